Source: an optimization exercise on an open RTL-to-GDS flow (aim: small area, a short achievable clock period and few clock cycles per item). Production flows keep margins and buffers that such runs may drop.
At most, simulation tests tie the RTL to the original design; equivalence was not proved.
The runs stand in the order in which they began. Some may have run side by side, so a run need not build on the results above it, and the first need not be the original design.
Some runs may be left out. An edit can pass the tests and still lose a function that they never use.
For runs 3 to 8, 13 to 19, 22, 23, 25, 37 and 42, only the layout was checked, not whether the RTL still works.

==> flow/design.v <==
`default_nettype none
package fpu_pkg;
   localparam int FP_W       = 32;
   localparam int EXP_MSB    = 30;
   localparam int EXP_LSB    = 23;
   localparam int SIGN_BIT   = 31;
   localparam int MAX_REQ    = 8;
   localparam int MULT_CUT_W = 135;
endpackage
`default_nettype wire
`default_nettype none
module fpu_fa (
   input  wire a,
   input  wire b,
   input  wire c,
   output wire s,
   output wire co
);
   assign s  = a ^ b ^ c;
   assign co = (a & b) | (a & c) | (b & c);
endmodule
module fpu_mult_sa (
   input  wire [22:0] ma,
   input  wire [22:0] mb,
   output wire [134:0] cut
);
   wire pp1 = ~(ma[0] & mb[0]);
   wire pp2 = ~(ma[0] & mb[1]);
   wire pp3 = ~(ma[0] & mb[2]);
   wire pp4 = ~(ma[0] & mb[3]);
   wire pp5 = ~(ma[0] & mb[4]);
   wire pp6 = ~(ma[0] & mb[5]);
   wire pp7 = ~(ma[0] & mb[6]);
   wire pp8 = ~(ma[0] & mb[7]);
   wire pp9 = ~(ma[0] & mb[8]);
   wire pp10 = ~(ma[0] & mb[9]);
   wire pp11 = ~(ma[0] & mb[10]);
   wire pp12 = ~(ma[0] & mb[11]);
   wire pp13 = ~(ma[0] & mb[12]);
   wire pp14 = ~(ma[0] & mb[13]);
   wire pp15 = ~(ma[0] & mb[14]);
   wire pp16 = ~(ma[0] & mb[15]);
   wire pp17 = ~(ma[0] & mb[16]);
   wire pp18 = ~(ma[0] & mb[17]);
   wire pp19 = ~(ma[0] & mb[18]);
   wire pp20 = ~(ma[0] & mb[19]);
   wire pp21 = ~(ma[0] & mb[20]);
   wire pp22 = ~(ma[0] & mb[21]);
   wire pp23 = ~(ma[0] & mb[22]);
   wire pp24 = ~(ma[1] & mb[0]);
   wire pp25 = ~(ma[1] & mb[1]);
   wire pp26 = ~(ma[1] & mb[2]);
   wire pp27 = ~(ma[1] & mb[3]);
   wire pp28 = ~(ma[1] & mb[4]);
   wire pp29 = ~(ma[1] & mb[5]);
   wire pp30 = ~(ma[1] & mb[6]);
   wire pp31 = ~(ma[1] & mb[7]);
   wire pp32 = ~(ma[1] & mb[8]);
   wire pp33 = ~(ma[1] & mb[9]);
   wire pp34 = ~(ma[1] & mb[10]);
   wire pp35 = ~(ma[1] & mb[11]);
   wire pp36 = ~(ma[1] & mb[12]);
   wire pp37 = ~(ma[1] & mb[13]);
   wire pp38 = ~(ma[1] & mb[14]);
   wire pp39 = ~(ma[1] & mb[15]);
   wire pp40 = ~(ma[1] & mb[16]);
   wire pp41 = ~(ma[1] & mb[17]);
   wire pp42 = ~(ma[1] & mb[18]);
   wire pp43 = ~(ma[1] & mb[19]);
   wire pp44 = ~(ma[1] & mb[20]);
   wire pp45 = ~(ma[1] & mb[21]);
   wire pp46 = ~(ma[1] & mb[22]);
   wire pp47 = ~(ma[2] & mb[0]);
   wire pp48 = ~(ma[2] & mb[1]);
   wire pp49 = ~(ma[2] & mb[2]);
   wire pp50 = ~(ma[2] & mb[3]);
   wire pp51 = ~(ma[2] & mb[4]);
   wire pp52 = ~(ma[2] & mb[5]);
   wire pp53 = ~(ma[2] & mb[6]);
   wire pp54 = ~(ma[2] & mb[7]);
   wire pp55 = ~(ma[2] & mb[8]);
   wire pp56 = ~(ma[2] & mb[9]);
   wire pp57 = ~(ma[2] & mb[10]);
   wire pp58 = ~(ma[2] & mb[11]);
   wire pp59 = ~(ma[2] & mb[12]);
   wire pp60 = ~(ma[2] & mb[13]);
   wire pp61 = ~(ma[2] & mb[14]);
   wire pp62 = ~(ma[2] & mb[15]);
   wire pp63 = ~(ma[2] & mb[16]);
   wire pp64 = ~(ma[2] & mb[17]);
   wire pp65 = ~(ma[2] & mb[18]);
   wire pp66 = ~(ma[2] & mb[19]);
   wire pp67 = ~(ma[2] & mb[20]);
   wire pp68 = ~(ma[2] & mb[21]);
   wire pp69 = ~(ma[2] & mb[22]);
   wire pp70 = ~(ma[3] & mb[0]);
   wire pp71 = ~(ma[3] & mb[1]);
   wire pp72 = ~(ma[3] & mb[2]);
   wire pp73 = ~(ma[3] & mb[3]);
   wire pp74 = ~(ma[3] & mb[4]);
   wire pp75 = ~(ma[3] & mb[5]);
   wire pp76 = ~(ma[3] & mb[6]);
   wire pp77 = ~(ma[3] & mb[7]);
   wire pp78 = ~(ma[3] & mb[8]);
   wire pp79 = ~(ma[3] & mb[9]);
   wire pp80 = ~(ma[3] & mb[10]);
   wire pp81 = ~(ma[3] & mb[11]);
   wire pp82 = ~(ma[3] & mb[12]);
   wire pp83 = ~(ma[3] & mb[13]);
   wire pp84 = ~(ma[3] & mb[14]);
   wire pp85 = ~(ma[3] & mb[15]);
   wire pp86 = ~(ma[3] & mb[16]);
   wire pp87 = ~(ma[3] & mb[17]);
   wire pp88 = ~(ma[3] & mb[18]);
   wire pp89 = ~(ma[3] & mb[19]);
   wire pp90 = ~(ma[3] & mb[20]);
   wire pp91 = ~(ma[3] & mb[21]);
   wire pp92 = ~(ma[3] & mb[22]);
   wire pp93 = ~(ma[4] & mb[0]);
   wire pp94 = ~(ma[4] & mb[1]);
   wire pp95 = ~(ma[4] & mb[2]);
   wire pp96 = ~(ma[4] & mb[3]);
   wire pp97 = ~(ma[4] & mb[4]);
   wire pp98 = ~(ma[4] & mb[5]);
   wire pp99 = ~(ma[4] & mb[6]);
   wire pp100 = ~(ma[4] & mb[7]);
   wire pp101 = ~(ma[4] & mb[8]);
   wire pp102 = ~(ma[4] & mb[9]);
   wire pp103 = ~(ma[4] & mb[10]);
   wire pp104 = ~(ma[4] & mb[11]);
   wire pp105 = ~(ma[4] & mb[12]);
   wire pp106 = ~(ma[4] & mb[13]);
   wire pp107 = ~(ma[4] & mb[14]);
   wire pp108 = ~(ma[4] & mb[15]);
   wire pp109 = ~(ma[4] & mb[16]);
   wire pp110 = ~(ma[4] & mb[17]);
   wire pp111 = ~(ma[4] & mb[18]);
   wire pp112 = ~(ma[4] & mb[19]);
   wire pp113 = ~(ma[4] & mb[20]);
   wire pp114 = ~(ma[4] & mb[21]);
   wire pp115 = ~(ma[4] & mb[22]);
   wire pp116 = ~(ma[5] & mb[0]);
   wire pp117 = ~(ma[5] & mb[1]);
   wire pp118 = ~(ma[5] & mb[2]);
   wire pp119 = ~(ma[5] & mb[3]);
   wire pp120 = ~(ma[5] & mb[4]);
   wire pp121 = ~(ma[5] & mb[5]);
   wire pp122 = ~(ma[5] & mb[6]);
   wire pp123 = ~(ma[5] & mb[7]);
   wire pp124 = ~(ma[5] & mb[8]);
   wire pp125 = ~(ma[5] & mb[9]);
   wire pp126 = ~(ma[5] & mb[10]);
   wire pp127 = ~(ma[5] & mb[11]);
   wire pp128 = ~(ma[5] & mb[12]);
   wire pp129 = ~(ma[5] & mb[13]);
   wire pp130 = ~(ma[5] & mb[14]);
   wire pp131 = ~(ma[5] & mb[15]);
   wire pp132 = ~(ma[5] & mb[16]);
   wire pp133 = ~(ma[5] & mb[17]);
   wire pp134 = ~(ma[5] & mb[18]);
   wire pp135 = ~(ma[5] & mb[19]);
   wire pp136 = ~(ma[5] & mb[20]);
   wire pp137 = ~(ma[5] & mb[21]);
   wire pp138 = ~(ma[5] & mb[22]);
   wire pp139 = ~(ma[6] & mb[0]);
   wire pp140 = ~(ma[6] & mb[1]);
   wire pp141 = ~(ma[6] & mb[2]);
   wire pp142 = ~(ma[6] & mb[3]);
   wire pp143 = ~(ma[6] & mb[4]);
   wire pp144 = ~(ma[6] & mb[5]);
   wire pp145 = ~(ma[6] & mb[6]);
   wire pp146 = ~(ma[6] & mb[7]);
   wire pp147 = ~(ma[6] & mb[8]);
   wire pp148 = ~(ma[6] & mb[9]);
   wire pp149 = ~(ma[6] & mb[10]);
   wire pp150 = ~(ma[6] & mb[11]);
   wire pp151 = ~(ma[6] & mb[12]);
   wire pp152 = ~(ma[6] & mb[13]);
   wire pp153 = ~(ma[6] & mb[14]);
   wire pp154 = ~(ma[6] & mb[15]);
   wire pp155 = ~(ma[6] & mb[16]);
   wire pp156 = ~(ma[6] & mb[17]);
   wire pp157 = ~(ma[6] & mb[18]);
   wire pp158 = ~(ma[6] & mb[19]);
   wire pp159 = ~(ma[6] & mb[20]);
   wire pp160 = ~(ma[6] & mb[21]);
   wire pp161 = ~(ma[6] & mb[22]);
   wire pp162 = ~(ma[7] & mb[0]);
   wire pp163 = ~(ma[7] & mb[1]);
   wire pp164 = ~(ma[7] & mb[2]);
   wire pp165 = ~(ma[7] & mb[3]);
   wire pp166 = ~(ma[7] & mb[4]);
   wire pp167 = ~(ma[7] & mb[5]);
   wire pp168 = ~(ma[7] & mb[6]);
   wire pp169 = ~(ma[7] & mb[7]);
   wire pp170 = ~(ma[7] & mb[8]);
   wire pp171 = ~(ma[7] & mb[9]);
   wire pp172 = ~(ma[7] & mb[10]);
   wire pp173 = ~(ma[7] & mb[11]);
   wire pp174 = ~(ma[7] & mb[12]);
   wire pp175 = ~(ma[7] & mb[13]);
   wire pp176 = ~(ma[7] & mb[14]);
   wire pp177 = ~(ma[7] & mb[15]);
   wire pp178 = ~(ma[7] & mb[16]);
   wire pp179 = ~(ma[7] & mb[17]);
   wire pp180 = ~(ma[7] & mb[18]);
   wire pp181 = ~(ma[7] & mb[19]);
   wire pp182 = ~(ma[7] & mb[20]);
   wire pp183 = ~(ma[7] & mb[21]);
   wire pp184 = ~(ma[7] & mb[22]);
   wire pp185 = ~(ma[8] & mb[0]);
   wire pp186 = ~(ma[8] & mb[1]);
   wire pp187 = ~(ma[8] & mb[2]);
   wire pp188 = ~(ma[8] & mb[3]);
   wire pp189 = ~(ma[8] & mb[4]);
   wire pp190 = ~(ma[8] & mb[5]);
   wire pp191 = ~(ma[8] & mb[6]);
   wire pp192 = ~(ma[8] & mb[7]);
   wire pp193 = ~(ma[8] & mb[8]);
   wire pp194 = ~(ma[8] & mb[9]);
   wire pp195 = ~(ma[8] & mb[10]);
   wire pp196 = ~(ma[8] & mb[11]);
   wire pp197 = ~(ma[8] & mb[12]);
   wire pp198 = ~(ma[8] & mb[13]);
   wire pp199 = ~(ma[8] & mb[14]);
   wire pp200 = ~(ma[8] & mb[15]);
   wire pp201 = ~(ma[8] & mb[16]);
   wire pp202 = ~(ma[8] & mb[17]);
   wire pp203 = ~(ma[8] & mb[18]);
   wire pp204 = ~(ma[8] & mb[19]);
   wire pp205 = ~(ma[8] & mb[20]);
   wire pp206 = ~(ma[8] & mb[21]);
   wire pp207 = ~(ma[8] & mb[22]);
   wire pp208 = ~(ma[9] & mb[0]);
   wire pp209 = ~(ma[9] & mb[1]);
   wire pp210 = ~(ma[9] & mb[2]);
   wire pp211 = ~(ma[9] & mb[3]);
   wire pp212 = ~(ma[9] & mb[4]);
   wire pp213 = ~(ma[9] & mb[5]);
   wire pp214 = ~(ma[9] & mb[6]);
   wire pp215 = ~(ma[9] & mb[7]);
   wire pp216 = ~(ma[9] & mb[8]);
   wire pp217 = ~(ma[9] & mb[9]);
   wire pp218 = ~(ma[9] & mb[10]);
   wire pp219 = ~(ma[9] & mb[11]);
   wire pp220 = ~(ma[9] & mb[12]);
   wire pp221 = ~(ma[9] & mb[13]);
   wire pp222 = ~(ma[9] & mb[14]);
   wire pp223 = ~(ma[9] & mb[15]);
   wire pp224 = ~(ma[9] & mb[16]);
   wire pp225 = ~(ma[9] & mb[17]);
   wire pp226 = ~(ma[9] & mb[18]);
   wire pp227 = ~(ma[9] & mb[19]);
   wire pp228 = ~(ma[9] & mb[20]);
   wire pp229 = ~(ma[9] & mb[21]);
   wire pp230 = ~(ma[9] & mb[22]);
   wire pp231 = ~(ma[10] & mb[0]);
   wire pp232 = ~(ma[10] & mb[1]);
   wire pp233 = ~(ma[10] & mb[2]);
   wire pp234 = ~(ma[10] & mb[3]);
   wire pp235 = ~(ma[10] & mb[4]);
   wire pp236 = ~(ma[10] & mb[5]);
   wire pp237 = ~(ma[10] & mb[6]);
   wire pp238 = ~(ma[10] & mb[7]);
   wire pp239 = ~(ma[10] & mb[8]);
   wire pp240 = ~(ma[10] & mb[9]);
   wire pp241 = ~(ma[10] & mb[10]);
   wire pp242 = ~(ma[10] & mb[11]);
   wire pp243 = ~(ma[10] & mb[12]);
   wire pp244 = ~(ma[10] & mb[13]);
   wire pp245 = ~(ma[10] & mb[14]);
   wire pp246 = ~(ma[10] & mb[15]);
   wire pp247 = ~(ma[10] & mb[16]);
   wire pp248 = ~(ma[10] & mb[17]);
   wire pp249 = ~(ma[10] & mb[18]);
   wire pp250 = ~(ma[10] & mb[19]);
   wire pp251 = ~(ma[10] & mb[20]);
   wire pp252 = ~(ma[10] & mb[21]);
   wire pp253 = ~(ma[10] & mb[22]);
   wire pp254 = ~(ma[11] & mb[0]);
   wire pp255 = ~(ma[11] & mb[1]);
   wire pp256 = ~(ma[11] & mb[2]);
   wire pp257 = ~(ma[11] & mb[3]);
   wire pp258 = ~(ma[11] & mb[4]);
   wire pp259 = ~(ma[11] & mb[5]);
   wire pp260 = ~(ma[11] & mb[6]);
   wire pp261 = ~(ma[11] & mb[7]);
   wire pp262 = ~(ma[11] & mb[8]);
   wire pp263 = ~(ma[11] & mb[9]);
   wire pp264 = ~(ma[11] & mb[10]);
   wire pp265 = ~(ma[11] & mb[11]);
   wire pp266 = ~(ma[11] & mb[12]);
   wire pp267 = ~(ma[11] & mb[13]);
   wire pp268 = ~(ma[11] & mb[14]);
   wire pp269 = ~(ma[11] & mb[15]);
   wire pp270 = ~(ma[11] & mb[16]);
   wire pp271 = ~(ma[11] & mb[17]);
   wire pp272 = ~(ma[11] & mb[18]);
   wire pp273 = ~(ma[11] & mb[19]);
   wire pp274 = ~(ma[11] & mb[20]);
   wire pp275 = ~(ma[11] & mb[21]);
   wire pp276 = ~(ma[11] & mb[22]);
   wire pp277 = ~(ma[12] & mb[0]);
   wire pp278 = ~(ma[12] & mb[1]);
   wire pp279 = ~(ma[12] & mb[2]);
   wire pp280 = ~(ma[12] & mb[3]);
   wire pp281 = ~(ma[12] & mb[4]);
   wire pp282 = ~(ma[12] & mb[5]);
   wire pp283 = ~(ma[12] & mb[6]);
   wire pp284 = ~(ma[12] & mb[7]);
   wire pp285 = ~(ma[12] & mb[8]);
   wire pp286 = ~(ma[12] & mb[9]);
   wire pp287 = ~(ma[12] & mb[10]);
   wire pp288 = ~(ma[12] & mb[11]);
   wire pp289 = ~(ma[12] & mb[12]);
   wire pp290 = ~(ma[12] & mb[13]);
   wire pp291 = ~(ma[12] & mb[14]);
   wire pp292 = ~(ma[12] & mb[15]);
   wire pp293 = ~(ma[12] & mb[16]);
   wire pp294 = ~(ma[12] & mb[17]);
   wire pp295 = ~(ma[12] & mb[18]);
   wire pp296 = ~(ma[12] & mb[19]);
   wire pp297 = ~(ma[12] & mb[20]);
   wire pp298 = ~(ma[12] & mb[21]);
   wire pp299 = ~(ma[12] & mb[22]);
   wire pp300 = ~(ma[13] & mb[0]);
   wire pp301 = ~(ma[13] & mb[1]);
   wire pp302 = ~(ma[13] & mb[2]);
   wire pp303 = ~(ma[13] & mb[3]);
   wire pp304 = ~(ma[13] & mb[4]);
   wire pp305 = ~(ma[13] & mb[5]);
   wire pp306 = ~(ma[13] & mb[6]);
   wire pp307 = ~(ma[13] & mb[7]);
   wire pp308 = ~(ma[13] & mb[8]);
   wire pp309 = ~(ma[13] & mb[9]);
   wire pp310 = ~(ma[13] & mb[10]);
   wire pp311 = ~(ma[13] & mb[11]);
   wire pp312 = ~(ma[13] & mb[12]);
   wire pp313 = ~(ma[13] & mb[13]);
   wire pp314 = ~(ma[13] & mb[14]);
   wire pp315 = ~(ma[13] & mb[15]);
   wire pp316 = ~(ma[13] & mb[16]);
   wire pp317 = ~(ma[13] & mb[17]);
   wire pp318 = ~(ma[13] & mb[18]);
   wire pp319 = ~(ma[13] & mb[19]);
   wire pp320 = ~(ma[13] & mb[20]);
   wire pp321 = ~(ma[13] & mb[21]);
   wire pp322 = ~(ma[13] & mb[22]);
   wire pp323 = ~(ma[14] & mb[0]);
   wire pp324 = ~(ma[14] & mb[1]);
   wire pp325 = ~(ma[14] & mb[2]);
   wire pp326 = ~(ma[14] & mb[3]);
   wire pp327 = ~(ma[14] & mb[4]);
   wire pp328 = ~(ma[14] & mb[5]);
   wire pp329 = ~(ma[14] & mb[6]);
   wire pp330 = ~(ma[14] & mb[7]);
   wire pp331 = ~(ma[14] & mb[8]);
   wire pp332 = ~(ma[14] & mb[9]);
   wire pp333 = ~(ma[14] & mb[10]);
   wire pp334 = ~(ma[14] & mb[11]);
   wire pp335 = ~(ma[14] & mb[12]);
   wire pp336 = ~(ma[14] & mb[13]);
   wire pp337 = ~(ma[14] & mb[14]);
   wire pp338 = ~(ma[14] & mb[15]);
   wire pp339 = ~(ma[14] & mb[16]);
   wire pp340 = ~(ma[14] & mb[17]);
   wire pp341 = ~(ma[14] & mb[18]);
   wire pp342 = ~(ma[14] & mb[19]);
   wire pp343 = ~(ma[14] & mb[20]);
   wire pp344 = ~(ma[14] & mb[21]);
   wire pp345 = ~(ma[14] & mb[22]);
   wire pp346 = ~(ma[15] & mb[0]);
   wire pp347 = ~(ma[15] & mb[1]);
   wire pp348 = ~(ma[15] & mb[2]);
   wire pp349 = ~(ma[15] & mb[3]);
   wire pp350 = ~(ma[15] & mb[4]);
   wire pp351 = ~(ma[15] & mb[5]);
   wire pp352 = ~(ma[15] & mb[6]);
   wire pp353 = ~(ma[15] & mb[7]);
   wire pp354 = ~(ma[15] & mb[8]);
   wire pp355 = ~(ma[15] & mb[9]);
   wire pp356 = ~(ma[15] & mb[10]);
   wire pp357 = ~(ma[15] & mb[11]);
   wire pp358 = ~(ma[15] & mb[12]);
   wire pp359 = ~(ma[15] & mb[13]);
   wire pp360 = ~(ma[15] & mb[14]);
   wire pp361 = ~(ma[15] & mb[15]);
   wire pp362 = ~(ma[15] & mb[16]);
   wire pp363 = ~(ma[15] & mb[17]);
   wire pp364 = ~(ma[15] & mb[18]);
   wire pp365 = ~(ma[15] & mb[19]);
   wire pp366 = ~(ma[15] & mb[20]);
   wire pp367 = ~(ma[15] & mb[21]);
   wire pp368 = ~(ma[15] & mb[22]);
   wire pp369 = ~(ma[16] & mb[0]);
   wire pp370 = ~(ma[16] & mb[1]);
   wire pp371 = ~(ma[16] & mb[2]);
   wire pp372 = ~(ma[16] & mb[3]);
   wire pp373 = ~(ma[16] & mb[4]);
   wire pp374 = ~(ma[16] & mb[5]);
   wire pp375 = ~(ma[16] & mb[6]);
   wire pp376 = ~(ma[16] & mb[7]);
   wire pp377 = ~(ma[16] & mb[8]);
   wire pp378 = ~(ma[16] & mb[9]);
   wire pp379 = ~(ma[16] & mb[10]);
   wire pp380 = ~(ma[16] & mb[11]);
   wire pp381 = ~(ma[16] & mb[12]);
   wire pp382 = ~(ma[16] & mb[13]);
   wire pp383 = ~(ma[16] & mb[14]);
   wire pp384 = ~(ma[16] & mb[15]);
   wire pp385 = ~(ma[16] & mb[16]);
   wire pp386 = ~(ma[16] & mb[17]);
   wire pp387 = ~(ma[16] & mb[18]);
   wire pp388 = ~(ma[16] & mb[19]);
   wire pp389 = ~(ma[16] & mb[20]);
   wire pp390 = ~(ma[16] & mb[21]);
   wire pp391 = ~(ma[16] & mb[22]);
   wire pp392 = ~(ma[17] & mb[0]);
   wire pp393 = ~(ma[17] & mb[1]);
   wire pp394 = ~(ma[17] & mb[2]);
   wire pp395 = ~(ma[17] & mb[3]);
   wire pp396 = ~(ma[17] & mb[4]);
   wire pp397 = ~(ma[17] & mb[5]);
   wire pp398 = ~(ma[17] & mb[6]);
   wire pp399 = ~(ma[17] & mb[7]);
   wire pp400 = ~(ma[17] & mb[8]);
   wire pp401 = ~(ma[17] & mb[9]);
   wire pp402 = ~(ma[17] & mb[10]);
   wire pp403 = ~(ma[17] & mb[11]);
   wire pp404 = ~(ma[17] & mb[12]);
   wire pp405 = ~(ma[17] & mb[13]);
   wire pp406 = ~(ma[17] & mb[14]);
   wire pp407 = ~(ma[17] & mb[15]);
   wire pp408 = ~(ma[17] & mb[16]);
   wire pp409 = ~(ma[17] & mb[17]);
   wire pp410 = ~(ma[17] & mb[18]);
   wire pp411 = ~(ma[17] & mb[19]);
   wire pp412 = ~(ma[17] & mb[20]);
   wire pp413 = ~(ma[17] & mb[21]);
   wire pp414 = ~(ma[17] & mb[22]);
   wire pp415 = ~(ma[18] & mb[0]);
   wire pp416 = ~(ma[18] & mb[1]);
   wire pp417 = ~(ma[18] & mb[2]);
   wire pp418 = ~(ma[18] & mb[3]);
   wire pp419 = ~(ma[18] & mb[4]);
   wire pp420 = ~(ma[18] & mb[5]);
   wire pp421 = ~(ma[18] & mb[6]);
   wire pp422 = ~(ma[18] & mb[7]);
   wire pp423 = ~(ma[18] & mb[8]);
   wire pp424 = ~(ma[18] & mb[9]);
   wire pp425 = ~(ma[18] & mb[10]);
   wire pp426 = ~(ma[18] & mb[11]);
   wire pp427 = ~(ma[18] & mb[12]);
   wire pp428 = ~(ma[18] & mb[13]);
   wire pp429 = ~(ma[18] & mb[14]);
   wire pp430 = ~(ma[18] & mb[15]);
   wire pp431 = ~(ma[18] & mb[16]);
   wire pp432 = ~(ma[18] & mb[17]);
   wire pp433 = ~(ma[18] & mb[18]);
   wire pp434 = ~(ma[18] & mb[19]);
   wire pp435 = ~(ma[18] & mb[20]);
   wire pp436 = ~(ma[18] & mb[21]);
   wire pp437 = ~(ma[18] & mb[22]);
   wire pp438 = ~(ma[19] & mb[0]);
   wire pp439 = ~(ma[19] & mb[1]);
   wire pp440 = ~(ma[19] & mb[2]);
   wire pp441 = ~(ma[19] & mb[3]);
   wire pp442 = ~(ma[19] & mb[4]);
   wire pp443 = ~(ma[19] & mb[5]);
   wire pp444 = ~(ma[19] & mb[6]);
   wire pp445 = ~(ma[19] & mb[7]);
   wire pp446 = ~(ma[19] & mb[8]);
   wire pp447 = ~(ma[19] & mb[9]);
   wire pp448 = ~(ma[19] & mb[10]);
   wire pp449 = ~(ma[19] & mb[11]);
   wire pp450 = ~(ma[19] & mb[12]);
   wire pp451 = ~(ma[19] & mb[13]);
   wire pp452 = ~(ma[19] & mb[14]);
   wire pp453 = ~(ma[19] & mb[15]);
   wire pp454 = ~(ma[19] & mb[16]);
   wire pp455 = ~(ma[19] & mb[17]);
   wire pp456 = ~(ma[19] & mb[18]);
   wire pp457 = ~(ma[19] & mb[19]);
   wire pp458 = ~(ma[19] & mb[20]);
   wire pp459 = ~(ma[19] & mb[21]);
   wire pp460 = ~(ma[19] & mb[22]);
   wire pp461 = ~(ma[20] & mb[0]);
   wire pp462 = ~(ma[20] & mb[1]);
   wire pp463 = ~(ma[20] & mb[2]);
   wire pp464 = ~(ma[20] & mb[3]);
   wire pp465 = ~(ma[20] & mb[4]);
   wire pp466 = ~(ma[20] & mb[5]);
   wire pp467 = ~(ma[20] & mb[6]);
   wire pp468 = ~(ma[20] & mb[7]);
   wire pp469 = ~(ma[20] & mb[8]);
   wire pp470 = ~(ma[20] & mb[9]);
   wire pp471 = ~(ma[20] & mb[10]);
   wire pp472 = ~(ma[20] & mb[11]);
   wire pp473 = ~(ma[20] & mb[12]);
   wire pp474 = ~(ma[20] & mb[13]);
   wire pp475 = ~(ma[20] & mb[14]);
   wire pp476 = ~(ma[20] & mb[15]);
   wire pp477 = ~(ma[20] & mb[16]);
   wire pp478 = ~(ma[20] & mb[17]);
   wire pp479 = ~(ma[20] & mb[18]);
   wire pp480 = ~(ma[20] & mb[19]);
   wire pp481 = ~(ma[20] & mb[20]);
   wire pp482 = ~(ma[20] & mb[21]);
   wire pp483 = ~(ma[20] & mb[22]);
   wire pp484 = ~(ma[21] & mb[0]);
   wire pp485 = ~(ma[21] & mb[1]);
   wire pp486 = ~(ma[21] & mb[2]);
   wire pp487 = ~(ma[21] & mb[3]);
   wire pp488 = ~(ma[21] & mb[4]);
   wire pp489 = ~(ma[21] & mb[5]);
   wire pp490 = ~(ma[21] & mb[6]);
   wire pp491 = ~(ma[21] & mb[7]);
   wire pp492 = ~(ma[21] & mb[8]);
   wire pp493 = ~(ma[21] & mb[9]);
   wire pp494 = ~(ma[21] & mb[10]);
   wire pp495 = ~(ma[21] & mb[11]);
   wire pp496 = ~(ma[21] & mb[12]);
   wire pp497 = ~(ma[21] & mb[13]);
   wire pp498 = ~(ma[21] & mb[14]);
   wire pp499 = ~(ma[21] & mb[15]);
   wire pp500 = ~(ma[21] & mb[16]);
   wire pp501 = ~(ma[21] & mb[17]);
   wire pp502 = ~(ma[21] & mb[18]);
   wire pp503 = ~(ma[21] & mb[19]);
   wire pp504 = ~(ma[21] & mb[20]);
   wire pp505 = ~(ma[21] & mb[21]);
   wire pp506 = ~(ma[21] & mb[22]);
   wire pp507 = ~(ma[22] & mb[0]);
   wire pp508 = ~(ma[22] & mb[1]);
   wire pp509 = ~(ma[22] & mb[2]);
   wire pp510 = ~(ma[22] & mb[3]);
   wire pp511 = ~(ma[22] & mb[4]);
   wire pp512 = ~(ma[22] & mb[5]);
   wire pp513 = ~(ma[22] & mb[6]);
   wire pp514 = ~(ma[22] & mb[7]);
   wire pp515 = ~(ma[22] & mb[8]);
   wire pp516 = ~(ma[22] & mb[9]);
   wire pp517 = ~(ma[22] & mb[10]);
   wire pp518 = ~(ma[22] & mb[11]);
   wire pp519 = ~(ma[22] & mb[12]);
   wire pp520 = ~(ma[22] & mb[13]);
   wire pp521 = ~(ma[22] & mb[14]);
   wire pp522 = ~(ma[22] & mb[15]);
   wire pp523 = ~(ma[22] & mb[16]);
   wire pp524 = ~(ma[22] & mb[17]);
   wire pp525 = ~(ma[22] & mb[18]);
   wire pp526 = ~(ma[22] & mb[19]);
   wire pp527 = ~(ma[22] & mb[20]);
   wire pp528 = ~(ma[22] & mb[21]);
   wire pp529 = ~(ma[22] & mb[22]);
   wire s530 = ~(pp20 ^ pp42);
   wire c531 = pp20 | pp42;
   wire s532, c533;
   fpu_fa u_s532 (.a(pp21), .b(pp43), .c(pp65), .s(s532), .co(c533));
   wire s534 = ~(pp87 ^ pp109);
   wire c535 = pp87 | pp109;
   wire s536, c537;
   fpu_fa u_s536 (.a(pp22), .b(pp44), .c(pp66), .s(s536), .co(c537));
   wire s538, c539;
   fpu_fa u_s538 (.a(pp88), .b(pp110), .c(pp132), .s(s538), .co(c539));
   wire s540 = ~(pp154 ^ pp176);
   wire c541 = pp154 | pp176;
   wire s542, c543;
   fpu_fa u_s542 (.a(pp23), .b(pp45), .c(pp67), .s(s542), .co(c543));
   wire s544, c545;
   fpu_fa u_s544 (.a(pp89), .b(pp111), .c(pp133), .s(s544), .co(c545));
   wire s546, c547;
   fpu_fa u_s546 (.a(pp155), .b(pp177), .c(pp199), .s(s546), .co(c547));
   wire s548 = ~(pp221 ^ pp243);
   wire c549 = pp221 | pp243;
   wire iv550 = ~ma[0];
   wire iv551 = ~mb[0];
   wire s552, c553;
   fpu_fa u_s552 (.a(iv550), .b(iv551), .c(pp46), .s(s552), .co(c553));
   wire s554, c555;
   fpu_fa u_s554 (.a(pp68), .b(pp90), .c(pp112), .s(s554), .co(c555));
   wire s556, c557;
   fpu_fa u_s556 (.a(pp134), .b(pp156), .c(pp178), .s(s556), .co(c557));
   wire s558, c559;
   fpu_fa u_s558 (.a(pp200), .b(pp222), .c(pp244), .s(s558), .co(c559));
   wire s560 = ~(pp266 ^ pp288);
   wire c561 = pp266 | pp288;
   wire iv562 = ~ma[1];
   wire iv563 = ~mb[1];
   wire s564, c565;
   fpu_fa u_s564 (.a(iv562), .b(iv563), .c(pp69), .s(s564), .co(c565));
   wire s566, c567;
   fpu_fa u_s566 (.a(pp91), .b(pp113), .c(pp135), .s(s566), .co(c567));
   wire s568, c569;
   fpu_fa u_s568 (.a(pp157), .b(pp179), .c(pp201), .s(s568), .co(c569));
   wire s570, c571;
   fpu_fa u_s570 (.a(pp223), .b(pp245), .c(pp267), .s(s570), .co(c571));
   wire s572 = ~(pp289 ^ pp311);
   wire c573 = pp289 | pp311;
   wire iv574 = ~ma[2];
   wire iv575 = ~mb[2];
   wire s576, c577;
   fpu_fa u_s576 (.a(iv574), .b(iv575), .c(pp92), .s(s576), .co(c577));
   wire s578, c579;
   fpu_fa u_s578 (.a(pp114), .b(pp136), .c(pp158), .s(s578), .co(c579));
   wire s580, c581;
   fpu_fa u_s580 (.a(pp180), .b(pp202), .c(pp224), .s(s580), .co(c581));
   wire s582, c583;
   fpu_fa u_s582 (.a(pp246), .b(pp268), .c(pp290), .s(s582), .co(c583));
   wire iv584 = ~ma[3];
   wire iv585 = ~mb[3];
   wire s586, c587;
   fpu_fa u_s586 (.a(iv584), .b(iv585), .c(pp115), .s(s586), .co(c587));
   wire s588, c589;
   fpu_fa u_s588 (.a(pp137), .b(pp159), .c(pp181), .s(s588), .co(c589));
   wire s590, c591;
   fpu_fa u_s590 (.a(pp203), .b(pp225), .c(pp247), .s(s590), .co(c591));
   wire iv592 = ~ma[4];
   wire iv593 = ~mb[4];
   wire s594, c595;
   fpu_fa u_s594 (.a(iv592), .b(iv593), .c(pp138), .s(s594), .co(c595));
   wire s596, c597;
   fpu_fa u_s596 (.a(pp160), .b(pp182), .c(pp204), .s(s596), .co(c597));
   wire iv598 = ~ma[5];
   wire iv599 = ~mb[5];
   wire s600, c601;
   fpu_fa u_s600 (.a(iv598), .b(iv599), .c(pp161), .s(s600), .co(c601));
   wire iv602 = ~ma[6];
   wire iv603 = ~mb[6];
   wire iv604 = ~ma[7];
   wire iv605 = ~mb[7];
   wire iv606 = ~ma[8];
   wire iv607 = ~mb[8];
   wire iv608 = ~ma[9];
   wire iv609 = ~mb[9];
   wire iv610 = ~ma[10];
   wire iv611 = ~mb[10];
   wire iv612 = ~ma[11];
   wire iv613 = ~mb[11];
   wire iv614 = ~ma[12];
   wire iv615 = ~mb[12];
   wire iv616 = ~ma[13];
   wire iv617 = ~mb[13];
   wire iv618 = ~ma[14];
   wire iv619 = ~mb[14];
   wire iv620 = ~ma[15];
   wire iv621 = ~mb[15];
   wire iv622 = ~ma[16];
   wire iv623 = ~mb[16];
   wire iv624 = ~ma[17];
   wire iv625 = ~mb[17];
   wire iv626 = ~ma[18];
   wire iv627 = ~mb[18];
   wire iv628 = ~ma[19];
   wire iv629 = ~mb[19];
   wire iv630 = ~pp506;
   wire iv631 = ~pp528;
   wire iv632 = ~pp529;
   wire s633 = ~(pp14 ^ pp36);
   wire c634 = pp14 | pp36;
   wire s635, c636;
   fpu_fa u_s635 (.a(pp15), .b(pp37), .c(pp59), .s(s635), .co(c636));
   wire s637 = ~(pp81 ^ pp103);
   wire c638 = pp81 | pp103;
   wire s639, c640;
   fpu_fa u_s639 (.a(pp16), .b(pp38), .c(pp60), .s(s639), .co(c640));
   wire s641, c642;
   fpu_fa u_s641 (.a(pp82), .b(pp104), .c(pp126), .s(s641), .co(c642));
   wire s643 = ~(pp148 ^ pp170);
   wire c644 = pp148 | pp170;
   wire s645, c646;
   fpu_fa u_s645 (.a(pp17), .b(pp39), .c(pp61), .s(s645), .co(c646));
   wire s647, c648;
   fpu_fa u_s647 (.a(pp83), .b(pp105), .c(pp127), .s(s647), .co(c648));
   wire s649, c650;
   fpu_fa u_s649 (.a(pp149), .b(pp171), .c(pp193), .s(s649), .co(c650));
   wire s651 = ~(pp215 ^ pp237);
   wire c652 = pp215 | pp237;
   wire s653, c654;
   fpu_fa u_s653 (.a(pp18), .b(pp40), .c(pp62), .s(s653), .co(c654));
   wire s655, c656;
   fpu_fa u_s655 (.a(pp84), .b(pp106), .c(pp128), .s(s655), .co(c656));
   wire s657, c658;
   fpu_fa u_s657 (.a(pp150), .b(pp172), .c(pp194), .s(s657), .co(c658));
   wire s659, c660;
   fpu_fa u_s659 (.a(pp216), .b(pp238), .c(pp260), .s(s659), .co(c660));
   wire s661 = ~(pp282 ^ pp304);
   wire c662 = pp282 | pp304;
   wire s663, c664;
   fpu_fa u_s663 (.a(pp19), .b(pp41), .c(pp63), .s(s663), .co(c664));
   wire s665, c666;
   fpu_fa u_s665 (.a(pp85), .b(pp107), .c(pp129), .s(s665), .co(c666));
   wire s667, c668;
   fpu_fa u_s667 (.a(pp151), .b(pp173), .c(pp195), .s(s667), .co(c668));
   wire s669, c670;
   fpu_fa u_s669 (.a(pp217), .b(pp239), .c(pp261), .s(s669), .co(c670));
   wire s671, c672;
   fpu_fa u_s671 (.a(pp283), .b(pp305), .c(pp327), .s(s671), .co(c672));
   wire s673 = ~(pp349 ^ pp371);
   wire c674 = pp349 | pp371;
   wire s675, c676;
   fpu_fa u_s675 (.a(pp64), .b(pp86), .c(pp108), .s(s675), .co(c676));
   wire s677, c678;
   fpu_fa u_s677 (.a(pp130), .b(pp152), .c(pp174), .s(s677), .co(c678));
   wire s679, c680;
   fpu_fa u_s679 (.a(pp196), .b(pp218), .c(pp240), .s(s679), .co(c680));
   wire s681, c682;
   fpu_fa u_s681 (.a(pp262), .b(pp284), .c(pp306), .s(s681), .co(c682));
   wire s683, c684;
   fpu_fa u_s683 (.a(pp328), .b(pp350), .c(pp372), .s(s683), .co(c684));
   wire s685, c686;
   fpu_fa u_s685 (.a(pp394), .b(pp416), .c(pp438), .s(s685), .co(c686));
   wire s687, c688;
   fpu_fa u_s687 (.a(pp131), .b(pp153), .c(pp175), .s(s687), .co(c688));
   wire s689, c690;
   fpu_fa u_s689 (.a(pp197), .b(pp219), .c(pp241), .s(s689), .co(c690));
   wire s691, c692;
   fpu_fa u_s691 (.a(pp263), .b(pp285), .c(pp307), .s(s691), .co(c692));
   wire s693, c694;
   fpu_fa u_s693 (.a(pp329), .b(pp351), .c(pp373), .s(s693), .co(c694));
   wire s695, c696;
   fpu_fa u_s695 (.a(pp395), .b(pp417), .c(pp439), .s(s695), .co(c696));
   wire s697, c698;
   fpu_fa u_s697 (.a(pp461), .b(c531), .c(s534), .s(s697), .co(c698));
   wire s699, c700;
   fpu_fa u_s699 (.a(pp198), .b(pp220), .c(pp242), .s(s699), .co(c700));
   wire s701, c702;
   fpu_fa u_s701 (.a(pp264), .b(pp286), .c(pp308), .s(s701), .co(c702));
   wire s703, c704;
   fpu_fa u_s703 (.a(pp330), .b(pp352), .c(pp374), .s(s703), .co(c704));
   wire s705, c706;
   fpu_fa u_s705 (.a(pp396), .b(pp418), .c(pp440), .s(s705), .co(c706));
   wire s707, c708;
   fpu_fa u_s707 (.a(pp462), .b(pp484), .c(c535), .s(s707), .co(c708));
   wire s709, c710;
   fpu_fa u_s709 (.a(s540), .b(c533), .c(s536), .s(s709), .co(c710));
   wire s711, c712;
   fpu_fa u_s711 (.a(pp265), .b(pp287), .c(pp309), .s(s711), .co(c712));
   wire s713, c714;
   fpu_fa u_s713 (.a(pp331), .b(pp353), .c(pp375), .s(s713), .co(c714));
   wire s715, c716;
   fpu_fa u_s715 (.a(pp397), .b(pp419), .c(pp441), .s(s715), .co(c716));
   wire s717, c718;
   fpu_fa u_s717 (.a(pp463), .b(pp485), .c(pp507), .s(s717), .co(c718));
   wire s719, c720;
   fpu_fa u_s719 (.a(c541), .b(s548), .c(c537), .s(s719), .co(c720));
   wire s721, c722;
   fpu_fa u_s721 (.a(c539), .b(s542), .c(s544), .s(s721), .co(c722));
   wire s723, c724;
   fpu_fa u_s723 (.a(pp310), .b(pp332), .c(pp354), .s(s723), .co(c724));
   wire s725, c726;
   fpu_fa u_s725 (.a(pp376), .b(pp398), .c(pp420), .s(s725), .co(c726));
   wire s727, c728;
   fpu_fa u_s727 (.a(pp442), .b(pp464), .c(pp486), .s(s727), .co(c728));
   wire s729, c730;
   fpu_fa u_s729 (.a(pp508), .b(c549), .c(s560), .s(s729), .co(c730));
   wire s731, c732;
   fpu_fa u_s731 (.a(c543), .b(c545), .c(c547), .s(s731), .co(c732));
   wire s733, c734;
   fpu_fa u_s733 (.a(s552), .b(s554), .c(s556), .s(s733), .co(c734));
   wire s735, c736;
   fpu_fa u_s735 (.a(pp333), .b(pp355), .c(pp377), .s(s735), .co(c736));
   wire s737, c738;
   fpu_fa u_s737 (.a(pp399), .b(pp421), .c(pp443), .s(s737), .co(c738));
   wire s739, c740;
   fpu_fa u_s739 (.a(pp465), .b(pp487), .c(pp509), .s(s739), .co(c740));
   wire s741, c742;
   fpu_fa u_s741 (.a(c561), .b(s572), .c(c553), .s(s741), .co(c742));
   wire s743, c744;
   fpu_fa u_s743 (.a(c555), .b(c557), .c(c559), .s(s743), .co(c744));
   wire s745, c746;
   fpu_fa u_s745 (.a(s564), .b(s566), .c(s568), .s(s745), .co(c746));
   wire s747, c748;
   fpu_fa u_s747 (.a(pp312), .b(pp334), .c(pp356), .s(s747), .co(c748));
   wire s749, c750;
   fpu_fa u_s749 (.a(pp378), .b(pp400), .c(pp422), .s(s749), .co(c750));
   wire s751, c752;
   fpu_fa u_s751 (.a(pp444), .b(pp466), .c(pp488), .s(s751), .co(c752));
   wire s753, c754;
   fpu_fa u_s753 (.a(pp510), .b(c573), .c(c565), .s(s753), .co(c754));
   wire s755, c756;
   fpu_fa u_s755 (.a(c567), .b(c569), .c(c571), .s(s755), .co(c756));
   wire s757, c758;
   fpu_fa u_s757 (.a(s576), .b(s578), .c(s580), .s(s757), .co(c758));
   wire s759, c760;
   fpu_fa u_s759 (.a(pp269), .b(pp291), .c(pp313), .s(s759), .co(c760));
   wire s761, c762;
   fpu_fa u_s761 (.a(pp335), .b(pp357), .c(pp379), .s(s761), .co(c762));
   wire s763, c764;
   fpu_fa u_s763 (.a(pp401), .b(pp423), .c(pp445), .s(s763), .co(c764));
   wire s765, c766;
   fpu_fa u_s765 (.a(pp467), .b(pp489), .c(pp511), .s(s765), .co(c766));
   wire s767, c768;
   fpu_fa u_s767 (.a(c577), .b(c579), .c(c581), .s(s767), .co(c768));
   wire s769, c770;
   fpu_fa u_s769 (.a(c583), .b(s586), .c(s588), .s(s769), .co(c770));
   wire s771, c772;
   fpu_fa u_s771 (.a(pp226), .b(pp248), .c(pp270), .s(s771), .co(c772));
   wire s773, c774;
   fpu_fa u_s773 (.a(pp292), .b(pp314), .c(pp336), .s(s773), .co(c774));
   wire s775, c776;
   fpu_fa u_s775 (.a(pp358), .b(pp380), .c(pp402), .s(s775), .co(c776));
   wire s777, c778;
   fpu_fa u_s777 (.a(pp424), .b(pp446), .c(pp468), .s(s777), .co(c778));
   wire s779, c780;
   fpu_fa u_s779 (.a(pp490), .b(pp512), .c(c587), .s(s779), .co(c780));
   wire s781, c782;
   fpu_fa u_s781 (.a(c589), .b(c591), .c(s594), .s(s781), .co(c782));
   wire s783, c784;
   fpu_fa u_s783 (.a(pp183), .b(pp205), .c(pp227), .s(s783), .co(c784));
   wire s785, c786;
   fpu_fa u_s785 (.a(pp249), .b(pp271), .c(pp293), .s(s785), .co(c786));
   wire s787, c788;
   fpu_fa u_s787 (.a(pp315), .b(pp337), .c(pp359), .s(s787), .co(c788));
   wire s789, c790;
   fpu_fa u_s789 (.a(pp381), .b(pp403), .c(pp425), .s(s789), .co(c790));
   wire s791, c792;
   fpu_fa u_s791 (.a(pp447), .b(pp469), .c(pp491), .s(s791), .co(c792));
   wire s793, c794;
   fpu_fa u_s793 (.a(pp513), .b(c595), .c(c597), .s(s793), .co(c794));
   wire s795, c796;
   fpu_fa u_s795 (.a(iv602), .b(iv603), .c(pp184), .s(s795), .co(c796));
   wire s797, c798;
   fpu_fa u_s797 (.a(pp206), .b(pp228), .c(pp250), .s(s797), .co(c798));
   wire s799, c800;
   fpu_fa u_s799 (.a(pp272), .b(pp294), .c(pp316), .s(s799), .co(c800));
   wire s801, c802;
   fpu_fa u_s801 (.a(pp338), .b(pp360), .c(pp382), .s(s801), .co(c802));
   wire s803, c804;
   fpu_fa u_s803 (.a(pp404), .b(pp426), .c(pp448), .s(s803), .co(c804));
   wire s805, c806;
   fpu_fa u_s805 (.a(pp470), .b(pp492), .c(pp514), .s(s805), .co(c806));
   wire s807, c808;
   fpu_fa u_s807 (.a(iv604), .b(iv605), .c(pp207), .s(s807), .co(c808));
   wire s809, c810;
   fpu_fa u_s809 (.a(pp229), .b(pp251), .c(pp273), .s(s809), .co(c810));
   wire s811, c812;
   fpu_fa u_s811 (.a(pp295), .b(pp317), .c(pp339), .s(s811), .co(c812));
   wire s813, c814;
   fpu_fa u_s813 (.a(pp361), .b(pp383), .c(pp405), .s(s813), .co(c814));
   wire s815, c816;
   fpu_fa u_s815 (.a(pp427), .b(pp449), .c(pp471), .s(s815), .co(c816));
   wire s817, c818;
   fpu_fa u_s817 (.a(iv606), .b(iv607), .c(pp230), .s(s817), .co(c818));
   wire s819, c820;
   fpu_fa u_s819 (.a(pp252), .b(pp274), .c(pp296), .s(s819), .co(c820));
   wire s821, c822;
   fpu_fa u_s821 (.a(pp318), .b(pp340), .c(pp362), .s(s821), .co(c822));
   wire s823, c824;
   fpu_fa u_s823 (.a(pp384), .b(pp406), .c(pp428), .s(s823), .co(c824));
   wire s825, c826;
   fpu_fa u_s825 (.a(iv608), .b(iv609), .c(pp253), .s(s825), .co(c826));
   wire s827, c828;
   fpu_fa u_s827 (.a(pp275), .b(pp297), .c(pp319), .s(s827), .co(c828));
   wire s829, c830;
   fpu_fa u_s829 (.a(pp341), .b(pp363), .c(pp385), .s(s829), .co(c830));
   wire s831, c832;
   fpu_fa u_s831 (.a(iv610), .b(iv611), .c(pp276), .s(s831), .co(c832));
   wire s833, c834;
   fpu_fa u_s833 (.a(pp298), .b(pp320), .c(pp342), .s(s833), .co(c834));
   wire s835, c836;
   fpu_fa u_s835 (.a(iv612), .b(iv613), .c(pp299), .s(s835), .co(c836));
   wire s837 = ~(pp10 ^ pp32);
   wire c838 = pp10 | pp32;
   wire s839, c840;
   fpu_fa u_s839 (.a(pp11), .b(pp33), .c(pp55), .s(s839), .co(c840));
   wire s841 = ~(pp77 ^ pp99);
   wire c842 = pp77 | pp99;
   wire s843, c844;
   fpu_fa u_s843 (.a(pp12), .b(pp34), .c(pp56), .s(s843), .co(c844));
   wire s845, c846;
   fpu_fa u_s845 (.a(pp78), .b(pp100), .c(pp122), .s(s845), .co(c846));
   wire s847 = ~(pp144 ^ pp166);
   wire c848 = pp144 | pp166;
   wire s849, c850;
   fpu_fa u_s849 (.a(pp13), .b(pp35), .c(pp57), .s(s849), .co(c850));
   wire s851, c852;
   fpu_fa u_s851 (.a(pp79), .b(pp101), .c(pp123), .s(s851), .co(c852));
   wire s853, c854;
   fpu_fa u_s853 (.a(pp145), .b(pp167), .c(pp189), .s(s853), .co(c854));
   wire s855 = ~(pp211 ^ pp233);
   wire c856 = pp211 | pp233;
   wire s857, c858;
   fpu_fa u_s857 (.a(pp58), .b(pp80), .c(pp102), .s(s857), .co(c858));
   wire s859, c860;
   fpu_fa u_s859 (.a(pp124), .b(pp146), .c(pp168), .s(s859), .co(c860));
   wire s861, c862;
   fpu_fa u_s861 (.a(pp190), .b(pp212), .c(pp234), .s(s861), .co(c862));
   wire s863, c864;
   fpu_fa u_s863 (.a(pp256), .b(pp278), .c(pp300), .s(s863), .co(c864));
   wire s865, c866;
   fpu_fa u_s865 (.a(pp125), .b(pp147), .c(pp169), .s(s865), .co(c866));
   wire s867, c868;
   fpu_fa u_s867 (.a(pp191), .b(pp213), .c(pp235), .s(s867), .co(c868));
   wire s869, c870;
   fpu_fa u_s869 (.a(pp257), .b(pp279), .c(pp301), .s(s869), .co(c870));
   wire s871, c872;
   fpu_fa u_s871 (.a(pp323), .b(c634), .c(s637), .s(s871), .co(c872));
   wire s873, c874;
   fpu_fa u_s873 (.a(pp192), .b(pp214), .c(pp236), .s(s873), .co(c874));
   wire s875, c876;
   fpu_fa u_s875 (.a(pp258), .b(pp280), .c(pp302), .s(s875), .co(c876));
   wire s877, c878;
   fpu_fa u_s877 (.a(pp324), .b(pp346), .c(c638), .s(s877), .co(c878));
   wire s879, c880;
   fpu_fa u_s879 (.a(s643), .b(c636), .c(s639), .s(s879), .co(c880));
   wire s881, c882;
   fpu_fa u_s881 (.a(pp259), .b(pp281), .c(pp303), .s(s881), .co(c882));
   wire s883, c884;
   fpu_fa u_s883 (.a(pp325), .b(pp347), .c(pp369), .s(s883), .co(c884));
   wire s885, c886;
   fpu_fa u_s885 (.a(c644), .b(s651), .c(c640), .s(s885), .co(c886));
   wire s887, c888;
   fpu_fa u_s887 (.a(c642), .b(s645), .c(s647), .s(s887), .co(c888));
   wire s889, c890;
   fpu_fa u_s889 (.a(pp326), .b(pp348), .c(pp370), .s(s889), .co(c890));
   wire s891, c892;
   fpu_fa u_s891 (.a(pp392), .b(c652), .c(s661), .s(s891), .co(c892));
   wire s893, c894;
   fpu_fa u_s893 (.a(c646), .b(c648), .c(c650), .s(s893), .co(c894));
   wire s895, c896;
   fpu_fa u_s895 (.a(s653), .b(s655), .c(s657), .s(s895), .co(c896));
   wire s897, c898;
   fpu_fa u_s897 (.a(pp393), .b(pp415), .c(c662), .s(s897), .co(c898));
   wire s899, c900;
   fpu_fa u_s899 (.a(s673), .b(c654), .c(c656), .s(s899), .co(c900));
   wire s901, c902;
   fpu_fa u_s901 (.a(c658), .b(c660), .c(s663), .s(s901), .co(c902));
   wire s903, c904;
   fpu_fa u_s903 (.a(s665), .b(s667), .c(s669), .s(s903), .co(c904));
   wire s905, c906;
   fpu_fa u_s905 (.a(c674), .b(s530), .c(c664), .s(s905), .co(c906));
   wire s907, c908;
   fpu_fa u_s907 (.a(c666), .b(c668), .c(c670), .s(s907), .co(c908));
   wire s909, c910;
   fpu_fa u_s909 (.a(c672), .b(s675), .c(s677), .s(s909), .co(c910));
   wire s911, c912;
   fpu_fa u_s911 (.a(s679), .b(s681), .c(s683), .s(s911), .co(c912));
   wire s913, c914;
   fpu_fa u_s913 (.a(c676), .b(c678), .c(c680), .s(s913), .co(c914));
   wire s915, c916;
   fpu_fa u_s915 (.a(c682), .b(c684), .c(c686), .s(s915), .co(c916));
   wire s917, c918;
   fpu_fa u_s917 (.a(s687), .b(s689), .c(s691), .s(s917), .co(c918));
   wire s919, c920;
   fpu_fa u_s919 (.a(s693), .b(s695), .c(s532), .s(s919), .co(c920));
   wire s921, c922;
   fpu_fa u_s921 (.a(c688), .b(c690), .c(c692), .s(s921), .co(c922));
   wire s923, c924;
   fpu_fa u_s923 (.a(c694), .b(c696), .c(s699), .s(s923), .co(c924));
   wire s925, c926;
   fpu_fa u_s925 (.a(s701), .b(s703), .c(s705), .s(s925), .co(c926));
   wire s927, c928;
   fpu_fa u_s927 (.a(s538), .b(c698), .c(s707), .s(s927), .co(c928));
   wire s929, c930;
   fpu_fa u_s929 (.a(c700), .b(c702), .c(c704), .s(s929), .co(c930));
   wire s931, c932;
   fpu_fa u_s931 (.a(c706), .b(s711), .c(s713), .s(s931), .co(c932));
   wire s933, c934;
   fpu_fa u_s933 (.a(s715), .b(s717), .c(s546), .s(s933), .co(c934));
   wire s935, c936;
   fpu_fa u_s935 (.a(c708), .b(c710), .c(s719), .s(s935), .co(c936));
   wire s937, c938;
   fpu_fa u_s937 (.a(c712), .b(c714), .c(c716), .s(s937), .co(c938));
   wire s939, c940;
   fpu_fa u_s939 (.a(c718), .b(s723), .c(s725), .s(s939), .co(c940));
   wire s941, c942;
   fpu_fa u_s941 (.a(s727), .b(s558), .c(s729), .s(s941), .co(c942));
   wire s943, c944;
   fpu_fa u_s943 (.a(c720), .b(c722), .c(s731), .s(s943), .co(c944));
   wire s945, c946;
   fpu_fa u_s945 (.a(c724), .b(c726), .c(c728), .s(s945), .co(c946));
   wire s947, c948;
   fpu_fa u_s947 (.a(s735), .b(s737), .c(s739), .s(s947), .co(c948));
   wire s949, c950;
   fpu_fa u_s949 (.a(s570), .b(c730), .c(c732), .s(s949), .co(c950));
   wire s951, c952;
   fpu_fa u_s951 (.a(c734), .b(s741), .c(s743), .s(s951), .co(c952));
   wire s953, c954;
   fpu_fa u_s953 (.a(c736), .b(c738), .c(c740), .s(s953), .co(c954));
   wire s955, c956;
   fpu_fa u_s955 (.a(s747), .b(s749), .c(s751), .s(s955), .co(c956));
   wire s957, c958;
   fpu_fa u_s957 (.a(s582), .b(c742), .c(c744), .s(s957), .co(c958));
   wire s959, c960;
   fpu_fa u_s959 (.a(c746), .b(s753), .c(s755), .s(s959), .co(c960));
   wire s961, c962;
   fpu_fa u_s961 (.a(c748), .b(c750), .c(c752), .s(s961), .co(c962));
   wire s963, c964;
   fpu_fa u_s963 (.a(s759), .b(s761), .c(s763), .s(s963), .co(c964));
   wire s965, c966;
   fpu_fa u_s965 (.a(s765), .b(s590), .c(c754), .s(s965), .co(c966));
   wire s967, c968;
   fpu_fa u_s967 (.a(c756), .b(c758), .c(s767), .s(s967), .co(c968));
   wire s969, c970;
   fpu_fa u_s969 (.a(c760), .b(c762), .c(c764), .s(s969), .co(c970));
   wire s971, c972;
   fpu_fa u_s971 (.a(c766), .b(s771), .c(s773), .s(s971), .co(c972));
   wire s973, c974;
   fpu_fa u_s973 (.a(s775), .b(s777), .c(s596), .s(s973), .co(c974));
   wire s975, c976;
   fpu_fa u_s975 (.a(c768), .b(c770), .c(s779), .s(s975), .co(c976));
   wire s977, c978;
   fpu_fa u_s977 (.a(c772), .b(c774), .c(c776), .s(s977), .co(c978));
   wire s979, c980;
   fpu_fa u_s979 (.a(c778), .b(s783), .c(s785), .s(s979), .co(c980));
   wire s981, c982;
   fpu_fa u_s981 (.a(s787), .b(s789), .c(s791), .s(s981), .co(c982));
   wire s983, c984;
   fpu_fa u_s983 (.a(s600), .b(c780), .c(c782), .s(s983), .co(c984));
   wire s985, c986;
   fpu_fa u_s985 (.a(c784), .b(c786), .c(c788), .s(s985), .co(c986));
   wire s987, c988;
   fpu_fa u_s987 (.a(c790), .b(c792), .c(c601), .s(s987), .co(c988));
   wire s989, c990;
   fpu_fa u_s989 (.a(s795), .b(s797), .c(s799), .s(s989), .co(c990));
   wire s991, c992;
   fpu_fa u_s991 (.a(s801), .b(s803), .c(s805), .s(s991), .co(c992));
   wire s993, c994;
   fpu_fa u_s993 (.a(pp493), .b(pp515), .c(c796), .s(s993), .co(c994));
   wire s995, c996;
   fpu_fa u_s995 (.a(c798), .b(c800), .c(c802), .s(s995), .co(c996));
   wire s997, c998;
   fpu_fa u_s997 (.a(c804), .b(c806), .c(s807), .s(s997), .co(c998));
   wire s999, c1000;
   fpu_fa u_s999 (.a(s809), .b(s811), .c(s813), .s(s999), .co(c1000));
   wire s1001, c1002;
   fpu_fa u_s1001 (.a(pp450), .b(pp472), .c(pp494), .s(s1001), .co(c1002));
   wire s1003, c1004;
   fpu_fa u_s1003 (.a(pp516), .b(c808), .c(c810), .s(s1003), .co(c1004));
   wire s1005, c1006;
   fpu_fa u_s1005 (.a(c812), .b(c814), .c(c816), .s(s1005), .co(c1006));
   wire s1007, c1008;
   fpu_fa u_s1007 (.a(s817), .b(s819), .c(s821), .s(s1007), .co(c1008));
   wire s1009, c1010;
   fpu_fa u_s1009 (.a(pp407), .b(pp429), .c(pp451), .s(s1009), .co(c1010));
   wire s1011, c1012;
   fpu_fa u_s1011 (.a(pp473), .b(pp495), .c(pp517), .s(s1011), .co(c1012));
   wire s1013, c1014;
   fpu_fa u_s1013 (.a(c818), .b(c820), .c(c822), .s(s1013), .co(c1014));
   wire s1015, c1016;
   fpu_fa u_s1015 (.a(c824), .b(s825), .c(s827), .s(s1015), .co(c1016));
   wire s1017, c1018;
   fpu_fa u_s1017 (.a(pp364), .b(pp386), .c(pp408), .s(s1017), .co(c1018));
   wire s1019, c1020;
   fpu_fa u_s1019 (.a(pp430), .b(pp452), .c(pp474), .s(s1019), .co(c1020));
   wire s1021, c1022;
   fpu_fa u_s1021 (.a(pp496), .b(pp518), .c(c826), .s(s1021), .co(c1022));
   wire s1023, c1024;
   fpu_fa u_s1023 (.a(c828), .b(c830), .c(s831), .s(s1023), .co(c1024));
   wire s1025, c1026;
   fpu_fa u_s1025 (.a(pp321), .b(pp343), .c(pp365), .s(s1025), .co(c1026));
   wire s1027, c1028;
   fpu_fa u_s1027 (.a(pp387), .b(pp409), .c(pp431), .s(s1027), .co(c1028));
   wire s1029, c1030;
   fpu_fa u_s1029 (.a(pp453), .b(pp475), .c(pp497), .s(s1029), .co(c1030));
   wire s1031, c1032;
   fpu_fa u_s1031 (.a(pp519), .b(c832), .c(c834), .s(s1031), .co(c1032));
   wire s1033, c1034;
   fpu_fa u_s1033 (.a(iv614), .b(iv615), .c(pp322), .s(s1033), .co(c1034));
   wire s1035, c1036;
   fpu_fa u_s1035 (.a(pp344), .b(pp366), .c(pp388), .s(s1035), .co(c1036));
   wire s1037, c1038;
   fpu_fa u_s1037 (.a(pp410), .b(pp432), .c(pp454), .s(s1037), .co(c1038));
   wire s1039, c1040;
   fpu_fa u_s1039 (.a(pp476), .b(pp498), .c(pp520), .s(s1039), .co(c1040));
   wire s1041, c1042;
   fpu_fa u_s1041 (.a(iv616), .b(iv617), .c(pp345), .s(s1041), .co(c1042));
   wire s1043, c1044;
   fpu_fa u_s1043 (.a(pp367), .b(pp389), .c(pp411), .s(s1043), .co(c1044));
   wire s1045, c1046;
   fpu_fa u_s1045 (.a(pp433), .b(pp455), .c(pp477), .s(s1045), .co(c1046));
   wire s1047, c1048;
   fpu_fa u_s1047 (.a(iv618), .b(iv619), .c(pp368), .s(s1047), .co(c1048));
   wire s1049, c1050;
   fpu_fa u_s1049 (.a(pp390), .b(pp412), .c(pp434), .s(s1049), .co(c1050));
   wire s1051, c1052;
   fpu_fa u_s1051 (.a(iv620), .b(iv621), .c(pp391), .s(s1051), .co(c1052));
   wire s1053 = ~(pp7 ^ pp29);
   wire c1054 = pp7 | pp29;
   wire s1055, c1056;
   fpu_fa u_s1055 (.a(pp8), .b(pp30), .c(pp52), .s(s1055), .co(c1056));
   wire s1057 = ~(pp74 ^ pp96);
   wire c1058 = pp74 | pp96;
   wire s1059, c1060;
   fpu_fa u_s1059 (.a(pp9), .b(pp31), .c(pp53), .s(s1059), .co(c1060));
   wire s1061, c1062;
   fpu_fa u_s1061 (.a(pp75), .b(pp97), .c(pp119), .s(s1061), .co(c1062));
   wire s1063 = ~(pp141 ^ pp163);
   wire c1064 = pp141 | pp163;
   wire s1065, c1066;
   fpu_fa u_s1065 (.a(pp54), .b(pp76), .c(pp98), .s(s1065), .co(c1066));
   wire s1067, c1068;
   fpu_fa u_s1067 (.a(pp120), .b(pp142), .c(pp164), .s(s1067), .co(c1068));
   wire s1069, c1070;
   fpu_fa u_s1069 (.a(pp186), .b(pp208), .c(s837), .s(s1069), .co(c1070));
   wire s1071, c1072;
   fpu_fa u_s1071 (.a(pp121), .b(pp143), .c(pp165), .s(s1071), .co(c1072));
   wire s1073, c1074;
   fpu_fa u_s1073 (.a(pp187), .b(pp209), .c(pp231), .s(s1073), .co(c1074));
   wire s1075, c1076;
   fpu_fa u_s1075 (.a(c838), .b(s841), .c(s839), .s(s1075), .co(c1076));
   wire s1077, c1078;
   fpu_fa u_s1077 (.a(pp188), .b(pp210), .c(pp232), .s(s1077), .co(c1078));
   wire s1079, c1080;
   fpu_fa u_s1079 (.a(pp254), .b(c842), .c(s847), .s(s1079), .co(c1080));
   wire s1081, c1082;
   fpu_fa u_s1081 (.a(c840), .b(s843), .c(s845), .s(s1081), .co(c1082));
   wire s1083, c1084;
   fpu_fa u_s1083 (.a(pp255), .b(pp277), .c(c848), .s(s1083), .co(c1084));
   wire s1085, c1086;
   fpu_fa u_s1085 (.a(s855), .b(c844), .c(c846), .s(s1085), .co(c1086));
   wire s1087, c1088;
   fpu_fa u_s1087 (.a(s849), .b(s851), .c(s853), .s(s1087), .co(c1088));
   wire s1089, c1090;
   fpu_fa u_s1089 (.a(c856), .b(s633), .c(c850), .s(s1089), .co(c1090));
   wire s1091, c1092;
   fpu_fa u_s1091 (.a(c852), .b(c854), .c(s857), .s(s1091), .co(c1092));
   wire s1093, c1094;
   fpu_fa u_s1093 (.a(s859), .b(s861), .c(s863), .s(s1093), .co(c1094));
   wire s1095, c1096;
   fpu_fa u_s1095 (.a(c858), .b(c860), .c(c862), .s(s1095), .co(c1096));
   wire s1097, c1098;
   fpu_fa u_s1097 (.a(c864), .b(s865), .c(s867), .s(s1097), .co(c1098));
   wire s1099, c1100;
   fpu_fa u_s1099 (.a(s869), .b(s635), .c(s871), .s(s1099), .co(c1100));
   wire s1101, c1102;
   fpu_fa u_s1101 (.a(c866), .b(c868), .c(c870), .s(s1101), .co(c1102));
   wire s1103, c1104;
   fpu_fa u_s1103 (.a(s873), .b(s875), .c(s641), .s(s1103), .co(c1104));
   wire s1105, c1106;
   fpu_fa u_s1105 (.a(c872), .b(s877), .c(s879), .s(s1105), .co(c1106));
   wire s1107, c1108;
   fpu_fa u_s1107 (.a(c874), .b(c876), .c(s881), .s(s1107), .co(c1108));
   wire s1109, c1110;
   fpu_fa u_s1109 (.a(s883), .b(s649), .c(c878), .s(s1109), .co(c1110));
   wire s1111, c1112;
   fpu_fa u_s1111 (.a(c880), .b(s885), .c(s887), .s(s1111), .co(c1112));
   wire s1113, c1114;
   fpu_fa u_s1113 (.a(c882), .b(c884), .c(s889), .s(s1113), .co(c1114));
   wire s1115, c1116;
   fpu_fa u_s1115 (.a(s659), .b(s891), .c(c886), .s(s1115), .co(c1116));
   wire s1117, c1118;
   fpu_fa u_s1117 (.a(c888), .b(s893), .c(s895), .s(s1117), .co(c1118));
   wire s1119, c1120;
   fpu_fa u_s1119 (.a(c890), .b(s671), .c(c892), .s(s1119), .co(c1120));
   wire s1121, c1122;
   fpu_fa u_s1121 (.a(s897), .b(c894), .c(c896), .s(s1121), .co(c1122));
   wire s1123, c1124;
   fpu_fa u_s1123 (.a(s899), .b(s901), .c(s903), .s(s1123), .co(c1124));
   wire s1125, c1126;
   fpu_fa u_s1125 (.a(s685), .b(c898), .c(c900), .s(s1125), .co(c1126));
   wire s1127, c1128;
   fpu_fa u_s1127 (.a(c902), .b(c904), .c(s905), .s(s1127), .co(c1128));
   wire s1129, c1130;
   fpu_fa u_s1129 (.a(s907), .b(s909), .c(s911), .s(s1129), .co(c1130));
   wire s1131, c1132;
   fpu_fa u_s1131 (.a(s697), .b(c906), .c(c908), .s(s1131), .co(c1132));
   wire s1133, c1134;
   fpu_fa u_s1133 (.a(c910), .b(c912), .c(s913), .s(s1133), .co(c1134));
   wire s1135, c1136;
   fpu_fa u_s1135 (.a(s915), .b(s917), .c(s919), .s(s1135), .co(c1136));
   wire s1137, c1138;
   fpu_fa u_s1137 (.a(c914), .b(c916), .c(c918), .s(s1137), .co(c1138));
   wire s1139, c1140;
   fpu_fa u_s1139 (.a(c920), .b(s921), .c(s923), .s(s1139), .co(c1140));
   wire s1141, c1142;
   fpu_fa u_s1141 (.a(s925), .b(s709), .c(s927), .s(s1141), .co(c1142));
   wire s1143, c1144;
   fpu_fa u_s1143 (.a(c922), .b(c924), .c(c926), .s(s1143), .co(c1144));
   wire s1145, c1146;
   fpu_fa u_s1145 (.a(s929), .b(s931), .c(s933), .s(s1145), .co(c1146));
   wire s1147, c1148;
   fpu_fa u_s1147 (.a(s721), .b(c928), .c(s935), .s(s1147), .co(c1148));
   wire s1149, c1150;
   fpu_fa u_s1149 (.a(c930), .b(c932), .c(c934), .s(s1149), .co(c1150));
   wire s1151, c1152;
   fpu_fa u_s1151 (.a(s937), .b(s939), .c(s733), .s(s1151), .co(c1152));
   wire s1153, c1154;
   fpu_fa u_s1153 (.a(s941), .b(c936), .c(s943), .s(s1153), .co(c1154));
   wire s1155, c1156;
   fpu_fa u_s1155 (.a(c938), .b(c940), .c(s945), .s(s1155), .co(c1156));
   wire s1157, c1158;
   fpu_fa u_s1157 (.a(s947), .b(s745), .c(c942), .s(s1157), .co(c1158));
   wire s1159, c1160;
   fpu_fa u_s1159 (.a(c944), .b(s949), .c(s951), .s(s1159), .co(c1160));
   wire s1161, c1162;
   fpu_fa u_s1161 (.a(c946), .b(c948), .c(s953), .s(s1161), .co(c1162));
   wire s1163, c1164;
   fpu_fa u_s1163 (.a(s955), .b(s757), .c(c950), .s(s1163), .co(c1164));
   wire s1165, c1166;
   fpu_fa u_s1165 (.a(c952), .b(s957), .c(s959), .s(s1165), .co(c1166));
   wire s1167, c1168;
   fpu_fa u_s1167 (.a(c954), .b(c956), .c(s961), .s(s1167), .co(c1168));
   wire s1169, c1170;
   fpu_fa u_s1169 (.a(s963), .b(s769), .c(c958), .s(s1169), .co(c1170));
   wire s1171, c1172;
   fpu_fa u_s1171 (.a(c960), .b(s965), .c(s967), .s(s1171), .co(c1172));
   wire s1173, c1174;
   fpu_fa u_s1173 (.a(c962), .b(c964), .c(s969), .s(s1173), .co(c1174));
   wire s1175, c1176;
   fpu_fa u_s1175 (.a(s971), .b(s973), .c(s781), .s(s1175), .co(c1176));
   wire s1177, c1178;
   fpu_fa u_s1177 (.a(c966), .b(c968), .c(s975), .s(s1177), .co(c1178));
   wire s1179, c1180;
   fpu_fa u_s1179 (.a(c970), .b(c972), .c(c974), .s(s1179), .co(c1180));
   wire s1181, c1182;
   fpu_fa u_s1181 (.a(s977), .b(s793), .c(s979), .s(s1181), .co(c1182));
   wire s1183, c1184;
   fpu_fa u_s1183 (.a(s981), .b(c976), .c(s983), .s(s1183), .co(c1184));
   wire s1185, c1186;
   fpu_fa u_s1185 (.a(c978), .b(c794), .c(c980), .s(s1185), .co(c1186));
   wire s1187, c1188;
   fpu_fa u_s1187 (.a(c982), .b(s985), .c(s987), .s(s1187), .co(c1188));
   wire s1189, c1190;
   fpu_fa u_s1189 (.a(s989), .b(s991), .c(c984), .s(s1189), .co(c1190));
   wire s1191, c1192;
   fpu_fa u_s1191 (.a(s815), .b(c986), .c(c988), .s(s1191), .co(c1192));
   wire s1193, c1194;
   fpu_fa u_s1193 (.a(c990), .b(c992), .c(s993), .s(s1193), .co(c1194));
   wire s1195, c1196;
   fpu_fa u_s1195 (.a(s995), .b(s997), .c(s999), .s(s1195), .co(c1196));
   wire s1197, c1198;
   fpu_fa u_s1197 (.a(s1001), .b(s823), .c(c994), .s(s1197), .co(c1198));
   wire s1199, c1200;
   fpu_fa u_s1199 (.a(c996), .b(c998), .c(c1000), .s(s1199), .co(c1200));
   wire s1201, c1202;
   fpu_fa u_s1201 (.a(s1003), .b(s1005), .c(s1007), .s(s1201), .co(c1202));
   wire s1203, c1204;
   fpu_fa u_s1203 (.a(c1002), .b(s1009), .c(s1011), .s(s1203), .co(c1204));
   wire s1205, c1206;
   fpu_fa u_s1205 (.a(s829), .b(c1004), .c(c1006), .s(s1205), .co(c1206));
   wire s1207, c1208;
   fpu_fa u_s1207 (.a(c1008), .b(s1013), .c(s1015), .s(s1207), .co(c1208));
   wire s1209, c1210;
   fpu_fa u_s1209 (.a(c1010), .b(c1012), .c(s1017), .s(s1209), .co(c1210));
   wire s1211, c1212;
   fpu_fa u_s1211 (.a(s1019), .b(s833), .c(c1014), .s(s1211), .co(c1212));
   wire s1213, c1214;
   fpu_fa u_s1213 (.a(c1016), .b(s1021), .c(s1023), .s(s1213), .co(c1214));
   wire s1215, c1216;
   fpu_fa u_s1215 (.a(c1018), .b(c1020), .c(s1025), .s(s1215), .co(c1216));
   wire s1217, c1218;
   fpu_fa u_s1217 (.a(s1027), .b(s1029), .c(s835), .s(s1217), .co(c1218));
   wire s1219, c1220;
   fpu_fa u_s1219 (.a(c1022), .b(c1024), .c(s1031), .s(s1219), .co(c1220));
   wire s1221, c1222;
   fpu_fa u_s1221 (.a(c1026), .b(c1028), .c(c1030), .s(s1221), .co(c1222));
   wire s1223, c1224;
   fpu_fa u_s1223 (.a(c836), .b(s1033), .c(s1035), .s(s1223), .co(c1224));
   wire s1225, c1226;
   fpu_fa u_s1225 (.a(s1037), .b(s1039), .c(c1032), .s(s1225), .co(c1226));
   wire s1227, c1228;
   fpu_fa u_s1227 (.a(pp499), .b(pp521), .c(c1034), .s(s1227), .co(c1228));
   wire s1229, c1230;
   fpu_fa u_s1229 (.a(c1036), .b(c1038), .c(c1040), .s(s1229), .co(c1230));
   wire s1231, c1232;
   fpu_fa u_s1231 (.a(s1041), .b(s1043), .c(s1045), .s(s1231), .co(c1232));
   wire s1233, c1234;
   fpu_fa u_s1233 (.a(pp456), .b(pp478), .c(pp500), .s(s1233), .co(c1234));
   wire s1235, c1236;
   fpu_fa u_s1235 (.a(pp522), .b(c1042), .c(c1044), .s(s1235), .co(c1236));
   wire s1237, c1238;
   fpu_fa u_s1237 (.a(c1046), .b(s1047), .c(s1049), .s(s1237), .co(c1238));
   wire s1239, c1240;
   fpu_fa u_s1239 (.a(pp413), .b(pp435), .c(pp457), .s(s1239), .co(c1240));
   wire s1241, c1242;
   fpu_fa u_s1241 (.a(pp479), .b(pp501), .c(pp523), .s(s1241), .co(c1242));
   wire s1243, c1244;
   fpu_fa u_s1243 (.a(c1048), .b(c1050), .c(s1051), .s(s1243), .co(c1244));
   wire s1245, c1246;
   fpu_fa u_s1245 (.a(iv622), .b(iv623), .c(pp414), .s(s1245), .co(c1246));
   wire s1247, c1248;
   fpu_fa u_s1247 (.a(pp436), .b(pp458), .c(pp480), .s(s1247), .co(c1248));
   wire s1249, c1250;
   fpu_fa u_s1249 (.a(pp502), .b(pp524), .c(c1052), .s(s1249), .co(c1250));
   wire s1251, c1252;
   fpu_fa u_s1251 (.a(iv624), .b(iv625), .c(pp437), .s(s1251), .co(c1252));
   wire s1253, c1254;
   fpu_fa u_s1253 (.a(pp459), .b(pp481), .c(pp503), .s(s1253), .co(c1254));
   wire s1255, c1256;
   fpu_fa u_s1255 (.a(iv626), .b(iv627), .c(pp460), .s(s1255), .co(c1256));
   wire s1257 = ~(pp5 ^ pp27);
   wire c1258 = pp5 | pp27;
   wire s1259, c1260;
   fpu_fa u_s1259 (.a(pp6), .b(pp28), .c(pp50), .s(s1259), .co(c1260));
   wire s1261 = ~(pp72 ^ pp94);
   wire c1262 = pp72 | pp94;
   wire s1263, c1264;
   fpu_fa u_s1263 (.a(pp51), .b(pp73), .c(pp95), .s(s1263), .co(c1264));
   wire s1265, c1266;
   fpu_fa u_s1265 (.a(pp117), .b(pp139), .c(s1053), .s(s1265), .co(c1266));
   wire s1267, c1268;
   fpu_fa u_s1267 (.a(pp118), .b(pp140), .c(pp162), .s(s1267), .co(c1268));
   wire s1269, c1270;
   fpu_fa u_s1269 (.a(c1054), .b(s1057), .c(s1055), .s(s1269), .co(c1270));
   wire s1271, c1272;
   fpu_fa u_s1271 (.a(pp185), .b(c1058), .c(s1063), .s(s1271), .co(c1272));
   wire s1273, c1274;
   fpu_fa u_s1273 (.a(c1056), .b(s1059), .c(s1061), .s(s1273), .co(c1274));
   wire s1275, c1276;
   fpu_fa u_s1275 (.a(c1064), .b(c1060), .c(c1062), .s(s1275), .co(c1276));
   wire s1277, c1278;
   fpu_fa u_s1277 (.a(s1065), .b(s1067), .c(s1069), .s(s1277), .co(c1278));
   wire s1279, c1280;
   fpu_fa u_s1279 (.a(c1066), .b(c1068), .c(s1071), .s(s1279), .co(c1280));
   wire s1281, c1282;
   fpu_fa u_s1281 (.a(s1073), .b(c1070), .c(s1075), .s(s1281), .co(c1282));
   wire s1283, c1284;
   fpu_fa u_s1283 (.a(c1072), .b(c1074), .c(s1077), .s(s1283), .co(c1284));
   wire s1285, c1286;
   fpu_fa u_s1285 (.a(s1079), .b(c1076), .c(s1081), .s(s1285), .co(c1286));
   wire s1287, c1288;
   fpu_fa u_s1287 (.a(c1078), .b(c1080), .c(s1083), .s(s1287), .co(c1288));
   wire s1289, c1290;
   fpu_fa u_s1289 (.a(c1082), .b(s1085), .c(s1087), .s(s1289), .co(c1290));
   wire s1291, c1292;
   fpu_fa u_s1291 (.a(c1084), .b(c1086), .c(c1088), .s(s1291), .co(c1292));
   wire s1293, c1294;
   fpu_fa u_s1293 (.a(s1089), .b(s1091), .c(s1093), .s(s1293), .co(c1294));
   wire s1295, c1296;
   fpu_fa u_s1295 (.a(c1090), .b(c1092), .c(c1094), .s(s1295), .co(c1296));
   wire s1297, c1298;
   fpu_fa u_s1297 (.a(s1095), .b(s1097), .c(s1099), .s(s1297), .co(c1298));
   wire s1299, c1300;
   fpu_fa u_s1299 (.a(c1096), .b(c1098), .c(s1101), .s(s1299), .co(c1300));
   wire s1301, c1302;
   fpu_fa u_s1301 (.a(s1103), .b(c1100), .c(s1105), .s(s1301), .co(c1302));
   wire s1303, c1304;
   fpu_fa u_s1303 (.a(c1102), .b(c1104), .c(s1107), .s(s1303), .co(c1304));
   wire s1305, c1306;
   fpu_fa u_s1305 (.a(s1109), .b(c1106), .c(s1111), .s(s1305), .co(c1306));
   wire s1307, c1308;
   fpu_fa u_s1307 (.a(c1108), .b(s1113), .c(c1110), .s(s1307), .co(c1308));
   wire s1309, c1310;
   fpu_fa u_s1309 (.a(s1115), .b(c1112), .c(s1117), .s(s1309), .co(c1310));
   wire s1311, c1312;
   fpu_fa u_s1311 (.a(c1114), .b(s1119), .c(c1116), .s(s1311), .co(c1312));
   wire s1313, c1314;
   fpu_fa u_s1313 (.a(c1118), .b(s1121), .c(s1123), .s(s1313), .co(c1314));
   wire s1315, c1316;
   fpu_fa u_s1315 (.a(c1120), .b(c1122), .c(s1125), .s(s1315), .co(c1316));
   wire s1317, c1318;
   fpu_fa u_s1317 (.a(c1124), .b(s1127), .c(s1129), .s(s1317), .co(c1318));
   wire s1319, c1320;
   fpu_fa u_s1319 (.a(c1126), .b(c1128), .c(s1131), .s(s1319), .co(c1320));
   wire s1321, c1322;
   fpu_fa u_s1321 (.a(c1130), .b(s1133), .c(s1135), .s(s1321), .co(c1322));
   wire s1323, c1324;
   fpu_fa u_s1323 (.a(c1132), .b(c1134), .c(c1136), .s(s1323), .co(c1324));
   wire s1325, c1326;
   fpu_fa u_s1325 (.a(s1137), .b(s1139), .c(s1141), .s(s1325), .co(c1326));
   wire s1327, c1328;
   fpu_fa u_s1327 (.a(c1138), .b(c1140), .c(s1143), .s(s1327), .co(c1328));
   wire s1329, c1330;
   fpu_fa u_s1329 (.a(s1145), .b(c1142), .c(s1147), .s(s1329), .co(c1330));
   wire s1331, c1332;
   fpu_fa u_s1331 (.a(c1144), .b(c1146), .c(s1149), .s(s1331), .co(c1332));
   wire s1333, c1334;
   fpu_fa u_s1333 (.a(s1151), .b(c1148), .c(s1153), .s(s1333), .co(c1334));
   wire s1335, c1336;
   fpu_fa u_s1335 (.a(c1150), .b(c1152), .c(s1155), .s(s1335), .co(c1336));
   wire s1337, c1338;
   fpu_fa u_s1337 (.a(s1157), .b(c1154), .c(s1159), .s(s1337), .co(c1338));
   wire s1339, c1340;
   fpu_fa u_s1339 (.a(c1156), .b(s1161), .c(c1158), .s(s1339), .co(c1340));
   wire s1341, c1342;
   fpu_fa u_s1341 (.a(s1163), .b(c1160), .c(s1165), .s(s1341), .co(c1342));
   wire s1343, c1344;
   fpu_fa u_s1343 (.a(c1162), .b(s1167), .c(c1164), .s(s1343), .co(c1344));
   wire s1345, c1346;
   fpu_fa u_s1345 (.a(s1169), .b(c1166), .c(s1171), .s(s1345), .co(c1346));
   wire s1347, c1348;
   fpu_fa u_s1347 (.a(c1168), .b(s1173), .c(s1175), .s(s1347), .co(c1348));
   wire s1349, c1350;
   fpu_fa u_s1349 (.a(c1170), .b(c1172), .c(s1177), .s(s1349), .co(c1350));
   wire s1351, c1352;
   fpu_fa u_s1351 (.a(c1174), .b(c1176), .c(s1179), .s(s1351), .co(c1352));
   wire s1353, c1354;
   fpu_fa u_s1353 (.a(s1181), .b(c1178), .c(s1183), .s(s1353), .co(c1354));
   wire s1355, c1356;
   fpu_fa u_s1355 (.a(c1180), .b(c1182), .c(s1185), .s(s1355), .co(c1356));
   wire s1357, c1358;
   fpu_fa u_s1357 (.a(s1187), .b(s1189), .c(c1184), .s(s1357), .co(c1358));
   wire s1359, c1360;
   fpu_fa u_s1359 (.a(c1186), .b(c1188), .c(s1191), .s(s1359), .co(c1360));
   wire s1361, c1362;
   fpu_fa u_s1361 (.a(s1193), .b(s1195), .c(c1190), .s(s1361), .co(c1362));
   wire s1363, c1364;
   fpu_fa u_s1363 (.a(c1192), .b(c1194), .c(s1197), .s(s1363), .co(c1364));
   wire s1365, c1366;
   fpu_fa u_s1365 (.a(c1196), .b(s1199), .c(s1201), .s(s1365), .co(c1366));
   wire s1367, c1368;
   fpu_fa u_s1367 (.a(s1203), .b(c1198), .c(c1200), .s(s1367), .co(c1368));
   wire s1369, c1370;
   fpu_fa u_s1369 (.a(s1205), .b(c1202), .c(s1207), .s(s1369), .co(c1370));
   wire s1371, c1372;
   fpu_fa u_s1371 (.a(c1204), .b(s1209), .c(c1206), .s(s1371), .co(c1372));
   wire s1373, c1374;
   fpu_fa u_s1373 (.a(s1211), .b(c1208), .c(s1213), .s(s1373), .co(c1374));
   wire s1375, c1376;
   fpu_fa u_s1375 (.a(c1210), .b(s1215), .c(s1217), .s(s1375), .co(c1376));
   wire s1377, c1378;
   fpu_fa u_s1377 (.a(c1212), .b(c1214), .c(s1219), .s(s1377), .co(c1378));
   wire s1379, c1380;
   fpu_fa u_s1379 (.a(c1216), .b(c1218), .c(s1221), .s(s1379), .co(c1380));
   wire s1381, c1382;
   fpu_fa u_s1381 (.a(s1223), .b(c1220), .c(s1225), .s(s1381), .co(c1382));
   wire s1383, c1384;
   fpu_fa u_s1383 (.a(c1222), .b(c1224), .c(s1227), .s(s1383), .co(c1384));
   wire s1385, c1386;
   fpu_fa u_s1385 (.a(s1229), .b(s1231), .c(c1226), .s(s1385), .co(c1386));
   wire s1387, c1388;
   fpu_fa u_s1387 (.a(s1233), .b(c1228), .c(c1230), .s(s1387), .co(c1388));
   wire s1389, c1390;
   fpu_fa u_s1389 (.a(c1232), .b(s1235), .c(s1237), .s(s1389), .co(c1390));
   wire s1391, c1392;
   fpu_fa u_s1391 (.a(c1234), .b(s1239), .c(s1241), .s(s1391), .co(c1392));
   wire s1393, c1394;
   fpu_fa u_s1393 (.a(c1236), .b(c1238), .c(s1243), .s(s1393), .co(c1394));
   wire s1395, c1396;
   fpu_fa u_s1395 (.a(c1240), .b(c1242), .c(s1245), .s(s1395), .co(c1396));
   wire s1397, c1398;
   fpu_fa u_s1397 (.a(s1247), .b(c1244), .c(s1249), .s(s1397), .co(c1398));
   wire s1399, c1400;
   fpu_fa u_s1399 (.a(pp525), .b(c1246), .c(c1248), .s(s1399), .co(c1400));
   wire s1401, c1402;
   fpu_fa u_s1401 (.a(s1251), .b(s1253), .c(c1250), .s(s1401), .co(c1402));
   wire s1403, c1404;
   fpu_fa u_s1403 (.a(pp482), .b(pp504), .c(pp526), .s(s1403), .co(c1404));
   wire s1405, c1406;
   fpu_fa u_s1405 (.a(c1252), .b(c1254), .c(s1255), .s(s1405), .co(c1406));
   wire s1407, c1408;
   fpu_fa u_s1407 (.a(iv628), .b(iv629), .c(pp483), .s(s1407), .co(c1408));
   wire s1409, c1410;
   fpu_fa u_s1409 (.a(pp505), .b(pp527), .c(c1256), .s(s1409), .co(c1410));
   wire s1411, c1412;
   fpu_fa u_s1411 (.a(ma[20]), .b(mb[20]), .c(iv630), .s(s1411), .co(c1412));
   wire s1413 = ~(pp4 ^ pp26);
   wire c1414 = pp4 | pp26;
   wire s1415, c1416;
   fpu_fa u_s1415 (.a(pp49), .b(pp71), .c(pp93), .s(s1415), .co(c1416));
   wire s1417, c1418;
   fpu_fa u_s1417 (.a(pp116), .b(c1258), .c(s1261), .s(s1417), .co(c1418));
   wire s1419, c1420;
   fpu_fa u_s1419 (.a(c1262), .b(c1260), .c(s1263), .s(s1419), .co(c1420));
   wire s1421, c1422;
   fpu_fa u_s1421 (.a(c1264), .b(s1267), .c(c1266), .s(s1421), .co(c1422));
   wire s1423, c1424;
   fpu_fa u_s1423 (.a(c1268), .b(s1271), .c(c1270), .s(s1423), .co(c1424));
   wire s1425, c1426;
   fpu_fa u_s1425 (.a(c1272), .b(c1274), .c(s1275), .s(s1425), .co(c1426));
   wire s1427, c1428;
   fpu_fa u_s1427 (.a(c1276), .b(s1279), .c(c1278), .s(s1427), .co(c1428));
   wire s1429, c1430;
   fpu_fa u_s1429 (.a(c1280), .b(s1283), .c(c1282), .s(s1429), .co(c1430));
   wire s1431, c1432;
   fpu_fa u_s1431 (.a(c1284), .b(s1287), .c(c1286), .s(s1431), .co(c1432));
   wire s1433, c1434;
   fpu_fa u_s1433 (.a(c1288), .b(c1290), .c(s1291), .s(s1433), .co(c1434));
   wire s1435, c1436;
   fpu_fa u_s1435 (.a(c1292), .b(c1294), .c(s1295), .s(s1435), .co(c1436));
   wire s1437, c1438;
   fpu_fa u_s1437 (.a(c1296), .b(s1299), .c(c1298), .s(s1437), .co(c1438));
   wire s1439, c1440;
   fpu_fa u_s1439 (.a(c1300), .b(s1303), .c(c1302), .s(s1439), .co(c1440));
   wire s1441, c1442;
   fpu_fa u_s1441 (.a(c1304), .b(s1307), .c(c1306), .s(s1441), .co(c1442));
   wire s1443, c1444;
   fpu_fa u_s1443 (.a(c1308), .b(s1311), .c(c1310), .s(s1443), .co(c1444));
   wire s1445, c1446;
   fpu_fa u_s1445 (.a(c1312), .b(s1315), .c(c1314), .s(s1445), .co(c1446));
   wire s1447, c1448;
   fpu_fa u_s1447 (.a(c1316), .b(s1319), .c(c1318), .s(s1447), .co(c1448));
   wire s1449, c1450;
   fpu_fa u_s1449 (.a(c1320), .b(s1323), .c(c1322), .s(s1449), .co(c1450));
   wire s1451, c1452;
   fpu_fa u_s1451 (.a(c1324), .b(s1327), .c(c1326), .s(s1451), .co(c1452));
   wire s1453, c1454;
   fpu_fa u_s1453 (.a(c1328), .b(s1331), .c(c1330), .s(s1453), .co(c1454));
   wire s1455, c1456;
   fpu_fa u_s1455 (.a(c1332), .b(s1335), .c(c1334), .s(s1455), .co(c1456));
   wire s1457, c1458;
   fpu_fa u_s1457 (.a(c1336), .b(s1339), .c(c1338), .s(s1457), .co(c1458));
   wire s1459, c1460;
   fpu_fa u_s1459 (.a(c1340), .b(s1343), .c(c1342), .s(s1459), .co(c1460));
   wire s1461, c1462;
   fpu_fa u_s1461 (.a(s1347), .b(c1344), .c(c1346), .s(s1461), .co(c1462));
   wire s1463, c1464;
   fpu_fa u_s1463 (.a(s1351), .b(c1348), .c(c1350), .s(s1463), .co(c1464));
   wire s1465, c1466;
   fpu_fa u_s1465 (.a(c1352), .b(s1355), .c(c1354), .s(s1465), .co(c1466));
   wire s1467, c1468;
   fpu_fa u_s1467 (.a(s1359), .b(c1356), .c(c1358), .s(s1467), .co(c1468));
   wire s1469, c1470;
   fpu_fa u_s1469 (.a(c1360), .b(s1363), .c(s1365), .s(s1469), .co(c1470));
   wire s1471, c1472;
   fpu_fa u_s1471 (.a(c1364), .b(s1367), .c(c1366), .s(s1471), .co(c1472));
   wire s1473, c1474;
   fpu_fa u_s1473 (.a(s1371), .b(c1368), .c(c1370), .s(s1473), .co(c1474));
   wire s1475, c1476;
   fpu_fa u_s1475 (.a(s1375), .b(c1372), .c(s1377), .s(s1475), .co(c1476));
   wire s1477, c1478;
   fpu_fa u_s1477 (.a(c1376), .b(s1379), .c(s1381), .s(s1477), .co(c1478));
   wire s1479, c1480;
   fpu_fa u_s1479 (.a(c1380), .b(s1383), .c(s1385), .s(s1479), .co(c1480));
   wire s1481, c1482;
   fpu_fa u_s1481 (.a(c1384), .b(s1387), .c(s1389), .s(s1481), .co(c1482));
   wire s1483, c1484;
   fpu_fa u_s1483 (.a(s1391), .b(c1388), .c(c1390), .s(s1483), .co(c1484));
   wire s1485, c1486;
   fpu_fa u_s1485 (.a(c1392), .b(s1395), .c(c1394), .s(s1485), .co(c1486));
   wire s1487, c1488;
   fpu_fa u_s1487 (.a(c1396), .b(s1399), .c(c1398), .s(s1487), .co(c1488));
   wire s1489, c1490;
   fpu_fa u_s1489 (.a(s1403), .b(c1400), .c(s1405), .s(s1489), .co(c1490));
   wire s1491, c1492;
   fpu_fa u_s1491 (.a(c1404), .b(s1407), .c(c1406), .s(s1491), .co(c1492));
   wire iv1493 = ~c1408;
   wire iv1494 = ~c1410;
   wire s1495, c1496;
   fpu_fa u_s1495 (.a(iv631), .b(iv1493), .c(s1411), .s(s1495), .co(c1496));
   wire s1497, c1498;
   fpu_fa u_s1497 (.a(ma[21]), .b(mb[21]), .c(iv632), .s(s1497), .co(c1498));
   assign cut[0] = pp1;
   assign cut[1] = pp2;
   assign cut[2] = pp24;
   assign cut[3] = pp3;
   assign cut[4] = pp25;
   assign cut[5] = pp47;
   assign cut[6] = s1413;
   assign cut[7] = pp48;
   assign cut[8] = pp70;
   assign cut[9] = c1414;
   assign cut[10] = s1415;
   assign cut[11] = s1257;
   assign cut[12] = c1416;
   assign cut[13] = s1417;
   assign cut[14] = s1259;
   assign cut[15] = c1418;
   assign cut[16] = s1419;
   assign cut[17] = s1265;
   assign cut[18] = c1420;
   assign cut[19] = s1421;
   assign cut[20] = s1269;
   assign cut[21] = c1422;
   assign cut[22] = s1423;
   assign cut[23] = s1273;
   assign cut[24] = c1424;
   assign cut[25] = s1425;
   assign cut[26] = s1277;
   assign cut[27] = c1426;
   assign cut[28] = s1427;
   assign cut[29] = s1281;
   assign cut[30] = c1428;
   assign cut[31] = s1429;
   assign cut[32] = s1285;
   assign cut[33] = c1430;
   assign cut[34] = s1431;
   assign cut[35] = s1289;
   assign cut[36] = c1432;
   assign cut[37] = s1433;
   assign cut[38] = s1293;
   assign cut[39] = c1434;
   assign cut[40] = s1435;
   assign cut[41] = s1297;
   assign cut[42] = c1436;
   assign cut[43] = s1437;
   assign cut[44] = s1301;
   assign cut[45] = c1438;
   assign cut[46] = s1439;
   assign cut[47] = s1305;
   assign cut[48] = c1440;
   assign cut[49] = s1441;
   assign cut[50] = s1309;
   assign cut[51] = c1442;
   assign cut[52] = s1443;
   assign cut[53] = s1313;
   assign cut[54] = c1444;
   assign cut[55] = s1445;
   assign cut[56] = s1317;
   assign cut[57] = c1446;
   assign cut[58] = s1447;
   assign cut[59] = s1321;
   assign cut[60] = c1448;
   assign cut[61] = s1449;
   assign cut[62] = s1325;
   assign cut[63] = c1450;
   assign cut[64] = s1451;
   assign cut[65] = s1329;
   assign cut[66] = c1452;
   assign cut[67] = s1453;
   assign cut[68] = s1333;
   assign cut[69] = c1454;
   assign cut[70] = s1455;
   assign cut[71] = s1337;
   assign cut[72] = c1456;
   assign cut[73] = s1457;
   assign cut[74] = s1341;
   assign cut[75] = c1458;
   assign cut[76] = s1459;
   assign cut[77] = s1345;
   assign cut[78] = c1460;
   assign cut[79] = s1461;
   assign cut[80] = s1349;
   assign cut[81] = c1462;
   assign cut[82] = s1463;
   assign cut[83] = s1353;
   assign cut[84] = c1464;
   assign cut[85] = s1465;
   assign cut[86] = s1357;
   assign cut[87] = c1466;
   assign cut[88] = s1467;
   assign cut[89] = s1361;
   assign cut[90] = c1468;
   assign cut[91] = s1469;
   assign cut[92] = c1362;
   assign cut[93] = c1470;
   assign cut[94] = s1471;
   assign cut[95] = s1369;
   assign cut[96] = c1472;
   assign cut[97] = s1473;
   assign cut[98] = s1373;
   assign cut[99] = c1474;
   assign cut[100] = s1475;
   assign cut[101] = c1374;
   assign cut[102] = c1476;
   assign cut[103] = s1477;
   assign cut[104] = c1378;
   assign cut[105] = c1478;
   assign cut[106] = s1479;
   assign cut[107] = c1382;
   assign cut[108] = c1480;
   assign cut[109] = s1481;
   assign cut[110] = c1386;
   assign cut[111] = c1482;
   assign cut[112] = s1483;
   assign cut[113] = s1393;
   assign cut[114] = c1484;
   assign cut[115] = s1485;
   assign cut[116] = s1397;
   assign cut[117] = c1486;
   assign cut[118] = s1487;
   assign cut[119] = s1401;
   assign cut[120] = c1488;
   assign cut[121] = s1489;
   assign cut[122] = c1402;
   assign cut[123] = c1490;
   assign cut[124] = s1491;
   assign cut[125] = s1409;
   assign cut[126] = c1492;
   assign cut[127] = s1495;
   assign cut[128] = iv1494;
   assign cut[129] = c1496;
   assign cut[130] = s1497;
   assign cut[131] = c1412;
   assign cut[132] = c1498;
   assign cut[133] = ma[22];
   assign cut[134] = mb[22];
endmodule
module fpu_mult_sb (
   input  wire [134:0] cut,
   output wire [24:0] hi
);
   wire s1499 = ~(cut[3] ^ cut[4]);
   wire c1500 = cut[3] | cut[4];
   wire s1501, c1502;
   fpu_fa u_s1501 (.a(cut[6]), .b(cut[7]), .c(cut[8]), .s(s1501), .co(c1502));
   wire s1503, c1504;
   fpu_fa u_s1503 (.a(cut[9]), .b(cut[10]), .c(cut[11]), .s(s1503), .co(c1504));
   wire s1505, c1506;
   fpu_fa u_s1505 (.a(cut[12]), .b(cut[13]), .c(cut[14]), .s(s1505), .co(c1506));
   wire s1507, c1508;
   fpu_fa u_s1507 (.a(cut[15]), .b(cut[16]), .c(cut[17]), .s(s1507), .co(c1508));
   wire s1509, c1510;
   fpu_fa u_s1509 (.a(cut[18]), .b(cut[19]), .c(cut[20]), .s(s1509), .co(c1510));
   wire s1511, c1512;
   fpu_fa u_s1511 (.a(cut[21]), .b(cut[22]), .c(cut[23]), .s(s1511), .co(c1512));
   wire s1513, c1514;
   fpu_fa u_s1513 (.a(cut[24]), .b(cut[25]), .c(cut[26]), .s(s1513), .co(c1514));
   wire s1515, c1516;
   fpu_fa u_s1515 (.a(cut[27]), .b(cut[28]), .c(cut[29]), .s(s1515), .co(c1516));
   wire s1517, c1518;
   fpu_fa u_s1517 (.a(cut[30]), .b(cut[31]), .c(cut[32]), .s(s1517), .co(c1518));
   wire s1519, c1520;
   fpu_fa u_s1519 (.a(cut[33]), .b(cut[34]), .c(cut[35]), .s(s1519), .co(c1520));
   wire s1521, c1522;
   fpu_fa u_s1521 (.a(cut[36]), .b(cut[37]), .c(cut[38]), .s(s1521), .co(c1522));
   wire s1523, c1524;
   fpu_fa u_s1523 (.a(cut[39]), .b(cut[40]), .c(cut[41]), .s(s1523), .co(c1524));
   wire s1525, c1526;
   fpu_fa u_s1525 (.a(cut[42]), .b(cut[43]), .c(cut[44]), .s(s1525), .co(c1526));
   wire s1527, c1528;
   fpu_fa u_s1527 (.a(cut[45]), .b(cut[46]), .c(cut[47]), .s(s1527), .co(c1528));
   wire s1529, c1530;
   fpu_fa u_s1529 (.a(cut[48]), .b(cut[49]), .c(cut[50]), .s(s1529), .co(c1530));
   wire s1531, c1532;
   fpu_fa u_s1531 (.a(cut[51]), .b(cut[52]), .c(cut[53]), .s(s1531), .co(c1532));
   wire s1533, c1534;
   fpu_fa u_s1533 (.a(cut[54]), .b(cut[55]), .c(cut[56]), .s(s1533), .co(c1534));
   wire s1535, c1536;
   fpu_fa u_s1535 (.a(cut[57]), .b(cut[58]), .c(cut[59]), .s(s1535), .co(c1536));
   wire s1537, c1538;
   fpu_fa u_s1537 (.a(cut[60]), .b(cut[61]), .c(cut[62]), .s(s1537), .co(c1538));
   wire s1539, c1540;
   fpu_fa u_s1539 (.a(cut[63]), .b(cut[64]), .c(cut[65]), .s(s1539), .co(c1540));
   wire s1541, c1542;
   fpu_fa u_s1541 (.a(cut[66]), .b(cut[67]), .c(cut[68]), .s(s1541), .co(c1542));
   wire s1543, c1544;
   fpu_fa u_s1543 (.a(cut[69]), .b(cut[70]), .c(cut[71]), .s(s1543), .co(c1544));
   wire s1545, c1546;
   fpu_fa u_s1545 (.a(cut[72]), .b(cut[73]), .c(cut[74]), .s(s1545), .co(c1546));
   wire s1547, c1548;
   fpu_fa u_s1547 (.a(cut[75]), .b(cut[76]), .c(cut[77]), .s(s1547), .co(c1548));
   wire s1549, c1550;
   fpu_fa u_s1549 (.a(cut[78]), .b(cut[79]), .c(cut[80]), .s(s1549), .co(c1550));
   wire s1551, c1552;
   fpu_fa u_s1551 (.a(cut[81]), .b(cut[82]), .c(cut[83]), .s(s1551), .co(c1552));
   wire s1553, c1554;
   fpu_fa u_s1553 (.a(cut[84]), .b(cut[85]), .c(cut[86]), .s(s1553), .co(c1554));
   wire s1555, c1556;
   fpu_fa u_s1555 (.a(cut[87]), .b(cut[88]), .c(cut[89]), .s(s1555), .co(c1556));
   wire s1557, c1558;
   fpu_fa u_s1557 (.a(cut[90]), .b(cut[91]), .c(cut[92]), .s(s1557), .co(c1558));
   wire s1559, c1560;
   fpu_fa u_s1559 (.a(cut[93]), .b(cut[94]), .c(cut[95]), .s(s1559), .co(c1560));
   wire s1561, c1562;
   fpu_fa u_s1561 (.a(cut[96]), .b(cut[97]), .c(cut[98]), .s(s1561), .co(c1562));
   wire s1563, c1564;
   fpu_fa u_s1563 (.a(cut[99]), .b(cut[100]), .c(cut[101]), .s(s1563), .co(c1564));
   wire s1565, c1566;
   fpu_fa u_s1565 (.a(cut[102]), .b(cut[103]), .c(cut[104]), .s(s1565), .co(c1566));
   wire s1567, c1568;
   fpu_fa u_s1567 (.a(cut[105]), .b(cut[106]), .c(cut[107]), .s(s1567), .co(c1568));
   wire s1569, c1570;
   fpu_fa u_s1569 (.a(cut[108]), .b(cut[109]), .c(cut[110]), .s(s1569), .co(c1570));
   wire s1571, c1572;
   fpu_fa u_s1571 (.a(cut[111]), .b(cut[112]), .c(cut[113]), .s(s1571), .co(c1572));
   wire s1573, c1574;
   fpu_fa u_s1573 (.a(cut[114]), .b(cut[115]), .c(cut[116]), .s(s1573), .co(c1574));
   wire s1575, c1576;
   fpu_fa u_s1575 (.a(cut[117]), .b(cut[118]), .c(cut[119]), .s(s1575), .co(c1576));
   wire s1577, c1578;
   fpu_fa u_s1577 (.a(cut[120]), .b(cut[121]), .c(cut[122]), .s(s1577), .co(c1578));
   wire s1579, c1580;
   fpu_fa u_s1579 (.a(cut[123]), .b(cut[124]), .c(cut[125]), .s(s1579), .co(c1580));
   wire iv1581 = ~cut[126];
   wire s1582, c1583;
   fpu_fa u_s1582 (.a(iv1581), .b(cut[127]), .c(cut[128]), .s(s1582), .co(c1583));
   wire s1584, c1585;
   fpu_fa u_s1584 (.a(cut[129]), .b(cut[130]), .c(cut[131]), .s(s1584), .co(c1585));
   wire s1586, c1587;
   fpu_fa u_s1586 (.a(cut[132]), .b(cut[133]), .c(cut[134]), .s(s1586), .co(c1587));
   wire [47:0] x = {1'b0, c1587, c1585, c1583, ~c1580, ~c1578, ~c1576, ~c1574, ~c1572, ~c1570, ~c1568, ~c1566, ~c1564, ~c1562, ~c1560, ~c1558, ~c1556, ~c1554, ~c1552, ~c1550, ~c1548, ~c1546, ~c1544, ~c1542, ~c1540, ~c1538, ~c1536, ~c1534, ~c1532, ~c1530, ~c1528, ~c1526, ~c1524, ~c1522, ~c1520, ~c1518, ~c1516, ~c1514, ~c1512, ~c1510, ~c1508, ~c1506, ~c1504, ~c1502, ~c1500, ~s1499, ~cut[1], ~cut[0]};
   wire [47:0] y = {1'b0, 1'b1, s1586, s1584, s1582, ~s1579, ~s1577, ~s1575, ~s1573, ~s1571, ~s1569, ~s1567, ~s1565, ~s1563, ~s1561, ~s1559, ~s1557, ~s1555, ~s1553, ~s1551, ~s1549, ~s1547, ~s1545, ~s1543, ~s1541, ~s1539, ~s1537, ~s1535, ~s1533, ~s1531, ~s1529, ~s1527, ~s1525, ~s1523, ~s1521, ~s1519, ~s1517, ~s1515, ~s1513, ~s1511, ~s1509, ~s1507, ~s1505, ~s1503, ~s1501, ~cut[5], ~cut[2], 1'b0};
   wire [47:0] g = x & y;
   wire [47:0] p = x ^ y;
   wire G0_1 = g[1] | (p[1] & g[0]);
   wire P0_1 = p[1] & p[0];
   wire G0_3 = g[3] | (p[3] & g[2]);
   wire P0_3 = p[3] & p[2];
   wire G0_5 = g[5] | (p[5] & g[4]);
   wire P0_5 = p[5] & p[4];
   wire G0_7 = g[7] | (p[7] & g[6]);
   wire P0_7 = p[7] & p[6];
   wire G0_9 = g[9] | (p[9] & g[8]);
   wire P0_9 = p[9] & p[8];
   wire G0_11 = g[11] | (p[11] & g[10]);
   wire P0_11 = p[11] & p[10];
   wire G0_13 = g[13] | (p[13] & g[12]);
   wire P0_13 = p[13] & p[12];
   wire G0_15 = g[15] | (p[15] & g[14]);
   wire P0_15 = p[15] & p[14];
   wire G0_17 = g[17] | (p[17] & g[16]);
   wire P0_17 = p[17] & p[16];
   wire G0_19 = g[19] | (p[19] & g[18]);
   wire P0_19 = p[19] & p[18];
   wire G0_21 = g[21] | (p[21] & g[20]);
   wire P0_21 = p[21] & p[20];
   wire G0_23 = g[23] | (p[23] & g[22]);
   wire P0_23 = p[23] & p[22];
   wire G0_25 = g[25] | (p[25] & g[24]);
   wire P0_25 = p[25] & p[24];
   wire G0_27 = g[27] | (p[27] & g[26]);
   wire P0_27 = p[27] & p[26];
   wire G0_29 = g[29] | (p[29] & g[28]);
   wire P0_29 = p[29] & p[28];
   wire G0_31 = g[31] | (p[31] & g[30]);
   wire P0_31 = p[31] & p[30];
   wire G0_33 = g[33] | (p[33] & g[32]);
   wire P0_33 = p[33] & p[32];
   wire G0_35 = g[35] | (p[35] & g[34]);
   wire P0_35 = p[35] & p[34];
   wire G0_37 = g[37] | (p[37] & g[36]);
   wire P0_37 = p[37] & p[36];
   wire G0_39 = g[39] | (p[39] & g[38]);
   wire P0_39 = p[39] & p[38];
   wire G0_41 = g[41] | (p[41] & g[40]);
   wire P0_41 = p[41] & p[40];
   wire G0_43 = g[43] | (p[43] & g[42]);
   wire P0_43 = p[43] & p[42];
   wire G0_45 = g[45] | (p[45] & g[44]);
   wire P0_45 = p[45] & p[44];
   wire G0_47 = g[47] | (p[47] & g[46]);
   wire P0_47 = p[47] & p[46];
   wire G1_2 = g[2] | (p[2] & G0_1);
   wire P1_2 = p[2] & P0_1;
   wire G1_3 = G0_3 | (P0_3 & G0_1);
   wire P1_3 = P0_3 & P0_1;
   wire G1_6 = g[6] | (p[6] & G0_5);
   wire P1_6 = p[6] & P0_5;
   wire G1_7 = G0_7 | (P0_7 & G0_5);
   wire P1_7 = P0_7 & P0_5;
   wire G1_10 = g[10] | (p[10] & G0_9);
   wire P1_10 = p[10] & P0_9;
   wire G1_11 = G0_11 | (P0_11 & G0_9);
   wire P1_11 = P0_11 & P0_9;
   wire G1_14 = g[14] | (p[14] & G0_13);
   wire P1_14 = p[14] & P0_13;
   wire G1_15 = G0_15 | (P0_15 & G0_13);
   wire P1_15 = P0_15 & P0_13;
   wire G1_18 = g[18] | (p[18] & G0_17);
   wire P1_18 = p[18] & P0_17;
   wire G1_19 = G0_19 | (P0_19 & G0_17);
   wire P1_19 = P0_19 & P0_17;
   wire G1_22 = g[22] | (p[22] & G0_21);
   wire P1_22 = p[22] & P0_21;
   wire G1_23 = G0_23 | (P0_23 & G0_21);
   wire P1_23 = P0_23 & P0_21;
   wire G1_26 = g[26] | (p[26] & G0_25);
   wire P1_26 = p[26] & P0_25;
   wire G1_27 = G0_27 | (P0_27 & G0_25);
   wire P1_27 = P0_27 & P0_25;
   wire G1_30 = g[30] | (p[30] & G0_29);
   wire P1_30 = p[30] & P0_29;
   wire G1_31 = G0_31 | (P0_31 & G0_29);
   wire P1_31 = P0_31 & P0_29;
   wire G1_34 = g[34] | (p[34] & G0_33);
   wire P1_34 = p[34] & P0_33;
   wire G1_35 = G0_35 | (P0_35 & G0_33);
   wire P1_35 = P0_35 & P0_33;
   wire G1_38 = g[38] | (p[38] & G0_37);
   wire P1_38 = p[38] & P0_37;
   wire G1_39 = G0_39 | (P0_39 & G0_37);
   wire P1_39 = P0_39 & P0_37;
   wire G1_42 = g[42] | (p[42] & G0_41);
   wire P1_42 = p[42] & P0_41;
   wire G1_43 = G0_43 | (P0_43 & G0_41);
   wire P1_43 = P0_43 & P0_41;
   wire G1_46 = g[46] | (p[46] & G0_45);
   wire P1_46 = p[46] & P0_45;
   wire G1_47 = G0_47 | (P0_47 & G0_45);
   wire P1_47 = P0_47 & P0_45;
   wire G2_4 = g[4] | (p[4] & G1_3);
   wire P2_4 = p[4] & P1_3;
   wire G2_5 = G0_5 | (P0_5 & G1_3);
   wire P2_5 = P0_5 & P1_3;
   wire G2_6 = G1_6 | (P1_6 & G1_3);
   wire P2_6 = P1_6 & P1_3;
   wire G2_7 = G1_7 | (P1_7 & G1_3);
   wire P2_7 = P1_7 & P1_3;
   wire G2_12 = g[12] | (p[12] & G1_11);
   wire P2_12 = p[12] & P1_11;
   wire G2_13 = G0_13 | (P0_13 & G1_11);
   wire P2_13 = P0_13 & P1_11;
   wire G2_14 = G1_14 | (P1_14 & G1_11);
   wire P2_14 = P1_14 & P1_11;
   wire G2_15 = G1_15 | (P1_15 & G1_11);
   wire P2_15 = P1_15 & P1_11;
   wire G2_20 = g[20] | (p[20] & G1_19);
   wire P2_20 = p[20] & P1_19;
   wire G2_21 = G0_21 | (P0_21 & G1_19);
   wire P2_21 = P0_21 & P1_19;
   wire G2_22 = G1_22 | (P1_22 & G1_19);
   wire P2_22 = P1_22 & P1_19;
   wire G2_23 = G1_23 | (P1_23 & G1_19);
   wire P2_23 = P1_23 & P1_19;
   wire G2_28 = g[28] | (p[28] & G1_27);
   wire P2_28 = p[28] & P1_27;
   wire G2_29 = G0_29 | (P0_29 & G1_27);
   wire P2_29 = P0_29 & P1_27;
   wire G2_30 = G1_30 | (P1_30 & G1_27);
   wire P2_30 = P1_30 & P1_27;
   wire G2_31 = G1_31 | (P1_31 & G1_27);
   wire P2_31 = P1_31 & P1_27;
   wire G2_36 = g[36] | (p[36] & G1_35);
   wire P2_36 = p[36] & P1_35;
   wire G2_37 = G0_37 | (P0_37 & G1_35);
   wire P2_37 = P0_37 & P1_35;
   wire G2_38 = G1_38 | (P1_38 & G1_35);
   wire P2_38 = P1_38 & P1_35;
   wire G2_39 = G1_39 | (P1_39 & G1_35);
   wire P2_39 = P1_39 & P1_35;
   wire G2_44 = g[44] | (p[44] & G1_43);
   wire P2_44 = p[44] & P1_43;
   wire G2_45 = G0_45 | (P0_45 & G1_43);
   wire P2_45 = P0_45 & P1_43;
   wire G2_46 = G1_46 | (P1_46 & G1_43);
   wire P2_46 = P1_46 & P1_43;
   wire G2_47 = G1_47 | (P1_47 & G1_43);
   wire P2_47 = P1_47 & P1_43;
   wire G3_8 = g[8] | (p[8] & G2_7);
   wire P3_8 = p[8] & P2_7;
   wire G3_9 = G0_9 | (P0_9 & G2_7);
   wire P3_9 = P0_9 & P2_7;
   wire G3_10 = G1_10 | (P1_10 & G2_7);
   wire P3_10 = P1_10 & P2_7;
   wire G3_11 = G1_11 | (P1_11 & G2_7);
   wire P3_11 = P1_11 & P2_7;
   wire G3_12 = G2_12 | (P2_12 & G2_7);
   wire P3_12 = P2_12 & P2_7;
   wire G3_13 = G2_13 | (P2_13 & G2_7);
   wire P3_13 = P2_13 & P2_7;
   wire G3_14 = G2_14 | (P2_14 & G2_7);
   wire P3_14 = P2_14 & P2_7;
   wire G3_15 = G2_15 | (P2_15 & G2_7);
   wire P3_15 = P2_15 & P2_7;
   wire G3_24 = g[24] | (p[24] & G2_23);
   wire P3_24 = p[24] & P2_23;
   wire G3_25 = G0_25 | (P0_25 & G2_23);
   wire P3_25 = P0_25 & P2_23;
   wire G3_26 = G1_26 | (P1_26 & G2_23);
   wire P3_26 = P1_26 & P2_23;
   wire G3_27 = G1_27 | (P1_27 & G2_23);
   wire P3_27 = P1_27 & P2_23;
   wire G3_28 = G2_28 | (P2_28 & G2_23);
   wire P3_28 = P2_28 & P2_23;
   wire G3_29 = G2_29 | (P2_29 & G2_23);
   wire P3_29 = P2_29 & P2_23;
   wire G3_30 = G2_30 | (P2_30 & G2_23);
   wire P3_30 = P2_30 & P2_23;
   wire G3_31 = G2_31 | (P2_31 & G2_23);
   wire P3_31 = P2_31 & P2_23;
   wire G3_40 = g[40] | (p[40] & G2_39);
   wire P3_40 = p[40] & P2_39;
   wire G3_41 = G0_41 | (P0_41 & G2_39);
   wire P3_41 = P0_41 & P2_39;
   wire G3_42 = G1_42 | (P1_42 & G2_39);
   wire P3_42 = P1_42 & P2_39;
   wire G3_43 = G1_43 | (P1_43 & G2_39);
   wire P3_43 = P1_43 & P2_39;
   wire G3_44 = G2_44 | (P2_44 & G2_39);
   wire P3_44 = P2_44 & P2_39;
   wire G3_45 = G2_45 | (P2_45 & G2_39);
   wire P3_45 = P2_45 & P2_39;
   wire G3_46 = G2_46 | (P2_46 & G2_39);
   wire P3_46 = P2_46 & P2_39;
   wire G3_47 = G2_47 | (P2_47 & G2_39);
   wire P3_47 = P2_47 & P2_39;
   wire G4_16 = g[16] | (p[16] & G3_15);
   wire P4_16 = p[16] & P3_15;
   wire G4_17 = G0_17 | (P0_17 & G3_15);
   wire P4_17 = P0_17 & P3_15;
   wire G4_18 = G1_18 | (P1_18 & G3_15);
   wire P4_18 = P1_18 & P3_15;
   wire G4_19 = G1_19 | (P1_19 & G3_15);
   wire P4_19 = P1_19 & P3_15;
   wire G4_20 = G2_20 | (P2_20 & G3_15);
   wire P4_20 = P2_20 & P3_15;
   wire G4_21 = G2_21 | (P2_21 & G3_15);
   wire P4_21 = P2_21 & P3_15;
   wire G4_22 = G2_22 | (P2_22 & G3_15);
   wire P4_22 = P2_22 & P3_15;
   wire G4_23 = G2_23 | (P2_23 & G3_15);
   wire P4_23 = P2_23 & P3_15;
   wire G4_24 = G3_24 | (P3_24 & G3_15);
   wire P4_24 = P3_24 & P3_15;
   wire G4_25 = G3_25 | (P3_25 & G3_15);
   wire P4_25 = P3_25 & P3_15;
   wire G4_26 = G3_26 | (P3_26 & G3_15);
   wire P4_26 = P3_26 & P3_15;
   wire G4_27 = G3_27 | (P3_27 & G3_15);
   wire P4_27 = P3_27 & P3_15;
   wire G4_28 = G3_28 | (P3_28 & G3_15);
   wire P4_28 = P3_28 & P3_15;
   wire G4_29 = G3_29 | (P3_29 & G3_15);
   wire P4_29 = P3_29 & P3_15;
   wire G4_30 = G3_30 | (P3_30 & G3_15);
   wire P4_30 = P3_30 & P3_15;
   wire G4_31 = G3_31 | (P3_31 & G3_15);
   wire P4_31 = P3_31 & P3_15;
   wire G5_32 = g[32] | (p[32] & G4_31);
   wire P5_32 = p[32] & P4_31;
   wire G5_33 = G0_33 | (P0_33 & G4_31);
   wire P5_33 = P0_33 & P4_31;
   wire G5_34 = G1_34 | (P1_34 & G4_31);
   wire P5_34 = P1_34 & P4_31;
   wire G5_35 = G1_35 | (P1_35 & G4_31);
   wire P5_35 = P1_35 & P4_31;
   wire G5_36 = G2_36 | (P2_36 & G4_31);
   wire P5_36 = P2_36 & P4_31;
   wire G5_37 = G2_37 | (P2_37 & G4_31);
   wire P5_37 = P2_37 & P4_31;
   wire G5_38 = G2_38 | (P2_38 & G4_31);
   wire P5_38 = P2_38 & P4_31;
   wire G5_39 = G2_39 | (P2_39 & G4_31);
   wire P5_39 = P2_39 & P4_31;
   wire G5_40 = G3_40 | (P3_40 & G4_31);
   wire P5_40 = P3_40 & P4_31;
   wire G5_41 = G3_41 | (P3_41 & G4_31);
   wire P5_41 = P3_41 & P4_31;
   wire G5_42 = G3_42 | (P3_42 & G4_31);
   wire P5_42 = P3_42 & P4_31;
   wire G5_43 = G3_43 | (P3_43 & G4_31);
   wire P5_43 = P3_43 & P4_31;
   wire G5_44 = G3_44 | (P3_44 & G4_31);
   wire P5_44 = P3_44 & P4_31;
   wire G5_45 = G3_45 | (P3_45 & G4_31);
   wire P5_45 = P3_45 & P4_31;
   wire G5_46 = G3_46 | (P3_46 & G4_31);
   wire P5_46 = P3_46 & P4_31;
   wire G5_47 = G3_47 | (P3_47 & G4_31);
   wire P5_47 = P3_47 & P4_31;
   assign hi[0] = p[23] ^ G4_22;
   assign hi[1] = p[24] ^ G4_23;
   assign hi[2] = p[25] ^ G4_24;
   assign hi[3] = p[26] ^ G4_25;
   assign hi[4] = p[27] ^ G4_26;
   assign hi[5] = p[28] ^ G4_27;
   assign hi[6] = p[29] ^ G4_28;
   assign hi[7] = p[30] ^ G4_29;
   assign hi[8] = p[31] ^ G4_30;
   assign hi[9] = p[32] ^ G4_31;
   assign hi[10] = p[33] ^ G5_32;
   assign hi[11] = p[34] ^ G5_33;
   assign hi[12] = p[35] ^ G5_34;
   assign hi[13] = p[36] ^ G5_35;
   assign hi[14] = p[37] ^ G5_36;
   assign hi[15] = p[38] ^ G5_37;
   assign hi[16] = p[39] ^ G5_38;
   assign hi[17] = p[40] ^ G5_39;
   assign hi[18] = p[41] ^ G5_40;
   assign hi[19] = p[42] ^ G5_41;
   assign hi[20] = p[43] ^ G5_42;
   assign hi[21] = p[44] ^ G5_43;
   assign hi[22] = p[45] ^ G5_44;
   assign hi[23] = p[46] ^ G5_45;
   assign hi[24] = p[47] ^ G5_46;
endmodule
`default_nettype wire
`default_nettype none
import fpu_pkg::*;
module fpu_mult_arb
#(
   parameter int NUM_REQ = 4
)(
   input  logic                    clk,
   input  logic                    rst,
   input  logic [NUM_REQ-1:0]      req_valid,
   output logic [NUM_REQ-1:0]      req_ready,
   input  logic [NUM_REQ*FP_W-1:0] req_a,
   input  logic [NUM_REQ*FP_W-1:0] req_b,
   output logic [NUM_REQ-1:0]      rsp_valid,
   input  logic [NUM_REQ-1:0]      rsp_ready,
   output logic [FP_W-1:0]         rsp_data,
   output logic                    busy
);
   localparam int NC = MULT_CUT_W;
   logic [3:0]  r_ptr;       
   logic        r_v1;        
   logic        r_v2;        
   logic [3:0]  r_hown;      
   logic        r_kv;        
   logic [3:0]  r_kown;      
   logic        r_busy;
   logic [22:0] r1_ma, r1_mb;
   logic [7:0]  r1_ea, r1_eb;
   logic        r1_s;
   logic [NC-1:0] r2_cut;
   logic [7:0]  r2_e;
   logic        r2_s;
   logic [31:0] r_hdata, r_kdata;
   wire [3:0] w_own1 = {r_ptr[0], r_ptr[3:1]};
   wire [3:0] w_own2 = {r_ptr[1:0], r_ptr[3:2]};
   logic [31:0] w_a, w_b;
   always_comb begin
      w_a = '0;
      w_b = '0;
      for (int i = 0; i < 4; i++) begin
         w_a = w_a | (req_a[i*32 +: 32] & {32{r_ptr[i]}});
         w_b = w_b | (req_b[i*32 +: 32] & {32{r_ptr[i]}});
      end
   end
   logic [NC-1:0] w_cut;
   fpu_mult_sa u_sa (.ma(r1_ma), .mb(r1_mb), .cut(w_cut));
   logic [24:0] w_hi;
   fpu_mult_sb u_sb (.cut(r2_cut), .hi(w_hi));
   wire [7:0]  w_e1  = r2_e + 8'd1;
   wire [31:0] w_res = w_hi[24] ? {r2_s, w_e1, w_hi[23:1]} : {r2_s, r2_e, w_hi[22:0]};
   wire w_taken = |(r_hown & rsp_ready);
   wire w_hfree = ~(|r_hown) | w_taken;
   wire w_acc   = r_v2;
   wire w_kv_n  = w_hfree ? (r_kv & w_acc) : (r_kv | w_acc);
   wire w_drop  = r_v1 & w_kv_n;
   always_ff @(posedge clk or posedge rst) begin
      if (rst) begin
         r_ptr  <= 4'b0001;
         r_v1   <= 1'b0;
         r_v2   <= 1'b0;
         r_hown <= '0;
         r_kv   <= 1'b0;
         r_kown <= '0;
         r_busy <= 1'b0;
      end else begin
         if (w_hfree) begin
            if (r_kv) begin
               r_hown <= r_kown;
               r_kown <= w_own2;
            end else begin
               r_hown <= w_acc ? w_own2 : 4'b0;
            end
         end else if (w_acc) begin
            r_kown <= w_own2;
         end
         r_kv   <= w_kv_n;
         r_busy <= ~w_hfree | r_kv | w_acc;
         if (w_drop) begin
            r_v1  <= 1'b0;
            r_v2  <= 1'b0;
            r_ptr <= w_own1;
         end else begin
            r_v1  <= |(req_valid & r_ptr);
            r_v2  <= r_v1;
            r_ptr <= {r_ptr[2:0], r_ptr[3]};
         end
      end
   end
   always_ff @(posedge clk) begin
      r1_ma  <= w_a[22:0];
      r1_mb  <= w_b[22:0];
      r1_ea  <= w_a[30:23];
      r1_eb  <= w_b[30:23];
      r1_s   <= w_a[31] ^ w_b[31];
      r2_cut <= w_cut;
      r2_e   <= r1_ea + r1_eb + 8'd129;
      r2_s   <= r1_s;
      if (w_hfree)
         r_hdata <= r_kv ? r_kdata : w_res;
      if (~(r_kv & ~w_hfree))
         r_kdata <= w_res;
   end
   assign req_ready = {4{r_v2}} & w_own2;
   assign rsp_valid = r_hown;
   assign rsp_data  = r_hdata;
   assign busy      = r_busy;
endmodule
`default_nettype wire
==> flow/run.sh <==
#!/bin/bash
# synth_recipe.tcl (not shown) runs the flow's synth.tcl, then flattens the netlist and writes it again
# the make line also repeats each setting of config.mk as NAME=value (left out here)
make -C /OpenROAD-flow-scripts/flow DESIGN_CONFIG=/design/flow/config.mk WORK_HOME=/design/flow/orfs CLKGATE_MAP_FILE= SYNTH_SCRIPT=/design/flow/synth_recipe.tcl finish
==> flow/config.mk <==
export PLATFORM = sky130hd
export DESIGN_NAME = fpu_mult_arb
export DESIGN_NICKNAME = fpu_mult_arb
export VERILOG_FILES = /design/flow/design.v
export SDC_FILE = /design/flow/constraint.sdc
export NUM_CORES = 4
export LEC_CHECK = 0
export CAP_MARGIN = 20
export CORE_MARGIN = 2
export CORE_UTILIZATION = 40
export SLEW_MARGIN = 20
export SYNTH_HIERARCHICAL = 1
export SYNTH_MINIMUM_KEEP_SIZE = 0
==> flow/constraint.sdc <==
create_clock -name core_clock -period 9.0 [get_ports {clk}]
set_input_delay 1.8000 -clock core_clock [delete_from_list [all_inputs] [get_ports {clk}]]
set_output_delay 1.8000 -clock core_clock [all_outputs]
set_load 0.01 [all_outputs]
==> run notes, run 1 <==
TritonCTS Buffers=30; Final Hold Fails=0; fmax=195.8 MHz; reg-to-reg startpoint=r2_cut[6]$_DFF_P_; Finish-stage setup viols=0; setup TNS=0 ns; fin crit period=5.108 ns; row cnt=a little over 90; Die H=between 200 and 300 µm; initial antenna violation count=6; setup ws final=3.892 ns; WP data required=9.34 ns; R2R Path End=r_hdata[30]$_DFFE_PN_; worst skew pair latency=around 0.6 ns; Hold-fix buffers, CTS=0; CTS H-tree depth=1; vias after detailed routing=17.36k; number of global-route vias before repair=19.78k; CP max FO=29; classification of the worst setup path=flop to flop; Critical Path AT=5.45 ns; hold_sp=r1_s$_DFF_P_; Synth Area per Inst=10.98 µm²; actual slew at the worst max-slew pin=1.047 ns; vias per cell=roughly 5.3; CTS root buf=clkbuf_16; CP dominant cell by count=a21oi_1; Post-CTS Resized=0; Layout Nets=3247; CP max stage delay=0.83 ns; maximum clock path buffer count=3; core footprint=a little over 60000 µm²; Detail Route Antenna Nets=0; Critical Path End Type=flop; share of layout cells above drive strength 1=0.07348; DRC=0; pre-CTS WS=3.857 ns; Routability Congestion=approximately 0.86; P&R area growth vs syn=14.22%; crit-path cells=fa_1, inv_1, ha_1, nand2_1, o31ai_1, a21oi_1, o41ai_1, o2111a_1, o211a_1, a21oi_1, o21ai_0, or2_2, nand4_1, nor3_1, xor2_1, mux2_2; routed wire length=74260 µm; fin crit share=0.5675; clk sink count=286; RSZ-0062 raised after global routing=no; startpoint types=flop; R2R setup slack=around 4 ns; crit path launch=r2_cut[6]$_DFF_P_; status=complete, no violations; I/O pins=307; Wirelength per Cell=~23 µm; delay-heaviest family, CP=compound AO/OA/AOI/OAI gates; post-CTS setup buffer count=0; WP buf/inv=1; Max-cap violations=0; drt pass-1 iters=6; first-pass GRT wire length=114800 µm; min-delay worst type=flop to flop; DRT iter0 DRCs=about 1.3k; starting density of the core=0.4067; Post-Syn Instances=2294; Slew Viols, Final=0; DIE AREA=approximately 65000 µm²; hold-critical path endpoint=r2_s$_DFF_P_; Die X-Extent=255.0 µm; Hold Path Cell Cnt=0; gr ovfl total=0; clock skew=0.01484 ns; Post-Synthesis Cell Area=25190 µm²; clock-pin slew on the worst setup and hold paths=0.06 ns; r2r worst-path depth=16; Slew headroom=0.3022; largest net degree at the start of global routing=70; CTS tree=built; post-DP HPWL=~53000 µm; YS warnings=7; Slowest cell on crit path=o41ai_1; # port buffers=slightly above 300; gr usage total=0.2338
## state kept, by name, summed over array words and instances (netlist names)
signal   cells
r2_cut     134
r_hdata     32
r_kdata     32
r1_ma       23
r1_mb       23
r1_ea        8
r1_eb        8
r2_e         8
r_hown       4
r_kown       4
r_ptr        4
r1_s         1
r2_s         1
r_busy       1
r_kv         1
r_v1         1
r_v2         1
## placed cells by master (no fill, tap or decap), drive strengths merged, types with 5 or more instances in the layout
cell type	instances
buf	51
xnor2	21
and2	54
a22oi	128
o21ai	13
and3	7
clkbuf	47
clkdlybuf4s50	306
a21o	11
fa	485
nor2	11
clkinv	5
nand2	567
mux2i	5
inv	184
dfxtp	206
xor2	15
edfxtp	64
nand3	8
ha	81
dfrtp	15
or2	5
a21oi	27
mux2	64
## worst max path at each step
stage / cells after the start / slack (ns) / to
2_1_floorplan: 17 / 4.86 / r_hdata[9]$_DFFE_PN_
3_3_place_gp: 16 / 3.85 / r_hdata[30]$_DFFE_PN_
3_5_place_dp: 16 / 3.86 / r_hdata[30]$_DFFE_PN_
4_1_cts: 16 / 3.85 / r_hdata[30]$_DFFE_PN_
5_1_grt: 16 / 3.58 / r_hdata[30]$_DFFE_PN_
6_report: 16 / 3.89 / r_hdata[30]$_DFFE_PN_
## worst reg2reg max path, cell delays in order, from the launching register on
cell	delay (ns)
dfxtp_1	0.31
fa_1	0.52
inv_1	0.04
ha_1	0.28
nand2_1	0.05
o31ai_1	0.20
a21oi_1	0.18
o41ai_1	0.83
o2111a_1	0.32
o211a_1	0.22
a21oi_1	0.08
o21ai_0	0.23
or2_2	0.64
nand4_1	0.30
nor3_1	0.26
xor2_1	0.11
mux2_2	0.26
## per-stage QoR
step           cells  hold slack [ns]  area, µm²  utilization
3_3_place_gp    3220           0.3183      27790       0.4487
4_1_cts         3273           0.3288      28770       0.4644
6_report        3275           0.3275      28770       0.4645
3_5_place_dp    3220           0.3136      27790       0.4487
2_1_floorplan   2294           0.3096      25190            -
5_1_grt         3275           0.3461      28770       0.4645
## cell type report
class / instances / area (µm²)
fillers: 5664 / 33170
well taps: 837 / 1047
multi-input cells: 1555 / 16150
clock buffers: 47 / 869.6
flip-flops and latches: 286 / 6452
repair buffers: 357 / 3446
diodes: 2 / 5.005
clock inverters: 6 / 108.9
inverters: 185 / 695.7
## per-layer routing
metal | global-route usage | wire length [µm] | share of wire | vias up
li1 | - | - | - | 7361
met1 | 0.3021 | 28980 | 0.39 | 8818
met2 | 0.3873 | 35560 | 0.48 | 1014
met3 | 0.05482 | 7135 | 0.096 | 164
met4 | 0.07903 | 2580 | 0.035 | 0
met5 | 0 | 0 | 0 | -
Testbench counts, summed over its fixed seeds: cycles 3,224, items 3,200.
Power of run 1 is not shown: the default activity estimate is doubtful for this run.
==> run 2, diff against run 1 <==
--- a/flow/config.mk
+++ b/flow/config.mk
@@ -10,2 +10,3 @@
 export CORE_UTILIZATION = 40
+export SETUP_SLACK_MARGIN = 5
 export SLEW_MARGIN = 20
==> run 2 against run 1 <==
Against the previous run: clock skew about the same; final cell count up 0.85%; synthesized area unchanged; via count up 1.4%; critical endpoint is now r_hdata[22]$_DFFE_PN_; critical path depth down 2; die area unchanged; routed wire length up 3.9%; setup slack better by 1.0 ns; flip-flop and latch count unchanged; first-iteration DRC count up 2.9%; hold slack better by 0.0024 ns.
==> run notes, run 2 <==
min-delay worst type=flop to flop; CP endpoint=r_hdata[22]$_DFFE_PN_; fmax=243.3 MHz; routed wire length=between 70000 and 80000 µm; clock skew=0.01435 ns; Critical Path AT=4.46 ns; P&R area growth vs syn=17.66%; Post-Synthesis Cell Area=25190 µm²; initial antenna violation count=6; post-DP HPWL=53850 µm; Slew Viols, Final=0; maximum clock path buffer count=3; I/O pins=roughly 310; reg-to-reg startpoint=r2_cut[64]$_DFF_P_; Finish-stage setup viols=0; # port buffers=306; CTS root buf=clkbuf_16; core footprint=around 62000 µm²; TritonCTS Buffers=30; worst skew pair latency=0.60 ns; Wirelength per Cell=23.36 µm; DIE AREA=65000 µm²; actual slew at the worst max-slew pin=1.036 ns; Post-Syn Instances=2294; number of global-route vias before repair=20.02k; startpoint types=flop; Layout Nets=3270; Final Hold Fails=0; starting density of the core=0.4067; largest registers=r2_cut x134, r_hdata x32, r_kdata x32; r2r worst-path depth=14; Hold-fix buffers, CTS=0; classification of the worst setup path=flop to flop; CP max FO=3; first-pass GRT wire length=approximately 120000 µm; number of flip-flops in the largest register=134; Biggest register=r2_cut; Fin Hold WS=0.3298 ns; commonest non-fill, non-tap cell in the layout=nand2_1; share of layout cells above drive strength 1=0.1141; Critical Path End Type=flop; clk sink count=286; Synth Area per Inst=around 11 µm²; Slew headroom=0.3093; Detail Route Antenna Nets=0; gr usage total=0.2383; Die X-Extent=255.0 µm; Routability Congestion=0.8566; largest net degree at the start of global routing=70; R2R Path End=r_hdata[22]$_DFFE_PN_; CTS tree=built; drt pass-1 iters=6; row cnt=91; vias after detailed routing=17.60k; YS warnings=7; WP data required=just over 9 ns; fin crit period=4.110 ns; gr ovfl total=0; DRC=0; CTS H-tree depth=1; RSZ-0062 raised after global routing=yes; most frequent cells in the layout=nand2_1 (563), fa_1 (484), clkdlybuf4s50_1 (306), dfxtp_1 (202), inv_1 (179); DRT iter0 DRCs=between 1k and 1.5k; clock-pin slew on the worst setup and hold paths=around 0.060 ns; crit path launch=r2_cut[64]$_DFF_P_; Max-cap violations=0; Die H=255.0 µm; R2R setup slack=4.89 ns; fin crit share=0.4567; vias per cell=5.329; status=complete, no violations; setup TNS=0 ns
## run 2: cell count changes in the layout (fill, tap and decap cells not counted), moves of 7 or more
cell      change
mux2_2        -7
ha_4         +10
a21oi_2      +12
clkbuf_1      -7
buf_4        +11
a21oi_1      -15
ha_1         -11
mux2_4        +7
## run 2: worst min-delay path by stage
stage	start	endpoint	slack, ns	cells after the start
2_1_floorplan	r1_s$_DFF_P_	r2_s$_DFF_P_	0.31	0
3_3_place_gp	r1_s$_DFF_P_	r2_s$_DFF_P_	0.32	0
3_5_place_dp	r1_s$_DFF_P_	r2_s$_DFF_P_	0.32	0
4_1_cts	r1_s$_DFF_P_	r2_s$_DFF_P_	0.33	0
5_1_grt	r1_s$_DFF_P_	r2_s$_DFF_P_	0.34	0
6_report	r1_s$_DFF_P_	r2_s$_DFF_P_	0.33	0
## run 2: final cells by class
cell class / count / area, µm²
clock buffers: 38 / 833.3
multi-input cells: 1557 / 16640
diodes: 4 / 10.01
inverters: 185 / 695.7
fillers: 5612 / 32300
flip-flops and latches: 286 / 6457
well taps: 837 / 1047
repair buffers: 378 / 3705
clock inverters: 18 / 246.5
## run 2: timing repair
| item | in CTS | in global routing |
|---|---|---|
| gates cloned | 3 | 1 |
| gates resized for setup | 52 | 55 |
| setup buffers | 9 | 10 |
| setup endpoints to repair | 64 | 31 |
| pin swaps | 13 | 33 |
## run 2: critical path, stage by stage, from the launching register on
cell	delay (ns)
dfxtp_1	0.32
fa_1	0.57
inv_2	0.05
ha_4	0.25
a21oi_4	0.14
a21boi_2	0.10
a311oi_4	0.25
o41ai_4	0.18
or2_4	0.30
a2111o_1	0.47
a311o_1	0.41
a21oi_2	0.19
xnor2_2	0.10
mux2_4	0.28
mux2_2	0.26
## run 2: metrics by stage
stage,setup slack (ns),instance area (µm²),util,std cells
after global placement,3.854,27790,0.4487,3220
after detailed placement,3.891,27790,0.4487,3220
after global routing,4.803,29640,0.4785,3303
after floorplan,5.012,25190,-,2294
final,4.890,29640,0.4785,3303
after CTS,4.964,29280,0.4728,3288
## run 2: layer usage
layer  vias up  routed length (µm)  GRT usage
li1       7409                   -          -
met3       186                6575    0.05329
met1      9037               30180     0.2990
met5         -                   0  0.0007519
met4         0                2836    0.08638
met2       969               37580     0.4040
Power of run 2 is not shown: the default activity estimate is doubtful for this run.
==> run 3, diff against run 2 <==
--- a/flow/design.v
+++ b/flow/design.v
@@ -2060,3 +2060,3 @@
    logic        r_v1;        
-   logic        r_v2;        
+   logic [3:0]  r_rdy;       
    logic [3:0]  r_hown;      
@@ -2066,3 +2066,3 @@
    logic [22:0] r1_ma, r1_mb;
-   logic [7:0]  r1_ea, r1_eb;
+   logic [7:0]  r1_e;
    logic        r1_s;
@@ -2073,3 +2073,3 @@
    wire [3:0] w_own1 = {r_ptr[0], r_ptr[3:1]};
-   wire [3:0] w_own2 = {r_ptr[1:0], r_ptr[3:2]};
+   wire [3:0] w_own2 = r_rdy;
    logic [31:0] w_a, w_b;
@@ -2091,3 +2091,3 @@
    wire w_hfree = ~(|r_hown) | w_taken;
-   wire w_acc   = r_v2;
+   wire w_acc   = |r_rdy;
    wire w_kv_n  = w_hfree ? (r_kv & w_acc) : (r_kv | w_acc);
@@ -2098,3 +2098,3 @@
          r_v1   <= 1'b0;
-         r_v2   <= 1'b0;
+         r_rdy  <= '0;
          r_hown <= '0;
@@ -2118,3 +2118,3 @@
             r_v1  <= 1'b0;
-            r_v2  <= 1'b0;
+            r_rdy <= '0;
             r_ptr <= w_own1;
@@ -2122,3 +2122,3 @@
             r_v1  <= |(req_valid & r_ptr);
-            r_v2  <= r_v1;
+            r_rdy <= {4{r_v1}} & w_own1;
             r_ptr <= {r_ptr[2:0], r_ptr[3]};
@@ -2130,7 +2130,6 @@
       r1_mb  <= w_b[22:0];
-      r1_ea  <= w_a[30:23];
-      r1_eb  <= w_b[30:23];
+      r1_e   <= w_a[30:23] + w_b[30:23] + 8'd129;    
       r1_s   <= w_a[31] ^ w_b[31];
       r2_cut <= w_cut;
-      r2_e   <= r1_ea + r1_eb + 8'd129;
+      r2_e   <= r1_e;
       r2_s   <= r1_s;
@@ -2141,3 +2140,3 @@
    end
-   assign req_ready = {4{r_v2}} & w_own2;
+   assign req_ready = r_rdy;
    assign rsp_valid = r_hown;
==> flow/flow/run.sh (new file) <==
#!/bin/bash
# Layout flow: the standard layout (standard.sh: the standard synthesis,
# floorplan, power grid, placement, CTS and routing, all unchanged) with two
# settings of how the layout is made:
#   - every input and output port still gets its own buffer, but a
#     sky130_fd_sc_hd__buf_1 instead of the delay cell buffer_ports picks;
set -euo pipefail
MARGIN=5.5
cd "$(dirname "$0")/.."
bash standard.sh "BUFFER_PORTS_ARGS=-buffer_cell sky130_fd_sc_hd__buf_1" \
   "SETUP_SLACK_MARGIN=$MARGIN" finish > standard.log 2>&1
==> flow/standard.sh (new file) <==
#!/bin/bash
# synth_recipe.tcl (not shown) runs the flow's synth.tcl, then flattens the netlist and writes it again
# the make line also repeats each setting of config.mk as NAME=value (left out here)
make -C /OpenROAD-flow-scripts/flow DESIGN_CONFIG=/design/flow/config.mk WORK_HOME=/design/flow/orfs CLKGATE_MAP_FILE= SYNTH_SCRIPT=/design/flow/synth_recipe.tcl "${@:-finish}"
--- a/flow/config.mk
+++ b/flow/config.mk
@@ -10,3 +10,2 @@
 export CORE_UTILIZATION = 40
-export SETUP_SLACK_MARGIN = 5
 export SLEW_MARGIN = 20
removed: flow/run.sh
==> run 3 against run 2 <==
Against the previous run: register-to-register slack better by 0.12 ns; via count rose by 0.76%; critical path type unchanged; final cell count is 1.3% higher; routed wire length is 0.48% lower; clock skew increased by 0.016 ns; flip-flop and latch count is 5 lower; first-iteration DRC count rose by 14%; critical endpoint unchanged; hold slack got worse by 0.0049 ns; synthesized area down 0.47%; sequential share of layout area rose by 0.34 points.
==> run notes, run 3 <==
status=complete, no violations; number of global-route vias before repair=19.63k; Wirelength per Cell=between 20 and 25 µm; I/O pins=between 300 and 400; R2R setup slack=roughly 5 ns; worst skew pair latency=0.56 ns; hold_sp=r1_e[1]$_DFF_P_; clk sink count=281; drt pass-1 iters=6; largest registers=r2_cut x134, r_hdata x32, r_kdata x32; vias per cell=between 5 and 6; r2r worst-path depth=13; Slew Viols, Final=0; CP max FO=3; CTS H-tree depth=2; largest net degree at the start of global routing=55; most frequent cells in the layout=nand2_1 (554), fa_1 (451), buf_1 (306), inv_1 (178), dfxtp_1 (163); Post-Syn Instances=roughly 2.3k; clock skew=0.03011 ns; gr ovfl total=0; maximum clock path buffer count=3; Critical Path AT=4.30 ns; hold-critical path endpoint=r2_e[1]$_DFF_P_; DIE AREA=between 60000 and 70000 µm²; Slew headroom=0.4629; CP max stage delay=0.53 ns; routed wire length=76800 µm; Critical Path End Type=flop; Hold-fix buffers, CTS=0; n_diodes=0; row cnt=91; DRC=0; initial antenna violation count=1; fin crit share=0.4437; Max-cap violations=0; first-pass GRT wire length=between 100000 and 150000 µm; Finish-stage setup viols=0; share of layout cells above drive strength 1=0.1583; Crit path depth=13; Routability Congestion=0.8609; RSZ-0062 raised after global routing=yes; number of flip-flops in the largest register=134; R2R Path End=r_hdata[22]$_DFFE_PN_; Final Hold Fails=0; starting density of the core=0.4055; fin crit period=3.993 ns; commonest non-fill, non-tap cell in the layout=nand2_1; WP buf/inv=1; setup TNS=0 ns; fmax=roughly 250 MHz; startpoint types=flop; Synth Area per Inst=11.03 µm²; Layout fillers=5560; delay-heaviest family, CP=compound AO/OA/AOI/OAI gates; post-DP HPWL=approximately 49000 µm; DRT iter0 DRCs=1568; min-delay worst type=flop to flop; vias after detailed routing=17.73k; gr usage total=0.2335; Post-Synthesis Cell Area=roughly 25000 µm²; Slowest cell on crit path=fa_1; # port buffers=306; clock-pin slew on the worst setup and hold paths=0.06 ns; Die H=254.4 µm; Die X-Extent=between 200 and 300 µm; YS warnings=7; CTS tree=built; WP data required=approximately 9.3 ns; Detail Route Antenna Nets=0; Hold Path Cell Cnt=0; Biggest register=r2_cut; P&R area growth vs syn=16.82%; reg-to-reg startpoint=r2_cut[59]$_DFF_P_; CTS root buf=clkbuf_16; TritonCTS Buffers=35; Layout Nets=3316; core footprint=61830 µm²; actual slew at the worst max-slew pin=between 0.8 and 0.9 ns; crit-path cells=fa_1, inv_1, ha_1, and3_4, a311oi_4, o41ai_4, or2_4, a2111o_1, a311o_1, a21oi_2, xnor2_1, mux2_4, mux2_2; classification of the worst setup path=flop to flop
## run 3: metal layers
metal	global-route usage	up-vias	wire length [µm]
met5	0	-	0
met4	0.08941	0	3101
met3	0.05338	205	8024
met2	0.3798	1123	34840
met1	0.3042	8914	30830
li1	-	7492	-
## run 3: layout make-up
| class | instances | area [µm²] | share of cell area |
|---|---|---|---|
| clock buffers | 55 | 1096 | 0.03742 |
| clock inverters | 6 | 95.09 | 0.003247 |
| inverters | 183 | 689.4 | 0.02354 |
| multi-input cells | 1547 | 16750 | 0.5721 |
| flip-flops and latches | 281 | 6480 | 0.2212 |
| well taps | 837 | 1047 | 0.03576 |
| repair buffers | 436 | 3126 | 0.1067 |
## run 3: per-stage QoR
step | cell area (µm²) | worst slack [ns] | hold WS [ns] | cells | utilization
2_1_floorplan | 25270 | 5.142 | 0.3096 | 2273 | -
3_3_place_gp | 25890 | 4.228 | 0.3170 | 3201 | 0.4188
3_5_place_dp | 25890 | 4.192 | 0.3143 | 3201 | 0.4188
4_1_cts | 28370 | 4.992 | 0.3270 | 3304 | 0.4588
5_1_grt | 29290 | 4.893 | 0.3386 | 3345 | 0.4737
6_report | 29290 | 5.007 | 0.3249 | 3345 | 0.4737
## run 3: worst max path at each step
stage | start | end | slack (ns)
floorplan | r2_cut[24]$_DFF_P_ | r_hdata[10]$_DFFE_PN_ | 5.14
global placement | r2_cut[6]$_DFF_P_ | r_hdata[30]$_DFFE_PN_ | 4.23
detailed placement | r2_cut[6]$_DFF_P_ | r_hdata[30]$_DFFE_PN_ | 4.19
CTS | r2_cut[63]$_DFF_P_ | r_hdata[22]$_DFFE_PN_ | 4.99
global route | r2_cut[8]$_DFF_P_ | r_hdata[30]$_DFFE_PN_ | 4.89
finish | r2_cut[59]$_DFF_P_ | r_hdata[22]$_DFFE_PN_ | 5.01
## run 3: repair_timing
| action | CTS | global route |
|---|---|---|
| setup endpoints to repair | 92 | 78 |
| resized for setup | 149 | 108 |
| setup buffers | 26 | 31 |
| cloned | 16 | 10 |
| pin swaps | 23 | 29 |
Power of run 3 is not shown: the default activity estimate is doubtful for this run.
==> run 4: too many edits to list; what changed since run 3 <==
flow/design.v: 2146 -> 1816 lines; modules unchanged: 2
  fpu_bpp: new, 10 lines
  fpu_mult_sa: edited, 1639 -> 1296 lines, shown in part
  fpu_mult_sb: edited, 379 -> 382 lines, not shown
  code outside the modules changed too, not shown
==> module fpu_bpp as of run 4 <==
module fpu_bpp (
   input  wire one,
   input  wire two,
   input  wire neg,
   input  wire a0,
   input  wire a1,
   output wire p
);
   assign p = ((one & a0) | (two & a1)) ^ neg;
endmodule
==> module fpu_mult_sa as of run 4, first 17 of 1296 lines <==
module fpu_mult_sa (
   input  wire [22:0] ma,
   input  wire [22:0] mb,
   output wire [139:0] cut
);
   wire [24:0] B = {1'b0, 1'b1, mb};
   wire [24:0] A = {1'b0, 1'b1, ma};
   wire neg0 = B[1];
   wire one0 = B[0] ^ 1'b0;
   wire two0 = (B[1] & ~B[0] & ~1'b0) | (~B[1] & B[0] & 1'b0);
   wire bp1;
   fpu_bpp u_bp1 (.one(one0), .two(two0), .neg(neg0), .a0(A[0]), .a1(1'b0), .p(bp1));
   wire bp2;
   fpu_bpp u_bp2 (.one(one0), .two(two0), .neg(neg0), .a0(A[1]), .a1(A[0]), .p(bp2));
   wire bp3;
   fpu_bpp u_bp3 (.one(one0), .two(two0), .neg(neg0), .a0(A[2]), .a1(A[1]), .p(bp3));
   wire bp4;
==> run 4 against run 3 <==
Against the previous run: synthesized area decreased by 3.7%; non-clock buffer count fell by 18; first-iteration DRC count decreased by 29%; largest cell class unchanged; setup slack gained 0.081 ns; die area fell by 3.7%; clock skew is 0.0076 ns lower; global-route usage rose by 1.2 points; via count fell by 2.4%; hold slack got worse by 0.00068 ns; critical path type unchanged; sequential share of layout area grew 0.70 points; cell area decreased by 2.2%; highest routed layer unchanged; routed wire length is 0.12% higher.
==> run notes, run 4 <==
status=complete, no violations; Final Hold Fails=0; most common cell in the synthesized netlist=xnor2_1; gr usage total=0.2453; setup TNS=0 ns; Wirelength per Cell=24.71 µm; routed wire length=76890 µm; P&R area growth vs syn=18.71%; min-delay worst type=flop to flop; hold-critical path endpoint=r2_e[4]$_DFF_P_; # port buffers=306; clk sink count=287; RSZ-0062 raised after global routing=yes; Max-area cell class=multi-input gates; clk tree area frac=0.04096; CTS tree=built; Critical Path AT=4.21 ns; Biggest register=r2_cut; Hold Path Cell Cnt=0; n_diodes=4; starting density of the core=0.4021; WP data required=9.30 ns; Slew Viols, Final=0; multi-input gate share of total cell area=0.6097; maximum clock path buffer count=3; Tap Cells=782; Non-clock buffers=418; CP max FO=3; Die X-Extent=249.6 µm; Multi-Input Combinational=1529; Register Area=around 6500 µm²; share of layout cells above drive strength 1=0.2906; clock-pin slew on the worst setup and hold paths=0.06 ns; classification of the worst setup path=flop to flop; Synth Area per Inst=12.43 µm²; clock skew=0.02256 ns; post-DP HPWL=51000 µm; Detail Route Antenna Nets=0; DRC=0; DRT iter0 DRCs=1114; I/O pins=307; YS warnings=7; dpl cell area=26460 µm²; number of synthesized flops with an enable pin=64; inverters=30; hold_sp=r1_e[4]$_DFF_P_; Die H=249.6 µm; reg-to-reg startpoint=r2_cut[43]$_DFF_P_; Max-cap violations=0; vias per cell=5.562; ys flop type=dfxtp_1; Multi-input gate area=17470 µm²; cell accounting for the most synthesized area=fa_1; Layout Nets=approximately 2.9k; Critical Path End Type=flop; sequential cell area fraction in the yosys report=0.2686; R2R setup slack=5.09 ns; layout clock buffer count=45; Post-Synthesis Cell Area=approximately 24000 µm²; count of cell types in the netlist=between 50 and 60; first-pass GRT wire length=between 100000 and 150000 µm; sequential share of cell area=0.2283; signal buffers share of area=0.08254; fin crit share=0.4347; startpoint types=flop; vias after detailed routing=~17k; initial antenna violation count=7; r2r worst-path depth=17; core footprint=60020 µm²; TritonCTS Buffers=34; fin crit period=3.912 ns; seq_cells=~290; row cnt=90; Area contributors post-synth=fa_1 (22%), dfxtp_1 (17%), a22oi_2 (16%); largest net degree at the start of global routing=slightly below 70; CTS root buf=clkbuf_16; commonest non-fill, non-tap cell in the layout=xnor2_1; CTS H-tree depth=2; Routability Congestion=0.9219; most common library cells after synthesis=xnor2_1 (328), a22oi_2 (300), fa_1 (266); Finish-stage setup viols=0; Post-Syn Instances=about 2k; worst skew pair latency=0.55 ns; Layout fillers=5395; Slew headroom=0.3026; largest registers=r2_cut x140, r_hdata x32, r_kdata x32; number of global-route vias before repair=19.00k; Seq cells post-synth=287; DIE AREA=62320 µm²; number of flip-flops in the largest register=140; share of the synthesized area in the top cell type=0.2206; R2R Path End=r_hdata[26]$_DFFE_PN_; Async S/R FF share, synth=0.06620; drt pass-1 iters=5; actual slew at the worst max-slew pin=around 1.0 ns; gr ovfl total=0; fmax=255.6 MHz; fin area=28650 µm²; most frequent cells in the layout=xnor2_1 (324), buf_1 (306), a22oi_2 (302), fa_1 (224), dfxtp_1 (184)
==> run 4: metal layers <==
layer	GRT usage	vias to the layer above	part of all wire
li1	-	7570	-
met1	0.3090	8807	0.41
met2	0.4186	781	0.49
met3	0.04464	150	0.068
met4	0.09243	0	0.035
met5	0	-	0
==> run 4: what timing repair did <==
item | in CTS | in global routing
setup buffers | 38 | 19
setup endpoints to repair | 118 | 82
hold buffers | 0 | 0
gates cloned | 1 | 2
pin swaps | 16 | 11
resized for setup | 48 | 48
==> run 4: critical path, stage by stage (launching register included) <==
cell and delay (ns):
dfxtp_2 0.32, fa_1 0.52, ha_4 0.30, nand4_1 0.14
a31oi_1 0.21, o21bai_1 0.09, buf_4 0.16, nand4_4 0.08
a41o_4 0.24, a31oi_4 0.09, a311oi_2 0.39, xnor2_2 0.19
buf_6 0.17, and3_4 0.20, buf_4 0.10, nand2_2 0.06
xnor2_2 0.15, mux2_2 0.26
==> run 4: how the worst max path moves through the flow <==
stage	from	endpoint	depth (start not counted)
final	r2_cut[43]$_DFF_P_	r_hdata[26]$_DFFE_PN_	17
after detailed placement	r2_cut[41]$_DFF_P_	r_hdata[0]$_DFFE_PN_	13
after floorplan	r1_mb[7]$_DFF_P_	r2_cut[69]$_DFF_P_	9
after CTS	r2_cut[41]$_DFF_P_	r_hdata[0]$_DFFE_PN_	14
after global routing	r2_cut[43]$_DFF_P_	r_hdata[30]$_DFFE_PN_	16
after global placement	r2_cut[41]$_DFF_P_	r_hdata[3]$_DFFE_PN_	13
==> run 4: cell families (layout without fill, tap and decap cells) <==
| kind of cell | after synthesis | count (layout) | share of synthesized area |
|---|---|---|---|
| AO/OA/AOI/OAI | 512 | 512 | 0.2181 |
| adder cells (fa/ha/maj) | 354 | 354 | 0.2663 |
| XOR/XNOR | 347 | 347 | 0.1259 |
| flip-flops | 287 | 287 | 0.2686 |
| buffers and inverters | 206 | 510 | 0.05428 |
| AND/OR/NAND/NOR | 165 | 165 | 0.03318 |
| multiplexers | 69 | 69 | 0.03339 |
| other | 2 | 86 | 0.0003112 |
==> run 4: stage by stage <==
step           setup WS (ns)    util  cells  hold slack, ns
4_1_cts                5.133  0.4719   3087          0.3248
3_3_place_gp           4.512  0.4408   2986          0.3122
6_report               5.088  0.4774   3112          0.3242
3_5_place_dp           4.403  0.4408   2986          0.3121
2_1_floorplan          5.241       -   2022          0.3096
5_1_grt                4.931  0.4773   3110          0.3279
Power of run 4 is not shown: the default activity estimate is doubtful for this run.
==> run 5, diff against run 4 <==
==> flow/design.v: back to that of run 3 <==
--- a/flow/config.mk
+++ b/flow/config.mk
@@ -7,2 +7,3 @@
 export LEC_CHECK = 0
+export ABC_CLOCK_PERIOD_IN_PS = 3500
 export CAP_MARGIN = 20
==> run 5 against run 4 <==
Against the previous run: critical path depth down 4; routed wire length down 0.12%; global-route usage down 1.2 points; setup slack worse by 0.081 ns; cell area up 2.2%; critical path type unchanged; highest routed layer unchanged.
==> run notes, run 5 <==
status=complete, no violations; post-DP HPWL=about 49000 µm; Layout fillers=around 5.6k; Critical Path AT=about 4.3 ns; Slowest cell on crit path=fa_1; Die X-Extent=around 250 µm; actual slew at the worst max-slew pin=a little over 0.8 ns; min-delay worst type=flop to flop; number of flip-flops in the largest register=134; gr usage total=0.2335; clock skew=approximately 0.03 ns; Synth Area per Inst=11.03 µm²; DIE AREA=around 65000 µm²; CP max FO=3; clock-pin slew on the worst setup and hold paths=0.06 ns; number of global-route vias before repair=19.63k; Post-Syn Instances=2273; classification of the worst setup path=flop to flop; Critical Path End Type=flop; Register Area=between 6000 and 7000 µm²; crit-path cells=fa_1, inv_1, ha_1, and3_4, a311oi_4, o41ai_4, or2_4, a2111o_1, a311o_1, a21oi_2, xnor2_1, mux2_4, mux2_2; Final Hold Fails=0; clk sink count=281; n_diodes=0; TritonCTS Buffers=35; most frequent cells in the layout=nand2_1 (554), fa_1 (451), buf_1 (306), inv_1 (178), dfxtp_1 (163); CTS root buf=clkbuf_16; DRC=0; setup ws final=roughly 5.0 ns; reg-to-reg startpoint=r2_cut[59]$_DFF_P_; Hold-fix buffers, CTS=0; initial antenna violation count=1; CTS H-tree depth=2; startpoint types=flop; P&R area growth vs syn=16.82%; first-pass GRT wire length=around 110000 µm; Detail Route Antenna Nets=0; CTS tree=built; worst skew pair latency=0.56 ns; largest registers=r2_cut x134, r_hdata x32, r_kdata x32; starting density of the core=0.4055; Die H=254.4 µm; vias per cell=5.302; CP max stage delay=approximately 0.53 ns; delay-heaviest family, CP=compound AO/OA/AOI/OAI gates; YS warnings=7; Slew headroom=0.4629; largest net degree at the start of global routing=55; fin crit period=3.993 ns; WP buf/inv=1; # port buffers=306; DRT iter0 DRCs=1568; Routability Congestion=around 0.86; pre-CTS WS=4.192 ns; commonest non-fill, non-tap cell in the layout=nand2_1; Wirelength per Cell=22.96 µm; Max-cap violations=0; Post-Synthesis Cell Area=25070 µm²; Slew Viols, Final=0; core footprint=61830 µm²; routed wire length=76800 µm; I/O pins=307; RSZ-0062 raised after global routing=yes; Biggest register=r2_cut; fmax=about 250 MHz; vias after detailed routing=17.73k; crit path launch=r2_cut[59]$_DFF_P_; maximum clock path buffer count=3; hold_sp=r1_e[1]$_DFF_P_; drt pass-1 iters=6; Layout Nets=~3.3k; row cnt=91; Multi-input gate area=between 15000 and 20000 µm²; share of layout cells above drive strength 1=0.1583; Finish-stage setup viols=0; fin crit share=0.4437; WP data required=9.31 ns; gr ovfl total=0; setup TNS=0 ns
run 5: cell count changes in the layout (fill, tap and decap cells not counted), sizes merged, moves of 49 or more:
cell | previous run | this run
and2 | 1 | 50
nand2 | 80 | 561
xnor2 | 328 | 25
inv | 32 | 184
conb | 82 | 0
fa | 266 | 485
a22oi | 418 | 118
run 5: final timing paths:
| kind | end | slack [ns] | cells after the start |
|---|---|---|---|
| worst min register to register | r2_e[1]$_DFF_P_ | 0.32 | 0 |
| worst min-delay path | r2_e[1]$_DFF_P_ | 0.32 | 0 |
| max in group asynchronous | r_ptr[3]$_DFF_PP0_ | 7.12 | 2 |
| worst max-delay path | r_hdata[22]$_DFFE_PN_ | 5.01 | 13 |
| worst max register to register | r_hdata[22]$_DFFE_PN_ | 5.01 | 13 |
| min in group asynchronous | r_ptr[2]$_DFF_PP0_ | 1.35 | 2 |
run 5: per-layer routing:
| layer | global-route usage | vias to the layer above | wire length [µm] |
|---|---|---|---|
| met3 | 0.05338 | 205 | 8024 |
| met1 | 0.3042 | 8914 | 30830 |
| met5 | 0 | - | 0 |
| met2 | 0.3798 | 1123 | 34840 |
| li1 | - | 7492 | - |
| met4 | 0.08941 | 0 | 3101 |
run 5: repair_timing:
action	4_1_cts	5_1_grt
resized for setup	149	108
hold endpoints to repair	0	0
endpoints found under the setup margin	92	78
pin swaps	23	29
setup buffers	26	31
gates cloned	16	10
run 5: per-stage QoR:
step	util	instance area [µm²]	cells	hold slack (ns)
floorplan	-	25270	2273	0.3096
global placement	0.4188	25890	3201	0.3170
detailed placement	0.4188	25890	3201	0.3143
CTS	0.4588	28370	3304	0.3270
global route	0.4737	29290	3345	0.3386
finish	0.4737	29290	3345	0.3249
run 5: layout make-up:
type | count | share of cell area
well taps | 837 | 0.03576
flip-flops and latches | 281 | 0.2212
clock inverters | 6 | 0.003247
clock buffers | 55 | 0.03742
inverters | 183 | 0.02354
multi-input cells | 1547 | 0.5721
repair buffers | 436 | 0.1067
Power of run 5 is not shown: the default activity estimate is doubtful for this run.
==> run 6, diff against run 5 <==
--- a/flow/design.v
+++ b/flow/design.v
@@ -2061,5 +2061,7 @@
    logic [3:0]  r_rdy;       
-   logic [3:0]  r_hown;      
-   logic        r_kv;        
-   logic [3:0]  r_kown;      
+   logic [1:0]  r_f;         
+   logic [3:0]  r_o0, r_o1;  
+   logic        r_wp;        
+   logic        r_rp;        
+   logic [3:0]  r_rv;        
    logic        r_busy;
@@ -2071,5 +2073,4 @@
    logic        r2_s;
-   logic [31:0] r_hdata, r_kdata;
+   logic [31:0] r_d0, r_d1;   
    wire [3:0] w_own1 = {r_ptr[0], r_ptr[3:1]};
-   wire [3:0] w_own2 = r_rdy;
    logic [31:0] w_a, w_b;
@@ -2089,7 +2090,12 @@
    wire [31:0] w_res = w_hi[24] ? {r2_s, w_e1, w_hi[23:1]} : {r2_s, r2_e, w_hi[22:0]};
-   wire w_taken = |(r_hown & rsp_ready);
-   wire w_hfree = ~(|r_hown) | w_taken;
-   wire w_acc   = |r_rdy;
-   wire w_kv_n  = w_hfree ? (r_kv & w_acc) : (r_kv | w_acc);
-   wire w_drop  = r_v1 & w_kv_n;
+   wire       w_taken = |(r_rv & rsp_ready);
+   wire       w_acc   = |r_rdy;
+   wire [1:0] w_wr    = {w_acc & r_wp, w_acc & ~r_wp};
+   wire [1:0] w_rd    = {w_taken & r_rp, w_taken & ~r_rp};
+   wire [1:0] w_f_n   = (r_f & ~w_rd) | w_wr;
+   wire       w_rp_n  = r_rp ^ w_taken;
+   wire [3:0] w_o0_n  = w_wr[0] ? r_rdy : r_o0;
+   wire [3:0] w_o1_n  = w_wr[1] ? r_rdy : r_o1;
+   wire       w_full  = &w_f_n;         
+   wire       w_drop  = r_v1 & w_full;
    always_ff @(posedge clk or posedge rst) begin
@@ -2099,19 +2105,17 @@
          r_rdy  <= '0;
-         r_hown <= '0;
-         r_kv   <= 1'b0;
-         r_kown <= '0;
+         r_f    <= '0;
+         r_o0   <= '0;
+         r_o1   <= '0;
+         r_wp   <= 1'b0;
+         r_rp   <= 1'b0;
+         r_rv   <= '0;
          r_busy <= 1'b0;
       end else begin
-         if (w_hfree) begin
-            if (r_kv) begin
-               r_hown <= r_kown;
-               r_kown <= w_own2;
-            end else begin
-               r_hown <= w_acc ? w_own2 : 4'b0;
-            end
-         end else if (w_acc) begin
-            r_kown <= w_own2;
-         end
-         r_kv   <= w_kv_n;
-         r_busy <= ~w_hfree | r_kv | w_acc;
+         r_f    <= w_f_n;
+         r_o0   <= w_o0_n;
+         r_o1   <= w_o1_n;
+         r_wp   <= r_wp ^ w_acc;
+         r_rp   <= w_rp_n;
+         r_rv   <= w_rp_n ? (w_f_n[1] ? w_o1_n : 4'b0) : (w_f_n[0] ? w_o0_n : 4'b0);
+         r_busy <= |w_f_n;
          if (w_drop) begin
@@ -2135,10 +2139,10 @@
       r2_s   <= r1_s;
-      if (w_hfree)
-         r_hdata <= r_kv ? r_kdata : w_res;
-      if (~(r_kv & ~w_hfree))
-         r_kdata <= w_res;
+      if (w_wr[0])
+         r_d0 <= w_res;
+      if (w_wr[1])
+         r_d1 <= w_res;
    end
    assign req_ready = r_rdy;
-   assign rsp_valid = r_hown;
-   assign rsp_data  = r_hdata;
+   assign rsp_valid = r_rv;
+   assign rsp_data  = r_rp ? r_d1 : r_d0;
    assign busy      = r_busy;
--- a/flow/config.mk
+++ b/flow/config.mk
@@ -7,3 +7,2 @@
 export LEC_CHECK = 0
-export ABC_CLOCK_PERIOD_IN_PS = 3500
 export CAP_MARGIN = 20
==> run 6 against run 5 <==
Against the previous run: via count rose by 4.5%; die area rose by 0.70%; first-iteration DRC count rose by 16%; critical path depth rose by 2; global-route usage rose by 1.1 points; synthesized cell count rose by 0.75%; final cell count rose by 2.0%; largest cell class unchanged; non-clock buffer count rose by 32; cell area rose by 2.7%; critical path type unchanged.
==> run notes, run 6 <==
status=complete, no violations; Slew Viols, Final=0; clock skew=0.01493 ns; vias per cell=approximately 5.4; P&R area growth vs syn=19.14%; Slew headroom=0.4996; Layout Nets=3367; DIE AREA=about 65000 µm²; routed wl met3=9182 µm; fin crit period=about 3.8 ns; Routability Congestion=0.9240; # port buffers=306; initial antenna violation count=10; Finish-stage setup viols=0; largest registers=r2_cut x134, r_d0 x32, r_d1 x32; Placed Cells=3226; number of flip-flops in the largest register=134; CTS tree=built; YS warnings=7; core footprint=62740 µm²; setup TNS=0 ns; pre-CTS WS=4.537 ns; Final Non-Filler Cells=3411; M1 WL=30870 µm; setup ws final=around 5.2 ns; actual slew at the worst max-slew pin=0.7505 ns; Die X-Extent=255.2 µm; DRT iter0 DRCs=roughly 1.8k; clk sink count=about 290; gr usage total=0.2445; drt pass-1 iters=7; Hold-fix buffers, CTS=0; Synth Area per Inst=11.03 µm²; Max-cap violations=0; Post-Syn Instances=2290; fin crit share=0.4264; Top Metal Used=met4; RSZ-0062 raised after global routing=yes; Wirelength per Cell=24.12 µm; gr ovfl total=0; startpoint types=flop; CTS root buf=clkbuf_16; routed wire length=82260 µm; fin util=0.4795; Final Hold Fails=0; maximum clock path buffer count=3; commonest non-fill, non-tap cell in the layout=nand2_1; row cnt=92; Layout fillers=5563; min-delay worst type=flop to flop; post-DP HPWL=about 52000 µm; share of layout cells above drive strength 1=0.1866; WP data required=9.35 ns; Post-Synthesis Cell Area=25250 µm²; starting density of the core=0.4025; most frequent cells in the layout=nand2_1 (550), fa_1 (446), buf_1 (274), inv_1 (186), dfxtp_1 (160); Biggest register=r2_cut; crit path launch=r2_cut[48]$_DFF_P_; first-pass GRT wire length=118500 µm; hold_sp=r1_e[5]$_DFF_P_; clock-pin slew on the worst setup and hold paths=~0.060 ns; TritonCTS Buffers=31; CTS H-tree depth=1; I/O pins=307; Detail Route Antenna Nets=0; Die H=255.2 µm; DRC=0; largest net degree at the start of global routing=66; fmax=260.6 MHz; Critical Path End Type=flop; number of global-route vias before repair=roughly 20k; routed wl met2=38290 µm; classification of the worst setup path=flop to flop; CP max FO=6; vias after detailed routing=approximately 19k; reg-to-reg startpoint=r2_cut[48]$_DFF_P_; Critical Path AT=around 4.2 ns; worst skew pair latency=0.61 ns
run 6: cell type report:
| type | count | area, µm² | share of cell area |
|---|---|---|---|
| inverters | 194 | 728.2 | 0.02421 |
| repair buffers | 468 | 3761 | 0.1250 |
| clock buffers | 39 | 825.8 | 0.02745 |
| well taps | 846 | 1059 | 0.03519 |
| multi-input cells | 1548 | 16850 | 0.5602 |
| flip-flops and latches | 288 | 6663 | 0.2215 |
| clock inverters | 19 | 172.7 | 0.005740 |
| diodes | 9 | 22.52 | 0.0007487 |
run 6: what timing repair did:
action                                  CTS  global route
pin swaps                                27            50
gates cloned                             22            11
setup buffers                            33            51
gates resized for setup                 271           133
endpoints found under the setup margin  128           111
run 6: critical path, stage by stage, from the launching register on:
cell and delay [ns]:
dfxtp_2 0.33, fa_1 0.58, inv_2 0.06, ha_4 0.21
a21oi_2 0.13, o21ai_2 0.10, a311oi_2 0.36, o41ai_4 0.18
o2111a_1 0.29, o211a_1 0.28, a21oi_2 0.17, o21ai_2 0.07
or2_4 0.26, buf_6 0.13, buf_16 0.13, mux2_4 0.31
run 6: path summary, 6_finish.rpt:
check,endpoint,slack [ns],cells after the start
max,r_d0[21]$_DFFE_PP_,5.16,15
min,r2_e[5]$_DFF_P_,0.32,0
max reg2reg,r_d0[21]$_DFFE_PP_,5.16,15
min reg2reg,r2_e[5]$_DFF_P_,0.32,0
max in group asynchronous,r_ptr[0]$_DFF_PP1_,7.36,3
min in group asynchronous,r_rv[1]$_DFF_PP0_,1.12,2
run 6: through the flow:
step                hold WS [ns]  instance area (µm²)
floorplan                 0.3096                25390
detailed placement        0.3128                26020
CTS                       0.3207                28940
global route              0.3302                30080
global placement          0.3181                26020
finish                    0.3198                30080
run 6: layer usage:
| metal | global-route usage | up-vias |
|---|---|---|
| li1 | - | 7625 |
| met1 | 0.3112 | 9374 |
| met2 | 0.3996 | 1266 |
| met3 | 0.05827 | 261 |
| met4 | 0.1034 | 0 |
| met5 | 0 | - |
Power of run 6 is not shown: the default activity estimate is doubtful for this run.
==> run 7: too many edits to list; what changed since run 6 <==
flow/design.v: 2150 -> 1784 lines; modules unchanged: 2
  fpu_bpp: new, 10 lines
  fpu_mult_sa: edited, 1639 -> 1260 lines, not shown
  fpu_mult_sb: edited, 379 -> 382 lines, not shown
  code outside the modules changed too, not shown
==> module fpu_bpp as of run 7 <==
module fpu_bpp (
   input  wire one,
   input  wire two,
   input  wire neg,
   input  wire a0,
   input  wire a1,
   output wire p
);
   assign p = ((one & a0) | (two & a1)) ^ neg;
endmodule
==> run 7 against run 6 <==
Against the previous run: largest cell class unchanged; still clean on timing, DRC and antenna; setup slack improved by 0.067 ns; hold slack improved by 0.015 ns; count of clock-buffer cells in the layout increased by 8; first-iteration DRC count decreased by 23%.
==> run notes, run 7 <==
status=complete, no violations; setup TNS=0 ns; Max-cap violations=0; starting density of the core=0.4027; fin crit period=3.771 ns; delay-heaviest family, CP=compound AO/OA/AOI/OAI gates; # port buffers=306; WP buf/inv=3; fmax=around 270 MHz; most common cell in the synthesized netlist=xnor2_1; Die H=250.0 µm; cell accounting for the most synthesized area=fa_1; DRC=0; Die X-Extent=250.0 µm; startpoint types=flop; CP max stage delay=0.52 ns; classification of the worst setup path=flop to flop; Routability Congestion=between 0.9 and 1; Post-Synthesis Cell Area=24210 µm²; I/O pins=307; commonest non-fill, non-tap cell in the layout=xnor2_1; DRT iter0 DRCs=1403; CP max FO=8; Biggest register=r2_cut; post-DP HPWL=50520 µm; crit-path cells=fa_1, ha_4, nand4_1, a31oi_2, o21bai_2, buf_6, nand4_4, a41o_4, a31oi_4, a311oi_2, xnor2_2, buf_4, buf_12, nand3_4, nor2_4, nand3_2, xnor2_2; row cnt=90; RSZ-0062 raised after global routing=yes; Critical Path AT=between 4 and 5 ns; vias per cell=around 5.7; CTS root buf=clkbuf_16; clk sink count=just under 300; Final Non-Filler Cells=3137; core footprint=~60000 µm²; fin crit share=0.4190; Seq cells post-synth=294; Post-Syn Instances=roughly 2.0k; YS warnings=7; ys flop type=dfxtp_1; maximum clock path buffer count=3; largest registers=r2_cut x140, r_d0 x32, r_d1 x32; Placed Cells=about 3.0k; Slew headroom=0.3282; actual slew at the worst max-slew pin=1.008 ns; Wirelength per Cell=25.58 µm; Hold-fix buffers, CTS=0; Critical Path End Type=flop; Final Hold Fails=0; gr ovfl total=0; share of layout cells above drive strength 1=0.2836; gr usage total=0.2522; clock-pin slew on the worst setup and hold paths=approximately 0.06 ns; Async S/R FF share, synth=0.08844; vias after detailed routing=roughly 18k; Layout Nets=2949; largest net degree at the start of global routing=50; most common library cells after synthesis=xnor2_1 (301), a22oi_2 (264), fa_1 (260); most frequent cells in the layout=xnor2_1 (296), buf_1 (290), a22oi_2 (264), fa_1 (219), dfxtp_1 (181); worst skew pair latency=0.57 ns; routed wire length=80260 µm; CTS tree=built; Slowest cell on crit path=fa_1; clock skew=0.02131 ns; number of global-route vias before repair=19.23k; min-delay worst type=flop to flop; WP data required=9.30 ns; TritonCTS Buffers=35; P&R area growth vs syn=19.23%; first-pass GRT wire length=118600 µm; share of the synthesized area in the top cell type=0.2150; number of synthesized flops with an enable pin=64; Detail Route Antenna Nets=0; Area contributors post-synth=fa_1 (21%), dfxtp_1 (17%), a22oi_2 (14%); count of cell types in the netlist=54; drt pass-1 iters=5; initial antenna violation count=3; CP dominant cell by count=xnor2_2; sequential cell area fraction in the yosys report=0.2749; number of flip-flops in the largest register=between 100 and 150; Fin Hold WS=0.3346 ns; Slew Viols, Final=0; Synth Area per Inst=roughly 12 µm²; CTS H-tree depth=2; Finish-stage setup viols=0; DIE AREA=62520 µm²
-- run 7: what timing repair did --
action,CTS,global route
setup buffers,57,15
pin swaps,22,9
gates resized for setup,110,55
endpoints found under the setup margin,162,114
gates cloned,9,0
-- run 7: cell type report --
type                       instances  area (µm²)
antenna                            3       7.507
clock buffer                      47       983.4
clock inverter                    17       236.5
fill                            5453       31260
inverter                          60       229.0
multi-input combinational       1506       17030
sequential                       294        6724
tap                              782       978.4
timing repair buffer             428        2686
-- run 7: per-module statistics from Yosys (local to each module, per instance) --
module,flip-flops and latches,times used,area [µm²],cells inside
fpu_mult_sa,0,1,2510,371
fpu_mult_arb,294,1,9444,678
fpu_mult_sb,0,1,1480,191
fpu_fa,0,258,20.02,1
fpu_bpp,0,264,21.27,2
-- run 7: path summary, 6_finish.rpt --
path | start | to | slack, ns | cells past startpoint
max | r2_cut[42]$_DFF_P_ | r_d1[30]$_DFFE_PP_ | 5.23 | 17
min | r1_e[0]$_DFF_P_ | r2_e[0]$_DFF_P_ | 0.33 | 0
max reg2reg | r2_cut[42]$_DFF_P_ | r_d1[30]$_DFFE_PP_ | 5.23 | 17
min reg2reg | r1_e[0]$_DFF_P_ | r2_e[0]$_DFF_P_ | 0.33 | 0
max in group asynchronous | rst | r_ptr[0]$_DFF_PP1_ | 7.25 | 3
min in group asynchronous | rst | r_o1[3]$_DFF_PP0_ | 1.19 | 2
-- run 7: metal layers --
metal	share of wire	up-vias	GRT usage
met5	0	-	0
met3	0.083	182	0.05277
met4	0.040	0	0.09752
met2	0.47	945	0.4116
li1	-	7723	-
met1	0.41	9140	0.3287
-- run 7: through the flow --
step	util	worst slack [ns]	area, µm²
detailed placement	0.4324	4.642	26000
global placement	0.4324	4.717	26000
floorplan	-	5.245	24870
global route	0.4801	5.065	28870
finish	0.4801	5.229	28870
CTS	0.4747	5.275	28540
-- run 7: cells by family (layout without fill, tap and decap cells) --
logic type / count (synthesis) / in the layout / share of synthesized area
other: 2 / 28 / 0.0003101
xor gates and xnor gates: 322 / 323 / 0.1165
buffers and inverters: 254 / 552 / 0.06309
DFF: 294 / 294 / 0.2749
muxes: 68 / 68 / 0.03142
adders and majority gates: 360 / 360 / 0.2664
AOI/OAI and AO/OA: 517 / 520 / 0.2085
and+or+nand+nor: 209 / 210 / 0.03886
Power of run 7 is not shown: the default activity estimate is doubtful for this run.
==> run 8: too many edits to list; what changed since run 7 <==
flow/design.v: 1784 -> 1796 lines; modules unchanged: 2
  fpu_mult_pre: new, 54 lines, not shown
  fpu_mult_sa: edited, 1260 -> 1306 lines, not shown
  fpu_mult_sb: edited, 382 -> 290 lines, not shown
  fpu_mult_arb: edited, 107 -> 110 lines, not shown
  code outside the modules changed too, not shown
==> run 8 against run 7 <==
Against the previous run: via count decreased by 2.5%; flip-flop and latch count decreased by 24; die area down 2.3%; cell area is 1.2% lower; hold slack gained 0.0033 ns; first-iteration DRC count shrank 2.2%.
==> run notes, run 8 <==
commonest non-fill, non-tap cell in the layout=xnor2_1; CP max stage delay=0.39 ns; cell accounting for the most synthesized area=fa_1; Fin Hold WS=0.3379 ns; Layout Nets=2913; r2r worst-path depth=13; Die X-Extent=247.2 µm; count of cell types in the netlist=63; Detail Route Antenna Nets=0; I/O pins=307; fin util=0.4862; min-delay worst type=flop to flop; first-pass GRT wire length=112300 µm; vias after detailed routing=17.55k; worst skew pair latency=approximately 0.6 ns; fin area=28530 µm²; # port buffers=306; largest registers=r2_cut x95, r1_bs x36; Final Non-Filler Cells=a little over 3k; fmax=281.1 MHz; clock skew=0.01185 ns; share of the synthesized area in the top cell type=0.2201; number of synthesized flops with an enable pin=between 60 and 70; sequential cell area fraction in the yosys report=0.2612; classification of the worst setup path=flop to flop; Seq cells post-synth=270; YS warnings=7; post-DP HPWL=between 40000 and 50000 µm; crit path launch=r2_cut[33]$_DFF_P_; Wirelength per Cell=about 25 µm; setup ws final=5.443 ns; DRT iter0 DRCs=1372; Async S/R FF share, synth=0.09630; Slew Viols, Final=0; most common library cells after synthesis=xnor2_1 (318), a22oi_2 (264), fa_1 (260); Critical Path End Type=flop; reg-to-reg startpoint=r2_cut[33]$_DFF_P_; Critical Path AT=3.90 ns; vias per cell=around 5.7; Biggest register=r2_cut; row cnt=89; starting density of the core=0.4030; crit-path cells=ha_1, nand4_1, nor4_2, o21ai_1, o211ai_2, a31oi_4, a211o_1, nand2_2, o41a_1, xnor2_4, buf_4, clkbuf_16, mux2_2; drt pass-1 iters=5; startpoint types=flop; Hold-fix buffers, CTS=0; most common cell in the synthesized netlist=xnor2_1; dpl cell area=24930 µm²; actual slew at the worst max-slew pin=roughly 1.1 ns; fin crit period=between 3 and 4 ns; Routability Congestion=0.9224; P&R area growth vs syn=20.65%; Placed Cells=2874; routed wire length=78010 µm; largest net degree at the start of global routing=67; fin crit share=0.3952; Final Hold Fails=0; Area contributors post-synth=fa_1 (22%), dfxtp_1 (15%), a22oi_2 (14%); DRC=0; ys flop type=dfxtp_1; Max-cap violations=0; clock-pin slew on the worst setup and hold paths=0.06 ns; core footprint=a little under 60000 µm²; maximum clock path buffer count=3; CTS tree=built; Synth Area per Inst=~12 µm²; DIE AREA=61080 µm²; number of flip-flops in the largest register=95; Post-Synthesis Cell Area=23650 µm²; R2R Path End=r_d0[12]$_DFFE_PP_; RSZ-0062 raised after global routing=yes; Slowest cell on crit path=a211o_1; status=complete, no violations; WP data required=between 9 and 10 ns; most frequent cells in the layout=xnor2_1 (310), buf_1 (306), a22oi_2 (264), fa_1 (254), dfxtp_1 (122); CP max FO=6; pre-CTS WS=4.770 ns; Post-Syn Instances=around 1.9k; number of global-route vias before repair=between 15k and 20k; CP endpoint=r_d0[12]$_DFFE_PP_; R2R setup slack=5.44 ns; Slew headroom=0.2990; Finish-stage setup viols=0; setup TNS=0 ns; share of layout cells above drive strength 1=0.2889; clk sink count=270; TritonCTS Buffers=29; Die H=247.2 µm; initial antenna violation count=4; gr ovfl total=0; CTS root buf=clkbuf_16; gr usage total=0.2451; CTS H-tree depth=1
## run 8: repair_timing
item,CTS,global route
pin swaps,4,17
resized for setup,38,62
setup buffers,50,102
gates cloned,0,4
endpoints found under the setup margin,130,124
## run 8: cell type report
class / instances / area [µm²]
fill: 5144 / 30150
multi-input combinational: 1447 / 16390
sequential: 270 / 6381
timing repair buffer: 479 / 3615
tap: 773 / 967.2
clock buffer: 41 / 790.8
inverter: 62 / 232.7
clock inverter: 13 / 150.1
antenna: 3 / 7.507
## run 8: worst min-delay path by stage
stage	slack, ns	startpoint	depth (start not counted)	end
3_3_place_gp	0.31	r1_s$_DFF_P_	0	r2_s$_DFF_P_
5_1_grt	0.35	r1_s$_DFF_P_	0	r2_s$_DFF_P_
6_report	0.34	r1_s$_DFF_P_	0	r2_s$_DFF_P_
3_5_place_dp	0.32	r1_s$_DFF_P_	0	r2_s$_DFF_P_
2_1_floorplan	0.31	r1_s$_DFF_P_	0	r2_s$_DFF_P_
4_1_cts	0.33	r1_s$_DFF_P_	0	r2_s$_DFF_P_
## run 8: modules after synthesis (local to each module, per instance)
module,flops+latches,times used,cells
fpu_mult_pre,0,1,81
fpu_mult_sa,0,1,226
fpu_mult_sb,0,1,196
fpu_fa,0,258,1
fpu_mult_arb,270,1,658
fpu_bpp,0,264,2
## run 8: cells by family after synthesis
logic type                 share of synthesized area
AOI/OAI and AO/OA                             0.2109
xor gates and xnor gates                      0.1274
adders and majority gates                     0.2719
buffers and inverters                        0.05830
DFF                                           0.2612
muxes                                        0.03550
other                                      0.0003176
and+or+nand+nor                              0.03444
## run 8: metal layers
layer  routed length [µm]  GRT usage  part of all wire  vias to the layer above
met3                 6950    0.05383             0.089                      198
met2                36480     0.3948              0.47                      971
li1                     -          -                 -                     7551
met5                   13          0           0.00017                        -
met1                30980     0.3184              0.40                     8824
met4                 3587     0.1006             0.046                        2
## run 8: worst max-delay path, delay by kind of cell (launching register included)
family / cells / cell delay (ns)
compound gates: 5 / 1.24
xor+xnor: 1 / 0.14
fa+ha+maj: 1 / 0.30
buf+inv: 2 / 0.30
flops: 1 / 0.30
mux: 1 / 0.34
simple gates: 3 / 0.67
Power of run 8 is not shown: the default activity estimate is doubtful for this run.
==> run 9, diff against run 8 <==
--- a/flow/design.v
+++ b/flow/design.v
@@ -7,3 +7,3 @@
    localparam int MAX_REQ    = 8;
-   localparam int MULT_CUT_W = 95;
+   localparam int MULT_CUT_W = 140;
    localparam int MULT_B_W   = 36;
@@ -89,3 +89,3 @@
    input  wire [35:0] bs,
-   output wire [94:0] cut
+   output wire [139:0] cut
 );
@@ -1204,196 +1204,241 @@
    wire c811 = A[22] & 1'b1;
-   wire s812 = bp3 ^ bp26;
-   wire c813 = bp3 & bp26;
-   wire s814 = bp4 ^ bp27;
-   wire c815 = bp4 & bp27;
+   assign cut[0] = bp1;
+   assign cut[1] = neg0;
+   assign cut[2] = bp2;
+   assign cut[3] = bp3;
+   assign cut[4] = bp26;
+   assign cut[5] = neg1;
+   assign cut[6] = bp4;
+   assign cut[7] = bp27;
+   assign cut[8] = s726;
+   assign cut[9] = bp52;
+   assign cut[10] = neg2;
+   assign cut[11] = c727;
+   assign cut[12] = s728;
+   assign cut[13] = bp53;
+   assign cut[14] = c729;
+   assign cut[15] = s730;
+   assign cut[16] = s578;
+   assign cut[17] = c731;
+   assign cut[18] = s732;
+   assign cut[19] = s580;
+   assign cut[20] = c733;
+   assign cut[21] = s734;
+   assign cut[22] = s582;
+   assign cut[23] = c735;
+   assign cut[24] = s736;
+   assign cut[25] = s586;
+   assign cut[26] = c737;
+   assign cut[27] = s738;
+   assign cut[28] = s592;
+   assign cut[29] = c739;
+   assign cut[30] = s740;
+   assign cut[31] = s596;
+   assign cut[32] = c741;
+   assign cut[33] = s742;
+   assign cut[34] = s600;
+   assign cut[35] = c743;
+   assign cut[36] = s744;
+   assign cut[37] = s604;
+   assign cut[38] = c745;
+   assign cut[39] = s746;
+   assign cut[40] = s608;
+   assign cut[41] = c747;
+   assign cut[42] = s748;
+   assign cut[43] = s612;
+   assign cut[44] = c749;
+   assign cut[45] = s750;
+   assign cut[46] = s616;
+   assign cut[47] = c751;
+   assign cut[48] = s752;
+   assign cut[49] = s620;
+   assign cut[50] = c753;
+   assign cut[51] = s754;
+   assign cut[52] = s624;
+   assign cut[53] = c755;
+   assign cut[54] = s756;
+   assign cut[55] = s628;
+   assign cut[56] = c757;
+   assign cut[57] = s758;
+   assign cut[58] = s632;
+   assign cut[59] = c759;
+   assign cut[60] = s760;
+   assign cut[61] = s636;
+   assign cut[62] = c761;
+   assign cut[63] = s762;
+   assign cut[64] = s640;
+   assign cut[65] = c763;
+   assign cut[66] = s764;
+   assign cut[67] = s644;
+   assign cut[68] = c765;
+   assign cut[69] = s766;
+   assign cut[70] = s648;
+   assign cut[71] = c767;
+   assign cut[72] = s768;
+   assign cut[73] = s652;
+   assign cut[74] = c769;
+   assign cut[75] = s770;
+   assign cut[76] = s656;
+   assign cut[77] = c771;
+   assign cut[78] = s772;
+   assign cut[79] = s660;
+   assign cut[80] = c773;
+   assign cut[81] = s774;
+   assign cut[82] = s664;
+   assign cut[83] = c775;
+   assign cut[84] = s776;
+   assign cut[85] = s668;
+   assign cut[86] = c777;
+   assign cut[87] = s778;
+   assign cut[88] = s672;
+   assign cut[89] = c779;
+   assign cut[90] = s780;
+   assign cut[91] = s676;
+   assign cut[92] = c781;
+   assign cut[93] = s782;
+   assign cut[94] = s680;
+   assign cut[95] = c783;
+   assign cut[96] = s784;
+   assign cut[97] = s684;
+   assign cut[98] = c785;
+   assign cut[99] = s786;
+   assign cut[100] = s688;
+   assign cut[101] = c787;
+   assign cut[102] = s788;
+   assign cut[103] = s692;
+   assign cut[104] = c789;
+   assign cut[105] = s790;
+   assign cut[106] = c693;
+   assign cut[107] = c791;
+   assign cut[108] = s792;
+   assign cut[109] = s700;
+   assign cut[110] = c793;
+   assign cut[111] = s794;
+   assign cut[112] = s704;
+   assign cut[113] = c795;
+   assign cut[114] = s796;
+   assign cut[115] = s708;
+   assign cut[116] = c797;
+   assign cut[117] = s798;
+   assign cut[118] = s712;
+   assign cut[119] = c799;
+   assign cut[120] = s800;
+   assign cut[121] = c713;
+   assign cut[122] = c801;
+   assign cut[123] = s802;
+   assign cut[124] = s718;
+   assign cut[125] = c803;
+   assign cut[126] = s804;
+   assign cut[127] = s722;
+   assign cut[128] = c805;
+   assign cut[129] = s806;
+   assign cut[130] = c723;
+   assign cut[131] = c807;
+   assign cut[132] = s808;
+   assign cut[133] = bp309;
+   assign cut[134] = c809;
+   assign cut[135] = s810;
+   assign cut[136] = bp310;
+   assign cut[137] = c811;
+   assign cut[138] = A[23];
+   assign cut[139] = se311;
+endmodule
+module fpu_mult_sb (
+   input  wire [139:0] cut,
+   output wire [24:0] hi
+);
+   wire s812 = cut[3] ^ cut[4];
+   wire c813 = cut[3] & cut[4];
+   wire s814 = cut[6] ^ cut[7];
+   wire c815 = cut[6] & cut[7];
    wire s816, c817;
-   fpu_fa u_s816 (.a(bp52), .b(neg2), .c(s726), .s(s816), .co(c817));
+   fpu_fa u_s816 (.a(cut[8]), .b(cut[9]), .c(cut[10]), .s(s816), .co(c817));
    wire s818, c819;
-   fpu_fa u_s818 (.a(bp53), .b(c727), .c(s728), .s(s818), .co(c819));
+   fpu_fa u_s818 (.a(cut[11]), .b(cut[12]), .c(cut[13]), .s(s818), .co(c819));
    wire s820, c821;
-   fpu_fa u_s820 (.a(c729), .b(s578), .c(s730), .s(s820), .co(c821));
+   fpu_fa u_s820 (.a(cut[14]), .b(cut[15]), .c(cut[16]), .s(s820), .co(c821));
    wire s822, c823;
-   fpu_fa u_s822 (.a(s580), .b(c731), .c(s732), .s(s822), .co(c823));
+   fpu_fa u_s822 (.a(cut[17]), .b(cut[18]), .c(cut[19]), .s(s822), .co(c823));
    wire s824, c825;
-   fpu_fa u_s824 (.a(s582), .b(c733), .c(s734), .s(s824), .co(c825));
+   fpu_fa u_s824 (.a(cut[20]), .b(cut[21]), .c(cut[22]), .s(s824), .co(c825));
    wire s826, c827;
-   fpu_fa u_s826 (.a(s586), .b(c735), .c(s736), .s(s826), .co(c827));
+   fpu_fa u_s826 (.a(cut[23]), .b(cut[24]), .c(cut[25]), .s(s826), .co(c827));
    wire s828, c829;
-   fpu_fa u_s828 (.a(s592), .b(c737), .c(s738), .s(s828), .co(c829));
+   fpu_fa u_s828 (.a(cut[26]), .b(cut[27]), .c(cut[28]), .s(s828), .co(c829));
    wire s830, c831;
-   fpu_fa u_s830 (.a(s596), .b(c739), .c(s740), .s(s830), .co(c831));
+   fpu_fa u_s830 (.a(cut[29]), .b(cut[30]), .c(cut[31]), .s(s830), .co(c831));
    wire s832, c833;
-   fpu_fa u_s832 (.a(s600), .b(c741), .c(s742), .s(s832), .co(c833));
+   fpu_fa u_s832 (.a(cut[32]), .b(cut[33]), .c(cut[34]), .s(s832), .co(c833));
    wire s834, c835;
-   fpu_fa u_s834 (.a(s604), .b(c743), .c(s744), .s(s834), .co(c835));
+   fpu_fa u_s834 (.a(cut[35]), .b(cut[36]), .c(cut[37]), .s(s834), .co(c835));
    wire s836, c837;
-   fpu_fa u_s836 (.a(s608), .b(c745), .c(s746), .s(s836), .co(c837));
+   fpu_fa u_s836 (.a(cut[38]), .b(cut[39]), .c(cut[40]), .s(s836), .co(c837));
    wire s838, c839;
-   fpu_fa u_s838 (.a(s612), .b(c747), .c(s748), .s(s838), .co(c839));
+   fpu_fa u_s838 (.a(cut[41]), .b(cut[42]), .c(cut[43]), .s(s838), .co(c839));
    wire s840, c841;
-   fpu_fa u_s840 (.a(s616), .b(c749), .c(s750), .s(s840), .co(c841));
+   fpu_fa u_s840 (.a(cut[44]), .b(cut[45]), .c(cut[46]), .s(s840), .co(c841));
    wire s842, c843;
-   fpu_fa u_s842 (.a(s620), .b(c751), .c(s752), .s(s842), .co(c843));
+   fpu_fa u_s842 (.a(cut[47]), .b(cut[48]), .c(cut[49]), .s(s842), .co(c843));
    wire s844, c845;
-   fpu_fa u_s844 (.a(s624), .b(c753), .c(s754), .s(s844), .co(c845));
+   fpu_fa u_s844 (.a(cut[50]), .b(cut[51]), .c(cut[52]), .s(s844), .co(c845));
    wire s846, c847;
-   fpu_fa u_s846 (.a(s628), .b(c755), .c(s756), .s(s846), .co(c847));
+   fpu_fa u_s846 (.a(cut[53]), .b(cut[54]), .c(cut[55]), .s(s846), .co(c847));
    wire s848, c849;
-   fpu_fa u_s848 (.a(s632), .b(c757), .c(s758), .s(s848), .co(c849));
+   fpu_fa u_s848 (.a(cut[56]), .b(cut[57]), .c(cut[58]), .s(s848), .co(c849));
    wire s850, c851;
-   fpu_fa u_s850 (.a(s636), .b(c759), .c(s760), .s(s850), .co(c851));
+   fpu_fa u_s850 (.a(cut[59]), .b(cut[60]), .c(cut[61]), .s(s850), .co(c851));
    wire s852, c853;
-   fpu_fa u_s852 (.a(s640), .b(c761), .c(s762), .s(s852), .co(c853));
+   fpu_fa u_s852 (.a(cut[62]), .b(cut[63]), .c(cut[64]), .s(s852), .co(c853));
    wire s854, c855;
-   fpu_fa u_s854 (.a(s644), .b(c763), .c(s764), .s(s854), .co(c855));
+   fpu_fa u_s854 (.a(cut[65]), .b(cut[66]), .c(cut[67]), .s(s854), .co(c855));
    wire s856, c857;
-   fpu_fa u_s856 (.a(s648), .b(c765), .c(s766), .s(s856), .co(c857));
+   fpu_fa u_s856 (.a(cut[68]), .b(cut[69]), .c(cut[70]), .s(s856), .co(c857));
    wire s858, c859;
-   fpu_fa u_s858 (.a(s652), .b(c767), .c(s768), .s(s858), .co(c859));
+   fpu_fa u_s858 (.a(cut[71]), .b(cut[72]), .c(cut[73]), .s(s858), .co(c859));
    wire s860, c861;
-   fpu_fa u_s860 (.a(s656), .b(c769), .c(s770), .s(s860), .co(c861));
+   fpu_fa u_s860 (.a(cut[74]), .b(cut[75]), .c(cut[76]), .s(s860), .co(c861));
    wire s862, c863;
-   fpu_fa u_s862 (.a(s660), .b(c771), .c(s772), .s(s862), .co(c863));
+   fpu_fa u_s862 (.a(cut[77]), .b(cut[78]), .c(cut[79]), .s(s862), .co(c863));
    wire s864, c865;
-   fpu_fa u_s864 (.a(s664), .b(c773), .c(s774), .s(s864), .co(c865));
+   fpu_fa u_s864 (.a(cut[80]), .b(cut[81]), .c(cut[82]), .s(s864), .co(c865));
    wire s866, c867;
-   fpu_fa u_s866 (.a(s668), .b(c775), .c(s776), .s(s866), .co(c867));
+   fpu_fa u_s866 (.a(cut[83]), .b(cut[84]), .c(cut[85]), .s(s866), .co(c867));
    wire s868, c869;
-   fpu_fa u_s868 (.a(s672), .b(c777), .c(s778), .s(s868), .co(c869));
+   fpu_fa u_s868 (.a(cut[86]), .b(cut[87]), .c(cut[88]), .s(s868), .co(c869));
    wire s870, c871;
-   fpu_fa u_s870 (.a(s676), .b(c779), .c(s780), .s(s870), .co(c871));
+   fpu_fa u_s870 (.a(cut[89]), .b(cut[90]), .c(cut[91]), .s(s870), .co(c871));
    wire s872, c873;
-   fpu_fa u_s872 (.a(s680), .b(c781), .c(s782), .s(s872), .co(c873));
+   fpu_fa u_s872 (.a(cut[92]), .b(cut[93]), .c(cut[94]), .s(s872), .co(c873));
    wire s874, c875;
-   fpu_fa u_s874 (.a(s684), .b(c783), .c(s784), .s(s874), .co(c875));
+   fpu_fa u_s874 (.a(cut[95]), .b(cut[96]), .c(cut[97]), .s(s874), .co(c875));
    wire s876, c877;
-   fpu_fa u_s876 (.a(s688), .b(c785), .c(s786), .s(s876), .co(c877));
+   fpu_fa u_s876 (.a(cut[98]), .b(cut[99]), .c(cut[100]), .s(s876), .co(c877));
    wire s878, c879;
-   fpu_fa u_s878 (.a(s692), .b(c787), .c(s788), .s(s878), .co(c879));
+   fpu_fa u_s878 (.a(cut[101]), .b(cut[102]), .c(cut[103]), .s(s878), .co(c879));
    wire s880, c881;
-   fpu_fa u_s880 (.a(c693), .b(s790), .c(c789), .s(s880), .co(c881));
+   fpu_fa u_s880 (.a(cut[104]), .b(cut[105]), .c(cut[106]), .s(s880), .co(c881));
    wire s882, c883;
-   fpu_fa u_s882 (.a(s700), .b(c791), .c(s792), .s(s882), .co(c883));
+   fpu_fa u_s882 (.a(cut[107]), .b(cut[108]), .c(cut[109]), .s(s882), .co(c883));
    wire s884, c885;
-   fpu_fa u_s884 (.a(s704), .b(c793), .c(s794), .s(s884), .co(c885));
+   fpu_fa u_s884 (.a(cut[110]), .b(cut[111]), .c(cut[112]), .s(s884), .co(c885));
    wire s886, c887;
-   fpu_fa u_s886 (.a(s708), .b(c795), .c(s796), .s(s886), .co(c887));
+   fpu_fa u_s886 (.a(cut[113]), .b(cut[114]), .c(cut[115]), .s(s886), .co(c887));
    wire s888, c889;
-   fpu_fa u_s888 (.a(s712), .b(c797), .c(s798), .s(s888), .co(c889));
+   fpu_fa u_s888 (.a(cut[116]), .b(cut[117]), .c(cut[118]), .s(s888), .co(c889));
    wire s890, c891;
-   fpu_fa u_s890 (.a(c713), .b(s800), .c(c799), .s(s890), .co(c891));
+   fpu_fa u_s890 (.a(cut[119]), .b(cut[120]), .c(cut[121]), .s(s890), .co(c891));
    wire s892, c893;
-   fpu_fa u_s892 (.a(s718), .b(c801), .c(s802), .s(s892), .co(c893));
+   fpu_fa u_s892 (.a(cut[122]), .b(cut[123]), .c(cut[124]), .s(s892), .co(c893));
    wire s894, c895;
-   fpu_fa u_s894 (.a(s722), .b(c803), .c(s804), .s(s894), .co(c895));
+   fpu_fa u_s894 (.a(cut[125]), .b(cut[126]), .c(cut[127]), .s(s894), .co(c895));
    wire s896, c897;
-   fpu_fa u_s896 (.a(c723), .b(s806), .c(c805), .s(s896), .co(c897));
+   fpu_fa u_s896 (.a(cut[128]), .b(cut[129]), .c(cut[130]), .s(s896), .co(c897));
    wire s898, c899;
-   fpu_fa u_s898 (.a(bp309), .b(c807), .c(s808), .s(s898), .co(c899));
+   fpu_fa u_s898 (.a(cut[131]), .b(cut[132]), .c(cut[133]), .s(s898), .co(c899));
    wire s900, c901;
-   fpu_fa u_s900 (.a(s810), .b(bp310), .c(c809), .s(s900), .co(c901));
+   fpu_fa u_s900 (.a(cut[134]), .b(cut[135]), .c(cut[136]), .s(s900), .co(c901));
    wire s902, c903;
-   fpu_fa u_s902 (.a(A[23]), .b(c811), .c(se311), .s(s902), .co(c903));
-   assign cut[0] = bp1;
-   assign cut[1] = neg0;
-   assign cut[2] = bp2;
-   assign cut[3] = s812;
-   assign cut[4] = neg1;
-   assign cut[5] = c813;
-   assign cut[6] = s814;
-   assign cut[7] = c815;
-   assign cut[8] = s816;
-   assign cut[9] = c817;
-   assign cut[10] = s818;
-   assign cut[11] = c819;
-   assign cut[12] = s820;
-   assign cut[13] = c821;
-   assign cut[14] = s822;
-   assign cut[15] = c823;
-   assign cut[16] = s824;
-   assign cut[17] = c825;
-   assign cut[18] = s826;
-   assign cut[19] = c827;
-   assign cut[20] = s828;
-   assign cut[21] = c829;
-   assign cut[22] = s830;
-   assign cut[23] = c831;
-   assign cut[24] = s832;
-   assign cut[25] = c833;
-   assign cut[26] = s834;
-   assign cut[27] = c835;
-   assign cut[28] = s836;
-   assign cut[29] = c837;
-   assign cut[30] = s838;
-   assign cut[31] = c839;
-   assign cut[32] = s840;
-   assign cut[33] = c841;
-   assign cut[34] = s842;
-   assign cut[35] = c843;
-   assign cut[36] = s844;
-   assign cut[37] = c845;
-   assign cut[38] = s846;
-   assign cut[39] = c847;
-   assign cut[40] = s848;
-   assign cut[41] = c849;
-   assign cut[42] = s850;
-   assign cut[43] = c851;
-   assign cut[44] = s852;
-   assign cut[45] = c853;
-   assign cut[46] = s854;
-   assign cut[47] = c855;
-   assign cut[48] = s856;
-   assign cut[49] = c857;
-   assign cut[50] = s858;
-   assign cut[51] = c859;
-   assign cut[52] = s860;
-   assign cut[53] = c861;
-   assign cut[54] = s862;
-   assign cut[55] = c863;
-   assign cut[56] = s864;
-   assign cut[57] = c865;
-   assign cut[58] = s866;
-   assign cut[59] = c867;
-   assign cut[60] = s868;
-   assign cut[61] = c869;
-   assign cut[62] = s870;
-   assign cut[63] = c871;
-   assign cut[64] = s872;
-   assign cut[65] = c873;
-   assign cut[66] = s874;
-   assign cut[67] = c875;
-   assign cut[68] = s876;
-   assign cut[69] = c877;
-   assign cut[70] = s878;
-   assign cut[71] = c879;
-   assign cut[72] = s880;
-   assign cut[73] = c881;
-   assign cut[74] = s882;
-   assign cut[75] = c883;
-   assign cut[76] = s884;
-   assign cut[77] = c885;
-   assign cut[78] = s886;
-   assign cut[79] = c887;
-   assign cut[80] = s888;
-   assign cut[81] = c889;
-   assign cut[82] = s890;
-   assign cut[83] = c891;
-   assign cut[84] = s892;
-   assign cut[85] = c893;
-   assign cut[86] = s894;
-   assign cut[87] = c895;
-   assign cut[88] = s896;
-   assign cut[89] = c897;
-   assign cut[90] = s898;
-   assign cut[91] = c899;
-   assign cut[92] = s900;
-   assign cut[93] = c901;
-   assign cut[94] = s902;
-endmodule
-module fpu_mult_sb (
-   input  wire [94:0] cut,
-   output wire [24:0] hi
-);
-   wire [47:0] x = {cut[93], cut[91], cut[89], cut[87], cut[85], cut[83], cut[81], cut[79], cut[77], cut[75], cut[73], cut[71], cut[69], cut[67], cut[65], cut[63], cut[61], cut[59], cut[57], cut[55], cut[53], cut[51], cut[49], cut[47], cut[45], cut[43], cut[41], cut[39], cut[37], cut[35], cut[33], cut[31], cut[29], cut[27], cut[25], cut[23], cut[21], cut[19], cut[17], cut[15], cut[13], cut[11], cut[9], cut[7], cut[5], cut[3], cut[2], cut[0]};
-   wire [47:0] y = {cut[94], cut[92], cut[90], cut[88], cut[86], cut[84], cut[82], cut[80], cut[78], cut[76], cut[74], cut[72], cut[70], cut[68], cut[66], cut[64], cut[62], cut[60], cut[58], cut[56], cut[54], cut[52], cut[50], cut[48], cut[46], cut[44], cut[42], cut[40], cut[38], cut[36], cut[34], cut[32], cut[30], cut[28], cut[26], cut[24], cut[22], cut[20], cut[18], cut[16], cut[14], cut[12], cut[10], cut[8], cut[6], cut[4], 1'b0, cut[1]};
+   fpu_fa u_s902 (.a(cut[137]), .b(cut[138]), .c(cut[139]), .s(s902), .co(c903));
+   wire [47:0] x = {c901, c899, c897, c895, c893, c891, c889, c887, c885, c883, c881, c879, c877, c875, c873, c871, c869, c867, c865, c863, c861, c859, c857, c855, c853, c851, c849, c847, c845, c843, c841, c839, c837, c835, c833, c831, c829, c827, c825, c823, c821, c819, c817, c815, c813, s812, cut[2], cut[0]};
+   wire [47:0] y = {s902, s900, s898, s896, s894, s892, s890, s888, s886, s884, s882, s880, s878, s876, s874, s872, s870, s868, s866, s864, s862, s860, s858, s856, s854, s852, s850, s848, s846, s844, s842, s840, s838, s836, s834, s832, s830, s828, s826, s824, s822, s820, s818, s816, s814, cut[5], 1'b0, cut[1]};
    wire [47:0] g = x & y;
--- a/flow/flow/run.sh
+++ b/flow/flow/run.sh
@@ -7,3 +7,3 @@
 set -euo pipefail
-MARGIN=5.5
+MARGIN=5.0
 cd "$(dirname "$0")/.."
==> run 9 against run 8 <==
Against the previous run: final cell count fell by 1.5%; clock skew rose by 0.016 ns; global-route usage fell by 2.1 points; cell area fell by 4.9%; register-to-register slack got worse by 0.30 ns; die area rose by 4.9%; first-iteration DRC count fell by 11%; critical path depth fell by 1; largest cell class unchanged.
==> run notes, run 9 <==
status=complete, no violations; startpoint types=flop; initial antenna violation count=0; gr usage total=0.2243; Routability Congestion=approximately 0.90; Finish-stage setup viols=0; XOR/XNOR share of the synthesized area=0.1221; maximum clock path buffer count=3; Fin Hold WS=about 0.33 ns; Wirelength per Cell=23.50 µm; sequential cell area fraction in the yosys report=0.2851; worst skew pair latency=0.56 ns; I/O pins=307; Synth Area per Inst=12.23 µm²; number of global-route vias before repair=approximately 18k; largest registers=r2_cut x140, r1_bs x36; fin crit period=around 3.9 ns; first-pass GRT wire length=between 100000 and 150000 µm; fmax=between 200 and 300 MHz; ys flop type=dfxtp_1; DRT iter0 DRCs=1219; row cnt=around 90; Detail Route Antenna Nets=0; DRC=0; WP data required=9.28 ns; Layout Nets=around 2.8k; Final Non-Filler Cells=3042; routed wire length=71490 µm; Placed Cells=2976; Slew headroom=0.3601; Area contributors post-synth=fa_1 (21%), dfxtp_1 (18%), a22oi_2 (13%); fin util=0.4413; most common library cells after synthesis=xnor2_1 (320), a22oi_2 (264), fa_1 (260); number of synthesized flops with an enable pin=64; CTS H-tree depth=2; cell accounting for the most synthesized area=fa_1; Biggest register=r2_cut; post-synthesis adder-cell area fraction=0.2590; clock-pin slew on the worst setup and hold paths=roughly 0.06 ns; Layout fillers=5677; setup TNS=0 ns; RSZ-0062 raised after global routing=no; CTS root buf=clkbuf_16; Slowest cell on crit path=fa_1; CP dominant cell by count=a21o_1; clk sink count=315; actual slew at the worst max-slew pin=0.9599 ns; CP max stage delay=between 0.4 and 0.5 ns; Max-cap violations=0; Compound-Gate Fraction of Synth Area=0.1984; clock skew=0.02749 ns; post-CTS setup buffer count=0; P&R area growth vs syn=9.299%; classification of the worst setup path=flop to flop; CTS tree=built; largest net degree at the start of global routing=67; share of the synthesized area in the top cell type=0.2097; Post-Syn Instances=about 2.0k; starting density of the core=0.4038; post-synthesis simple-gate area fraction=0.03200; drt pass-1 iters=7; post-DP HPWL=47100 µm; crit-path cells=fa_1, ha_1, a21o_1, a21o_1, nor2_1, nand4_2, a41o_2, a31oi_1, a311oi_2, xnor2_2, buf_12, mux2_2; Post-Synthesis Cell Area=24830 µm²; core footprint=61480 µm²; DIE AREA=64070 µm²; min-delay worst type=flop to flop; Async S/R FF share, synth=0.08254; vias after detailed routing=17.27k; number of flip-flops in the largest register=140; most frequent cells in the layout=xnor2_1 (319), buf_1 (306), a22oi_2 (264), fa_1 (260), dfxtp_1 (222); fin crit share=0.4284; Critical Path AT=4.14 ns; commonest non-fill, non-tap cell in the layout=xnor2_1; CP max FO=31; Final Hold Fails=0; YS warnings=7; Seq cells post-synth=315; # port buffers=306; largest family of logic cells by synthesized area=adder cells; mux cell area share after synthesis=0.03382; most common cell in the synthesized netlist=xnor2_1; Slew Viols, Final=0; share of layout cells above drive strength 1=0.2155; gr ovfl total=0; Die H=253.1 µm; Die X-Extent=253.1 µm; TritonCTS Buffers=36; count of cell types in the netlist=53; vias per cell=5.676; Critical Path End Type=flop
[run 9: critical path: cells and delay by family, from the launching register on]
kind            cells  cell delay [ns]
compound gates      5             1.20
fa+ha+maj           2             0.78
simple gates        2             0.47
mux                 1             0.37
flops               1             0.31
buf+inv             1             0.23
xor+xnor            1             0.20
[run 9: worst paths after layout]
path / startpoint / to / slack (ns) / cells after the start
worst max-delay path: r2_cut[59]$_DFF_P_ / r_d0[3]$_DFFE_PP_ / 5.14 / 12
worst min-delay path: r1_s$_DFF_P_ / r2_s$_DFF_P_ / 0.33 / 0
worst max register to register: r2_cut[59]$_DFF_P_ / r_d0[3]$_DFFE_PP_ / 5.14 / 12
worst min register to register: r1_s$_DFF_P_ / r2_s$_DFF_P_ / 0.33 / 0
max in group asynchronous: rst / r_ptr[1]$_DFF_PP0_ / 6.92 / 2
min in group asynchronous: rst / r_rdy[0]$_DFF_PP0_ / 1.44 / 2
[run 9: timing repair]
action / in CTS / in global routing
endpoints found under the hold margin: 0 / 0
resized for setup: 2 / 8
endpoints found under the setup margin: 62 / 62
pin swaps: 0 / 1
hold buffers: 0 / 0
[run 9: through the flow]
step / setup WS, ns / area, µm²
6_report: 5.144 / 27130
5_1_grt: 5.009 / 27130
4_1_cts: 5.036 / 27110
3_5_place_dp: 4.912 / 25970
3_3_place_gp: 4.971 / 25970
2_1_floorplan: 5.352 / 24830
[run 9: layout make-up]
| cell class | instances | area [µm²] | share of cell area |
|---|---|---|---|
| Timing Repair Buffer | 369 | 1634 | 0.06022 |
| Antenna cell | 1 | 2.502 | 0.00009222 |
| Sequential cell | 315 | 7086 | 0.2611 |
| Inverter | 62 | 232.7 | 0.008577 |
| Clock buffer | 42 | 963.4 | 0.03551 |
| Tap cell | 790 | 988.4 | 0.03643 |
| Multi-Input combinational cell | 1440 | 16060 | 0.5917 |
| Clock inverter | 23 | 172.7 | 0.006363 |
[run 9: modules after synthesis, one instance, submodules excluded]
module	flops+latches	area, µm²	times used
fpu_bpp	0	21.27	264
fpu_fa	0	20.02	258
fpu_mult_arb	315	9935	1
fpu_mult_pre	0	575.6	1
fpu_mult_sa	0	2056	1
fpu_mult_sb	0	1480	1
[run 9: per-layer routing]
layer | vias up | part of all wire | GRT usage
met1 | 8911 | 0.41 | 0.2834
met4 | 0 | 0.027 | 0.07219
li1 | 7459 | - | -
met5 | - | 0 | 0
met2 | 728 | 0.49 | 0.3890
met3 | 169 | 0.068 | 0.03855
Testbench counts for the RTL of run 9, summed over its fixed seeds: cycles 3,224, items 3,200.
Power of run 9 is not shown: the default activity estimate is doubtful for this run.
==> run 10, diff against run 9 <==
--- a/flow/flow/run.sh
+++ b/flow/flow/run.sh
@@ -7,3 +7,3 @@
 set -euo pipefail
-MARGIN=5.0
+MARGIN=6.0
 cd "$(dirname "$0")/.."
==> run 10 against run 9 <==
Against the previous run: largest cell class unchanged; flip-flop and latch count is the same; synthesized area is the same; global-route usage grew 2.8 points; clock skew shrank 0.0036 ns.
==> run notes, run 10 <==
maximum clock path buffer count=3; CTS H-tree depth=2; crit-path cells=fa_1, ha_1, nand4_1, nor3_2, o21ai_2, nand4_4, a41o_4, a31oi_4, a311oi_4, xnor2_2, buf_6, buf_12, mux2_4; WP data required=9.31 ns; Die X-Extent=between 200 and 300 µm; number of synthesized flops with an enable pin=64; Biggest register=r2_cut; commonest non-fill, non-tap cell in the layout=xnor2_1; Slew Viols, Final=0; fin crit share=0.4059; largest net degree at the start of global routing=67; CP max FO=8; Synth Area per Inst=~12 µm²; Detail Route Antenna Nets=0; post-DP HPWL=47510 µm; clk sink count=315; startpoint types=flop; routed wire length=83290 µm; initial antenna violation count=0; CTS root buf=clkbuf_16; vias per cell=5.719; min-delay worst type=flop to flop; Hold-fix buffers, CTS=0; I/O pins=307; CP max stage delay=roughly 0.50 ns; sequential cell area fraction in the yosys report=0.2851; core footprint=61480 µm²; share of the synthesized area in the top cell type=0.2097; Post-Synthesis Cell Area=about 25000 µm²; clock-pin slew on the worst setup and hold paths=0.06 ns; number of flip-flops in the largest register=140; most common library cells after synthesis=xnor2_1 (320), a22oi_2 (264), fa_1 (260); R2R Path End=r_d1[26]$_DFFE_PP_; DRC=0; Post-Syn Instances=between 2k and 2.5k; classification of the worst setup path=flop to flop; fin crit period=between 3 and 4 ns; starting density of the core=0.4038; YS warnings=7; clock skew=0.02392 ns; delay-heaviest family, CP=compound AO/OA/AOI/OAI gates; R2R setup slack=around 5.3 ns; Critical Path AT=3.96 ns; Layout Nets=2974; gr usage total=0.2523; gr ovfl total=0; share of layout cells above drive strength 1=0.3124; Area contributors post-synth=fa_1 (21%), dfxtp_1 (18%), a22oi_2 (13%); Slew headroom=0.3098; CTS tree=built; Fin Hold WS=0.3994 ns; r2r worst-path depth=13; reg-to-reg startpoint=r2_cut[37]$_DFF_P_; Routability Congestion=between 0.9 and 1; Hold Path Cell Cnt=0; worst skew pair latency=~0.57 ns; Die H=253.1 µm; DRT iter0 DRCs=1379; most common cell in the synthesized netlist=xnor2_1; drt pass-1 iters=6; Seq cells post-synth=315; vias after detailed routing=roughly 18k; Finish-stage setup viols=0; row cnt=91; DIE AREA=64070 µm²; actual slew at the worst max-slew pin=~1.0 ns; Slowest cell on crit path=fa_1; number of global-route vias before repair=18.86k; crit path launch=r2_cut[37]$_DFF_P_; Critical Path End Type=flop; count of cell types in the netlist=between 50 and 60; largest registers=r2_cut x140, r1_bs x36; fmax=roughly 270 MHz; RSZ-0062 raised after global routing=yes; cell accounting for the most synthesized area=fa_1; hold_sp=r1_e[7]$_DFF_P_; WP buf/inv=2; hold-critical path endpoint=r2_e[7]$_DFF_P_; Wirelength per Cell=26.29 µm; n_diodes=0; TritonCTS Buffers=37; first-pass GRT wire length=between 100000 and 150000 µm; ys flop type=dfxtp_1; Final Hold Fails=0; Max-cap violations=0; Layout fillers=5325; # port buffers=approximately 300; P&R area growth vs syn=22.77%; Async S/R FF share, synth=0.08254; status=complete, no violations; most frequent cells in the layout=xnor2_1 (315), a22oi_2 (272), buf_1 (271), fa_1 (257), dfxtp_1 (166); setup TNS=0 ns
[run 10: layout make-up]
cell class / count / area (µm²) / area share
inverters: 62 / 232.7 / 0.007635
well taps: 790 / 988.4 / 0.03243
clock inverters: 13 / 197.7 / 0.006486
clock buffers: 54 / 1082 / 0.03551
multi-input cells: 1440 / 16570 / 0.5436
flip-flops and latches: 315 / 7282 / 0.2389
repair buffers: 494 / 4128 / 0.1354
[run 10: Yosys stat by module, one instance, submodules excluded]
module        cell area (µm²)  copies in the design
fpu_mult_sb              1480                     1
fpu_mult_pre            575.6                     1
fpu_bpp                 21.27                   264
fpu_fa                  20.02                   258
fpu_mult_sa              2056                     1
fpu_mult_arb             9935                     1
[run 10: stage by stage]
step	area (µm²)	utilization	cells	worst slack, ns
6_report	30480	0.4957	3168	5.347
5_1_grt	30480	0.4957	3168	5.207
4_1_cts	28990	0.4715	3073	5.357
3_5_place_dp	25980	0.4226	2928	4.670
3_3_place_gp	25980	0.4226	2928	4.744
2_1_floorplan	25210	-	2030	5.572
[run 10: logic make-up (layout without fill, tap and decap cells)]
kind of cell               count (synthesis)  after routing  synth area share
and+or+nand+nor                          169            169           0.03200
other                                      2              2         0.0003025
buffers and inverters                    275            623           0.06925
xor gates and xnor gates                 346            346            0.1221
muxes                                     75             75           0.03382
adders and majority gates                358            358            0.2590
DFF                                      315            315            0.2851
AOI/OAI and AO/OA                        490            490            0.1984
[run 10: how the worst max path moves through the flow]
stage / endpoint / slack (ns) / cells after the start
floorplan: r1_e[7]$_DFF_P_ / 5.57 / 12
global placement: r_d0[30]$_DFFE_PP_ / 4.74 / 12
detailed placement: r_d0[30]$_DFFE_PP_ / 4.67 / 12
CTS: r_d1[26]$_DFFE_PP_ / 5.36 / 13
global route: r_d1[26]$_DFFE_PP_ / 5.21 / 13
finish: r_d1[26]$_DFFE_PP_ / 5.35 / 13
[run 10: layer usage]
layer,vias to the layer above,wire [µm],GRT usage
met1,9256,32820,0.3167
met3,204,7173,0.05674
met2,942,39970,0.4216
met4,0,3335,0.09924
met5,-,0,0
li1,7717,-,-
[run 10: what timing repair did]
| action | in CTS | in global routing |
|---|---|---|
| endpoints found under the hold margin | 0 | 0 |
| setup buffers | 74 | 92 |
| gates cloned | 4 | 2 |
| pin swaps | 22 | 7 |
| gates resized for setup | 50 | 157 |
| endpoints found under the setup margin | 135 | 122 |
Power of run 10 is not shown: the default activity estimate is doubtful for this run.
==> run 11, diff against run 10 <==
--- a/flow/flow/run.sh
+++ b/flow/flow/run.sh
@@ -7,3 +7,3 @@
 set -euo pipefail
-MARGIN=6.0
+MARGIN=5.5
 cd "$(dirname "$0")/.."
==> run 11 against run 10 <==
Against the previous run: still clean on timing, DRC and antenna; hold slack got worse by 0.084 ns; cell area decreased by 8.0%; synthesized area unchanged; critical path depth unchanged; utilization decreased by 3.9 points; die area unchanged; clock skew decreased by 0.0043 ns; non-clock buffer count decreased by 114; sequential share of layout area increased by 1.4 points; setup slack improved by 0.014 ns.
==> run notes, run 11 <==
post-DP HPWL=49030 µm; Die H=253.1 µm; mux cell area share after synthesis=0.03382; WP data required=9.31 ns; most common library cells after synthesis=xnor2_1 (320), a22oi_2 (264), fa_1 (260); TritonCTS Buffers=36; vias per cell=5.691; CTS root buf=clkbuf_16; I/O pins=307; sequential cell area fraction in the yosys report=0.2851; Hold Path Cell Cnt=0; share of layout cells above drive strength 1=0.2452; initial antenna violation count=1; Slew Viols, Final=0; DIE AREA=64070 µm²; cell accounting for the most synthesized area=fa_1; Critical Path End Type=flop; Final Hold Fails=0; Post-Syn Instances=2030; CP endpoint=r_d1[4]$_DFFE_PP_; P&R area growth vs syn=13.01%; starting density of the core=0.4038; CP max FO=8; CTS H-tree depth=2; post-synthesis adder-cell area fraction=0.2590; pre-CTS WS=4.932 ns; DRT iter0 DRCs=1218; crit path launch=r2_cut[48]$_DFF_P_; ys flop type=dfxtp_1; Finish-stage setup viols=0; worst skew pair latency=0.57 ns; RSZ-0062 raised after global routing=yes; reg-to-reg startpoint=r2_cut[48]$_DFF_P_; largest net degree at the start of global routing=66; core footprint=61480 µm²; Max-cap violations=0; share of the synthesized area in the top cell type=0.2097; clock-pin slew on the worst setup and hold paths=roughly 0.06 ns; most common cell in the synthesized netlist=xnor2_1; post-synthesis simple-gate area fraction=0.03200; drt pass-1 iters=5; maximum clock path buffer count=3; routed wire length=75220 µm; fmax=274.8 MHz; largest family of logic cells by synthesized area=adder cells; # port buffers=306; commonest non-fill, non-tap cell in the layout=xnor2_1; first-pass GRT wire length=about 110000 µm; Slew headroom=0.3545; hold_sp=r1_s$_DFF_P_; CTS tree=built; status=complete, no violations; hold-critical path endpoint=r2_s$_DFF_P_; Post-Synthesis Cell Area=24830 µm²; startpoint types=flop; Compound-Gate Fraction of Synth Area=0.1984; vias after detailed routing=17.38k; Layout Nets=between 2k and 3k; Synth Area per Inst=between 10 and 15 µm²; actual slew at the worst max-slew pin=0.9671 ns; min-delay worst type=flop to flop; XOR/XNOR share of the synthesized area=0.1221; DRC=0; number of synthesized flops with an enable pin=64; Critical Path AT=slightly below 4 ns; clock skew=~0.020 ns; gr ovfl total=0; Area contributors post-synth=fa_1 (21%), dfxtp_1 (18%), a22oi_2 (13%); R2R setup slack=5.36 ns; most frequent cells in the layout=xnor2_1 (319), buf_1 (274), a22oi_2 (264), fa_1 (259), dfxtp_1 (217); Hold-fix buffers, CTS=0; r2r worst-path depth=13; number of flip-flops in the largest register=140; Wirelength per Cell=24.63 µm; clk sink count=315; Seq cells post-synth=315; R2R Path End=r_d1[4]$_DFFE_PP_; Layout fillers=5619; Biggest register=r2_cut; fin crit share=0.4044; setup TNS=0 ns; Routability Congestion=0.9271; largest registers=r2_cut x140, r1_bs x36; row cnt=91; count of cell types in the netlist=53; fin crit period=about 3.6 ns; gr usage total=0.2353; number of global-route vias before repair=roughly 19k; Detail Route Antenna Nets=0; setup ws final=roughly 5.4 ns; Die X-Extent=about 250 µm; classification of the worst setup path=flop to flop; Async S/R FF share, synth=0.08254; YS warnings=7
-- run 11: changes by cell type in the layout (fill, tap and decap cells not counted), moves of 7 or more --
| cell | delta |
|---|---|
| dfxtp_1 | +51 |
| dfxtp_4 | -49 |
| buf_16 | -34 |
| buf_12 | -31 |
| buf_4 | -30 |
| buf_6 | -9 |
| buf_8 | -9 |
| a22oi_1 | +8 |
| a22oi_2 | -8 |
| clkbuf_1 | -7 |
-- run 11: critical path, cell delays in order (launching register included) --
cell       delay [ns]
dfxtp_2          0.32
fa_1             0.49
ha_1             0.32
a21o_1           0.18
a21o_1           0.16
a21oi_2          0.22
nand4_4          0.17
a41o_4           0.36
a31oi_4          0.15
a311oi_2         0.14
xnor2_2          0.21
buf_4            0.18
clkbuf_16        0.17
mux2_4           0.31
-- run 11: through the flow --
stage	utilization	hold slack [ns]	instance area, µm²	std cells
2_1_floorplan	-	0.3096	24850	2030
3_3_place_gp	0.4227	0.3157	25990	2975
3_5_place_dp	0.4227	0.3147	25990	2975
4_1_cts	0.4472	0.3121	27490	3047
5_1_grt	0.4563	0.3312	28060	3054
6_report	0.4563	0.3156	28060	3054
-- run 11: area by class of cell --
cell class / instances / area (µm²) / share of cell area
inverter: 62 / 232.7 / 0.008295
clock inverter: 22 / 259.0 / 0.009232
clock buffer: 44 / 992.2 / 0.03537
sequential: 315 / 7096 / 0.2529
tap: 790 / 988.4 / 0.03523
antenna: 1 / 2.502 / 0.00008919
multi-input combinational: 1440 / 16410 / 0.5850
timing repair buffer: 380 / 2072 / 0.07385
-- run 11: per-layer routing --
layer	track usage	routed length (µm)	vias to the layer above	share of wire
li1	-	-	7491	-
met1	0.2990	31210	9026	0.41
met2	0.4030	37330	705	0.50
met3	0.04235	4653	158	0.062
met4	0.07980	2030	0	0.027
met5	0	0	-	0
-- run 11: Yosys stat by module, one instance, submodules excluded --
| module | area (µm²) | flops+latches |
|---|---|---|
| fpu_mult_pre | 575.6 | 0 |
| fpu_mult_arb | 9935 | 315 |
| fpu_fa | 20.02 | 0 |
| fpu_mult_sa | 2056 | 0 |
| fpu_mult_sb | 1480 | 0 |
| fpu_bpp | 21.27 | 0 |
-- run 11: timing repair --
item | CTS | global route
pin swaps | 14 | 11
endpoints found under the hold margin | 0 | 0
setup buffers | 4 | 2
gates cloned | 2 | 4
gates resized for setup | 39 | 159
endpoints found under the setup margin | 94 | 109
Power of run 11 is not shown: the default activity estimate is doubtful for this run.
==> run 12, diff against run 11 <==
--- a/flow/config.mk
+++ b/flow/config.mk
@@ -10,2 +10,4 @@
 export CORE_UTILIZATION = 40
+export CTS_BUF_LIST = sky130_fd_sc_hd__clkbuf_4 sky130_fd_sc_hd__clkbuf_8
+export CTS_CLUSTER_SIZE = 30
 export SLEW_MARGIN = 20
==> run 12 against run 11 <==
Against the previous run: critical endpoint is now rsp_data[4]; synthesized cell count did not move; routed wire length rose by 0.46%; utilization fell by 0.20 points.
==> run notes, run 12 <==
status=complete, no violations; drt pass-1 iters=5; min-delay worst type=flop to flop; largest registers=r2_cut x140, r1_bs x36; count of cell types in the netlist=53; Async S/R FF share, synth=0.08254; vias after detailed routing=~17k; reg-to-reg startpoint=r2_cut[8]$_DFF_P_; CP endpoint=rsp_data[4]; fmax=274.9 MHz; share of the synthesized area in the top cell type=0.2097; Detail Route Antenna Nets=0; Routability Congestion=0.9271; clk sink count=315; Critical Path AT=around 1.8 ns; DIE AREA=64070 µm²; initial antenna violation count=1; routed wire length=75570 µm; DRC=0; number of synthesized flops with an enable pin=64; RSZ-0062 raised after global routing=yes; vias per cell=5.659; gr usage total=0.2375; Seq cells post-synth=315; startpoint types=flop; R2R setup slack=5.39 ns; Die X-Extent=253.1 µm; number of global-route vias before repair=19.08k; most common cell in the synthesized netlist=xnor2_1; r2r worst-path depth=13; P&R area growth vs syn=12.51%; Biggest register=r2_cut; post-DP HPWL=~49000 µm; CTS H-tree depth=2; actual slew at the worst max-slew pin=0.9818 ns; hold_sp=r1_s$_DFF_P_; Die H=253.1 µm; row cnt=91; # port buffers=between 300 and 400; core footprint=61480 µm²; TritonCTS Buffers=53; maximum clock path buffer count=3; Max-cap violations=0; crit path launch=r_rp$_DFF_PP0_; setup ws final=5.363 ns; clock skew=0.03054 ns; Final Hold Fails=0; hold-critical path endpoint=r2_s$_DFF_P_; clock-pin slew on the worst setup and hold paths=0.06 ns; WP data required=7.20 ns; most common library cells after synthesis=xnor2_1 (320), a22oi_2 (264), fa_1 (260); classification of the worst setup path=flop to output pin; Hold Path Cell Cnt=0; Layout Nets=2876; starting density of the core=0.4038; sequential cell area fraction in the yosys report=0.2851; share of layout cells above drive strength 1=0.2478; I/O pins=between 300 and 400; Slew Viols, Final=0; setup TNS=0 ns; Area contributors post-synth=fa_1 (21%), dfxtp_1 (18%), a22oi_2 (13%); largest net degree at the start of global routing=66; commonest non-fill, non-tap cell in the layout=xnor2_1; Hold-fix buffers, CTS=0; CTS tree=built; ys flop type=dfxtp_1; Post-Synthesis Cell Area=around 25000 µm²; Finish-stage setup viols=0; CP max FO=8; pre-CTS WS=4.932 ns; fin crit share=0.4041; DRT iter0 DRCs=1183; number of flip-flops in the largest register=140; CTS root buf=clkbuf_8; Post-Syn Instances=2030; fin crit period=3.637 ns; first-pass GRT wire length=115400 µm; R2R Path End=r_d0[21]$_DFFE_PP_; YS warnings=7; Wirelength per Cell=24.48 µm; worst skew pair latency=0.67 ns; Critical Path End Type=output pin; Slew headroom=0.3454; Synth Area per Inst=12.23 µm²; cell accounting for the most synthesized area=fa_1; most frequent cells in the layout=xnor2_1 (319), buf_1 (292), a22oi_2 (264), fa_1 (259), dfxtp_1 (219); gr ovfl total=0
==> run 12: cell counts after synthesis <==
Identical to the previous run, type by type.
==> run 12: metrics by stage <==
step / util / instance area, µm² / cells / hold WS (ns)
after global routing: 0.4543 / 27930 / 3087 / 0.3465
final: 0.4543 / 27930 / 3087 / 0.3277
after floorplan: - / 24850 / 2030 / 0.3096
after global placement: 0.4227 / 25990 / 2975 / 0.3157
after CTS: 0.4505 / 27700 / 3084 / 0.3292
after detailed placement: 0.4227 / 25990 / 2975 / 0.3147
==> run 12: logic make-up (layout without fill, tap and decap cells) <==
logic type	after synthesis	after routing	synth area share
AOI/OAI and AO/OA	490	490	0.1984
adders and majority gates	358	358	0.2590
xor gates and xnor gates	346	346	0.1221
DFF	315	315	0.2851
buffers and inverters	275	541	0.06925
and+or+nand+nor	169	169	0.03200
muxes	75	75	0.03382
other	2	3	0.0003025
==> run 12: per-module statistics from Yosys, one instance, submodules excluded <==
module / flops+latches / copies in the design / cell area, µm²
fpu_mult_pre: 0 / 1 / 575.6
fpu_mult_arb: 315 / 1 / 9935
fpu_mult_sa: 0 / 1 / 2056
fpu_bpp: 0 / 264 / 21.27
fpu_fa: 0 / 258 / 20.02
fpu_mult_sb: 0 / 1 / 1480
==> run 12: layer usage <==
metal | wire length (µm) | up-vias | track usage
met5 | 0 | - | 0
met3 | 5450 | 152 | 0.04317
li1 | - | 7538 | -
met4 | 1932 | 0 | 0.07794
met1 | 30650 | 9006 | 0.2998
met2 | 37540 | 773 | 0.4097
==> run 12: final cells by class <==
| type | count | area (µm²) |
|---|---|---|
| Fill cell | 5661 | 33550 |
| Sequential cell | 315 | 7093 |
| Timing Repair Buffer | 380 | 1929 |
| Tap cell | 790 | 988.4 |
| Antenna cell | 1 | 2.502 |
| Inverter | 62 | 232.7 |
| Multi-Input combinational cell | 1440 | 16360 |
| Clock buffer | 65 | 875.8 |
| Clock inverter | 34 | 446.7 |
==> run 12: critical path, cell delays in order, from the launching register on <==
cell     delay [ns]
dfrtp_2        0.45
buf_12         0.15
buf_16         0.14
mux2_4         0.30
buf_6          0.12
==> run 12: what timing repair did <==
item / in CTS / in global routing
cloned: 5 / 0
setup buffers: 5 / 2
pin swaps: 10 / 4
hold endpoints to repair: 0 / 0
setup endpoints to repair: 94 / 110
gates resized for setup: 51 / 65
Power of run 12 is not shown: the default activity estimate is doubtful for this run.
==> run 13: too many edits to list; what changed since run 12 <==
flow/design.v: 1841 -> 1799 lines; modules unchanged: 3
  fpu_mult_sa: edited, 1259 -> 1306 lines, shown in part
  fpu_mult_sb: edited, 382 -> 290 lines, not shown
  fpu_mult_arb: edited, 110 -> 113 lines, not shown
  code outside the modules changed too, not shown
==> module fpu_mult_sa, changes in run 13, first 18 of 332 lines <==
@@ -3,3 +3,3 @@
    input  wire [35:0] bs,
-   output wire [139:0] cut
+   output wire [94:0] cut
 );
@@ -1118,2 +1118,94 @@
    wire c811 = A[22] & 1'b1;
+   wire s812 = bp3 ^ bp26;
+   wire c813 = bp3 & bp26;
+   wire s814 = bp4 ^ bp27;
+   wire c815 = bp4 & bp27;
+   wire s816, c817;
+   fpu_fa u_s816 (.a(bp52), .b(neg2), .c(s726), .s(s816), .co(c817));
+   wire s818, c819;
+   fpu_fa u_s818 (.a(bp53), .b(c727), .c(s728), .s(s818), .co(c819));
+   wire s820, c821;
+   fpu_fa u_s820 (.a(c729), .b(s578), .c(s730), .s(s820), .co(c821));
+   wire s822, c823;
--- a/flow/config.mk
+++ b/flow/config.mk
@@ -10,4 +10,2 @@
 export CORE_UTILIZATION = 40
-export CTS_BUF_LIST = sky130_fd_sc_hd__clkbuf_4 sky130_fd_sc_hd__clkbuf_8
-export CTS_CLUSTER_SIZE = 30
 export SLEW_MARGIN = 20
==> run 13 against run 12 <==
Against the previous run: fmax rose by 5.2%; critical path depth rose by 3; first-iteration DRC count rose by 6.3%; die area fell by 4.8%; still clean on timing, DRC and antenna; flip-flop and latch count fell by 43; hold slack improved by 0.0020 ns; non-clock buffer count rose by 54; synthesized area fell by 4.9%; critical path type is now flop to flop; via count fell by 0.52%.
==> run notes, run 13 <==
status=complete, no violations; gr ovfl total=0; Slew Viols, Final=0; fmax=289.3 MHz; number of flip-flops in the largest register=95; post-DP HPWL=45840 µm; routed wire length=between 70000 and 80000 µm; Synth Area per Inst=12.10 µm²; RSZ-0062 raised after global routing=yes; Critical Path AT=3.87 ns; Routability Congestion=~0.9; CTS root buf=clkbuf_16; min-delay worst type=flop to flop; DIE AREA=about 61000 µm²; TritonCTS Buffers=34; sequential share of cell area=0.2291; seq_cells=around 270; n_diodes=0; most common cell in the synthesized netlist=xnor2_1; count of cell types in the netlist=63; Detail Route Antenna Nets=0; startpoint types=flop; dpl cell area=24860 µm²; share of layout cells above drive strength 1=0.2636; Placed Cells=2871; largest net degree at the start of global routing=67; starting density of the core=0.4024; setup TNS=0 ns; Slew headroom=0.3431; multi-input gate share of total cell area=0.5783; clock-pin slew on the worst setup and hold paths=0.06 ns; actual slew at the worst max-slew pin=approximately 1 ns; CP dominant cell by count=fa_1; I/O pins=307; Layout fillers=5218; Area contributors post-synth=fa_1 (22%), dfxtp_1 (15%), a22oi_2 (14%); Layout Nets=2875; share of the synthesized area in the top cell type=0.2204; crit-path cells=a22oi_2, xnor2_1, fa_1, fa_1, fa_1, fa_1, fa_1; clk sink count=272; largest registers=r2_cut x95, r1_bs x36; setup ws final=approximately 5.5 ns; Die X-Extent=247.0 µm; DRC=0; Biggest register=r2_cut; number of global-route vias before repair=about 18k; Tap Cells=773; pre-CTS WS=5.138 ns; CTS tree=built; Final Hold Fails=0; fin util=0.4783; YS warnings=7; CP max FO=14; vias per cell=5.700; vias after detailed routing=17.38k; signal buffers share of area=0.1108; commonest non-fill, non-tap cell in the layout=xnor2_1; first-pass GRT wire length=111800 µm; Wirelength per Cell=~25 µm; number of synthesized flops with an enable pin=64; fin crit period=3.457 ns; Die H=around 250 µm; clk tree area frac=0.03900; ys flop type=dfxtp_1; most common library cells after synthesis=xnor2_1 (318), a22oi_2 (264), fa_1 (260); P&R area growth vs syn=18.89%; classification of the worst setup path=flop to flop; clock skew=around 0.021 ns; cell accounting for the most synthesized area=fa_1; Multi-Input Combinational=~1.4k; Fin Hold WS=0.3297 ns; DRT iter0 DRCs=~1.3k; layout clock buffer count=42; WP data required=roughly 9.4 ns; worst skew pair latency=0.55 ns; # port buffers=306; Max-cap violations=0; gr usage total=0.2433; inverters=62; WP buf/inv=0; Async S/R FF share, synth=0.09559; CTS H-tree depth=2; drt pass-1 iters=5; initial antenna violation count=2; most frequent cells in the layout=xnor2_1 (316), buf_1 (306), a22oi_2 (264), fa_1 (259), dfxtp_1 (124); Register Area=6431 µm²; Post-Synthesis Cell Area=23610 µm²; Post-Syn Instances=1951; maximum clock path buffer count=3; core footprint=58690 µm²; Final Non-Filler Cells=a little over 3k; Non-clock buffers=434; delay-heaviest family, CP=adder cells; Multi-input gate area=16230 µm²; Seq cells post-synth=272; row cnt=89; fin crit share=0.3841; sequential cell area fraction in the yosys report=0.2633; fin area=about 28000 µm²; Max-area cell class=multi-input gates; CP max stage delay=0.59 ns; R2R setup slack=5.54 ns; Slowest cell on crit path=dfxtp_4; Critical Path End Type=flop; Finish-stage setup viols=0
-- run 13: cell types whose count changed after synthesis, moves of 4 or more --
cell / change
a22o_1: +32
nor2_1: +6
a21o_1: -4
a21oi_1: +4
buf_4: -45
nand2_1: +9
mux2_2: -32
buf_1: +6
dfxtp_1: -43
buf_2: -5
nand4_1: -5
-- run 13: repair_timing --
item                                   in CTS  in global routing
setup endpoints to repair                  98                 92
endpoints found under the hold margin       0                  0
setup buffers                              39                 75
hold buffers                                0                  0
cloned                                      0                  2
gates resized for setup                    32                 34
pin swaps                                   1                  5
-- run 13: modules after synthesis (local to each module, per instance) --
module / area (µm²) / cells
fpu_bpp: 21.27 / 2
fpu_fa: 20.02 / 1
fpu_mult_arb: 8995 / 662
fpu_mult_pre: 575.6 / 81
fpu_mult_sa: 1743 / 226
fpu_mult_sb: 1519 / 196
-- run 13: final timing paths --
| kind | depth (start not counted) | to | from |
|---|---|---|---|
| worst min-delay path | 0 | r2_s$_DFF_P_ | r1_s$_DFF_P_ |
| worst max register to register | 7 | r2_cut[52]$_DFF_P_ | r1_ma[5]$_DFF_P_ |
| worst min register to register | 0 | r2_s$_DFF_P_ | r1_s$_DFF_P_ |
| max in group asynchronous | 3 | r_ptr[1]$_DFF_PP0_ | rst |
| worst max-delay path | 7 | r2_cut[52]$_DFF_P_ | r1_ma[5]$_DFF_P_ |
| min in group asynchronous | 2 | r_rdy[3]$_DFF_PP0_ | rst |
-- run 13: cell families after synthesis --
| logic type | share of synthesized area |
|---|---|
| adder cells (fa/ha/maj) | 0.2724 |
| other | 0.0003180 |
| buffers and inverters | 0.05855 |
| AO/OA/AOI/OAI | 0.2231 |
| XOR/XNOR | 0.1276 |
| AND/OR/NAND/NOR | 0.03450 |
| flip-flops | 0.2633 |
| multiplexers | 0.02029 |
-- run 13: per-layer routing --
layer | share of wire | GRT usage | vias to the layer above | wire, µm
met5 | 0.00017 | 0 | - | 13
met2 | 0.48 | 0.4110 | 721 | 36890
met4 | 0.034 | 0.09249 | 2 | 2577
met1 | 0.41 | 0.3061 | 8963 | 30930
li1 | - | - | 7522 | -
met3 | 0.075 | 0.04840 | 170 | 5680
Power of run 13 is not shown: the default activity estimate is doubtful for this run.
==> run 14, diff against run 13 <==
--- a/flow/flow/run.sh
+++ b/flow/flow/run.sh
@@ -7,3 +7,3 @@
 set -euo pipefail
-MARGIN=5.5
+MARGIN=5.7
 cd "$(dirname "$0")/.."
==> run 14 against run 13 <==
Against the previous run: cell area up 8.3%; register-to-register slack worse by 0.05 ns; largest cell class unchanged; setup slack got worse by 0.045 ns; utilization up 4.0 points; still clean on timing, DRC and antenna; sequential share of layout area decreased by 1.7 points; final cell count up 4.5%; critical path type unchanged; clock skew shrank 0.0040 ns; count of clock-buffer cells in the layout is 1 higher; synthesized cell count stayed put.
==> run notes, run 14 <==
routed wire length=85360 µm; CTS root buf=clkbuf_16; RSZ-0062 raised after global routing=yes; most common cell in the synthesized netlist=xnor2_1; most common library cells after synthesis=xnor2_1 (318), a22oi_2 (264), fa_1 (260); mux cell area share after synthesis=0.02029; largest family of logic cells by synthesized area=adder cells; XOR/XNOR share of the synthesized area=0.1276; gr ovfl total=0; largest registers=r2_cut x95, r1_bs x36; post-DP HPWL=48050 µm; GR Util met3=0.06099; met1 Resource Use GR=0.3462; Critical Path End Type=flop; startpoint types=flop; min-delay worst type=flop to flop; Area contributors post-synth=fa_1 (22%), dfxtp_1 (15%), a22oi_2 (14%); Finish-stage setup viols=0; # port buffers=~300; setup TNS=0 ns; core footprint=58690 µm²; Synth Area per Inst=12.10 µm²; Die X-Extent=247.0 µm; Final Non-Filler Cells=3186; CTS H-tree depth=1; clk tree area frac=0.03580; signal buffers share of area=0.1581; Placed Cells=about 2.9k; inverters=slightly above 60; drt pass-1 iters=5; post-synthesis simple-gate area fraction=0.03450; number of synthesized flops with an enable pin=64; layout clock buffer count=43; commonest non-fill, non-tap cell in the layout=xnor2_1; delay-heaviest family, CP=adder cells; Critical Path AT=3.96 ns; vias after detailed routing=18.51k; share of the synthesized area in the top cell type=0.2204; Slew Viols, Final=0; status=complete, no violations; row cnt=89; ys flop type=dfxtp_1; worst skew pair latency=0.60 ns; met2 Usage GRT=0.4214; largest net degree at the start of global routing=67; initial antenna violation count=1; Layout Nets=between 3k and 4k; crit-path cells=buf_4, buf_12, a22oi_2, xnor2_1, fa_1, fa_2, fa_2, fa_1, fa_2; Post-Synthesis Cell Area=around 24000 µm²; Slew headroom=0.2962; DIE AREA=60990 µm²; busiest grt layer=met2; fin crit share=0.3891; Layout fillers=around 5k; sequential share of cell area=0.2125; DRC=0; Max-cap violations=0; Routability Congestion=a little under 0.9; TritonCTS Buffers=30; Tap Cells=773; gr usage total=0.2681; Post-Syn Instances=approximately 2k; Max-area cell class=multi-input gates; CTS tree=built; post-synthesis adder-cell area fraction=0.2724; Slowest cell on crit path=fa_1; maximum clock path buffer count=3; first-pass GRT wire length=around 120000 µm; fmax=285.5 MHz; Hold-fix buffers, CTS=0; CP max FO=6; Compound-Gate Fraction of Synth Area=0.2231; fin util=0.5182; starting density of the core=0.4024; Async S/R FF share, synth=0.09559; multi-input gate share of total cell area=0.5541; I/O pins=roughly 300; WP data required=9.46 ns; classification of the worst setup path=flop to flop; Detail Route Antenna Nets=0; CP dominant cell by count=fa_2; Die H=247.0 µm; count of cell types in the netlist=63; Final Hold Fails=0; Wirelength per Cell=about 27 µm; clk sink count=between 200 and 300; number of flip-flops in the largest register=95; DRT iter0 DRCs=1734; WP buf/inv=2; clock skew=between 0.015 and 0.02 ns; P&R area growth vs syn=28.79%; CP max stage delay=0.55 ns; Register Area=6464 µm²; clock-pin slew on the worst setup and hold paths=0.06 ns; Multi-input gate area=16850 µm²; share of layout cells above drive strength 1=0.3730; YS warnings=7; Non-clock buffers=576; actual slew at the worst max-slew pin=1.056 ns; Seq cells post-synth=272; number of global-route vias before repair=19.16k; cell accounting for the most synthesized area=fa_1; n_diodes=0; Biggest register=r2_cut; sequential cell area fraction in the yosys report=0.2633; seq_cells=272; Multi-Input Combinational=about 1.4k; fin crit period=3.502 ns; vias per cell=5.809; most frequent cells in the layout=xnor2_1 (292), buf_1 (274), a22oi_2 (268), fa_1 (189), buf_4 (141)
## run 14: cell counts after synthesis
Identical to the previous run, type by type.
## run 14: cell families (layout without fill, tap and decap cells)
logic type | Yosys count | in the layout
buffers and inverters | 232 | 694
adders and majority gates | 358 | 358
AOI/OAI and AO/OA | 523 | 523
muxes | 43 | 43
and+or+nand+nor | 177 | 177
xor gates and xnor gates | 344 | 344
DFF | 272 | 272
other | 2 | 2
## run 14: final timing paths
check	from	to	slack, ns	depth (start not counted)
max in group asynchronous	rst	r_ptr[0]$_DFF_PP1_	7.22	3
min reg2reg	r1_s$_DFF_P_	r2_s$_DFF_P_	0.33	0
max reg2reg	r1_ma[18]$_DFF_P_	r2_cut[62]$_DFF_P_	5.50	9
max	r1_ma[18]$_DFF_P_	r2_cut[62]$_DFF_P_	5.50	9
min	r1_s$_DFF_P_	r2_s$_DFF_P_	0.33	0
min in group asynchronous	rst	r_rp$_DFF_PP0_	1.28	2
## run 14: per-module statistics from Yosys (local to each module, per instance)
module	cells	times used	cell area, µm²
fpu_mult_arb	662	1	8995
fpu_mult_sa	226	1	1743
fpu_mult_sb	196	1	1519
fpu_mult_pre	81	1	575.6
fpu_bpp	2	264	21.27
fpu_fa	1	258	20.02
## run 14: what timing repair did
| action | 4_1_cts | 5_1_grt |
|---|---|---|
| hold endpoints to repair | 0 | 0 |
| resized for setup | 100 | 151 |
| setup buffers | 221 | 31 |
| endpoints found under the setup margin | 133 | 134 |
| gates cloned | 1 | 8 |
| pin swaps | 24 | 53 |
## run 14: worst register-to-register path, delay by kind of cell (launching register included)
family / cells / cell delay, ns
DFF: 1 / 0.39
AOI/OAI and AO/OA: 1 / 0.19
adders and majority gates: 5 / 2.39
buffers and inverters: 2 / 0.28
xor gates and xnor gates: 1 / 0.13
## run 14: metal layers
layer | up-vias | wire (µm)
met4 | 0 | 4419
met3 | 242 | 8926
li1 | 7790 | -
met2 | 1194 | 38800
met5 | - | 0
met1 | 9280 | 33220
## run 14: per-stage QoR
step                      worst slack (ns)  hold WS, ns  cell area (µm²)
after CTS                            5.615       0.3326            29420
final                                5.498       0.3306            30410
after global routing                 5.461       0.3410            30410
after detailed placement             4.977       0.3206            24980
after global placement               5.006       0.3155            24980
after floorplan                      5.572       0.3096            23940
Power of run 14 is not shown: the default activity estimate is doubtful for this run.
==> run 15, diff against run 14 <==
--- a/flow/flow/run.sh
+++ b/flow/flow/run.sh
@@ -7,3 +7,3 @@
 set -euo pipefail
-MARGIN=5.7
+MARGIN=5.5
 cd "$(dirname "$0")/.."
--- a/flow/config.mk
+++ b/flow/config.mk
@@ -9,3 +9,3 @@
 export CORE_MARGIN = 2
-export CORE_UTILIZATION = 40
+export CORE_UTILIZATION = 60
 export SLEW_MARGIN = 20
==> run 15 against run 14 <==
Against the previous run: clock skew rose by 0.0043 ns; sequential share of layout area rose by 2.3 points; synthesized area did not move; register-to-register slack improved by 0.02 ns; setup slack improved by 0.020 ns; via count fell by 4.2%; cell area fell by 10%; critical path depth fell by 2; fmax rose by 0.57%; first-iteration DRC count fell by 16%; die area fell by 33%.
==> run notes, run 15 <==
status=complete, no violations; YS warnings=7; fin crit share=0.3869; largest registers=r2_cut x95, r1_bs x36; mux cell area share after synthesis=0.02029; number of synthesized flops with an enable pin=64; post-DP HPWL=about 47000 µm; gr usage total=0.3641; initial antenna violation count=5; row cnt=between 70 and 80; Slowest cell on crit path=fa_1; setup ws final=5.518 ns; WP buf/inv=0; gr ovfl total=0; largest net degree at the start of global routing=59; actual slew at the worst max-slew pin=0.9186 ns; DIE AREA=~41000 µm²; Compound-Gate Fraction of Synth Area=0.2231; busiest grt layer=met2; I/O pins=about 300; clock-pin slew on the worst setup and hold paths=0.06 ns; starting density of the core=0.6096; sequential cell area fraction in the yosys report=0.2633; vias after detailed routing=about 18k; TritonCTS Buffers=30; largest family of logic cells by synthesized area=adder cells; fin area=27330 µm²; commonest non-fill, non-tap cell in the layout=xnor2_1; maximum clock path buffer count=3; number of global-route vias before repair=18.59k; crit-path cells=a22oi_2, xnor2_1, fa_1, fa_1, fa_1, fa_1, fa_1; Max-cap violations=0; Die H=202.4 µm; most common library cells after synthesis=xnor2_1 (318), a22oi_2 (264), fa_1 (260); CP max stage delay=0.60 ns; Die X-Extent=202.4 µm; number of flip-flops in the largest register=95; post-synthesis simple-gate area fraction=0.03450; DRC=0; Biggest register=r2_cut; most common cell in the synthesized netlist=xnor2_1; fmax=287.2 MHz; P&R area growth vs syn=15.75%; routed wire length=76140 µm; clock skew=0.02107 ns; Detail Route Antenna Nets=0; worst skew pair latency=0.61 ns; share of layout cells above drive strength 1=0.2544; clk sink count=272; pre-CTS WS=approximately 5.2 ns; Synth Area per Inst=between 10 and 15 µm²; Hold-fix buffers, CTS=0; share of the synthesized area in the top cell type=0.2204; CTS H-tree depth=1; met2 Usage GRT=0.5966; ys flop type=dfxtp_1; Routability Congestion=0.9428; RSZ-0062 raised after global routing=yes; Layout Nets=2868; most frequent cells in the layout=xnor2_1 (315), buf_1 (306), a22oi_2 (264), fa_1 (259), dfxtp_1 (122); Wirelength per Cell=27.29 µm; CP max FO=14; vias per cell=6.354; min-delay worst type=flop to flop; startpoint types=flop; XOR/XNOR share of the synthesized area=0.1276; Slew headroom=0.3838; # port buffers=306; dpl cell area=24560 µm²; count of cell types in the netlist=63; Post-Syn Instances=1951; Final Hold Fails=0; CP dominant cell by count=fa_1; cell accounting for the most synthesized area=fa_1; Area contributors post-synth=fa_1 (22%), dfxtp_1 (15%), a22oi_2 (14%); Finish-stage setup viols=0; setup TNS=0 ns; classification of the worst setup path=flop to flop; Async S/R FF share, synth=0.09559; GR Util met3=0.09207; CTS root buf=clkbuf_16; CTS tree=built; fin crit period=3.482 ns; drt pass-1 iters=5; Post-Synthesis Cell Area=23610 µm²; Critical Path End Type=flop; Critical Path AT=3.95 ns; met1 Resource Use GR=0.4548; WP data required=between 9 and 10 ns; first-pass GRT wire length=111800 µm; Seq cells post-synth=272; core footprint=roughly 39000 µm²; delay-heaviest family, CP=adder cells; post-synthesis adder-cell area fraction=0.2724; DRT iter0 DRCs=between 1k and 1.5k; Slew Viols, Final=0
[run 15: cell counts after synthesis]
No cell type changed its count.
[run 15: path summary, 6_finish.rpt]
check | startpoint | endpoint | slack (ns) | depth (start not counted)
setup / recovery | r1_ma[8]$_DFF_P_ | r2_cut[54]$_DFF_P_ | 5.52 | 7
hold / removal | r1_s$_DFF_P_ | r2_s$_DFF_P_ | 0.34 | 0
setup reg to reg | r1_ma[8]$_DFF_P_ | r2_cut[54]$_DFF_P_ | 5.52 | 7
hold reg to reg | r1_s$_DFF_P_ | r2_s$_DFF_P_ | 0.34 | 0
max in group asynchronous | rst | r_ptr[1]$_DFF_PP0_ | 7.26 | 2
min in group asynchronous | rst | r_busy$_DFF_PP0_ | 1.27 | 2
[run 15: timing repair]
item / 4_1_cts / 5_1_grt
setup buffers: 36 / 75
endpoints found under the setup margin: 130 / 91
pin swaps: 1 / 2
gates resized for setup: 35 / 8
[run 15: cells by family after synthesis]
logic type / Yosys count
fa+ha+maj: 358
other cells: 2
xor+xnor: 344
compound gates: 523
flops: 272
simple gates: 177
buf+inv: 232
mux: 43
[run 15: per-stage QoR]
stage	instances	hold WS (ns)	utilization
floorplan	1951	0.3096	-
global placement	2619	0.3142	0.6339
detailed placement	2619	0.3161	0.6339
CTS	2711	0.3307	0.6824
global route	2786	0.3460	0.7053
finish	2790	0.3419	0.7056
[run 15: worst register-to-register path, stage by stage, from the launching register on]
cell and delay [ns]:
dfxtp_4 0.59, a22oi_2 0.16, xnor2_1 0.18, fa_1 0.60, fa_1 0.44, fa_1 0.42
fa_1 0.54, fa_1 0.42
[run 15: per-module statistics from Yosys, one instance, submodules excluded]
module / cells / copies in the design / area (µm²)
fpu_bpp: 2 / 264 / 21.27
fpu_mult_sb: 196 / 1 / 1519
fpu_fa: 1 / 258 / 20.02
fpu_mult_arb: 662 / 1 / 8995
fpu_mult_pre: 81 / 1 / 575.6
fpu_mult_sa: 226 / 1 / 1743
[run 15: final cells by class]
type / instances / area (µm²)
multi-input combinational: 1447 / 16080
fill: 2901 / 11400
sequential: 272 / 6431
timing repair buffer: 431 / 2873
clock buffer: 36 / 793.3
tap: 518 / 648.1
clock inverter: 20 / 266.5
inverter: 62 / 232.7
antenna: 4 / 10.01
[run 15: layer usage]
metal | vias to the layer above | wire [µm]
li1 | 7497 | -
met1 | 8960 | 29040
met2 | 1001 | 35800
met3 | 268 | 7503
met4 | 2 | 3775
met5 | - | 20
Power of run 15 is not shown: the default activity estimate is doubtful for this run.
## Run 16: large edit since run 15, in outline
flow/design.v: 1799 -> 1791 lines; modules unchanged: 4
  fpu_mult_sa: edited, 1306 -> 1298 lines, shown in part
  fpu_mult_sb: edited, 290 -> 290 lines, not shown
  code outside the modules changed too, not shown
==> module fpu_mult_sa, changes in run 16, first 24 of 1146 lines <==
@@ -3,3 +3,3 @@
    input  wire [35:0] bs,
-   output wire [94:0] cut
+   output wire [86:0] cut
 );
@@ -618,594 +618,594 @@
    wire se311 = ~neg11;
-   wire s312 = bp17 ^ bp40;
-   wire c313 = bp17 & bp40;
-   wire s314 = bp18 ^ bp41;
-   wire c315 = bp18 & bp41;
+   wire s312, c313;
+   fpu_fa u_s312 (.a(bp3), .b(bp26), .c(neg1), .s(s312), .co(c313));
+   wire s314, c315;
+   fpu_fa u_s314 (.a(bp5), .b(bp28), .c(bp52), .s(s314), .co(c315));
    wire s316, c317;
-   fpu_fa u_s316 (.a(bp19), .b(bp42), .c(bp66), .s(s316), .co(c317));
-   wire s318 = bp90 ^ bp114;
-   wire c319 = bp90 & bp114;
+   fpu_fa u_s316 (.a(bp6), .b(bp29), .c(bp53), .s(s316), .co(c317));
+   wire s318, c319;
+   fpu_fa u_s318 (.a(bp7), .b(bp30), .c(bp54), .s(s318), .co(c319));
    wire s320, c321;
-   fpu_fa u_s320 (.a(bp20), .b(bp43), .c(bp67), .s(s320), .co(c321));
==> run 16 against run 15 <==
Against the previous run: utilization increased by 2.3 points; clock skew grew 0.0093 ns; setup slack lost 0.072 ns; final cell count is 0.11% higher; count of clock-buffer cells in the layout fell by 1; global-route usage is 0.22 points lower; via count is 2.2% higher; register-to-register slack got worse by 0.07 ns; largest cell class unchanged; synthesized cell count down 2.4%; cell area increased by 2.5%; synthesized area shrank 1.5%; fmax fell by 2.0%.
==> run notes, run 16 <==
Critical Path AT=4.01 ns; RSZ-0062 raised after global routing=yes; GR Util met3=0.08166; number of global-route vias before repair=18.24k; fmax=281.4 MHz; Slew headroom=0.3340; fin crit period=about 3.6 ns; Top Metal Used=met4; Wirelength per Cell=~28 µm; Die H=roughly 200 µm; Synth Area per Inst=12.21 µm²; initial antenna violation count=3; CP max FO=12; YS warnings=7; row cnt=about 70; met1 Resource Use GR=0.5079; clock skew=0.03036 ns; Routability Congestion=between 0.8 and 0.9; Max-cap violations=0; P&R area growth vs syn=20.47%; routed wl met2=34810 µm; WP data required=9.45 ns; share of the synthesized area in the top cell type=0.2272; Multi-input gate area=between 15000 and 20000 µm²; actual slew at the worst max-slew pin=~1.0 ns; vias after detailed routing=18.11k; busiest grt layer=met2; count of cell types in the netlist=56; Hold-fix buffers, CTS=0; cell accounting for the most synthesized area=fa_1; M1 WL=31070 µm; hold_sp=r1_s$_DFF_P_; status=complete, no violations; clk sink count=around 260; number of flip-flops in the largest register=87; clock-pin slew on the worst setup and hold paths=~0.06 ns; Register Area=6284 µm²; Post-Synthesis Cell Area=~23000 µm²; ys flop type=dfxtp_1; CTS root buf=clkbuf_16; DRC=0; TritonCTS Buffers=28; share of layout cells above drive strength 1=0.2711; most frequent cells in the layout=xnor2_1 (321), buf_1 (306), a22oi_2 (264), fa_1 (263), a22oi_1 (118); Post-CTS Resized=39; Die X-Extent=around 200 µm; first-pass GRT wire length=110900 µm; r2r worst-path depth=8; most common cell in the synthesized netlist=xnor2_1; gr usage total=0.3619; fin crit share=0.3949; post-DP HPWL=roughly 46000 µm; Hold Path Cell Cnt=0; Biggest register=r2_cut; R2R Path End=r2_cut[33]$_DFF_P_; number of synthesized flops with an enable pin=64; R2R setup slack=5.45 ns; Layout Nets=between 2k and 3k; core footprint=38470 µm²; largest net degree at the start of global routing=67; largest registers=r2_cut x87, r1_bs x36; Post-Syn Instances=1905; Slew Viols, Final=0; setup TNS=0 ns; DIE AREA=40360 µm²; worst skew pair latency=0.59 ns; hold-critical path endpoint=r2_s$_DFF_P_; Final Hold Fails=0; reg-to-reg startpoint=r1_bs[25]$_DFF_P_; met2 Usage GRT=0.5549; maximum clock path buffer count=3; CTS tree=built; DRT iter0 DRCs=1978; Finish-stage setup viols=0; routed wire length=78650 µm; routed wl met3=just over 9000 µm; # port buffers=306; Async S/R FF share, synth=0.09848; CTS H-tree depth=1; sequential cell area fraction in the yosys report=0.2604; I/O pins=307; post-CTS setup buffer count=56; classification of the worst setup path=flop to flop; vias per cell=6.485; Detail Route Antenna Nets=0; commonest non-fill, non-tap cell in the layout=xnor2_1; Area contributors post-synth=fa_1 (23%), dfxtp_1 (15%), a22oi_2 (14%); gr ovfl total=0; min-delay worst type=flop to flop; Critical Path End Type=flop; Seq cells post-synth=264; most common library cells after synthesis=xnor2_1 (322), a22oi_2 (264), fa_1 (264); drt pass-1 iters=6; startpoint types=flop; starting density of the core=0.6047; Layout fillers=2695
[run 16: cell families (layout without fill, tap and decap cells)]
group | Yosys count | in the layout | share of synthesized area
AOI/OAI and AO/OA | 514 | 514 | 0.2247
muxes | 43 | 43 | 0.02060
other | 2 | 5 | 0.0003229
xor gates and xnor gates | 345 | 345 | 0.1299
adders and majority gates | 354 | 354 | 0.2756
buffers and inverters | 231 | 598 | 0.05798
and+or+nand+nor | 152 | 152 | 0.03050
DFF | 264 | 264 | 0.2604
[run 16: cell type report]
type | instances | area share
inverter | 69 | 0.009243
tap | 518 | 0.02313
multi-input combinational | 1410 | 0.5731
clock inverter | 16 | 0.005939
sequential | 264 | 0.2242
timing repair buffer | 478 | 0.1367
antenna | 3 | 0.0002679
clock buffer | 35 | 0.02742
[run 16: critical path, stage by stage (launching register included)]
cell	delay, ns
dfxtp_4	0.48
buf_16	0.21
nand2_1	0.09
xnor2_1	0.27
fa_1	0.54
fa_1	0.44
fa_1	0.47
fa_1	0.47
fa_1	0.46
[run 16: worst max-delay path by stage]
stage                       start            endpoint  slack, ns
2_1_floorplan   r1_bs[14]$_DFF_P_  r2_cut[53]$_DFF_P_       5.49
3_3_place_gp     r1_ma[6]$_DFF_P_  r2_cut[41]$_DFF_P_       5.21
3_5_place_dp    r1_ma[10]$_DFF_P_  r2_cut[43]$_DFF_P_       5.18
4_1_cts         r1_ma[17]$_DFF_P_  r2_cut[43]$_DFF_P_       5.49
5_1_grt        r2_cut[61]$_DFF_P_  r_d0[29]$_DFFE_PP_       5.41
6_report        r1_bs[25]$_DFF_P_  r2_cut[33]$_DFF_P_       5.45
[run 16: Yosys stat by module (local to each module, per instance)]
| module | copies in the design | cells | cell area [µm²] |
|---|---|---|---|
| fpu_bpp | 264 | 2 | 21.27 |
| fpu_fa | 262 | 1 | 20.02 |
| fpu_mult_arb | 1 | 654 | 8835 |
| fpu_mult_pre | 1 | 81 | 575.6 |
| fpu_mult_sa | 1 | 226 | 1713 |
| fpu_mult_sb | 1 | 154 | 1277 |
[run 16: per-stage QoR]
step           hold slack (ns)  instance area (µm²)  setup WS [ns]  utilization  instances
6_report                0.3815                28020          5.446       0.7285       2793
5_1_grt                 0.3885                28020          5.415       0.7285       2793
4_1_cts                 0.3793                26340          5.489       0.6848       2686
3_5_place_dp            0.3693                24240          5.180       0.6301       2578
3_3_place_gp            0.3625                24230          5.208       0.6300       2578
2_1_floorplan           0.3096                23440          5.489            -       1905
Power of run 16 is not shown: the default activity estimate is doubtful for this run.
==> run 17, diff against run 16 <==
--- a/flow/design.v
+++ b/flow/design.v
@@ -7,3 +7,3 @@
    localparam int MAX_REQ    = 8;
-   localparam int MULT_CUT_W = 87;
+   localparam int MULT_CUT_W = 108;
    localparam int MULT_B_W   = 36;
@@ -89,3 +89,3 @@
    input  wire [35:0] bs,
-   output wire [86:0] cut
+   output wire [107:0] cut
 );
@@ -1222,170 +1222,191 @@
    fpu_fa u_s828 (.a(c517), .b(s518), .c(c769), .s(s828), .co(c829));
+   assign cut[0] = bp1;
+   assign cut[1] = neg0;
+   assign cut[2] = bp2;
+   assign cut[3] = s312;
+   assign cut[4] = s520;
+   assign cut[5] = s668;
+   assign cut[6] = s770;
+   assign cut[7] = c771;
+   assign cut[8] = s318;
+   assign cut[9] = s522;
+   assign cut[10] = c523;
+   assign cut[11] = s524;
+   assign cut[12] = c525;
+   assign cut[13] = s526;
+   assign cut[14] = s528;
+   assign cut[15] = s670;
+   assign cut[16] = c671;
+   assign cut[17] = s672;
+   assign cut[18] = c673;
+   assign cut[19] = s674;
+   assign cut[20] = c675;
+   assign cut[21] = s676;
+   assign cut[22] = s772;
+   assign cut[23] = c677;
+   assign cut[24] = c773;
+   assign cut[25] = s774;
+   assign cut[26] = c775;
+   assign cut[27] = s776;
+   assign cut[28] = c777;
+   assign cut[29] = s778;
+   assign cut[30] = c779;
+   assign cut[31] = s780;
+   assign cut[32] = c781;
+   assign cut[33] = s782;
+   assign cut[34] = c783;
+   assign cut[35] = s784;
+   assign cut[36] = s692;
+   assign cut[37] = c785;
+   assign cut[38] = s786;
+   assign cut[39] = s696;
+   assign cut[40] = c787;
+   assign cut[41] = s788;
+   assign cut[42] = s700;
+   assign cut[43] = c789;
+   assign cut[44] = s790;
+   assign cut[45] = s706;
+   assign cut[46] = c791;
+   assign cut[47] = s792;
+   assign cut[48] = s710;
+   assign cut[49] = c793;
+   assign cut[50] = s794;
+   assign cut[51] = s714;
+   assign cut[52] = c795;
+   assign cut[53] = s796;
+   assign cut[54] = s718;
+   assign cut[55] = c797;
+   assign cut[56] = s798;
+   assign cut[57] = s722;
+   assign cut[58] = c799;
+   assign cut[59] = s800;
+   assign cut[60] = s726;
+   assign cut[61] = c801;
+   assign cut[62] = s802;
+   assign cut[63] = s730;
+   assign cut[64] = c803;
+   assign cut[65] = s804;
+   assign cut[66] = s734;
+   assign cut[67] = c805;
+   assign cut[68] = s806;
+   assign cut[69] = s738;
+   assign cut[70] = c807;
+   assign cut[71] = s808;
+   assign cut[72] = s742;
+   assign cut[73] = c809;
+   assign cut[74] = s810;
+   assign cut[75] = s744;
+   assign cut[76] = c811;
+   assign cut[77] = s812;
+   assign cut[78] = s748;
+   assign cut[79] = c813;
+   assign cut[80] = s814;
+   assign cut[81] = c815;
+   assign cut[82] = s816;
+   assign cut[83] = s752;
+   assign cut[84] = c817;
+   assign cut[85] = s818;
+   assign cut[86] = c819;
+   assign cut[87] = s820;
+   assign cut[88] = s756;
+   assign cut[89] = c821;
+   assign cut[90] = s822;
+   assign cut[91] = c823;
+   assign cut[92] = c759;
+   assign cut[93] = s760;
+   assign cut[94] = c761;
+   assign cut[95] = s762;
+   assign cut[96] = s824;
+   assign cut[97] = c825;
+   assign cut[98] = c765;
+   assign cut[99] = s766;
+   assign cut[100] = s826;
+   assign cut[101] = c827;
+   assign cut[102] = c663;
+   assign cut[103] = s664;
+   assign cut[104] = s768;
+   assign cut[105] = s828;
+   assign cut[106] = c829;
+   assign cut[107] = s666;
+endmodule
+module fpu_mult_sb (
+   input  wire [107:0] cut,
+   output wire [24:0] hi
+);
    wire s830, c831;
-   fpu_fa u_s830 (.a(s318), .b(s522), .c(c771), .s(s830), .co(c831));
-   wire s832 = c523 ^ s524;
-   wire c833 = c523 & s524;
-   wire s834 = c525 ^ s526;
-   wire c835 = c525 & s526;
-   wire s836 = s528 ^ s670;
-   wire c837 = s528 & s670;
-   wire s838 = c671 ^ s672;
-   wire c839 = c671 & s672;
-   wire s840 = c673 ^ s674;
-   wire c841 = c673 & s674;
-   wire s842 = c675 ^ s676;
-   wire c843 = c675 & s676;
-   wire s844 = c677 ^ s772;
-   wire c845 = c677 & s772;
-   wire s846 = c773 ^ s774;
-   wire c847 = c773 & s774;
-   wire s848 = c775 ^ s776;
-   wire c849 = c775 & s776;
-   wire s850 = c777 ^ s778;
-   wire c851 = c777 & s778;
-   wire s852 = c779 ^ s780;
-   wire c853 = c779 & s780;
-   wire s854 = c781 ^ s782;
-   wire c855 = c781 & s782;
+   fpu_fa u_s830 (.a(cut[7]), .b(cut[8]), .c(cut[9]), .s(s830), .co(c831));
+   wire s832 = cut[10] ^ cut[11];
+   wire c833 = cut[10] & cut[11];
+   wire s834 = cut[12] ^ cut[13];
+   wire c835 = cut[12] & cut[13];
+   wire s836 = cut[14] ^ cut[15];
+   wire c837 = cut[14] & cut[15];
+   wire s838 = cut[16] ^ cut[17];
+   wire c839 = cut[16] & cut[17];
+   wire s840 = cut[18] ^ cut[19];
+   wire c841 = cut[18] & cut[19];
+   wire s842 = cut[20] ^ cut[21];
+   wire c843 = cut[20] & cut[21];
+   wire s844 = cut[22] ^ cut[23];
+   wire c845 = cut[22] & cut[23];
+   wire s846 = cut[24] ^ cut[25];
+   wire c847 = cut[24] & cut[25];
+   wire s848 = cut[26] ^ cut[27];
+   wire c849 = cut[26] & cut[27];
+   wire s850 = cut[28] ^ cut[29];
+   wire c851 = cut[28] & cut[29];
+   wire s852 = cut[30] ^ cut[31];
+   wire c853 = cut[30] & cut[31];
+   wire s854 = cut[32] ^ cut[33];
+   wire c855 = cut[32] & cut[33];
    wire s856, c857;
-   fpu_fa u_s856 (.a(s692), .b(c783), .c(s784), .s(s856), .co(c857));
+   fpu_fa u_s856 (.a(cut[34]), .b(cut[35]), .c(cut[36]), .s(s856), .co(c857));
    wire s858, c859;
-   fpu_fa u_s858 (.a(s696), .b(c785), .c(s786), .s(s858), .co(c859));
+   fpu_fa u_s858 (.a(cut[37]), .b(cut[38]), .c(cut[39]), .s(s858), .co(c859));
    wire s860, c861;
-   fpu_fa u_s860 (.a(s700), .b(c787), .c(s788), .s(s860), .co(c861));
+   fpu_fa u_s860 (.a(cut[40]), .b(cut[41]), .c(cut[42]), .s(s860), .co(c861));
    wire s862, c863;
-   fpu_fa u_s862 (.a(s706), .b(c789), .c(s790), .s(s862), .co(c863));
+   fpu_fa u_s862 (.a(cut[43]), .b(cut[44]), .c(cut[45]), .s(s862), .co(c863));
    wire s864, c865;
-   fpu_fa u_s864 (.a(s710), .b(c791), .c(s792), .s(s864), .co(c865));
+   fpu_fa u_s864 (.a(cut[46]), .b(cut[47]), .c(cut[48]), .s(s864), .co(c865));
    wire s866, c867;
-   fpu_fa u_s866 (.a(s714), .b(c793), .c(s794), .s(s866), .co(c867));
+   fpu_fa u_s866 (.a(cut[49]), .b(cut[50]), .c(cut[51]), .s(s866), .co(c867));
    wire s868, c869;
-   fpu_fa u_s868 (.a(s718), .b(c795), .c(s796), .s(s868), .co(c869));
+   fpu_fa u_s868 (.a(cut[52]), .b(cut[53]), .c(cut[54]), .s(s868), .co(c869));
    wire s870, c871;
-   fpu_fa u_s870 (.a(s722), .b(c797), .c(s798), .s(s870), .co(c871));
+   fpu_fa u_s870 (.a(cut[55]), .b(cut[56]), .c(cut[57]), .s(s870), .co(c871));
    wire s872, c873;
-   fpu_fa u_s872 (.a(s726), .b(c799), .c(s800), .s(s872), .co(c873));
+   fpu_fa u_s872 (.a(cut[58]), .b(cut[59]), .c(cut[60]), .s(s872), .co(c873));
    wire s874, c875;
-   fpu_fa u_s874 (.a(s730), .b(c801), .c(s802), .s(s874), .co(c875));
+   fpu_fa u_s874 (.a(cut[61]), .b(cut[62]), .c(cut[63]), .s(s874), .co(c875));
    wire s876, c877;
-   fpu_fa u_s876 (.a(s734), .b(c803), .c(s804), .s(s876), .co(c877));
+   fpu_fa u_s876 (.a(cut[64]), .b(cut[65]), .c(cut[66]), .s(s876), .co(c877));
    wire s878, c879;
-   fpu_fa u_s878 (.a(s738), .b(c805), .c(s806), .s(s878), .co(c879));
+   fpu_fa u_s878 (.a(cut[67]), .b(cut[68]), .c(cut[69]), .s(s878), .co(c879));
    wire s880, c881;
-   fpu_fa u_s880 (.a(s742), .b(c807), .c(s808), .s(s880), .co(c881));
+   fpu_fa u_s880 (.a(cut[70]), .b(cut[71]), .c(cut[72]), .s(s880), .co(c881));
    wire s882, c883;
-   fpu_fa u_s882 (.a(s744), .b(c809), .c(s810), .s(s882), .co(c883));
+   fpu_fa u_s882 (.a(cut[73]), .b(cut[74]), .c(cut[75]), .s(s882), .co(c883));
    wire s884, c885;
-   fpu_fa u_s884 (.a(s748), .b(c811), .c(s812), .s(s884), .co(c885));
-   wire s886 = c813 ^ s814;
-   wire c887 = c813 & s814;
+   fpu_fa u_s884 (.a(cut[76]), .b(cut[77]), .c(cut[78]), .s(s884), .co(c885));
+   wire s886 = cut[79] ^ cut[80];
+   wire c887 = cut[79] & cut[80];
    wire s888, c889;
-   fpu_fa u_s888 (.a(s752), .b(c815), .c(s816), .s(s888), .co(c889));
-   wire s890 = c817 ^ s818;
-   wire c891 = c817 & s818;
+   fpu_fa u_s888 (.a(cut[81]), .b(cut[82]), .c(cut[83]), .s(s888), .co(c889));
+   wire s890 = cut[84] ^ cut[85];
+   wire c891 = cut[84] & cut[85];
    wire s892, c893;
-   fpu_fa u_s892 (.a(s756), .b(c819), .c(s820), .s(s892), .co(c893));
-   wire s894 = c821 ^ s822;
-   wire c895 = c821 & s822;
+   fpu_fa u_s892 (.a(cut[86]), .b(cut[87]), .c(cut[88]), .s(s892), .co(c893));
+   wire s894 = cut[89] ^ cut[90];
+   wire c895 = cut[89] & cut[90];
    wire s896, c897;
-   fpu_fa u_s896 (.a(c759), .b(s760), .c(c823), .s(s896), .co(c897));
-   wire s898 = c761 ^ s762;
-   wire c899 = c761 & s762;
+   fpu_fa u_s896 (.a(cut[91]), .b(cut[92]), .c(cut[93]), .s(s896), .co(c897));
+   wire s898 = cut[94] ^ cut[95];
+   wire c899 = cut[94] & cut[95];
    wire s900, c901;
-   fpu_fa u_s900 (.a(c765), .b(s766), .c(c825), .s(s900), .co(c901));
+   fpu_fa u_s900 (.a(cut[97]), .b(cut[98]), .c(cut[99]), .s(s900), .co(c901));
    wire s902, c903;
-   fpu_fa u_s902 (.a(c663), .b(s664), .c(c827), .s(s902), .co(c903));
-   assign cut[0] = bp1;
-   assign cut[1] = neg0;
-   assign cut[2] = bp2;
-   assign cut[3] = s312;
-   assign cut[4] = s520;
-   assign cut[5] = s668;
-   assign cut[6] = s770;
-   assign cut[7] = s830;
-   assign cut[8] = c831;
-   assign cut[9] = s832;
-   assign cut[10] = c833;
-   assign cut[11] = s834;
-   assign cut[12] = c835;
-   assign cut[13] = s836;
-   assign cut[14] = c837;
-   assign cut[15] = s838;
-   assign cut[16] = c839;
-   assign cut[17] = s840;
-   assign cut[18] = c841;
-   assign cut[19] = s842;
-   assign cut[20] = c843;
-   assign cut[21] = s844;
-   assign cut[22] = c845;
-   assign cut[23] = s846;
-   assign cut[24] = c847;
-   assign cut[25] = s848;
-   assign cut[26] = c849;
-   assign cut[27] = s850;
-   assign cut[28] = c851;
-   assign cut[29] = s852;
-   assign cut[30] = c853;
-   assign cut[31] = s854;
-   assign cut[32] = c855;
-   assign cut[33] = s856;
-   assign cut[34] = c857;
-   assign cut[35] = s858;
-   assign cut[36] = c859;
-   assign cut[37] = s860;
-   assign cut[38] = c861;
-   assign cut[39] = s862;
-   assign cut[40] = c863;
-   assign cut[41] = s864;
-   assign cut[42] = c865;
-   assign cut[43] = s866;
-   assign cut[44] = c867;
-   assign cut[45] = s868;
-   assign cut[46] = c869;
-   assign cut[47] = s870;
-   assign cut[48] = c871;
-   assign cut[49] = s872;
-   assign cut[50] = c873;
-   assign cut[51] = s874;
-   assign cut[52] = c875;
-   assign cut[53] = s876;
-   assign cut[54] = c877;
-   assign cut[55] = s878;
-   assign cut[56] = c879;
-   assign cut[57] = s880;
-   assign cut[58] = c881;
-   assign cut[59] = s882;
-   assign cut[60] = c883;
-   assign cut[61] = s884;
-   assign cut[62] = c885;
-   assign cut[63] = s886;
-   assign cut[64] = c887;
-   assign cut[65] = s888;
-   assign cut[66] = c889;
-   assign cut[67] = s890;
-   assign cut[68] = c891;
-   assign cut[69] = s892;
-   assign cut[70] = c893;
-   assign cut[71] = s894;
-   assign cut[72] = c895;
-   assign cut[73] = s896;
-   assign cut[74] = c897;
-   assign cut[75] = s898;
-   assign cut[76] = c899;
-   assign cut[77] = s824;
-   assign cut[78] = s900;
-   assign cut[79] = c901;
-   assign cut[80] = s826;
-   assign cut[81] = s902;
-   assign cut[82] = c903;
-   assign cut[83] = s768;
-   assign cut[84] = s828;
-   assign cut[85] = s666;
-   assign cut[86] = c829;
-endmodule
-module fpu_mult_sb (
-   input  wire [86:0] cut,
-   output wire [24:0] hi
-);
-   wire [47:0] x = {cut[85], cut[84], cut[82], cut[81], cut[79], cut[78], cut[76], cut[74], cut[72], cut[70], cut[68], cut[66], cut[64], cut[62], cut[60], cut[58], cut[56], cut[54], cut[52], cut[50], cut[48], cut[46], cut[44], cut[42], cut[40], cut[38], cut[36], cut[34], cut[32], cut[30], cut[28], cut[26], cut[24], cut[22], cut[20], cut[18], cut[16], cut[14], cut[12], cut[10], cut[8], cut[7], cut[6], cut[5], cut[4], cut[3], cut[2], cut[0]};
-   wire [47:0] y = {cut[86], 1'b0, cut[83], 1'b0, cut[80], 1'b0, cut[77], cut[75], cut[73], cut[71], cut[69], cut[67], cut[65], cut[63], cut[61], cut[59], cut[57], cut[55], cut[53], cut[51], cut[49], cut[47], cut[45], cut[43], cut[41], cut[39], cut[37], cut[35], cut[33], cut[31], cut[29], cut[27], cut[25], cut[23], cut[21], cut[19], cut[17], cut[15], cut[13], cut[11], cut[9], 1'b0, 1'b0, 1'b0, 1'b0, 1'b0, 1'b0, cut[1]};
+   fpu_fa u_s902 (.a(cut[101]), .b(cut[102]), .c(cut[103]), .s(s902), .co(c903));
+   wire [47:0] x = {cut[106], cut[105], c903, s902, c901, s900, c899, c897, c895, c893, c891, c889, c887, c885, c883, c881, c879, c877, c875, c873, c871, c869, c867, c865, c863, c861, c859, c857, c855, c853, c851, c849, c847, c845, c843, c841, c839, c837, c835, c833, c831, s830, cut[6], cut[5], cut[4], cut[3], cut[2], cut[0]};
+   wire [47:0] y = {cut[107], 1'b0, cut[104], 1'b0, cut[100], 1'b0, cut[96], s898, s896, s894, s892, s890, s888, s886, s884, s882, s880, s878, s876, s874, s872, s870, s868, s866, s864, s862, s860, s858, s856, s854, s852, s850, s848, s846, s844, s842, s840, s838, s836, s834, s832, 1'b0, 1'b0, 1'b0, 1'b0, 1'b0, 1'b0, cut[1]};
    wire [47:0] g = x & y;
==> run 17 against run 16 <==
Against the previous run: utilization is 6.7 points lower; flip-flop and latch count increased by 21; sequential share of layout area up 2.6 points; hold slack worse by 0.044 ns.
==> run notes, run 17 <==
WP buf/inv=1; initial antenna violation count=1; Critical Path End Type=flop; vias after detailed routing=17.01k; worst skew pair latency=about 0.6 ns; Layout Nets=approximately 2.8k; YS warnings=7; CTS tree=built; TritonCTS Buffers=30; fmax=271.7 MHz; delay-heaviest family, CP=compound AO/OA/AOI/OAI gates; DRT iter0 DRCs=approximately 1.3k; first-pass GRT wire length=104300 µm; vias per cell=roughly 6.2; fin crit period=around 3.7 ns; DRC=0; number of global-route vias before repair=17.87k; classification of the worst setup path=flop to flop; Routability Congestion=0.9780; hold-critical path endpoint=r2_s$_DFF_P_; Layout fillers=3078; cell accounting for the most synthesized area=fa_1; status=complete, no violations; Slew Viols, Final=0; Finish-stage setup viols=0; largest registers=r2_cut x108, r1_bs x36; Post-Syn Instances=1975; gr usage total=0.3308; routed wire length=about 68000 µm; Hold Path Cell Cnt=0; Die H=203.9 µm; WP data required=a little over 9 ns; R2R Path End=r_d1[26]$_DFFE_PP_; most frequent cells in the layout=xnor2_1 (323), buf_1 (306), a22oi_2 (264), fa_1 (263), dfxtp_1 (173); maximum clock path buffer count=3; Biggest register=r2_cut; Synth Area per Inst=around 12 µm²; most common cell in the synthesized netlist=xnor2_1; DIE AREA=approximately 42000 µm²; reg-to-reg startpoint=r2_cut[34]$_DFF_P_; sequential cell area fraction in the yosys report=0.2703; crit path launch=r2_cut[34]$_DFF_P_; CP max stage delay=0.52 ns; fin crit share=0.4090; share of layout cells above drive strength 1=0.2103; pre-CTS WS=4.511 ns; I/O pins=about 300; Fin Hold WS=0.3376 ns; drt pass-1 iters=5; gr ovfl total=0; r2r worst-path depth=12; clock skew=0.01530 ns; Critical Path AT=4.02 ns; setup TNS=0 ns; Die X-Extent=~200 µm; Seq cells post-synth=285; Hold-fix buffers, CTS=0; RSZ-0062 raised after global routing=yes; crit-path cells=fa_1, ha_4, nand4_4, nor4_4, a211oi_4, a2111oi_4, o2111ai_2, a21oi_2, a21o_1, xnor2_4, buf_12, mux2_2; Max-cap violations=0; share of the synthesized area in the top cell type=0.2205; Slowest cell on crit path=fa_1; count of cell types in the netlist=58; Post-Synthesis Cell Area=23960 µm²; # port buffers=306; Wirelength per Cell=about 25 µm; commonest non-fill, non-tap cell in the layout=xnor2_1; setup ws final=5.319 ns; core footprint=39550 µm²; number of flip-flops in the largest register=108; CTS root buf=clkbuf_16; R2R setup slack=5.32 ns; most common library cells after synthesis=xnor2_1 (324), a22oi_2 (264), fa_1 (264); Placed Cells=roughly 2.7k; Slew headroom=0.3367; Detail Route Antenna Nets=0; CTS H-tree depth=1; startpoint types=flop; CP max FO=16; Area contributors post-synth=fa_1 (22%), dfxtp_1 (16%), a22oi_2 (14%); number of synthesized flops with an enable pin=64; clock-pin slew on the worst setup and hold paths=~0.070 ns; ys flop type=dfxtp_1; starting density of the core=0.6059; min-delay worst type=flop to flop; Async S/R FF share, synth=0.09123; Final Non-Filler Cells=2727; actual slew at the worst max-slew pin=between 0.9 and 1 ns; n_diodes=0; post-DP HPWL=45570 µm; P&R area growth vs syn=9.174%; row cnt=73; hold_sp=r1_s$_DFF_P_; clk sink count=between 200 and 300; Final Hold Fails=0; largest net degree at the start of global routing=67
run 17: cell count changes in the layout (fill, tap and decap cells not counted), moves of 5 or more:
cell      before  now
dfxtp_4       57   15
buf_4         71   47
o211ai_1       0    5
inv_1         67   72
buf_16        32    0
buf_12        42    2
mux2_2        14   39
o21ai_0        2   10
dfxtp_1      110  173
nand3_1        3    8
buf_8         18    0
mux2_4        25    0
run 17: how the worst max path moves through the flow:
stage / endpoint / cells past startpoint
detailed placement: r_d1[26]$_DFFE_PP_ / 12
finish: r_d1[26]$_DFFE_PP_ / 12
global placement: r_d0[23]$_DFFE_PP_ / 12
floorplan: r1_e[7]$_DFF_P_ / 12
CTS: r_d0[1]$_DFFE_PP_ / 12
global route: r_d1[26]$_DFFE_PP_ / 12
run 17: per-layer routing:
| layer | GRT usage | up-vias | share of wire |
|---|---|---|---|
| li1 | - | 7347 | - |
| met1 | 0.4730 | 8589 | 0.43 |
| met2 | 0.5102 | 921 | 0.45 |
| met3 | 0.05899 | 154 | 0.087 |
| met4 | 0.1111 | 2 | 0.031 |
| met5 | 0 | - | 0.00019 |
run 17: timing repair:
action,CTS,global route
pin swaps,6,2
setup buffers,2,2
gates resized for setup,11,22
endpoints found under the setup margin,69,91
run 17: layout make-up:
| cell class | count | area, µm² | share of cell area |
|---|---|---|---|
| clock inverters | 14 | 178.9 | 0.006839 |
| clock buffers | 40 | 884.6 | 0.03381 |
| repair buffers | 357 | 1564 | 0.05978 |
| well taps | 525 | 656.9 | 0.02511 |
| inverters | 74 | 277.8 | 0.01062 |
| flip-flops and latches | 285 | 6546 | 0.2502 |
| multi-input cells | 1432 | 16050 | 0.6136 |
run 17: kinds of logic (layout without fill, tap and decap cells):
| group | count (synthesis) | in the layout | synth area share |
|---|---|---|---|
| AO/OA/AOI/OAI | 522 | 522 | 0.2183 |
| buffers and inverters | 258 | 485 | 0.06385 |
| flip-flops | 285 | 285 | 0.2703 |
| XOR/XNOR | 345 | 345 | 0.1261 |
| multiplexers | 44 | 44 | 0.02041 |
| AND/OR/NAND/NOR | 165 | 165 | 0.03315 |
| other | 2 | 2 | 0.0003134 |
| adder cells (fa/ha/maj) | 354 | 354 | 0.2675 |
run 17: per-stage QoR:
stage	area, µm²	util
3_5_place_dp	24930	0.6304
6_report	26160	0.6615
4_1_cts	26060	0.6588
5_1_grt	26160	0.6615
3_3_place_gp	24930	0.6304
2_1_floorplan	24010	-
Power of run 17 is not shown: the default activity estimate is doubtful for this run.
==> run 18, diff against run 17 <==
--- a/flow/design.v
+++ b/flow/design.v
@@ -1716,2 +1716,3 @@
    logic        r_v1;        
+   logic        r_v2;        
    logic [3:0]  r_rdy;       
@@ -1728,7 +1729,11 @@
    logic [NC-1:0] r2_cut;
-   logic [7:0]  r2_e, r2_e1;      
+   logic [7:0]  r2_e;
    logic        r2_s;
-   logic [31:0] r_d0, r_d1;   
-   logic        r_s0, r_s1;   
+   logic [24:0] r3_hi;           
+   logic [7:0]  r3_e, r3_e1;     
+   logic        r3_s;
+   logic [31:0] r_d0, r_d1;      
+   logic        r_s0, r_s1;      
    wire [3:0] w_own1 = {r_ptr[0], r_ptr[3:1]};
+   wire [3:0] w_own2 = {r_ptr[1:0], r_ptr[3:2]};
    logic [31:0] w_a, w_b;
@@ -1748,3 +1753,3 @@
    fpu_mult_sb u_sb (.cut(r2_cut), .hi(w_hi));
-   wire [31:0] w_res = w_hi[24] ? {r2_s, r2_e1, w_hi[23:1]} : {r2_s, r2_e, w_hi[22:0]};
+   wire [31:0] w_res = r3_hi[24] ? {r3_s, r3_e1, r3_hi[23:1]} : {r3_s, r3_e, r3_hi[22:0]};
    wire       w_taken = |(r_rv & rsp_ready);
@@ -1758,3 +1763,3 @@
    wire       w_full  = &w_f_n;         
-   wire       w_drop  = r_v1 & w_full;
+   wire       w_drop  = r_v2 & w_full;
    always_ff @(posedge clk or posedge rst) begin
@@ -1763,2 +1768,3 @@
          r_v1   <= 1'b0;
+         r_v2   <= 1'b0;
          r_rdy  <= '0;
@@ -1781,7 +1787,9 @@
             r_v1  <= 1'b0;
+            r_v2  <= 1'b0;
             r_rdy <= '0;
-            r_ptr <= w_own1;
+            r_ptr <= w_own2;
          end else begin
             r_v1  <= |(req_valid & r_ptr);
-            r_rdy <= {4{r_v1}} & w_own1;
+            r_v2  <= r_v1;
+            r_rdy <= {4{r_v2}} & w_own2;
             r_ptr <= {r_ptr[2:0], r_ptr[3]};
@@ -1797,4 +1805,7 @@
       r2_e   <= r1_e;
-      r2_e1  <= r1_e + 8'd1;
       r2_s   <= r1_s;
+      r3_hi  <= w_hi;
+      r3_e   <= r2_e;
+      r3_e1  <= r2_e + 8'd1;
+      r3_s   <= r2_s;
       r_s0   <= ~w_rp_n;
--- a/flow/flow/run.sh
+++ b/flow/flow/run.sh
@@ -7,3 +7,3 @@
 set -euo pipefail
-MARGIN=5.5
+MARGIN=5.8
 cd "$(dirname "$0")/.."
==> run 18 against run 17 <==
Against the previous run: first-iteration DRC count is 35% higher; register-to-register slack better by 0.48 ns; via count is 3.6% higher; clock skew is 0.00074 ns lower; fmax is 12% higher; setup slack better by 0.39 ns; synthesized area is 3.0% higher; routed wire length is 13% higher; non-clock buffer count stayed put; largest cell class unchanged.
==> run notes, run 18 <==
starting density of the core=0.6057; Critical Path AT=around 1.5 ns; Post-Syn Instances=~2.0k; gr usage total=0.3387; Detail Route Antenna Nets=0; WP data required=7.20 ns; Die X-Extent=206.8 µm; Compound-Gate Fraction of Synth Area=0.2120; XOR/XNOR share of the synthesized area=0.1225; first-pass GRT wire length=around 110000 µm; vias per cell=6.327; fmax=304.0 MHz; routed wire length=76950 µm; P&R area growth vs syn=12.36%; CP max stage delay=0.38 ns; Post-Synthesis Cell Area=24680 µm²; actual slew at the worst max-slew pin=roughly 0.86 ns; number of global-route vias before repair=between 15k and 20k; crit-path cells=clkbuf_16, a22o_1, buf_2; maximum clock path buffer count=3; clock-pin slew on the worst setup and hold paths=0.06 ns; count of cell types in the netlist=58; reg-to-reg startpoint=r1_ma[13]$_DFF_P_; Layout Nets=between 2k and 3k; Async S/R FF share, synth=0.08438; post-DP HPWL=46820 µm; largest registers=r2_cut x108, r1_bs x36; Slew headroom=0.4241; Slowest cell on crit path=dfxtp_4; Final Non-Filler Cells=2785; crit path launch=r_s0$_DFF_P_; gr ovfl total=0; clk sink count=320; Wirelength per Cell=27.63 µm; mux cell area share after synthesis=0.01983; Area contributors post-synth=fa_1 (21%), dfxtp_1 (19%), a22oi_2 (13%); Die H=206.8 µm; ys flop type=dfxtp_1; most common cell in the synthesized netlist=xnor2_1; fin crit period=3.289 ns; row cnt=74; r2r worst-path depth=7; most common library cells after synthesis=xnor2_1 (324), a22oi_2 (264), fa_1 (264); most frequent cells in the layout=xnor2_1 (324), buf_1 (282), a22oi_2 (269), fa_1 (263), dfxtp_1 (168); worst skew pair latency=0.55 ns; Hold-fix buffers, CTS=0; Critical Path End Type=output pin; status=complete, no violations; DRC=0; post-synthesis adder-cell area fraction=0.2598; CP max FO=8; RSZ-0062 raised after global routing=yes; Biggest register=r2_cut; largest family of logic cells by synthesized area=adder cells; CP endpoint=rsp_data[30]; R2R setup slack=5.80 ns; classification of the worst setup path=flop to output pin; share of the synthesized area in the top cell type=0.2142; commonest non-fill, non-tap cell in the layout=xnor2_1; startpoint types=flop; # port buffers=306; min-delay worst type=flop to flop; I/O pins=307; Seq cells post-synth=320; number of flip-flops in the largest register=108; largest net degree at the start of global routing=67; CTS tree=built; DIE AREA=about 43000 µm²; Placed Cells=2681; number of synthesized flops with an enable pin=64; CTS H-tree depth=2; Routability Congestion=0.9430; setup TNS=0 ns; clock skew=0.01456 ns; DRT iter0 DRCs=1753; post-synthesis simple-gate area fraction=0.03245; drt pass-1 iters=5; TritonCTS Buffers=35; sequential cell area fraction in the yosys report=0.2911; vias after detailed routing=17.62k; cell accounting for the most synthesized area=fa_1; share of layout cells above drive strength 1=0.2385; fin util=0.6806; initial antenna violation count=6; Max-cap violations=0; Slew Viols, Final=0; YS warnings=7; Synth Area per Inst=12.27 µm²; CTS root buf=clkbuf_16; fin crit share=0.3655; Finish-stage setup viols=0; Final Hold Fails=0; core footprint=40740 µm²; R2R Path End=r2_cut[33]$_DFF_P_
[run 18: timing repair]
item	in CTS	in global routing
gates resized for setup	63	42
setup endpoints to repair	96	61
endpoints found under the hold margin	0	0
setup buffers	4	27
pin swaps	6	3
cloned	0	3
[run 18: worst min-delay path by stage]
| stage | from | endpoint | slack (ns) | depth (start not counted) |
|---|---|---|---|---|
| after global placement | r1_e[2]$_DFF_P_ | r2_e[2]$_DFF_P_ | 0.31 | 0 |
| after CTS | r1_e[3]$_DFF_P_ | r2_e[3]$_DFF_P_ | 0.32 | 0 |
| final | r1_s$_DFF_P_ | r2_s$_DFF_P_ | 0.32 | 0 |
| after global routing | r1_s$_DFF_P_ | r2_s$_DFF_P_ | 0.32 | 0 |
| after floorplan | r1_e[0]$_DFF_P_ | r2_e[0]$_DFF_P_ | 0.31 | 0 |
| after detailed placement | r1_e[0]$_DFF_P_ | r2_e[0]$_DFF_P_ | 0.31 | 0 |
[run 18: per-layer routing]
metal	routed length [µm]	part of all wire	GRT usage	up-vias
met5	13	0.00017	0	-
met2	35020	0.46	0.5386	1091
met1	30270	0.39	0.4556	8834
met3	7945	0.10	0.06013	195
met4	3704	0.048	0.1522	2
li1	-	-	-	7499
[run 18: worst max-delay path: cells and delay by family (launching register included)]
family / cells / cell delay (ns)
flops: 1 / 0.38
buf+inv: 2 / 0.32
compound gates: 1 / 0.23
[run 18: per-module statistics from Yosys, one instance, submodules excluded]
module / times used / cells inside / area [µm²] / flip-flops and latches
fpu_fa: 262 / 1 / 20.02 / 0
fpu_bpp: 264 / 2 / 21.27 / 0
fpu_mult_sb: 1 / 198 / 1603 / 0
fpu_mult_arb: 1 / 711 / 9967 / 320
fpu_mult_sa: 1 / 231 / 1670 / 0
fpu_mult_pre: 1 / 81 / 575.6 / 0
[run 18: layout make-up]
cell class	instances	area [µm²]
clock inverters	15	136.4
diodes	6	15.01
fillers	3086	13010
flip-flops and latches	320	7398
well taps	532	665.6
repair buffers	357	2165
clock buffers	48	1006
inverters	74	277.8
multi-input cells	1433	16060
[run 18: stage by stage]
| step | cell area (µm²) | hold slack [ns] | worst slack (ns) |
|---|---|---|---|
| after floorplan | 24800 | 0.3096 | 5.572 |
| after global placement | 25480 | 0.3102 | 5.395 |
| after detailed placement | 25480 | 0.3121 | 5.338 |
| after CTS | 26890 | 0.3240 | 5.690 |
| after global routing | 27720 | 0.3238 | 5.692 |
| final | 27730 | 0.3243 | 5.711 |
Power of run 18 is not shown: the default activity estimate is doubtful for this run.
==> run 19, diff against run 18 <==
--- a/flow/flow/run.sh
+++ b/flow/flow/run.sh
@@ -7,3 +7,3 @@
 set -euo pipefail
-MARGIN=5.8
+MARGIN=6.0
 cd "$(dirname "$0")/.."
==> run 19 against run 18 <==
Against the previous run: clock skew rose by 0.013 ns; die area did not move; utilization rose by 6.6 points; register-to-register slack got worse by 0.07 ns; first-iteration DRC count rose by 19%; sequential share of layout area fell by 2.3 points; non-clock buffer count rose by 152; via count rose by 10%; hold slack improved by 0.0026 ns; critical endpoint is now r2_cut[44]$_DFF_P_; largest cell class unchanged; highest routed layer unchanged.
==> run notes, run 19 <==
WP data required=9.40 ns; fin crit period=between 3 and 4 ns; most common cell in the synthesized netlist=xnor2_1; vias per cell=6.628; Wirelength per Cell=between 30 and 40 µm; hold_sp=r1_e[1]$_DFF_P_; first-pass GRT wire length=125000 µm; Post-Synthesis Cell Area=between 20000 and 25000 µm²; fin crit share=0.3638; R2R Path End=r2_cut[44]$_DFF_P_; fin area=30430 µm²; Seq cells post-synth=320; Area contributors post-synth=fa_1 (21%), dfxtp_1 (19%), a22oi_2 (13%); Post-Syn Instances=about 2.0k; commonest non-fill, non-tap cell in the layout=xnor2_1; share of the synthesized area in the top cell type=0.2142; Die X-Extent=around 210 µm; ys flop type=dfxtp_1; dpl cell area=25570 µm²; core footprint=just over 40000 µm²; I/O pins=between 300 and 400; Slowest cell on crit path=fa_1; CP max stage delay=0.66 ns; busiest grt layer=met2; Finish-stage setup viols=0; Detail Route Antenna Nets=0; Async S/R FF share, synth=0.08438; Slew Viols, Final=0; r2r worst-path depth=6; worst skew pair latency=0.55 ns; Routability Congestion=approximately 0.96; count of cell types in the netlist=between 50 and 60; Biggest register=r2_cut; most frequent cells in the layout=xnor2_1 (310), a22oi_2 (273), buf_1 (272), fa_1 (249), dfxtp_1 (167); clock skew=between 0.02 and 0.03 ns; largest net degree at the start of global routing=67; clk sink count=between 300 and 400; Layout Nets=2993; min-delay worst type=flop to flop; largest registers=r2_cut x108, r1_bs x36; clock-pin slew on the worst setup and hold paths=0.06 ns; share of layout cells above drive strength 1=0.3130; RSZ-0062 raised after global routing=yes; Final Hold Fails=0; status=complete, no violations; Critical Path AT=3.67 ns; startpoint types=flop; Max-cap violations=0; number of flip-flops in the largest register=108; hold-critical path endpoint=r2_e[1]$_DFF_P_; fin util=0.7469; crit-path cells=a22oi_2, xnor2_1, fa_1, fa_1, fa_2, fa_1; number of synthesized flops with an enable pin=64; DIE AREA=42760 µm²; CTS tree=built; reg-to-reg startpoint=r1_ma[3]$_DFF_P_; post-DP HPWL=between 40000 and 50000 µm; gr ovfl total=0; vias after detailed routing=19.44k; # port buffers=306; met2 Usage GRT=0.6337; maximum clock path buffer count=3; DRC=0; CP max FO=14; number of global-route vias before repair=19.45k; CP dominant cell by count=fa_1; DRT iter0 DRCs=2087; gr usage total=0.4060; routed wire length=91070 µm; CTS root buf=clkbuf_16; sequential cell area fraction in the yosys report=0.2911; P&R area growth vs syn=23.31%; TritonCTS Buffers=35; GR Util met3=0.1413; Slew headroom=0.4789; actual slew at the worst max-slew pin=0.7817 ns; met1 Resource Use GR=0.4896; CTS H-tree depth=2; cell accounting for the most synthesized area=fa_1; row cnt=74; YS warnings=7; R2R setup slack=5.73 ns; initial antenna violation count=2; classification of the worst setup path=flop to flop; Synth Area per Inst=12.27 µm²; most common library cells after synthesis=xnor2_1 (324), a22oi_2 (264), fa_1 (264); Critical Path End Type=flop; Hold Path Cell Cnt=0; drt pass-1 iters=9; setup TNS=0 ns; starting density of the core=0.6057; Die H=206.8 µm; fmax=between 300 and 400 MHz
## run 19: cell counts after synthesis
No cell type changed its count.
## run 19: worst max-delay path, delay by kind of cell (launching register included)
family | cells | cell delay, ns
adders and majority gates | 4 | 2.09
AOI/OAI and AO/OA | 1 | 0.11
xor gates and xnor gates | 1 | 0.38
DFF | 1 | 0.53
## run 19: kinds of logic (layout without fill, tap and decap cells)
group,Yosys count,count (layout),synth area share
AO/OA/AOI/OAI,522,522,0.2120
XOR/XNOR,345,345,0.1225
adder cells (fa/ha/maj),354,354,0.2598
buffers and inverters,258,646,0.06201
flip-flops,320,320,0.2911
multiplexers,44,44,0.01983
other,2,4,0.0003043
AND/OR/NAND/NOR,166,166,0.03245
## run 19: worst max-delay path by stage
stage	from	endpoint	slack, ns
after floorplan	req_a[23]	r1_e[7]$_DFF_P_	5.57
after global placement	req_a[23]	r1_e[7]$_DFF_P_	5.40
after detailed placement	req_a[23]	r1_e[7]$_DFF_P_	5.39
after CTS	r_s0$_DFF_P_	rsp_data[30]	5.78
after global routing	r_s0$_DFF_P_	rsp_data[15]	5.75
final	r1_ma[3]$_DFF_P_	r2_cut[44]$_DFF_P_	5.73
## run 19: repair_timing
action / in CTS / in global routing
setup buffers: 118 / 77
hold buffers: 0 / 0
pin swaps: 18 / 21
endpoints found under the setup margin: 108 / 97
gates resized for setup: 34 / 86
## run 19: metal layers
metal  share of wire  vias up  routed length [µm]
li1                -     7803                   -
met1            0.36     9692               32950
met2            0.44     1430               40340
met3            0.12      514               11230
met4           0.072        2                6547
met5         0.00011        -                  10
## run 19: area by class of cell
| class | count | area (µm²) |
|---|---|---|
| Antenna cell | 2 | 5.005 |
| Clock buffer | 42 | 943.4 |
| Clock inverter | 21 | 340.3 |
| Fill cell | 2723 | 10310 |
| Inverter | 74 | 277.8 |
| Multi-Input combinational cell | 1433 | 16320 |
| Sequential cell | 320 | 7416 |
| Tap cell | 532 | 665.6 |
| Timing Repair Buffer | 509 | 4463 |
## run 19: metrics by stage
stage | std cells | setup slack [ns] | hold WS [ns]
floorplan | 2011 | 5.572 | 0.3096
detailed placement | 2673 | 5.390 | 0.3128
global placement | 2673 | 5.404 | 0.3135
global route | 2931 | 5.747 | 0.3363
finish | 2933 | 5.726 | 0.3269
CTS | 2854 | 5.783 | 0.3268
Power of run 19 is not shown: the default activity estimate is doubtful for this run.
==> run 20, diff against run 19 <==
--- a/flow/design.v
+++ b/flow/design.v
@@ -1718,7 +1718,5 @@
    logic [3:0]  r_rdy;       
-   logic [1:0]  r_f;         
-   logic [3:0]  r_o0, r_o1;  
-   logic        r_wp;        
-   logic        r_rp;        
-   logic [3:0]  r_rv;        
+   logic [3:0]  r_hown;      
+   logic        r_kv;        
+   logic [3:0]  r_kown;      
    logic        r_busy;
@@ -1734,4 +1732,4 @@
    logic        r3_s;
-   logic [31:0] r_d0, r_d1;      
-   logic        r_s0, r_s1;      
+   logic [31:0] r_hdata;         
+   logic [31:0] r_kdata;         
    wire [3:0] w_own1 = {r_ptr[0], r_ptr[3:1]};
@@ -1754,12 +1752,7 @@
    wire [31:0] w_res = r3_hi[24] ? {r3_s, r3_e1, r3_hi[23:1]} : {r3_s, r3_e, r3_hi[22:0]};
-   wire       w_taken = |(r_rv & rsp_ready);
-   wire       w_acc   = |r_rdy;
-   wire [1:0] w_wr    = {w_acc & r_wp, w_acc & ~r_wp};
-   wire [1:0] w_rd    = {w_taken & r_rp, w_taken & ~r_rp};
-   wire [1:0] w_f_n   = (r_f & ~w_rd) | w_wr;
-   wire       w_rp_n  = r_rp ^ w_taken;
-   wire [3:0] w_o0_n  = w_wr[0] ? r_rdy : r_o0;
-   wire [3:0] w_o1_n  = w_wr[1] ? r_rdy : r_o1;
-   wire       w_full  = &w_f_n;         
-   wire       w_drop  = r_v2 & w_full;
+   wire w_taken = |(r_hown & rsp_ready);
+   wire w_hfree = ~(|r_hown) | w_taken;
+   wire w_acc   = |r_rdy;
+   wire w_kv_n  = w_hfree ? (r_kv & w_acc) : (r_kv | w_acc);
+   wire w_drop  = r_v2 & w_kv_n;       
    always_ff @(posedge clk or posedge rst) begin
@@ -1770,17 +1763,19 @@
          r_rdy  <= '0;
-         r_f    <= '0;
-         r_o0   <= '0;
-         r_o1   <= '0;
-         r_wp   <= 1'b0;
-         r_rp   <= 1'b0;
-         r_rv   <= '0;
+         r_hown <= '0;
+         r_kv   <= 1'b0;
+         r_kown <= '0;
          r_busy <= 1'b0;
       end else begin
-         r_f    <= w_f_n;
-         r_o0   <= w_o0_n;
-         r_o1   <= w_o1_n;
-         r_wp   <= r_wp ^ w_acc;
-         r_rp   <= w_rp_n;
-         r_rv   <= w_rp_n ? (w_f_n[1] ? w_o1_n : 4'b0) : (w_f_n[0] ? w_o0_n : 4'b0);
-         r_busy <= |w_f_n;
+         if (w_hfree) begin
+            if (r_kv) begin
+               r_hown <= r_kown;
+               r_kown <= r_rdy;
+            end else begin
+               r_hown <= r_rdy;
+            end
+         end else if (w_acc) begin
+            r_kown <= r_rdy;
+         end
+         r_kv   <= w_kv_n;
+         r_busy <= ~w_hfree | r_kv | w_acc;
          if (w_drop) begin
@@ -1810,12 +1805,10 @@
       r3_s   <= r2_s;
-      r_s0   <= ~w_rp_n;
-      r_s1   <= w_rp_n;
-      if (w_wr[0])
-         r_d0 <= w_res;
-      if (w_wr[1])
-         r_d1 <= w_res;
+      if (w_hfree)
+         r_hdata <= r_kv ? r_kdata : w_res;
+      if (~(r_kv & ~w_hfree))
+         r_kdata <= w_res;
    end
    assign req_ready = r_rdy;
-   assign rsp_valid = r_rv;
-   assign rsp_data  = ({32{r_s0}} & r_d0) | ({32{r_s1}} & r_d1);
+   assign rsp_valid = r_hown;
+   assign rsp_data  = r_hdata;
    assign busy      = r_busy;
==> run 20 against run 19 <==
Against the previous run: still clean; critical path depth grew 7; utilization grew 0.57 points; non-clock buffer count grew 29; clock skew shrank 0.011 ns; final cell count grew 0.44%; flip-flop and latch count shrank 9; cell area grew 0.31%; register-to-register slack gained 0.21 ns; die area shrank 0.56%; critical endpoint is now r3_hi[18]$_DFF_P_; largest cell class unchanged.
==> run notes, run 20 <==
status=complete, no violations; gr ovfl total=0; cell accounting for the most synthesized area=fa_1; Die X-Extent=206.2 µm; Slew Viols, Final=0; fin crit share=0.3402; most common library cells after synthesis=xnor2_1 (324), a22oi_2 (264), fa_1 (264); CP dominant cell by count=buf_4; Detail Route Antenna Nets=0; ys flop type=dfxtp_1; routed wire length=~88000 µm; DIE AREA=~43000 µm²; Async S/R FF share, synth=0.06431; CTS tree=built; CTS H-tree depth=2; CP max FO=3; Die H=206.2 µm; vias after detailed routing=between 15k and 20k; R2R setup slack=between 5 and 6 ns; hold-critical path endpoint=r2_e[7]$_DFF_P_; setup TNS=0 ns; reg-to-reg startpoint=r2_cut[34]$_DFF_P_; most frequent cells in the layout=xnor2_1 (306), buf_1 (306), a22oi_2 (275), fa_1 (241), dfxtp_1 (166); fmax=326.6 MHz; sequential cell area fraction in the yosys report=0.2840; Slowest cell on crit path=fa_1; classification of the worst setup path=flop to flop; r2r worst-path depth=13; Final Non-Filler Cells=a little under 3k; Synth Area per Inst=~12 µm²; crit path launch=r2_cut[34]$_DFF_P_; drt pass-1 iters=7; TritonCTS Buffers=35; Hold Path Cell Cnt=0; DRC=0; Routability Congestion=0.9081; dpl cell area=25450 µm²; # port buffers=slightly above 300; Seq cells post-synth=311; starting density of the core=0.6050; R2R Path End=r3_hi[18]$_DFF_P_; number of flip-flops in the largest register=108; Critical Path AT=between 3 and 4 ns; number of synthesized flops with an enable pin=64; Finish-stage setup viols=0; setup ws final=a little under 6 ns; most common cell in the synthesized netlist=xnor2_1; Post-Syn Instances=between 1.5k and 2k; Post-Synthesis Cell Area=24530 µm²; largest net degree at the start of global routing=62; first-pass GRT wire length=124500 µm; clk sink count=311; actual slew at the worst max-slew pin=roughly 0.73 ns; largest registers=r2_cut x108, r1_bs x36; Fin Hold WS=0.3252 ns; CTS root buf=clkbuf_16; worst skew pair latency=0.55 ns; Critical Path End Type=flop; Max-cap violations=0; initial antenna violation count=1; Final Hold Fails=0; core footprint=40550 µm²; share of layout cells above drive strength 1=0.3252; I/O pins=about 300; delay-heaviest family, CP=adder cells; RSZ-0062 raised after global routing=yes; Biggest register=r2_cut; P&R area growth vs syn=24.41%; WP buf/inv=3; Area contributors post-synth=fa_1 (22%), dfxtp_1 (19%), a22oi_2 (13%); CP max stage delay=a little under 0.5 ns; maximum clock path buffer count=3; gr usage total=0.4074; row cnt=74; YS warnings=7; Layout Nets=3000; clock-pin slew on the worst setup and hold paths=0.06 ns; Wirelength per Cell=29.83 µm; clock skew=0.01584 ns; fin crit period=3.062 ns; vias per cell=6.433; post-DP HPWL=45340 µm; min-delay worst type=flop to flop; fin util=0.7527; Placed Cells=2655; startpoint types=flop; number of global-route vias before repair=19.77k; crit-path cells=fa_1, ha_1, nand4_4, nor4_4, a211oi_4, buf_6, a2111oi_4, buf_4, o2111ai_4, a21oi_2, buf_4, nor2_2, xnor2_1; DRT iter0 DRCs=between 1.5k and 2k; pre-CTS WS=4.957 ns; fin area=30520 µm²; hold_sp=r1_e[7]$_DFF_P_; share of the synthesized area in the top cell type=0.2154; Hold-fix buffers, CTS=0; Slew headroom=0.5142; count of cell types in the netlist=slightly above 60; WP data required=about 9.4 ns
## run 20: layout make-up
class / count / area (µm²)
inverter: 63 / 239.0
multi-input combinational: 1435 / 16540
timing repair buffer: 538 / 4705
antenna: 3 / 7.507
clock inverter: 23 / 214.0
fill: 2703 / 10030
clock buffer: 41 / 960.9
tap: 532 / 665.6
sequential: 311 / 7192
## run 20: layer usage
layer / vias up / part of all wire / global-route usage / wire length, µm
met5: - / 0 / 0.01071 / 0
met4: 0 / 0.069 / 0.2395 / 6068
met3: 404 / 0.12 / 0.1310 / 10500
met2: 1316 / 0.45 / 0.6318 / 39260
met1: 9440 / 0.36 / 0.4979 / 32050
li1: 7792 / - / - / -
## run 20: what timing repair did
action / 4_1_cts / 5_1_grt
setup buffers: 153 / 70
resized for setup: 22 / 67
pin swaps: 14 / 39
hold endpoints to repair: 0 / 0
endpoints found under the setup margin: 92 / 45
cloned: 1 / 0
## run 20: modules after synthesis (local to each module, per instance)
module,flops+latches,area [µm²],cells
fpu_mult_sa,0,1670,231
fpu_fa,0,20.02,1
fpu_mult_sb,0,1603,198
fpu_bpp,0,21.27,2
fpu_mult_pre,0,575.6,81
fpu_mult_arb,311,9824,691
## run 20: cells by family after synthesis
group	after synthesis	synth area share
other	2	0.0003061
xor gates and xnor gates	345	0.1232
AOI/OAI and AO/OA	488	0.2008
and+or+nand+nor	172	0.03544
adders and majority gates	350	0.2593
DFF	311	0.2840
muxes	77	0.03646
buffers and inverters	246	0.06054
## run 20: how the worst max path moves through the flow
stage                      endpoint  slack, ns  depth (start not counted)
3_3_place_gp     r_ptr[2]$_DFF_PP0_       5.01                          7
6_report          r3_hi[18]$_DFF_P_       5.94                         13
3_5_place_dp     r_ptr[1]$_DFF_PP0_       4.96                          7
5_1_grt             r1_e[7]$_DFF_P_       5.85                         13
2_1_floorplan  r_kdata[0]$_DFFE_PN_       5.46                          2
4_1_cts             r1_e[7]$_DFF_P_       5.96                         13
## run 20: worst register-to-register path: cells and delay by family (launching register included)
kind / cells / cell delay (ns)
XOR/XNOR: 1 / 0.12
flip-flops: 1 / 0.32
AND/OR/NAND/NOR: 3 / 0.39
buffers and inverters: 3 / 0.50
AO/OA/AOI/OAI: 4 / 0.77
adder cells (fa/ha/maj): 2 / 0.84
Testbench counts for the RTL of run 20, summed over its fixed seeds: cycles 3,232, items 3,200.
Power of run 20 is not shown: the default activity estimate is doubtful for this run.
==> run 21, diff against run 20 <==
--- a/flow/flow/run.sh
+++ b/flow/flow/run.sh
@@ -7,3 +7,3 @@
 set -euo pipefail
-MARGIN=6.0
+MARGIN=5.8
 cd "$(dirname "$0")/.."
==> run 21 against run 20 <==
Against the previous run: count of clock-buffer cells in the layout rose by 7; cell area shrank 8.9%; hold slack better by 0.00063 ns; register-to-register slack worse by 0.12 ns; critical path depth shrank 6; global-route usage decreased by 6.7 points.
==> run notes, run 21 <==
status=complete, no violations; crit-path cells=buf_12, a22oi_2, xnor2_1, fa_1, fa_1, ha_1, fa_1; Final Hold Fails=0; RSZ-0062 raised after global routing=yes; hold_sp=r1_e[4]$_DFF_P_; mux cell area share after synthesis=0.03646; post-synthesis adder-cell area fraction=0.2593; YS warnings=7; CTS root buf=clkbuf_16; Synth Area per Inst=12.32 µm²; vias after detailed routing=17.61k; fin util=0.6855; clock skew=0.02047 ns; most common library cells after synthesis=xnor2_1 (324), a22oi_2 (264), fa_1 (264); r2r worst-path depth=7; startpoint types=flop; Biggest register=r2_cut; R2R Path End=r2_cut[43]$_DFF_P_; Slew Viols, Final=0; Max-cap violations=0; crit path launch=r1_ma[12]$_DFF_P_; largest registers=r2_cut x108, r1_bs x36; R2R setup slack=5.82 ns; Area contributors post-synth=fa_1 (22%), dfxtp_1 (19%), a22oi_2 (13%); classification of the worst setup path=flop to flop; post-synthesis simple-gate area fraction=0.03544; Finish-stage setup viols=0; count of cell types in the netlist=62; I/O pins=307; clock-pin slew on the worst setup and hold paths=0.06 ns; Die X-Extent=206.2 µm; post-DP HPWL=46630 µm; P&R area growth vs syn=13.32%; XOR/XNOR share of the synthesized area=0.1232; gr ovfl total=0; TritonCTS Buffers=36; Compound-Gate Fraction of Synth Area=0.2008; vias per cell=6.324; CP max FO=14; number of global-route vias before repair=about 18k; Layout Nets=between 2k and 3k; drt pass-1 iters=5; Async S/R FF share, synth=0.06431; Post-Syn Instances=1991; maximum clock path buffer count=3; dpl cell area=25330 µm²; min-delay worst type=flop to flop; Critical Path End Type=flop; fin area=around 28000 µm²; most frequent cells in the layout=xnor2_1 (324), buf_1 (306), a22oi_2 (271), fa_1 (263), dfxtp_1 (168); Seq cells post-synth=311; CP max stage delay=0.62 ns; # port buffers=306; worst skew pair latency=0.56 ns; row cnt=74; setup TNS=0 ns; fmax=314.7 MHz; routed wire length=77250 µm; Slew headroom=0.5002; Routability Congestion=about 0.9; Hold Path Cell Cnt=0; WP data required=9.39 ns; number of synthesized flops with an enable pin=64; CTS H-tree depth=2; initial antenna violation count=9; sequential cell area fraction in the yosys report=0.2840; CTS tree=built; Hold-fix buffers, CTS=0; largest family of logic cells by synthesized area=adder cells; actual slew at the worst max-slew pin=0.7488 ns; gr usage total=0.3400; core footprint=40550 µm²; CP dominant cell by count=fa_1; DRC=0; starting density of the core=0.6050; cell accounting for the most synthesized area=fa_1; Critical Path AT=3.57 ns; share of layout cells above drive strength 1=0.2455; DIE AREA=42520 µm²; Slowest cell on crit path=dfxtp_4; Post-Synthesis Cell Area=24530 µm²; pre-CTS WS=5.320 ns; setup ws final=5.823 ns; largest net degree at the start of global routing=a little under 70; first-pass GRT wire length=107300 µm; clk sink count=311; share of the synthesized area in the top cell type=0.2154; Die H=206.2 µm; ys flop type=dfxtp_1; Wirelength per Cell=27.74 µm; reg-to-reg startpoint=r1_ma[12]$_DFF_P_; fin crit period=3.177 ns; Detail Route Antenna Nets=0; most common cell in the synthesized netlist=xnor2_1; DRT iter0 DRCs=1707; number of flip-flops in the largest register=108; commonest non-fill, non-tap cell in the layout=xnor2_1; fin crit share=0.3531; hold-critical path endpoint=r2_e[4]$_DFF_P_
-- run 21: cell counts after synthesis --
Identical to the previous run, type by type.
-- run 21: area by class of cell --
class	count	area, µm²
antenna	9	22.52
clock buffer	48	1028
clock inverter	17	230.2
fill	3008	12750
inverter	63	239.0
multi-input combinational	1434	16220
sequential	311	7181
tap	532	665.6
timing repair buffer	371	2211
-- run 21: metrics by stage --
stage | hold WS, ns | instances
4_1_cts | 0.3256 | 2726
3_3_place_gp | 0.3102 | 2659
5_1_grt | 0.3294 | 2784
2_1_floorplan | 0.3096 | 1991
3_5_place_dp | 0.3121 | 2659
6_report | 0.3258 | 2785
-- run 21: worst max-delay path, delay by kind of cell (launching register included) --
kind                       cells  cell delay (ns)
buffers and inverters          1             0.25
xor gates and xnor gates       1             0.21
DFF                            1             0.62
AOI/OAI and AO/OA              1             0.08
adders and majority gates      4             1.84
-- run 21: worst max path at each step --
stage | to
CTS | r2_cut[56]$_DFF_P_
detailed placement | r1_e[7]$_DFF_P_
finish | r2_cut[43]$_DFF_P_
floorplan | r_kdata[0]$_DFFE_PN_
global route | r3_hi[23]$_DFF_P_
global placement | r1_e[7]$_DFF_P_
-- run 21: cell families (layout without fill, tap and decap cells) --
logic type	Yosys count	in the layout
adder cells (fa/ha/maj)	350	350
AO/OA/AOI/OAI	488	488
multiplexers	77	77
other	2	11
buffers and inverters	246	499
XOR/XNOR	345	345
flip-flops	311	311
AND/OR/NAND/NOR	172	172
-- run 21: modules after synthesis, one instance, submodules excluded --
module        cell area [µm²]  cells
fpu_mult_pre            575.6     81
fpu_bpp                 21.27      2
fpu_fa                  20.02      1
fpu_mult_arb             9824    691
fpu_mult_sa              1670    231
fpu_mult_sb              1603    198
-- run 21: timing repair --
item | 4_1_cts | 5_1_grt
endpoints found under the setup margin | 65 | 37
resized for setup | 57 | 12
pin swaps | 4 | 7
setup buffers | 2 | 50
-- run 21: per-layer routing --
layer	up-vias	GRT usage	wire, µm
met5	-	0.008333	41
met4	2	0.1548	4136
met3	217	0.07852	7976
met2	1067	0.5490	35250
met1	8870	0.4351	29850
li1	7457	-	-
Power of run 21 is not shown: the default activity estimate is doubtful for this run.
## Run 22: large edit since run 21, in outline
flow/design.v: 1816 -> 1812 lines; modules unchanged: 3
  fpu_mult_sa: edited, 1245 -> 1215 lines, not shown
  fpu_mult_sb: edited, 364 -> 240 lines, shown in part
  fpu_mult_sc: new, 146 lines, not shown
  fpu_mult_arb: edited, 117 -> 120 lines, not shown
  code outside the modules changed too, not shown
==> module fpu_mult_sb, changes in run 22, first 16 of 581 lines <==
@@ -1,364 +1,240 @@
 module fpu_mult_sb (
-   input  wire [107:0] cut,
-   output wire [24:0] hi
+   input  wire [137:0] cut,
+   output wire [50:0] hs
 );
+   wire s770, c771;
+   fpu_fa u_s770 (.a(cut[6]), .b(cut[7]), .c(cut[8]), .s(s770), .co(c771));
+   wire s772, c773;
+   fpu_fa u_s772 (.a(cut[23]), .b(cut[24]), .c(cut[25]), .s(s772), .co(c773));
+   wire s774, c775;
+   fpu_fa u_s774 (.a(cut[27]), .b(cut[28]), .c(cut[29]), .s(s774), .co(c775));
+   wire s776, c777;
+   fpu_fa u_s776 (.a(cut[30]), .b(cut[31]), .c(cut[32]), .s(s776), .co(c777));
+   wire s778, c779;
--- a/flow/flow/run.sh
+++ b/flow/flow/run.sh
@@ -7,3 +7,3 @@
 set -euo pipefail
-MARGIN=5.8
+MARGIN=6.0
 cd "$(dirname "$0")/.."
==> run 22 against run 21 <==
Against the previous run: routed wire length fell by 6.2%; synthesized area increased by 8.0%; register-to-register slack better by 0.02 ns; flip-flop and latch count increased by 64; synthesized cell count up 8.5%; count of clock-buffer cells in the layout up 12; hold slack gained 0.0067 ns; first-iteration DRC count is 35% lower; fmax is 0.70% higher; cell area grew 4.2%; non-clock buffer count fell by 14; critical endpoint is now r_hdata[16]$_DFFE_PN_; largest cell class unchanged.
==> run notes, run 22 <==
R2R Path End=r_hdata[16]$_DFFE_PN_; WP buf/inv=3; number of flip-flops in the largest register=138; maximum clock path buffer count=3; fin area=28980 µm²; Slowest cell on crit path=fa_2; Slew Viols, Final=0; Compound-Gate Fraction of Synth Area=0.1876; number of synthesized flops with an enable pin=between 60 and 70; most common library cells after synthesis=xnor2_1 (317), dfxtp_1 (291), fa_1 (268); Post-Syn Instances=2161; vias after detailed routing=17.56k; Multi-input gate area=16380 µm²; Wirelength per Cell=24.73 µm; fin crit period=about 3.2 ns; hold-critical path endpoint=r3_hs[47]$_DFF_P_; CTS tree=built; largest net degree at the start of global routing=67; actual slew at the worst max-slew pin=1.067 ns; gr ovfl total=0; Critical Path End Type=flop; WP data required=9.31 ns; # port buffers=306; Max-cap violations=0; DRT iter0 DRCs=approximately 1.1k; post-synthesis adder-cell area fraction=0.2440; Detail Route Antenna Nets=0; fmax=about 320 MHz; largest family of logic cells by synthesized area=adder cells; largest registers=r2_cut x138, r3_hs x51, r1_bs x36; Routability Congestion=0.9617; DRC=0; fin crit share=0.3506; routed wire length=slightly above 70000 µm; share of the synthesized area in the top cell type=0.2198; Die H=214.2 µm; Biggest register=r2_cut; hold_sp=r2_cut[133]$_DFF_P_; Async S/R FF share, synth=0.05333; count of cell types in the netlist=65; most common cell in the synthesized netlist=xnor2_1; min-delay worst type=flop to flop; Hold Path Cell Cnt=0; XOR/XNOR share of the synthesized area=0.1117; Register Area=8413 µm²; I/O pins=~310; Critical Path AT=3.47 ns; Final Hold Fails=0; starting density of the core=0.6033; YS warnings=7; CTS H-tree depth=2; Synth Area per Inst=between 10 and 15 µm²; CP dominant cell by count=a211oi_4; Area contributors post-synth=dfxtp_1 (22%), fa_1 (20%), a22oi_2 (12%); row cnt=77; number of global-route vias before repair=19.01k; initial antenna violation count=3; CTS root buf=clkbuf_16; crit-path cells=fa_2, a211oi_4, nor3_4, o21ai_2, a31oi_4, buf_6, a211oi_4, buf_12, clkbuf_16, mux2_4, mux2_2; RSZ-0062 raised after global routing=yes; delay-heaviest family, CP=compound AO/OA/AOI/OAI gates; Die X-Extent=214.2 µm; dpl cell area=about 27000 µm²; post-synthesis simple-gate area fraction=0.03356; Layout fillers=3460; setup ws final=5.845 ns; first-pass GRT wire length=111500 µm; clk sink count=between 300 and 400; cell accounting for the most synthesized area=dfxtp_1; sequential cell area fraction in the yosys report=0.3112; setup TNS=0 ns; mux cell area share after synthesis=0.03092; vias per cell=5.990; share of layout cells above drive strength 1=0.2342; status=complete, no violations; pre-CTS WS=~5.4 ns; startpoint types=flop; Post-Synthesis Cell Area=about 27000 µm²; core footprint=around 44000 µm²; CP max stage delay=0.42 ns; DIE AREA=approximately 46000 µm²; R2R setup slack=5.84 ns; Seq cells post-synth=between 300 and 400; ys flop type=dfxtp_1; classification of the worst setup path=flop to flop; reg-to-reg startpoint=r3_hs[0]$_DFF_P_; Layout Nets=2924; most frequent cells in the layout=xnor2_1 (317), buf_1 (302), a22oi_2 (266), fa_1 (266), dfxtp_1 (242); r2r worst-path depth=11; post-DP HPWL=47780 µm; gr usage total=0.3180; Hold-fix buffers, CTS=0; Finish-stage setup viols=0; drt pass-1 iters=5; CP max FO=7; TritonCTS Buffers=43; commonest non-fill, non-tap cell in the layout=xnor2_1; clock skew=0.02574 ns; clock-pin slew on the worst setup and hold paths=0.06 ns; worst skew pair latency=just under 0.6 ns; P&R area growth vs syn=9.333%; Slew headroom=0.2886
[run 22: changes by cell type in the layout (fill, tap and decap cells not counted), sizes merged, moves of 6 or more]
cell and delta:
dfxtp +64, inv +13, buf -12, clkbuf +10
a22oi +9, mux2 -9, xnor2 -7, and3 -6
mux2i +6
[run 22: repair_timing]
item,in CTS,in global routing
gates cloned,2,1
pin swaps,12,11
resized for setup,46,65
setup buffers,11,14
setup endpoints to repair,81,115
[run 22: per-stage QoR]
step / hold WS (ns) / std cells / utilization
after floorplan: 0.3096 / 2163 / -
after global placement: 0.3125 / 2821 / 0.6102
after detailed placement: 0.3121 / 2821 / 0.6102
after CTS: 0.3325 / 2913 / 0.6516
after global routing: 0.3478 / 2931 / 0.6595
final: 0.3326 / 2932 / 0.6596
[run 22: Yosys stat by module (local to each module, per instance)]
module	cell area (µm²)	flops+latches	cells
fpu_fa	20.02	0	1
fpu_mult_sa	1896	0	261
fpu_mult_arb	11110	375	770
fpu_bpp	21.27	0	2
fpu_mult_sc	1126	0	147
fpu_mult_pre	575.6	0	81
fpu_mult_sb	940.9	0	112
[run 22: layout make-up]
cell class,instances,area share
Clock buffer,60,0.04158
Antenna cell,4,0.0003454
Timing Repair Buffer,357,0.05704
Tap cell,592,0.02556
Multi-Input combinational cell,1449,0.5651
Sequential cell,375,0.2903
Clock inverter,19,0.01019
Inverter,76,0.009845
[run 22: per-layer routing]
layer / part of all wire / vias to the layer above / track usage
met3: 0.076 / 160 / 0.06000
li1: - / 7699 / -
met4: 0.038 / 0 / 0.1174
met1: 0.41 / 8909 / 0.4177
met2: 0.47 / 794 / 0.5267
met5: 0 / - / 0
[run 22: how the worst max path moves through the flow]
stage / from / endpoint / slack (ns) / cells past startpoint
after floorplan: rsp_ready[0] / r_kdata[0]$_DFFE_PN_ / 5.36 / 2
after global placement: r3_hs[0]$_DFF_P_ / r_hdata[0]$_DFFE_PN_ / 5.44 / 10
after detailed placement: r3_hs[0]$_DFF_P_ / r_hdata[11]$_DFFE_PN_ / 5.35 / 10
after CTS: r3_hs[50]$_DFF_P_ / r_hdata[23]$_DFFE_PN_ / 5.81 / 11
after global routing: r3_hs[0]$_DFF_P_ / r_hdata[28]$_DFFE_PN_ / 5.78 / 11
final: r3_hs[0]$_DFF_P_ / r_hdata[16]$_DFFE_PN_ / 5.84 / 11
Power of run 22 is not shown: the default activity estimate is doubtful for this run.
==> run 23, diff against run 22 <==
--- a/flow/flow/run.sh
+++ b/flow/flow/run.sh
@@ -7,3 +7,3 @@
 set -euo pipefail
-MARGIN=6.0
+MARGIN=5.9
 cd "$(dirname "$0")/.."
==> run 23 against run 22 <==
Against the previous run: count of clock-buffer cells in the layout is 2 lower; via count up 0.22%; synthesized area unchanged; clock skew is 0.015 ns lower; first-iteration DRC count is 9.2% higher; register-to-register slack gained 0.05 ns; critical path type unchanged; still clean on timing, DRC and antenna; hold slack got worse by 0.0065 ns.
==> run notes, run 23 <==
signal buffers share of area=0.05653; number of synthesized flops with an enable pin=64; Slew headroom=0.2905; fin crit period=roughly 3.1 ns; status=complete, no violations; number of flip-flops in the largest register=between 100 and 150; fin util=0.6530; worst skew pair latency=0.58 ns; dpl cell area=26920 µm²; gr usage total=0.3203; busiest grt layer=met2; Seq cells post-synth=375; maximum clock path buffer count=3; vias per cell=5.999; count of cell types in the netlist=between 60 and 70; Wirelength per Cell=24.93 µm; Critical Path End Type=flop; Slew Viols, Final=0; RSZ-0062 raised after global routing=yes; actual slew at the worst max-slew pin=roughly 1.1 ns; crit-path cells=a22oi_2, xnor2_1, fa_1, fa_1, fa_1; Routability Congestion=0.9096; Final Hold Fails=0; starting density of the core=0.6033; P&R area growth vs syn=8.233%; multi-input gate share of total cell area=0.5688; CTS H-tree depth=2; largest net degree at the start of global routing=67; startpoint types=flop; met1 Resource Use GR=0.4117; most frequent cells in the layout=xnor2_1 (317), buf_1 (306), fa_1 (267), a22oi_2 (266), dfxtp_1 (263); cell accounting for the most synthesized area=dfxtp_1; Slowest cell on crit path=dfxtp_2; fmax=322.0 MHz; YS warnings=7; most common library cells after synthesis=xnor2_1 (317), dfxtp_1 (291), fa_1 (268); Die X-Extent=214.2 µm; Non-clock buffers=approximately 360; min-delay worst type=flop to flop; Tap Cells=592; DRC=0; Post-Syn Instances=between 2k and 2.5k; Post-CTS Resized=14; fin crit share=0.3450; GR Util met3=0.06397; clock skew=0.01041 ns; drt pass-1 iters=5; Critical Path AT=3.53 ns; number of global-route vias before repair=19.20k; most common cell in the synthesized netlist=xnor2_1; share of layout cells above drive strength 1=0.2244; routed wire length=73140 µm; Die H=214.2 µm; first-pass GRT wire length=112200 µm; Post-Synthesis Cell Area=26500 µm²; core footprint=43930 µm²; largest registers=r2_cut x138, r3_hs x51, r1_bs x36; row cnt=77; Register Area=a little over 8000 µm²; setup TNS=0 ns; DIE AREA=45870 µm²; Area contributors post-synth=dfxtp_1 (22%), fa_1 (20%), a22oi_2 (12%); post-CTS setup buffer count=7; Finish-stage setup viols=0; CTS root buf=clkbuf_16; sequential cell area fraction in the yosys report=0.3112; initial antenna violation count=6; CP max FO=25; gr ovfl total=0; Layout Nets=2926; fin area=28690 µm²; WP data required=9.43 ns; CTS tree=built; share of the synthesized area in the top cell type=0.2198; DRT iter0 DRCs=1206; Multi-Input Combinational=1450; # port buffers=between 300 and 400; Detail Route Antenna Nets=0; Biggest register=r2_cut; seq_cells=375; layout clock buffer count=58; Synth Area per Inst=12.26 µm²; met2 Usage GRT=0.5285; TritonCTS Buffers=42; CP max stage delay=0.96 ns; Hold-fix buffers, CTS=0; ys flop type=dfxtp_1; Layout fillers=3497; Multi-input gate area=roughly 16000 µm²; post-DP HPWL=between 40000 and 50000 µm; sequential share of cell area=0.2894; CP dominant cell by count=fa_1; I/O pins=307; Async S/R FF share, synth=0.05333; classification of the worst setup path=flop to flop; inverters=76; n_diodes=7; commonest non-fill, non-tap cell in the layout=xnor2_1; clock-pin slew on the worst setup and hold paths=around 0.060 ns; clk tree area frac=0.04894; Max-cap violations=0; Max-area cell class=multi-input gates; vias after detailed routing=17.60k; clk sink count=375
==> run 23: cell count changes in the layout (fill, tap and decap cells not counted), moves of 3 or more <==
cell      delta
a21oi_2      +3
buf_1        +4
buf_2        -3
buf_4        +9
buf_6        -7
clkbuf_8     -3
dfxtp_1     +21
dfxtp_2     +13
dfxtp_4     -34
diode_2      +3
ha_1         -4
ha_2         +3
mux2_2      +31
mux2_4      -31
==> run 23: Yosys stat by module, one instance, submodules excluded <==
module | cell area, µm² | flops+latches
fpu_mult_sc | 1126 | 0
fpu_bpp | 21.27 | 0
fpu_mult_arb | 11110 | 375
fpu_mult_sb | 940.9 | 0
fpu_mult_pre | 575.6 | 0
fpu_mult_sa | 1896 | 0
fpu_fa | 20.02 | 0
==> run 23: through the flow <==
| stage | cells | setup slack (ns) | hold WS (ns) |
|---|---|---|---|
| 2_1_floorplan | 2163 | 5.365 | 0.3096 |
| 3_3_place_gp | 2838 | 5.033 | 0.3098 |
| 3_5_place_dp | 2838 | 5.050 | 0.3121 |
| 4_1_cts | 2921 | 5.823 | 0.3255 |
| 5_1_grt | 2932 | 5.810 | 0.3298 |
| 6_report | 2934 | 5.895 | 0.3261 |
==> run 23: final timing paths <==
check                             startpoint  slack (ns)  cells after the start                 end
max                        r1_ma[19]$_DFF_P_        5.89                      5  r2_cut[57]$_DFF_P_
min                             r1_s$_DFF_P_        0.33                      0        r2_s$_DFF_P_
max reg2reg                r1_ma[19]$_DFF_P_        5.89                      5  r2_cut[57]$_DFF_P_
min reg2reg                     r1_s$_DFF_P_        0.33                      0        r2_s$_DFF_P_
max in group asynchronous                rst        7.08                      2  r_ptr[1]$_DFF_PP0_
min in group asynchronous                rst        1.36                      2      r_v1$_DFF_PP0_
==> run 23: worst max-delay path, delay by kind of cell (launching register included) <==
kind | cells | cell delay [ns]
adder cells (fa/ha/maj) | 3 | 1.52
XOR/XNOR | 1 | 0.26
AO/OA/AOI/OAI | 1 | 0.19
flip-flops | 1 | 0.96
==> run 23: cell families after synthesis <==
family,after synthesis,share of synthesized area
adder cells (fa/ha/maj),356,0.2440
other,3,0.0004248
flip-flops,375,0.3112
AND/OR/NAND/NOR,182,0.03357
buffers and inverters,339,0.08063
multiplexers,74,0.03092
XOR/XNOR,338,0.1117
AO/OA/AOI/OAI,494,0.1876
==> run 23: layer usage <==
layer  share of wire  up-vias
li1                -     7704
met1            0.40     8888
met2            0.47      833
met3           0.078      175
met4           0.043        0
met5               0        -
Power of run 23 is not shown: the default activity estimate is doubtful for this run.
## Run 24: large edit since run 23, in outline
flow/design.v: 1812 -> 1817 lines; modules unchanged: 3
  fpu_mult_sa: edited, 1215 -> 1245 lines, not shown
  fpu_mult_sb: edited, 240 -> 364 lines, shown in part
  fpu_mult_arb: edited, 120 -> 118 lines, not shown
  removed: fpu_mult_sc
  code outside the modules changed too, not shown
==> module fpu_mult_sb as of run 24, first 21 of 364 lines <==
module fpu_mult_sb (
   input  wire [107:0] cut,
   output wire [24:0] hi
);
   wire s830, c831;
   fpu_fa u_s830 (.a(cut[7]), .b(cut[8]), .c(cut[9]), .s(s830), .co(c831));
   wire s832 = cut[10] ^ cut[11];
   wire c833 = cut[10] & cut[11];
   wire s834 = cut[12] ^ cut[13];
   wire c835 = cut[12] & cut[13];
   wire s836 = cut[14] ^ cut[15];
   wire c837 = cut[14] & cut[15];
   wire s838 = cut[16] ^ cut[17];
   wire c839 = cut[16] & cut[17];
   wire s840 = cut[18] ^ cut[19];
   wire c841 = cut[18] & cut[19];
   wire s842 = cut[20] ^ cut[21];
   wire c843 = cut[20] & cut[21];
   wire s844 = cut[22] ^ cut[23];
   wire c845 = cut[22] & cut[23];
   wire s846 = cut[24] ^ cut[25];
--- a/flow/flow/run.sh
+++ b/flow/flow/run.sh
@@ -7,3 +7,3 @@
 set -euo pipefail
-MARGIN=5.9
+MARGIN=5.8
 cd "$(dirname "$0")/.."
==> run 24 against run 23 <==
Against the previous run: still clean; count of clock-buffer cells in the layout decreased by 13; global-route usage fell by 1.2 points; setup slack got worse by 0.062 ns; critical path depth rose by 5; die area is 6.7% lower; register-to-register slack worse by 0.06 ns; largest cell class unchanged.
==> run notes, run 24 <==
r2r worst-path depth=10; largest net degree at the start of global routing=67; DRT iter0 DRCs=1337; maximum clock path buffer count=3; Post-Syn Instances=2014; # port buffers=306; Compound-Gate Fraction of Synth Area=0.2013; Wirelength per Cell=24.09 µm; crit-path cells=fa_1, ha_1, and4_1, and4_1, a21oi_1, a21oi_2, o2111ai_2, a21oi_2, o31a_1, xor2_1; CTS tree=built; startpoint types=flop; Area contributors post-synth=fa_1 (21%), dfxtp_1 (19%), a22oi_2 (13%); most frequent cells in the layout=xnor2_1 (322), buf_1 (306), a22oi_2 (267), fa_1 (264), dfxtp_1 (176); WP buf/inv=0; cell accounting for the most synthesized area=fa_1; Async S/R FF share, synth=0.06270; TritonCTS Buffers=37; vias after detailed routing=~17k; Finish-stage setup viols=0; Multi-input gate area=16140 µm²; share of the synthesized area in the top cell type=0.2140; clock skew=0.02524 ns; clock-pin slew on the worst setup and hold paths=0.06 ns; share of layout cells above drive strength 1=0.2307; initial antenna violation count=1; row cnt=74; count of cell types in the netlist=63; WP data required=9.43 ns; XOR/XNOR share of the synthesized area=0.1220; ys flop type=dfxtp_1; hold-critical path endpoint=r3_s$_DFF_P_; Register Area=7343 µm²; DIE AREA=42800 µm²; starting density of the core=0.6061; clk sink count=319; P&R area growth vs syn=11.22%; Layout fillers=3094; Hold-fix buffers, CTS=0; Synth Area per Inst=approximately 12 µm²; R2R setup slack=5.83 ns; status=complete, no violations; I/O pins=307; worst skew pair latency=0.56 ns; Post-Synthesis Cell Area=~25000 µm²; number of global-route vias before repair=17.74k; CP max FO=4; post-synthesis simple-gate area fraction=0.03663; Hold Path Cell Cnt=0; most common cell in the synthesized netlist=xnor2_1; fmax=around 320 MHz; gr ovfl total=0; Die X-Extent=around 210 µm; vias per cell=between 6 and 7; hold_sp=r2_s$_DFF_P_; routed wire length=66750 µm; setup TNS=0 ns; sequential cell area fraction in the yosys report=0.2887; min-delay worst type=flop to flop; YS warnings=7; most common library cells after synthesis=xnor2_1 (322), a22oi_2 (264), fa_1 (264); number of synthesized flops with an enable pin=64; Die H=206.9 µm; gr usage total=0.3085; DRC=0; post-synthesis adder-cell area fraction=0.2576; Max-cap violations=0; Critical Path End Type=flop; CP max stage delay=0.52 ns; delay-heaviest family, CP=compound AO/OA/AOI/OAI gates; CTS root buf=clkbuf_16; Slowest cell on crit path=fa_1; R2R Path End=r3_hi[20]$_DFF_P_; largest registers=r2_cut x108, r1_bs x36; RSZ-0062 raised after global routing=yes; first-pass GRT wire length=100500 µm; fin crit share=0.3519; Routability Congestion=0.8617; reg-to-reg startpoint=r2_cut[70]$_DFF_P_; Slew Viols, Final=0; Slew headroom=0.4728; Final Hold Fails=0; number of flip-flops in the largest register=108; largest family of logic cells by synthesized area=adder cells; drt pass-1 iters=5; actual slew at the worst max-slew pin=0.7908 ns; core footprint=40740 µm²; Seq cells post-synth=319; Detail Route Antenna Nets=0; commonest non-fill, non-tap cell in the layout=xnor2_1; post-DP HPWL=42440 µm; classification of the worst setup path=flop to flop; mux cell area share after synthesis=0.03278; Critical Path AT=between 3 and 4 ns; Layout Nets=2825; Biggest register=r2_cut; CTS H-tree depth=2; fin crit period=between 3 and 4 ns
## run 24: modules after synthesis, one instance, submodules excluded
module / cell area [µm²] / times used / cells inside / flops+latches
fpu_mult_pre: 575.6 / 1 / 81 / 0
fpu_mult_arb: 9985 / 1 / 714 / 319
fpu_fa: 20.02 / 262 / 1 / 0
fpu_mult_sb: 1603 / 1 / 198 / 0
fpu_mult_sa: 1670 / 1 / 231 / 0
fpu_bpp: 21.27 / 264 / 2 / 0
## run 24: final cells by class
| cell class | count | area share |
|---|---|---|
| multi-input combinational | 1445 | 0.5876 |
| sequential | 319 | 0.2674 |
| timing repair buffer | 339 | 0.06419 |
| clock buffer | 45 | 0.03636 |
| tap | 532 | 0.02424 |
| clock inverter | 22 | 0.01093 |
| inverter | 67 | 0.009157 |
| antenna | 2 | 0.0001822 |
## run 24: how the worst max path moves through the flow
stage	to	slack [ns]	depth (start not counted)	from
global placement	r_kown[1]$_DFFE_PP0P_	5.29	5	rsp_ready[0]
CTS	r3_hi[24]$_DFF_P_	5.75	10	r2_cut[34]$_DFF_P_
global route	r3_hi[20]$_DFF_P_	5.73	10	r2_cut[70]$_DFF_P_
finish	r3_hi[20]$_DFF_P_	5.83	10	r2_cut[70]$_DFF_P_
floorplan	r_kdata[0]$_DFFE_PN_	5.36	2	rsp_ready[0]
detailed placement	r_kown[2]$_DFFE_PP0P_	5.14	5	rsp_ready[0]
## run 24: metrics by stage
stage          utilization  hold slack (ns)  setup WS [ns]  instances  cell area [µm²]
3_5_place_dp        0.6242           0.3227          5.141       2680            25430
6_report            0.6741           0.3347          5.833       2771            27460
4_1_cts             0.6604           0.3430          5.753       2748            26900
5_1_grt             0.6740           0.3497          5.732       2769            27460
3_3_place_gp        0.6242           0.3253          5.289       2680            25430
2_1_floorplan            -           0.3096          5.365       2014            24780
## run 24: routing by layer
layer,GRT usage,vias up,share of wire
met5,0,-,0
met4,0.08333,0,0.030
met3,0.05965,139,0.087
met2,0.5076,867,0.47
met1,0.4191,8530,0.42
li1,-,7453,-
## run 24: logic make-up after synthesis
| kind of cell | count (synthesis) |
|---|---|
| AOI/OAI and AO/OA | 494 |
| xor gates and xnor gates | 344 |
| adders and majority gates | 350 |
| buffers and inverters | 250 |
| DFF | 319 |
| muxes | 73 |
| other | 2 |
| and+or+nand+nor | 182 |
## run 24: timing repair
item / in CTS / in global routing
setup buffers: 1 / 21
gates resized for setup: 59 / 7
pin swaps: 2 / 2
endpoints found under the setup margin: 65 / 27
Testbench counts for the RTL of run 24, summed over its fixed seeds: cycles 3,232, items 3,200.
Power of run 24 is not shown: the default activity estimate is doubtful for this run.
--- run 25: outline of the changes from run 24 ---
flow/design.v: 1817 -> 1831 lines; modules unchanged: 3
  fpu_mult_sa: edited, 1245 -> 1247 lines, not shown
  fpu_mult_sb: edited, 364 -> 364 lines, not shown
  fpu_mult_sc: new, 6 lines
  fpu_mult_arb: edited, 118 -> 123 lines, not shown
  code outside the modules changed too, not shown
==> module fpu_mult_sc as of run 25 <==
module fpu_mult_sc (
   input  wire [24:0] hs,
   output wire [24:0] hi
);
   assign hi = hs;
endmodule
==> run 25 against run 24 <==
Against the previous run: routed wire length grew 1.5%; synthesized cell count up 1.9%; utilization up 0.77 points; register-to-register slack got worse by 0.03 ns; critical path depth grew 2; hold slack improved by 0.15 ns; cell area grew 1.1%; die area about the same; fmax down 3.1%; flip-flop and latch count shrank 11.
==> run notes, run 25 <==
clock-pin slew on the worst setup and hold paths=0.06 ns; Detail Route Antenna Nets=0; TritonCTS Buffers=34; routed wl met2=30010 µm; commonest non-fill, non-tap cell in the layout=xnor2_1; number of global-route vias before repair=17.17k; post-CTS setup buffer count=51; crit-path cells=buf_1, a22oi_2, nand2_2, ha_4, ha_4, inv_2, fa_2, inv_2, a21o_1, a21oi_2, o21ai_2, xnor2_1; clk sink count=308; P&R area growth vs syn=12.44%; most frequent cells in the layout=xnor2_1 (325), buf_1 (306), a22oi_2 (271), fa_1 (263), dfxtp_1 (168); YS warnings=7; DRC=0; count of cell types in the netlist=63; row cnt=74; Max-cap violations=0; met1 Resource Use GR=0.4334; Finish-stage setup viols=0; vias after detailed routing=17.15k; maximum clock path buffer count=3; Final Hold Fails=0; busiest grt layer=met2; largest net degree at the start of global routing=68; number of flip-flops in the largest register=108; Die X-Extent=206.9 µm; Slowest cell on crit path=fa_2; Post-Synthesis Cell Area=24710 µm²; status=complete, no violations; Routability Congestion=1.011; I/O pins=307; CTS tree=built; Post-CTS Resized=between 70 and 80; most common library cells after synthesis=xnor2_1 (325), a22oi_2 (264), fa_1 (264); fin crit period=3.267 ns; actual slew at the worst max-slew pin=0.9504 ns; CTS root buf=clkbuf_16; GR Util met3=0.08195; Die H=between 200 and 250 µm; worst skew pair latency=0.55 ns; CP max stage delay=0.37 ns; cell accounting for the most synthesized area=fa_1; DIE AREA=42820 µm²; share of layout cells above drive strength 1=0.2588; # port buffers=roughly 310; drt pass-1 iters=5; initial antenna violation count=2; Biggest register=r2_cut; Critical Path AT=3.67 ns; post-DP HPWL=46060 µm; Top Metal Used=met4; CTS H-tree depth=2; routed wl met3=6921 µm; Async S/R FF share, synth=0.06494; Area contributors post-synth=fa_1 (21%), dfxtp_1 (18%), a22oi_2 (13%); first-pass GRT wire length=99560 µm; Seq cells post-synth=approximately 300; Post-Syn Instances=2052; Synth Area per Inst=~12 µm²; number of synthesized flops with an enable pin=64; Layout Nets=2901; CP max FO=2; core footprint=40740 µm²; clock skew=0.01999 ns; DRT iter0 DRCs=1565; largest registers=r2_cut x108, r1_bs x36; ys flop type=dfxtp_1; routed wire length=67730 µm; most common cell in the synthesized netlist=xnor2_1; Hold-fix buffers, CTS=0; gr usage total=0.3082; fmax=306.1 MHz; WP data required=9.40 ns; setup TNS=0 ns; M1 WL=28640 µm; RSZ-0062 raised after global routing=yes; Critical Path End Type=flop; starting density of the core=0.6064; gr ovfl total=0; startpoint types=primary input; Wirelength per Cell=23.81 µm; share of the synthesized area in the top cell type=0.2139; vias per cell=around 6; classification of the worst setup path=primary input to flop; Slew headroom=0.3664; met2 Usage GRT=0.4649; sequential cell area fraction in the yosys report=0.2796; fin crit share=0.3630; R2R setup slack=5.80 ns; min-delay worst type=flop to flop; Slew Viols, Final=0
## run 25: changes by cell type after synthesis, sizes merged, moves of 5 or more
cell	previous run	this run
inv	67	108
dfxtp	235	224
mux2i	10	5
buf	163	184
a221oi	2	7
a22oi	393	383
nor2	23	16
## run 25: through the flow
step           setup slack (ns)    util  std cells  hold slack [ns]  cell area, µm²
3_5_place_dp              5.059  0.6199       2691           0.4677           25250
2_1_floorplan             5.414       -       2052           0.4044           24810
3_3_place_gp              5.078  0.6199       2691           0.4535           25250
6_report                  5.733  0.6819       2844           0.4834           27780
5_1_grt                   5.677  0.6819       2844           0.5127           27780
4_1_cts                   5.780  0.6672       2804           0.4862           27180
## run 25: per-module statistics from Yosys, one instance, submodules excluded
module	copies in the design	cells inside	area [µm²]
fpu_mult_sb	1	198	1603
fpu_mult_sa	1	229	1618
fpu_mult_sc	1	25	187.7
fpu_mult_pre	1	81	575.6
fpu_mult_arb	1	729	9862
fpu_fa	262	1	20.02
fpu_bpp	264	2	21.27
## run 25: layout make-up
cell class | instances | area [µm²]
clock buffers | 49 | 959.7
well taps | 532 | 665.6
multi-input cells | 1432 | 16090
clock inverters | 13 | 151.4
flip-flops and latches | 308 | 7071
diodes | 1 | 2.502
repair buffers | 401 | 2352
fillers | 3088 | 12960
inverters | 108 | 491.7
## run 25: kinds of logic after synthesis
| group | count (synthesis) | share of synthesized area |
|---|---|---|
| buffers and inverters | 314 | 0.07414 |
| adder cells (fa/ha/maj) | 350 | 0.2575 |
| multiplexers | 69 | 0.03180 |
| XOR/XNOR | 346 | 0.1227 |
| AND/OR/NAND/NOR | 174 | 0.03565 |
| AO/OA/AOI/OAI | 489 | 0.1984 |
| flip-flops | 308 | 0.2796 |
| other | 2 | 0.0003040 |
## run 25: path summary, 6_finish.rpt
kind	endpoint	cells after the start	from
max	r3_e[7]$_DFF_P_	12	req_b[88]
min	r_v2$_DFF_PP0_	1	r_v1$_DFF_PP0_
max reg2reg	r2_cut[80]$_DFF_P_	7	r1_bs[20]$_DFF_P_
min reg2reg	r_v2$_DFF_PP0_	1	r_v1$_DFF_PP0_
max in group asynchronous	r_ptr[2]$_DFF_PP0_	2	rst
min in group asynchronous	r_hown[0]$_DFFE_PP0N_	2	rst
## run 25: critical path, delay by kind of cell
kind / cells / cell delay [ns]
buf+inv: 3 / 0.17
xor+xnor: 1 / 0.07
fa+ha+maj: 3 / 0.79
compound gates: 4 / 0.69
simple gates: 1 / 0.13
Power of run 25 is not shown: the default activity estimate is doubtful for this run.
==> run 26: too many edits to list; what changed since run 25 <==
flow/design.v: 1831 -> 1817 lines; modules unchanged: 3
  fpu_mult_sa: edited, 1247 -> 1245 lines, shown in part
  fpu_mult_sb: edited, 364 -> 364 lines, not shown
  fpu_mult_arb: edited, 123 -> 118 lines, not shown
  removed: fpu_mult_sc
  code outside the modules changed too, not shown
==> module fpu_mult_sa, changes in run 26, first 19 of 570 lines <==
@@ -2,3 +2,2 @@
    input  wire [22:0] ma,
-   input  wire [22:0] mah,
    input  wire [35:0] bs,
@@ -7,3 +6,2 @@
    wire [24:0] A = {1'b0, 1'b1, ma};
-   wire [24:0] AH = {1'b0, 1'b1, mah};
    wire neg0 = bs[0];
@@ -317,48 +315,48 @@
    wire two6 = bs[20];
-   wire bp156 = (one6 & AH[0]) ^ neg6;
+   wire bp156 = (one6 & A[0]) ^ neg6;
    wire bp157;
-   fpu_bpp u_bp157 (.one(one6), .two(two6), .neg(neg6), .a0(AH[1]), .a1(AH[0]), .p(bp157));
+   fpu_bpp u_bp157 (.one(one6), .two(two6), .neg(neg6), .a0(A[1]), .a1(A[0]), .p(bp157));
    wire bp158;
-   fpu_bpp u_bp158 (.one(one6), .two(two6), .neg(neg6), .a0(AH[2]), .a1(AH[1]), .p(bp158));
+   fpu_bpp u_bp158 (.one(one6), .two(two6), .neg(neg6), .a0(A[2]), .a1(A[1]), .p(bp158));
    wire bp159;
==> run 26 against run 25 <==
Against the previous run: register-to-register slack barely moved; routed wire length is 8.2% higher; critical path depth shrank 6; final cell count is 3.4% lower; sequential share of layout area is 0.94 points higher; hold slack got worse by 0.15 ns; synthesized cell count decreased by 2.6%; count of clock-buffer cells in the layout down 1; first-iteration DRC count decreased by 4.0%; setup slack better by 0.068 ns; still clean on timing, DRC and antenna; highest routed layer is now met5; critical path type is now flop to flop.
==> run notes, run 26 <==
worst skew pair latency=0.55 ns; setup TNS=0 ns; Post-Synthesis Cell Area=24470 µm²; actual slew at the worst max-slew pin=0.8021 ns; Biggest register=r2_cut; CP max stage delay=0.71 ns; DIE AREA=42420 µm²; CTS root buf=clkbuf_16; largest family of logic cells by synthesized area=adder cells; hold_sp=r2_e[3]$_DFF_P_; clk sink count=311; number of synthesized flops with an enable pin=64; WP buf/inv=0; Final Hold Fails=0; post-DP HPWL=around 46000 µm; YS warnings=7; Die H=between 200 and 250 µm; first-pass GRT wire length=105300 µm; DRT iter0 DRCs=1503; starting density of the core=0.6117; Compound-Gate Fraction of Synth Area=0.2029; gr ovfl total=0; vias after detailed routing=17.44k; min-delay worst type=flop to flop; Layout Nets=2811; initial antenna violation count=2; XOR/XNOR share of the synthesized area=0.1235; Post-Syn Instances=between 1.5k and 2k; row cnt=between 70 and 80; Area contributors post-synth=fa_1 (22%), dfxtp_1 (19%), a22oi_2 (13%); Slowest cell on crit path=dfxtp_4; sequential cell area fraction in the yosys report=0.2847; fin crit period=3.199 ns; Slew Viols, Final=0; maximum clock path buffer count=3; largest registers=r2_cut x108, r1_bs x36; fin crit share=0.3554; core footprint=40010 µm²; DRC=0; gr usage total=0.3347; n_diodes=0; CTS tree=built; delay-heaviest family, CP=adder cells; routed wire length=approximately 73000 µm; CP dominant cell by count=fa_1; CTS H-tree depth=2; Wirelength per Cell=26.67 µm; startpoint types=flop; I/O pins=307; largest net degree at the start of global routing=69; post-synthesis adder-cell area fraction=0.2599; drt pass-1 iters=5; vias per cell=6.348; fmax=312.6 MHz; TritonCTS Buffers=36; post-synthesis simple-gate area fraction=0.03707; RSZ-0062 raised after global routing=yes; most common cell in the synthesized netlist=xnor2_1; clock skew=0.01726 ns; Slew headroom=0.4653; Finish-stage setup viols=0; Placed Cells=2661; cell accounting for the most synthesized area=fa_1; Detail Route Antenna Nets=0; Synth Area per Inst=12.25 µm²; count of cell types in the netlist=64; status=complete, no violations; CP max FO=25; most common library cells after synthesis=xnor2_1 (322), a22oi_2 (264), fa_1 (264); clock-pin slew on the worst setup and hold paths=approximately 0.060 ns; commonest non-fill, non-tap cell in the layout=xnor2_1; crit-path cells=a22oi_2, xnor2_1, fa_1, fa_1, fa_1, fa_1; Critical Path AT=3.60 ns; share of layout cells above drive strength 1=0.2300; Max-cap violations=0; Die X-Extent=between 200 and 250 µm; Layout fillers=2966; ys flop type=dfxtp_1; most frequent cells in the layout=xnor2_1 (322), buf_1 (306), a22oi_2 (265), fa_1 (263), dfxtp_1 (167); Final Non-Filler Cells=2747; Critical Path End Type=flop; crit path launch=r1_ma[6]$_DFF_P_; WP data required=9.41 ns; number of global-route vias before repair=between 15k and 20k; mux cell area share after synthesis=0.03027; P&R area growth vs syn=10.98%; number of flip-flops in the largest register=108; reg-to-reg startpoint=r1_ma[6]$_DFF_P_; Async S/R FF share, synth=0.06431; classification of the worst setup path=flop to flop; share of the synthesized area in the top cell type=0.2160; Seq cells post-synth=311; # port buffers=between 300 and 400; Routability Congestion=0.9904
-- run 26: changes by cell type in the layout (fill, tap and decap cells not counted), moves of 6 or more --
| cell | change |
|---|---|
| a21oi_1 | -10 |
| a21oi_2 | +6 |
| a22oi_1 | +12 |
| a22oi_2 | -6 |
| buf_12 | -24 |
| buf_16 | +15 |
| buf_4 | -49 |
| buf_6 | +7 |
| clkinvlp_4 | -23 |
| dfxtp_2 | -9 |
| dfxtp_4 | +13 |
| inv_1 | -20 |
| nand2_1 | +9 |
| o21ai_0 | +7 |
-- run 26: cell type report --
cell class	instances	area (µm²)	share of cell area
tap	525	656.9	0.02419
timing repair buffer	342	1836	0.06759
sequential	311	7167	0.2639
clock buffer	48	1007	0.03709
inverter	65	255.2	0.009398
clock inverter	17	177.7	0.006542
multi-input combinational	1439	16060	0.5913
-- run 26: final timing paths --
| check | to | slack, ns | cells after the start |
|---|---|---|---|
| worst max-delay path | r2_cut[41]$_DFF_P_ | 5.80 | 6 |
| worst min-delay path | r3_e[3]$_DFF_P_ | 0.33 | 0 |
| worst max register to register | r2_cut[41]$_DFF_P_ | 5.80 | 6 |
| worst min register to register | r3_e[3]$_DFF_P_ | 0.33 | 0 |
| max in group asynchronous | r_ptr[2]$_DFF_PP0_ | 7.15 | 2 |
| min in group asynchronous | r_v2$_DFF_PP0_ | 1.35 | 2 |
-- run 26: per-layer routing --
| metal | vias to the layer above | GRT usage | share of wire |
|---|---|---|---|
| met5 | - | 0 | 0.00038 |
| met4 | 4 | 0.1173 | 0.037 |
| met3 | 202 | 0.08373 | 0.10 |
| met2 | 1024 | 0.5399 | 0.46 |
| met1 | 8796 | 0.4396 | 0.40 |
| li1 | 7411 | - | - |
-- run 26: logic make-up after synthesis --
logic type | count (synthesis)
compound gates | 494
xor+xnor | 345
fa+ha+maj | 350
buf+inv | 248
flops | 311
mux | 65
other cells | 2
simple gates | 183
-- run 26: through the flow --
stage               setup slack, ns  utilization  area, µm²  hold slack [ns]
global placement              5.497       0.6307      25230           0.3123
detailed placement            5.438       0.6307      25230           0.3193
floorplan                     5.766            -      24560           0.3096
finish                        5.801       0.6789      27160           0.3286
global route                  5.742       0.6789      27160           0.3391
CTS                           5.813       0.6639      26560           0.3314
-- run 26: repair_timing --
item                                    in CTS  in global routing
endpoints found under the setup margin      62                 25
hold buffers                                 0                  0
pin swaps                                    3                  3
gates resized for setup                     52                 11
setup buffers                                0                 21
Testbench counts for the RTL of run 26, summed over its fixed seeds: cycles 3,232, items 3,200.
Power of run 26 is not shown: the default activity estimate is doubtful for this run.
==> run 27, diff against run 26 <==
--- a/flow/config.mk
+++ b/flow/config.mk
@@ -10,2 +10,4 @@
 export CORE_UTILIZATION = 60
+export CTS_BUF_LIST = sky130_fd_sc_hd__clkbuf_4 sky130_fd_sc_hd__clkbuf_8
+export CTS_CLUSTER_SIZE = 30
 export SLEW_MARGIN = 20
==> run 27 against run 26 <==
Against the previous run: sequential share of layout area down 0.16 points; cell area up 0.61%; utilization up 0.41 points; final cell count up 1.6%; synthesized area unchanged; register-to-register slack about the same; via count up 0.37%; critical path type unchanged; non-clock buffer count up 2; clock skew up 0.016 ns; largest cell class unchanged.
==> run notes, run 27 <==
status=complete, no violations; maximum clock path buffer count=3; M1 WL=~29000 µm; Seq cells post-synth=311; ys flop type=dfxtp_1; Detail Route Antenna Nets=0; Slowest cell on crit path=dfxtp_4; Synth Area per Inst=12.25 µm²; commonest non-fill, non-tap cell in the layout=xnor2_1; WP buf/inv=0; cell accounting for the most synthesized area=fa_1; crit-path cells=a22oi_2, xnor2_1, fa_1, fa_1, fa_1, fa_1; fin crit share=0.3560; most frequent cells in the layout=xnor2_1 (322), buf_1 (306), a22oi_2 (265), fa_1 (264), dfxtp_1 (167); Area contributors post-synth=fa_1 (22%), dfxtp_1 (19%), a22oi_2 (13%); Critical Path AT=~3.7 ns; fin crit period=3.204 ns; CP max stage delay=roughly 0.7 ns; routed wire length=74360 µm; Critical Path End Type=flop; met1 Resource Use GR=0.4306; routed wl met3=7735 µm; setup TNS=0 ns; count of cell types in the netlist=64; fin area=27320 µm²; I/O pins=approximately 310; drt pass-1 iters=5; Top Metal Used=met5; initial antenna violation count=2; GR Util met3=0.08956; Biggest register=r2_cut; Async S/R FF share, synth=0.06431; vias per cell=6.273; post-DP HPWL=around 46000 µm; number of flip-flops in the largest register=108; vias after detailed routing=roughly 18k; dpl cell area=approximately 25000 µm²; Finish-stage setup viols=0; DRT iter0 DRCs=approximately 1.5k; Fin Hold WS=0.3275 ns; clock-pin slew on the worst setup and hold paths=0.06 ns; met2 Usage GRT=0.5454; actual slew at the worst max-slew pin=0.7968 ns; classification of the worst setup path=flop to flop; gr ovfl total=0; largest net degree at the start of global routing=69; TritonCTS Buffers=between 50 and 60; row cnt=73; Die X-Extent=206.0 µm; Slew headroom=0.4688; # port buffers=about 310; Final Non-Filler Cells=2790; starting density of the core=0.6117; routed wl met2=34180 µm; RSZ-0062 raised after global routing=yes; Max-cap violations=0; min-delay worst type=flop to flop; clock skew=0.03286 ns; Routability Congestion=just under 1; clk sink count=311; number of global-route vias before repair=18.21k; WP data required=9.50 ns; most common library cells after synthesis=xnor2_1 (322), a22oi_2 (264), fa_1 (264); Layout fillers=2978; P&R area growth vs syn=11.66%; DRC=0; sequential cell area fraction in the yosys report=0.2847; CP dominant cell by count=fa_1; Wirelength per Cell=26.65 µm; startpoint types=flop; CTS tree=built; gr usage total=0.3363; fmax=312.1 MHz; worst skew pair latency=0.66 ns; most common cell in the synthesized netlist=xnor2_1; busiest grt layer=met2; core footprint=40010 µm²; Final Hold Fails=0; Post-Synthesis Cell Area=24470 µm²; CP max FO=25; Slew Viols, Final=0; Die H=206.0 µm; Placed Cells=approximately 2.7k; CTS H-tree depth=2; Post-Syn Instances=1998; YS warnings=7; largest registers=r2_cut x108, r1_bs x36; Layout Nets=2832; first-pass GRT wire length=105800 µm; share of the synthesized area in the top cell type=0.2160; share of layout cells above drive strength 1=0.2450; CTS root buf=clkbuf_8; DIE AREA=42420 µm²; number of synthesized flops with an enable pin=64; delay-heaviest family, CP=adder cells
-- run 27: cell counts after synthesis --
No cell type changed its count.
-- run 27: stage by stage --
stage	worst slack (ns)	util
final	5.796	0.6830
after global routing	5.738	0.6827
after CTS	5.785	0.6665
after detailed placement	5.438	0.6307
after global placement	5.497	0.6307
after floorplan	5.766	-
-- run 27: worst reg2reg max path: cells and delay by family, from the launching register on --
family	cells	cell delay [ns]
xor gates and xnor gates	1	0.18
DFF	1	0.70
adders and majority gates	4	1.97
AOI/OAI and AO/OA	1	0.19
-- run 27: layout make-up --
type	instances	area, µm²	share of cell area
Antenna cell	4	10.01	0.0003663
Clock buffer	83	1074	0.03929
Clock inverter	19	221.5	0.008105
Inverter	65	255.2	0.009342
Multi-Input combinational cell	1439	16040	0.5870
Sequential cell	311	7167	0.2623
Tap cell	525	656.9	0.02404
Timing Repair Buffer	344	1901	0.06956
-- run 27: timing repair --
action                     in CTS  in global routing
pin swaps                       2                  4
hold buffers                    0                  0
setup endpoints to repair      61                 28
resized for setup              51                  9
setup buffers                   0                 23
-- run 27: final timing paths --
check / start / end / slack (ns) / depth (start not counted)
max in group asynchronous: rst / r_ptr[2]$_DFF_PP0_ / 7.23 / 2
setup / recovery: r1_ma[6]$_DFF_P_ / r2_cut[41]$_DFF_P_ / 5.80 / 6
setup reg to reg: r1_ma[6]$_DFF_P_ / r2_cut[41]$_DFF_P_ / 5.80 / 6
hold reg to reg: r2_e[1]$_DFF_P_ / r3_e[1]$_DFF_P_ / 0.33 / 0
min in group asynchronous: rst / r_kown[0]$_DFFE_PP0P_ / 1.26 / 2
hold / removal: r2_e[1]$_DFF_P_ / r3_e[1]$_DFF_P_ / 0.33 / 0
-- run 27: cells by family after synthesis --
| group | Yosys count | share of synthesized area |
|---|---|---|
| AOI/OAI and AO/OA | 494 | 0.2029 |
| xor gates and xnor gates | 345 | 0.1235 |
| adders and majority gates | 350 | 0.2599 |
| buffers and inverters | 248 | 0.06125 |
| DFF | 311 | 0.2847 |
| muxes | 65 | 0.03027 |
| other | 2 | 0.0003069 |
| and+or+nand+nor | 183 | 0.03707 |
-- run 27: per-module statistics from Yosys (local to each module, per instance) --
module / flip-flops and latches / area, µm²
fpu_mult_sb: 0 / 1603
fpu_bpp: 0 / 21.27
fpu_mult_arb: 311 / 9762
fpu_mult_sa: 0 / 1670
fpu_mult_pre: 0 / 575.6
fpu_fa: 0 / 20.02
Power of run 27 is not shown: the default activity estimate is doubtful for this run.
==> run 28, diff against run 27 <==
--- a/flow/flow/run.sh
+++ b/flow/flow/run.sh
@@ -7,3 +7,3 @@
 set -euo pipefail
-MARGIN=5.8
+MARGIN=6.0
 cd "$(dirname "$0")/.."
--- a/flow/config.mk
+++ b/flow/config.mk
@@ -10,4 +10,2 @@
 export CORE_UTILIZATION = 60
-export CTS_BUF_LIST = sky130_fd_sc_hd__clkbuf_4 sky130_fd_sc_hd__clkbuf_8
-export CTS_CLUSTER_SIZE = 30
 export SLEW_MARGIN = 20
@@ -15 +13,2 @@
 export SYNTH_MINIMUM_KEEP_SIZE = 0
+export TNS_END_PERCENT = 0
==> run 28 against run 27 <==
Against the previous run: flip-flop and latch count unchanged; non-clock buffer count up 96; synthesized cell count unchanged; critical path type unchanged; routed wire length up 4.2%; sequential share of layout area down 1.3 points.
==> run notes, run 28 <==
status=complete, no violations; number of synthesized flops with an enable pin=64; Layout Nets=2909; maximum clock path buffer count=3; fin crit share=0.3448; gr usage total=0.3655; TritonCTS Buffers=36; M1 WL=about 30000 µm; fin crit period=~3.1 ns; DRT iter0 DRCs=1690; most common library cells after synthesis=xnor2_1 (322), a22oi_2 (264), fa_1 (264); Slowest cell on crit path=dfxtp_4; largest net degree at the start of global routing=69; CTS H-tree depth=2; YS warnings=7; fmax=322.2 MHz; Async S/R FF share, synth=0.06431; DIE AREA=~42000 µm²; mux cell area share after synthesis=0.03027; count of cell types in the netlist=64; min-delay worst type=flop to flop; clock-pin slew on the worst setup and hold paths=0.06 ns; number of flip-flops in the largest register=108; DRC=0; setup TNS=0 ns; cell accounting for the most synthesized area=fa_1; Synth Area per Inst=approximately 12 µm²; routed wire length=77500 µm; clock skew=0.02675 ns; core footprint=40010 µm²; Seq cells post-synth=311; gr ovfl total=0; CTS tree=built; WP data required=about 9.4 ns; Post-Synthesis Cell Area=24470 µm²; P&R area growth vs syn=17.78%; CP max stage delay=0.60 ns; worst skew pair latency=~0.56 ns; Slew headroom=0.4860; vias per cell=6.415; ys flop type=dfxtp_1; Compound-Gate Fraction of Synth Area=0.2029; post-DP HPWL=43790 µm; classification of the worst setup path=flop to flop; XOR/XNOR share of the synthesized area=0.1235; Biggest register=r2_cut; first-pass GRT wire length=roughly 110000 µm; Die H=206.0 µm; most common cell in the synthesized netlist=xnor2_1; Critical Path AT=between 3 and 4 ns; number of global-route vias before repair=between 15k and 20k; row cnt=73; crit-path cells=buf_8, a22oi_2, xnor2_1, fa_1, fa_1, fa_1, fa_1; post-synthesis adder-cell area fraction=0.2599; Wirelength per Cell=27.23 µm; largest registers=r2_cut x108, r1_bs x36; clk sink count=between 300 and 400; Finish-stage setup viols=0; Critical Path End Type=flop; Max-cap violations=0; CTS root buf=clkbuf_16; post-synthesis simple-gate area fraction=0.03707; actual slew at the worst max-slew pin=0.7683 ns; routed wl met2=around 35000 µm; RSZ-0062 raised after global routing=yes; delay-heaviest family, CP=adder cells; most frequent cells in the layout=xnor2_1 (322), buf_1 (306), a22oi_2 (265), fa_1 (263), dfxtp_1 (168); commonest non-fill, non-tap cell in the layout=xnor2_1; share of the synthesized area in the top cell type=0.2160; drt pass-1 iters=5; share of layout cells above drive strength 1=0.2634; vias after detailed routing=18.26k; largest family of logic cells by synthesized area=adder cells; CP max FO=14; routed wl met3=9046 µm; CP dominant cell by count=fa_1; # port buffers=between 300 and 400; WP buf/inv=1; Detail Route Antenna Nets=0; Die X-Extent=206.0 µm; starting density of the core=0.6117; I/O pins=slightly above 300; Routability Congestion=0.9605; Post-Syn Instances=1998; sequential cell area fraction in the yosys report=0.2847; startpoint types=flop; initial antenna violation count=4; Slew Viols, Final=0; Final Hold Fails=0; Area contributors post-synth=fa_1 (22%), dfxtp_1 (19%), a22oi_2 (13%); Top Metal Used=met4
==> run 28: worst register-to-register path, stage by stage, from the launching register on <==
cell	delay (ns)
dfxtp_4	0.60
buf_8	0.26
a22oi_2	0.09
xnor2_1	0.15
fa_1	0.45
fa_1	0.44
fa_1	0.51
fa_1	0.46
==> run 28: routing by layer <==
metal | GRT usage | vias up
li1 | - | 7608
met1 | 0.4759 | 9081
met2 | 0.5633 | 1286
met3 | 0.09681 | 283
met4 | 0.1865 | 0
met5 | 0 | -
==> run 28: worst paths after layout <==
path,end,slack [ns],from,cells past startpoint
max,r2_cut[46]$_DFF_P_,5.90,r1_ma[4]$_DFF_P_,7
min,r3_e[7]$_DFF_P_,0.33,r2_e[7]$_DFF_P_,0
max reg2reg,r2_cut[46]$_DFF_P_,5.90,r1_ma[4]$_DFF_P_,7
min reg2reg,r3_e[7]$_DFF_P_,0.33,r2_e[7]$_DFF_P_,0
max in group asynchronous,r_ptr[1]$_DFF_PP0_,7.14,rst,2
min in group asynchronous,r_v1$_DFF_PP0_,1.35,rst,2
==> run 28: kinds of logic (layout without fill, tap and decap cells) <==
logic type                 after synthesis  count (layout)
xor gates and xnor gates               345             345
other                                    2               3
buffers and inverters                  248             570
and+or+nand+nor                        183             183
DFF                                    311             311
adders and majority gates              350             350
AOI/OAI and AO/OA                      494             494
muxes                                   65              65
==> run 28: metrics by stage <==
stage	setup slack, ns	area [µm²]	cells	util	hold slack (ns)
2_1_floorplan	5.766	24560	1998	-	0.3096
3_3_place_gp	5.479	25200	2657	0.6299	0.3168
3_5_place_dp	5.443	25200	2657	0.6299	0.3135
4_1_cts	5.959	27980	2794	0.6994	0.3270
5_1_grt	5.885	28820	2845	0.7204	0.3428
6_report	5.896	28820	2846	0.7204	0.3254
==> run 28: what timing repair did <==
action | in CTS | in global routing
gates resized for setup | 65 | 13
setup buffers | 72 | 51
pin swaps | 9 | 7
setup endpoints to repair | 88 | 102
hold buffers | 0 | 0
==> run 28: layout make-up <==
| class | instances | area [µm²] |
|---|---|---|
| antenna | 1 | 2.502 |
| clock buffer | 53 | 1057 |
| clock inverter | 12 | 96.34 |
| fill | 2767 | 11180 |
| inverter | 65 | 255.2 |
| multi-input combinational | 1439 | 16100 |
| sequential | 311 | 7176 |
| tap | 525 | 656.9 |
| timing repair buffer | 440 | 3477 |
Power of run 28 is not shown: the default activity estimate is doubtful for this run.
==> run 29, diff against run 28 <==
--- a/flow/flow/run.sh
+++ b/flow/flow/run.sh
@@ -7,3 +7,3 @@
 set -euo pipefail
-MARGIN=6.0
+MARGIN=5.8
 cd "$(dirname "$0")/.."
==> run 29 against run 28 <==
Against the previous run: fmax fell by 3.1%; clock skew rose by 0.017 ns; setup slack got worse by 0.098 ns; still clean on timing, DRC and antenna.
==> run notes, run 29 <==
number of global-route vias before repair=17.96k; # port buffers=306; worst skew pair latency=roughly 0.56 ns; Max-cap violations=0; Detail Route Antenna Nets=0; DRC=0; actual slew at the worst max-slew pin=about 0.76 ns; most common library cells after synthesis=xnor2_1 (322), a22oi_2 (264), fa_1 (264); starting density of the core=0.6117; post-DP HPWL=44360 µm; M1 WL=27860 µm; most common cell in the synthesized netlist=xnor2_1; Die H=206.0 µm; P&R area growth vs syn=9.643%; setup TNS=0 ns; Layout Nets=2820; Routability Congestion=a little over 0.9; largest net degree at the start of global routing=68; startpoint types=flop; Seq cells post-synth=311; Async S/R FF share, synth=0.06431; busiest grt layer=met2; vias per cell=6.164; fin crit period=3.202 ns; Synth Area per Inst=12.25 µm²; Finish-stage setup viols=0; Die X-Extent=206.0 µm; share of layout cells above drive strength 1=0.2178; DRT iter0 DRCs=approximately 1.3k; row cnt=73; gr usage total=0.3241; classification of the worst setup path=flop to flop; number of synthesized flops with an enable pin=64; R2R setup slack=roughly 5.8 ns; clk sink count=311; routed wl met3=between 5000 and 6000 µm; Final Hold Fails=0; fin crit share=0.3557; met2 Usage GRT=0.5271; CTS H-tree depth=2; vias after detailed routing=17.00k; Top Metal Used=met4; gr ovfl total=0; Area contributors post-synth=fa_1 (22%), dfxtp_1 (19%), a22oi_2 (13%); fin util=0.6707; DIE AREA=42420 µm²; status=complete, no violations; maximum clock path buffer count=3; Slew Viols, Final=0; CP max FO=25; met1 Resource Use GR=0.4173; TritonCTS Buffers=36; fmax=312.3 MHz; ys flop type=dfxtp_1; Critical Path AT=3.61 ns; most frequent cells in the layout=xnor2_1 (321), buf_1 (306), a22oi_2 (265), fa_1 (264), dfxtp_1 (201); WP data required=9.41 ns; GR Util met3=0.08294; Wirelength per Cell=24.42 µm; largest registers=r2_cut x108, r1_bs x36; Biggest register=r2_cut; RSZ-0062 raised after global routing=yes; clock-pin slew on the worst setup and hold paths=0.06 ns; CTS root buf=clkbuf_16; Post-Synthesis Cell Area=24470 µm²; share of the synthesized area in the top cell type=0.2160; initial antenna violation count=0; YS warnings=7; cell accounting for the most synthesized area=fa_1; Register Area=7064 µm²; Layout fillers=a little over 3k; drt pass-1 iters=5; commonest non-fill, non-tap cell in the layout=xnor2_1; first-pass GRT wire length=103600 µm; sequential cell area fraction in the yosys report=0.2847; I/O pins=just over 300; Slew headroom=0.4945; CTS tree=built; routed wire length=67350 µm; core footprint=40010 µm²; count of cell types in the netlist=64; Multi-input gate area=around 16000 µm²; Post-Syn Instances=1998; min-delay worst type=flop to flop; clock skew=0.04326 ns; number of flip-flops in the largest register=108; Critical Path End Type=flop; routed wl met2=31700 µm
## run 29: kinds of logic (layout without fill, tap and decap cells)
group | after synthesis | in the layout | share of synthesized area
fa+ha+maj | 350 | 350 | 0.2599
mux | 65 | 65 | 0.03027
xor+xnor | 345 | 345 | 0.1235
buf+inv | 248 | 481 | 0.06125
compound gates | 494 | 494 | 0.2029
other cells | 2 | 4 | 0.0003069
simple gates | 183 | 183 | 0.03707
flops | 311 | 311 | 0.2847
## run 29: final cells by class
class	instances	share of cell area
antenna	2	0.0001865
clock inverter	16	0.008021
sequential	311	0.2633
inverter	65	0.009280
multi-input combinational	1439	0.5980
clock buffer	49	0.03763
timing repair buffer	351	0.05913
tap	525	0.02448
## run 29: worst max-delay path: stages, from the launching register on
cell	delay [ns]
dfxtp_4	0.71
a22oi_2	0.16
xnor2_1	0.29
fa_1	0.48
fa_1	0.54
fa_1	0.41
fa_1	0.46
## run 29: worst paths after layout
| check | end | cells after the start | from |
|---|---|---|---|
| worst max register to register | r2_cut[62]$_DFF_P_ | 6 | r1_ma[21]$_DFF_P_ |
| worst min-delay path | r2_s$_DFF_P_ | 0 | r1_s$_DFF_P_ |
| worst max-delay path | r2_cut[62]$_DFF_P_ | 6 | r1_ma[21]$_DFF_P_ |
| max in group asynchronous | r_ptr[3]$_DFF_PP0_ | 2 | rst |
| worst min register to register | r2_s$_DFF_P_ | 0 | r1_s$_DFF_P_ |
| min in group asynchronous | r_hown[3]$_DFFE_PP0N_ | 2 | rst |
## run 29: what timing repair did
action                     in CTS  in global routing
setup endpoints to repair      67                 51
setup buffers                   1                  3
pin swaps                       1                  4
hold buffers                    0                  0
cloned                          0                  0
gates resized for setup        26                 19
## run 29: per-module statistics from Yosys (local to each module, per instance)
module / area, µm² / cells inside / copies in the design / flip-flops and latches
fpu_mult_pre: 575.6 / 81 / 1 / 0
fpu_fa: 20.02 / 1 / 262 / 0
fpu_mult_arb: 9762 / 698 / 1 / 311
fpu_mult_sa: 1670 / 231 / 1 / 0
fpu_bpp: 21.27 / 2 / 264 / 0
fpu_mult_sb: 1603 / 198 / 1 / 0
## run 29: per-stage QoR
step           hold slack (ns)  instances  worst slack, ns  instance area [µm²]
3_5_place_dp            0.3161       2687            5.365                25390
2_1_floorplan           0.3096       1998            5.500                24490
4_1_cts                 0.3263       2753            5.753                26700
5_1_grt                 0.3409       2756            5.730                26830
6_report                0.3247       2758            5.798                26830
3_3_place_gp            0.3119       2686            5.398                25360
Power of run 29 is not shown: the default activity estimate is doubtful for this run.
==> run 30, diff against run 29 <==
--- a/flow/config.mk
+++ b/flow/config.mk
@@ -7,6 +7,6 @@
 export LEC_CHECK = 0
-export CAP_MARGIN = 20
+export CAP_MARGIN = 0
 export CORE_MARGIN = 2
 export CORE_UTILIZATION = 60
-export SLEW_MARGIN = 20
+export SLEW_MARGIN = 0
 export SYNTH_HIERARCHICAL = 1
==> run 30 against run 29 <==
Against the previous run: final cell count is 0.11% lower; critical endpoint unchanged; register-to-register slack better by 0.02 ns; global-route usage hardly changed; clock skew decreased by 0.016 ns; still clean on timing, DRC and antenna; critical path type unchanged; via count decreased by 0.28%; sequential share of layout area is essentially flat; flip-flop and latch count stayed put; hold slack about the same; cell area about the same.
==> run notes, run 30 <==
Post-Syn Instances=1998; met2 Usage GRT=0.5286; pre-CTS WS=5.351 ns; share of layout cells above drive strength 1=0.2175; Slew headroom=0.2486; hold-critical path endpoint=r3_s$_DFF_P_; # port buffers=306; vias after detailed routing=16.95k; I/O pins=307; CTS root buf=clkbuf_16; clock-pin slew on the worst setup and hold paths=0.06 ns; cell accounting for the most synthesized area=fa_1; Die X-Extent=206.0 µm; Wirelength per Cell=24.36 µm; RSZ-0062 raised after global routing=yes; Async S/R FF share, synth=0.06431; starting density of the core=0.6117; Critical Path AT=about 3.6 ns; vias per cell=6.154; Seq cells post-synth=311; hold_sp=r2_s$_DFF_P_; number of flip-flops in the largest register=between 100 and 150; post-DP HPWL=roughly 44000 µm; commonest non-fill, non-tap cell in the layout=xnor2_1; R2R Path End=r2_cut[62]$_DFF_P_; number of global-route vias before repair=17.91k; Slew Viols, Final=0; fin crit period=~3.2 ns; number of synthesized flops with an enable pin=64; gr usage total=0.3238; clk sink count=between 300 and 400; Synth Area per Inst=12.25 µm²; R2R setup slack=between 5 and 6 ns; classification of the worst setup path=flop to flop; row cnt=73; Max-cap violations=0; fmax=314.2 MHz; Biggest register=r2_cut; most common library cells after synthesis=xnor2_1 (322), a22oi_2 (264), fa_1 (264); CTS tree=built; routed wl met2=31100 µm; Register Area=7064 µm²; Finish-stage setup viols=0; most frequent cells in the layout=xnor2_1 (321), buf_1 (306), a22oi_2 (265), fa_1 (264), dfxtp_1 (201); Detail Route Antenna Nets=0; YS warnings=7; Multi-input gate area=16050 µm²; min-delay worst type=flop to flop; ys flop type=dfxtp_1; CP max FO=25; DIE AREA=42420 µm²; initial antenna violation count=0; setup TNS=0 ns; Area contributors post-synth=fa_1 (22%), dfxtp_1 (19%), a22oi_2 (13%); M1 WL=28000 µm; Layout Nets=2819; busiest grt layer=met2; Layout fillers=3119; reg-to-reg startpoint=r1_ma[7]$_DFF_P_; count of cell types in the netlist=64; status=complete, no violations; r2r worst-path depth=7; routed wl met3=between 6000 and 7000 µm; Hold Path Cell Cnt=0; GR Util met3=0.08420; CTS H-tree depth=2; Critical Path End Type=flop; worst skew pair latency=about 0.56 ns; Hold-fix buffers, CTS=0; WP data required=9.42 ns; Die H=206.0 µm; startpoint types=flop; n_diodes=0; fin crit share=0.3536; largest registers=r2_cut x108, r1_bs x36; actual slew at the worst max-slew pin=1.120 ns; largest net degree at the start of global routing=68; share of the synthesized area in the top cell type=0.2160; Post-Synthesis Cell Area=24470 µm²; gr ovfl total=0; DRC=0; clock skew=0.02736 ns; setup ws final=5.818 ns; Top Metal Used=met4; most common cell in the synthesized netlist=xnor2_1; sequential cell area fraction in the yosys report=0.2847; met1 Resource Use GR=0.4233; DRT iter0 DRCs=1215; maximum clock path buffer count=3; Routability Congestion=between 0.9 and 1; first-pass GRT wire length=103600 µm; routed wire length=67110 µm; drt pass-1 iters=7; core footprint=40010 µm²; P&R area growth vs syn=9.582%; Final Hold Fails=0; TritonCTS Buffers=36
-- run 30: logic make-up after synthesis --
group | Yosys count | synth area share
compound gates | 494 | 0.2029
xor+xnor | 345 | 0.1235
fa+ha+maj | 350 | 0.2599
buf+inv | 248 | 0.06125
flops | 311 | 0.2847
mux | 65 | 0.03027
other cells | 2 | 0.0003069
simple gates | 183 | 0.03707
-- run 30: modules after synthesis (local to each module, per instance) --
| module | flip-flops and latches | cells | times used |
|---|---|---|---|
| fpu_bpp | 0 | 2 | 264 |
| fpu_mult_sb | 0 | 198 | 1 |
| fpu_fa | 0 | 1 | 262 |
| fpu_mult_arb | 311 | 698 | 1 |
| fpu_mult_sa | 0 | 231 | 1 |
| fpu_mult_pre | 0 | 81 | 1 |
-- run 30: critical path: stages (launching register included) --
cell and delay, ns:
dfxtp_1 0.30, buf_4 0.45, a22oi_2 0.18, xnor2_1 0.25, fa_1 0.49, fa_1 0.50, fa_1 0.41, fa_1 0.46
-- run 30: per-stage QoR --
step,util,hold slack (ns),instance area [µm²],cells
floorplan,-,0.3096,24490,1998
global placement,0.6340,0.3119,25360,2686
detailed placement,0.6340,0.3191,25360,2686
CTS,0.6672,0.3254,26690,2752
global route,0.6703,0.3431,26820,2755
finish,0.6703,0.3251,26820,2755
-- run 30: worst max path at each step --
| stage | from | end | depth (start not counted) |
|---|---|---|---|
| final | r1_ma[7]$_DFF_P_ | r2_cut[62]$_DFF_P_ | 7 |
| after global routing | r2_cut[55]$_DFF_P_ | r3_hi[14]$_DFF_P_ | 10 |
| after CTS | r2_cut[76]$_DFF_P_ | r3_hi[20]$_DFF_P_ | 10 |
| after detailed placement | rsp_ready[0] | r_ptr[1]$_DFF_PP0_ | 9 |
| after global placement | rsp_ready[0] | r_ptr[2]$_DFF_PP0_ | 9 |
| after floorplan | r1_ma[19]$_DFF_P_ | r2_cut[56]$_DFF_P_ | 7 |
-- run 30: timing repair --
action | in CTS | in global routing
pin swaps | 1 | 4
setup buffers | 1 | 3
setup endpoints to repair | 68 | 55
cloned | 0 | 0
gates resized for setup | 23 | 20
endpoints found under the hold margin | 0 | 0
-- run 30: cell type report --
cell class / count / share of cell area
Clock inverter: 15 / 0.007745
Sequential cell: 311 / 0.2634
Timing Repair Buffer: 350 / 0.05744
Clock buffer: 50 / 0.03901
Inverter: 65 / 0.009285
Tap cell: 525 / 0.02450
Multi-Input combinational cell: 1439 / 0.5986
Power of run 30 is not shown: the default activity estimate is doubtful for this run.
==> run 31, diff against run 30 <==
--- a/flow/config.mk
+++ b/flow/config.mk
@@ -7,6 +7,7 @@
 export LEC_CHECK = 0
-export CAP_MARGIN = 0
+export CAP_MARGIN = 20
 export CORE_MARGIN = 2
 export CORE_UTILIZATION = 60
-export SLEW_MARGIN = 0
+export PLACE_DENSITY = 0.75
+export SLEW_MARGIN = 20
 export SYNTH_HIERARCHICAL = 1
==> run 31 against run 30 <==
Against the previous run: routed wire length fell by 2.2%; global-route usage fell by 1.0 points; cell area up 0.10%; clock skew shrank 0.0079 ns; synthesized area stayed put.
==> run notes, run 31 <==
most common library cells after synthesis=xnor2_1 (322), a22oi_2 (264), fa_1 (264); WP buf/inv=1; min-delay worst type=flop to flop; Die H=206.0 µm; Final Hold Fails=0; CTS root buf=clkbuf_16; largest registers=r2_cut x108, r1_bs x36; number of flip-flops in the largest register=108; RSZ-0062 raised after global routing=yes; Slew headroom=0.5090; Async S/R FF share, synth=0.06431; cell accounting for the most synthesized area=fa_1; gr usage total=0.3135; Seq cells post-synth=311; YS warnings=7; largest family of logic cells by synthesized area=adder cells; CP max stage delay=between 0.5 and 0.6 ns; DRC=0; classification of the worst setup path=flop to flop; TritonCTS Buffers=35; vias after detailed routing=17.22k; I/O pins=307; Detail Route Antenna Nets=0; Layout Nets=2822; largest net degree at the start of global routing=66; mux cell area share after synthesis=0.03027; ys flop type=dfxtp_1; Die X-Extent=206.0 µm; actual slew at the worst max-slew pin=0.7365 ns; most frequent cells in the layout=xnor2_1 (322), buf_1 (306), a22oi_2 (265), fa_1 (264), dfxtp_1 (203); crit-path cells=buf_4, a22oi_2, xnor2_1, fa_1, fa_1, fa_1, fa_1; number of synthesized flops with an enable pin=64; drt pass-1 iters=5; Synth Area per Inst=about 12 µm²; Slew Viols, Final=0; row cnt=73; Critical Path AT=3.58 ns; fin crit period=about 3.2 ns; Post-Synthesis Cell Area=24470 µm²; pre-CTS WS=5.382 ns; number of global-route vias before repair=roughly 19k; worst skew pair latency=0.55 ns; Slowest cell on crit path=fa_1; CTS H-tree depth=2; fin crit share=0.3523; Post-Syn Instances=1998; count of cell types in the netlist=64; DIE AREA=42420 µm²; share of layout cells above drive strength 1=0.2155; fmax=between 300 and 400 MHz; Routability Congestion=around 0.89; post-DP HPWL=42040 µm; initial antenna violation count=0; commonest non-fill, non-tap cell in the layout=xnor2_1; delay-heaviest family, CP=adder cells; # port buffers=306; setup TNS=0 ns; sequential cell area fraction in the yosys report=0.2847; n_diodes=0; setup ws final=5.830 ns; Area contributors post-synth=fa_1 (22%), dfxtp_1 (19%), a22oi_2 (13%); routed wire length=65670 µm; Wirelength per Cell=23.82 µm; CP max FO=25; WP data required=9.41 ns; CP dominant cell by count=fa_1; status=complete, no violations; Fin Hold WS=0.3253 ns; first-pass GRT wire length=a little over 100000 µm; DRT iter0 DRCs=1303; clk sink count=311; core footprint=around 40000 µm²; XOR/XNOR share of the synthesized area=0.1235; clock-pin slew on the worst setup and hold paths=0.06 ns; R2R setup slack=5.83 ns; P&R area growth vs syn=9.694%; post-synthesis simple-gate area fraction=0.03707; gr ovfl total=0; maximum clock path buffer count=3; vias per cell=6.247; starting density of the core=0.6117; most common cell in the synthesized netlist=xnor2_1; startpoint types=flop; Compound-Gate Fraction of Synth Area=0.2029; Finish-stage setup viols=0; post-synthesis adder-cell area fraction=0.2599; clock skew=0.01950 ns; Critical Path End Type=flop; Biggest register=r2_cut; share of the synthesized area in the top cell type=0.2160; CTS tree=built; Max-cap violations=0
==> run 31: cell types whose count changed in the layout (fill, tap and decap cells not counted), sizes merged <==
cell,previous run,this run
buf,350,354
clkinv,7,8
bufinv,4,3
inv,66,65
clkinvlp,3,2
==> run 31: timing repair <==
item,CTS,global route
resized for setup,23,25
endpoints found under the setup margin,54,48
hold buffers,0,0
pin swaps,0,3
setup buffers,0,8
==> run 31: layout make-up <==
class                   count  area, µm²
fillers                  2958      13160
flip-flops and latches    311       7059
inverters                  65      249.0
well taps                 525      656.9
multi-input cells        1439      16040
clock buffers              50      993.5
repair buffers            354       1684
clock inverters            13      163.9
==> run 31: final timing paths <==
path / startpoint / depth (start not counted) / to
worst max-delay path: r1_ma[4]$_DFF_P_ / 7 / r2_cut[31]$_DFF_P_
worst min-delay path: r2_e[3]$_DFF_P_ / 0 / r3_e[3]$_DFF_P_
worst max register to register: r1_ma[4]$_DFF_P_ / 7 / r2_cut[31]$_DFF_P_
min in group asynchronous: rst / 2 / r_kv$_DFF_PP0_
worst min register to register: r2_e[3]$_DFF_P_ / 0 / r3_e[3]$_DFF_P_
max in group asynchronous: rst / 2 / r_ptr[2]$_DFF_PP0_
==> run 31: cell families after synthesis <==
logic type	count (synthesis)
AO/OA/AOI/OAI	494
XOR/XNOR	345
adder cells (fa/ha/maj)	350
buffers and inverters	248
flip-flops	311
multiplexers	65
other	2
AND/OR/NAND/NOR	183
==> run 31: metrics by stage <==
stage	utilization	cells	cell area, µm²
after floorplan	-	1998	24490
after global placement	0.6340	2686	25360
after global routing	0.6710	2757	26840
final	0.6710	2757	26840
after detailed placement	0.6340	2686	25360
after CTS	0.6644	2749	26580
==> run 31: modules after synthesis (local to each module, per instance) <==
module | times used | cells inside | flip-flops and latches
fpu_mult_sa | 1 | 231 | 0
fpu_mult_arb | 1 | 698 | 311
fpu_mult_pre | 1 | 81 | 0
fpu_fa | 262 | 1 | 0
fpu_bpp | 264 | 2 | 0
fpu_mult_sb | 1 | 198 | 0
==> run 31: per-layer routing <==
layer	track usage	up-vias	wire, µm
met5	0	-	99
met4	0.1268	2	2485
met3	0.07206	205	6054
met2	0.5217	956	31190
met1	0.3957	8644	25830
li1	-	7416	-
Power of run 31 is not shown: the default activity estimate is doubtful for this run.
==> run 32, diff against run 31 <==
--- a/flow/config.mk
+++ b/flow/config.mk
@@ -7,7 +7,7 @@
 export LEC_CHECK = 0
-export CAP_MARGIN = 20
+export ABC_AREA = 1
+export CAP_MARGIN = 0
 export CORE_MARGIN = 2
 export CORE_UTILIZATION = 60
-export PLACE_DENSITY = 0.75
-export SLEW_MARGIN = 20
+export SLEW_MARGIN = 0
 export SYNTH_HIERARCHICAL = 1
==> run 32 against run 31 <==
Against the previous run: flip-flop and latch count is the same; synthesized cell count grew 92%; critical path depth grew 1; critical path type unchanged; still clean.
==> run notes, run 32 <==
Area contributors post-synth=nand2_1 (27%), fa_1 (20%), dfxtp_1 (17%); clk sink count=311; Max-cap violations=0; DRT iter0 DRCs=2585; largest family of logic cells by synthesized area=simple AND/OR/NAND/NOR gates; commonest non-fill, non-tap cell in the layout=nand2_1; vias after detailed routing=roughly 26k; share of layout cells above drive strength 1=0.04797; drt pass-1 iters=6; Seq cells post-synth=roughly 310; Compound-Gate Fraction of Synth Area=0.01991; most frequent cells in the layout=nand2_1 (1920), inv_1 (417), nand3_1 (344), buf_1 (306), fa_1 (264); gr usage total=0.3741; Critical Path AT=3.68 ns; number of global-route vias before repair=25.94k; CTS H-tree depth=2; RSZ-0062 raised after global routing=yes; busiest grt layer=met2; fmax=between 300 and 400 MHz; startpoint types=flop; worst skew pair latency=approximately 0.57 ns; cell accounting for the most synthesized area=nand2_1; most common cell in the synthesized netlist=nand2_1; gr ovfl total=0; XOR/XNOR share of the synthesized area=0.01326; # port buffers=306; post-DP HPWL=between 60000 and 70000 µm; CTS root buf=clkbuf_16; Wirelength per Cell=18.79 µm; clock skew=between 0.015 and 0.02 ns; classification of the worst setup path=flop to flop; sequential cell area fraction in the yosys report=0.2572; met1 Resource Use GR=0.4577; Hold-fix buffers, CTS=0; row cnt=77; actual slew at the worst max-slew pin=1.245 ns; GR Util met3=0.08211; WP data required=9.44 ns; core footprint=roughly 44000 µm²; met2 Usage GRT=0.6110; Post-Syn Instances=3830; fin crit share=0.3599; DRC=0; largest net degree at the start of global routing=69; Post-Synthesis Cell Area=27090 µm²; post-synthesis simple-gate area fraction=0.3651; largest registers=r2_cut x108, r1_bs x36; Critical Path End Type=flop; Detail Route Antenna Nets=0; initial antenna violation count=10; setup TNS=0 ns; CP max FO=49; Async S/R FF share, synth=0.06431; P&R area growth vs syn=8.531%; Finish-stage setup viols=0; TritonCTS Buffers=36; most common library cells after synthesis=nand2_1 (1920), inv_1 (417), nand3_1 (345); CTS tree=built; Slew Viols, Final=0; YS warnings=7; Biggest register=r2_cut; Slew headroom=0.1689; Die X-Extent=216.5 µm; maximum clock path buffer count=3; starting density of the core=0.6099; number of flip-flops in the largest register=between 100 and 150; ys flop type=dfxtp_1; Routability Congestion=0.9437; Synth Area per Inst=about 7.1 µm²; min-delay worst type=flop to flop; share of the synthesized area in the top cell type=0.2660; count of cell types in the netlist=48; status=complete, no violations; Layout Nets=4654; first-pass GRT wire length=135300 µm; DIE AREA=46870 µm²; fin crit period=3.239 ns; post-synthesis adder-cell area fraction=0.2348; routed wire length=~90000 µm; mux cell area share after synthesis=0.0008314; vias per cell=5.629; clock-pin slew on the worst setup and hold paths=~0.060 ns; Die H=approximately 220 µm; Final Hold Fails=0; number of synthesized flops with an enable pin=64; I/O pins=307
## run 32: final timing paths
kind / start / to / slack, ns / cells past startpoint
min: r2_e[5]$_DFF_P_ / r3_e[5]$_DFF_P_ / 0.33 / 0
max: r1_bs[21]$_DFF_P_ / r2_cut[29]$_DFF_P_ / 5.76 / 8
max in group asynchronous: rst / r_ptr[1]$_DFF_PP0_ / 7.11 / 2
min reg2reg: r2_e[5]$_DFF_P_ / r3_e[5]$_DFF_P_ / 0.33 / 0
max reg2reg: r1_bs[21]$_DFF_P_ / r2_cut[29]$_DFF_P_ / 5.76 / 8
min in group asynchronous: rst / r_kown[1]$_DFFE_PP0P_ / 1.36 / 2
## run 32: critical path: stages (launching register included)
cell and delay [ns]:
dfxtp_2 0.32, buf_6 0.42, inv_1 0.28, nand3_1 0.14, nand2_1 0.10, fa_1 0.43
fa_1 0.44, fa_1 0.54, fa_1 0.43
## run 32: timing repair
action / CTS / global route
setup endpoints to repair: 57 / 46
resized for setup: 16 / 15
setup buffers: 0 / 1
endpoints found under the hold margin: 0 / 0
pin swaps: 0 / 0
## run 32: kinds of logic after synthesis
| group | after synthesis |
|---|---|
| and+or+nand+nor | 2427 |
| buffers and inverters | 612 |
| adders and majority gates | 350 |
| DFF | 311 |
| AOI/OAI and AO/OA | 85 |
| xor gates and xnor gates | 41 |
| other | 2 |
| muxes | 2 |
## run 32: cell type report
class	instances	area, µm²
clock inverters	20	244.0
diodes	9	22.52
well taps	592	740.7
inverters	421	1583
multi-input cells	2907	17180
fillers	3906	15010
flip-flops and latches	311	7025
clock buffers	45	985.9
repair buffers	361	1615
## run 32: metal layers
metal	vias up	wire length (µm)
met5	-	0
met4	0	5172
met3	315	9390
met2	1568	40620
met1	12250	32480
li1	12140	-
## run 32: per-stage QoR
stage | instance area (µm²) | setup slack [ns] | hold WS [ns] | instances | utilization
2_1_floorplan | 27110 | 5.630 | 0.3096 | 3830 | -
3_3_place_gp | 28050 | 5.397 | 0.3102 | 4591 | 0.6316
3_5_place_dp | 28050 | 5.335 | 0.3135 | 4591 | 0.6316
4_1_cts | 29320 | 5.708 | 0.3282 | 4656 | 0.6601
5_1_grt | 29400 | 5.714 | 0.3327 | 4666 | 0.6620
6_report | 29400 | 5.761 | 0.3279 | 4666 | 0.6620
Power of run 32 is not shown: the default activity estimate is doubtful for this run.
==> run 33, diff against run 32 <==
--- a/flow/flow/run.sh
+++ b/flow/flow/run.sh
@@ -7,3 +7,3 @@
 set -euo pipefail
-MARGIN=5.8
+MARGIN=5.7
 cd "$(dirname "$0")/.."
--- a/flow/config.mk
+++ b/flow/config.mk
@@ -7,3 +7,2 @@
 export LEC_CHECK = 0
-export ABC_AREA = 1
 export CAP_MARGIN = 0
==> run 33 against run 32 <==
Against the previous run: synthesized cell count is 48% lower; count of clock-buffer cells in the layout is 5 higher; register-to-register slack worse by 0.09 ns; critical path type unchanged; sequential share of layout area rose by 2.5 points; routed wire length fell by 24%; final cell count down 41%; synthesized area shrank 9.7%; fmax is 2.6% lower; flip-flop and latch count stayed put; clock skew increased by 0.011 ns.
==> run notes, run 33 <==
Area contributors post-synth=fa_1 (22%), dfxtp_1 (19%), a22oi_2 (13%); CTS root buf=clkbuf_16; status=complete, no violations; Final Non-Filler Cells=2752; crit path launch=r1_bs[32]$_DFF_P_; n_diodes=0; vias per cell=around 6; classification of the worst setup path=flop to flop; R2R Path End=r2_cut[62]$_DFF_P_; Detail Route Antenna Nets=0; number of global-route vias before repair=roughly 18k; starting density of the core=0.6117; Placed Cells=between 2k and 3k; actual slew at the worst max-slew pin=1.128 ns; share of layout cells above drive strength 1=0.2155; Routability Congestion=0.9047; row cnt=73; Layout Nets=2816; YS warnings=7; reg-to-reg startpoint=r1_bs[32]$_DFF_P_; CTS tree=built; core footprint=40010 µm²; DIE AREA=roughly 42000 µm²; CP max stage delay=slightly above 0.9 ns; Finish-stage setup viols=0; DRT iter0 DRCs=1262; WP data required=9.42 ns; CP dominant cell by count=fa_1; setup TNS=0 ns; WP buf/inv=0; first-pass GRT wire length=between 100000 and 150000 µm; Biggest register=r2_cut; Slew Viols, Final=0; clock skew=0.02704 ns; initial antenna violation count=0; Layout fillers=3136; ys flop type=dfxtp_1; Wirelength per Cell=24.24 µm; maximum clock path buffer count=3; crit-path cells=a22oi_2, xnor2_1, fa_1, fa_1, fa_1, fa_1; Crit path depth=6; number of synthesized flops with an enable pin=64; # port buffers=306; Die X-Extent=206.0 µm; dpl cell area=about 25000 µm²; Hold-fix buffers, CTS=0; Slew headroom=0.2432; cell accounting for the most synthesized area=fa_1; CP endpoint=r2_cut[62]$_DFF_P_; DRC=0; min-delay worst type=flop to flop; commonest non-fill, non-tap cell in the layout=xnor2_1; Seq cells post-synth=311; largest net degree at the start of global routing=68; Max-cap violations=0; P&R area growth vs syn=9.122%; fin area=26700 µm²; most common cell in the synthesized netlist=xnor2_1; count of cell types in the netlist=64; RSZ-0062 raised after global routing=yes; startpoint types=flop; Synth Area per Inst=12.25 µm²; share of the synthesized area in the top cell type=0.2160; CTS H-tree depth=2; I/O pins=307; fmax=300.7 MHz; fin crit share=0.3695; Critical Path End Type=flop; fin crit period=around 3.3 ns; Post-Synthesis Cell Area=approximately 24000 µm²; delay-heaviest family, CP=adder cells; gr ovfl total=0; clock-pin slew on the worst setup and hold paths=about 0.06 ns; vias after detailed routing=16.92k; most common library cells after synthesis=xnor2_1 (322), a22oi_2 (264), fa_1 (264); CP max FO=24; r2r worst-path depth=6; Slowest cell on crit path=dfxtp_2; fin util=0.6675; Async S/R FF share, synth=0.06431; post-DP HPWL=44360 µm; largest registers=r2_cut x108, r1_bs x36; Critical Path AT=between 3 and 4 ns; Die H=206.0 µm; R2R setup slack=approximately 5.7 ns; gr usage total=0.3237; number of flip-flops in the largest register=108; most frequent cells in the layout=xnor2_1 (321), buf_1 (306), fa_1 (264), a22oi_2 (264), dfxtp_1 (201); TritonCTS Buffers=36; sequential cell area fraction in the yosys report=0.2847; drt pass-1 iters=5; routed wire length=about 67000 µm; Final Hold Fails=0; clk sink count=slightly above 300; worst skew pair latency=0.56 ns; Post-Syn Instances=1998
[run 33: worst min-delay path by stage]
stage | from | end | slack [ns] | cells past startpoint
after floorplan | r1_s$_DFF_P_ | r2_s$_DFF_P_ | 0.31 | 0
after global routing | r1_s$_DFF_P_ | r2_s$_DFF_P_ | 0.34 | 0
after CTS | r2_s$_DFF_P_ | r3_s$_DFF_P_ | 0.33 | 0
after global placement | r2_e[0]$_DFF_P_ | r3_e[0]$_DFF_P_ | 0.31 | 0
after detailed placement | r1_s$_DFF_P_ | r2_s$_DFF_P_ | 0.32 | 0
final | r2_s$_DFF_P_ | r3_s$_DFF_P_ | 0.33 | 0
[run 33: what timing repair did]
item | 4_1_cts | 5_1_grt
pin swaps | 1 | 0
endpoints found under the setup margin | 49 | 48
cloned | 0 | 0
gates resized for setup | 16 | 10
setup buffers | 1 | 0
[run 33: per-stage QoR]
stage / hold slack [ns] / worst slack, ns
after global routing: 0.3446 / 5.640
after floorplan: 0.3096 / 5.500
after CTS: 0.3254 / 5.651
final: 0.3251 / 5.674
after global placement: 0.3119 / 5.398
after detailed placement: 0.3191 / 5.351
[run 33: layout make-up]
type,count,area (µm²),share of cell area
multi-input cells,1439,16030,0.6002
flip-flops and latches,311,7059,0.2644
repair buffers,347,1456,0.05454
clock buffers,50,1046,0.03917
well taps,525,656.9,0.02460
inverters,65,249.0,0.009324
clock inverters,15,207.7,0.007778
[run 33: logic make-up after synthesis]
group,count (synthesis),share of synthesized area
adder cells (fa/ha/maj),350,0.2599
buffers and inverters,248,0.06125
XOR/XNOR,345,0.1235
flip-flops,311,0.2847
AND/OR/NAND/NOR,183,0.03707
multiplexers,65,0.03027
other,2,0.0003069
AO/OA/AOI/OAI,494,0.2029
[run 33: per-layer routing]
layer / vias to the layer above / track usage / routed length [µm]
li1: 7404 / - / -
met1: 8550 / 0.4242 / 27760
met2: 797 / 0.5277 / 31170
met3: 164 / 0.08404 / 5987
met4: 0 / 0.09974 / 1780
met5: - / 0 / 0
[run 33: Yosys stat by module, one instance, submodules excluded]
module,cell area (µm²),times used,flops+latches,cells
fpu_bpp,21.27,264,0,2
fpu_fa,20.02,262,0,1
fpu_mult_arb,9762,1,311,698
fpu_mult_pre,575.6,1,0,81
fpu_mult_sa,1670,1,0,231
fpu_mult_sb,1603,1,0,198
Power of run 33 is not shown: the default activity estimate is doubtful for this run.
==> run 34, diff against run 33 <==
--- a/flow/design.v
+++ b/flow/design.v
@@ -1718,5 +1718,5 @@
    logic [3:0]  r_rdy;       
+   logic        r_park;      
+   logic [3:0]  r_pown;      
    logic [3:0]  r_hown;      
-   logic        r_kv;        
-   logic [3:0]  r_kown;      
    logic        r_busy;
@@ -1733,3 +1733,2 @@
    logic [31:0] r_hdata;         
-   logic [31:0] r_kdata;         
    wire [3:0] w_own1 = {r_ptr[0], r_ptr[3:1]};
@@ -1753,7 +1752,8 @@
    wire [31:0] w_res = r3_hi[24] ? {r3_s, w_e1, r3_hi[23:1]} : {r3_s, r3_e, r3_hi[22:0]};
-   wire w_taken = |(r_hown & rsp_ready);
-   wire w_hfree = ~(|r_hown) | w_taken;
-   wire w_acc   = |r_rdy;
-   wire w_kv_n  = w_hfree ? (r_kv & w_acc) : (r_kv | w_acc);
-   wire w_drop  = r_v2 & w_kv_n;       
+   wire       w_taken = |(r_hown & rsp_ready);
+   wire       w_hfree = ~(|r_hown) | w_taken;
+   wire       w_s3    = (|r_rdy) | r_park;           
+   wire [3:0] w_s3own = r_park ? r_pown : r_rdy;
+   wire       w_hold  = w_s3 & ~w_hfree;             
+   wire       w_drop  = r_v2 & w_hold;
    always_ff @(posedge clk or posedge rst) begin
@@ -1764,19 +1764,13 @@
          r_rdy  <= '0;
+         r_park <= 1'b0;
+         r_pown <= '0;
          r_hown <= '0;
-         r_kv   <= 1'b0;
-         r_kown <= '0;
          r_busy <= 1'b0;
       end else begin
-         if (w_hfree) begin
-            if (r_kv) begin
-               r_hown <= r_kown;
-               r_kown <= r_rdy;
-            end else begin
-               r_hown <= r_rdy;
-            end
-         end else if (w_acc) begin
-            r_kown <= r_rdy;
-         end
-         r_kv   <= w_kv_n;
-         r_busy <= ~w_hfree | r_kv | w_acc;
+         if (w_hfree)
+            r_hown <= w_s3 ? w_s3own : 4'b0;
+         r_park <= w_hold;
+         if (w_hold)
+            r_pown <= w_s3own;
+         r_busy <= w_s3 | ~w_hfree;
          if (w_drop) begin
@@ -1789,3 +1783,3 @@
             r_v2  <= r_v1;
-            r_rdy <= {4{r_v2}} & w_own2;
+            r_rdy <= w_hold ? 4'b0 : ({4{r_v2}} & w_own2);
             r_ptr <= {r_ptr[2:0], r_ptr[3]};
@@ -1803,9 +1797,9 @@
       r2_s   <= r1_s;
-      r3_hi  <= w_hi;
-      r3_e   <= r2_e;
-      r3_s   <= r2_s;
+      if (~w_hold) begin
+         r3_hi <= w_hi;
+         r3_e  <= r2_e;
+         r3_s  <= r2_s;
+      end
       if (w_hfree)
-         r_hdata <= r_kv ? r_kdata : w_res;
-      if (~(r_kv & ~w_hfree))
-         r_kdata <= w_res;
+         r_hdata <= w_res;
    end
--- a/flow/flow/run.sh
+++ b/flow/flow/run.sh
@@ -7,3 +7,3 @@
 set -euo pipefail
-MARGIN=5.7
+MARGIN=5.8
 cd "$(dirname "$0")/.."
==> run 34 against run 33 <==
Against the previous run: hold slack improved by 0.014 ns; flip-flop and latch count fell by 32; cell area fell by 4.4%; count of clock-buffer cells in the layout did not move; fmax rose by 2.1%; final cell count fell by 3.8%; non-clock buffer count fell by 22; routed wire length rose by 2.8%.
==> run notes, run 34 <==
drt pass-1 iters=5; routed wl met2=30840 µm; count of cell types in the netlist=66; vias per cell=6.317; DRC=0; P&R area growth vs syn=8.685%; fin crit share=0.3620; startpoint types=flop; most frequent cells in the layout=xnor2_1 (323), buf_1 (306), a22oi_2 (265), fa_1 (263), dfxtp_1 (134); actual slew at the worst max-slew pin=0.7602 ns; hold_sp=r1_s$_DFF_P_; gr ovfl total=0; largest registers=r2_cut x108, r1_bs x36, r_hdata x32; share of layout cells above drive strength 1=0.2116; setup TNS=0 ns; clock skew=0.05070 ns; Final Hold Fails=0; classification of the worst setup path=flop to flop; crit path launch=r1_ma[15]$_DFF_P_; Biggest register=r2_cut; most common cell in the synthesized netlist=xnor2_1; Critical Path End Type=flop; Finish-stage setup viols=0; commonest non-fill, non-tap cell in the layout=xnor2_1; CTS tree=built; maximum clock path buffer count=3; clock-pin slew on the worst setup and hold paths=0.06 ns; YS warnings=7; Post-Syn Instances=1928; routed wl met3=6622 µm; Top Metal Used=met4; number of flip-flops in the largest register=108; row cnt=between 70 and 80; Hold-fix buffers, CTS=0; I/O pins=307; number of synthesized flops with an enable pin=66; core footprint=approximately 39000 µm²; DRT iter0 DRCs=1393; M1 WL=around 28000 µm; Critical Path AT=3.70 ns; Slew headroom=0.4927; starting density of the core=0.6076; gr usage total=0.3354; initial antenna violation count=0; Max-cap violations=0; number of global-route vias before repair=17.68k; Synth Area per Inst=12.18 µm²; Seq cells post-synth=279; Layout fillers=3006; Area contributors post-synth=fa_1 (23%), dfxtp_1 (16%), a22oi_2 (14%); worst skew pair latency=around 0.61 ns; Post-Synthesis Cell Area=23480 µm²; min-delay worst type=flop to flop; cell accounting for the most synthesized area=fa_1; most common library cells after synthesis=xnor2_1 (323), a22oi_2 (264), fa_1 (264); post-DP HPWL=45410 µm; CP max FO=25; fin util=0.6604; Async S/R FF share, synth=0.07168; vias after detailed routing=16.72k; CTS root buf=clkbuf_16; ys flop type=dfxtp_1; status=complete, no violations; sequential cell area fraction in the yosys report=0.2703; RSZ-0062 raised after global routing=yes; Die H=201.8 µm; met2 Usage GRT=0.5204; fmax=between 300 and 400 MHz; busiest grt layer=met2; first-pass GRT wire length=104500 µm; met1 Resource Use GR=0.4741; GR Util met3=0.05740; fin crit period=3.258 ns; Routability Congestion=0.9504; CTS H-tree depth=1; largest net degree at the start of global routing=69; Slew Viols, Final=0; reg-to-reg startpoint=r1_ma[15]$_DFF_P_; DIE AREA=40740 µm²; TritonCTS Buffers=30; # port buffers=approximately 310; clk sink count=279; share of the synthesized area in the top cell type=0.2251; Wirelength per Cell=25.91 µm; WP data required=~9.4 ns; routed wire length=~69000 µm; Detail Route Antenna Nets=0; Die X-Extent=201.8 µm; Layout Nets=about 2.7k
==> run 34: cell types whose count changed in the layout (fill, tap and decap cells not counted), sizes merged, moves of 4 or more <==
cell    delta
mux2      -29
o21ai      -6
nand2      -5
buf       -23
dfxtp     -34
a22o       -5
a22oi      +4
clkinv     -4
==> run 34: final cells by class <==
class | instances | area (µm²) | share of cell area
Sequential cell | 279 | 6563 | 0.2571
Clock inverter | 5 | 77.57 | 0.003040
Clock buffer | 50 | 885.9 | 0.03471
Inverter | 63 | 236.5 | 0.009266
Tap cell | 518 | 648.1 | 0.02539
Multi-Input combinational cell | 1405 | 15710 | 0.6156
Antenna cell | 2 | 5.005 | 0.0001961
Timing Repair Buffer | 325 | 1396 | 0.05471
==> run 34: timing repair <==
action | CTS | global route
pin swaps | 1 | 10
setup buffers | 0 | 9
resized for setup | 56 | 13
endpoints found under the setup margin | 99 | 53
==> run 34: cell families (layout without fill, tap and decap cells) <==
family,after synthesis,count (layout),synth area share
buffers and inverters,244,443,0.06346
DFF,279,279,0.2703
other,2,4,0.0003198
and+or+nand+nor,185,185,0.04001
adders and majority gates,350,350,0.2709
xor gates and xnor gates,345,345,0.1287
AOI/OAI and AO/OA,488,488,0.2091
muxes,35,35,0.01721
==> run 34: worst paths after layout <==
check / end / slack (ns) / cells after the start
max: r2_cut[29]$_DFF_P_ / 5.74 / 6
min: r2_s$_DFF_P_ / 0.34 / 0
max reg2reg: r2_cut[29]$_DFF_P_ / 5.74 / 6
min reg2reg: r2_s$_DFF_P_ / 0.34 / 0
max in group asynchronous: r_ptr[2]$_DFF_PP0_ / 7.18 / 2
min in group asynchronous: r_hown[2]$_DFFE_PP0P_ / 1.29 / 2
==> run 34: metrics by stage <==
| stage | cells | instance area [µm²] | hold WS [ns] | worst slack (ns) |
|---|---|---|---|---|
| 2_1_floorplan | 1928 | 23560 | 0.3096 | 5.788 |
| 6_report | 2647 | 25520 | 0.3396 | 5.742 |
| 3_3_place_gp | 2581 | 24180 | 0.3102 | 5.182 |
| 5_1_grt | 2645 | 25520 | 0.3541 | 5.677 |
| 4_1_cts | 2636 | 25290 | 0.3400 | 5.722 |
| 3_5_place_dp | 2581 | 24180 | 0.3262 | 5.126 |
==> run 34: critical path, stage by stage, from the launching register on <==
cell and delay (ns):
dfxtp_4 0.70, a22oi_2 0.17, xnor2_1 0.32, fa_1 0.47, fa_1 0.42, fa_1 0.54, fa_1 0.41
Testbench counts for the RTL of run 34, summed over its fixed seeds: cycles 3,232, items 3,200.
Power of run 34 is not shown: the default activity estimate is doubtful for this run.
==> run 35, diff against run 34 <==
--- a/flow/flow/run.sh
+++ b/flow/flow/run.sh
@@ -7,3 +7,3 @@
 set -euo pipefail
-MARGIN=5.8
+MARGIN=5.9
 cd "$(dirname "$0")/.."
==> run 35 against run 34 <==
Against the previous run: flip-flop and latch count did not move; register-to-register slack barely moved; synthesized area did not move.
==> run notes, run 35 <==
reg-to-reg startpoint=r1_ma[15]$_DFF_P_; sequential cell area fraction in the yosys report=0.2703; Detail Route Antenna Nets=0; Async S/R FF share, synth=0.07168; number of flip-flops in the largest register=around 110; gr usage total=0.3354; routed wire length=68580 µm; Finish-stage setup viols=0; fmax=306.9 MHz; startpoint types=flop; crit path launch=r1_ma[15]$_DFF_P_; min-delay worst type=flop to flop; WP buf/inv=0; starting density of the core=0.6076; P&R area growth vs syn=8.685%; Seq cells post-synth=279; initial antenna violation count=0; Slew Viols, Final=0; actual slew at the worst max-slew pin=0.7602 ns; setup TNS=0 ns; Final Hold Fails=0; first-pass GRT wire length=104500 µm; DIE AREA=40740 µm²; WP data required=9.44 ns; # port buffers=between 300 and 400; I/O pins=~310; Critical Path End Type=flop; drt pass-1 iters=5; share of the synthesized area in the top cell type=0.2251; clock-pin slew on the worst setup and hold paths=0.06 ns; count of cell types in the netlist=66; delay-heaviest family, CP=adder cells; cell accounting for the most synthesized area=fa_1; YS warnings=7; number of global-route vias before repair=17.68k; largest net degree at the start of global routing=a little under 70; CTS tree=built; most common cell in the synthesized netlist=xnor2_1; worst skew pair latency=0.61 ns; Hold Path Cell Cnt=0; fin crit share=0.3620; CTS root buf=clkbuf_16; fin util=0.6604; Post-Synthesis Cell Area=23480 µm²; Die X-Extent=201.8 µm; Critical Path AT=3.70 ns; row cnt=72; largest registers=r2_cut x108, r1_bs x36, r_hdata x32; CTS H-tree depth=1; r2r worst-path depth=6; number of synthesized flops with an enable pin=66; maximum clock path buffer count=3; Wirelength per Cell=around 26 µm; clk sink count=279; vias per cell=between 6 and 7; Synth Area per Inst=approximately 12 µm²; crit-path cells=a22oi_2, xnor2_1, fa_1, fa_1, fa_1, fa_1; CP max FO=25; CP dominant cell by count=fa_1; Die H=around 200 µm; DRT iter0 DRCs=1393; Biggest register=r2_cut; CP max stage delay=0.70 ns; fin crit period=3.258 ns; TritonCTS Buffers=30; status=complete, no violations; fin area=about 26000 µm²; Routability Congestion=~0.95; Post-Syn Instances=1928; commonest non-fill, non-tap cell in the layout=xnor2_1; most frequent cells in the layout=xnor2_1 (323), buf_1 (306), a22oi_2 (265), fa_1 (263), dfxtp_1 (134); Crit path depth=6; post-DP HPWL=~45000 µm; vias after detailed routing=~17k; RSZ-0062 raised after global routing=yes; core footprint=38650 µm²; hold_sp=r1_s$_DFF_P_; Layout Nets=2720; gr ovfl total=0; Area contributors post-synth=fa_1 (23%), dfxtp_1 (16%), a22oi_2 (14%); dpl cell area=24180 µm²; Slowest cell on crit path=dfxtp_4; Slew headroom=0.4927; Max-cap violations=0; Layout fillers=3006; DRC=0; clock skew=0.05070 ns; ys flop type=dfxtp_1; classification of the worst setup path=flop to flop; share of layout cells above drive strength 1=0.2116; most common library cells after synthesis=xnor2_1 (323), a22oi_2 (264), fa_1 (264)
==> run 35: cell counts after synthesis <==
No cell type changed its count.
==> run 35: stage by stage <==
step	instances	hold WS [ns]	setup WS (ns)
after CTS	2636	0.3400	5.722
after detailed placement	2581	0.3262	5.126
after global placement	2581	0.3102	5.182
after global routing	2645	0.3541	5.677
final	2647	0.3396	5.742
after floorplan	1928	0.3096	5.788
==> run 35: worst paths after layout <==
path	to	slack, ns
setup / recovery	r2_cut[29]$_DFF_P_	5.74
hold / removal	r2_s$_DFF_P_	0.34
setup reg to reg	r2_cut[29]$_DFF_P_	5.74
hold reg to reg	r2_s$_DFF_P_	0.34
max in group asynchronous	r_ptr[2]$_DFF_PP0_	7.18
min in group asynchronous	r_hown[2]$_DFFE_PP0P_	1.29
==> run 35: area by class of cell <==
cell class / instances / area (µm²) / share of cell area
Antenna cell: 2 / 5.005 / 0.0001961
Clock buffer: 50 / 885.9 / 0.03471
Clock inverter: 5 / 77.57 / 0.003040
Inverter: 63 / 236.5 / 0.009266
Multi-Input combinational cell: 1405 / 15710 / 0.6156
Sequential cell: 279 / 6563 / 0.2571
Tap cell: 518 / 648.1 / 0.02539
Timing Repair Buffer: 325 / 1396 / 0.05471
==> run 35: repair_timing <==
action | CTS | global route
gates resized for setup | 56 | 13
endpoints found under the setup margin | 117 | 68
setup buffers | 0 | 9
hold buffers | 0 | 0
pin swaps | 1 | 10
==> run 35: worst reg2reg max path, stage by stage (launching register included) <==
cell and delay [ns]:
dfxtp_4 0.70, a22oi_2 0.23, xnor2_1 0.32, fa_1 0.47, fa_1 0.42, fa_1 0.54
fa_1 0.41
==> run 35: per-layer routing <==
| layer | track usage | vias to the layer above | share of wire |
|---|---|---|---|
| met3 | 0.05740 | 155 | 0.097 |
| met5 | 0 | - | 0 |
| met2 | 0.5204 | 989 | 0.45 |
| met4 | 0.1266 | 0 | 0.039 |
| li1 | - | 7108 | - |
| met1 | 0.4741 | 8469 | 0.41 |
==> run 35: logic make-up (layout without fill, tap and decap cells) <==
family                     Yosys count  in the layout  synth area share
DFF                                279            279            0.2703
buffers and inverters              244            443           0.06346
and+or+nand+nor                    185            185           0.04001
AOI/OAI and AO/OA                  488            488            0.2091
muxes                               35             35           0.01721
other                                2              4         0.0003198
adders and majority gates          350            350            0.2709
xor gates and xnor gates           345            345            0.1287
Power of run 35 is not shown: the default activity estimate is doubtful for this run.
==> run 36, diff against run 35 <==
--- a/flow/design.v
+++ b/flow/design.v
@@ -1724,3 +1724,3 @@
    logic [MULT_B_W-1:0] r1_bs;    
-   logic [7:0]  r1_ea, r1_eb;
+   logic [7:0]  r1_e;
    logic        r1_s;
@@ -1791,7 +1791,6 @@
       r1_bs  <= w_bs;
-      r1_ea  <= w_a[30:23];
-      r1_eb  <= w_b[30:23];
+      r1_e   <= w_a[30:23] + w_b[30:23] + 8'd129;    
       r1_s   <= w_a[31] ^ w_b[31];
       r2_cut <= w_cut;
-      r2_e   <= r1_ea + r1_eb + 8'd129;    
+      r2_e   <= r1_e;
       r2_s   <= r1_s;
--- a/flow/flow/run.sh
+++ b/flow/flow/run.sh
@@ -7,3 +7,3 @@
 set -euo pipefail
-MARGIN=5.9
+MARGIN=5.8
 cd "$(dirname "$0")/.."
==> run 36 against run 35 <==
Against the previous run: critical path depth is the same; global-route usage fell by 0.089 points; still clean; sequential share of layout area shrank 0.59 points.
==> run notes, run 36 <==
routed wire length=67350 µm; clk sink count=271; DRT iter0 DRCs=1420; Layout fillers=3074; CTS tree=built; share of layout cells above drive strength 1=0.2134; post-DP HPWL=45050 µm; fmax=308.6 MHz; classification of the worst setup path=flop to flop; CTS H-tree depth=1; startpoint types=flop; Post-Synthesis Cell Area=~23000 µm²; number of global-route vias before repair=17.64k; most common cell in the synthesized netlist=xnor2_1; Final Hold Fails=0; most common library cells after synthesis=xnor2_1 (324), a22oi_2 (264), fa_1 (264); fin crit period=about 3.2 ns; WP data required=roughly 9.5 ns; Final Non-Filler Cells=~2.6k; Multi-input gate area=15680 µm²; Biggest register=r2_cut; first-pass GRT wire length=102900 µm; Post-Syn Instances=between 1.5k and 2k; row cnt=72; number of flip-flops in the largest register=108; Placed Cells=around 2.6k; DIE AREA=between 40000 and 50000 µm²; Finish-stage setup viols=0; Detail Route Antenna Nets=0; count of cell types in the netlist=61; cell accounting for the most synthesized area=fa_1; DRC=0; Fin Hold WS=between 0.3 and 0.4 ns; Area contributors post-synth=fa_1 (23%), dfxtp_1 (16%), a22oi_2 (14%); clock-pin slew on the worst setup and hold paths=0.07 ns; Layout Nets=around 2.7k; Synth Area per Inst=roughly 12 µm²; ys flop type=dfxtp_1; most frequent cells in the layout=xnor2_1 (324), buf_1 (306), a22oi_2 (265), fa_1 (263), dfxtp_1 (140); Async S/R FF share, synth=0.07380; gr usage total=0.3346; Routability Congestion=approximately 0.96; Slew Viols, Final=0; fin crit share=0.3601; dpl cell area=24100 µm²; sequential cell area fraction in the yosys report=0.2658; share of the synthesized area in the top cell type=0.2270; starting density of the core=0.6051; I/O pins=roughly 310; YS warnings=7; clock skew=0.01628 ns; Seq cells post-synth=271; min-delay worst type=flop to flop; Max-cap violations=0; r2r worst-path depth=6; Hold Path Cell Cnt=0; CP max FO=25; Register Area=6350 µm²; CTS root buf=clkbuf_16; vias per cell=6.239; largest net degree at the start of global routing=69; Die X-Extent=roughly 200 µm; fin area=25280 µm²; Slew headroom=0.2196; initial antenna violation count=7; worst skew pair latency=a little under 0.6 ns; commonest non-fill, non-tap cell in the layout=xnor2_1; number of synthesized flops with an enable pin=66; Die H=201.0 µm; TritonCTS Buffers=29; actual slew at the worst max-slew pin=about 1.2 ns; pre-CTS WS=between 4 and 5 ns; RSZ-0062 raised after global routing=yes; largest registers=r2_cut x108, r1_bs x36, r_hdata x32; Critical Path End Type=flop; Critical Path AT=3.71 ns; P&R area growth vs syn=8.600%; status=complete, no violations; # port buffers=306; maximum clock path buffer count=3; setup ws final=5.759 ns; vias after detailed routing=16.49k; gr ovfl total=0; drt pass-1 iters=5; fin util=0.6572; core footprint=38470 µm²; setup TNS=0 ns; Wirelength per Cell=25.48 µm
## run 36: final timing paths
| kind | end | startpoint | slack (ns) |
|---|---|---|---|
| worst max-delay path | r2_cut[47]$_DFF_P_ | r1_ma[19]$_DFF_P_ | 5.76 |
| worst min-delay path | r2_e[4]$_DFF_P_ | r1_e[4]$_DFF_P_ | 0.32 |
| worst max register to register | r2_cut[47]$_DFF_P_ | r1_ma[19]$_DFF_P_ | 5.76 |
| worst min register to register | r2_e[4]$_DFF_P_ | r1_e[4]$_DFF_P_ | 0.32 |
| max in group asynchronous | r_ptr[1]$_DFF_PP0_ | rst | 7.12 |
| min in group asynchronous | r_hown[2]$_DFFE_PP0P_ | rst | 1.35 |
## run 36: Yosys stat by module (local to each module, per instance)
module	area [µm²]	flops+latches
fpu_mult_arb	8568	271
fpu_mult_sa	1670	0
fpu_mult_sb	1603	0
fpu_mult_pre	575.6	0
fpu_bpp	21.27	0
fpu_fa	20.02	0
## run 36: what timing repair did
action,4_1_cts,5_1_grt
hold buffers,0,0
setup endpoints to repair,112,85
setup buffers,0,1
pin swaps,0,4
resized for setup,6,46
## run 36: cell type report
cell class,count,share of cell area
Multi-Input combinational cell,1397,0.6204
Sequential cell,271,0.2512
Timing Repair Buffer,331,0.05286
Clock buffer,43,0.03371
Tap cell,518,0.02564
Inverter,65,0.009652
Clock inverter,11,0.005890
Antenna cell,7,0.0006929
## run 36: critical path: stages (launching register included)
cell     delay (ns)
dfxtp_4        0.76
a22oi_2        0.18
xnor2_1        0.25
fa_1           0.51
fa_1           0.53
fa_1           0.46
fa_1           0.43
## run 36: metal layers
| metal | wire length, µm | up-vias | track usage |
|---|---|---|---|
| met5 | 0 | - | 0 |
| met3 | 6249 | 148 | 0.07159 |
| li1 | - | 7075 | - |
| met2 | 31760 | 900 | 0.5499 |
| met1 | 26820 | 8367 | 0.4326 |
| met4 | 2527 | 0 | 0.1344 |
## run 36: cell families (layout without fill, tap and decap cells)
kind of cell	count (synthesis)	count (layout)	synth area share
AO/OA/AOI/OAI	488	488	0.2112
XOR/XNOR	346	346	0.1302
adder cells (fa/ha/maj)	350	350	0.2733
buffers and inverters	246	450	0.06396
flip-flops	271	271	0.2658
multiplexers	36	36	0.01828
other	2	9	0.0003226
AND/OR/NAND/NOR	175	175	0.03693
Testbench counts for the RTL of run 36, summed over its fixed seeds: cycles 3,232, items 3,200.
Power of run 36 is not shown: the default activity estimate is doubtful for this run.
==> run 37: too many edits to list; what changed since run 36 <==
flow/design.v: 1810 -> 2004 lines; modules unchanged: 5
  fpu_mult_sb: edited, 364 -> 558 lines, not shown
==> run 37 against run 36 <==
Against the previous run: still clean; first-iteration DRC count decreased by 18%; clock skew rose by 0.0017 ns; final cell count up 2.8%.
==> run notes, run 37 <==
Slew Viols, Final=0; Final Hold Fails=0; gr ovfl total=0; Critical Path AT=~3.7 ns; drt pass-1 iters=5; P&R area growth vs syn=8.718%; core footprint=between 30000 and 40000 µm²; min-delay worst type=flop to flop; classification of the worst setup path=flop to flop; CP dominant cell by count=fa_1; Slew headroom=0.4780; WP data required=9.43 ns; # port buffers=306; Finish-stage setup viols=0; Routability Congestion=0.8826; Post-Synthesis Cell Area=23650 µm²; largest registers=r2_cut x108, r1_bs x36, r_hdata x32; first-pass GRT wire length=101300 µm; Fin Hold WS=0.3248 ns; DRT iter0 DRCs=1159; share of layout cells above drive strength 1=0.2060; n_diodes=0; most common library cells after synthesis=xnor2_1 (318), a22oi_2 (264), fa_1 (263); CP max stage delay=0.57 ns; number of synthesized flops with an enable pin=66; crit-path cells=buf_4, a22oi_2, xnor2_1, fa_1, fa_1, fa_1, fa_1; I/O pins=307; cell accounting for the most synthesized area=fa_1; status=complete, no violations; Post-Syn Instances=1989; CP max FO=25; Async S/R FF share, synth=0.07380; Area contributors post-synth=fa_1 (22%), dfxtp_1 (16%), a22oi_2 (14%); Biggest register=r2_cut; commonest non-fill, non-tap cell in the layout=xnor2_1; Slowest cell on crit path=fa_1; clock-pin slew on the worst setup and hold paths=0.06 ns; WP buf/inv=1; post-CTS setup buffer count=1; starting density of the core=0.6106; Hold-fix buffers, CTS=0; routed wire length=65740 µm; number of global-route vias before repair=17.90k; vias after detailed routing=about 17k; Seq cells post-synth=271; DRC=0; delay-heaviest family, CP=adder cells; most common cell in the synthesized netlist=xnor2_1; initial antenna violation count=2; Wirelength per Cell=approximately 24 µm; clk sink count=271; TritonCTS Buffers=30; vias per cell=6.269; gr usage total=0.3191; count of cell types in the netlist=67; Detail Route Antenna Nets=0; Post-CTS Resized=45; fin crit share=0.3601; RSZ-0062 raised after global routing=yes; YS warnings=7; Die H=202.5 µm; clock skew=0.01799 ns; setup TNS=0 ns; Die X-Extent=202.5 µm; Max-cap violations=0; CTS H-tree depth=1; fmax=308.5 MHz; Critical Path End Type=flop; fin crit period=3.241 ns; largest net degree at the start of global routing=69; ys flop type=dfxtp_1; most frequent cells in the layout=xnor2_1 (318), buf_1 (306), a22oi_2 (266), fa_1 (262), dfxtp_1 (141); CTS root buf=clkbuf_16; CTS tree=built; worst skew pair latency=roughly 0.59 ns; Layout Nets=2791; sequential cell area fraction in the yosys report=0.2616; post-DP HPWL=42810 µm; startpoint types=flop; DIE AREA=41020 µm²; actual slew at the worst max-slew pin=0.7830 ns; row cnt=72; share of the synthesized area in the top cell type=0.2226; maximum clock path buffer count=3; number of flip-flops in the largest register=108; Synth Area per Inst=11.89 µm²
==> run 37: changes by cell type in the layout (fill, tap and decap cells not counted), moves of 7 or more <==
cell / delta
a21o_1: +7
a21oi_1: +19
diode_2: -7
nand2_1: +16
nor2_1: +14
xor2_1: +7
==> run 37: cell type report <==
| cell class | instances | area [µm²] |
|---|---|---|
| repair buffers | 335 | 1415 |
| fillers | 3029 | 13020 |
| flip-flops and latches | 271 | 6349 |
| inverters | 65 | 244.0 |
| clock buffers | 37 | 787.0 |
| multi-input cells | 1473 | 16090 |
| well taps | 518 | 648.1 |
| clock inverters | 18 | 185.2 |
==> run 37: cell families (layout without fill, tap and decap cells) <==
| group | after synthesis | count (layout) | synth area share |
|---|---|---|---|
| XOR/XNOR | 347 | 347 | 0.1285 |
| AO/OA/AOI/OAI | 534 | 534 | 0.2202 |
| other | 2 | 2 | 0.0003175 |
| multiplexers | 35 | 35 | 0.01756 |
| flip-flops | 271 | 271 | 0.2616 |
| AND/OR/NAND/NOR | 204 | 206 | 0.04031 |
| buffers and inverters | 247 | 455 | 0.06343 |
| adder cells (fa/ha/maj) | 349 | 349 | 0.2681 |
==> run 37: path summary, 6_finish.rpt <==
| check | start | to | slack [ns] | cells after the start |
|---|---|---|---|---|
| hold reg to reg | r1_e[5]$_DFF_P_ | r2_e[5]$_DFF_P_ | 0.32 | 0 |
| hold / removal | r1_e[5]$_DFF_P_ | r2_e[5]$_DFF_P_ | 0.32 | 0 |
| min in group asynchronous | rst | r_rdy[3]$_DFF_PP0_ | 1.31 | 2 |
| max in group asynchronous | rst | r_ptr[2]$_DFF_PP0_ | 7.18 | 2 |
| setup / recovery | r1_ma[22]$_DFF_P_ | r2_cut[80]$_DFF_P_ | 5.76 | 7 |
| setup reg to reg | r1_ma[22]$_DFF_P_ | r2_cut[80]$_DFF_P_ | 5.76 | 7 |
==> run 37: routing by layer <==
layer | vias to the layer above | GRT usage | wire length (µm)
met3 | 171 | 0.07496 | 6124
met1 | 8519 | 0.4127 | 26830
li1 | 7382 | - | -
met5 | - | 0 | 13
met4 | 2 | 0.1137 | 2389
met2 | 960 | 0.5263 | 30380
==> run 37: stage by stage <==
stage	instances	setup slack, ns	area [µm²]	util
after global placement	2654	4.396	24450	0.6312
after global routing	2717	5.706	25710	0.6638
after floorplan	1989	5.557	23710	-
final	2717	5.759	25710	0.6638
after detailed placement	2654	4.332	24450	0.6312
after CTS	2712	5.679	25570	0.6602
Power of run 37 is not shown: the default activity estimate is doubtful for this run.
==> run 38, diff against run 37 <==
==> flow/design.v: back to that of run 36 <==
--- a/flow/config.mk
+++ b/flow/config.mk
@@ -10,2 +10,4 @@
 export CORE_UTILIZATION = 60
+export CTS_BUF_LIST = sky130_fd_sc_hd__clkbuf_4
+export CTS_CLUSTER_SIZE = 20
 export SLEW_MARGIN = 0
==> run 38 against run 37 <==
Against the previous run: first-iteration DRC count rose by 16%; synthesized cell count fell by 3.8%; die area down 1.5%; critical path depth is 1 lower.
==> run notes, run 38 <==
Slew Viols, Final=0; count of cell types in the netlist=61; Layout Nets=2757; TritonCTS Buffers=75; Wirelength per Cell=roughly 25 µm; Compound-Gate Fraction of Synth Area=0.2112; Seq cells post-synth=271; worst skew pair latency=0.80 ns; Fin Hold WS=0.3013 ns; Post-Syn Instances=1914; Routability Congestion=0.9595; commonest non-fill, non-tap cell in the layout=xnor2_1; gr ovfl total=0; share of the synthesized area in the top cell type=0.2270; actual slew at the worst max-slew pin=1.179 ns; DIE AREA=40390 µm²; CTS H-tree depth=3; XOR/XNOR share of the synthesized area=0.1302; Placed Cells=2581; DRT iter0 DRCs=1344; number of synthesized flops with an enable pin=66; CTS tree=built; Biggest register=r2_cut; CTS root buf=clkbuf_4; routed wire length=between 60000 and 70000 µm; Critical Path AT=just under 4 ns; number of global-route vias before repair=between 15k and 20k; fmax=about 300 MHz; YS warnings=7; most common library cells after synthesis=xnor2_1 (324), a22oi_2 (264), fa_1 (264); RSZ-0062 raised after global routing=yes; Slew headroom=0.2138; I/O pins=307; Synth Area per Inst=12.16 µm²; setup TNS=0 ns; Finish-stage setup viols=0; DRC=0; starting density of the core=0.6051; post-synthesis adder-cell area fraction=0.2733; fin crit period=3.308 ns; fin util=0.6560; post-synthesis simple-gate area fraction=0.03693; mux cell area share after synthesis=0.01828; most common cell in the synthesized netlist=xnor2_1; sequential cell area fraction in the yosys report=0.2658; core footprint=38470 µm²; P&R area growth vs syn=8.407%; Detail Route Antenna Nets=0; initial antenna violation count=7; fin crit share=0.3675; WP data required=9.61 ns; post-DP HPWL=45050 µm; drt pass-1 iters=5; first-pass GRT wire length=approximately 100000 µm; row cnt=72; vias after detailed routing=16.77k; Die X-Extent=201.0 µm; Post-Synthesis Cell Area=23280 µm²; largest net degree at the start of global routing=~70; Critical Path End Type=flop; vias per cell=just over 6; pre-CTS WS=just under 5 ns; min-delay worst type=flop to flop; Final Non-Filler Cells=2726; clock-pin slew on the worst setup and hold paths=roughly 0.070 ns; clock skew=0.07536 ns; clk sink count=between 200 and 300; number of flip-flops in the largest register=108; largest family of logic cells by synthesized area=adder cells; Async S/R FF share, synth=0.07380; dpl cell area=24100 µm²; status=complete, no violations; gr usage total=0.3404; setup ws final=5.692 ns; Die H=201.0 µm; Area contributors post-synth=fa_1 (23%), dfxtp_1 (16%), a22oi_2 (14%); ys flop type=dfxtp_1; maximum clock path buffer count=3; classification of the worst setup path=flop to flop; share of layout cells above drive strength 1=0.2359; Final Hold Fails=0; Max-cap violations=0; most frequent cells in the layout=xnor2_1 (324), buf_1 (306), a22oi_2 (265), fa_1 (263), dfxtp_1 (140); startpoint types=flop; largest registers=r2_cut x108, r1_bs x36, r_hdata x32; cell accounting for the most synthesized area=fa_1; # port buffers=between 300 and 400; CP max FO=24; fin area=25230 µm²; Hold-fix buffers, CTS=0
## run 38: logic make-up after synthesis
group	Yosys count
AOI/OAI and AO/OA	488
buffers and inverters	246
and+or+nand+nor	175
other	2
muxes	36
adders and majority gates	350
DFF	271
xor gates and xnor gates	346
## run 38: timing repair
item / in CTS / in global routing
setup buffers: 1 / 0
setup endpoints to repair: 84 / 69
gates resized for setup: 43 / 1
cloned: 0 / 0
pin swaps: 2 / 0
## run 38: modules after synthesis (local to each module, per instance)
module        area [µm²]  flops+latches
fpu_mult_arb        8568            271
fpu_mult_sa         1670              0
fpu_fa             20.02              0
fpu_mult_pre       575.6              0
fpu_bpp            21.27              0
fpu_mult_sb         1603              0
## run 38: area by class of cell
type / instances / area, µm²
well taps: 518 / 648.1
flip-flops and latches: 271 / 6345
diodes: 8 / 20.02
inverters: 65 / 244.0
fillers: 3152 / 13230
multi-input cells: 1397 / 15650
repair buffers: 331 / 1336
clock buffers: 108 / 810.8
clock inverters: 28 / 176.4
## run 38: final timing paths
| check | startpoint | slack, ns | end | cells past startpoint |
|---|---|---|---|---|
| worst max register to register | r1_bs[32]$_DFF_P_ | 5.69 | r2_cut[81]$_DFF_P_ | 6 |
| worst min-delay path | r1_e[2]$_DFF_P_ | 0.30 | r2_e[2]$_DFF_P_ | 0 |
| worst max-delay path | r1_bs[32]$_DFF_P_ | 5.69 | r2_cut[81]$_DFF_P_ | 6 |
| max in group asynchronous | rst | 7.33 | r_ptr[1]$_DFF_PP0_ | 2 |
| worst min register to register | r1_e[2]$_DFF_P_ | 0.30 | r2_e[2]$_DFF_P_ | 0 |
| min in group asynchronous | rst | 1.14 | r_hown[0]$_DFFE_PP0P_ | 2 |
## run 38: worst max-delay path: stages, from the launching register on
cell     delay [ns]
dfxtp_2        0.91
a22oi_2        0.12
xnor2_1        0.25
fa_1           0.49
fa_1           0.41
fa_1           0.52
fa_1           0.44
## run 38: metal layers
| layer | global-route usage | vias up | part of all wire |
|---|---|---|---|
| met5 | 0 | - | 0 |
| met4 | 0.1556 | 0 | 0.040 |
| met3 | 0.08669 | 188 | 0.10 |
| met2 | 0.5523 | 948 | 0.47 |
| met1 | 0.4297 | 8400 | 0.39 |
| li1 | - | 7232 | - |
Testbench counts for the RTL of run 38, summed over its fixed seeds: cycles 3,232, items 3,200.
Power of run 38 is not shown: the default activity estimate is doubtful for this run.
==> run 39, diff against run 38 <==
==> flow/flow/run.sh (replaced) <==
#!/bin/bash
set -euo pipefail
MARGIN=5.8
cd "$(dirname "$0")/.."
bash standard.sh "BUFFER_PORTS_ARGS=-buffer_cell sky130_fd_sc_hd__buf_1" \
   "SETUP_SLACK_MARGIN=$MARGIN" finish > standard.log 2>&1
--- a/flow/config.mk
+++ b/flow/config.mk
@@ -10,4 +10,2 @@
 export CORE_UTILIZATION = 60
-export CTS_BUF_LIST = sky130_fd_sc_hd__clkbuf_4
-export CTS_CLUSTER_SIZE = 20
 export SLEW_MARGIN = 0
==> run 39 against run 38 <==
Against the previous run: still clean on timing, DRC and antenna; utilization is 0.12 points higher; hold slack better by 0.022 ns; critical path depth stayed put; sequential share of layout area hardly changed; cell area is 0.18% higher; clock skew is 0.059 ns lower; via count is 1.7% lower; routed wire length is 0.97% lower.
==> run notes, run 39 <==
setup TNS=0 ns; fmax=308.6 MHz; Hold-fix buffers, CTS=0; most common cell in the synthesized netlist=xnor2_1; CTS H-tree depth=1; most frequent cells in the layout=xnor2_1 (324), buf_1 (306), a22oi_2 (265), fa_1 (263), dfxtp_1 (140); share of layout cells above drive strength 1=0.2134; maximum clock path buffer count=3; worst skew pair latency=0.59 ns; gr ovfl total=0; number of synthesized flops with an enable pin=66; dpl cell area=24100 µm²; count of cell types in the netlist=61; Slew Viols, Final=0; R2R setup slack=roughly 5.8 ns; fin area=25280 µm²; I/O pins=307; YS warnings=7; Async S/R FF share, synth=0.07380; hold_sp=r1_e[4]$_DFF_P_; Die H=roughly 200 µm; post-DP HPWL=around 45000 µm; routed wire length=a little under 70000 µm; min-delay worst type=flop to flop; commonest non-fill, non-tap cell in the layout=xnor2_1; DRT iter0 DRCs=around 1.4k; RSZ-0062 raised after global routing=yes; vias per cell=just over 6; CP endpoint=r2_cut[47]$_DFF_P_; WP buf/inv=0; startpoint types=flop; drt pass-1 iters=5; Slowest cell on crit path=dfxtp_4; Die X-Extent=201.0 µm; classification of the worst setup path=flop to flop; number of global-route vias before repair=about 18k; clock-pin slew on the worst setup and hold paths=0.07 ns; WP data required=9.46 ns; largest registers=r2_cut x108, r1_bs x36, r_hdata x32; r2r worst-path depth=6; share of the synthesized area in the top cell type=0.2270; DRC=0; core footprint=38470 µm²; number of flip-flops in the largest register=~110; Wirelength per Cell=25.48 µm; actual slew at the worst max-slew pin=1.171 ns; reg-to-reg startpoint=r1_ma[19]$_DFF_P_; fin crit share=0.3601; initial antenna violation count=7; crit-path cells=a22oi_2, xnor2_1, fa_1, fa_1, fa_1, fa_1; row cnt=72; CTS root buf=clkbuf_16; gr usage total=0.3346; Detail Route Antenna Nets=0; Biggest register=r2_cut; starting density of the core=0.6051; DIE AREA=~40000 µm²; vias after detailed routing=between 15k and 20k; Fin Hold WS=roughly 0.32 ns; status=complete, no violations; TritonCTS Buffers=29; CP max stage delay=0.76 ns; CP dominant cell by count=fa_1; Final Hold Fails=0; # port buffers=a little over 300; R2R Path End=r2_cut[47]$_DFF_P_; CP max FO=25; Seq cells post-synth=271; clk sink count=271; Routability Congestion=approximately 0.96; delay-heaviest family, CP=adder cells; Post-Syn Instances=1914; Post-Synthesis Cell Area=23280 µm²; clock skew=0.01628 ns; Layout Nets=2711; Max-cap violations=0; crit path launch=r1_ma[19]$_DFF_P_; Area contributors post-synth=fa_1 (23%), dfxtp_1 (16%), a22oi_2 (14%); first-pass GRT wire length=102900 µm; Critical Path End Type=flop; largest net degree at the start of global routing=69; Crit path depth=6; fin crit period=approximately 3.2 ns; P&R area growth vs syn=8.600%; sequential cell area fraction in the yosys report=0.2658; ys flop type=dfxtp_1; Critical Path AT=3.71 ns; CTS tree=built; fin util=0.6572; most common library cells after synthesis=xnor2_1 (324), a22oi_2 (264), fa_1 (264); Finish-stage setup viols=0; Synth Area per Inst=12.16 µm²; cell accounting for the most synthesized area=fa_1; Slew headroom=0.2196
## run 39: final cells by class
class                      count  area, µm²
clock buffer                  43      852.1
fill                        3074      13190
timing repair buffer         331       1336
antenna                        7      17.52
sequential                   271       6350
clock inverter                11      148.9
tap                          518      648.1
multi-input combinational   1397      15680
inverter                      65      244.0
## run 39: kinds of logic after synthesis
| family | synth area share |
|---|---|
| fa+ha+maj | 0.2733 |
| buf+inv | 0.06396 |
| mux | 0.01828 |
| compound gates | 0.2112 |
| flops | 0.2658 |
| simple gates | 0.03693 |
| xor+xnor | 0.1302 |
| other cells | 0.0003226 |
## run 39: stage by stage
| step | setup slack (ns) | std cells |
|---|---|---|
| 2_1_floorplan | 5.571 | 1914 |
| 5_1_grt | 5.687 | 2643 |
| 6_report | 5.759 | 2643 |
| 4_1_cts | 5.510 | 2635 |
| 3_5_place_dp | 4.902 | 2581 |
| 3_3_place_gp | 4.990 | 2581 |
## run 39: per-module statistics from Yosys, one instance, submodules excluded
module / flip-flops and latches / area, µm² / cells inside / times used
fpu_fa: 0 / 20.02 / 1 / 262
fpu_mult_pre: 0 / 575.6 / 81 / 1
fpu_mult_arb: 271 / 8568 / 614 / 1
fpu_mult_sa: 0 / 1670 / 231 / 1
fpu_bpp: 0 / 21.27 / 2 / 264
fpu_mult_sb: 0 / 1603 / 198 / 1
## run 39: repair_timing
item / in CTS / in global routing
pin swaps: 0 / 4
setup buffers: 0 / 1
endpoints found under the hold margin: 0 / 0
endpoints found under the setup margin: 112 / 85
resized for setup: 6 / 46
## run 39: worst min path at each step
stage,end,slack (ns),cells past startpoint
3_5_place_dp,r2_s$_DFF_P_,0.31,0
5_1_grt,r2_e[3]$_DFF_P_,0.33,0
4_1_cts,r2_e[4]$_DFF_P_,0.33,0
3_3_place_gp,r2_e[3]$_DFF_P_,0.31,0
6_report,r2_e[4]$_DFF_P_,0.32,0
2_1_floorplan,r2_e[0]$_DFF_P_,0.31,0
## run 39: routing by layer
metal	global-route usage	up-vias	wire length (µm)
li1	-	7075	-
met3	0.07159	148	6249
met1	0.4326	8367	26820
met2	0.5499	900	31760
met5	0	-	0
met4	0.1344	0	2527
## run 39: worst register-to-register path, delay by kind of cell, from the launching register on
family	cells	cell delay, ns
flops	1	0.76
xor+xnor	1	0.25
fa+ha+maj	4	1.93
compound gates	1	0.18
Power of run 39 is not shown: the default activity estimate is doubtful for this run.
==> run 40, diff against run 39 <==
--- a/flow/flow/run.sh
+++ b/flow/flow/run.sh
@@ -2,3 +2,3 @@
 set -euo pipefail
-MARGIN=5.8
+MARGIN=6.0
 cd "$(dirname "$0")/.."
--- a/flow/config.mk
+++ b/flow/config.mk
@@ -13,2 +13,2 @@
 export SYNTH_MINIMUM_KEEP_SIZE = 0
-export TNS_END_PERCENT = 0
+export TNS_END_PERCENT = 5
==> run 40 against run 39 <==
Against the previous run: synthesized area unchanged; register-to-register slack improved by 0.05 ns; fmax increased by 1.6%; non-clock buffer count up 62; critical path type unchanged; global-route usage grew 5.1 points; die area is the same; clock skew is 0.0049 ns higher; via count grew 5.4%; routed wire length is 15% higher.
==> run notes, run 40 <==
status=complete, no violations; count of cell types in the netlist=61; number of synthesized flops with an enable pin=66; Layout fillers=2821; fin area=~27000 µm²; Slew headroom=0.4882; clock-pin slew on the worst setup and hold paths=roughly 0.060 ns; P&R area growth vs syn=15.56%; Fin Hold WS=0.3271 ns; fin crit period=3.190 ns; RSZ-0062 raised after global routing=yes; Finish-stage setup viols=0; Register Area=between 6000 and 7000 µm²; clock skew=0.02117 ns; Final Non-Filler Cells=approximately 2.7k; routed wire length=77720 µm; Routability Congestion=roughly 0.89; worst skew pair latency=about 0.61 ns; number of flip-flops in the largest register=108; gr usage total=0.3857; post-DP HPWL=43540 µm; Area contributors post-synth=fa_1 (23%), dfxtp_1 (16%), a22oi_2 (14%); I/O pins=307; setup TNS=0 ns; commonest non-fill, non-tap cell in the layout=xnor2_1; most frequent cells in the layout=xnor2_1 (324), buf_1 (306), a22oi_2 (265), fa_1 (263), dfxtp_1 (125); # port buffers=306; gr ovfl total=0; Slew Viols, Final=0; share of the synthesized area in the top cell type=0.2270; fin crit share=0.3545; min-delay worst type=flop to flop; vias after detailed routing=17.38k; Final Hold Fails=0; R2R setup slack=5.81 ns; YS warnings=7; fmax=~310 MHz; share of layout cells above drive strength 1=0.2425; Layout Nets=2777; DRC=0; core footprint=between 30000 and 40000 µm²; TritonCTS Buffers=31; CP max FO=14; Hold-fix buffers, CTS=0; Biggest register=r2_cut; Critical Path End Type=flop; Multi-input gate area=15750 µm²; Synth Area per Inst=12.16 µm²; DRT iter0 DRCs=1781; WP data required=between 9 and 10 ns; CTS root buf=clkbuf_16; CTS H-tree depth=1; Die H=201.0 µm; largest net degree at the start of global routing=69; starting density of the core=0.6051; DIE AREA=40390 µm²; Placed Cells=2564; startpoint types=flop; clk sink count=271; most common library cells after synthesis=xnor2_1 (324), a22oi_2 (264), fa_1 (264); dpl cell area=24100 µm²; first-pass GRT wire length=~120000 µm; Max-cap violations=0; ys flop type=dfxtp_1; vias per cell=between 6 and 7; classification of the worst setup path=flop to flop; number of global-route vias before repair=18.43k; drt pass-1 iters=5; Seq cells post-synth=271; Detail Route Antenna Nets=0; Wirelength per Cell=28.68 µm; cell accounting for the most synthesized area=fa_1; largest registers=r2_cut x108, r1_bs x36, r_hdata x32; sequential cell area fraction in the yosys report=0.2658; Post-Synthesis Cell Area=about 23000 µm²; Die X-Extent=201.0 µm; row cnt=72; maximum clock path buffer count=3; Post-Syn Instances=1914; CTS tree=built; actual slew at the worst max-slew pin=0.7668 ns; Async S/R FF share, synth=0.07380; initial antenna violation count=6; Critical Path AT=3.66 ns; most common cell in the synthesized netlist=xnor2_1
[run 40: cell counts after synthesis]
No cell type changed its count.
[run 40: routing by layer]
metal | vias to the layer above | GRT usage | share of wire
met5 | - | 0 | 0
met4 | 0 | 0.1545 | 0.043
met3 | 232 | 0.1131 | 0.12
met2 | 1190 | 0.5900 | 0.45
met1 | 8731 | 0.5172 | 0.39
li1 | 7225 | - | -
[run 40: worst paths after layout]
check | start | cells past startpoint | to
min in group asynchronous | rst | 2 | r_hown[1]$_DFFE_PP0P_
worst max register to register | r1_ma[15]$_DFF_P_ | 7 | r2_cut[53]$_DFF_P_
worst min-delay path | r1_e[0]$_DFF_P_ | 0 | r2_e[0]$_DFF_P_
worst min register to register | r1_e[0]$_DFF_P_ | 0 | r2_e[0]$_DFF_P_
worst max-delay path | r1_ma[15]$_DFF_P_ | 7 | r2_cut[53]$_DFF_P_
max in group asynchronous | rst | 2 | r_ptr[3]$_DFF_PP0_
[run 40: worst max-delay path: stages, from the launching register on]
cell	delay [ns]
dfxtp_4	0.61
buf_12	0.25
a22oi_2	0.08
xnor2_1	0.22
fa_1	0.48
fa_1	0.53
fa_1	0.41
fa_1	0.45
[run 40: metrics by stage]
step	util	setup WS, ns
3_5_place_dp	0.6266	4.906
6_report	0.6993	5.810
2_1_floorplan	-	5.571
4_1_cts	0.6960	5.817
3_3_place_gp	0.6266	4.971
5_1_grt	0.6993	5.749
[run 40: cells by family (layout without fill, tap and decap cells)]
group                    Yosys count  in the layout  synth area share
AND/OR/NAND/NOR                  175            177           0.03693
flip-flops                       271            271            0.2658
other                              2              8         0.0003226
adder cells (fa/ha/maj)          350            350            0.2733
XOR/XNOR                         346            346            0.1302
buffers and inverters            246            516           0.06396
AO/OA/AOI/OAI                    488            488            0.2112
multiplexers                      36             36           0.01828
[run 40: final cells by class]
| cell class | instances | area share |
|---|---|---|
| clock buffers | 45 | 0.03307 |
| diodes | 6 | 0.0005582 |
| repair buffers | 393 | 0.1056 |
| flip-flops and latches | 271 | 0.2383 |
| clock inverters | 13 | 0.003861 |
| well taps | 518 | 0.02409 |
| multi-input cells | 1399 | 0.5854 |
| inverters | 65 | 0.009070 |
[run 40: what timing repair did]
| action | in CTS | in global routing |
|---|---|---|
| pin swaps | 10 | 1 |
| endpoints found under the setup margin | 135 | 106 |
| gates resized for setup | 22 | 9 |
| cloned | 2 | 0 |
| setup buffers | 76 | 4 |
Power of run 40 is not shown: the default activity estimate is doubtful for this run.
==> run 41, diff against run 40 <==
--- a/flow/flow/run.sh
+++ b/flow/flow/run.sh
@@ -2,3 +2,3 @@
 set -euo pipefail
-MARGIN=6.0
+MARGIN=5.9
 cd "$(dirname "$0")/.."
--- a/flow/config.mk
+++ b/flow/config.mk
@@ -13,2 +13,2 @@
 export SYNTH_MINIMUM_KEEP_SIZE = 0
-export TNS_END_PERCENT = 5
+export TNS_END_PERCENT = 10
==> run 41 against run 40 <==
Against the previous run: routed wire length shrank 9.8%; synthesized area is the same; still clean on timing, DRC and antenna; cell area decreased by 3.7%; first-iteration DRC count shrank 18%; hold slack about the same; utilization down 2.6 points; clock skew grew 0.022 ns; critical endpoint is now r2_cut[47]$_DFF_P_.
==> run notes, run 41 <==
Slew headroom=0.4804; setup TNS=0 ns; Die H=201.0 µm; CP max FO=25; vias after detailed routing=16.54k; row cnt=72; gr ovfl total=0; vias per cell=6.227; pre-CTS WS=4.850 ns; Async S/R FF share, synth=0.07380; RSZ-0062 raised after global routing=yes; min-delay worst type=flop to flop; gr usage total=0.3483; largest registers=r2_cut x108, r1_bs x36, r_hdata x32; fin area=25910 µm²; core footprint=38470 µm²; clock skew=about 0.043 ns; Critical Path End Type=flop; count of cell types in the netlist=61; DRC=0; share of layout cells above drive strength 1=0.2278; classification of the worst setup path=flop to flop; CTS H-tree depth=1; Max-cap violations=0; Wirelength per Cell=26.40 µm; # port buffers=306; ys flop type=dfxtp_1; dpl cell area=24070 µm²; clk sink count=271; post-DP HPWL=43430 µm; share of the synthesized area in the top cell type=0.2270; fmax=312.7 MHz; M1 WL=28750 µm; routed wl met3=6675 µm; startpoint types=flop; DIE AREA=slightly above 40000 µm²; initial antenna violation count=5; Area contributors post-synth=fa_1 (23%), dfxtp_1 (16%), a22oi_2 (14%); I/O pins=about 300; Critical Path AT=3.63 ns; TritonCTS Buffers=30; DRT iter0 DRCs=1459; Slew Viols, Final=0; number of global-route vias before repair=17.59k; Die X-Extent=201.0 µm; Fin Hold WS=0.3272 ns; CTS root buf=clkbuf_16; most common cell in the synthesized netlist=xnor2_1; routed wl met2=about 32000 µm; Post-Syn Instances=approximately 1.9k; commonest non-fill, non-tap cell in the layout=xnor2_1; fin crit share=0.3554; most common library cells after synthesis=xnor2_1 (324), a22oi_2 (264), fa_1 (264); Detail Route Antenna Nets=0; CTS tree=built; status=complete, no violations; number of flip-flops in the largest register=108; Routability Congestion=0.9388; actual slew at the worst max-slew pin=between 0.7 and 0.8 ns; setup ws final=5.802 ns; Final Hold Fails=0; Placed Cells=about 2.6k; YS warnings=7; cell accounting for the most synthesized area=fa_1; Synth Area per Inst=12.16 µm²; Finish-stage setup viols=0; clock-pin slew on the worst setup and hold paths=0.06 ns; Final Non-Filler Cells=between 2k and 3k; Seq cells post-synth=271; starting density of the core=0.6051; drt pass-1 iters=6; routed wire length=70110 µm; first-pass GRT wire length=105900 µm; largest net degree at the start of global routing=69; Layout Nets=2725; maximum clock path buffer count=3; P&R area growth vs syn=11.30%; Biggest register=r2_cut; number of synthesized flops with an enable pin=66; fin util=0.6735; fin crit period=around 3.2 ns; most frequent cells in the layout=xnor2_1 (324), buf_1 (306), a22oi_2 (265), fa_1 (262), dfxtp_1 (126); sequential cell area fraction in the yosys report=0.2658; Hold-fix buffers, CTS=0; Top Metal Used=met4; WP data required=9.44 ns; Post-Synthesis Cell Area=23280 µm²; worst skew pair latency=roughly 0.60 ns
[run 41: cell counts after synthesis]
Identical to the previous run, type by type.
[run 41: timing repair]
| item | in CTS | in global routing |
|---|---|---|
| gates resized for setup | 41 | 10 |
| setup buffers | 23 | 2 |
| pin swaps | 3 | 1 |
| endpoints found under the setup margin | 122 | 56 |
| gates cloned | 1 | 0 |
[run 41: path summary, 6_finish.rpt]
check / slack [ns] / cells past startpoint / startpoint / endpoint
worst max-delay path: 5.80 / 6 / r1_ma[21]$_DFF_P_ / r2_cut[47]$_DFF_P_
worst min-delay path: 0.33 / 0 / r1_e[0]$_DFF_P_ / r2_e[0]$_DFF_P_
worst min register to register: 0.33 / 0 / r1_e[0]$_DFF_P_ / r2_e[0]$_DFF_P_
worst max register to register: 5.80 / 6 / r1_ma[21]$_DFF_P_ / r2_cut[47]$_DFF_P_
min in group asynchronous: 1.31 / 2 / rst / r_hown[0]$_DFFE_PP0P_
max in group asynchronous: 7.16 / 2 / rst / r_ptr[1]$_DFF_PP0_
[run 41: layer usage]
layer | global-route usage | up-vias
li1 | - | 7110
met1 | 0.4739 | 8308
met2 | 0.5388 | 934
met3 | 0.07614 | 187
met4 | 0.1516 | 0
met5 | 0 | -
[run 41: final cells by class]
type | count | area, µm²
tap | 518 | 648.1
timing repair buffer | 343 | 1829
fill | 3002 | 12560
multi-input combinational | 1398 | 15730
antenna | 5 | 12.51
inverter | 65 | 244.0
clock inverter | 22 | 261.5
clock buffer | 34 | 785.8
sequential | 271 | 6397
[run 41: worst max-delay path, stage by stage, from the launching register on]
cell and delay (ns):
dfxtp_4 0.72, a22oi_2 0.17, xnor2_1 0.18, fa_1 0.55, fa_1 0.50, fa_1 0.47, fa_1 0.45
[run 41: modules after synthesis, one instance, submodules excluded]
| module | flops+latches | cells | copies in the design |
|---|---|---|---|
| fpu_mult_sa | 0 | 231 | 1 |
| fpu_bpp | 0 | 2 | 264 |
| fpu_mult_arb | 271 | 614 | 1 |
| fpu_mult_sb | 0 | 198 | 1 |
| fpu_mult_pre | 0 | 81 | 1 |
| fpu_fa | 0 | 1 | 262 |
[run 41: kinds of logic after synthesis]
family                   count (synthesis)  share of synthesized area
XOR/XNOR                               346                     0.1302
adder cells (fa/ha/maj)                350                     0.2733
flip-flops                             271                     0.2658
other                                    2                  0.0003226
AND/OR/NAND/NOR                        175                    0.03693
buffers and inverters                  246                    0.06396
multiplexers                            36                    0.01828
AO/OA/AOI/OAI                          488                     0.2112
Power of run 41 is not shown: the default activity estimate is doubtful for this run.
## Run 42: large edit since run 41, in outline
flow/design.v: 1810 -> 1822 lines; modules unchanged: 3
  fpu_mult_sa: edited, 1245 -> 1247 lines, not shown
  fpu_mult_sb: edited, 364 -> 364 lines, not shown
  fpu_mult_sc: new, 6 lines
  fpu_mult_arb: edited, 111 -> 114 lines, not shown
  code outside the modules changed too, not shown
==> module fpu_mult_sc as of run 42 <==
module fpu_mult_sc (
   input  wire [24:0] hs,
   output wire [24:0] hi
);
   assign hi = hs;
endmodule
--- a/flow/flow/run.sh
+++ b/flow/flow/run.sh
@@ -2,3 +2,3 @@
 set -euo pipefail
-MARGIN=5.9
+MARGIN=5.8
 cd "$(dirname "$0")/.."
--- a/flow/config.mk
+++ b/flow/config.mk
@@ -13,2 +13,2 @@
 export SYNTH_MINIMUM_KEEP_SIZE = 0
-export TNS_END_PERCENT = 10
+export TNS_END_PERCENT = 0
==> run 42 against run 41 <==
Against the previous run: global-route usage is 2.6 points lower; count of clock-buffer cells in the layout is 14 higher; sequential share of layout area is 0.85 points higher; register-to-register slack worse by 0.06 ns; utilization is 0.35 points lower; via count is 1.2% higher; final cell count is 3.7% higher; flip-flop and latch count is 23 higher; first-iteration DRC count is 7.1% lower; die area is 2.4% higher; highest routed layer unchanged.
==> run notes, run 42 <==
worst skew pair latency=0.55 ns; sequential cell area fraction in the yosys report=0.2786; most common cell in the synthesized netlist=xnor2_1; TritonCTS Buffers=35; delay-heaviest family, CP=adder cells; Post-Synthesis Cell Area=between 20000 and 25000 µm²; pre-CTS WS=approximately 4.8 ns; fin crit share=0.3623; Crit path depth=7; Detail Route Antenna Nets=0; Final Hold Fails=0; min-delay worst type=flop to flop; Hold Path Cell Cnt=0; gr usage total=0.3221; number of global-route vias before repair=18.00k; R2R Path End=r2_cut[59]$_DFF_P_; actual slew at the worst max-slew pin=a little under 0.8 ns; ys flop type=dfxtp_1; count of cell types in the netlist=60; Synth Area per Inst=12.04 µm²; Max-cap violations=0; classification of the worst setup path=flop to flop; largest registers=r2_cut x108, r1_bs x36, r_hdata x32; setup ws final=5.739 ns; status=complete, no violations; core footprint=39460 µm²; startpoint types=flop; CP dominant cell by count=fa_1; hold-critical path endpoint=r2_e[2]$_DFF_P_; share of layout cells above drive strength 1=0.2190; CTS root buf=clkbuf_16; most common library cells after synthesis=xnor2_1 (324), a22oi_2 (264), fa_1 (264); reg-to-reg startpoint=r1_man[14]$_DFF_P_; YS warnings=7; Slew Viols, Final=0; setup TNS=0 ns; number of synthesized flops with an enable pin=between 60 and 70; # port buffers=306; n_diodes=0; fmax=slightly above 300 MHz; Area contributors post-synth=fa_1 (22%), dfxtp_1 (17%), a22oi_2 (14%); Routability Congestion=0.8835; Wirelength per Cell=about 24 µm; maximum clock path buffer count=3; crit-path cells=clkinvlp_4, a22oi_2, xnor2_1, fa_1, fa_1, fa_1, fa_1; cell accounting for the most synthesized area=fa_1; commonest non-fill, non-tap cell in the layout=xnor2_1; number of flip-flops in the largest register=between 100 and 150; clk sink count=approximately 300; fin area=approximately 26000 µm²; CP max FO=13; Die H=203.4 µm; DRC=0; fin crit period=between 3 and 4 ns; DRT iter0 DRCs=1355; Seq cells post-synth=294; row cnt=73; first-pass GRT wire length=101400 µm; Post-Syn Instances=1981; CTS tree=built; WP data required=9.41 ns; largest net degree at the start of global routing=69; post-DP HPWL=45460 µm; Layout Nets=2817; drt pass-1 iters=6; Biggest register=r2_cut; Finish-stage setup viols=0; I/O pins=roughly 310; fin util=0.6700; P&R area growth vs syn=10.81%; vias after detailed routing=16.73k; WP buf/inv=1; routed wire length=between 60000 and 70000 µm; initial antenna violation count=0; Slowest cell on crit path=fa_1; gr ovfl total=0; Critical Path End Type=flop; vias per cell=6.078; Slew headroom=0.4843; R2R setup slack=between 5 and 6 ns; most frequent cells in the layout=xnor2_1 (324), buf_1 (306), a22oi_2 (265), fa_1 (263), dfxtp_1 (171); clock skew=0.01866 ns; DIE AREA=approximately 41000 µm²; CP max stage delay=0.61 ns; Async S/R FF share, synth=0.06803; hold_sp=r1_e[2]$_DFF_P_; Critical Path AT=3.67 ns; CTS H-tree depth=2; starting density of the core=0.6046; r2r worst-path depth=7; dpl cell area=24650 µm²; clock-pin slew on the worst setup and hold paths=0.06 ns; share of the synthesized area in the top cell type=0.2215; Die X-Extent=203.4 µm; RSZ-0062 raised after global routing=yes
## run 42: what timing repair did
item	in CTS	in global routing
hold buffers	0	0
setup endpoints to repair	119	71
resized for setup	48	20
setup buffers	7	28
pin swaps	6	0
hold endpoints to repair	0	0
gates cloned	1	0
## run 42: per-stage QoR
stage	hold WS [ns]	instances
4_1_cts	0.3270	2725
6_report	0.3242	2753
2_1_floorplan	0.3096	1981
3_5_place_dp	0.3128	2653
3_3_place_gp	0.3108	2653
5_1_grt	0.3304	2753
## run 42: cell families (layout without fill, tap and decap cells)
kind of cell,after synthesis,in the layout,synth area share
compound gates,488,488,0.2047
xor+xnor,346,346,0.1270
fa+ha+maj,350,350,0.2666
buf+inv,290,536,0.06886
flops,294,294,0.2786
mux,36,36,0.01783
other cells,2,2,0.0003148
simple gates,175,176,0.03603
## run 42: worst max-delay path by stage
| stage | from | to |
|---|---|---|
| final | r1_man[14]$_DFF_P_ | r2_cut[59]$_DFF_P_ |
| after CTS | r1_man[8]$_DFF_P_ | r2_cut[59]$_DFF_P_ |
| after detailed placement | rsp_ready[1] | r_pown[0]$_DFFE_PP0P_ |
| after floorplan | req_a[23] | r1_e[7]$_DFF_P_ |
| after global placement | rsp_ready[1] | r_pown[1]$_DFFE_PP0P_ |
| after global routing | r1_man[11]$_DFF_P_ | r2_cut[53]$_DFF_P_ |
## run 42: Yosys stat by module, one instance, submodules excluded
| module | cells inside | copies in the design | area [µm²] | flops+latches |
|---|---|---|---|---|
| fpu_mult_sb | 198 | 1 | 1603 | 0 |
| fpu_mult_arb | 683 | 1 | 9201 | 294 |
| fpu_mult_sa | 229 | 1 | 1618 | 0 |
| fpu_bpp | 2 | 264 | 21.27 | 0 |
| fpu_fa | 1 | 262 | 20.02 | 0 |
| fpu_mult_pre | 81 | 1 | 575.6 | 0 |
## run 42: cell type report
cell class	instances	area, µm²
clock buffer	48	1018
clock inverter	16	173.9
fill	3067	13020
inverter	111	495.5
multi-input combinational	1398	15670
sequential	294	6753
tap	525	656.9
timing repair buffer	361	1674
## run 42: worst reg2reg max path: cells and delay by family (launching register included)
family                     cells  cell delay [ns]
AOI/OAI and AO/OA              1             0.31
buffers and inverters          1             0.39
adders and majority gates      4             1.94
DFF                            1             0.36
xor gates and xnor gates       1             0.12
## run 42: metal layers
layer,wire [µm],GRT usage,vias up
met5,0,0,-
met4,2546,0.1397,0
met2,31630,0.5343,768
li1,-,-,7309
met1,26320,0.4119,8483
met3,4508,0.06344,172
Power of run 42 is not shown: the default activity estimate is doubtful for this run.

## re-timing with driven ports
No port has a modelled driver above. Below, the same layouts with a new extraction and two added sets of constraints. Step 1 assumes that a clkbuf_16 drives the clock port and a buf_2 every other input. Step 2 adds t to the input delays and takes it off the output delays; t is the mean of the earliest and latest rising clock arrival at the registers after step 1. Input paths then give back, and output paths get back, about the clock's delay inside the block. a / b / c = ideal / step 1 / step 2; a / b = the first two.
run	t, ns	setup WS [ns]	cell pins on the clock port's net
run 1	0.648	3.892 / 3.892 / 3.892	1
run 2	0.653	4.890 / 4.890 / 4.642	1
run 3	0.604	5.007 / 5.007 / 4.960	1
run 4	0.600	5.088 / 5.088 / 5.088	1
run 5	0.604	5.007 / 5.007 / 4.960	1
run 6	0.661	5.163 / 5.163 / 5.163	1
run 7	0.622	5.229 / 5.229 / 5.186	1
run 8	0.651	5.443 / 5.388 / 5.270	1
run 9	0.601	5.144 / 5.144 / 4.957	1
run 10	0.615	5.347 / 5.329 / 5.247	1
run 11	0.620	5.360 / 5.336 / 5.206	1
run 12	0.706	5.363 / 5.306 / 5.198	1
run 13	0.601	5.543 / 5.543 / 5.288	1
run 14	0.655	5.498 / 5.498 / 5.272	1
run 15	0.651	5.518 / 5.518 / 5.258	1
run 16	0.636	5.446 / 5.446 / 5.334	1
run 17	0.638	5.319 / 5.319 / 5.195	1
run 18	0.602	5.711 / 5.655 / 5.336	1
run 19	0.596	5.726 / 5.726 / 5.336	1
run 20	0.605	5.938 / 5.938 / 5.369	1
run 21	0.605	5.823 / 5.823 / 5.317	1
run 22	0.626	5.845 / 5.845 / 5.742	1
run 23	0.627	5.895 / 5.895 / 5.422	1
run 24	0.603	5.833 / 5.833 / 5.559	1
run 25	0.601	5.733 / 5.771 / 5.170	1
run 26	0.603	5.801 / 5.801 / 5.445	1
run 27	0.700	5.796 / 5.796 / 5.407	1
run 28	0.601	5.896 / 5.896 / 5.439	1
run 29	0.600	5.798 / 5.798 / 5.358	1
run 30	0.605	5.818 / 5.818 / 5.348	1
run 31	0.588	5.830 / 5.830 / 5.409	1
run 32	0.627	5.761 / 5.761 / 5.531	1
run 33	0.605	5.674 / 5.674 / 5.351	1
run 34	0.643	5.742 / 5.742 / 5.416	1
run 35	0.643	5.742 / 5.742 / 5.416	1
run 36	0.639	5.759 / 5.759 / 5.237	1
run 37	0.643	5.759 / 5.759 / 5.210	1
run 38	0.818	5.692 / 5.692 / 5.254	1
run 39	0.639	5.759 / 5.759 / 5.237	1
run 40	0.657	5.810 / 5.810 / 5.225	1
run 41	0.635	5.802 / 5.802 / 5.295	1
run 42	0.605	5.739 / 5.739 / 5.271	1
After both steps every run listed still meets setup and hold. The setup slack of run 40, which loses most, moves by 0.000 ns with the drivers and by -0.585 ns with both steps.
